What follows belongs to an exercise in optimizing a design on an open flow for small area and a short achievable clock period; a production flow would make more cautious choices. At most, simulation tests tie the RTL to the original design; equivalence was not proved. Order is by start time. A run may have started before the one above it ended, and the first run may already hold edits. The series may have gaps, and a smaller design here may also do less where the tests do not look. The RTL of runs 2 to 5, 8, 11 and 14 to 16 was laid out without a check of its function. Power figures rest on the tool's default switching activity, not on a simulated workload.

File: flow/design.v
`timescale 1ns/1ns
`default_nettype none
package cray_pkg;
   typedef logic [15:0] parcel_t;    
   typedef logic [23:0] addr_t;      
   typedef logic [63:0] word_t;      
   typedef logic [7:0]  xa_t;        
   typedef logic [6:0]  vl_t;        
   localparam int            XP_WORDS    = 16;    
   localparam int            XP_CNT_W    = 4;
   localparam vl_t           VL_RESET    = 7'd64;
   localparam logic [17:0]   LIMIT_RESET = 18'h3FFFF;
   typedef enum logic [6:0] {
      OP_EXCH0  = 7'o000,
      OP_SET_VL = 7'o002,
      OP_EXCH4  = 7'o004,
      OP_IMM22  = 7'o020,    
      OP_IMM6   = 7'o022,
      OP_AADD   = 7'o030,
      OP_ASUB   = 7'o031
   } opcode_e;
   typedef enum logic [2:0] {
      XP_EXECUTE,
      XP_CLEAR_IBUF,
      XP_FETCH,
      XP_LOAD_WAIT,
      XP_STORE,
      XP_LOAD,
      XP_DONE
   } xp_state_e;
   typedef struct packed {
      xp_state_e             state;
      logic [XP_CNT_W-1:0]   cnt;      
      logic                  store;    
      logic                  load;     
   } xp_ctl_t;
   typedef struct packed {
      logic          wr_en;
      logic [6:0]    op;
      logic [2:0]    i;
      logic [2:0]    j;
      logic [2:0]    k;
      logic [21:0]   imm22;
   } a_op_t;
endpackage
`default_nettype wire
`timescale 1ns/1ns
`default_nettype none
module xp_sequencer
(
   input  wire      clk,
   input  wire      rst,
   input  wire      i_nip_vld,
   input  wire      i_exch_req,
   input  cray_pkg::addr_t    i_p,
   input  cray_pkg::xa_t      i_xa,
   input  cray_pkg::word_t    i_store_word,
   output cray_pkg::xp_ctl_t  o_ctl,
   output cray_pkg::xa_t      o_active_xa,
   output logic     o_clear_ibufs,
   output cray_pkg::addr_t    o_p_addr,
   output logic     o_mem_ce,
   output logic     o_mem_wr_en,
   output cray_pkg::word_t    o_data_to_mem
);
   localparam logic [cray_pkg::XP_CNT_W-1:0] CNT_LAST = 4'(cray_pkg::XP_WORDS - 1);
   cray_pkg::xp_state_e            state;
   logic [cray_pkg::XP_CNT_W-1:0]  cnt;
   cray_pkg::xa_t                  active_xa;
   logic                 storing;
   always_ff @(posedge clk)
   begin
      if (rst)
         state <= cray_pkg::XP_CLEAR_IBUF;     
      else
         case (state)
            cray_pkg::XP_EXECUTE:    if (i_exch_req) state <= cray_pkg::XP_CLEAR_IBUF;
            cray_pkg::XP_CLEAR_IBUF: state <= cray_pkg::XP_FETCH;
            cray_pkg::XP_FETCH:      if (i_nip_vld) state <= cray_pkg::XP_LOAD_WAIT;    
            cray_pkg::XP_LOAD_WAIT:  state <= cray_pkg::XP_STORE;
            cray_pkg::XP_STORE:      if (cnt == CNT_LAST) state <= cray_pkg::XP_LOAD;
            cray_pkg::XP_LOAD:       if (cnt == CNT_LAST) state <= cray_pkg::XP_DONE;
            default:       state <= cray_pkg::XP_EXECUTE;     
         endcase
   end
   always_ff @(posedge clk)
   begin
      if (rst)
         cnt <= '0;
      else if (state == cray_pkg::XP_STORE || state == cray_pkg::XP_LOAD)
         cnt <= cnt + 1'b1;     
      else
         cnt <= '0;
   end
   always_ff @(posedge clk)
   begin
      if (rst)
         active_xa <= '0;
      else if (state == cray_pkg::XP_EXECUTE)
         active_xa <= i_xa;
   end
   assign storing       = (state == cray_pkg::XP_STORE);
   assign o_ctl.state   = state;
   assign o_ctl.cnt     = cnt;
   assign o_ctl.store   = storing;
   assign o_ctl.load    = (state == cray_pkg::XP_LOAD);
   assign o_active_xa   = active_xa;
   assign o_clear_ibufs = (state == cray_pkg::XP_CLEAR_IBUF) || (state == cray_pkg::XP_DONE);
   assign o_p_addr      = (state == cray_pkg::XP_EXECUTE) ? i_p : {10'b0, active_xa, cnt, 2'b00};
   assign o_mem_ce      = storing;
   assign o_mem_wr_en   = storing;
   assign o_data_to_mem = storing ? i_store_word : '0;
endmodule
`default_nettype wire
`timescale 1ns/1ns
`default_nettype none
module parcel_issue
(
   input  wire      clk,
   input  wire      rst,
   input  cray_pkg::xp_ctl_t  i_ctl,
   input  cray_pkg::parcel_t  i_nip_nxt,
   input  wire      i_nip_vld,
   input  cray_pkg::word_t    i_word_nxt,
   output cray_pkg::a_op_t    o_a_op,
   output logic     o_exch_req,
   output logic     o_set_vl,
   output logic     o_k_zero,
   output cray_pkg::addr_t    o_p
);
   cray_pkg::parcel_t  nip, cip, lip;
   logic     nip_vld, cip_vld, lip_vld;
   logic     two_parcel_nip;
   logic     shift;
   logic     a_wr;
   logic [6:0]         op;
   cray_pkg::addr_t    p_addr;
   assign op             = cip[15:9];
   assign two_parcel_nip = nip_vld && (nip[15:9] == cray_pkg::OP_IMM22);
   assign o_exch_req     = cip_vld && (op == cray_pkg::OP_EXCH0 || op == cray_pkg::OP_EXCH4);
   assign shift          = (i_ctl.state == cray_pkg::XP_EXECUTE) && i_nip_vld && !o_exch_req;
   always_ff @(posedge clk)
   begin
      if (rst || i_ctl.state == cray_pkg::XP_DONE)
      begin
         nip     <= '0;
         cip     <= '0;
         lip     <= '0;
         nip_vld <= 1'b0;
         cip_vld <= 1'b0;
         lip_vld <= 1'b0;
      end
      else if (shift)
      begin
         nip     <= two_parcel_nip ? '0 : i_nip_nxt;    
         lip     <= i_nip_nxt;
         cip     <= nip;
         nip_vld <= !two_parcel_nip;
         cip_vld <= nip_vld;
         lip_vld <= two_parcel_nip;     
      end
   end
   always_comb
   begin
      case (op)
         cray_pkg::OP_IMM6, cray_pkg::OP_AADD, cray_pkg::OP_ASUB: a_wr = 1'b1;
         cray_pkg::OP_IMM22:                  a_wr = lip_vld;
         default:                   a_wr = 1'b0;
      endcase
   end
   assign o_a_op.wr_en = shift && cip_vld && a_wr;
   assign o_a_op.op    = op;
   assign o_a_op.i     = cip[8:6];
   assign o_a_op.j     = cip[5:3];
   assign o_a_op.k     = cip[2:0];
   assign o_a_op.imm22 = {cip[5:0], lip};
   assign o_set_vl = shift && cip_vld && (op == cray_pkg::OP_SET_VL);
   assign o_k_zero = (cip[2:0] == 3'd0);
   always_ff @(posedge clk)
   begin
      if (rst)
         p_addr <= '0;
      else if (shift)
         p_addr <= p_addr + 1'b1;
      else if (i_ctl.load && i_ctl.cnt == '0)
         p_addr <= i_word_nxt[47:24];
   end
   assign o_p = p_addr;
endmodule
`default_nettype wire
`timescale 1ns/1ns
`default_nettype none
module addr_unit
(
   input  wire      clk,
   input  wire      rst,
   input  cray_pkg::xp_ctl_t  i_ctl,
   input  cray_pkg::a_op_t    i_a_op,
   input  cray_pkg::word_t    i_word_nxt,
   output cray_pkg::addr_t    o_ak,
   output cray_pkg::addr_t    o_ex_data
);
   cray_pkg::addr_t  a_rf [8];
   cray_pkg::addr_t  aj, ak;
   cray_pkg::addr_t  result;
   logic   xp_wr;
   assign aj = (i_a_op.j == 3'd0) ? '0 : a_rf[i_a_op.j];
   assign ak = (i_a_op.k == 3'd0) ? '0 : a_rf[i_a_op.k];
   always_comb
   begin
      case (i_a_op.op)
         cray_pkg::OP_AADD:  result = aj + ak;     
         cray_pkg::OP_ASUB:  result = aj - ak;
         cray_pkg::OP_IMM6:  result = {18'b0, i_a_op.j, i_a_op.k};
         cray_pkg::OP_IMM22: result = {2'b0, i_a_op.imm22};
         default:  result = '0;
      endcase
   end
   assign xp_wr = i_ctl.load && !i_ctl.cnt[3];
   always_ff @(posedge clk)
   begin
      if (rst)
      begin
         for (int n = 0; n < 8; n++)
            a_rf[n] <= '0;
      end
      else if (xp_wr)
         a_rf[i_ctl.cnt[2:0]] <= i_word_nxt[23:0];
      else if (i_a_op.wr_en)
         a_rf[i_a_op.i] <= result;
   end
   assign o_ak      = ak;
   assign o_ex_data = a_rf[i_ctl.cnt[2:0]];    
endmodule
`default_nettype wire
`timescale 1ns/1ns
`default_nettype none
module xp_context
(
   input  wire      clk,
   input  wire      rst,
   input  cray_pkg::xp_ctl_t  i_ctl,
   input  cray_pkg::word_t    i_word_nxt,
   input  wire      i_set_vl,
   input  cray_pkg::addr_t    i_ak,
   input  wire      i_k_zero,
   input  cray_pkg::addr_t    i_p,
   input  cray_pkg::addr_t    i_ex_data,
   input  cray_pkg::xa_t      i_active_xa,
   output cray_pkg::xa_t      o_xa,
   output cray_pkg::word_t    o_store_word
);
   logic [17:0]  base_addr;
   logic [17:0]  limit_addr;
   cray_pkg::xa_t          xa;
   cray_pkg::vl_t          vl;
   always_ff @(posedge clk)
   begin
      if (rst)
      begin
         base_addr  <= '0;
         limit_addr <= cray_pkg::LIMIT_RESET;
         xa         <= '0;
         vl         <= cray_pkg::VL_RESET;
      end
      else if (i_ctl.load)
      begin
         if (i_ctl.cnt == 4'd1) base_addr  <= i_word_nxt[45:28];
         if (i_ctl.cnt == 4'd2) limit_addr <= i_word_nxt[45:28];
         if (i_ctl.cnt == 4'd3)
         begin
            xa <= i_word_nxt[47:40];
            vl <= i_word_nxt[39:33];
         end
      end
      else if (i_set_vl)
         vl <= i_k_zero ? 7'd1 : i_ak[6:0];    
   end
   assign o_xa = xa;
   always_comb
   begin
      case (i_ctl.cnt)
         4'd0:    o_store_word = {16'b0, i_p, i_ex_data};
         4'd1:    o_store_word = {18'b0, base_addr, 4'b0, i_ex_data};
         4'd2:    o_store_word = {18'b0, limit_addr, 4'b0, i_ex_data};
         4'd3:    o_store_word = {16'b0, i_active_xa, vl, 9'b0, i_ex_data};
         4'd4, 4'd5, 4'd6, 4'd7:
                  o_store_word = {40'b0, i_ex_data};
         default: o_store_word = '0;     
      endcase
   end
endmodule
`default_nettype wire
`timescale 1ns/1ns
`default_nettype none
module cray_core_top
(
   input  wire      clk,
   input  wire      rst,
   input  cray_pkg::parcel_t  i_nip_nxt,
   input  cray_pkg::word_t    i_word_nxt,
   input  wire      i_nip_vld,
   output cray_pkg::addr_t    o_p_addr,
   output logic     o_clear_ibufs,
   output logic     o_mem_ce,
   output cray_pkg::word_t    o_data_to_mem,
   output logic     o_mem_wr_en
);
   cray_pkg::xp_ctl_t  ctl;
   cray_pkg::a_op_t    a_op;
   logic     exch_req;
   logic     set_vl;
   logic     k_zero;
   cray_pkg::addr_t    p_addr;
   cray_pkg::addr_t    ak;
   cray_pkg::addr_t    ex_data;
   cray_pkg::xa_t      xa;
   cray_pkg::xa_t      active_xa;
   cray_pkg::word_t    store_word;
   xp_sequencer u_seq (
      .clk           (clk),
      .rst           (rst),
      .i_nip_vld     (i_nip_vld),
      .i_exch_req    (exch_req),
      .i_p           (p_addr),
      .i_xa          (xa),
      .i_store_word  (store_word),
      .o_ctl         (ctl),
      .o_active_xa   (active_xa),
      .o_clear_ibufs (o_clear_ibufs),
      .o_p_addr      (o_p_addr),
      .o_mem_ce      (o_mem_ce),
      .o_mem_wr_en   (o_mem_wr_en),
      .o_data_to_mem (o_data_to_mem)
   );
   parcel_issue u_issue (
      .clk        (clk),
      .rst        (rst),
      .i_ctl      (ctl),
      .i_nip_nxt  (i_nip_nxt),
      .i_nip_vld  (i_nip_vld),
      .i_word_nxt (i_word_nxt),
      .o_a_op     (a_op),
      .o_exch_req (exch_req),
      .o_set_vl   (set_vl),
      .o_k_zero   (k_zero),
      .o_p        (p_addr)
   );
   addr_unit u_addr (
      .clk        (clk),
      .rst        (rst),
      .i_ctl      (ctl),
      .i_a_op     (a_op),
      .i_word_nxt (i_word_nxt),
      .o_ak       (ak),
      .o_ex_data  (ex_data)
   );
   xp_context u_ctx (
      .clk          (clk),
      .rst          (rst),
      .i_ctl        (ctl),
      .i_word_nxt   (i_word_nxt),
      .i_set_vl     (set_vl),
      .i_ak         (ak),
      .i_k_zero     (k_zero),
      .i_p          (p_addr),
      .i_ex_data    (ex_data),
      .i_active_xa  (active_xa),
      .o_xa         (xa),
      .o_store_word (store_word)
   );
endmodule
`default_nettype wire
File: flow/run.sh
#!/bin/bash
# synth_recipe.tcl (not shown) runs the flow's synth.tcl, then flattens the netlist and writes it again
# the make line also repeats each setting of config.mk as NAME=value (left out here)
make -C /OpenROAD-flow-scripts/flow DESIGN_CONFIG=/design/flow/config.mk WORK_HOME=/design/flow/orfs CLKGATE_MAP_FILE= SYNTH_SCRIPT=/design/flow/synth_recipe.tcl finish
File: flow/config.mk
export PLATFORM = sky130hd
export DESIGN_NAME = cray_core_top
export DESIGN_NICKNAME = cray_core_top
export VERILOG_FILES = /design/flow/design.v
export SDC_FILE = /design/flow/constraint.sdc
export NUM_CORES = 4
export LEC_CHECK = 0
export CAP_MARGIN = 20
export CORE_MARGIN = 2
export CORE_UTILIZATION = 40
export SLEW_MARGIN = 20
File: flow/constraint.sdc
create_clock -name core_clock -period 6.0 [get_ports {clk}]
set_input_delay 1.2000 -clock core_clock [delete_from_list [all_inputs] [get_ports {clk}]]
set_output_delay 1.2000 -clock core_clock [all_outputs]
set_load 0.01 [all_outputs]
==> results.py, run 1 <==
metrics = {
    "drt": {
        "first_pass_iters": 6,
        "dr_total_vias": 16600,
        "route.detailed.drc": 0,
        "viasPerCell": 6.02,
        "wl_um": 67500,
        "wl_per_cell_um": 24.5,
        "antenna_left": 0,
        "drt_iter0_markers": 1960,
    },
    "setup_path": {
        "path_class": "reg -> reg",
        "arrival_ps": 5850,
        "critPathLaunchType": "register",
        "critPathSlowestCell": "dfxtp_2",
        "critPathMaxFanout": 21,
        "cp-end-kind": "register",
        "crit_required_ps": 6300,
        "critPathMaxStageDelay_ps": 810,
        "cp_cell_sequence": "mux4_2 > or2_2 > nand4_1 > ha_1 > nand2_1 > nor3_2 > nand4b_1 > o31ai_1 > xor2_1 > ha_1 > a21o_1 > a31o_2 > a21o_1 > a31oi_1 > nand2_1 > a2111o_1 > and3_1 > a211oi_4 > nor2_1",
    },
    "sta": {
        "setup_viol": 0,
        "clock.fmax_ghz": 0.180,
        "maxSlewHeadroom_pct": 28.9,
        "worst_slew_pin_slew_ps": 1070,
        "period_needed_ps": 5550,
        "clock_skew_ps": 25.5,
        "worst_slack_ps": 445,
        "rsz0062_at_grt": "no",
        "hold_viol": 0,
        "hold_ws_ps": 454,
        "tns_ps": 0,
        "fin_crit_sh_pct": 92.6,
        "maxSlewViolCount": 0,
    },
    "floorplan": {
        "io_pins": 174,
        "design.core.area_um2": 49200,
        "die_area_um2": 51900,
        "die_y_um": 228,
        "initial_utilization_pct": 40.7,
        "rows": 81,
        "die_w_um": 228,
    },
    "clock_network": {
        "clkTransAtPathRegs_ps": 60,
        "clkSinkCount": 339,
        "htreeDepth": 2,
        "cts_root_buf": "clkbuf_16",
        "cts_tree": "done",
        "cts_buffers": 39,
        "insertion_delay_ps": 570,
        "hold_buffers": 0,
        "post_cts_buffers": 0,
        "ctsLongestPathBuffers": 3,
    },
    "logic_synthesis": {
        "ys_async_sr_fraction_pct": 0,
        "ys_warn_count": 4,
        "synth_seq_area_share_pct": 43.5,
        "syn_area_um2": 20000,
        "netlist_instances": 1968,
        "netlist.area_leader.share_pct": 28.8,
        "synth.largest_area_cell": "edfxtp_1",
        "yosys.area_share.simple_pct": 18.3,
        "synth-compound-area-share_pct": 10.9,
        "synth.area.mux_share_pct": 19.7,
        "synth_ff_type": "edfxtp_1",
        "synth-edff-count": 192,
        "synth_comb_area_leader": "multiplexers",
        "ys_types": 81,
        "synth.avg_cell_area_um2": 10.2,
        "synth_fa_ha_area_share_pct": 1.91,
        "synthXorXnorAreaFrac_pct": 1.75,
        "synth_area_leaders": "edfxtp_1 29%, dfxtp_1 15%, mux4_2 15%, nor2_1 6.5%, nand2_1 5.5%",
        "ys_seq_elements": 339,
    },
    "power_and_ir_drop": {
        "cellPowerDensity_nw_per_um2": 251,
        "ir_drop_mv": 0.177,
        "p_leak_nw": 7.89,
    },
    "flow_run": {
        "drv_cap": 0,
    },
    "placement": {
        "numPortBuffers": 141,
        "hpwl_um": 44100,
        "pre_cts_ws_ps": 504,
        "dp.cells": 2679,
        "gp_congestion": 0.949,
    },
    "global_routing": {
        "grt_pass1_wl_um": 101000,
        "antenna_found_initial": 0,
        "grt_usage_pct": 25.5,
        "grt_pass1_vias": 16200,
        "grt_max_degree": 104,
        "overflow": 0,
    },
    "status": {
        "status": "finished clean",
    },
    "final_layout": {
        "num_antenna_cells": 0,
        "syn2layout_area_growth_pct": 17.0,
        "drive_gt1_share_pct": 13.8,
        "layout.cells.non_filler": 2750,
        "nets": 2169,
    },
    "min_path": {
        "hold_path.class": "reg -> reg",
    },
}
-- worst max-delay path: cells and delay by family (launching register included) --
kind            cells  cell delay (ps)
compound gates      7             1950
simple gates        8             1440
flops               1              810
fa+ha+maj           2              580
mux                 1              400
xor+xnor            1              110
-- worst paths after layout --
kind / startpoint / end / slack, ps / cells after the start
hold / removal: u_issue.nip[3] / u_issue.nip[3] / 450 / 2
setup reg to reg: register / u_addr.a_rf[5][23] / 450 / 19
setup / recovery: register / u_addr.a_rf[5][23] / 450 / 19
hold reg to reg: u_issue.nip[3] / u_issue.nip[3] / 450 / 2
-- cell usage after synthesis, types with 14 or more instances --
cell type and n:
ha_1 29, nand3_1 42, nor3_1 27, buf_4 20, mux4_2 129, and2_1 19, clkbuf_1 100, nand3b_1 23
nand2b_1 15, xor2_1 19, mux2i_1 68, edfxtp_1 192, xnor2_1 21, buf_1 25, o21ai_0 35, nand2_1 294
a22oi_1 38, and3_1 22, dfxtp_1 147, mux4_1 14, nor2_1 345, a21oi_1 141
-- cell families after synthesis --
kind of cell / after synthesis
simple gates: 837
flops: 339
compound gates: 337
mux: 211
buf+inv: 173
xor+xnor: 40
fa+ha+maj: 30
other cells: 1
-- layer usage --
| layer | up-vias | GRT usage [%] | wire length, um |
|---|---|---|---|
| met5 | - | 0 | 0 |
| met4 | 0 | 10.6 | 2580 |
| met3 | 157 | 4.31 | 5540 |
| met2 | 819 | 41.5 | 32000 |
| met1 | 8189 | 33.8 | 27300 |
| li1 | 7388 | - | - |
-- final cells by class --
| cell class | count | area (um^2) |
|---|---|---|
| fillers | 4542 | 25700 |
| multi-input cells | 1471 | 10600 |
| flip-flops and latches | 339 | 8720 |
| repair buffers | 194 | 1920 |
| clock buffers | 53 | 1110 |
| well taps | 664 | 831 |
| clock inverters | 18 | 163 |
| inverters | 11 | 41.3 |
-- sequential cells by signal (all words and copies together) (netlist names), named ones only --
name and flops:
u_addr.a_rf 192, u_ctx.base_addr 18, u_ctx.limit_addr 18, u_ctx.vl 7
u_ctx.xa 8, u_issue.cip 16, u_issue.cip_vld 1, u_issue.lip 16
u_issue.lip_vld 1, u_issue.nip 16, u_issue.nip_vld 1, u_issue.p_addr 24
u_seq.active_xa 8, u_seq.cnt 4, u_seq.state 3
-- power breakdown --
group / internal [W] / switching (W)
logic: 0.000387 / 0.000500
clock network: 0.00139 / 0.00100
registers: 0.00252 / 0.0000704
-- placed cells by master, fill, tap and decap left out, types with 12 or more instances in the layout --
cell	instances
buf_4	44
nand3_1	41
nand2b_1	14
a21oi_1	141
and2_1	18
edfxtp_1	192
mux4_2	129
xor2_1	19
clkbuf_16	41
nor3_1	22
and3_1	21
o21ai_0	35
nand2_1	294
dfxtp_1	140
a31oi_1	12
conb_1	16
ha_1	29
mux2i_1	68
nand3b_1	23
clkdlybuf4s50_1	140
a22oi_1	38
mux4_1	14
nor2_1	345
xnor2_1	21
-- per-stage QoR --
step / total power (W) / utilization (%) / cell area, um^2
finish: 0.00587 / 47.7 / 23400
global route: 0.00608 / 47.7 / 23400
CTS: 0.00589 / 47.7 / 23400
detailed placement: 0.00352 / 45.1 / 22200
global placement: 0.00350 / 45.1 / 22200
floorplan: 0.00323 / - / 20100
-- repair_timing --
action / CTS / global route
gates resized for setup: 0 / 1
endpoints found under the setup margin: 0 / 6
hold endpoints to repair: 0 / 0
==> run 2: changes to the inputs <==
==> flow/design.v (replaced) <==
`timescale 1ns/1ns
`default_nettype none
package cray_pkg;
   localparam logic [6:0]  VL_RESET    = 7'd64;
   localparam logic [17:0] LIMIT_RESET = 18'h3FFFF;
endpackage
`default_nettype wire
`timescale 1ns/1ns
`default_nettype none
module cray_core_top
(
   input  wire          clk,
   input  wire          rst,
   input  wire  [15:0]  i_nip_nxt,
   input  wire  [63:0]  i_word_nxt,
   input  wire          i_nip_vld,
   output logic [23:0]  o_p_addr,
   output logic         o_clear_ibufs,
   output logic         o_mem_ce,
   output logic [63:0]  o_data_to_mem,
   output logic         o_mem_wr_en
);
   logic s_exec, s_clr, s_fetch, s_wait, s_store, s_load, s_done;
   logic [3:0]  cnt;
   logic [3:0]  cnt_nxt;
   logic        last;
   logic        ctx_rst;
   logic [7:0]  active_xa;
   logic [7:0]  xa;
   logic [6:0]  vl;
   logic [17:0] base_addr;
   logic [17:0] limit_addr;
   logic [23:0] p_addr;
   logic [23:0] a_rf [8];
   logic [15:0] nip, cip;
   logic        nip_vld, cip_vld, lip_vld;
   logic [6:0]  op;
   logic        exch_req, shift, two_parcel_nip;
   logic        a_wr, wr_en, set_vl;
   logic [23:0] aj, ak, sum, result, wdata;
   logic        load_a;
   assign last    = &cnt;
   assign cnt_nxt = (s_store || s_load) ? cnt + 4'd1 : 4'd0;
   assign op             = cip[15:9];
   assign exch_req       = cip_vld && (op[6:3] == 4'd0) && (op[1:0] == 2'd0);
   assign shift          = s_exec && i_nip_vld && !exch_req;
   assign two_parcel_nip = nip_vld && (nip[15:9] == 7'o020);
   always_ff @(posedge clk)
   begin
      if (rst)
      begin
         s_exec  <= 1'b0;
         s_clr   <= 1'b1;
         s_fetch <= 1'b0;
         s_wait  <= 1'b0;
         s_store <= 1'b0;
         s_load  <= 1'b0;
         s_done  <= 1'b0;
         cnt     <= 4'd0;
      end
      else
      begin
         s_exec  <= (s_exec && !exch_req) || s_done;
         s_clr   <= s_exec && exch_req;
         s_fetch <= s_clr || (s_fetch && !i_nip_vld);
         s_wait  <= s_fetch && i_nip_vld;
         s_store <= s_wait || (s_store && !last);
         s_load  <= (s_store && last) || (s_load && !last);
         s_done  <= s_load && last;
         cnt     <= cnt_nxt;
      end
   end
   always_ff @(posedge clk)
   begin
      if (rst)
         ctx_rst <= 1'b1;
      else if (s_done)
         ctx_rst <= 1'b0;
   end
   always_ff @(posedge clk)
   begin
      if (rst)
         active_xa <= 8'd0;
      else if (s_exec)
         active_xa <= xa;
   end
   always_ff @(posedge clk)
   begin
      if (s_clr || s_done)
      begin
         nip_vld <= 1'b0;
         cip_vld <= 1'b0;
         lip_vld <= 1'b0;
      end
      else if (shift)
      begin
         nip_vld <= !two_parcel_nip;
         cip_vld <= nip_vld;
         lip_vld <= two_parcel_nip;
      end
   end
   always_ff @(posedge clk)
   begin
      if (shift)
      begin
         nip <= i_nip_nxt;
         cip <= nip;
      end
      else if (s_wait || s_store)
         cip[5:3] <= cnt_nxt[2:0];
   end
   always_comb
   begin
      case (cip[5:3])
         3'd0:    aj = s_store ? a_rf[0] : 24'd0;    
         3'd1:    aj = a_rf[1];
         3'd2:    aj = a_rf[2];
         3'd3:    aj = a_rf[3];
         3'd4:    aj = a_rf[4];
         3'd5:    aj = a_rf[5];
         3'd6:    aj = a_rf[6];
         default: aj = a_rf[7];
      endcase
      case (cip[2:0])
         3'd0:    ak = 24'd0;
         3'd1:    ak = a_rf[1];
         3'd2:    ak = a_rf[2];
         3'd3:    ak = a_rf[3];
         3'd4:    ak = a_rf[4];
         3'd5:    ak = a_rf[5];
         3'd6:    ak = a_rf[6];
         default: ak = a_rf[7];
      endcase
   end
   always_comb
   begin
      case (op)
         7'o022, 7'o030, 7'o031: a_wr = 1'b1;
         7'o020:                 a_wr = lip_vld;
         default:                a_wr = 1'b0;
      endcase
   end
   assign wr_en  = shift && cip_vld && a_wr;
   assign set_vl = shift && cip_vld && (op == 7'o002);
   assign sum    = op[0] ? aj - ak : aj + ak;
   assign result = op[3] ? sum : op[1] ? {18'd0, cip[5:0]} : {2'd0, cip[5:0], nip};
   assign load_a = s_load && !cnt[3];
   assign wdata  = s_load ? i_word_nxt[23:0] : result;
   always_ff @(posedge clk)
   begin
      for (int n = 0; n < 8; n++)
         if ((load_a && cnt[2:0] == 3'(n)) || (wr_en && cip[8:6] == 3'(n)))
            a_rf[n] <= wdata;
   end
   always_ff @(posedge clk)
   begin
      if (shift)
         p_addr <= p_addr + 24'd1;
      else if (s_load && cnt == 4'd0)
         p_addr <= i_word_nxt[47:24];
   end
   always_ff @(posedge clk)
   begin
      if (s_load && cnt == 4'd1) base_addr  <= i_word_nxt[45:28];
      if (s_load && cnt == 4'd2) limit_addr <= i_word_nxt[45:28];
      if (s_load && cnt == 4'd3) xa         <= i_word_nxt[47:40];
      if (s_load && cnt == 4'd3)
         vl <= i_word_nxt[39:33];
      else if (set_vl)
         vl <= (cip[2:0] == 3'd0) ? 7'd1 : ak[6:0];    
   end
   logic [23:0] st_a;
   logic [23:0] st_hi;
   assign st_a = (cnt[3] || ctx_rst) ? 24'd0 : aj;
   always_comb
   begin
      st_hi = 24'd0;
      if (cnt[3:2] == 2'd0)
         case (cnt[1:0])
            2'd0: st_hi = ctx_rst ? 24'd0 : p_addr;
            2'd1: st_hi = ctx_rst ? 24'd0 : {2'd0, base_addr, 4'd0};
            2'd2: st_hi = {2'd0, ctx_rst ? cray_pkg::LIMIT_RESET : limit_addr, 4'd0};
            2'd3: st_hi = {active_xa, ctx_rst ? cray_pkg::VL_RESET : vl, 9'd0};
         endcase
   end
   assign o_p_addr      = s_exec ? p_addr : {10'd0, active_xa, cnt, 2'b00};
   assign o_clear_ibufs = s_clr || s_done;
   assign o_mem_ce      = s_store;
   assign o_mem_wr_en   = s_store;
   assign o_data_to_mem = {16'd0, st_hi, st_a};
endmodule
`default_nettype wire
--- a/flow/config.mk
+++ b/flow/config.mk
@@ -7,2 +7,3 @@
 export LEC_CHECK = 0
+export ABC_CLOCK_PERIOD_IN_PS = 2500
 export CAP_MARGIN = 20
@@ -10,2 +11,3 @@
 export CORE_UTILIZATION = 40
+export SETUP_SLACK_MARGIN = 3.0
 export SLEW_MARGIN = 20
==> run 2 against run 1 <==
  * Worst setup slack improved by 670 ps
  * Still clean on timing, DRC and antenna
  * Critical endpoint is now a_rf[0][20]
  * Synthesized cell count decreased by 23%
  * Via count shrank 7.0%
==> results.py, run 2 <==
metrics = {
    "floorplan": {
        "io_pins": 174,
        "die_area_um2": 44400,
        "die_w_um": 211,
        "design.core.area_um2": 42000,
        "initial_utilization_pct": 40.6,
        "rows": 75,
        "die_y_um": 211,
    },
    "sta": {
        "maxSlewViolCount": 0,
        "period_needed_ps": 4890,
        "fin_crit_sh_pct": 81.5,
        "hold_viol": 0,
        "maxSlewHeadroom_pct": 34.8,
        "clock_skew_ps": 29.1,
        "setup_viol": 0,
        "worst_slew_pin_slew_ps": 978,
        "rsz0062_at_grt": "yes",
        "clock.fmax_ghz": 0.205,
        "tns_ps": 0,
    },
    "logic_synthesis": {
        "synth_fa_ha_area_share_pct": 2.46,
        "synth.area.mux_share_pct": 5.95,
        "synth.most_common_cell": "edfxtp_1",
        "synth_seq_area_share_pct": 55.3,
        "synth-edff-count": 299,
        "yosys.area_share.simple_pct": 12.1,
        "ys_async_sr_fraction_pct": 0,
        "synthXorXnorAreaFrac_pct": 3.28,
        "netlist_instances": 1515,
        "ys_types": 79,
        "synth.largest_area_cell": "edfxtp_1",
        "ys_seq_elements": 322,
        "synth_ff_type": "edfxtp_1",
        "synth-compound-area-share_pct": 16.8,
        "synth.avg_cell_area_um2": 11.3,
        "synth_area_leaders": "edfxtp_1 53%, a21oi_1 3.3%, nand2_1 3.2%, mux2i_1 3.0%, o21ai_0 2.8%",
        "syn_area_um2": 17100,
        "ys_warn_count": 2,
        "netlist.area_leader.share_pct": 52.6,
        "synth_comb_area_leader": "compound AO/OA/AOI/OAI gates",
        "synth_common_cells": "299 x edfxtp_1, 144 x nand2_1, 111 x a21oi_1, 100 x nor2_1, 96 x o21ai_0",
    },
    "final_layout": {
        "final_area_um2": 25200,
        "reg_top3": "a_rf: 192 flops, p_addr: 24 flops",
        "largest_reg_flops": 192,
        "final_cell_mix": "299 x edfxtp_1, 209 x buf_4, 139 x nand2_1",
        "fin_util_pct": 60.1,
        "syn2layout_area_growth_pct": 47.8,
        "final.fill_count": 3262,
        "top_register": "a_rf",
        "drive_gt1_share_pct": 40.9,
        "nets": 2057,
        "layout_commonest_cell": "edfxtp_1",
    },
    "setup_path": {
        "crit_family": "compound AO/OA/AOI/OAI gates",
        "path_common_cell": "buf_4",
        "cp-end-kind": "register",
        "arrival_ps": 5150,
        "cp_cell_sequence": "buf_4 > nor2b_1 > buf_4 > a221oi_2 > or3_4 > nor4b_4 > buf_4 > a21oi_2 > xor2_1 > ha_1 > a21o_1 > a21o_1 > a21o_1 > a41oi_2 > buf_4 > a21oi_4 > o2111ai_2 > nand2_1 > xor2_1 > a221o_2",
        "cp-startpoint": "cip[2]",
        "regToRegStartpoint": "cip[2]",
        "crit_path_end": "a_rf[0][20]",
        "path_class": "reg -> reg",
        "r2r_cells": 20,
        "critPathMaxStageDelay_ps": 520,
        "r2r_end": "a_rf[0][20]",
        "critPathBufInv": 4,
        "path_depth": 20,
        "critPathLaunchType": "register",
        "critPathSlowestCell": "edfxtp_1",
        "crit_required_ps": 6260,
        "critPathMaxFanout": 10,
        "r2r_slack_ps": 1110,
    },
    "min_path": {
        "hold_path.class": "reg -> reg",
    },
    "drt": {
        "route.detailed.drc": 0,
        "dr_total_vias": 15400,
        "viasPerCell": 6.14,
        "drt_iter0_markers": 1685,
        "wl_per_cell_um": 26.2,
        "wl_um": 65700,
        "antenna_left": 0,
        "first_pass_iters": 6,
    },
    "clock_network": {
        "ctsLongestPathBuffers": 3,
        "clkSinkCount": 322,
        "cts_root_buf": "clkbuf_16",
        "insertion_delay_ps": 550,
        "clkTransAtPathRegs_ps": 70,
        "cts_buffers": 37,
        "htreeDepth": 2,
        "hold_buffers": 0,
        "cts_tree": "done",
    },
    "flow_run": {
        "drv_cap": 0,
    },
    "power_and_ir_drop": {
        "p_leak_nw": 9.63,
        "ir_drop_mv": 0.240,
        "cellPowerDensity_nw_per_um2": 207,
    },
    "placement": {
        "numPortBuffers": 141,
        "hpwl_um": 37900,
        "gp_congestion": 0.945,
        "placed_cell_area_um2": 19500,
    },
    "status": {
        "status": "finished clean",
    },
    "global_routing": {
        "grt_pass1_vias": 14900,
        "antenna_found_initial": 2,
        "grt_max_degree": 57,
        "grt_usage_pct": 28.2,
        "overflow": 0,
        "grt_pass1_wl_um": 93000,
    },
}
[run 2: cell types whose count changed in the layout (fill, tap and decap cells not counted), moves of 35 or more]
cell             change
nor2_1             -265
buf_4              +165
nand2_1            -155
mux4_2             -126
dfxtp_1            -125
edfxtp_1           +107
buf_6              +104
a21oi_1             -88
clkdlybuf4s50_1     -71
a21oi_2             +43
buf_2               +35
[run 2: how the worst min path moves through the flow]
stage | start | endpoint | depth (start not counted)
final | nip_vld | cip_vld | 2
after global routing | nip_vld | cip_vld | 2
after CTS | nip_vld | cip_vld | 2
after detailed placement | nip[2] | cip[2] | 0
after global placement | s_clr | s_fetch | 2
after floorplan | nip[0] | cip[0] | 0
[run 2: logic make-up (layout without fill, tap and decap cells)]
logic type / count (synthesis) / in the layout
xor gates and xnor gates: 64 / 64
other: 1 / 18
DFF: 322 / 322
and+or+nand+nor: 424 / 424
AOI/OAI and AO/OA: 429 / 429
buffers and inverters: 149 / 588
muxes: 93 / 93
adders and majority gates: 33 / 33
[run 2: layout make-up]
type	count	area, um^2	share of cell area (%)
sequential	322	9460	37.5
timing repair buffer	491	4870	19.3
multi-input combinational	1059	8880	35.2
clock inverter	17	158	0.624
antenna	2	5.00	0.0198
inverter	30	128	0.505
tap	539	674	2.67
clock buffer	50	1070	4.23
[run 2: stage by stage]
step	power (W)	hold WS (ps)	setup slack, ps	cells
2_1_floorplan	0.00269	422	1610	1530
3_3_place_gp	0.00281	444	676	2159
3_5_place_dp	0.00281	436	679	2159
4_1_cts	0.00517	451	1310	2435
5_1_grt	0.00537	470	971	2510
6_report	0.00524	443	1110	2510
[run 2: worst reg2reg max path, delay by kind of cell, from the launching register on]
family / cells / cell delay, ps
xor gates and xnor gates: 2 / 320
buffers and inverters: 4 / 870
AOI/OAI and AO/OA: 9 / 1590
DFF: 1 / 520
adders and majority gates: 1 / 320
and+or+nand+nor: 4 / 960
[run 2: power by group]
part	total, W	switching [W]	leakage (nW)	internal, W
registers	0.00245	0.00000252	2.89	0.00245
logic	0.000503	0.000255	6.13	0.000248
clock network	0.00228	0.000933	0.605	0.00134
[run 2: metal layers]
metal / vias to the layer above / wire length [um] / track usage, %
met4: 0 / 3720 / 14.1
li1: 6588 / - / -
met1: 7664 / 25400 / 37.6
met2: 914 / 30500 / 44.9
met5: - / 0 / 0
met3: 235 / 5990 / 4.27
[run 2: timing repair]
| item | 4_1_cts | 5_1_grt |
|---|---|---|
| endpoints found under the setup margin | 397 | 425 |
| gates cloned | 11 | 2 |
| pin swaps | 146 | 102 |
| resized for setup | 526 | 208 |
| setup buffers | 198 | 71 |
==> run 3: changes to the inputs <==
--- a/flow/config.mk
+++ b/flow/config.mk
@@ -7,3 +7,2 @@
 export LEC_CHECK = 0
-export ABC_CLOCK_PERIOD_IN_PS = 2500
 export CAP_MARGIN = 20
@@ -11,3 +10,2 @@
 export CORE_UTILIZATION = 40
-export SETUP_SLACK_MARGIN = 3.0
 export SLEW_MARGIN = 20
==> run 3 against run 2 <==
  * Total power is 3.9% lower
  * Combinational power shrank 39%
  * Critical endpoint is now a_rf[0][23]
  * Count of clock-buffer cells in the layout rose by 4
  * Synthesized area unchanged
==> results.py, run 3 <==
metrics = {
    "setup_path": {
        "critPathLaunchType": "register",
        "arrival_ps": 6010,
        "path_class": "reg -> reg",
        "cp-end-kind": "register",
        "crit_required_ps": 6320,
        "critPathMaxFanout": 13,
    },
    "final_layout": {
        "regArea_um2": 9440,
        "final_area_um2": 20700,
        "top_register": "a_rf",
        "drive_gt1_share_pct": 12.8,
        "syn2layout_area_growth_pct": 21.1,
        "multi_input_area_um2": 7070,
        "final.fill_count": 3779,
        "reg_top3": "a_rf: 192 flops, p_addr: 24 flops",
        "layout_commonest_cell": "edfxtp_1",
        "nets": 1804,
        "final_cell_mix": "299 x edfxtp_1, 144 x nand2_1, 141 x clkdlybuf4s50_1",
        "largest_reg_flops": 192,
    },
    "sta": {
        "tns_ps": 0,
        "period_needed_ps": 5680,
        "fin_crit_sh_pct": 94.7,
        "setup_viol": 0,
        "hold_viol": 0,
        "rsz0062_at_grt": "no",
        "maxSlewViolCount": 0,
        "maxSlewHeadroom_pct": 28.7,
        "worst_slew_pin_slew_ps": 1060,
        "clock.fmax_ghz": 0.176,
        "clock_skew_ps": 37.6,
    },
    "clock_network": {
        "clkSinkCount": 322,
        "ctsLongestPathBuffers": 3,
        "insertion_delay_ps": 580,
        "cts_buffers": 38,
        "cts_resized": 0,
        "cts_root_buf": "clkbuf_16",
        "hold_buffers": 0,
        "htreeDepth": 2,
        "post_cts_buffers": 0,
        "cts_tree": "done",
        "clkTransAtPathRegs_ps": 60,
    },
    "logic_synthesis": {
        "netlist.area_leader.share_pct": 52.6,
        "synthXorXnorAreaFrac_pct": 3.28,
        "synth.most_common_cell": "edfxtp_1",
        "synth.largest_area_cell": "edfxtp_1",
        "synth.area.mux_share_pct": 5.95,
        "yosys.area_share.simple_pct": 12.1,
        "ys_types": 79,
        "synth_ff_type": "edfxtp_1",
        "ys_async_sr_fraction_pct": 0,
        "synth-edff-count": 299,
        "synth-compound-area-share_pct": 16.8,
        "synth.avg_cell_area_um2": 11.3,
        "synth_fa_ha_area_share_pct": 2.46,
        "synth_comb_area_leader": "compound AO/OA/AOI/OAI gates",
        "synth_seq_area_share_pct": 55.3,
        "synth_common_cells": "299 x edfxtp_1, 144 x nand2_1, 111 x a21oi_1, 100 x nor2_1, 96 x o21ai_0",
        "synth_area_leaders": "edfxtp_1 53%, a21oi_1 3.3%, nand2_1 3.2%, mux2i_1 3.0%, o21ai_0 2.8%",
        "syn_area_um2": 17100,
        "ys_warn_count": 2,
        "ys_seq_elements": 322,
        "netlist_instances": 1515,
    },
    "placement": {
        "gp_congestion": 0.908,
        "numPortBuffers": 141,
        "placed_cell_area_um2": 19500,
        "hpwl_um": 37400,
    },
    "floorplan": {
        "io_pins": 174,
        "die_w_um": 211,
        "design.core.area_um2": 42000,
        "die_y_um": 211,
        "die_area_um2": 44400,
        "initial_utilization_pct": 40.6,
        "rows": 75,
    },
    "drt": {
        "drt_iter0_markers": 1304,
        "first_pass_iters": 5,
        "viasPerCell": 5.91,
        "route.detailed.drc": 0,
        "antenna_left": 0,
        "wl_per_cell_um": 24.4,
        "dr_total_vias": 13400,
        "wl_um": 55100,
    },
    "global_routing": {
        "overflow": 0,
        "antenna_found_initial": 0,
        "grt_pass1_wl_um": 81100,
        "grt_usage_pct": 24.6,
        "grt_max_degree": 62,
        "grt_pass1_vias": 12900,
    },
    "status": {
        "status": "finished clean",
    },
    "min_path": {
        "hold_path.class": "reg -> reg",
    },
    "power_and_ir_drop": {
        "p_leak_nw": 7.30,
        "cellPowerDensity_nw_per_um2": 243,
        "ir_drop_mv": 0.203,
    },
    "flow_run": {
        "drv_cap": 0,
    },
}
-- run 3: cell counts after synthesis --
No cell type changed its count.
-- run 3: critical path, stage by stage, from the launching register on --
cell,delay (ps)
edfxtp_1,740
mux2_2,400
a221oi_1,280
a221oi_1,90
buf_4,180
inv_1,70
ha_1,290
inv_1,100
nor4_2,280
buf_4,170
a31oi_1,100
a21oi_1,220
xor2_1,180
ha_1,260
a21o_1,160
a21o_1,170
a21o_1,200
a211oi_1,280
a31oi_1,160
o21ai_0,270
a21oi_1,130
or4_1,400
nand3_1,300
-- run 3: cell families (layout without fill, tap and decap cells) --
group	count (synthesis)	in the layout
adders and majority gates	33	33
xor gates and xnor gates	64	64
muxes	93	93
and+or+nand+nor	424	424
other	1	17
buffers and inverters	149	337
AOI/OAI and AO/OA	429	429
DFF	322	322
-- run 3: routing by layer --
| metal | part of all wire, % | track usage, % | routed length (um) |
|---|---|---|---|
| met1 | 43 | 34.0 | 23600 |
| met2 | 46 | 38.2 | 25100 |
| met3 | 8.1 | 4.43 | 4460 |
| met4 | 3.5 | 10.2 | 1920 |
| met5 | 0 | 0 | 0 |
-- run 3: report_power, final --
part	internal [W]	switching [W]	leakage, nW
Clock	0.00131	0.000952	0.587
Sequential	0.00245	0.00000575	2.89
Combinational	0.000133	0.000172	3.83
-- run 3: through the flow --
| stage | hold WS [ps] | total power [W] | setup WS, ps | cells | util [%] |
|---|---|---|---|---|---|
| floorplan | 422 | 0.00267 | 1130 | 1530 | - |
| global placement | 444 | 0.00281 | 418 | 2186 | 46.3 |
| detailed placement | 442 | 0.00281 | 271 | 2186 | 46.3 |
| CTS | 442 | 0.00505 | 244 | 2256 | 49.2 |
| global route | 489 | 0.00516 | 42.8 | 2257 | 49.2 |
| finish | 437 | 0.00503 | 319 | 2258 | 49.2 |
-- run 3: area by class of cell --
type	instances	area share, %
Timing Repair Buffer	237	10.5
Clock inverter	16	0.841
Inverter	30	0.544
Tap cell	539	3.26
Clock buffer	54	5.03
Antenna cell	1	0.0121
Sequential cell	322	45.6
Multi-Input combinational cell	1059	34.2
-- run 3: path summary, 6_finish.rpt --
check                            start           to  slack, ps  cells after the start
worst min register to register   s_clr      s_fetch        440                      2
worst min-delay path             s_clr      s_fetch        440                      2
worst max-delay path            cip[1]  a_rf[0][23]        320                     22
worst max register to register  cip[1]  a_rf[0][23]        320                     22
==> run 4: changes to the inputs <==
--- a/flow/design.v
+++ b/flow/design.v
@@ -34,8 +34,20 @@
    logic [23:0] a_rf [8];
-   logic [15:0] nip, cip;
-   logic        nip_vld, cip_vld, lip_vld;
-   logic [6:0]  op;
+   logic [15:0] nip;
+   logic        nip_vld;
+   logic [2:0]  cls;
+   logic [2:0]  ci;
+   logic [7:0]  j_oh;
+   logic [7:1]  k_oh;
+   localparam logic [2:0] C_NOP   = 3'b000;
+   localparam logic [2:0] C_EXCH  = 3'b001;
+   localparam logic [2:0] C_SETVL = 3'b010;
+   localparam logic [2:0] C_IMM22 = 3'b100;
+   localparam logic [2:0] C_IMM6  = 3'b101;
+   localparam logic [2:0] C_ADD   = 3'b110;
+   localparam logic [2:0] C_SUB   = 3'b111;
+   logic [2:0]  nip_cls;
+   logic [2:0]  cj, ck;
    logic        exch_req, shift, two_parcel_nip;
-   logic        a_wr, wr_en, set_vl;
-   logic [23:0] aj, ak, sum, result, wdata;
+   logic        wr_en, set_vl;
+   logic [23:0] aj, ak, bk, sum, result, wdata;
    logic        load_a;
@@ -43,4 +55,15 @@
    assign cnt_nxt = (s_store || s_load) ? cnt + 4'd1 : 4'd0;
-   assign op             = cip[15:9];
-   assign exch_req       = cip_vld && (op[6:3] == 4'd0) && (op[1:0] == 2'd0);
+   always_comb
+   begin
+      case (nip[15:9])
+         7'o000, 7'o004: nip_cls = C_EXCH;
+         7'o002:         nip_cls = C_SETVL;
+         7'o020:         nip_cls = C_IMM22;
+         7'o022:         nip_cls = C_IMM6;
+         7'o030:         nip_cls = C_ADD;
+         7'o031:         nip_cls = C_SUB;
+         default:        nip_cls = C_NOP;
+      endcase
+   end
+   assign exch_req       = (cls == C_EXCH);
    assign shift          = s_exec && i_nip_vld && !exch_req;
@@ -91,4 +114,3 @@
          nip_vld <= 1'b0;
-         cip_vld <= 1'b0;
-         lip_vld <= 1'b0;
+         cls     <= C_NOP;
       end
@@ -97,4 +119,3 @@
          nip_vld <= !two_parcel_nip;
-         cip_vld <= nip_vld;
-         lip_vld <= two_parcel_nip;
+         cls     <= nip_vld ? nip_cls : C_NOP;
       end
@@ -105,43 +126,51 @@
       begin
-         nip <= i_nip_nxt;
-         cip <= nip;
+         nip  <= i_nip_nxt;
+         ci   <= nip[8:6];
+         j_oh <= 8'(1 << nip[5:3]) & 8'hFE;
+         k_oh <= 7'((1 << nip[2:0]) >> 1);
       end
       else if (s_wait || s_store)
-         cip[5:3] <= cnt_nxt[2:0];
-   end
-   always_comb
-   begin
-      case (cip[5:3])
-         3'd0:    aj = s_store ? a_rf[0] : 24'd0;    
-         3'd1:    aj = a_rf[1];
-         3'd2:    aj = a_rf[2];
-         3'd3:    aj = a_rf[3];
-         3'd4:    aj = a_rf[4];
-         3'd5:    aj = a_rf[5];
-         3'd6:    aj = a_rf[6];
-         default: aj = a_rf[7];
-      endcase
-      case (cip[2:0])
-         3'd0:    ak = 24'd0;
-         3'd1:    ak = a_rf[1];
-         3'd2:    ak = a_rf[2];
-         3'd3:    ak = a_rf[3];
-         3'd4:    ak = a_rf[4];
-         3'd5:    ak = a_rf[5];
-         3'd6:    ak = a_rf[6];
-         default: ak = a_rf[7];
-      endcase
-   end
-   always_comb
-   begin
-      case (op)
-         7'o022, 7'o030, 7'o031: a_wr = 1'b1;
-         7'o020:                 a_wr = lip_vld;
-         default:                a_wr = 1'b0;
-      endcase
-   end
-   assign wr_en  = shift && cip_vld && a_wr;
-   assign set_vl = shift && cip_vld && (op == 7'o002);
-   assign sum    = op[0] ? aj - ak : aj + ak;
-   assign result = op[3] ? sum : op[1] ? {18'd0, cip[5:0]} : {2'd0, cip[5:0], nip};
+         j_oh <= 8'(1 << cnt_nxt[2:0]);
+   end
+   assign cj = {|{j_oh[7:4]}, |{j_oh[7:6], j_oh[3:2]}, |{j_oh[7], j_oh[5], j_oh[3], j_oh[1]}};
+   assign ck = {|{k_oh[7:4]}, |{k_oh[7:6], k_oh[3:2]}, |{k_oh[7], k_oh[5], k_oh[3], k_oh[1]}};
+   always_comb
+   begin
+      aj = 24'd0;
+      ak = 24'd0;
+      for (int n = 0; n < 8; n++)
+         aj = aj | (a_rf[n] & {24{j_oh[n]}});
+      for (int n = 1; n < 8; n++)
+         ak = ak | (a_rf[n] & {24{k_oh[n]}});
+   end
+   logic [23:0] g, p;
+   logic [23:0] gg [6];
+   logic [23:0] pp [6];
+   logic        sub;
+   assign sub = cls[0];
+   assign bk  = ak ^ {24{sub}};
+   assign g   = aj & bk;
+   assign p   = aj ^ bk;
+   always_comb
+   begin
+      gg[0] = g;
+      pp[0] = p;
+      gg[0][0] = g[0] | (p[0] & sub);    
+      for (int l = 0; l < 5; l++)
+         for (int b = 0; b < 24; b++)
+            if (b >= (1 << l))
+            begin
+               gg[l+1][b] = gg[l][b] | (pp[l][b] & gg[l][b - (1 << l)]);
+               pp[l+1][b] = pp[l][b] & pp[l][b - (1 << l)];
+            end
+            else
+            begin
+               gg[l+1][b] = gg[l][b];
+               pp[l+1][b] = pp[l][b];
+            end
+   end
+   assign sum = p ^ {gg[5][22:0], sub};
+   assign wr_en  = shift && cls[2];
+   assign set_vl = shift && (cls == C_SETVL);
+   assign result = cls[1] ? sum : cls[0] ? {18'd0, cj, ck} : {2'd0, cj, ck, nip};
    assign load_a = s_load && !cnt[3];
@@ -151,5 +180,9 @@
       for (int n = 0; n < 8; n++)
-         if ((load_a && cnt[2:0] == 3'(n)) || (wr_en && cip[8:6] == 3'(n)))
+         if ((load_a && cnt[2:0] == 3'(n)) || (wr_en && ci == 3'(n)))
             a_rf[n] <= wdata;
    end
+   logic [23:0] p_inc;
+   always_comb
+      for (int b = 0; b < 24; b++)
+         p_inc[b] = p_addr[b] ^ (&(p_addr | ~((24'd1 << b) - 24'd1)));
    always_ff @(posedge clk)
@@ -157,3 +190,3 @@
       if (shift)
-         p_addr <= p_addr + 24'd1;
+         p_addr <= p_inc;
       else if (s_load && cnt == 4'd0)
@@ -169,3 +202,3 @@
       else if (set_vl)
-         vl <= (cip[2:0] == 3'd0) ? 7'd1 : ak[6:0];    
+         vl <= (k_oh == 7'd0) ? 7'd1 : ak[6:0];    
    end
--- a/flow/config.mk
+++ b/flow/config.mk
@@ -10,2 +10,3 @@
 export CORE_UTILIZATION = 40
+export SETUP_SLACK_MARGIN = 3.0
 export SLEW_MARGIN = 20
==> run 4 against run 3 <==
  * Maximum frequency increased by 55%
  * Still clean
  * Sequential power about the same
  * Synthesized area decreased by 6.2%
  * Largest power group unchanged
  * Combinational power about the same
  * Critical path type unchanged
  * Sequential cell count increased by 3
  * Hold slack improved by 35 ps
==> results.py, run 4 <==
metrics = {
    "status": {
        "status": "finished clean",
    },
    "setup_path": {
        "r2r_cells": 13,
        "r2r_end": "a_rf[3][16]",
        "critPathLaunchType": "register",
        "cp-end-kind": "register",
        "cp_cell_sequence": "buf_6 > buf_4 > a222oi_1 > nand3_1 > xnor2_1 > ha_2 > o21a_1 > o31ai_4 > nand2_2 > a211o_1 > a31oi_1 > xor2_1 > o221ai_4",
        "critPathMaxStageDelay_ps": 510,
        "arrival_ps": 3880,
        "crit_required_ps": 6210,
        "crit_path_end": "a_rf[3][16]",
        "cp-startpoint": "k_oh[7]",
        "critPathMaxFanout": 8,
        "path_class": "reg -> reg",
        "critPathSlowestCell": "edfxtp_1",
        "regToRegStartpoint": "k_oh[7]",
        "r2r_slack_ps": 2330,
    },
    "drt": {
        "drt_iter0_markers": 1715,
        "wl_um": 59700,
        "antenna_left": 0,
        "route.detailed.drc": 0,
        "viasPerCell": 6.09,
        "first_pass_iters": 7,
        "wl_per_cell_um": 26.3,
        "dr_total_vias": 13800,
    },
    "logic_synthesis": {
        "syn_area_um2": 16000,
        "ys_seq_elements": 325,
        "synth_area_leaders": "edfxtp_1 56%, a22oi_1 7.1%, dfxtp_1 3.1%, nand2_1 3.1%, ha_1 2.7%",
        "synth.largest_area_cell": "edfxtp_1",
        "synth_common_cells": "300 x edfxtp_1, 151 x a22oi_1, 133 x nand2_1, 89 x clkbuf_1, 74 x nor2_1",
        "synth.most_common_cell": "edfxtp_1",
        "netlist_instances": 1373,
        "netlist.area_leader.share_pct": 56.2,
        "synth_seq_area_share_pct": 59.4,
        "synth-edff-count": 300,
        "synth_ff_type": "edfxtp_1",
        "ys_async_sr_fraction_pct": 0,
        "ys_warn_count": 4,
        "synth.avg_cell_area_um2": 11.7,
        "ys_types": 72,
    },
    "power_and_ir_drop": {
        "p_leak_nw": 8.27,
        "ir_drop_mv": 0.188,
        "cellPowerDensity_nw_per_um2": 224,
    },
    "floorplan": {
        "die_y_um": 204,
        "rows": 73,
        "die_area_um2": 41700,
        "design.core.area_um2": 39600,
        "die_w_um": 204,
        "initial_utilization_pct": 40.4,
        "io_pins": 174,
    },
    "placement": {
        "gp_congestion": 0.939,
        "hpwl_um": 33200,
        "pre_cts_ws_ps": 1770,
        "numPortBuffers": 141,
    },
    "global_routing": {
        "antenna_found_initial": 0,
        "grt_pass1_wl_um": 84700,
        "grt_usage_pct": 27.4,
        "overflow": 0,
        "grt_max_degree": 51,
        "grt_pass1_vias": 13600,
    },
    "sta": {
        "maxSlewViolCount": 0,
        "tns_ps": 0,
        "rsz0062_at_grt": "yes",
        "period_needed_ps": 3670,
        "maxSlewHeadroom_pct": 35.5,
        "fin_crit_sh_pct": 61.2,
        "setup_viol": 0,
        "worst_slack_ps": 2330,
        "clock.fmax_ghz": 0.272,
        "hold_viol": 0,
        "worst_slew_pin_slew_ps": 965,
        "clock_skew_ps": 17.5,
        "hold_ws_ps": 472,
    },
    "final_layout": {
        "num_antenna_cells": 0,
        "reg_top3": "a_rf: 192 flops, p_addr: 24 flops",
        "final_cell_mix": "300 x edfxtp_1, 150 x buf_4, 123 x nand2_1",
        "largest_reg_flops": 192,
        "layout_commonest_cell": "edfxtp_1",
        "syn2layout_area_growth_pct": 41.1,
        "nets": 1836,
        "drive_gt1_share_pct": 33.7,
        "final.fill_count": 3153,
        "top_register": "a_rf",
    },
    "clock_network": {
        "htreeDepth": 2,
        "cts_tree": "done",
        "cts_root_buf": "clkbuf_16",
        "clkTransAtPathRegs_ps": 60,
        "clkSinkCount": 325,
        "cts_buffers": 37,
        "ctsLongestPathBuffers": 3,
        "insertion_delay_ps": 540,
    },
    "flow_run": {
        "drv_cap": 0,
    },
    "min_path": {
        "hold_path.class": "reg -> reg",
    },
}
-- run 4: cell types whose count changed after synthesis, sizes merged, moves of 24 or more --
cell,before,now
mux2,38,2
a221oi,46,2
o21ai,98,66
nand4,2,32
a21oi,111,73
a22oi,37,151
nor2,100,76
mux2i,52,2
-- run 4: worst min-delay path by stage --
| stage | from | to | cells after the start |
|---|---|---|---|
| 2_1_floorplan | s_done | ctx_rst | 1 |
| 5_1_grt | s_done | ctx_rst | 1 |
| 6_report | s_done | ctx_rst | 1 |
| 3_5_place_dp | s_done | ctx_rst | 1 |
| 4_1_cts | s_done | ctx_rst | 1 |
| 3_3_place_gp | s_done | ctx_rst | 1 |
-- run 4: per-stage QoR --
step | instances | cell area, um^2 | power, W | util, %
after floorplan | 1388 | 16300 | 0.00263 | -
after global placement | 1976 | 18100 | 0.00272 | 45.8
after detailed placement | 1976 | 18100 | 0.00272 | 45.8
after CTS | 2222 | 21500 | 0.00503 | 54.3
after global routing | 2271 | 22600 | 0.00517 | 57.0
final | 2271 | 22600 | 0.00506 | 57.0
-- run 4: cells by family (layout without fill, tap and decap cells) --
| group | count (synthesis) | in the layout | synth area share, % |
|---|---|---|---|
| multiplexers | 4 | 4 | 0.266 |
| buffers and inverters | 138 | 494 | 3.70 |
| adder cells (fa/ha/maj) | 35 | 35 | 2.78 |
| XOR/XNOR | 61 | 61 | 3.34 |
| AND/OR/NAND/NOR | 403 | 405 | 12.8 |
| flip-flops | 325 | 325 | 59.4 |
| AO/OA/AOI/OAI | 406 | 406 | 17.8 |
| other | 1 | 16 | 0.0234 |
-- run 4: what timing repair did --
action                                  in CTS  in global routing
resized for setup                          362                215
pin swaps                                  123                 94
gates cloned                                10                  1
hold buffers                                 0                  0
setup buffers                              169                 48
endpoints found under the setup margin     335                238
-- run 4: where the power goes --
part / leakage, nW / total, W / switching, W / internal, W
logic: 4.78 / 0.000308 / 0.000161 / 0.000148
registers: 2.89 / 0.00246 / 0.0000128 / 0.00245
clock network: 0.594 / 0.00228 / 0.000929 / 0.00136
-- run 4: routing by layer --
| layer | track usage, % | part of all wire [%] |
|---|---|---|
| met1 | 33.6 | 37 |
| met2 | 46.7 | 48 |
| met3 | 4.07 | 9.1 |
| met4 | 14.4 | 5.8 |
| met5 | 0 | 0 |
-- run 4: final cells by class --
| type | instances | area, um^2 | area share (%) |
|---|---|---|---|
| sequential | 325 | 9530 | 42.2 |
| multi-input combinational | 927 | 7170 | 31.7 |
| timing repair buffer | 402 | 3920 | 17.3 |
| clock buffer | 48 | 1040 | 4.60 |
| tap | 525 | 657 | 2.91 |
| clock inverter | 19 | 179 | 0.792 |
| inverter | 25 | 116 | 0.515 |
-- run 4: critical path, delay by kind of cell (launching register included) --
family,cells,cell delay (ps)
xor+xnor,2,550
simple gates,2,340
compound gates,6,1270
buf+inv,2,320
flops,1,510
fa+ha+maj,1,360
==> run 5: changes to the inputs <==
--- a/flow/config.mk
+++ b/flow/config.mk
@@ -10,3 +10,3 @@
 export CORE_UTILIZATION = 40
-export SETUP_SLACK_MARGIN = 3.0
+export SETUP_SLACK_MARGIN = 3.5
 export SLEW_MARGIN = 20
==> run 5 against run 4 <==
  * Still clean
  * Combinational power rose by 11%
  * Register-to-register slack worse by 60 ps
  * Count of clock-buffer cells in the layout is 1 higher
  * Sequential power about the same
  * Synthesized area is the same
  * Critical path depth is the same
  * Global-route usage is essentially flat
  * Worst setup slack worse by 57 ps
  * Core utilization increased by 3.0 points
  * Final area increased by 5.3%
  * Wire length increased by 2.1%
  * First-iteration DRC count unchanged
  * Critical path type unchanged
  * Largest power group unchanged
==> results.py, run 5 <==
metrics = {
    "status": {
        "status": "finished clean",
    },
    "clock_network": {
        "ctsLongestPathBuffers": 3,
        "clkTransAtPathRegs_ps": 60,
        "insertion_delay_ps": 540,
        "cts_buffers": 37,
        "hold_buffers": 0,
        "cts_root_buf": "clkbuf_16",
        "clkSinkCount": 325,
        "cts_tree": "done",
        "htreeDepth": 2,
    },
    "sta": {
        "hold_ws_ps": 448,
        "worst_slew_pin_slew_ps": 1080,
        "clock_skew_ps": 16.5,
        "hold_viol": 0,
        "rsz0062_at_grt": "yes",
        "setup_viol": 0,
        "fin_crit_sh_pct": 62.2,
        "period_needed_ps": 3730,
        "maxSlewHeadroom_pct": 27.9,
        "tns_ps": 0,
        "clock.fmax_ghz": 0.268,
        "maxSlewViolCount": 0,
    },
    "logic_synthesis": {
        "ys_warn_count": 4,
        "syn_area_um2": 16000,
        "synth_seq_area_share_pct": 59.4,
        "ys_seq_elements": 325,
        "netlist_instances": 1373,
        "netlist.area_leader.share_pct": 56.2,
        "synth_ff_type": "edfxtp_1",
        "ys_async_sr_fraction_pct": 0,
        "synth_area_leaders": "edfxtp_1 56%, a22oi_1 7.1%, dfxtp_1 3.1%, nand2_1 3.1%, ha_1 2.7%",
        "synth-edff-count": 300,
        "ys_types": 72,
        "synth.largest_area_cell": "edfxtp_1",
        "synth.avg_cell_area_um2": 11.7,
        "synth_common_cells": "300 x edfxtp_1, 151 x a22oi_1, 133 x nand2_1, 89 x clkbuf_1, 74 x nor2_1",
        "synth.most_common_cell": "edfxtp_1",
    },
    "drt": {
        "wl_met2_um": 29300,
        "dr_total_vias": 14100,
        "highest_layer": "met5",
        "m1WireLength_um": 22100,
        "viasPerCell": 6.07,
        "wl_per_cell_um": 26.3,
        "wl_um": 61000,
        "drt_iter0_markers": 1715,
        "antenna_left": 0,
        "wl_met3_um": 5680,
        "first_pass_iters": 8,
        "route.detailed.drc": 0,
    },
    "placement": {
        "gp_congestion": 0.891,
        "hpwl_um": 33500,
        "numPortBuffers": 141,
        "placed_cell_area_um2": 18200,
    },
    "min_path": {
        "hold_path.class": "reg -> reg",
        "whs_path_depth": 1,
    },
    "power_and_ir_drop": {
        "clockPowerShare_pct": 44.4,
        "p_switching_w": 0.00109,
        "total_power_w": 0.00503,
        "p_seq_share_pct": 48.8,
        "ir_drop_mv": 0.172,
        "cellPowerDensity_nw_per_um2": 211,
        "comb_power_share_pct": 6.8,
        "internal_power_w": 0.00395,
        "p_leak_nw": 8.67,
        "switching_share_pct": 21.6,
    },
    "global_routing": {
        "grt_max_degree": 54,
        "grt_usage_pct": 27.3,
        "grt_pass1_wl_um": 84400,
        "antenna_found_initial": 2,
        "overflow": 0,
        "grt_pass1_vias": 13600,
    },
    "final_layout": {
        "layout_commonest_cell": "edfxtp_1",
        "largest_reg_flops": 192,
        "fin_util_pct": 60.0,
        "final_cell_mix": "300 x edfxtp_1, 169 x buf_4, 125 x buf_6",
        "final_area_um2": 23800,
        "drive_gt1_share_pct": 40.8,
        "nets": 1889,
        "reg_top3": "a_rf: 192 flops, p_addr: 24 flops",
        "syn2layout_area_growth_pct": 48.6,
        "top_register": "a_rf",
        "final.fill_count": 2946,
        "num_antenna_cells": 0,
    },
    "setup_path": {
        "cp_cell_sequence": "buf_12 > buf_6 > a222oi_1 > nand3_1 > xnor2_1 > ha_2 > a2111oi_4 > buf_4 > a21boi_2 > o21ai_1 > nand2b_1 > xor2_1 > a221o_2",
        "r2r_cells": 13,
        "cp-end-kind": "register",
        "critPathLaunchType": "register",
        "critPathSlowestCell": "edfxtp_1",
        "crit_required_ps": 6250,
        "critPathMaxFanout": 8,
        "arrival_ps": 3990,
        "path_class": "reg -> reg",
        "critPathMaxStageDelay_ps": 470,
    },
    "floorplan": {
        "design.core.area_um2": 39600,
        "initial_utilization_pct": 40.4,
        "rows": 73,
        "die_w_um": 204,
        "die_area_um2": 41700,
        "die_y_um": 204,
        "io_pins": 174,
    },
    "flow_run": {
        "drv_cap": 0,
    },
}
[run 5: cell counts after synthesis]
Identical to the previous run, type by type.
[run 5: worst paths after layout]
path / to / startpoint / slack [ps]
max: a_rf[3][7] / k_oh[5] / 2270
min: ctx_rst / s_done / 450
max reg2reg: a_rf[3][7] / k_oh[5] / 2270
min reg2reg: ctx_rst / s_done / 450
[run 5: power groups by stage]
stage	clock, W	sequential, W	combinational (W)
final	0.00224	0.00245	0.000341
after global routing	0.00234	0.00245	0.000355
after CTS	0.00226	0.00246	0.000279
after detailed placement	0	0.00251	0.000218
after global placement	0	0.00251	0.000216
after floorplan	0	0.00250	0.000128
[run 5: cell type report]
class,instances,area [um^2],area share [%]
multi-input cells,927,7680,32.3
clock inverters,17,161,0.678
flip-flops and latches,325,9530,40.0
repair buffers,455,4630,19.5
inverters,25,119,0.499
clock buffers,49,1020,4.30
well taps,525,657,2.76
[run 5: critical path: cells and delay by family, from the launching register on]
family / cells / cell delay [ps]
flip-flops: 1 / 470
adder cells (fa/ha/maj): 1 / 350
AO/OA/AOI/OAI: 5 / 1490
buffers and inverters: 3 / 480
AND/OR/NAND/NOR: 2 / 270
XOR/XNOR: 2 / 380
[run 5: through the flow]
| stage | worst slack (ps) | cells |
|---|---|---|
| final | 2270 | 2323 |
| after global routing | 2100 | 2323 |
| after CTS | 2430 | 2236 |
| after detailed placement | 1770 | 1973 |
| after global placement | 1830 | 1973 |
| after floorplan | 2790 | 1388 |
[run 5: repair_timing]
action / 4_1_cts / 5_1_grt
gates cloned: 9 / 7
pin swaps: 130 / 126
setup buffers: 188 / 80
endpoints found under the hold margin: 0 / 0
resized for setup: 475 / 304
endpoints found under the setup margin: 563 / 386
[run 5: kinds of logic after synthesis]
group / count (synthesis) / synth area share [%]
other: 1 / 0.0234
flip-flops: 325 / 59.4
multiplexers: 4 / 0.266
buffers and inverters: 138 / 3.70
AO/OA/AOI/OAI: 406 / 17.8
AND/OR/NAND/NOR: 403 / 12.8
adder cells (fa/ha/maj): 35 / 2.78
XOR/XNOR: 61 / 3.34
[run 5: layer usage]
| layer | vias to the layer above | track usage, % |
|---|---|---|
| met5 | - | 0 |
| met2 | 880 | 45.8 |
| met3 | 252 | 4.78 |
| li1 | 6075 | - |
| met1 | 6884 | 33.4 |
| met4 | 2 | 15.3 |
==> run 6: changes to the inputs <==
--- a/flow/design.v
+++ b/flow/design.v
@@ -23,2 +23,3 @@
    logic s_exec, s_clr, s_fetch, s_wait, s_store, s_load, s_done;
+   logic clr_q;
    logic [3:0]  cnt;
@@ -27,2 +28,3 @@
    logic        ctx_rst;
+   logic        ctx_rst_nxt;
    logic [7:0]  active_xa;
@@ -37,5 +39,4 @@
    logic [2:0]  cls;
-   logic [2:0]  ci;
-   logic [7:0]  j_oh;
-   logic [7:1]  k_oh;
+   logic [2:0]  ci, cj, ck;
+   logic [23:0] op_a, op_b;
    localparam logic [2:0] C_NOP   = 3'b000;
@@ -48,6 +49,5 @@
    logic [2:0]  nip_cls;
-   logic [2:0]  cj, ck;
    logic        exch_req, shift, two_parcel_nip;
    logic        wr_en, set_vl;
-   logic [23:0] aj, ak, bk, sum, result, wdata;
+   logic [23:0] sum, result, wdata;
    logic        load_a;
@@ -81,2 +81,3 @@
          s_done  <= 1'b0;
+         clr_q   <= 1'b1;
          cnt     <= 4'd0;
@@ -92,2 +93,3 @@
          s_done  <= s_load && last;
+         clr_q   <= (s_exec && exch_req) || (s_load && last);
          cnt     <= cnt_nxt;
@@ -95,9 +97,5 @@
    end
-   always_ff @(posedge clk)
-   begin
-      if (rst)
-         ctx_rst <= 1'b1;
-      else if (s_done)
-         ctx_rst <= 1'b0;
-   end
+   assign ctx_rst_nxt = rst || (ctx_rst && !s_done);
+   always_ff @(posedge clk)
+      ctx_rst <= ctx_rst_nxt;
    always_ff @(posedge clk)
@@ -126,22 +124,26 @@
       begin
-         nip  <= i_nip_nxt;
-         ci   <= nip[8:6];
-         j_oh <= 8'(1 << nip[5:3]) & 8'hFE;
-         k_oh <= 7'((1 << nip[2:0]) >> 1);
-      end
-      else if (s_wait || s_store)
-         j_oh <= 8'(1 << cnt_nxt[2:0]);
-   end
-   assign cj = {|{j_oh[7:4]}, |{j_oh[7:6], j_oh[3:2]}, |{j_oh[7], j_oh[5], j_oh[3], j_oh[1]}};
-   assign ck = {|{k_oh[7:4]}, |{k_oh[7:6], k_oh[3:2]}, |{k_oh[7], k_oh[5], k_oh[3], k_oh[1]}};
-   always_comb
-   begin
-      aj = 24'd0;
-      ak = 24'd0;
-      for (int n = 0; n < 8; n++)
-         aj = aj | (a_rf[n] & {24{j_oh[n]}});
-      for (int n = 1; n < 8; n++)
-         ak = ak | (a_rf[n] & {24{k_oh[n]}});
-   end
-   logic [23:0] g, p;
+         nip <= i_nip_nxt;
+         ci  <= nip[8:6];
+         cj  <= nip[5:3];
+         ck  <= nip[2:0];
+      end
+   end
+   logic [2:0]  rj;
+   logic [23:0] rd_j, rd_k;
+   logic        fwd_j, fwd_k, zero_j, zero_k;
+   assign rj     = s_exec ? nip[5:3] : cnt_nxt[2:0];
+   assign rd_j   = a_rf[rj];
+   assign rd_k   = a_rf[nip[2:0]];
+   assign zero_j = s_exec && (nip[5:3] == 3'd0);    
+   assign zero_k = (nip[2:0] == 3'd0);
+   assign fwd_j  = s_exec && cls[2] && (ci == nip[5:3]) && !zero_j;
+   assign fwd_k  = cls[2] && (ci == nip[2:0]) && !zero_k;
+   always_ff @(posedge clk)
+   begin
+      if (shift || s_wait || s_store)
+         op_a <= fwd_j ? result : zero_j ? 24'd0 : rd_j;
+      if (shift)
+         op_b <= fwd_k ? result : zero_k ? 24'd0 : rd_k;
+   end
+   logic [23:0] bk, g, p;
    logic [23:0] gg [6];
@@ -150,5 +152,5 @@
    assign sub = cls[0];
-   assign bk  = ak ^ {24{sub}};
-   assign g   = aj & bk;
-   assign p   = aj ^ bk;
+   assign bk  = op_b ^ {24{sub}};
+   assign g   = op_a & bk;
+   assign p   = op_a ^ bk;
    always_comb
@@ -202,23 +204,29 @@
       else if (set_vl)
-         vl <= (k_oh == 7'd0) ? 7'd1 : ak[6:0];    
-   end
-   logic [23:0] st_a;
+         vl <= (ck == 3'd0) ? 7'd1 : op_b[6:0];    
+   end
+   logic sel_a, sel_p, sel_b, sel_l, sel_l1, sel_x, sel_v, sel_v1;
+   always_ff @(posedge clk)
+   begin
+      sel_a  <= !cnt_nxt[3] && !ctx_rst_nxt;
+      sel_p  <= (cnt_nxt == 4'd0) && !ctx_rst_nxt;
+      sel_b  <= (cnt_nxt == 4'd1) && !ctx_rst_nxt;
+      sel_l  <= (cnt_nxt == 4'd2) && !ctx_rst_nxt;
+      sel_l1 <= (cnt_nxt == 4'd2) &&  ctx_rst_nxt;
+      sel_x  <= (cnt_nxt == 4'd3);
+      sel_v  <= (cnt_nxt == 4'd3) && !ctx_rst_nxt;
+      sel_v1 <= (cnt_nxt == 4'd3) &&  ctx_rst_nxt;
+   end
    logic [23:0] st_hi;
-   assign st_a = (cnt[3] || ctx_rst) ? 24'd0 : aj;
-   always_comb
-   begin
-      st_hi = 24'd0;
-      if (cnt[3:2] == 2'd0)
-         case (cnt[1:0])
-            2'd0: st_hi = ctx_rst ? 24'd0 : p_addr;
-            2'd1: st_hi = ctx_rst ? 24'd0 : {2'd0, base_addr, 4'd0};
-            2'd2: st_hi = {2'd0, ctx_rst ? cray_pkg::LIMIT_RESET : limit_addr, 4'd0};
-            2'd3: st_hi = {active_xa, ctx_rst ? cray_pkg::VL_RESET : vl, 9'd0};
-         endcase
-   end
+   assign st_hi = ({24{sel_p}} & p_addr)
+                | ({24{sel_b}} & {2'd0, base_addr, 4'd0})
+                | ({24{sel_l}} & {2'd0, limit_addr, 4'd0})
+                | ({24{sel_l1}} & {2'd0, cray_pkg::LIMIT_RESET, 4'd0})
+                | ({24{sel_x}} & {active_xa, 16'd0})
+                | ({24{sel_v}} & {8'd0, vl, 9'd0})
+                | ({24{sel_v1}} & {8'd0, cray_pkg::VL_RESET, 9'd0});
    assign o_p_addr      = s_exec ? p_addr : {10'd0, active_xa, cnt, 2'b00};
-   assign o_clear_ibufs = s_clr || s_done;
+   assign o_clear_ibufs = clr_q;
    assign o_mem_ce      = s_store;
    assign o_mem_wr_en   = s_store;
-   assign o_data_to_mem = {16'd0, st_hi, st_a};
+   assign o_data_to_mem = {16'd0, st_hi, op_a & {24{sel_a}}};
 endmodule
--- a/flow/config.mk
+++ b/flow/config.mk
@@ -10,3 +10,3 @@
 export CORE_UTILIZATION = 40
-export SETUP_SLACK_MARGIN = 3.5
+export SETUP_SLACK_MARGIN = 3.0
 export SLEW_MARGIN = 20
==> run 6 against run 5 <==
  * Largest cell class unchanged
  * Global-route usage down 3.9 points
  * Critical path type is now reg -> out
  * Sequential cell count up 48
  * Core utilization down 8.7 points
  * Synthesized area up 18%
==> results.py, run 6 <==
metrics = {
    "drt": {
        "route.detailed.drc": 0,
        "wl_um": 60400,
        "antenna_left": 0,
        "dr_total_vias": 14500,
        "first_pass_iters": 25,
        "viasPerCell": 5.95,
        "drt_iter0_markers": 1584,
        "wl_per_cell_um": 24.8,
    },
    "power_and_ir_drop": {
        "internal_power_w": 0.00440,
        "total_power_w": 0.00563,
        "switching_share_pct": 21.8,
        "p_switching_w": 0.00123,
        "p_seq_share_pct": 50.1,
        "ir_drop_mv": 0.196,
        "clockPowerShare_pct": 45.7,
        "comb_power_share_pct": 4.2,
        "p_leak_nw": 9.13,
        "cellPowerDensity_nw_per_um2": 235,
    },
    "clock_network": {
        "clkTransAtPathRegs_ps": 60,
        "ctsLongestPathBuffers": 3,
        "cts_tree": "done",
        "cts_buffers": 43,
        "htreeDepth": 2,
        "cts_root_buf": "clkbuf_16",
        "clkSinkCount": 373,
        "insertion_delay_ps": 590,
    },
    "setup_path": {
        "cp_cell_sequence": "buf_12 > inv_8 > nand2_1 > nand2_1 > clkdlybuf4s50_1",
        "critPathMaxFanout": 10,
        "critPathSlowestCell": "clkdlybuf4s50_1",
        "crit_required_ps": 4800,
        "r2r_end": "a_rf[5][9]",
        "regToRegStartpoint": "cls[0]",
        "critPathLaunchType": "register",
        "r2r_slack_ps": 2950,
        "critPathMaxStageDelay_ps": 540,
        "cp-startpoint": "s_exec",
        "path_class": "reg -> out",
        "r2r_cells": 10,
        "arrival_ps": 1900,
        "path_common_cell": "nand2_1",
        "cp-end-kind": "output port",
    },
    "floorplan": {
        "rows": 79,
        "design.core.area_um2": 46700,
        "initial_utilization_pct": 40.6,
        "die_area_um2": 49100,
        "die_y_um": 222,
        "die_w_um": 222,
        "io_pins": 174,
    },
    "sta": {
        "clock_skew_ps": 36.3,
        "hold_viol": 0,
        "maxSlewViolCount": 0,
        "rsz0062_at_grt": "yes",
        "setup_viol": 0,
        "clock.fmax_ghz": 0.323,
        "tns_ps": 0,
        "worst_slack_ps": 2900,
        "worst_slew_pin_slew_ps": 1040,
        "period_needed_ps": 3100,
        "maxSlewHeadroom_pct": 30.9,
        "fin_crit_sh_pct": 51.6,
    },
    "final_layout": {
        "drive_gt1_share_pct": 20.0,
        "final_cell_mix": "340 x edfxtp_1, 187 x nand2_1, 90 x a21oi_1",
        "syn2layout_area_growth_pct": 26.5,
        "final.fill_count": 3996,
        "nets": 1916,
        "fin_util_pct": 51.4,
        "layout_commonest_cell": "edfxtp_1",
        "num_antenna_cells": 0,
        "largest_reg_flops": 192,
        "top_register": "a_rf",
        "final_area_um2": 24000,
    },
    "global_routing": {
        "grt_pass1_wl_um": 87600,
        "overflow": 0,
        "grt_pass1_vias": 14000,
        "grt_max_degree": 53,
        "grt_usage_pct": 23.5,
        "antenna_found_initial": 0,
    },
    "logic_synthesis": {
        "netlist_instances": 1605,
        "synth.most_common_cell": "edfxtp_1",
        "ys_seq_elements": 373,
        "synth_seq_area_share_pct": 57.4,
        "synth-edff-count": 340,
        "synth.avg_cell_area_um2": 11.8,
        "netlist.area_leader.share_pct": 53.9,
        "ys_types": 78,
        "synth_area_leaders": "edfxtp_1 54%, nand2_1 3.8%, mux4_2 3.7%, dfxtp_1 3.5%, mux2i_1 2.7%",
        "ys_warn_count": 4,
        "syn_area_um2": 18900,
        "synth_common_cells": "340 x edfxtp_1, 191 x nand2_1, 100 x a21oi_1, 91 x nor2_1, 61 x clkbuf_1",
        "ys_async_sr_fraction_pct": 0,
        "synth.largest_area_cell": "edfxtp_1",
        "synth_ff_type": "edfxtp_1",
    },
    "placement": {
        "placed_cell_area_um2": 20900,
        "pre_cts_ws_ps": 1980,
        "numPortBuffers": 141,
        "gp_congestion": 0.880,
        "hpwl_um": 39000,
    },
    "flow_run": {
        "drv_cap": 0,
    },
    "min_path": {
        "hp-start": "cnt[0]",
        "hold_path.class": "reg -> reg",
        "min_to": "sel_b",
        "whs_path_depth": 1,
    },
    "status": {
        "status": "finished clean",
    },
}
==> run 6: changes by cell type after synthesis, sizes merged, moves of 26 or more <==
cell / delta
a22oi: -132
nor2b: -29
a21oi: +29
o21ai: +36
edfxtp: +40
nand2: +58
mux2i: +49
xor2: +26
mux4: +31
o22ai: +44
and2: +29
clkbuf: -28
buf: +37
==> run 6: power by group through the flow <==
stage	combinational [W]	clock, W	sequential (W)
2_1_floorplan	0.000107	0	0.00287
3_3_place_gp	0.000186	0	0.00288
3_5_place_dp	0.000187	0	0.00288
4_1_cts	0.000206	0.00261	0.00282
5_1_grt	0.000250	0.00270	0.00282
6_report	0.000234	0.00257	0.00282
==> run 6: worst max-delay path by stage <==
stage                  endpoint
floorplan           a_rf[0][22]
global placement    a_rf[5][14]
detailed placement  a_rf[0][14]
CTS                 o_p_addr[5]
global route        o_p_addr[9]
finish              o_p_addr[9]
==> run 6: critical path, delay by kind of cell (launching register included) <==
family	cells	cell delay, ps
and+or+nand+nor	2	170
DFF	1	370
buffers and inverters	3	780
==> run 6: cell type report <==
cell class	count	area, um^2	area share (%)
clock buffer	53	1160	4.86
clock inverter	27	223	0.929
inverter	38	150	0.627
multi-input combinational	1088	8250	34.4
sequential	373	10900	45.5
tap	607	759	3.17
timing repair buffer	252	2500	10.4
==> run 6: metrics by stage <==
| step | hold WS [ps] | std cells |
|---|---|---|
| 6_report | 467 | 2438 |
| 5_1_grt | 482 | 2438 |
| 4_1_cts | 486 | 2389 |
| 3_5_place_dp | 459 | 2276 |
| 3_3_place_gp | 451 | 2275 |
| 2_1_floorplan | 421 | 1620 |
==> run 6: logic make-up after synthesis <==
logic type / after synthesis / share of synthesized area [%]
fa+ha+maj: 37 / 2.48
flops: 373 / 57.4
compound gates: 426 / 14.9
mux: 106 / 7.81
other cells: 1 / 0.0198
xor+xnor: 68 / 3.18
simple gates: 434 / 10.5
buf+inv: 160 / 3.82
==> run 6: routing by layer <==
layer	vias to the layer above	routed length, um	global-route usage [%]
li1	6471	-	-
met1	7167	25000	33.1
met2	768	28300	37.2
met3	101	5660	3.87
met4	0	1430	7.24
met5	-	0	0
==> run 6: repair_timing <==
action                                  CTS  global route
cloned                                    0             5
endpoints found under the setup margin  295           223
pin swaps                                33            52
setup buffers                            33            44
hold buffers                              0             0
gates resized for setup                 152           118
==> run 7: changes to the inputs <==
--- a/flow/config.mk
+++ b/flow/config.mk
@@ -10,3 +10,3 @@
 export CORE_UTILIZATION = 40
-export SETUP_SLACK_MARGIN = 3.0
+export SETUP_SLACK_MARGIN = 3.4
 export SLEW_MARGIN = 20
==> run 7 against run 6 <==
  * Core utilization is 3.5 points higher
  * Final area is 6.8% higher
  * Clock skew decreased by 23 ps
  * Critical path depth increased by 6
  * Critical path type is now reg -> reg
  * Worst setup slack better by 4.5 ps
  * Via count up 4.1%
  * Clock power is 2% lower
==> results.py, run 7 <==
metrics = {
    "power_and_ir_drop": {
        "cellPowerDensity_nw_per_um2": 220,
        "p_seq_share_pct": 50.2,
        "total_power_w": 0.00562,
        "comb_power_share_pct": 5.0,
        "p_switching_w": 0.00122,
        "clockPowerShare_pct": 44.7,
        "switching_share_pct": 21.7,
        "p_leak_nw": 9.34,
        "internal_power_w": 0.00440,
        "ir_drop_mv": 0.167,
    },
    "logic_synthesis": {
        "synth_ff_type": "edfxtp_1",
        "synth_seq_area_share_pct": 57.4,
        "synth.avg_cell_area_um2": 11.8,
        "ys_types": 78,
        "netlist_instances": 1605,
        "synth.area.mux_share_pct": 7.81,
        "synth.most_common_cell": "edfxtp_1",
        "synth_comb_area_leader": "compound AO/OA/AOI/OAI gates",
        "synthXorXnorAreaFrac_pct": 3.18,
        "synth_common_cells": "340 x edfxtp_1, 191 x nand2_1, 100 x a21oi_1, 91 x nor2_1, 61 x clkbuf_1",
        "ys_warn_count": 4,
        "yosys.area_share.simple_pct": 10.5,
        "synth-compound-area-share_pct": 14.9,
        "synth_fa_ha_area_share_pct": 2.48,
        "synth-edff-count": 340,
        "synth_area_leaders": "edfxtp_1 54%, nand2_1 3.8%, mux4_2 3.7%, dfxtp_1 3.5%, mux2i_1 2.7%",
        "ys_async_sr_fraction_pct": 0,
        "synth.largest_area_cell": "edfxtp_1",
        "ys_seq_elements": 373,
        "netlist.area_leader.share_pct": 53.9,
        "syn_area_um2": 18900,
    },
    "sta": {
        "worst_slew_pin_slew_ps": 1030,
        "fin_crit_sh_pct": 51.5,
        "setup_viol": 0,
        "tns_ps": 0,
        "maxSlewHeadroom_pct": 31.2,
        "period_needed_ps": 3090,
        "clock.fmax_ghz": 0.323,
        "clock_skew_ps": 13.2,
        "maxSlewViolCount": 0,
        "rsz0062_at_grt": "yes",
        "hold_viol": 0,
    },
    "drt": {
        "route.detailed.drc": 0,
        "antenna_left": 0,
        "drt_iter0_markers": 1473,
        "dr_total_vias": 15100,
        "first_pass_iters": 23,
        "viasPerCell": 5.95,
        "wl_per_cell_um": 25.4,
        "wl_um": 64400,
    },
    "floorplan": {
        "die_w_um": 222,
        "initial_utilization_pct": 40.6,
        "design.core.area_um2": 46700,
        "die_y_um": 222,
        "rows": 79,
        "die_area_um2": 49100,
        "io_pins": 174,
    },
    "placement": {
        "numPortBuffers": 141,
        "hpwl_um": 38800,
        "gp_congestion": 0.840,
    },
    "final_layout": {
        "num_antenna_cells": 0,
        "largest_reg_flops": 192,
        "drive_gt1_share_pct": 30.6,
        "layout_commonest_cell": "edfxtp_1",
        "nets": 2016,
        "final_cell_mix": "340 x edfxtp_1, 183 x nand2_1, 129 x buf_4",
        "syn2layout_area_growth_pct": 35.0,
        "top_register": "a_rf",
    },
    "setup_path": {
        "critPathSlowestCell": "or3_1",
        "r2r_end": "a_rf[4][22]",
        "critPathMaxFanout": 8,
        "cp-end-kind": "register",
        "critPathLaunchType": "register",
        "path_class": "reg -> reg",
        "path_common_cell": "buf_12",
        "r2r_cells": 11,
        "critPathBufInv": 2,
        "arrival_ps": 3400,
        "cp_cell_sequence": "buf_12 > buf_12 > xor2_2 > ha_4 > nand4_1 > or3_1 > or3_4 > a31oi_4 > o22ai_4 > xnor2_4 > a22o_4",
        "crit_required_ps": 6310,
        "regToRegStartpoint": "cls[0]",
        "r2r_slack_ps": 2910,
        "critPathMaxStageDelay_ps": 380,
        "crit_family": "simple AND/OR/NAND/NOR gates",
    },
    "global_routing": {
        "grt_busiest_layer": "met2",
        "use_met2_pct": 40.8,
        "grt_util_met3_pct": 4.25,
        "grt_use_met1_pct": 35.2,
        "grt_max_degree": 59,
        "grt_pass1_vias": 14500,
        "antenna_found_initial": 0,
        "grt_usage_pct": 25.3,
        "overflow": 0,
        "grt_pass1_wl_um": 93800,
    },
    "clock_network": {
        "insertion_delay_ps": 570,
        "ctsLongestPathBuffers": 3,
        "hold_buffers": 0,
        "cts_root_buf": "clkbuf_16",
        "clkSinkCount": 373,
        "htreeDepth": 2,
        "cts_buffers": 42,
        "cts_tree": "done",
        "clkTransAtPathRegs_ps": 60,
    },
    "min_path": {
        "hold_path.class": "reg -> reg",
        "min_to": "ci[2]",
        "whs_path_depth": 0,
        "hp-start": "nip[8]",
    },
    "status": {
        "status": "finished clean",
    },
    "flow_run": {
        "drv_cap": 0,
    },
}
## run 7: stage by stage
stage	cells	worst slack (ps)	hold slack [ps]	area (um^2)	utilization, %
after floorplan	1620	3060	421	19200	-
after global routing	2536	2830	488	25600	54.8
after global placement	2274	2150	451	21000	45.0
final	2536	2910	474	25600	54.8
after detailed placement	2274	2190	455	21000	45.0
after CTS	2483	2910	471	24500	52.5
## run 7: final cells by class
| class | instances | area [um^2] |
|---|---|---|
| well taps | 607 | 759 |
| fillers | 3841 | 21100 |
| repair buffers | 352 | 3310 |
| clock buffers | 58 | 1160 |
| inverters | 38 | 155 |
| clock inverters | 19 | 178 |
| multi-input cells | 1089 | 9100 |
| flip-flops and latches | 373 | 10900 |
## run 7: what timing repair did
item | 4_1_cts | 5_1_grt
cloned | 3 | 3
endpoints found under the setup margin | 528 | 527
setup buffers | 129 | 50
pin swaps | 128 | 78
gates resized for setup | 452 | 128
## run 7: worst max-delay path by stage
stage	depth (start not counted)	end	from
3_3_place_gp	9	a_rf[1][22]	cls[0]
2_1_floorplan	13	a_rf[0][22]	cls[0]
4_1_cts	3	o_p_addr[17]	s_exec
6_report	11	a_rf[4][22]	cls[0]
3_5_place_dp	10	op_a[18]	cnt[0]
5_1_grt	11	a_rf[2][22]	cls[0]
## run 7: power by group through the flow
stage / registers (W) / clock network (W) / logic (W)
after floorplan: 0.00287 / 0 / 0.000114
after global placement: 0.00288 / 0 / 0.000194
after detailed placement: 0.00288 / 0 / 0.000195
after CTS: 0.00282 / 0.00255 / 0.000253
after global routing: 0.00282 / 0.00264 / 0.000297
final: 0.00282 / 0.00251 / 0.000281
## run 7: cells by family (layout without fill, tap and decap cells)
| logic type | Yosys count | in the layout |
|---|---|---|
| compound gates | 426 | 428 |
| xor+xnor | 68 | 68 |
| fa+ha+maj | 37 | 37 |
| buf+inv | 160 | 467 |
| flops | 373 | 373 |
| mux | 106 | 106 |
| other cells | 1 | 16 |
| simple gates | 434 | 434 |
## run 7: worst reg2reg max path, delay by kind of cell, from the launching register on
family,cells,cell delay [ps]
AO/OA/AOI/OAI,3,570
flip-flops,1,360
adder cells (fa/ha/maj),1,300
AND/OR/NAND/NOR,3,950
XOR/XNOR,2,370
buffers and inverters,2,270
## run 7: per-layer routing
metal | part of all wire, % | vias to the layer above
met5 | 0 | -
met4 | 3.1 | 0
met3 | 8.3 | 131
met2 | 47 | 714
met1 | 42 | 7581
li1 | - | 6670
==> run 8: changes to the inputs <==
--- a/flow/design.v
+++ b/flow/design.v
@@ -6,2 +6,37 @@
 endpackage
+`default_nettype wire
+`timescale 1ns/1ns
+`default_nettype none
+module addr_unit
+(
+   input  wire  [23:0]  i_x,
+   input  wire  [23:0]  i_y,
+   input  wire          i_cin,
+   output logic [23:0]  o_sum
+);
+   logic [23:0] g, p;
+   logic [23:0] gl [6];
+   logic [23:0] pl [6];
+   assign g = i_x & i_y;
+   assign p = i_x ^ i_y;
+   always_comb
+   begin
+      gl[0] = g;
+      pl[0] = p;
+      gl[0][0] = g[0] | (p[0] & i_cin);
+      for (int l = 0; l < 5; l++)
+         for (int b = 0; b < 24; b++)
+            if (b >= (1 << l))
+            begin
+               gl[l+1][b] = gl[l][b] | (pl[l][b] & gl[l][b - (1 << l)]);
+               pl[l+1][b] = pl[l][b] & pl[l][b - (1 << l)];
+            end
+            else
+            begin
+               gl[l+1][b] = gl[l][b];
+               pl[l+1][b] = pl[l][b];
+            end
+   end
+   assign o_sum = p ^ {gl[5][22:0], i_cin};
+endmodule
 `default_nettype wire
@@ -51,3 +86,3 @@
    logic        wr_en, set_vl;
-   logic [23:0] sum, result, wdata;
+   logic [23:0] result, wdata;
    logic        load_a;
@@ -147,34 +182,13 @@
    end
-   logic [23:0] bk, g, p;
-   logic [23:0] gg [6];
-   logic [23:0] pp [6];
-   logic        sub;
-   assign sub = cls[0];
-   assign bk  = op_b ^ {24{sub}};
-   assign g   = op_a & bk;
-   assign p   = op_a ^ bk;
-   always_comb
-   begin
-      gg[0] = g;
-      pp[0] = p;
-      gg[0][0] = g[0] | (p[0] & sub);    
-      for (int l = 0; l < 5; l++)
-         for (int b = 0; b < 24; b++)
-            if (b >= (1 << l))
-            begin
-               gg[l+1][b] = gg[l][b] | (pp[l][b] & gg[l][b - (1 << l)]);
-               pp[l+1][b] = pp[l][b] & pp[l][b - (1 << l)];
-            end
-            else
-            begin
-               gg[l+1][b] = gg[l][b];
-               pp[l+1][b] = pp[l][b];
-            end
-   end
-   assign sum = p ^ {gg[5][22:0], sub};
+   logic [23:0] sum_add, sum_sub;
+   addr_unit u_add (.i_x(op_a), .i_y(op_b),  .i_cin(1'b0), .o_sum(sum_add));
+   addr_unit u_sub (.i_x(op_a), .i_y(~op_b), .i_cin(1'b1), .o_sum(sum_sub));
    assign wr_en  = shift && cls[2];
    assign set_vl = shift && (cls == C_SETVL);
-   assign result = cls[1] ? sum : cls[0] ? {18'd0, cj, ck} : {2'd0, cj, ck, nip};
+   assign result = ({24{cls == C_ADD}}   & sum_add)
+                 | ({24{cls == C_SUB}}   & sum_sub)
+                 | ({24{cls == C_IMM6}}  & {18'd0, cj, ck})
+                 | ({24{cls == C_IMM22}} & {2'd0, cj, ck, nip});
    assign load_a = s_load && !cnt[3];
-   assign wdata  = s_load ? i_word_nxt[23:0] : result;
+   assign wdata  = result | ({24{s_load}} & i_word_nxt[23:0]);
    always_ff @(posedge clk)
==> flow/flow/run.sh (new file) <==
#!/bin/bash
# Standard ORFS layout (standard.sh, standard synthesis unchanged),
# except that the I/O port buffers are plain buffers instead of the delay
# buffers buffer_ports picks by default. Full make output goes to make.log.
set -euo pipefail
export BUFFER_PORTS_ARGS="-buffer_cell sky130_fd_sc_hd__buf_2"
bash standard.sh > make.log 2>&1
==> flow/standard.sh (new file) <==
#!/bin/bash
# synth_recipe.tcl (not shown) runs the flow's synth.tcl, then flattens the netlist and writes it again
# the make line also repeats each setting of config.mk as NAME=value (left out here)
make -C /OpenROAD-flow-scripts/flow DESIGN_CONFIG=/design/flow/config.mk WORK_HOME=/design/flow/orfs CLKGATE_MAP_FILE= SYNTH_SCRIPT=/design/flow/synth_recipe.tcl "${@:-finish}"
--- a/flow/config.mk
+++ b/flow/config.mk
@@ -10,3 +10,3 @@
 export CORE_UTILIZATION = 40
-export SETUP_SLACK_MARGIN = 3.4
+export SETUP_SLACK_MARGIN = 3.0
 export SLEW_MARGIN = 20
removed: flow/run.sh
==> run 8 against run 7 <==
  * Still clean on timing, DRC and antenna
  * Sequential share of layout area grew 1.9 points
  * Sequential power about the same
  * Hold slack got worse by 29 ps
  * First-iteration DRC count is 33% higher
  * Largest power group unchanged
==> results.py, run 8 <==
metrics = {
    "clock_network": {
        "clkTransAtPathRegs_ps": 60,
        "htreeDepth": 2,
        "cts_tree": "done",
        "clkSinkCount": 373,
        "cts_buffers": 41,
        "ctsLongestPathBuffers": 3,
        "insertion_delay_ps": 580,
        "cts_root_buf": "clkbuf_16",
    },
    "power_and_ir_drop": {
        "p_leak_nw": 9.02,
        "ir_drop_mv": 0.199,
        "total_power_w": 0.00571,
        "cellPowerDensity_nw_per_um2": 234,
    },
    "status": {
        "status": "finished clean",
    },
    "setup_path": {
        "path_class": "reg -> reg",
        "critPathLaunchType": "register",
        "critPathSlowestCell": "a221o_2",
        "cp-end-kind": "register",
        "critPathBufInv": 2,
        "crit_required_ps": 6290,
        "crit_family": "compound AO/OA/AOI/OAI gates",
        "arrival_ps": 3340,
        "cp_cell_sequence": "inv_1 > ha_4 > buf_2 > nor4_4 > nand2_1 > o21ai_4 > o211ai_4 > a211oi_2 > o21ai_2 > xor2_2 > a221o_2",
        "critPathMaxFanout": 8,
        "critPathMaxStageDelay_ps": 490,
    },
    "logic_synthesis": {
        "synth.largest_area_cell": "edfxtp_1",
        "ys_async_sr_fraction_pct": 0,
        "ys_warn_count": 5,
        "synth-edff-count": 340,
        "ys_seq_elements": 373,
        "synth_common_cells": "340 x edfxtp_1, 279 x nand2_1, 149 x a21oi_1, 125 x o21ai_0, 82 x nor2_1",
        "synth_seq_area_share_pct": 53.9,
        "syn_area_um2": 20200,
        "netlist_instances": 1872,
        "synth.most_common_cell": "edfxtp_1",
        "synth_ff_type": "edfxtp_1",
        "synth_area_leaders": "edfxtp_1 51%, nand2_1 5.2%, a21oi_1 3.7%, ha_1 3.5%, dfxtp_1 3.3%",
        "netlist.area_leader.share_pct": 50.7,
        "synth.avg_cell_area_um2": 10.8,
        "ys_types": 104,
    },
    "drt": {
        "first_pass_iters": 5,
        "viasPerCell": 6.03,
        "wl_per_cell_um": 24.6,
        "dr_total_vias": 16500,
        "wl_um": 67400,
        "route.detailed.drc": 0,
        "antenna_left": 0,
        "drt_iter0_markers": 1952,
    },
    "final_layout": {
        "nets": 2180,
        "layout_commonest_cell": "edfxtp_1",
        "final_area_um2": 24500,
        "syn2layout_area_growth_pct": 21.4,
        "final.fill_count": 4459,
        "drive_gt1_share_pct": 25.3,
        "top_register": "a_rf",
        "final_cell_mix": "340 x edfxtp_1, 262 x nand2_1, 142 x a21oi_1, 142 x buf_2, 118 x o21ai_0",
        "largest_reg_flops": 192,
    },
    "sta": {
        "fin_crit_sh_pct": 50.9,
        "period_needed_ps": 3050,
        "maxSlewViolCount": 0,
        "hold_ws_ps": 445,
        "setup_viol": 0,
        "tns_ps": 0,
        "worst_slew_pin_slew_ps": 1060,
        "clock_skew_ps": 25.3,
        "maxSlewHeadroom_pct": 29.4,
        "hold_viol": 0,
        "rsz0062_at_grt": "yes",
        "clock.fmax_ghz": 0.327,
    },
    "global_routing": {
        "antenna_found_initial": 3,
        "grt_pass1_vias": 15700,
        "grt_pass1_wl_um": 98300,
        "grt_usage_pct": 24.7,
        "overflow": 0,
        "grt_max_degree": 60,
    },
    "min_path": {
        "hold_path.class": "reg -> reg",
    },
    "floorplan": {
        "design.core.area_um2": 50000,
        "initial_utilization_pct": 40.3,
        "die_w_um": 228,
        "rows": 82,
        "die_y_um": 228,
        "io_pins": 174,
        "die_area_um2": 52200,
    },
    "placement": {
        "gp_congestion": 0.905,
        "placed_cell_area_um2": 21400,
        "hpwl_um": 43100,
        "numPortBuffers": 141,
    },
    "flow_run": {
        "drv_cap": 0,
    },
}
==> run 8: cell count changes in the layout (fill, tap and decap cells not counted), sizes merged, moves of 12 or more <==
cell / before / now
mux2i: 51 / 24
ha: 36 / 57
a21oi: 102 / 151
nor2b: 4 / 16
nand2: 191 / 279
inv: 35 / 66
nor3: 15 / 37
o21ai: 102 / 134
mux4: 31 / 11
xor2: 41 / 16
a22oi: 19 / 37
o31ai: 3 / 17
o22ai: 50 / 21
clkdlybuf4s50: 85 / 0
==> run 8: worst register-to-register path, delay by kind of cell, from the launching register on <==
kind / cells / cell delay (ps)
AOI/OAI and AO/OA: 5 / 1260
DFF: 1 / 440
and+or+nand+nor: 2 / 370
buffers and inverters: 2 / 290
adders and majority gates: 1 / 230
xor gates and xnor gates: 1 / 190
==> run 8: per-layer routing <==
metal | global-route usage [%] | part of all wire (%) | vias up
met5 | 0 | 0 | -
met4 | 8.39 | 3.1 | 0
met3 | 4.08 | 8.8 | 125
met2 | 38.3 | 45 | 873
met1 | 35.1 | 43 | 8200
li1 | - | - | 7333
==> run 8: report_power, final <==
part           switching, W  internal (W)  total (W)
Sequential        0.0000136       0.00281    0.00283
Combinational      0.000141     0.0000996   0.000241
Clock               0.00106       0.00158    0.00265
Total               0.00122       0.00450    0.00571
==> run 8: cell families after synthesis <==
logic type | Yosys count | share of synthesized area (%)
muxes | 59 | 3.76
other | 1 | 0.0186
xor gates and xnor gates | 41 | 1.78
AOI/OAI and AO/OA | 556 | 18.7
and+or+nand+nor | 576 | 13.6
adders and majority gates | 59 | 3.74
buffers and inverters | 207 | 4.50
DFF | 373 | 53.9
==> run 8: stage by stage <==
| step | setup slack [ps] | utilization [%] | instances |
|---|---|---|---|
| after floorplan | 3070 | - | 1887 |
| after global placement | 2060 | 42.8 | 2590 |
| after detailed placement | 2000 | 42.8 | 2590 |
| after CTS | 2880 | 47.5 | 2707 |
| after global routing | 2810 | 49.0 | 2742 |
| final | 2950 | 49.0 | 2742 |
==> run 8: worst paths after layout <==
check	start	endpoint	cells after the start	slack [ps]
max	op_b[5]	a_rf[0][21]	11	2950
min	s_fetch	s_wait	2	450
max reg2reg	op_b[5]	a_rf[0][21]	11	2950
min reg2reg	s_fetch	s_wait	2	450
==> run 8: cell type report <==
cell class                 instances  area, um^2  share of cell area, %
antenna                            3        7.51                 0.0307
clock buffer                      53        1120                   4.59
clock inverter                    19         277                   1.13
inverter                          66         253                   1.03
multi-input combinational       1309        9430                   38.6
sequential                       373       10900                   44.5
tap                              672         841                   3.44
timing repair buffer             247        1640                   6.71
==> run 8: timing repair <==
item / 4_1_cts / 5_1_grt
setup endpoints to repair: 303 / 190
gates cloned: 2 / 2
pin swaps: 36 / 43
hold buffers: 0 / 0
gates resized for setup: 134 / 84
setup buffers: 43 / 30
==> run 9: changes to the inputs <==
==> flow/design.v: back to that of run 6 <==
==> flow/flow/run.sh (replaced) <==
#!/bin/bash
# Standard ORFS layout (standard.sh, standard synthesis unchanged),
# except that the I/O port buffers are plain buffers (buf_1 on inputs,
# buf_2 on outputs) instead of the delay buffers buffer_ports picks by
# default; flow/ports.tcl places them just before global placement.
# Full make output goes to make.log; ORFS keeps each step's log in orfs/logs.
set -euo pipefail
export DONT_BUFFER_PORTS=1
export PRE_GLOBAL_PLACE_TCL="$PWD/flow/ports.tcl"
bash standard.sh > make.log 2>&1
==> flow/flow/ports.tcl (new file) <==
# every input and output port gets a buffer, as buffer_ports does by default
puts "Perform port buffering (flow/ports.tcl)..."
buffer_ports -inputs -buffer_cell sky130_fd_sc_hd__buf_1
buffer_ports -outputs -buffer_cell sky130_fd_sc_hd__buf_2
--- a/flow/config.mk
+++ b/flow/config.mk
@@ -9,3 +9,3 @@
 export CORE_MARGIN = 2
-export CORE_UTILIZATION = 40
+export CORE_UTILIZATION = 55
 export SETUP_SLACK_MARGIN = 3.0
==> run 9 against run 8 <==
  * Synthesized area down 6.0%
  * Clock power down 12%
  * First-iteration DRC count down 13%
  * Hold slack better by 35 ps
  * Maximum frequency down 2.2%
  * Global-route usage up 7.5 points
  * Final cell count down 23%
  * Worst setup slack worse by 69 ps
  * Highest routed layer unchanged
  * Core utilization up 16 points
  * Wire length down 13%
  * Largest power group unchanged
  * Synthesized cell count down 14%
  * Still clean on timing, DRC and antenna
==> results.py, run 9 <==
metrics = {
    "status": {
        "status": "finished clean",
    },
    "drt": {
        "wl_um": 58500,
        "viasPerCell": 6.61,
        "first_pass_iters": 5,
        "drt_iter0_markers": 1695,
        "dr_total_vias": 13900,
        "antenna_left": 0,
        "route.detailed.drc": 0,
        "wl_per_cell_um": 27.8,
    },
    "final_layout": {
        "layout_commonest_cell": "edfxtp_1",
        "regArea_um2": 10900,
        "nets": 1742,
        "multi_input_area_um2": 8360,
        "drive_gt1_share_pct": 19.6,
        "syn2layout_area_growth_pct": 16.0,
        "top_register": "a_rf",
        "final.fill_count": 2541,
        "layout.cells.non_filler": 2103,
        "final_cell_mix": "340 x edfxtp_1, 188 x nand2_1, 89 x a21oi_1",
        "largest_reg_flops": 192,
    },
    "sta": {
        "tns_ps": 0,
        "hold_viol": 0,
        "maxSlewHeadroom_pct": 37.5,
        "period_needed_ps": 3120,
        "clock_skew_ps": 23.9,
        "fin_crit_sh_pct": 52.1,
        "worst_slew_pin_slew_ps": 938,
        "rsz0062_at_grt": "yes",
        "maxSlewViolCount": 0,
        "clock.fmax_ghz": 0.320,
        "setup_viol": 0,
    },
    "clock_network": {
        "cts_buffers": 41,
        "clkSinkCount": 373,
        "ctsLongestPathBuffers": 3,
        "cts_tree": "done",
        "clkTransAtPathRegs_ps": 60,
        "hold_buffers": 0,
        "htreeDepth": 2,
        "cts_root_buf": "clkbuf_16",
        "insertion_delay_ps": 580,
    },
    "logic_synthesis": {
        "ys_types": 78,
        "synth_area_leaders": "edfxtp_1 54%, nand2_1 3.8%, mux4_2 3.7%, dfxtp_1 3.5%, mux2i_1 2.7%",
        "synth.most_common_cell": "edfxtp_1",
        "synth_ff_type": "edfxtp_1",
        "ys_warn_count": 4,
        "netlist.area_leader.share_pct": 53.9,
        "synth_common_cells": "340 x edfxtp_1, 191 x nand2_1, 100 x a21oi_1, 91 x nor2_1, 61 x clkbuf_1",
        "ys_seq_elements": 373,
        "netlist_instances": 1605,
        "synth_seq_area_share_pct": 57.4,
        "synth-edff-count": 340,
        "synth.largest_area_cell": "edfxtp_1",
        "synth.avg_cell_area_um2": 11.8,
        "ys_async_sr_fraction_pct": 0,
        "syn_area_um2": 18900,
    },
    "power_and_ir_drop": {
        "p_switching_w": 0.00115,
        "comb_power_share_pct": 3.3,
        "ir_drop_mv": 0.277,
        "cellPowerDensity_nw_per_um2": 242,
        "internal_power_w": 0.00417,
        "switching_share_pct": 21.6,
        "clockPowerShare_pct": 43.6,
        "p_seq_share_pct": 53.1,
        "p_leak_nw": 7.73,
    },
    "global_routing": {
        "grt_pass1_vias": 13400,
        "grt_max_degree": 59,
        "overflow": 0,
        "grt_usage_pct": 32.2,
        "grt_pass1_wl_um": 84700,
        "antenna_found_initial": 2,
    },
    "placement": {
        "dp.cells": 1974,
        "numPortBuffers": 141,
        "hpwl_um": 37700,
        "gp_congestion": 0.887,
    },
    "setup_path": {
        "r2r_cells": 11,
        "crit_required_ps": 6380,
        "critPathMaxFanout": 8,
        "cp-end-kind": "register",
        "arrival_ps": 3510,
        "path_class": "reg -> reg",
        "critPathLaunchType": "register",
    },
    "floorplan": {
        "die_w_um": 190,
        "rows": 67,
        "initial_utilization_pct": 56.2,
        "io_pins": 174,
        "die_area_um2": 36000,
        "die_y_um": 190,
        "design.core.area_um2": 33700,
    },
    "flow_run": {
        "drv_cap": 0,
    },
    "min_path": {
        "hold_path.class": "reg -> reg",
        "whs_path_depth": 1,
    },
}
-- run 9: cell types whose count changed after synthesis, moves of 20 or more --
cell,change
a21oi_1,-49
ha_1,-21
inv_1,-29
mux2i_1,+27
mux4_2,+20
nand2_1,-88
nor3_1,-20
o21ai_0,-77
o21ai_1,+47
o22ai_1,+29
xor2_1,+25
-- run 9: area by class of cell --
type                       count  share of cell area [%]
antenna                        3                  0.0342
clock inverter                21                   0.581
multi-input combinational   1087                    38.0
inverter                      38                   0.655
tap                          448                    2.55
clock buffer                  52                    4.95
timing repair buffer          81                    3.64
sequential                   373                    49.6
-- run 9: cells by family after synthesis --
logic type               after synthesis  share of synthesized area, %
AND/OR/NAND/NOR                      434                          10.5
AO/OA/AOI/OAI                        426                          14.9
flip-flops                           373                          57.4
buffers and inverters                160                          3.82
multiplexers                         106                          7.81
XOR/XNOR                              68                          3.18
adder cells (fa/ha/maj)               37                          2.48
other                                  1                        0.0198
-- run 9: power by group through the flow --
stage	Combinational (W)	Clock [W]	Sequential (W)
CTS	0.000150	0.00234	0.00283
global placement	0.000132	0	0.00288
global route	0.000189	0.00244	0.00283
finish	0.000176	0.00232	0.00283
detailed placement	0.000132	0	0.00288
floorplan	0.000107	0	0.00287
-- run 9: worst max-delay path, cell delays in order, from the launching register on --
cell,delay (ps)
dfxtp_4,410
buf_4,160
mux2i_4,170
inv_2,60
fa_2,390
a21o_4,250
a22o_4,240
a211oi_4,310
o21bai_1,120
xor2_1,330
a22oi_2,180
o21ai_4,310
-- run 9: worst paths after layout --
kind	startpoint	to	slack, ps
worst min-delay path	s_fetch	s_wait	480
worst max register to register	cls[0]	a_rf[1][16]	2880
worst min register to register	s_fetch	s_wait	480
worst max-delay path	cls[0]	a_rf[1][16]	2880
-- run 9: stage by stage --
step	util [%]	cell area [um^2]	power [W]	hold slack (ps)	worst slack, ps
floorplan	-	19100	0.00298	421	3000
global placement	57.2	19300	0.00301	439	2080
detailed placement	57.2	19300	0.00301	440	2090
CTS	63.1	21300	0.00532	462	2880
global route	65.2	22000	0.00545	489	2820
finish	65.2	22000	0.00532	480	2880
-- run 9: routing by layer --
layer	wire length (um)	track usage [%]	share of wire [%]	vias to the layer above
li1	-	-	-	6110
met1	24200	46.0	41	6941
met2	26400	48.9	45	741
met3	6230	7.40	11	105
met4	1580	10.7	2.7	0
met5	0	0	0	-
-- run 9: what timing repair did --
| action | 4_1_cts | 5_1_grt |
|---|---|---|
| pin swaps | 23 | 36 |
| endpoints found under the hold margin | 0 | 0 |
| setup buffers | 22 | 26 |
| cloned | 2 | 2 |
| endpoints found under the setup margin | 347 | 208 |
| resized for setup | 103 | 80 |
==> run 10: changes to the inputs <==
--- a/flow/config.mk
+++ b/flow/config.mk
@@ -10,2 +10,4 @@
 export CORE_UTILIZATION = 55
+export CTS_BUF_LIST = sky130_fd_sc_hd__clkbuf_8 sky130_fd_sc_hd__clkbuf_4
+export CTS_CLUSTER_SIZE = 20
 export SETUP_SLACK_MARGIN = 3.0
==> run 10 against run 9 <==
  * Clock power fell by 4%
  * Clock skew shrank 11 ps
  * Final area down 0.18%
  * Maximum frequency is 1.0% lower
  * Wire length about the same
  * Count of clock-buffer cells in the layout grew 24
  * Sequential power hardly changed
  * Critical endpoint is now a_rf[5][18]
  * Largest power group unchanged
==> results.py, run 10 <==
metrics = {
    "logic_synthesis": {
        "synth_comb_area_leader": "compound AO/OA/AOI/OAI gates",
        "syn_area_um2": 18900,
        "netlist.area_leader.share_pct": 53.9,
        "synth.largest_area_cell": "edfxtp_1",
        "synth-edff-count": 340,
        "synth.avg_cell_area_um2": 11.8,
        "synthXorXnorAreaFrac_pct": 3.18,
        "yosys.area_share.simple_pct": 10.5,
        "synth_seq_area_share_pct": 57.4,
        "synth_ff_type": "edfxtp_1",
        "synth_fa_ha_area_share_pct": 2.48,
        "synth.area.mux_share_pct": 7.81,
        "ys_async_sr_fraction_pct": 0,
        "synth-compound-area-share_pct": 14.9,
        "synth_area_leaders": "edfxtp_1 54%, nand2_1 3.8%, mux4_2 3.7%, dfxtp_1 3.5%, mux2i_1 2.7%",
        "ys_types": 78,
        "ys_warn_count": 4,
        "synth.most_common_cell": "edfxtp_1",
        "synth_common_cells": "340 x edfxtp_1, 191 x nand2_1, 100 x a21oi_1, 91 x nor2_1, 61 x clkbuf_1",
        "netlist_instances": 1605,
        "ys_seq_elements": 373,
    },
    "setup_path": {
        "critPathMaxStageDelay_ps": 410,
        "path_common_cell": "a21oi_1",
        "critPathMaxFanout": 8,
        "regToRegStartpoint": "cls[0]",
        "crit_required_ps": 6430,
        "r2r_end": "a_rf[5][18]",
        "critPathLaunchType": "register",
        "path_class": "reg -> reg",
        "r2r_cells": 11,
        "arrival_ps": 3580,
        "cp-end-kind": "register",
        "cp_cell_sequence": "buf_6 > clkbuf_16 > xor2_4 > ha_2 > a21oi_1 > nor4_1 > a21oi_1 > nand3_1 > xnor2_2 > buf_4 > o221ai_4",
        "critPathSlowestCell": "a21oi_1",
        "r2r_slack_ps": 2840,
    },
    "clock_network": {
        "cts_root_buf": "clkbuf_8",
        "insertion_delay_ps": 660,
        "clkTransAtPathRegs_ps": 60,
        "clkSinkCount": 373,
        "htreeDepth": 2,
        "ctsLongestPathBuffers": 3,
        "cts_buffers": 60,
        "cts_tree": "done",
    },
    "min_path": {
        "whs_path_depth": 1,
        "hold_path.class": "reg -> reg",
        "hp-start": "s_fetch",
        "min_to": "s_wait",
    },
    "floorplan": {
        "die_w_um": 190,
        "die_y_um": 190,
        "io_pins": 174,
        "design.core.area_um2": 33700,
        "die_area_um2": 36000,
        "rows": 67,
        "initial_utilization_pct": 56.2,
    },
    "global_routing": {
        "grt_pass1_vias": 13400,
        "grt_pass1_wl_um": 84700,
        "antenna_found_initial": 1,
        "grt_max_degree": 59,
        "overflow": 0,
        "grt_usage_pct": 32.1,
    },
    "drt": {
        "wl_met3_um": 5580,
        "antenna_left": 0,
        "highest_layer": "met5",
        "viasPerCell": 6.55,
        "first_pass_iters": 5,
        "wl_per_cell_um": 27.3,
        "wl_um": 58500,
        "route.detailed.drc": 0,
        "wl_met2_um": 26400,
        "drt_iter0_markers": 1733,
        "dr_total_vias": 14000,
        "m1WireLength_um": 24600,
    },
    "sta": {
        "rsz0062_at_grt": "yes",
        "clock.fmax_ghz": 0.317,
        "maxSlewViolCount": 0,
        "fin_crit_sh_pct": 52.6,
        "setup_viol": 0,
        "clock_skew_ps": 12.9,
        "maxSlewHeadroom_pct": 37.1,
        "tns_ps": 0,
        "worst_slew_pin_slew_ps": 943,
        "period_needed_ps": 3160,
        "hold_viol": 0,
    },
    "flow_run": {
        "drv_cap": 0,
    },
    "final_layout": {
        "final_cell_mix": "340 x edfxtp_1, 187 x nand2_1, 92 x a21oi_1",
        "num_antenna_cells": 0,
        "top_register": "a_rf",
        "largest_reg_flops": 192,
        "syn2layout_area_growth_pct": 15.8,
        "final.fill_count": 2588,
        "drive_gt1_share_pct": 21.3,
        "nets": 1760,
        "fin_util_pct": 65.1,
        "layout_commonest_cell": "edfxtp_1",
    },
    "status": {
        "status": "finished clean",
    },
    "placement": {
        "numPortBuffers": 141,
        "hpwl_um": 37700,
        "gp_congestion": 0.887,
    },
    "power_and_ir_drop": {
        "total_power_w": 0.00522,
        "ir_drop_mv": 0.194,
        "cellPowerDensity_nw_per_um2": 238,
        "p_leak_nw": 7.79,
    },
}
run 10: cell counts after synthesis:
Identical to the previous run, type by type.
run 10: metrics by stage:
step,setup slack (ps),hold WS (ps),area [um^2],cells
after floorplan,3000,421,19100,1620
after global placement,2080,439,19300,1974
after detailed placement,2090,440,19300,1974
after CTS,2940,455,21200,2109
after global routing,2780,468,21900,2139
final,2840,483,21900,2139
run 10: per-layer routing:
metal / vias up / track usage, %
met5: - / 0
met4: 2 / 12.0
met3: 144 / 7.38
met2: 706 / 48.5
met1: 6997 / 45.7
li1: 6157 / -
run 10: how the worst max path moves through the flow:
stage / to / depth (start not counted) / startpoint / slack [ps]
final: a_rf[5][18] / 11 / cls[0] / 2840
after global routing: a_rf[4][18] / 11 / cls[0] / 2780
after CTS: a_rf[5][14] / 11 / op_b[0] / 2940
after detailed placement: a_rf[5][14] / 10 / cls[0] / 2090
after global placement: a_rf[0][14] / 10 / cls[0] / 2080
after floorplan: a_rf[0][22] / 13 / cls[0] / 3000
run 10: kinds of logic after synthesis:
family                     count (synthesis)
DFF                                      373
and+or+nand+nor                          434
xor gates and xnor gates                  68
other                                      1
muxes                                    106
buffers and inverters                    160
AOI/OAI and AO/OA                        426
adders and majority gates                 37
run 10: where the power goes:
| part | leakage (nW) | switching [W] | internal (W) |
|---|---|---|---|
| logic | 3.80 | 0.000108 | 0.0000678 |
| clock network | 0.652 | 0.00106 | 0.00116 |
| registers | 3.35 | 0.0000122 | 0.00281 |
| total | 7.79 | 0.00118 | 0.00404 |
run 10: final cells by class:
| type | instances | area (um^2) | share of cell area, % |
|---|---|---|---|
| inverter | 38 | 148 | 0.673 |
| clock buffer | 76 | 977 | 4.45 |
| timing repair buffer | 80 | 790 | 3.60 |
| tap | 448 | 561 | 2.56 |
| sequential | 373 | 10900 | 49.7 |
| clock inverter | 37 | 233 | 1.06 |
| multi-input combinational | 1087 | 8340 | 38.0 |
run 10: what timing repair did:
action	in CTS	in global routing
pin swaps	15	45
gates resized for setup	101	80
endpoints found under the setup margin	348	235
hold buffers	0	0
gates cloned	1	2
setup buffers	21	28
run 10: critical path, delay by kind of cell, from the launching register on:
family	cells	cell delay, ps
adder cells (fa/ha/maj)	1	320
flip-flops	1	380
AND/OR/NAND/NOR	2	310
XOR/XNOR	2	380
buffers and inverters	3	450
AO/OA/AOI/OAI	3	1060
==> run 11: changes to the inputs <==
--- a/flow/design.v
+++ b/flow/design.v
@@ -6,2 +6,37 @@
 endpackage
+`default_nettype wire
+`timescale 1ns/1ns
+`default_nettype none
+module addr_unit
+(
+   input  wire  [23:0]  i_x,
+   input  wire  [23:0]  i_y,
+   input  wire          i_cin,
+   output logic [23:0]  o_sum
+);
+   logic [23:0] g, p;
+   logic [23:0] gl [6];
+   logic [23:0] pl [6];
+   assign g = i_x & i_y;
+   assign p = i_x ^ i_y;
+   always_comb
+   begin
+      gl[0] = g;
+      pl[0] = p;
+      gl[0][0] = g[0] | (p[0] & i_cin);
+      for (int l = 0; l < 5; l++)
+         for (int b = 0; b < 24; b++)
+            if (b >= (1 << l))
+            begin
+               gl[l+1][b] = gl[l][b] | (pl[l][b] & gl[l][b - (1 << l)]);
+               pl[l+1][b] = pl[l][b] & pl[l][b - (1 << l)];
+            end
+            else
+            begin
+               gl[l+1][b] = gl[l][b];
+               pl[l+1][b] = pl[l][b];
+            end
+   end
+   assign o_sum = p ^ {gl[5][22:0], i_cin};
+endmodule
 `default_nettype wire
@@ -51,3 +86,3 @@
    logic        wr_en, set_vl;
-   logic [23:0] sum, result, wdata;
+   logic [23:0] result, wdata;
    logic        load_a;
@@ -130,5 +165,12 @@
    end
+   logic [23:0] res_q;
+   logic        wr_q;
+   logic [2:0]  wi_q;
    logic [2:0]  rj;
-   logic [23:0] rd_j, rd_k;
-   logic        fwd_j, fwd_k, zero_j, zero_k;
+   logic [23:0] rd_j, rd_k, pre_a, pre_b, imm;
+   logic        zero_j, zero_k;
+   logic        fa_j, fa_k, fi_j, fi_k, fq_j, fq_k;
+   logic        alu_op;
+   assign alu_op = cls[2] && cls[1];    
+   assign imm    = cls[0] ? {18'd0, cj, ck} : {2'd0, cj, ck, nip};
    assign rj     = s_exec ? nip[5:3] : cnt_nxt[2:0];
@@ -138,43 +180,32 @@
    assign zero_k = (nip[2:0] == 3'd0);
-   assign fwd_j  = s_exec && cls[2] && (ci == nip[5:3]) && !zero_j;
-   assign fwd_k  = cls[2] && (ci == nip[2:0]) && !zero_k;
-   always_ff @(posedge clk)
-   begin
-      if (shift || s_wait || s_store)
-         op_a <= fwd_j ? result : zero_j ? 24'd0 : rd_j;
-      if (shift)
-         op_b <= fwd_k ? result : zero_k ? 24'd0 : rd_k;
-   end
-   logic [23:0] bk, g, p;
-   logic [23:0] gg [6];
-   logic [23:0] pp [6];
+   assign fa_j   = s_exec && cls[2] && (ci == nip[5:3]) && !zero_j &&  cls[1];
+   assign fi_j   = s_exec && cls[2] && (ci == nip[5:3]) && !zero_j && !cls[1];
+   assign fa_k   = cls[2] && (ci == nip[2:0]) && !zero_k &&  cls[1];
+   assign fi_k   = cls[2] && (ci == nip[2:0]) && !zero_k && !cls[1];
+   assign fq_j   = s_exec && wr_q && (wi_q == nip[5:3]) && !zero_j;
+   assign fq_k   = wr_q && (wi_q == nip[2:0]) && !zero_k;
+   assign pre_a  = fi_j ? imm : fq_j ? res_q : zero_j ? 24'd0 : rd_j;
+   assign pre_b  = fi_k ? imm : fq_k ? res_q : zero_k ? 24'd0 : rd_k;
+   logic [23:0] sum;
    logic        sub;
    assign sub = cls[0];
-   assign bk  = op_b ^ {24{sub}};
-   assign g   = op_a & bk;
-   assign p   = op_a ^ bk;
-   always_comb
-   begin
-      gg[0] = g;
-      pp[0] = p;
-      gg[0][0] = g[0] | (p[0] & sub);    
-      for (int l = 0; l < 5; l++)
-         for (int b = 0; b < 24; b++)
-            if (b >= (1 << l))
-            begin
-               gg[l+1][b] = gg[l][b] | (pp[l][b] & gg[l][b - (1 << l)]);
-               pp[l+1][b] = pp[l][b] & pp[l][b - (1 << l)];
-            end
-            else
-            begin
-               gg[l+1][b] = gg[l][b];
-               pp[l+1][b] = pp[l][b];
-            end
-   end
-   assign sum = p ^ {gg[5][22:0], sub};
+   addr_unit u_add (.i_x(op_a), .i_y(op_b ^ {24{sub}}), .i_cin(sub), .o_sum(sum));
+   always_ff @(posedge clk)
+   begin
+      if (shift || s_wait || s_store)
+         op_a <= fa_j ? sum : pre_a;
+      if (shift)
+         op_b <= fa_k ? sum : pre_b;
+   end
    assign wr_en  = shift && cls[2];
    assign set_vl = shift && (cls == C_SETVL);
-   assign result = cls[1] ? sum : cls[0] ? {18'd0, cj, ck} : {2'd0, cj, ck, nip};
+   assign result = alu_op ? sum : imm;
    assign load_a = s_load && !cnt[3];
-   assign wdata  = s_load ? i_word_nxt[23:0] : result;
+   assign wdata  = s_load ? i_word_nxt[23:0] : res_q;
+   always_ff @(posedge clk)
+   begin
+      res_q <= result;
+      wr_q  <= wr_en;
+      wi_q  <= ci;
+   end
    always_ff @(posedge clk)
@@ -182,3 +213,3 @@
       for (int n = 0; n < 8; n++)
-         if ((load_a && cnt[2:0] == 3'(n)) || (wr_en && ci == 3'(n)))
+         if ((load_a && cnt[2:0] == 3'(n)) || (wr_q && wi_q == 3'(n)))
             a_rf[n] <= wdata;
==> flow/flow/run.sh (replaced) <==
#!/bin/bash
# Standard ORFS layout (standard.sh, standard synthesis unchanged),
# except that buffer_ports puts plain buf_2 buffers on the I/O ports instead
# of the delay buffers it picks by default.
# Full make output goes to make.log; ORFS keeps each step's log in orfs/logs.
set -euo pipefail
export BUFFER_PORTS_ARGS="-buffer_cell sky130_fd_sc_hd__buf_2"
bash standard.sh > make.log 2>&1
--- a/flow/config.mk
+++ b/flow/config.mk
@@ -10,4 +10,2 @@
 export CORE_UTILIZATION = 55
-export CTS_BUF_LIST = sky130_fd_sc_hd__clkbuf_8 sky130_fd_sc_hd__clkbuf_4
-export CTS_CLUSTER_SIZE = 20
 export SETUP_SLACK_MARGIN = 3.0
removed: flow/flow/ports.tcl
==> run 11 against run 10 <==
  * Combinational power rose by 6%
  * Via count rose by 15%
  * Sequential share of layout area shrank 2.0 points
  * Die area is 8.2% higher
  * Sequential power grew 6%
  * Critical path type unchanged
  * Critical endpoint is now op_b[18]
  * Largest cell class unchanged
==> results.py, run 11 <==
metrics = {
    "status": {
        "status": "finished clean",
    },
    "sta": {
        "maxSlewViolCount": 0,
        "rsz0062_at_grt": "yes",
        "hold_viol": 0,
        "maxSlewHeadroom_pct": 37.5,
        "tns_ps": 0,
        "clock.fmax_ghz": 0.332,
        "period_needed_ps": 3020,
        "fin_crit_sh_pct": 50.3,
        "hold_ws_ps": 450,
        "setup_viol": 0,
        "worst_slew_pin_slew_ps": 936,
        "clock_skew_ps": 14.8,
    },
    "setup_path": {
        "path_class": "reg -> reg",
        "cp-end-kind": "register",
        "regToRegStartpoint": "cls[0]",
        "r2r_slack_ps": 2980,
        "cp-startpoint": "cls[0]",
        "r2r_end": "op_b[18]",
        "r2r_cells": 10,
        "critPathLaunchType": "register",
        "critPathMaxFanout": 10,
        "crit_required_ps": 6310,
        "crit_path_end": "op_b[18]",
        "arrival_ps": 3330,
    },
    "clock_network": {
        "htreeDepth": 2,
        "insertion_delay_ps": 590,
        "ctsLongestPathBuffers": 3,
        "clkTransAtPathRegs_ps": 70,
        "clkSinkCount": 401,
        "hold_buffers": 0,
        "cts_buffers": 44,
        "cts_tree": "done",
        "cts_root_buf": "clkbuf_16",
    },
    "logic_synthesis": {
        "ys_types": 87,
        "ys_async_sr_fraction_pct": 0,
        "synth.avg_cell_area_um2": 11.3,
        "syn_area_um2": 20500,
        "netlist.area_leader.share_pct": 49.7,
        "synth_area_leaders": "edfxtp_1 50%, dfxtp_1 5.9%, nand2_1 3.9%, mux2_2 3.3%, a21oi_1 3.0%",
        "ys_seq_elements": 401,
        "synth_seq_area_share_pct": 55.7,
        "synth_ff_type": "edfxtp_1",
        "synth.largest_area_cell": "edfxtp_1",
        "ys_warn_count": 5,
        "synth_common_cells": "340 x edfxtp_1, 213 x nand2_1, 125 x a21oi_1, 95 x nor2_1, 83 x o21ai_0",
        "synth-edff-count": 340,
        "synth.most_common_cell": "edfxtp_1",
        "netlist_instances": 1819,
    },
    "final_layout": {
        "drive_gt1_share_pct": 24.0,
        "final_area_um2": 24000,
        "layout_commonest_cell": "edfxtp_1",
        "top_register": "a_rf",
        "final_cell_mix": "340 x edfxtp_1, 210 x nand2_1, 142 x buf_2",
        "nets": 2085,
        "largest_reg_flops": 192,
        "final.fill_count": 2912,
        "fin_util_pct": 65.5,
        "syn2layout_area_growth_pct": 17.0,
    },
    "min_path": {
        "whs_path_depth": 2,
        "hold_path.class": "reg -> reg",
    },
    "power_and_ir_drop": {
        "ir_drop_mv": 0.228,
        "p_leak_nw": 8.92,
        "cellPowerDensity_nw_per_um2": 242,
        "total_power_w": 0.00582,
    },
    "placement": {
        "numPortBuffers": 141,
        "hpwl_um": 41700,
        "gp_congestion": 0.884,
        "placed_cell_area_um2": 21600,
    },
    "drt": {
        "wl_per_cell_um": 26.7,
        "viasPerCell": 6.53,
        "dr_total_vias": 16100,
        "first_pass_iters": 7,
        "drt_iter0_markers": 1826,
        "antenna_left": 0,
        "wl_um": 66000,
        "route.detailed.drc": 0,
    },
    "global_routing": {
        "overflow": 0,
        "antenna_found_initial": 1,
        "grt_pass1_vias": 15100,
        "grt_max_degree": 51,
        "grt_usage_pct": 33.3,
        "grt_pass1_wl_um": 95500,
    },
    "floorplan": {
        "rows": 70,
        "io_pins": 174,
        "die_area_um2": 38900,
        "initial_utilization_pct": 56.0,
        "die_w_um": 197,
        "die_y_um": 197,
        "design.core.area_um2": 36700,
    },
    "flow_run": {
        "drv_cap": 0,
    },
}
run 11: cell count changes after synthesis, moves of 25 or more:
cell / before / now
dfxtp_1: 33 / 61
o22ai_1: 50 / 25
o21ai_0: 48 / 83
o21ai_1: 54 / 11
mux2_2: 5 / 60
a21oi_1: 100 / 125
run 11: logic make-up (layout without fill, tap and decap cells):
| kind of cell | count (synthesis) | in the layout | share of synthesized area (%) |
|---|---|---|---|
| buf+inv | 178 | 343 | 3.96 |
| mux | 114 | 114 | 7.05 |
| flops | 401 | 401 | 55.7 |
| compound gates | 503 | 505 | 16.6 |
| xor+xnor | 68 | 68 | 2.90 |
| simple gates | 520 | 520 | 11.7 |
| fa+ha+maj | 34 | 34 | 2.11 |
| other cells | 1 | 17 | 0.0183 |
run 11: per-layer routing:
metal / share of wire (%) / vias up / wire length [um] / GRT usage (%)
met2: 46 / 939 / 30200 / 52.1
li1: - / 7173 / - / -
met4: 3.2 / 0 / 2090 / 11.7
met1: 41 / 7864 / 26900 / 47.0
met3: 10 / 142 / 6820 / 5.86
met5: 0 / - / 0 / 0
run 11: how the worst min path moves through the flow:
stage | start | slack (ps) | endpoint
global route | s_fetch | 470 | s_wait
global placement | s_fetch | 440 | s_wait
finish | s_fetch | 450 | s_wait
detailed placement | s_fetch | 440 | s_wait
floorplan | ci[2] | 410 | wi_q[2]
CTS | s_fetch | 450 | s_wait
run 11: area by class of cell:
class | instances | area [um^2] | area share (%)
Sequential cell | 401 | 11500 | 47.6
Multi-Input combinational cell | 1257 | 8890 | 37.0
Timing Repair Buffer | 233 | 1620 | 6.72
Clock buffer | 54 | 1140 | 4.74
Tap cell | 468 | 586 | 2.44
Clock inverter | 25 | 226 | 0.942
Inverter | 31 | 128 | 0.531
Antenna cell | 1 | 2.50 | 0.0104
run 11: power breakdown:
| part | switching [W] | internal, W | total [W] |
|---|---|---|---|
| clock network | 0.00114 | 0.00148 | 0.00263 |
| logic | 0.000109 | 0.0000781 | 0.000187 |
| registers | 0.00000913 | 0.00300 | 0.00301 |
| total | 0.00126 | 0.00456 | 0.00582 |
run 11: metrics by stage:
step           instances  setup WS [ps]
6_report            2470           2980
2_1_floorplan       1834           2910
3_5_place_dp        2338           2090
4_1_cts             2454           2710
3_3_place_gp        2338           2100
5_1_grt             2469           2900
run 11: repair_timing:
item | 4_1_cts | 5_1_grt
gates resized for setup | 66 | 53
setup endpoints to repair | 228 | 98
setup buffers | 34 | 12
pin swaps | 12 | 18
gates cloned | 3 | 3
run 11: worst max-delay path, stage by stage (launching register included):
cell       delay (ps)
dfxtp_4           380
buf_12            150
buf_4             140
xor2_1            150
ha_1              360
nand2_1           130
or3_1             420
o31ai_4           390
xnor2_1           250
a2bb2oi_1         240
mux2i_1           120
==> run 12: changes to the inputs <==
==> flow/design.v: back to that of run 6 <==
==> run 12 against run 11 <==
  * Synthesized cell count decreased by 12%
  * Maximum frequency decreased by 2.0%
  * Register-to-register slack got worse by 60 ps
  * Die area decreased by 7.6%
  * Sequential power decreased by 6%
  * Worst setup slack got worse by 62 ps
  * Final cell count decreased by 9.8%
  * Final area decreased by 6.6%
  * Largest power group unchanged
==> results.py, run 12 <==
metrics = {
    "global_routing": {
        "grt_max_degree": 59,
        "grt_pass1_vias": 13600,
        "grt_pass1_wl_um": 84800,
        "grt_util_met3_pct": 5.39,
        "use_met2_pct": 49.1,
        "grt_usage_pct": 31.8,
        "antenna_found_initial": 3,
        "grt_busiest_layer": "met2",
        "overflow": 0,
        "grt_use_met1_pct": 46.7,
    },
    "logic_synthesis": {
        "ys_warn_count": 4,
        "ys_async_sr_fraction_pct": 0,
        "syn_area_um2": 18900,
        "synth_area_leaders": "edfxtp_1 54%, nand2_1 3.8%, mux4_2 3.7%, dfxtp_1 3.5%, mux2i_1 2.7%",
        "netlist.area_leader.share_pct": 53.9,
        "synth_ff_type": "edfxtp_1",
        "synth_seq_area_share_pct": 57.4,
        "synth.most_common_cell": "edfxtp_1",
        "synth.largest_area_cell": "edfxtp_1",
        "ys_seq_elements": 373,
        "ys_types": 78,
        "synth.avg_cell_area_um2": 11.8,
        "synth_common_cells": "340 x edfxtp_1, 191 x nand2_1, 100 x a21oi_1, 91 x nor2_1, 61 x clkbuf_1",
        "synth-edff-count": 340,
        "netlist_instances": 1605,
    },
    "setup_path": {
        "crit_required_ps": 6290,
        "r2r_slack_ps": 2920,
        "arrival_ps": 3370,
        "r2r_cells": 12,
        "r2r_end": "a_rf[0][22]",
        "regToRegStartpoint": "cls[0]",
        "path_class": "reg -> reg",
        "critPathLaunchType": "register",
        "critPathMaxFanout": 8,
        "cp-end-kind": "register",
    },
    "drt": {
        "viasPerCell": 6.42,
        "route.detailed.drc": 0,
        "wl_um": 57900,
        "dr_total_vias": 14300,
        "first_pass_iters": 9,
        "drt_iter0_markers": 1531,
        "wl_per_cell_um": 26.0,
        "antenna_left": 0,
    },
    "sta": {
        "hold_viol": 0,
        "clock.fmax_ghz": 0.325,
        "maxSlewViolCount": 0,
        "worst_slack_ps": 2920,
        "clock_skew_ps": 28.5,
        "fin_crit_sh_pct": 51.3,
        "maxSlewHeadroom_pct": 31.0,
        "rsz0062_at_grt": "yes",
        "worst_slew_pin_slew_ps": 1040,
        "hold_ws_ps": 476,
        "tns_ps": 0,
        "period_needed_ps": 3080,
        "setup_viol": 0,
    },
    "clock_network": {
        "clkTransAtPathRegs_ps": 60,
        "clkSinkCount": 373,
        "hold_buffers": 0,
        "ctsLongestPathBuffers": 3,
        "cts_buffers": 41,
        "cts_root_buf": "clkbuf_16",
        "htreeDepth": 2,
        "insertion_delay_ps": 560,
        "cts_tree": "done",
    },
    "floorplan": {
        "initial_utilization_pct": 56.2,
        "die_w_um": 190,
        "die_area_um2": 36000,
        "io_pins": 174,
        "die_y_um": 190,
        "design.core.area_um2": 33700,
        "rows": 67,
    },
    "final_layout": {
        "drive_gt1_share_pct": 23.9,
        "nets": 1872,
        "layout_commonest_cell": "edfxtp_1",
        "syn2layout_area_growth_pct": 18.5,
        "final_cell_mix": "340 x edfxtp_1, 186 x nand2_1, 141 x buf_2",
        "layout.cells.non_filler": 2229,
        "largest_reg_flops": 192,
        "top_register": "a_rf",
    },
    "min_path": {
        "hp-start": "s_wait",
        "min_to": "s_store",
        "whs_path_depth": 2,
        "hold_path.class": "reg -> reg",
    },
    "placement": {
        "numPortBuffers": 141,
        "gp_congestion": 0.886,
        "hpwl_um": 37500,
        "pre_cts_ws_ps": 2000,
        "dp.cells": 2114,
    },
    "flow_run": {
        "drv_cap": 0,
    },
    "status": {
        "status": "finished clean",
    },
    "power_and_ir_drop": {
        "p_leak_nw": 8.35,
        "cellPowerDensity_nw_per_um2": 242,
        "ir_drop_mv": 0.238,
    },
}
[run 12: logic make-up after synthesis]
group           after synthesis  synth area share (%)
other cells                   1                0.0198
fa+ha+maj                    37                  2.48
compound gates              426                  14.9
buf+inv                     160                  3.82
simple gates                434                  10.5
xor+xnor                     68                  3.18
mux                         106                  7.81
flops                       373                  57.4
[run 12: cell type report]
type,instances,area [um^2]
clock buffers,59,1150
inverters,38,144
repair buffers,211,1400
diodes,2,5.00
fillers,2607,11200
clock inverters,11,109
well taps,448,561
flip-flops and latches,373,10900
multi-input cells,1087,8190
[run 12: repair_timing]
| action | in CTS | in global routing |
|---|---|---|
| setup endpoints to repair | 395 | 221 |
| setup buffers | 23 | 16 |
| resized for setup | 95 | 61 |
| pin swaps | 18 | 17 |
| gates cloned | 1 | 3 |
[run 12: power breakdown]
| group | switching (W) | total, W | internal, W |
|---|---|---|---|
| logic | 0.000120 | 0.000200 | 0.0000795 |
| clock network | 0.000994 | 0.00241 | 0.00142 |
| registers | 0.0000118 | 0.00283 | 0.00281 |
| total | 0.00113 | 0.00543 | 0.00431 |
[run 12: worst max path at each step]
stage | from | endpoint | slack [ps] | cells past startpoint
after floorplan | cls[0] | a_rf[0][22] | 3000 | 13
after global placement | cls[0] | a_rf[1][14] | 2000 | 11
after detailed placement | cls[0] | a_rf[7][14] | 2000 | 11
after CTS | cls[0] | a_rf[0][23] | 2950 | 10
after global routing | cls[0] | a_rf[0][22] | 2850 | 11
final | cls[0] | a_rf[0][22] | 2920 | 12
[run 12: metal layers]
metal	vias to the layer above	wire, um
met5	-	13
met4	2	1480
met3	95	5270
met2	726	26200
met1	7104	25000
li1	6377	-
[run 12: critical path: stages (launching register included)]
cell and delay, ps:
dfxtp_4 390, clkbuf_16 180, xor2_2 180, ha_4 280, nand4_1 200, buf_4 200
buf_4 140, nor4_1 360, a21oi_2 120, a31oi_4 170, o22ai_2 100, xnor2_2 210
a22o_4 290
[run 12: per-stage QoR]
| step | utilization (%) | cell area [um^2] | total power (W) |
|---|---|---|---|
| 5_1_grt | 66.6 | 22500 | 0.00558 |
| 2_1_floorplan | - | 19100 | 0.00298 |
| 3_5_place_dp | 59.2 | 20000 | 0.00304 |
| 3_3_place_gp | 59.2 | 20000 | 0.00304 |
| 4_1_cts | 65.1 | 21900 | 0.00544 |
| 6_report | 66.6 | 22500 | 0.00543 |
==> run 13: changes to the inputs <==
--- a/flow/config.mk
+++ b/flow/config.mk
@@ -9,4 +9,6 @@
 export CORE_MARGIN = 2
-export CORE_UTILIZATION = 55
-export SETUP_SLACK_MARGIN = 3.0
+export CORE_UTILIZATION = 65
+export CTS_BUF_LIST = sky130_fd_sc_hd__clkbuf_8 sky130_fd_sc_hd__clkbuf_4
+export CTS_CLUSTER_SIZE = 20
+export SETUP_SLACK_MARGIN = 2.8
 export SLEW_MARGIN = 20
==> run 13 against run 12 <==
  * Worst setup slack worse by 89 ps
  * Count of clock-buffer cells in the layout grew 12
  * Clock power down 9.1%
  * Sequential power about the same
  * Synthesized area unchanged
  * Die area decreased by 15%
  * Maximum frequency shrank 2.8%
  * Sequential cell count stayed put
  * Critical path type unchanged
  * Highest routed layer is now met4
==> results.py, run 13 <==
metrics = {
    "placement": {
        "placed_cell_area_um2": 19800,
        "gp_congestion": 0.980,
        "numPortBuffers": 141,
        "hpwl_um": 35900,
    },
    "final_layout": {
        "fin_util_pct": 76.0,
        "top_register": "a_rf",
        "layout_commonest_cell": "edfxtp_1",
        "drive_gt1_share_pct": 23.6,
        "final.fill_count": 1902,
        "largest_reg_flops": 192,
        "final_area_um2": 21800,
        "syn2layout_area_growth_pct": 15.2,
        "nets": 1876,
        "multi_input_area_um2": 7940,
        "final_cell_mix": "340 x edfxtp_1, 186 x nand2_1, 141 x buf_2",
        "regArea_um2": 10900,
    },
    "logic_synthesis": {
        "ys_seq_elements": 373,
        "ys_warn_count": 4,
        "synth.avg_cell_area_um2": 11.8,
        "synth-edff-count": 340,
        "synth_ff_type": "edfxtp_1",
        "syn_area_um2": 18900,
        "ys_async_sr_fraction_pct": 0,
        "synth_common_cells": "340 x edfxtp_1, 191 x nand2_1, 100 x a21oi_1, 91 x nor2_1, 61 x clkbuf_1",
        "synth.largest_area_cell": "edfxtp_1",
        "synth_seq_area_share_pct": 57.4,
        "netlist_instances": 1605,
        "synth_area_leaders": "edfxtp_1 54%, nand2_1 3.8%, mux4_2 3.7%, dfxtp_1 3.5%, mux2i_1 2.7%",
        "netlist.area_leader.share_pct": 53.9,
        "ys_types": 78,
        "synth.most_common_cell": "edfxtp_1",
    },
    "setup_path": {
        "crit_required_ps": 6340,
        "cp-end-kind": "register",
        "r2r_slack_ps": 2830,
        "critPathLaunchType": "register",
        "critPathMaxFanout": 8,
        "regToRegStartpoint": "cls[0]",
        "r2r_cells": 10,
        "arrival_ps": 3510,
        "r2r_end": "a_rf[7][15]",
        "path_class": "reg -> reg",
    },
    "drt": {
        "antenna_left": 0,
        "dr_total_vias": 14800,
        "viasPerCell": 6.73,
        "route.detailed.drc": 0,
        "drt_iter0_markers": 2340,
        "wl_um": 55400,
        "wl_per_cell_um": 25.3,
        "first_pass_iters": 8,
    },
    "floorplan": {
        "design.core.area_um2": 28700,
        "rows": 62,
        "io_pins": 174,
        "initial_utilization_pct": 66.0,
        "die_area_um2": 30500,
        "die_w_um": 175,
        "die_y_um": 175,
    },
    "min_path": {
        "hp-start": "s_fetch",
        "whs_path_depth": 1,
        "min_to": "s_wait",
        "hold_path.class": "reg -> reg",
    },
    "clock_network": {
        "htreeDepth": 2,
        "cts_root_buf": "clkbuf_8",
        "clkSinkCount": 373,
        "ctsLongestPathBuffers": 3,
        "cts_tree": "done",
        "clkTransAtPathRegs_ps": 60,
        "cts_buffers": 60,
        "insertion_delay_ps": 640,
        "hold_buffers": 0,
    },
    "power_and_ir_drop": {
        "cellPowerDensity_nw_per_um2": 238,
        "p_leak_nw": 8.21,
        "ir_drop_mv": 0.204,
        "total_power_w": 0.00520,
    },
    "sta": {
        "setup_viol": 0,
        "rsz0062_at_grt": "yes",
        "clock.fmax_ghz": 0.316,
        "maxSlewViolCount": 0,
        "maxSlewHeadroom_pct": 29.1,
        "fin_crit_sh_pct": 52.8,
        "clock_skew_ps": 37.5,
        "tns_ps": 0,
        "period_needed_ps": 3170,
        "worst_slew_pin_slew_ps": 1050,
        "hold_viol": 0,
    },
    "global_routing": {
        "grt_max_degree": 59,
        "overflow": 0,
        "grt_pass1_wl_um": 81400,
        "grt_usage_pct": 35.1,
        "grt_pass1_vias": 13800,
        "antenna_found_initial": 2,
    },
    "flow_run": {
        "drv_cap": 0,
    },
    "status": {
        "status": "finished clean",
    },
}
-- run 13: changes by cell type in the layout (fill, tap and decap cells not counted), moves of 11 or more --
cell       delta
clkinv_1     +12
clkbuf_16    -45
clkbuf_4     +11
clkinv_2     +16
clkbuf_1     -13
clkbuf_8     +56
-- run 13: through the flow --
stage / worst slack, ps / cells / hold WS, ps
4_1_cts: 2640 / 2175 / 477
2_1_floorplan: 2810 / 1620 / 421
3_3_place_gp: 1950 / 2049 / 455
3_5_place_dp: 1900 / 2049 / 456
5_1_grt: 2720 / 2192 / 500
6_report: 2830 / 2193 / 485
-- run 13: layout make-up --
cell class | count | share of cell area, %
repair buffers | 195 | 5.39
flip-flops and latches | 373 | 49.9
diodes | 2 | 0.0229
multi-input cells | 1088 | 36.4
clock inverters | 42 | 1.30
inverters | 38 | 0.659
well taps | 384 | 2.20
clock buffers | 71 | 4.16
-- run 13: report_power, final --
group          total, W  internal [W]  switching [W]
registers       0.00283       0.00281      0.0000110
clock network   0.00219       0.00114        0.00104
logic          0.000187     0.0000710       0.000116
-- run 13: what timing repair did --
| action | in CTS | in global routing |
|---|---|---|
| gates resized for setup | 50 | 48 |
| cloned | 0 | 1 |
| setup buffers | 13 | 15 |
| pin swaps | 7 | 6 |
| endpoints found under the setup margin | 394 | 201 |
-- run 13: layer usage --
layer	GRT usage (%)	up-vias	wire, um
li1	-	6396	-
met1	51.0	7189	21600
met2	53.6	1047	25400
met3	8.22	124	6970
met4	10.2	0	1420
met5	0	-	0
-- run 13: cell families (layout without fill, tap and decap cells) --
group | count (synthesis) | in the layout | share of synthesized area (%)
fa+ha+maj | 37 | 37 | 2.48
mux | 106 | 106 | 7.81
buf+inv | 160 | 346 | 3.82
other cells | 1 | 18 | 0.0198
simple gates | 434 | 434 | 10.5
xor+xnor | 68 | 68 | 3.18
flops | 373 | 373 | 57.4
compound gates | 426 | 427 | 14.9
-- run 13: how the worst max path moves through the flow --
stage	from	endpoint	cells after the start
floorplan	cls[0]	a_rf[0][21]	13
global placement	cls[0]	a_rf[1][21]	9
detailed placement	cls[0]	a_rf[3][21]	9
CTS	s_exec	o_p_addr[7]	4
global route	op_b[0]	a_rf[3][16]	11
finish	cls[0]	a_rf[7][15]	10
-- run 13: critical path, cell delays in order (launching register included) --
cell and delay [ps]:
dfxtp_4 400, buf_4 180, xor2_1 160, ha_1 360, a21oi_1 300, o221ai_2 210
a211oi_1 440, o21ai_1 160, xor2_1 170, a22oi_2 310, mux2i_4 200
==> run 14: changes to the inputs <==
--- a/flow/design.v
+++ b/flow/design.v
@@ -6,2 +6,41 @@
 endpackage
+`default_nettype wire
+`timescale 1ns/1ns
+`default_nettype none
+module addr_unit
+(
+   input  wire  [23:0]  i_x,
+   input  wire  [23:0]  i_y,
+   input  wire          i_cin,
+   input  wire          i_flip,
+   output logic [23:0]  o_sum,
+   output logic [23:0]  o_sum_x
+);
+   logic [23:0] g, p, c;
+   logic [23:0] gl [6];
+   logic [23:0] pl [6];
+   assign g = i_x & i_y;
+   assign p = i_x ^ i_y;
+   always_comb
+   begin
+      gl[0] = g;
+      pl[0] = p;
+      gl[0][0] = g[0] | (p[0] & i_cin);
+      for (int l = 0; l < 5; l++)
+         for (int b = 0; b < 24; b++)
+            if (b >= (1 << l))
+            begin
+               gl[l+1][b] = gl[l][b] | (pl[l][b] & gl[l][b - (1 << l)]);
+               pl[l+1][b] = pl[l][b] & pl[l][b - (1 << l)];
+            end
+            else
+            begin
+               gl[l+1][b] = gl[l][b];
+               pl[l+1][b] = pl[l][b];
+            end
+   end
+   assign c       = {gl[5][22:0], i_cin};
+   assign o_sum   = p ^ c;
+   assign o_sum_x = (p ^ {24{i_flip}}) ^ c;
+endmodule
 `default_nettype wire
@@ -51,3 +90,3 @@
    logic        wr_en, set_vl;
-   logic [23:0] sum, result, wdata;
+   logic [23:0] result, wdata;
    logic        load_a;
@@ -145,31 +184,10 @@
       if (shift)
-         op_b <= fwd_k ? result : zero_k ? 24'd0 : rd_k;
-   end
-   logic [23:0] bk, g, p;
-   logic [23:0] gg [6];
-   logic [23:0] pp [6];
-   logic        sub;
-   assign sub = cls[0];
-   assign bk  = op_b ^ {24{sub}};
-   assign g   = op_a & bk;
-   assign p   = op_a ^ bk;
-   always_comb
-   begin
-      gg[0] = g;
-      pp[0] = p;
-      gg[0][0] = g[0] | (p[0] & sub);    
-      for (int l = 0; l < 5; l++)
-         for (int b = 0; b < 24; b++)
-            if (b >= (1 << l))
-            begin
-               gg[l+1][b] = gg[l][b] | (pp[l][b] & gg[l][b - (1 << l)]);
-               pp[l+1][b] = pp[l][b] & pp[l][b - (1 << l)];
-            end
-            else
-            begin
-               gg[l+1][b] = gg[l][b];
-               pp[l+1][b] = pp[l][b];
-            end
-   end
-   assign sum = p ^ {gg[5][22:0], sub};
+         op_b <= fwd_k ? result_x : (zero_k ? 24'd0 : rd_k) ^ {24{nsub}};
+   end
+   logic [23:0] sum, sum_x, result_x;
+   logic        sub, nsub;
+   assign sub  = cls[0];
+   assign nsub = (nip_cls == C_SUB);
+   addr_unit u_add (.i_x(op_a), .i_y(op_b), .i_cin(sub), .i_flip(nsub),
+                    .o_sum(sum), .o_sum_x(sum_x));
    assign wr_en  = shift && cls[2];
@@ -177,2 +195,3 @@
    assign result = cls[1] ? sum : cls[0] ? {18'd0, cj, ck} : {2'd0, cj, ck, nip};
+   assign result_x = cls[1] ? sum_x : (cls[0] ? {18'd0, cj, ck} : {2'd0, cj, ck, nip}) ^ {24{nsub}};
    assign load_a = s_load && !cnt[3];
--- a/flow/config.mk
+++ b/flow/config.mk
@@ -9,6 +9,4 @@
 export CORE_MARGIN = 2
-export CORE_UTILIZATION = 65
-export CTS_BUF_LIST = sky130_fd_sc_hd__clkbuf_8 sky130_fd_sc_hd__clkbuf_4
-export CTS_CLUSTER_SIZE = 20
-export SETUP_SLACK_MARGIN = 2.8
+export CORE_UTILIZATION = 55
+export SETUP_SLACK_MARGIN = 3.0
 export SLEW_MARGIN = 20
==> run 14 against run 13 <==
  * Wire length rose by 7.6%
  * Global-route usage fell by 2.6 points
  * Register-to-register slack got worse by 80 ps
  * Critical path depth rose by 1
  * Largest cell class unchanged
==> results.py, run 14 <==
metrics = {
    "status": {
        "status": "finished clean",
    },
    "setup_path": {
        "path_class": "reg -> reg",
        "cp-end-kind": "register",
        "critPathMaxStageDelay_ps": 440,
        "crit_required_ps": 6280,
        "critPathLaunchType": "register",
        "critPathMaxFanout": 4,
        "arrival_ps": 3530,
        "cp_cell_sequence": "fa_2 > fa_2 > a21o_1 > a221oi_4 > o221ai_4 > a21o_1 > a211oi_2 > xnor2_2 > buf_4 > a21oi_2 > xor2_1",
        "critPathSlowestCell": "edfxtp_1",
    },
    "logic_synthesis": {
        "ys_seq_elements": 373,
        "yosys.area_share.simple_pct": 11.1,
        "synth.largest_area_cell": "edfxtp_1",
        "synth_fa_ha_area_share_pct": 2.46,
        "netlist.area_leader.share_pct": 53.9,
        "synth_ff_type": "edfxtp_1",
        "netlist_instances": 1673,
        "synth_seq_area_share_pct": 57.4,
        "ys_types": 76,
        "synth-compound-area-share_pct": 16.8,
        "synth-edff-count": 340,
        "synth_common_cells": "340 x edfxtp_1, 233 x nand2_1, 149 x a21oi_1, 109 x o21ai_0, 107 x nor2_1",
        "synth.avg_cell_area_um2": 11.3,
        "synth_area_leaders": "edfxtp_1 54%, nand2_1 4.6%, a21oi_1 3.9%, dfxtp_1 3.5%, o21ai_0 2.9%",
        "synthXorXnorAreaFrac_pct": 3.19,
        "ys_warn_count": 5,
        "synth.area.mux_share_pct": 5.22,
        "ys_async_sr_fraction_pct": 0,
        "synth.most_common_cell": "edfxtp_1",
        "syn_area_um2": 18900,
        "synth_comb_area_leader": "compound AO/OA/AOI/OAI gates",
    },
    "clock_network": {
        "clkTransAtPathRegs_ps": 60,
        "clkSinkCount": 373,
        "htreeDepth": 2,
        "insertion_delay_ps": 550,
        "hold_buffers": 0,
        "cts_root_buf": "clkbuf_16",
        "cts_buffers": 40,
        "cts_tree": "done",
        "ctsLongestPathBuffers": 3,
    },
    "sta": {
        "hold_viol": 0,
        "maxSlewViolCount": 0,
        "worst_slew_pin_slew_ps": 1030,
        "clock_skew_ps": 19.6,
        "period_needed_ps": 3250,
        "setup_viol": 0,
        "maxSlewHeadroom_pct": 29.3,
        "rsz0062_at_grt": "yes",
        "clock.fmax_ghz": 0.308,
        "fin_crit_sh_pct": 54.1,
        "tns_ps": 0,
    },
    "final_layout": {
        "largest_reg_flops": 192,
        "num_antenna_cells": 0,
        "nets": 1951,
        "top_register": "a_rf",
        "syn2layout_area_growth_pct": 17.8,
        "final.fill_count": 2609,
        "layout_commonest_cell": "edfxtp_1",
        "final_cell_mix": "340 x edfxtp_1, 229 x nand2_1, 144 x a21oi_1",
        "drive_gt1_share_pct": 22.9,
    },
    "drt": {
        "m1WireLength_um": 25300,
        "wl_met3_um": 7100,
        "wl_um": 59600,
        "wl_met2_um": 25800,
        "viasPerCell": 6.52,
        "wl_per_cell_um": 25.8,
        "first_pass_iters": 6,
        "dr_total_vias": 15100,
        "antenna_left": 0,
        "drt_iter0_markers": 1964,
        "highest_layer": "met4",
        "route.detailed.drc": 0,
    },
    "global_routing": {
        "grt_pass1_vias": 14000,
        "overflow": 0,
        "grt_max_degree": 57,
        "grt_pass1_wl_um": 86800,
        "grt_usage_pct": 32.6,
        "antenna_found_initial": 0,
    },
    "floorplan": {
        "rows": 67,
        "die_y_um": 190,
        "io_pins": 174,
        "design.core.area_um2": 33700,
        "die_area_um2": 35900,
        "initial_utilization_pct": 56.2,
        "die_w_um": 190,
    },
    "min_path": {
        "hold_path.class": "reg -> reg",
    },
    "placement": {
        "numPortBuffers": 141,
        "gp_congestion": 0.906,
        "hpwl_um": 38900,
    },
    "power_and_ir_drop": {
        "cellPowerDensity_nw_per_um2": 244,
        "p_leak_nw": 8.24,
        "total_power_w": 0.00544,
        "ir_drop_mv": 0.286,
    },
    "flow_run": {
        "drv_cap": 0,
    },
}
run 14: cell count changes in the layout (fill, tap and decap cells not counted), sizes merged, moves of 17 or more:
cell,change
a21oi,+48
nand2,+42
buf,+28
o22ai,-25
clkinv,-23
a221oi,+17
mux2,-17
run 14: critical path, delay by kind of cell (launching register included):
family          cells  cell delay [ps]
buf+inv             1              170
compound gates      6             1220
xor+xnor            2              350
flops               1              440
fa+ha+maj           2              790
run 14: repair_timing:
item / CTS / global route
pin swaps: 23 / 27
gates cloned: 1 / 1
setup buffers: 29 / 20
endpoints found under the setup margin: 326 / 265
gates resized for setup: 91 / 42
run 14: where the power goes:
| part | total [W] | switching, W | internal, W |
|---|---|---|---|
| clock network | 0.00243 | 0.00102 | 0.00141 |
| logic | 0.000191 | 0.000119 | 0.0000725 |
| registers | 0.00282 | 0.00000794 | 0.00281 |
| total | 0.00544 | 0.00115 | 0.00429 |
run 14: worst paths after layout:
kind / startpoint / endpoint / slack, ps / depth (start not counted)
worst min-delay path: s_fetch / s_wait / 440 / 2
worst max register to register: op_b[0] / op_b[22] / 2750 / 11
worst max-delay path: op_b[0] / op_b[22] / 2750 / 11
worst min register to register: s_fetch / s_wait / 440 / 2
run 14: kinds of logic after synthesis:
logic type               after synthesis
AND/OR/NAND/NOR                      481
AO/OA/AOI/OAI                        478
flip-flops                           373
buffers and inverters                162
multiplexers                          73
XOR/XNOR                              69
adder cells (fa/ha/maj)               36
other                                  1
run 14: layer usage:
layer	vias to the layer above	track usage (%)
li1	6594	-
met4	0	8.74
met3	118	5.98
met2	973	48.1
met1	7378	49.7
met5	-	0
run 14: area by class of cell:
type	count	area (um^2)	share of cell area (%)
inverter	39	156	0.701
clock inverter	15	133	0.595
sequential	373	10900	48.8
clock buffer	58	1140	5.12
tap	448	561	2.51
timing repair buffer	223	1430	6.40
multi-input combinational	1155	7990	35.8
run 14: stage by stage:
step	utilization (%)	setup slack (ps)	hold WS, ps	cell area, um^2	cells
floorplan	-	3010	417	19000	1688
global placement	59.3	2040	433	20000	2186
detailed placement	59.4	2010	433	20000	2187
CTS	65.1	2690	443	21900	2290
global route	66.2	2650	482	22300	2311
finish	66.2	2750	444	22300	2311
==> run 15: changes to the inputs <==
--- a/flow/design.v
+++ b/flow/design.v
@@ -208,9 +208,6 @@
          p_inc[b] = p_addr[b] ^ (&(p_addr | ~((24'd1 << b) - 24'd1)));
-   always_ff @(posedge clk)
-   begin
-      if (shift)
-         p_addr <= p_inc;
-      else if (s_load && cnt == 4'd0)
-         p_addr <= i_word_nxt[47:24];
-   end
+   logic [23:0] p_nxt;
+   assign p_nxt = shift ? p_inc : (s_load && cnt == 4'd0) ? i_word_nxt[47:24] : p_addr;
+   always_ff @(posedge clk)
+      p_addr <= p_nxt;
    always_ff @(posedge clk)
@@ -225,23 +222,28 @@
    end
-   logic sel_a, sel_p, sel_b, sel_l, sel_l1, sel_x, sel_v, sel_v1;
-   always_ff @(posedge clk)
-   begin
-      sel_a  <= !cnt_nxt[3] && !ctx_rst_nxt;
-      sel_p  <= (cnt_nxt == 4'd0) && !ctx_rst_nxt;
-      sel_b  <= (cnt_nxt == 4'd1) && !ctx_rst_nxt;
-      sel_l  <= (cnt_nxt == 4'd2) && !ctx_rst_nxt;
-      sel_l1 <= (cnt_nxt == 4'd2) &&  ctx_rst_nxt;
-      sel_x  <= (cnt_nxt == 4'd3);
-      sel_v  <= (cnt_nxt == 4'd3) && !ctx_rst_nxt;
-      sel_v1 <= (cnt_nxt == 4'd3) &&  ctx_rst_nxt;
-   end
-   logic [23:0] st_hi;
-   assign st_hi = ({24{sel_p}} & p_addr)
-                | ({24{sel_b}} & {2'd0, base_addr, 4'd0})
-                | ({24{sel_l}} & {2'd0, limit_addr, 4'd0})
-                | ({24{sel_l1}} & {2'd0, cray_pkg::LIMIT_RESET, 4'd0})
-                | ({24{sel_x}} & {active_xa, 16'd0})
-                | ({24{sel_v}} & {8'd0, vl, 9'd0})
-                | ({24{sel_v1}} & {8'd0, cray_pkg::VL_RESET, 9'd0});
-   assign o_p_addr      = s_exec ? p_addr : {10'd0, active_xa, cnt, 2'b00};
+   logic        sel_a;
+   logic [23:0] st_hi_nxt;
+   logic [23:0] st_hi_q;
+   logic [23:0] p_port_q;
+   logic        exec_nxt;
+   logic [7:0]  axa_nxt;
+   always_comb
+   begin
+      st_hi_nxt = 24'd0;
+      if (cnt_nxt[3:2] == 2'd0)
+         case (cnt_nxt[1:0])
+            2'd0: st_hi_nxt = ctx_rst ? 24'd0 : p_addr;
+            2'd1: st_hi_nxt = ctx_rst ? 24'd0 : {2'd0, base_addr, 4'd0};
+            2'd2: st_hi_nxt = {2'd0, ctx_rst ? cray_pkg::LIMIT_RESET : limit_addr, 4'd0};
+            2'd3: st_hi_nxt = {active_xa, ctx_rst ? cray_pkg::VL_RESET : vl, 9'd0};
+         endcase
+   end
+   assign exec_nxt = !rst && ((s_exec && !exch_req) || s_done);
+   assign axa_nxt  = rst ? 8'd0 : s_exec ? xa : active_xa;
+   always_ff @(posedge clk)
+   begin
+      sel_a    <= !cnt_nxt[3] && !ctx_rst_nxt;
+      st_hi_q  <= st_hi_nxt;
+      p_port_q <= exec_nxt ? p_nxt : {10'd0, axa_nxt, rst ? 4'd0 : cnt_nxt, 2'b00};
+   end
+   assign o_p_addr      = p_port_q;
    assign o_clear_ibufs = clr_q;
@@ -249,3 +251,3 @@
    assign o_mem_wr_en   = s_store;
-   assign o_data_to_mem = {16'd0, st_hi, op_a & {24{sel_a}}};
+   assign o_data_to_mem = {16'd0, st_hi_q, op_a & {24{sel_a}}};
 endmodule
==> run 15 against run 14 <==
  * Clock skew grew 4.8 ps
  * Synthesized area increased by 4.2%
  * Still clean on timing, DRC and antenna
  * Sequential cell count is 41 higher
  * Final cell count rose by 3.9%
==> results.py, run 15 <==
metrics = {
    "floorplan": {
        "rows": 69,
        "die_w_um": 193,
        "initial_utilization_pct": 55.6,
        "design.core.area_um2": 35500,
        "io_pins": 174,
        "die_area_um2": 37400,
        "die_y_um": 193,
    },
    "global_routing": {
        "grt_pass1_wl_um": 90700,
        "grt_busiest_layer": "met1",
        "grt_usage_pct": 32.2,
        "grt_pass1_vias": 14500,
        "grt_use_met1_pct": 48.0,
        "grt_max_degree": 49,
        "overflow": 0,
        "grt_util_met3_pct": 9.19,
        "antenna_found_initial": 1,
        "use_met2_pct": 45.6,
    },
    "logic_synthesis": {
        "ys_async_sr_fraction_pct": 0,
        "synth_common_cells": "316 x edfxtp_1, 184 x nand2_1, 146 x o21ai_0, 131 x nor2_1, 129 x a21oi_1",
        "synth.most_common_cell": "edfxtp_1",
        "ys_seq_elements": 414,
        "synth.avg_cell_area_um2": 11.3,
        "synth_seq_area_share_pct": 58.0,
        "synth_ff_type": "edfxtp_1",
        "synth_area_leaders": "edfxtp_1 48%, dfxtp_1 9.9%, o21ai_0 3.7%, nand2_1 3.5%, a21oi_1 3.3%",
        "netlist.area_leader.share_pct": 48.1,
        "netlist_instances": 1746,
        "syn_area_um2": 19700,
        "ys_types": 86,
        "ys_warn_count": 5,
        "synth.largest_area_cell": "edfxtp_1",
        "synth-edff-count": 316,
    },
    "sta": {
        "tns_ps": 0,
        "worst_slew_pin_slew_ps": 1040,
        "setup_viol": 0,
        "period_needed_ps": 3190,
        "maxSlewHeadroom_pct": 30.5,
        "worst_slack_ps": 2810,
        "maxSlewViolCount": 0,
        "fin_crit_sh_pct": 53.2,
        "clock_skew_ps": 24.3,
        "hold_viol": 0,
        "clock.fmax_ghz": 0.313,
        "rsz0062_at_grt": "yes",
    },
    "setup_path": {
        "regToRegStartpoint": "op_b[0]",
        "cp-end-kind": "register",
        "path_class": "reg -> reg",
        "critPathLaunchType": "register",
        "cp_cell_sequence": "fa_2 > fa_2 > a211oi_4 > o21ai_2 > a21oi_2 > buf_4 > a21oi_4 > a21oi_2 > xnor2_2 > buf_4 > a22oi_2 > o21ai_2 > buf_6",
        "critPathMaxFanout": 8,
        "r2r_cells": 13,
        "arrival_ps": 3510,
        "r2r_end": "a_rf[1][16]",
        "crit_required_ps": 6320,
        "r2r_slack_ps": 2810,
        "critPathMaxStageDelay_ps": 430,
        "critPathSlowestCell": "fa_2",
    },
    "flow_run": {
        "drv_cap": 0,
    },
    "placement": {
        "pre_cts_ws_ps": 1420,
        "hpwl_um": 40600,
        "numPortBuffers": 141,
        "placed_cell_area_um2": 20800,
        "gp_congestion": 0.906,
    },
    "drt": {
        "viasPerCell": 6.37,
        "first_pass_iters": 5,
        "route.detailed.drc": 0,
        "wl_um": 61300,
        "dr_total_vias": 15300,
        "drt_iter0_markers": 1861,
        "antenna_left": 0,
        "wl_per_cell_um": 25.5,
    },
    "final_layout": {
        "layout_commonest_cell": "edfxtp_1",
        "drive_gt1_share_pct": 22.9,
        "final_cell_mix": "316 x edfxtp_1, 182 x nand2_1, 141 x buf_2",
        "final_area_um2": 23300,
        "multi_input_area_um2": 8260,
        "largest_reg_flops": 192,
        "syn2layout_area_growth_pct": 18.2,
        "nets": 2023,
        "top_register": "a_rf",
        "regArea_um2": 11500,
        "final.fill_count": 2794,
    },
    "min_path": {
        "hold_path.class": "reg -> reg",
        "whs_path_depth": 2,
        "min_to": "s_wait",
        "hp-start": "s_fetch",
    },
    "clock_network": {
        "cts_root_buf": "clkbuf_16",
        "insertion_delay_ps": 580,
        "clkTransAtPathRegs_ps": 60,
        "cts_tree": "done",
        "cts_buffers": 44,
        "hold_buffers": 0,
        "ctsLongestPathBuffers": 3,
        "htreeDepth": 2,
        "clkSinkCount": 414,
    },
    "power_and_ir_drop": {
        "ir_drop_mv": 0.290,
        "cellPowerDensity_nw_per_um2": 263,
        "p_leak_nw": 8.65,
    },
    "status": {
        "status": "finished clean",
    },
}
==> run 15: changes by cell type after synthesis, sizes merged, moves of 8 or more <==
cell / before / now
xor2: 35 / 26
nand3: 24 / 33
and3: 7 / 16
mux2: 7 / 16
nor2: 108 / 132
xnor2: 34 / 21
a31oi: 5 / 20
clkbuf: 63 / 71
o21ai: 117 / 165
dfxtp: 33 / 98
nand2: 233 / 184
edfxtp: 340 / 316
a21oi: 150 / 130
==> run 15: kinds of logic after synthesis <==
logic type | after synthesis | synth area share [%]
AO/OA/AOI/OAI | 516 | 16.7
XOR/XNOR | 47 | 2.09
adder cells (fa/ha/maj) | 36 | 2.36
buffers and inverters | 156 | 3.66
flip-flops | 414 | 58.0
multiplexers | 89 | 5.88
other | 1 | 0.0190
AND/OR/NAND/NOR | 487 | 11.3
==> run 15: metrics by stage <==
step	util (%)	hold WS, ps	total power [W]	instances
after floorplan	-	417	0.00331	1761
after global placement	58.8	421	0.00339	2280
after detailed placement	58.8	430	0.00340	2280
after CTS	64.5	438	0.00616	2378
after global routing	65.8	484	0.00630	2400
final	65.8	440	0.00614	2401
==> run 15: how the worst max path moves through the flow <==
stage	start	endpoint	slack [ps]	depth (start not counted)
3_5_place_dp	cnt[0]	op_a[18]	1420	10
5_1_grt	op_b[0]	a_rf[0][14]	2700	10
6_report	op_b[0]	a_rf[1][16]	2810	13
2_1_floorplan	op_a[0]	op_b[22]	3010	10
3_3_place_gp	cnt[0]	op_a[18]	1480	10
4_1_cts	op_b[0]	op_b[22]	2770	10
==> run 15: report_power, final <==
part           leakage [nW]  internal, W  switching, W
clock network         0.720      0.00164       0.00113
registers              3.65      0.00309     0.0000393
logic                  4.28    0.0000925      0.000150
==> run 15: worst max-delay path: cells and delay by family, from the launching register on <==
kind	cells	cell delay [ps]
XOR/XNOR	1	130
adder cells (fa/ha/maj)	2	820
buffers and inverters	3	440
AO/OA/AOI/OAI	7	1110
flip-flops	1	420
==> run 15: final cells by class <==
class                      instances  share of cell area [%]
timing repair buffer             220                    6.11
multi-input combinational       1192                    35.4
inverter                          32                   0.542
sequential                       414                    49.1
tap                              461                    2.47
antenna                            1                  0.0107
clock buffer                      60                    5.38
clock inverter                    21                   0.944
==> run 15: metal layers <==
| layer | wire (um) | part of all wire (%) |
|---|---|---|
| met5 | 0 | 0 |
| met4 | 1690 | 2.8 |
| met3 | 7610 | 12 |
| met2 | 25900 | 42 |
| met1 | 26100 | 43 |
==> run 15: timing repair <==
| item | in CTS | in global routing |
|---|---|---|
| resized for setup | 79 | 56 |
| setup buffers | 15 | 22 |
| gates cloned | 2 | 0 |
| endpoints found under the setup margin | 375 | 249 |
| endpoints found under the hold margin | 0 | 0 |
| pin swaps | 20 | 25 |
==> run 16: changes to the inputs <==
--- a/flow/design.v
+++ b/flow/design.v
@@ -13,4 +13,4 @@
    input  wire  [23:0]  i_y,
-   input  wire          i_cin,
    input  wire          i_flip,
+   input  wire          i_flip_x,
    output logic [23:0]  o_sum,
@@ -27,3 +27,2 @@
       pl[0] = p;
-      gl[0][0] = g[0] | (p[0] & i_cin);
       for (int l = 0; l < 5; l++)
@@ -41,5 +40,5 @@
    end
-   assign c       = {gl[5][22:0], i_cin};
-   assign o_sum   = p ^ c;
-   assign o_sum_x = (p ^ {24{i_flip}}) ^ c;
+   assign c       = {gl[5][22:0], 1'b0};
+   assign o_sum   = (p ^ {24{i_flip}}) ^ c;
+   assign o_sum_x = (p ^ {24{i_flip_x}}) ^ c;
 endmodule
@@ -182,5 +181,5 @@
       if (shift || s_wait || s_store)
-         op_a <= fwd_j ? result : zero_j ? 24'd0 : rd_j;
+         op_a <= fwd_j ? result_x : (zero_j ? 24'd0 : rd_j) ^ {24{nsub}};
       if (shift)
-         op_b <= fwd_k ? result_x : (zero_k ? 24'd0 : rd_k) ^ {24{nsub}};
+         op_b <= fwd_k ? result : zero_k ? 24'd0 : rd_k;
    end
@@ -189,4 +188,4 @@
    assign sub  = cls[0];
-   assign nsub = (nip_cls == C_SUB);
-   addr_unit u_add (.i_x(op_a), .i_y(op_b), .i_cin(sub), .i_flip(nsub),
+   assign nsub = s_exec && (nip_cls == C_SUB);
+   addr_unit u_add (.i_x(op_a), .i_y(op_b), .i_flip(sub), .i_flip_x(sub ^ nsub),
                     .o_sum(sum), .o_sum_x(sum_x));
@@ -208,6 +207,9 @@
          p_inc[b] = p_addr[b] ^ (&(p_addr | ~((24'd1 << b) - 24'd1)));
-   logic [23:0] p_nxt;
-   assign p_nxt = shift ? p_inc : (s_load && cnt == 4'd0) ? i_word_nxt[47:24] : p_addr;
-   always_ff @(posedge clk)
-      p_addr <= p_nxt;
+   always_ff @(posedge clk)
+   begin
+      if (shift)
+         p_addr <= p_inc;
+      else if (s_load && cnt == 4'd0)
+         p_addr <= i_word_nxt[47:24];
+   end
    always_ff @(posedge clk)
@@ -222,28 +224,23 @@
    end
-   logic        sel_a;
-   logic [23:0] st_hi_nxt;
-   logic [23:0] st_hi_q;
-   logic [23:0] p_port_q;
-   logic        exec_nxt;
-   logic [7:0]  axa_nxt;
-   always_comb
-   begin
-      st_hi_nxt = 24'd0;
-      if (cnt_nxt[3:2] == 2'd0)
-         case (cnt_nxt[1:0])
-            2'd0: st_hi_nxt = ctx_rst ? 24'd0 : p_addr;
-            2'd1: st_hi_nxt = ctx_rst ? 24'd0 : {2'd0, base_addr, 4'd0};
-            2'd2: st_hi_nxt = {2'd0, ctx_rst ? cray_pkg::LIMIT_RESET : limit_addr, 4'd0};
-            2'd3: st_hi_nxt = {active_xa, ctx_rst ? cray_pkg::VL_RESET : vl, 9'd0};
-         endcase
-   end
-   assign exec_nxt = !rst && ((s_exec && !exch_req) || s_done);
-   assign axa_nxt  = rst ? 8'd0 : s_exec ? xa : active_xa;
-   always_ff @(posedge clk)
-   begin
-      sel_a    <= !cnt_nxt[3] && !ctx_rst_nxt;
-      st_hi_q  <= st_hi_nxt;
-      p_port_q <= exec_nxt ? p_nxt : {10'd0, axa_nxt, rst ? 4'd0 : cnt_nxt, 2'b00};
-   end
-   assign o_p_addr      = p_port_q;
+   logic sel_a, sel_p, sel_b, sel_l, sel_l1, sel_x, sel_v, sel_v1;
+   always_ff @(posedge clk)
+   begin
+      sel_a  <= !cnt_nxt[3] && !ctx_rst_nxt;
+      sel_p  <= (cnt_nxt == 4'd0) && !ctx_rst_nxt;
+      sel_b  <= (cnt_nxt == 4'd1) && !ctx_rst_nxt;
+      sel_l  <= (cnt_nxt == 4'd2) && !ctx_rst_nxt;
+      sel_l1 <= (cnt_nxt == 4'd2) &&  ctx_rst_nxt;
+      sel_x  <= (cnt_nxt == 4'd3);
+      sel_v  <= (cnt_nxt == 4'd3) && !ctx_rst_nxt;
+      sel_v1 <= (cnt_nxt == 4'd3) &&  ctx_rst_nxt;
+   end
+   logic [23:0] st_hi;
+   assign st_hi = ({24{sel_p}} & p_addr)
+                | ({24{sel_b}} & {2'd0, base_addr, 4'd0})
+                | ({24{sel_l}} & {2'd0, limit_addr, 4'd0})
+                | ({24{sel_l1}} & {2'd0, cray_pkg::LIMIT_RESET, 4'd0})
+                | ({24{sel_x}} & {active_xa, 16'd0})
+                | ({24{sel_v}} & {8'd0, vl, 9'd0})
+                | ({24{sel_v1}} & {8'd0, cray_pkg::VL_RESET, 9'd0});
+   assign o_p_addr      = s_exec ? p_addr : {10'd0, active_xa, cnt, 2'b00};
    assign o_clear_ibufs = clr_q;
@@ -251,3 +248,3 @@
    assign o_mem_wr_en   = s_store;
-   assign o_data_to_mem = {16'd0, st_hi_q, op_a & {24{sel_a}}};
+   assign o_data_to_mem = {16'd0, st_hi, op_a & {24{sel_a}}};
 endmodule
==> run 16 against run 15 <==
  * Sequential share of layout area fell by 2.0 points
  * Non-clock buffer count rose by 14
  * First-iteration DRC count rose by 0.91%
  * Final cell count is 0.92% lower
  * Critical path depth down 2
  * Combinational power down 16%
  * Core utilization rose by 0.79 points
  * Largest cell class unchanged
  * Largest power group unchanged
==> results.py, run 16 <==
metrics = {
    "placement": {
        "hpwl_um": 41300,
        "dp.cells": 2249,
        "pre_cts_ws_ps": 2160,
        "gp_congestion": 0.920,
        "numPortBuffers": 141,
    },
    "setup_path": {
        "cp-end-kind": "register",
        "arrival_ps": 3440,
        "regToRegStartpoint": "op_b[1]",
        "crit_required_ps": 6350,
        "cp-startpoint": "op_b[1]",
        "path_class": "reg -> reg",
        "critPathLaunchType": "register",
        "critPathMaxFanout": 8,
        "r2r_cells": 11,
    },
    "drt": {
        "first_pass_iters": 8,
        "wl_um": 63400,
        "dr_total_vias": 15500,
        "viasPerCell": 6.51,
        "wl_per_cell_um": 26.6,
        "route.detailed.drc": 0,
        "antenna_left": 0,
        "drt_iter0_markers": 1878,
    },
    "final_layout": {
        "layout_commonest_cell": "edfxtp_1",
        "regArea_um2": 10900,
        "final_cell_mix": "340 x edfxtp_1, 226 x nand2_1, 141 x buf_2",
        "nets": 2010,
        "syn2layout_area_growth_pct": 18.6,
        "fin_util_pct": 66.6,
        "layout.cells.non_filler": 2379,
        "top_register": "a_rf",
        "multi_input_area_um2": 8620,
        "final.fill_count": 2672,
        "drive_gt1_share_pct": 24.7,
        "largest_reg_flops": 192,
        "num_antenna_cells": 0,
    },
    "clock_network": {
        "clkSinkCount": 373,
        "insertion_delay_ps": 580,
        "cts_root_buf": "clkbuf_16",
        "cts_tree": "done",
        "htreeDepth": 2,
        "clkTransAtPathRegs_ps": 60,
        "cts_buffers": 42,
        "ctsLongestPathBuffers": 3,
    },
    "flow_run": {
        "drv_cap": 0,
    },
    "global_routing": {
        "grt_pass1_vias": 14400,
        "overflow": 0,
        "antenna_found_initial": 0,
        "grt_usage_pct": 34.0,
        "grt_pass1_wl_um": 91400,
        "grt_max_degree": 49,
    },
    "sta": {
        "rsz0062_at_grt": "yes",
        "tns_ps": 0,
        "fin_crit_sh_pct": 51.5,
        "maxSlewHeadroom_pct": 25.8,
        "worst_slew_pin_slew_ps": 1100,
        "maxSlewViolCount": 0,
        "worst_slack_ps": 2910,
        "clock_skew_ps": 20.5,
        "clock.fmax_ghz": 0.324,
        "hold_viol": 0,
        "period_needed_ps": 3090,
        "setup_viol": 0,
    },
    "status": {
        "status": "finished clean",
    },
    "floorplan": {
        "design.core.area_um2": 34700,
        "die_area_um2": 36900,
        "io_pins": 174,
        "die_w_um": 192,
        "die_y_um": 192,
        "initial_utilization_pct": 56.1,
        "rows": 68,
    },
    "power_and_ir_drop": {
        "cellPowerDensity_nw_per_um2": 240,
        "total_power_w": 0.00555,
        "ir_drop_mv": 0.251,
        "p_leak_nw": 8.50,
    },
    "logic_synthesis": {
        "synth_area_leaders": "edfxtp_1 52%, nand2_1 4.4%, a21oi_1 3.7%, dfxtp_1 3.4%, o21ai_0 2.6%",
        "ys_types": 87,
        "netlist.area_leader.share_pct": 52.4,
        "yosys.area_share.simple_pct": 12.7,
        "ys_seq_elements": 373,
        "synthXorXnorAreaFrac_pct": 3.61,
        "synth_ff_type": "edfxtp_1",
        "synth_fa_ha_area_share_pct": 2.18,
        "ys_async_sr_fraction_pct": 0,
        "netlist_instances": 1737,
        "synth_common_cells": "340 x edfxtp_1, 230 x nand2_1, 143 x a21oi_1, 101 x o21ai_0, 89 x nor2_1",
        "ys_warn_count": 5,
        "synth-edff-count": 340,
        "synth_comb_area_leader": "compound AO/OA/AOI/OAI gates",
        "synth_seq_area_share_pct": 55.8,
        "synth-compound-area-share_pct": 16.5,
        "synth.avg_cell_area_um2": 11.2,
        "synth.area.mux_share_pct": 5.31,
        "syn_area_um2": 19500,
        "synth.largest_area_cell": "edfxtp_1",
        "synth.most_common_cell": "edfxtp_1",
    },
    "min_path": {
        "whs_path_depth": 2,
        "hold_path.class": "reg -> reg",
        "hp-start": "s_fetch",
    },
}
-- run 16: path summary, 6_finish.rpt --
| check | to | slack [ps] |
|---|---|---|
| worst min-delay path | s_wait | 440 |
| worst max register to register | a_rf[2][15] | 2910 |
| worst max-delay path | a_rf[2][15] | 2910 |
| worst min register to register | s_wait | 440 |
-- run 16: final cells by class --
cell class / count / share of cell area [%]
inverter: 22 / 0.374
timing repair buffer: 234 / 6.95
sequential: 373 / 47.1
clock inverter: 18 / 0.672
clock buffer: 57 / 5.08
tap: 455 / 2.46
multi-input combinational: 1220 / 37.3
-- run 16: kinds of logic after synthesis --
| logic type | after synthesis |
|---|---|
| simple gates | 525 |
| compound gates | 492 |
| flops | 373 |
| buf+inv | 159 |
| mux | 78 |
| xor+xnor | 75 |
| fa+ha+maj | 34 |
| other cells | 1 |
-- run 16: power breakdown --
part	switching, W	total (W)	internal (W)	leakage [nW]
combinational	0.000118	0.000205	0.0000870	4.50
clock	0.00106	0.00253	0.00146	0.662
sequential	0.00000936	0.00282	0.00281	3.33
-- run 16: metal layers --
layer  global-route usage [%]  vias to the layer above  routed length [um]
li1                         -                     6837                   -
met1                     50.5                     7594               26300
met2                     50.0                      925               27500
met3                     5.90                      131                7370
met4                     12.5                        0                2210
met5                        0                        -                   0
-- run 16: timing repair --
action                                  4_1_cts  5_1_grt
endpoints found under the setup margin      293      236
pin swaps                                    14       25
setup buffers                                20       32
hold buffers                                  0        0
cloned                                        1        1
resized for setup                            90       90
-- run 16: through the flow --
step | hold WS [ps] | instance area [um^2]
floorplan | 417 | 19500
global placement | 427 | 20500
detailed placement | 430 | 20500
CTS | 438 | 22400
global route | 453 | 23100
finish | 436 | 23100
-- run 16: critical path, stage by stage, from the launching register on --
cell and delay [ps]:
edfxtp_1 510, ha_4 310, a21o_1 170, nand4_1 110, buf_4 150, a21oi_4 60, buf_6 130, o41ai_4 420
o21ai_2 120, xor2_1 190, mux2_4 360, a31oi_4 350
==> run 17: changes to the inputs <==
==> flow/design.v: back to that of run 6 <==
--- a/flow/config.mk
+++ b/flow/config.mk
@@ -9,3 +9,3 @@
 export CORE_MARGIN = 2
-export CORE_UTILIZATION = 55
+export CORE_UTILIZATION = 65
 export SETUP_SLACK_MARGIN = 3.0
==> run 17 against run 16 <==
  * Via count decreased by 4.4%
  * Synthesized area shrank 2.7%
  * Count of clock-buffer cells in the layout down 4
  * Non-clock buffer count fell by 27
  * Sequential cell count unchanged
  * Sequential share of layout area rose by 1.3 points
  * Global-route usage rose by 1.6 points
  * Final area down 2.6%
  * Core utilization grew 12 points
  * First-iteration DRC count is 28% higher
  * Clock skew rose by 0.83 ps
  * Largest cell class unchanged
==> results.py, run 17 <==
metrics = {
    "status": {
        "status": "finished clean",
    },
    "global_routing": {
        "overflow": 0,
        "grt_pass1_vias": 13700,
        "grt_max_degree": 62,
        "grt_usage_pct": 35.6,
        "antenna_found_initial": 3,
        "grt_pass1_wl_um": 82200,
    },
    "sta": {
        "maxSlewHeadroom_pct": 31.1,
        "worst_slew_pin_slew_ps": 1020,
        "maxSlewViolCount": 0,
        "setup_viol": 0,
        "hold_viol": 0,
        "clock_skew_ps": 21.3,
        "fin_crit_sh_pct": 51.7,
        "worst_slack_ps": 2900,
        "period_needed_ps": 3100,
        "clock.fmax_ghz": 0.323,
        "hold_ws_ps": 481,
        "tns_ps": 0,
        "rsz0062_at_grt": "yes",
    },
    "clock_network": {
        "hold_buffers": 0,
        "clkTransAtPathRegs_ps": 60,
        "insertion_delay_ps": 540,
        "cts_tree": "done",
        "ctsLongestPathBuffers": 3,
        "cts_buffers": 39,
        "clkSinkCount": 373,
        "cts_root_buf": "clkbuf_16",
        "htreeDepth": 2,
    },
    "final_layout": {
        "nets": 1866,
        "layout_commonest_cell": "edfxtp_1",
        "top_register": "a_rf",
        "layout.cells.non_filler": 2163,
        "syn2layout_area_growth_pct": 18.7,
        "final_cell_mix": "340 x edfxtp_1, 185 x nand2_1, 141 x buf_2",
        "largest_reg_flops": 192,
        "final.fill_count": 1750,
        "drive_gt1_share_pct": 25.3,
    },
    "drt": {
        "first_pass_iters": 6,
        "drt_iter0_markers": 2395,
        "dr_total_vias": 14800,
        "route.detailed.drc": 0,
        "viasPerCell": 6.85,
        "wl_per_cell_um": 26.3,
        "wl_um": 56900,
        "antenna_left": 0,
    },
    "logic_synthesis": {
        "ys_async_sr_fraction_pct": 0,
        "ys_types": 78,
        "synth_seq_area_share_pct": 57.4,
        "synth.largest_area_cell": "edfxtp_1",
        "synth-edff-count": 340,
        "ys_seq_elements": 373,
        "synth_area_leaders": "edfxtp_1 54%, nand2_1 3.8%, mux4_2 3.7%, dfxtp_1 3.5%, mux2i_1 2.7%",
        "ys_warn_count": 4,
        "netlist.area_leader.share_pct": 53.9,
        "synth_common_cells": "340 x edfxtp_1, 191 x nand2_1, 100 x a21oi_1, 91 x nor2_1, 61 x clkbuf_1",
        "netlist_instances": 1605,
        "synth.most_common_cell": "edfxtp_1",
        "syn_area_um2": 18900,
        "synth.avg_cell_area_um2": 11.8,
        "synth_ff_type": "edfxtp_1",
    },
    "floorplan": {
        "initial_utilization_pct": 66.0,
        "die_area_um2": 30500,
        "die_w_um": 175,
        "io_pins": 174,
        "design.core.area_um2": 28700,
        "rows": 62,
        "die_y_um": 175,
    },
    "setup_path": {
        "path_class": "reg -> reg",
        "critPathMaxFanout": 8,
        "cp_cell_sequence": "clkbuf_16 > xor2_2 > ha_1 > a21oi_1 > nor4_1 > a21oi_1 > nand3_1 > xnor2_2 > buf_4 > o221ai_4",
        "crit_required_ps": 6310,
        "critPathBufInv": 2,
        "critPathMaxStageDelay_ps": 410,
        "crit_family": "compound AO/OA/AOI/OAI gates",
        "path_common_cell": "a21oi_1",
        "cp-end-kind": "register",
        "arrival_ps": 3410,
        "critPathLaunchType": "register",
        "critPathSlowestCell": "a21oi_1",
    },
    "power_and_ir_drop": {
        "p_leak_nw": 8.36,
        "total_power_w": 0.00546,
        "ir_drop_mv": 0.255,
        "cellPowerDensity_nw_per_um2": 243,
    },
    "flow_run": {
        "drv_cap": 0,
    },
    "placement": {
        "hpwl_um": 35800,
        "dp.cells": 2049,
        "numPortBuffers": 141,
        "pre_cts_ws_ps": 1980,
        "gp_congestion": 0.953,
    },
    "min_path": {
        "hold_path.class": "reg -> reg",
    },
}
run 17: cell types whose count changed in the layout (fill, tap and decap cells not counted), moves of 18 or more:
cell     before  now
mux2_1        1   19
nand2_1     226  185
buf_4        70   50
o21ai_0      93   44
xnor2_1      46   23
o22ai_1      16   41
o21ai_1      15   51
a21oi_1     127   91
run 17: where the power goes:
| group | total [W] | internal, W | switching, W |
|---|---|---|---|
| sequential | 0.00282 | 0.00281 | 0.0000118 |
| clock | 0.00243 | 0.00142 | 0.00101 |
| combinational | 0.000206 | 0.0000807 | 0.000125 |
| total | 0.00546 | 0.00431 | 0.00115 |
run 17: repair_timing:
item,CTS,global route
resized for setup,98,75
gates cloned,0,1
pin swaps,20,33
setup endpoints to repair,377,240
setup buffers,26,13
run 17: metrics by stage:
step / instance area (um^2) / util (%)
2_1_floorplan: 19100 / -
3_3_place_gp: 19900 / 69.2
3_5_place_dp: 19900 / 69.2
4_1_cts: 21900 / 76.3
5_1_grt: 22500 / 78.3
6_report: 22500 / 78.4
run 17: cell type report:
class	instances	area (um^2)	area share [%]
Antenna cell	3	7.51	0.0334
Timing Repair Buffer	207	1340	5.97
Clock buffer	53	1160	5.18
Sequential cell	373	10900	48.4
Multi-Input combinational cell	1087	8320	37.0
Tap cell	384	480	2.14
Clock inverter	18	135	0.601
Inverter	38	145	0.645
run 17: routing by layer:
layer  routed length, um  track usage (%)
met1               21200             52.3
met2               26200             54.7
met4                1650             10.1
met3                7840             7.03
met5                  13                0
run 17: kinds of logic (layout without fill, tap and decap cells):
family / after synthesis / after routing / share of synthesized area [%]
simple gates: 434 / 434 / 10.5
compound gates: 426 / 426 / 14.9
xor+xnor: 68 / 68 / 3.18
buf+inv: 160 / 316 / 3.82
flops: 373 / 373 / 57.4
mux: 106 / 106 / 7.81
other cells: 1 / 19 / 0.0198
fa+ha+maj: 37 / 37 / 2.48
run 17: final timing paths:
path,from,end,slack (ps),cells after the start
max,cls[0],a_rf[6][18],2900,10
min,s_fetch,s_wait,480,1
max reg2reg,cls[0],a_rf[6][18],2900,10
min reg2reg,s_fetch,s_wait,480,1
run 17: worst register-to-register path, stage by stage, from the launching register on:
cell and delay [ps]:
dfxtp_4 380, clkbuf_16 180, xor2_2 200, ha_1 350, a21oi_1 360, nor4_1 110, a21oi_1 410, nand3_1 220
xnor2_2 180, buf_4 160, o221ai_4 320
==> run 18: changes to the inputs <==
==> flow/flow/run.sh (replaced) <==
#!/bin/bash
# Standard ORFS layout (standard.sh, standard synthesis unchanged),
# except that buffer_ports puts plain buf_1 buffers on the I/O ports instead
# of the delay buffers it picks by default.
# Full make output goes to make.log; ORFS keeps each step's log in orfs/logs.
set -euo pipefail
export BUFFER_PORTS_ARGS="-buffer_cell sky130_fd_sc_hd__buf_1"
bash standard.sh > make.log 2>&1
--- a/flow/config.mk
+++ b/flow/config.mk
@@ -9,3 +9,3 @@
 export CORE_MARGIN = 2
-export CORE_UTILIZATION = 65
+export CORE_UTILIZATION = 55
 export SETUP_SLACK_MARGIN = 3.0
==> run 18 against run 17 <==
  * Total power increased by 0.30%
  * Critical path depth unchanged
  * Wire length increased by 3.9%
  * Maximum frequency decreased by 0.17%
  * Largest cell class unchanged
  * Highest routed layer is now met4
==> results.py, run 18 <==
metrics = {
    "setup_path": {
        "r2r_slack_ps": 2890,
        "cp-end-kind": "register",
        "path_class": "reg -> reg",
        "critPathLaunchType": "register",
        "arrival_ps": 3400,
        "crit_required_ps": 6290,
        "critPathMaxFanout": 8,
    },
    "logic_synthesis": {
        "syn_area_um2": 18900,
        "ys_async_sr_fraction_pct": 0,
        "synth.avg_cell_area_um2": 11.8,
        "ys_types": 78,
        "synth_seq_area_share_pct": 57.4,
        "synth.most_common_cell": "edfxtp_1",
        "synth_common_cells": "340 x edfxtp_1, 191 x nand2_1, 100 x a21oi_1, 91 x nor2_1, 61 x clkbuf_1",
        "synth_ff_type": "edfxtp_1",
        "synth_area_leaders": "edfxtp_1 54%, nand2_1 3.8%, mux4_2 3.7%, dfxtp_1 3.5%, mux2i_1 2.7%",
        "netlist_instances": 1605,
        "netlist.area_leader.share_pct": 53.9,
        "ys_warn_count": 4,
        "ys_seq_elements": 373,
        "synth-edff-count": 340,
        "synth.largest_area_cell": "edfxtp_1",
    },
    "placement": {
        "placed_cell_area_um2": 19800,
        "hpwl_um": 38200,
        "numPortBuffers": 141,
        "gp_congestion": 0.898,
    },
    "global_routing": {
        "grt_max_degree": 59,
        "grt_pass1_vias": 13500,
        "grt_pass1_wl_um": 85000,
        "grt_usage_pct": 32.0,
        "overflow": 0,
        "antenna_found_initial": 0,
    },
    "final_layout": {
        "syn2layout_area_growth_pct": 18.6,
        "fin_util_pct": 66.7,
        "final_area_um2": 22500,
        "multi_input_area_um2": 8370,
        "layout_commonest_cell": "edfxtp_1",
        "nets": 1876,
        "final.fill_count": 2537,
        "top_register": "a_rf",
        "final_cell_mix": "340 x edfxtp_1, 185 x nand2_1, 141 x buf_1",
        "drive_gt1_share_pct": 17.6,
        "num_antenna_cells": 0,
        "regArea_um2": 10900,
        "largest_reg_flops": 192,
    },
    "sta": {
        "rsz0062_at_grt": "yes",
        "setup_viol": 0,
        "hold_ws_ps": 488,
        "maxSlewHeadroom_pct": 36.3,
        "fin_crit_sh_pct": 51.8,
        "clock_skew_ps": 19.0,
        "worst_slew_pin_slew_ps": 955,
        "period_needed_ps": 3110,
        "clock.fmax_ghz": 0.322,
        "hold_viol": 0,
        "maxSlewViolCount": 0,
        "tns_ps": 0,
    },
    "clock_network": {
        "htreeDepth": 2,
        "clkTransAtPathRegs_ps": 60,
        "cts_tree": "done",
        "cts_root_buf": "clkbuf_16",
        "insertion_delay_ps": 560,
        "hold_buffers": 0,
        "clkSinkCount": 373,
        "cts_buffers": 41,
        "ctsLongestPathBuffers": 3,
    },
    "drt": {
        "wl_um": 59100,
        "antenna_left": 0,
        "viasPerCell": 6.45,
        "first_pass_iters": 8,
        "route.detailed.drc": 0,
        "drt_iter0_markers": 1763,
        "wl_per_cell_um": 26.5,
        "dr_total_vias": 14400,
    },
    "min_path": {
        "hold_path.class": "reg -> reg",
    },
    "power_and_ir_drop": {
        "cellPowerDensity_nw_per_um2": 244,
        "p_leak_nw": 7.87,
        "ir_drop_mv": 0.296,
        "total_power_w": 0.00548,
    },
    "floorplan": {
        "die_area_um2": 36000,
        "rows": 67,
        "die_y_um": 190,
        "initial_utilization_pct": 56.2,
        "die_w_um": 190,
        "io_pins": 174,
        "design.core.area_um2": 33700,
    },
    "status": {
        "status": "finished clean",
    },
    "flow_run": {
        "drv_cap": 0,
    },
}
[run 18: cell counts after synthesis]
No cell type changed its count.
[run 18: path summary, 6_finish.rpt]
path,startpoint,endpoint,cells past startpoint
setup / recovery,cls[0],a_rf[0][22],10
hold / removal,s_fetch,s_wait,1
setup reg to reg,cls[0],a_rf[0][22],10
hold reg to reg,s_fetch,s_wait,1
[run 18: cells by family (layout without fill, tap and decap cells)]
kind of cell               Yosys count  in the layout  synth area share, %
muxes                              106            106                 7.81
other                                1             16               0.0198
and+or+nand+nor                    434            434                 10.5
DFF                                373            373                 57.4
adders and majority gates           37             37                 2.48
xor gates and xnor gates            68             68                 3.18
buffers and inverters              160            322                 3.82
AOI/OAI and AO/OA                  426            428                 14.9
[run 18: timing repair]
item                                   CTS  global route
pin swaps                               18            40
cloned                                   1             3
endpoints found under the hold margin    0             0
gates resized for setup                 97            85
setup buffers                           17            23
setup endpoints to repair              411           244
[run 18: power breakdown]
part | internal [W] | total, W | switching [W]
sequential | 0.00281 | 0.00283 | 0.0000119
combinational | 0.0000769 | 0.000202 | 0.000125
clock | 0.00143 | 0.00245 | 0.00102
total | 0.00432 | 0.00548 | 0.00115
[run 18: layout make-up]
| class | instances | area share, % |
|---|---|---|
| Timing Repair Buffer | 213 | 5.44 |
| Inverter | 38 | 0.640 |
| Multi-Input combinational cell | 1089 | 37.2 |
| Clock inverter | 16 | 0.769 |
| Clock buffer | 55 | 4.94 |
| Sequential cell | 373 | 48.5 |
| Tap cell | 448 | 2.49 |
[run 18: stage by stage]
stage | std cells | setup WS, ps
floorplan | 1620 | 3000
global placement | 2117 | 1970
detailed placement | 2117 | 1920
CTS | 2206 | 2880
global route | 2232 | 2800
finish | 2232 | 2890
[run 18: worst max-delay path, cell delays in order (launching register included)]
cell and delay [ps]:
dfxtp_4 390, clkbuf_16 200, xor2_4 190, ha_4 340, nand4_1 190, or3_1 360
or3_4 380, a31oi_4 180, o22ai_2 100, xnor2_2 210, a22o_4 300
[run 18: layer usage]
| layer | up-vias | track usage, % | part of all wire (%) |
|---|---|---|---|
| met5 | - | 0 | 0 |
| met4 | 0 | 9.66 | 2.8 |
| met3 | 106 | 6.16 | 11 |
| met2 | 864 | 49.3 | 46 |
| met1 | 7054 | 46.4 | 41 |
| li1 | 6374 | - | - |
==> run 19: changes to the inputs <==
==> flow/flow/run.sh (replaced) <==
#!/bin/bash
# Standard ORFS layout (standard.sh, standard synthesis unchanged),
# except that buffer_ports puts plain buf_2 buffers on the I/O ports instead
# of the delay buffers it picks by default.
# Full make output goes to make.log; ORFS keeps each step's log in orfs/logs.
set -euo pipefail
export BUFFER_PORTS_ARGS="-buffer_cell sky130_fd_sc_hd__buf_2"
bash standard.sh > make.log 2>&1
--- a/flow/config.mk
+++ b/flow/config.mk
@@ -10,2 +10,4 @@
 export CORE_UTILIZATION = 55
+export CTS_CLUSTER_DIAMETER = 60
+export CTS_CLUSTER_SIZE = 24
 export SETUP_SLACK_MARGIN = 3.0
==> run 19 against run 18 <==
  * Still clean on timing, DRC and antenna
  * Via count rose by 0.97%
  * Synthesized cell count did not move
  * Hold slack got worse by 4.1 ps
  * Global-route usage rose by 0.13 points
  * Wire length barely moved
  * Maximum frequency rose by 0.31%
  * Count of clock-buffer cells in the layout fell by 15
  * Synthesized area did not move
  * Combinational power rose by 8%
  * Register-to-register slack barely moved
  * Sequential cell count did not move
  * Total power fell by 1.5%
  * Critical path type unchanged
==> results.py, run 19 <==
metrics = {
    "floorplan": {
        "die_w_um": 190,
        "die_y_um": 190,
        "io_pins": 174,
        "rows": 67,
        "die_area_um2": 36000,
        "initial_utilization_pct": 56.2,
        "design.core.area_um2": 33700,
    },
    "global_routing": {
        "grt_pass1_wl_um": 85700,
        "grt_usage_pct": 32.1,
        "overflow": 0,
        "grt_max_degree": 59,
        "grt_pass1_vias": 13800,
        "antenna_found_initial": 2,
    },
    "drt": {
        "antenna_left": 0,
        "first_pass_iters": 6,
        "route.detailed.drc": 0,
        "dr_total_vias": 14500,
        "viasPerCell": 6.47,
        "wl_um": 59200,
        "drt_iter0_markers": 1557,
        "wl_per_cell_um": 26.3,
    },
    "power_and_ir_drop": {
        "internal_power_w": 0.00417,
        "switching_share_pct": 22.8,
        "ir_drop_mv": 0.294,
        "clockPowerShare_pct": 43.7,
        "comb_power_share_pct": 4.0,
        "p_switching_w": 0.00123,
        "p_leak_nw": 8.48,
        "cellPowerDensity_nw_per_um2": 236,
        "p_seq_share_pct": 52.3,
    },
    "logic_synthesis": {
        "ys_async_sr_fraction_pct": 0,
        "netlist.area_leader.share_pct": 53.9,
        "synth.largest_area_cell": "edfxtp_1",
        "synth.avg_cell_area_um2": 11.8,
        "synth_area_leaders": "edfxtp_1 54%, nand2_1 3.8%, mux4_2 3.7%, dfxtp_1 3.5%, mux2i_1 2.7%",
        "synth.most_common_cell": "edfxtp_1",
        "synth_seq_area_share_pct": 57.4,
        "netlist_instances": 1605,
        "synth_common_cells": "340 x edfxtp_1, 191 x nand2_1, 100 x a21oi_1, 91 x nor2_1, 61 x clkbuf_1",
        "ys_seq_elements": 373,
        "syn_area_um2": 18900,
        "ys_warn_count": 4,
        "synth-edff-count": 340,
        "ys_types": 78,
        "synth_ff_type": "edfxtp_1",
    },
    "clock_network": {
        "clkTransAtPathRegs_ps": 70,
        "insertion_delay_ps": 560,
        "cts_buffers": 35,
        "ctsLongestPathBuffers": 3,
        "hold_buffers": 0,
        "cts_root_buf": "clkbuf_16",
        "htreeDepth": 2,
        "clkSinkCount": 373,
        "cts_tree": "done",
    },
    "sta": {
        "period_needed_ps": 3100,
        "hold_ws_ps": 484,
        "clock_skew_ps": 35.0,
        "clock.fmax_ghz": 0.323,
        "fin_crit_sh_pct": 51.6,
        "setup_viol": 0,
        "tns_ps": 0,
        "rsz0062_at_grt": "yes",
        "maxSlewHeadroom_pct": 32.0,
        "maxSlewViolCount": 0,
        "worst_slew_pin_slew_ps": 1020,
        "hold_viol": 0,
    },
    "final_layout": {
        "layout_commonest_cell": "edfxtp_1",
        "layout.cells.non_filler": 2246,
        "nets": 1891,
        "top_register": "a_rf",
        "syn2layout_area_growth_pct": 20.7,
        "largest_reg_flops": 192,
        "fin_util_pct": 67.9,
        "drive_gt1_share_pct": 26.9,
        "final_cell_mix": "340 x edfxtp_1, 186 x nand2_1, 141 x buf_2",
    },
    "setup_path": {
        "critPathLaunchType": "register",
        "cp_cell_sequence": "buf_6 > xor2_2 > ha_4 > nand4_1 > or3_1 > or3_4 > a31oi_4 > o22ai_4 > xnor2_4 > a22o_4",
        "crit_family": "simple AND/OR/NAND/NOR gates",
        "path_class": "reg -> reg",
        "r2r_end": "a_rf[0][22]",
        "r2r_slack_ps": 2900,
        "critPathMaxStageDelay_ps": 430,
        "cp-end-kind": "register",
        "r2r_cells": 10,
        "critPathMaxFanout": 8,
        "critPathSlowestCell": "or3_4",
        "critPathBufInv": 1,
        "crit_required_ps": 6270,
        "arrival_ps": 3370,
        "regToRegStartpoint": "cls[0]",
    },
    "placement": {
        "numPortBuffers": 141,
        "hpwl_um": 37500,
        "gp_congestion": 0.886,
        "dp.cells": 2114,
    },
    "flow_run": {
        "drv_cap": 0,
    },
    "min_path": {
        "hp-start": "s_wait",
        "hold_path.class": "reg -> reg",
        "min_to": "s_store",
        "whs_path_depth": 2,
    },
    "status": {
        "status": "finished clean",
    },
}
==> run 19: worst max-delay path by stage <==
stage,startpoint,to,depth (start not counted)
3_3_place_gp,cls[0],a_rf[1][14],11
2_1_floorplan,cls[0],a_rf[0][22],13
4_1_cts,cls[0],a_rf[0][22],10
6_report,cls[0],a_rf[0][22],10
5_1_grt,cls[0],a_rf[0][22],10
3_5_place_dp,cls[0],a_rf[7][14],11
==> run 19: worst min-delay path, delay by kind of cell, from the launching register on <==
kind               cells  cell delay, ps
DFF                    1             340
AOI/OAI and AO/OA      1              40
and+or+nand+nor        1              70
==> run 19: repair_timing <==
| item | 4_1_cts | 5_1_grt |
|---|---|---|
| cloned | 3 | 0 |
| pin swaps | 37 | 51 |
| setup endpoints to repair | 395 | 205 |
| resized for setup | 127 | 72 |
| setup buffers | 34 | 31 |
==> run 19: layout make-up <==
cell class                 count  area, um^2
timing repair buffer         236        1590
clock buffer                  40         937
multi-input combinational   1087        8460
antenna                        1        2.50
fill                        2520       10800
sequential                   373       10900
inverter                      38         144
tap                          448         561
clock inverter                23         284
==> run 19: metal layers <==
layer	wire length (um)	part of all wire, %	vias up	global-route usage (%)
li1	-	-	6405	-
met1	25200	43	7253	46.5
met2	27100	46	766	49.7
met3	5420	9.2	112	6.00
met4	1520	2.6	2	10.0
met5	13	0.022	-	0
==> run 19: metrics by stage <==
| step | worst slack [ps] | area (um^2) | total power (W) |
|---|---|---|---|
| 2_1_floorplan | 3000 | 19100 | 0.00298 |
| 3_3_place_gp | 2000 | 20000 | 0.00304 |
| 3_5_place_dp | 2000 | 20000 | 0.00304 |
| 4_1_cts | 2900 | 22200 | 0.00538 |
| 5_1_grt | 2860 | 22900 | 0.00553 |
| 6_report | 2900 | 22900 | 0.00540 |
==> run 19: cells by family (layout without fill, tap and decap cells) <==
logic type               count (synthesis)  in the layout  synth area share [%]
adder cells (fa/ha/maj)                 37             37                  2.48
flip-flops                             373            373                  57.4
buffers and inverters                  160            337                  3.82
other                                    1             17                0.0198
AND/OR/NAND/NOR                        434            434                  10.5
XOR/XNOR                                68             68                  3.18
AO/OA/AOI/OAI                          426            426                  14.9
multiplexers                           106            106                  7.81
==> run 19: power groups by stage <==
stage	sequential, W	clock [W]	combinational (W)
2_1_floorplan	0.00287	0	0.000107
3_3_place_gp	0.00288	0	0.000160
3_5_place_dp	0.00288	0	0.000162
4_1_cts	0.00282	0.00237	0.000191
5_1_grt	0.00282	0.00247	0.000233
6_report	0.00282	0.00236	0.000218
==> run 20: changes to the inputs <==
--- a/flow/config.mk
+++ b/flow/config.mk
@@ -10,5 +10,5 @@
 export CORE_UTILIZATION = 55
-export CTS_CLUSTER_DIAMETER = 60
-export CTS_CLUSTER_SIZE = 24
-export SETUP_SLACK_MARGIN = 3.0
+export CTS_CLUSTER_DIAMETER = 80
+export CTS_CLUSTER_SIZE = 30
+export SETUP_SLACK_MARGIN = 3.15
 export SLEW_MARGIN = 20
==> run 20 against run 19 <==
  * Global-route usage decreased by 0.56 points
  * Sequential power about the same
  * Final cell count is 0.80% lower
  * Count of clock-buffer cells in the layout is 18 lower
  * Sequential cell count stayed put
  * Via count shrank 0.98%
  * Combinational power up 5%
  * Total power is 13% lower
  * Synthesized cell count stayed put
  * Non-clock buffer count rose by 12
==> results.py, run 20 <==
metrics = {
    "global_routing": {
        "grt_pass1_vias": 13600,
        "grt_max_degree": 59,
        "antenna_found_initial": 0,
        "grt_pass1_wl_um": 84300,
        "overflow": 0,
        "grt_usage_pct": 31.6,
    },
    "drt": {
        "wl_per_cell_um": 26.4,
        "route.detailed.drc": 0,
        "antenna_left": 0,
        "viasPerCell": 6.46,
        "dr_total_vias": 14400,
        "first_pass_iters": 6,
        "drt_iter0_markers": 1638,
        "wl_um": 58800,
    },
    "logic_synthesis": {
        "synth_common_cells": "340 x edfxtp_1, 191 x nand2_1, 100 x a21oi_1, 91 x nor2_1, 61 x clkbuf_1",
        "ys_warn_count": 4,
        "netlist.area_leader.share_pct": 53.9,
        "synth_ff_type": "edfxtp_1",
        "ys_types": 78,
        "synth-edff-count": 340,
        "synth_area_leaders": "edfxtp_1 54%, nand2_1 3.8%, mux4_2 3.7%, dfxtp_1 3.5%, mux2i_1 2.7%",
        "ys_async_sr_fraction_pct": 0,
        "netlist_instances": 1605,
        "synth_seq_area_share_pct": 57.4,
        "synth.largest_area_cell": "edfxtp_1",
        "synth.most_common_cell": "edfxtp_1",
        "synth.avg_cell_area_um2": 11.8,
        "ys_seq_elements": 373,
        "syn_area_um2": 18900,
    },
    "clock_network": {
        "clkSinkCount": 373,
        "clkTransAtPathRegs_ps": 110,
        "cts_tree": "done",
        "cts_root_buf": "clkbuf_16",
        "cts_buffers": 20,
        "insertion_delay_ps": 560,
        "ctsLongestPathBuffers": 3,
        "hold_buffers": 0,
        "htreeDepth": 1,
    },
    "floorplan": {
        "io_pins": 174,
        "initial_utilization_pct": 56.2,
        "die_w_um": 190,
        "rows": 67,
        "die_y_um": 190,
        "die_area_um2": 36000,
        "design.core.area_um2": 33700,
    },
    "power_and_ir_drop": {
        "cellPowerDensity_nw_per_um2": 206,
        "ir_drop_mv": 0.285,
        "p_leak_nw": 8.37,
    },
    "sta": {
        "hold_viol": 0,
        "fin_crit_sh_pct": 50.7,
        "maxSlewHeadroom_pct": 30.8,
        "period_needed_ps": 3040,
        "clock.fmax_ghz": 0.329,
        "tns_ps": 0,
        "hold_ws_ps": 490,
        "clock_skew_ps": 18.9,
        "setup_viol": 0,
        "maxSlewViolCount": 0,
        "rsz0062_at_grt": "yes",
        "worst_slew_pin_slew_ps": 1030,
    },
    "setup_path": {
        "critPathMaxFanout": 8,
        "r2r_cells": 10,
        "critPathLaunchType": "register",
        "cp-end-kind": "register",
        "crit_required_ps": 6320,
        "arrival_ps": 3360,
        "path_class": "reg -> reg",
    },
    "final_layout": {
        "drive_gt1_share_pct": 28.7,
        "final_cell_mix": "340 x edfxtp_1, 186 x nand2_1, 141 x buf_2",
        "nets": 1888,
        "final_area_um2": 22900,
        "syn2layout_area_growth_pct": 20.8,
        "layout_commonest_cell": "edfxtp_1",
        "largest_reg_flops": 192,
        "top_register": "a_rf",
        "num_antenna_cells": 0,
    },
    "placement": {
        "placed_cell_area_um2": 20100,
        "gp_congestion": 0.914,
        "hpwl_um": 37700,
        "numPortBuffers": 141,
    },
    "flow_run": {
        "drv_cap": 0,
    },
    "min_path": {
        "whs_path_depth": 1,
        "hold_path.class": "reg -> reg",
    },
    "status": {
        "status": "finished clean",
    },
}
==> run 20: cell counts after synthesis <==
No cell type changed its count.
==> run 20: repair_timing <==
| action | CTS | global route |
|---|---|---|
| setup endpoints to repair | 426 | 256 |
| cloned | 2 | 1 |
| pin swaps | 31 | 64 |
| gates resized for setup | 151 | 113 |
| setup buffers | 38 | 33 |
==> run 20: metal layers <==
| layer | track usage (%) | part of all wire (%) |
|---|---|---|
| met5 | 0 | 0 |
| met4 | 7.27 | 2.4 |
| met3 | 6.92 | 11 |
| met2 | 48.7 | 46 |
| met1 | 46.2 | 41 |
==> run 20: kinds of logic (layout without fill, tap and decap cells) <==
logic type	Yosys count	count (layout)	share of synthesized area (%)
other	1	16	0.0198
AOI/OAI and AO/OA	426	426	14.9
muxes	106	106	7.81
DFF	373	373	57.4
and+or+nand+nor	434	434	10.5
buffers and inverters	160	320	3.82
adders and majority gates	37	37	2.48
xor gates and xnor gates	68	68	3.18
==> run 20: cell type report <==
class,count,area (um^2)
clock buffers,22,529
clock inverters,12,193
fillers,2481,10800
inverters,38,151
multi-input cells,1087,8780
flip-flops and latches,373,10900
well taps,448,561
repair buffers,248,1760
==> run 20: path summary, 6_finish.rpt <==
path / start / endpoint / slack (ps)
setup reg to reg: cls[0] / a_rf[0][22] / 2960
hold reg to reg: s_fetch / s_wait / 490
hold / removal: s_fetch / s_wait / 490
setup / recovery: cls[0] / a_rf[0][22] / 2960
==> run 20: report_power, final <==
| group | total (W) | leakage (nW) | switching [W] | internal [W] |
|---|---|---|---|---|
| clock network | 0.00167 | 0.342 | 0.000928 | 0.000739 |
| logic | 0.000229 | 4.69 | 0.000134 | 0.0000949 |
| registers | 0.00282 | 3.35 | 0.0000111 | 0.00281 |
| total | 0.00471 | 8.37 | 0.00107 | 0.00364 |
==> run 20: worst max-delay path: stages (launching register included) <==
cell,delay (ps)
dfxtp_4,420
buf_16,170
xor2_4,190
ha_4,310
nand4_1,200
or3_1,370
or3_4,380
a31oi_4,170
o22ai_4,120
xnor2_4,170
a22o_4,280
==> run 20: per-stage QoR <==
step / instances / worst slack [ps] / util, % / total power, W
6_report: 2228 / 2960 / 67.9 / 0.00471
2_1_floorplan: 1620 / 3060 / - / 0.00298
3_5_place_dp: 2120 / 2120 / 59.5 / 0.00304
5_1_grt: 2228 / 2900 / 67.9 / 0.00484
3_3_place_gp: 2119 / 2160 / 59.4 / 0.00304
4_1_cts: 2194 / 3010 / 65.1 / 0.00470
==> run 21: changes to the inputs <==
--- a/flow/config.mk
+++ b/flow/config.mk
@@ -12,3 +12,3 @@
 export CTS_CLUSTER_SIZE = 30
-export SETUP_SLACK_MARGIN = 3.15
+export SETUP_SLACK_MARGIN = 3.0
 export SLEW_MARGIN = 20
==> run 21 against run 20 <==
  * Synthesized cell count unchanged
  * Highest routed layer is now met5
  * Largest power group unchanged
  * Worst setup slack worse by 14 ps
  * Core utilization down 2.9 points
  * Non-clock buffer count down 43
  * Still clean
  * Final area down 4.3%
  * Sequential share of layout area up 2.1 points
  * Via count down 2.0%
  * Critical path depth unchanged
  * Synthesized area unchanged
  * Hold slack better by 8.4 ps
  * Die area unchanged
==> results.py, run 21 <==
metrics = {
    "status": {
        "status": "finished clean",
    },
    "floorplan": {
        "die_y_um": 190,
        "io_pins": 174,
        "design.core.area_um2": 33700,
        "die_w_um": 190,
        "rows": 67,
        "initial_utilization_pct": 56.2,
        "die_area_um2": 36000,
    },
    "sta": {
        "rsz0062_at_grt": "yes",
        "period_needed_ps": 3060,
        "clock.fmax_ghz": 0.327,
        "fin_crit_sh_pct": 50.9,
        "maxSlewHeadroom_pct": 33.8,
        "tns_ps": 0,
        "clock_skew_ps": 67.9,
        "hold_ws_ps": 498,
        "hold_viol": 0,
        "worst_slew_pin_slew_ps": 992,
        "setup_viol": 0,
        "maxSlewViolCount": 0,
    },
    "setup_path": {
        "cp-end-kind": "register",
        "critPathMaxFanout": 12,
        "r2r_slack_ps": 2940,
        "r2r_cells": 10,
        "critPathBufInv": 1,
        "crit_required_ps": 6340,
        "path_depth": 10,
        "cp_cell_sequence": "buf_12 > xor2_2 > ha_4 > nand4_1 > or3_1 > or3_4 > a31oi_4 > o22ai_2 > xnor2_2 > o2bb2ai_1",
        "critPathSlowestCell": "dfxtp_4",
        "crit_family": "simple AND/OR/NAND/NOR gates",
        "critPathMaxStageDelay_ps": 390,
        "critPathLaunchType": "register",
        "arrival_ps": 3400,
        "r2r_end": "op_b[22]",
        "regToRegStartpoint": "cls[0]",
        "path_class": "reg -> reg",
    },
    "logic_synthesis": {
        "netlist.area_leader.share_pct": 53.9,
        "synth.most_common_cell": "edfxtp_1",
        "synth.largest_area_cell": "edfxtp_1",
        "synth_ff_type": "edfxtp_1",
        "ys_async_sr_fraction_pct": 0,
        "ys_seq_elements": 373,
        "synth_common_cells": "340 x edfxtp_1, 191 x nand2_1, 100 x a21oi_1, 91 x nor2_1, 61 x clkbuf_1",
        "netlist_instances": 1605,
        "synth_area_leaders": "edfxtp_1 54%, nand2_1 3.8%, mux4_2 3.7%, dfxtp_1 3.5%, mux2i_1 2.7%",
        "syn_area_um2": 18900,
        "synth.avg_cell_area_um2": 11.8,
        "ys_types": 78,
        "synth-edff-count": 340,
        "synth_seq_area_share_pct": 57.4,
        "ys_warn_count": 4,
    },
    "drt": {
        "antenna_left": 0,
        "drt_iter0_markers": 1589,
        "viasPerCell": 6.45,
        "wl_per_cell_um": 26.2,
        "dr_total_vias": 14100,
        "first_pass_iters": 7,
        "route.detailed.drc": 0,
        "wl_um": 57300,
    },
    "global_routing": {
        "grt_usage_pct": 31.4,
        "antenna_found_initial": 2,
        "grt_pass1_wl_um": 83800,
        "grt_pass1_vias": 13400,
        "grt_max_degree": 59,
        "overflow": 0,
    },
    "clock_network": {
        "htreeDepth": 1,
        "clkTransAtPathRegs_ps": 110,
        "cts_tree": "done",
        "ctsLongestPathBuffers": 3,
        "cts_buffers": 20,
        "cts_root_buf": "clkbuf_16",
        "clkSinkCount": 373,
        "insertion_delay_ps": 590,
    },
    "power_and_ir_drop": {
        "clockPowerShare_pct": 36.1,
        "p_seq_share_pct": 59.6,
        "comb_power_share_pct": 4.3,
        "p_leak_nw": 8.06,
        "switching_share_pct": 22.9,
        "p_switching_w": 0.00108,
        "cellPowerDensity_nw_per_um2": 216,
        "ir_drop_mv": 0.239,
        "internal_power_w": 0.00364,
    },
    "placement": {
        "gp_congestion": 0.886,
        "numPortBuffers": 141,
        "hpwl_um": 37500,
    },
    "min_path": {
        "min_to": "s_wait",
        "whs_path_depth": 1,
        "hold_path.class": "reg -> reg",
        "hp-start": "s_fetch",
    },
    "final_layout": {
        "final_cell_mix": "340 x edfxtp_1, 186 x nand2_1, 141 x buf_2",
        "nets": 1845,
        "drive_gt1_share_pct": 23.2,
        "fin_util_pct": 65.0,
        "largest_reg_flops": 192,
        "layout_commonest_cell": "edfxtp_1",
        "syn2layout_area_growth_pct": 15.6,
        "top_register": "a_rf",
    },
    "flow_run": {
        "drv_cap": 0,
    },
}
-- run 21: final cells by class --
cell class                 instances  area [um^2]
antenna                            1         2.50
clock buffer                      22          539
clock inverter                    12          206
fill                            2603        11800
inverter                          38          145
multi-input combinational       1087         8210
sequential                       373        10900
tap                              448          561
timing repair buffer             205         1340
-- run 21: how the worst max path moves through the flow --
stage               slack [ps]    from          end
floorplan                 3000  cls[0]  a_rf[0][22]
global placement          2000  cls[0]  a_rf[1][14]
detailed placement        2000  cls[0]  a_rf[7][14]
CTS                       2970  cls[0]   a_rf[3][5]
global route              2920  cls[0]  a_rf[4][18]
finish                    2940  cls[0]     op_b[22]
-- run 21: kinds of logic (layout without fill, tap and decap cells) --
| logic type | count (synthesis) | after routing | share of synthesized area, % |
|---|---|---|---|
| fa+ha+maj | 37 | 37 | 2.48 |
| simple gates | 434 | 434 | 10.5 |
| other cells | 1 | 17 | 0.0198 |
| xor+xnor | 68 | 68 | 3.18 |
| flops | 373 | 373 | 57.4 |
| mux | 106 | 106 | 7.81 |
| buf+inv | 160 | 277 | 3.82 |
| compound gates | 426 | 426 | 14.9 |
-- run 21: what timing repair did --
item / CTS / global route
cloned: 1 / 1
resized for setup: 105 / 53
pin swaps: 27 / 17
setup buffers: 22 / 13
hold buffers: 0 / 0
endpoints found under the setup margin: 375 / 206
-- run 21: per-layer routing --
metal / global-route usage (%) / share of wire (%) / up-vias
li1: - / - / 6302
met1: 46.2 / 42 / 6955
met2: 48.9 / 46 / 760
met3: 5.64 / 10 / 91
met4: 7.78 / 2.5 / 2
met5: 0 / 0.023 / -
-- run 21: through the flow --
stage          total power (W)  setup WS [ps]  std cells  instance area [um^2]
2_1_floorplan          0.00298           3000       1620                 19100
3_3_place_gp           0.00304           2000       2113                 20000
3_5_place_dp           0.00304           2000       2114                 20000
4_1_cts                0.00472           2970       2171                 21500
5_1_grt                0.00484           2920       2186                 21900
6_report               0.00473           2940       2186                 21900
-- run 21: power groups by stage --
stage | combinational, W | sequential, W | clock [W]
global placement | 0.000160 | 0.00288 | 0
global route | 0.000216 | 0.00282 | 0.00181
detailed placement | 0.000162 | 0.00288 | 0
floorplan | 0.000107 | 0.00287 | 0
finish | 0.000201 | 0.00282 | 0.00171
CTS | 0.000183 | 0.00282 | 0.00172
-- run 21: worst reg2reg max path: stages, from the launching register on --
cell       delay (ps)
dfxtp_4           390
buf_12            170
xor2_2            200
ha_4              320
nand4_1           200
or3_1             400
or3_4             380
a31oi_4           190
o22ai_2           100
xnor2_2           310
o2bb2ai_1         240
==> run 22: changes to the inputs <==
--- a/flow/config.mk
+++ b/flow/config.mk
@@ -12,3 +12,3 @@
 export CTS_CLUSTER_SIZE = 30
-export SETUP_SLACK_MARGIN = 3.0
+export SETUP_SLACK_MARGIN = 2.8
 export SLEW_MARGIN = 20
==> run 22 against run 21 <==
  * Still clean on timing, DRC and antenna
  * Final cell count fell by 0.27%
  * Final area fell by 1.1%
  * Via count rose by 0.15%
  * Combinational power fell by 6%
  * Clock power rose by 8%
  * Sequential power barely moved
  * Total power rose by 2.5%
  * Critical path type unchanged
==> results.py, run 22 <==
metrics = {
    "final_layout": {
        "layout_commonest_cell": "edfxtp_1",
        "syn2layout_area_growth_pct": 14.3,
        "largest_reg_flops": 192,
        "final_cell_mix": "340 x edfxtp_1, 185 x nand2_1, 141 x buf_2",
        "top_register": "a_rf",
        "fin_util_pct": 64.3,
        "nets": 1836,
        "drive_gt1_share_pct": 22.5,
        "num_antenna_cells": 0,
    },
    "placement": {
        "hpwl_um": 37700,
        "gp_congestion": 0.905,
        "numPortBuffers": 141,
    },
    "logic_synthesis": {
        "synth_common_cells": "340 x edfxtp_1, 191 x nand2_1, 100 x a21oi_1, 91 x nor2_1, 61 x clkbuf_1",
        "synth.largest_area_cell": "edfxtp_1",
        "synth.most_common_cell": "edfxtp_1",
        "ys_types": 78,
        "ys_seq_elements": 373,
        "synth_seq_area_share_pct": 57.4,
        "synth.avg_cell_area_um2": 11.8,
        "syn_area_um2": 18900,
        "synth_ff_type": "edfxtp_1",
        "netlist_instances": 1605,
        "ys_async_sr_fraction_pct": 0,
        "netlist.area_leader.share_pct": 53.9,
        "synth-edff-count": 340,
        "synth_area_leaders": "edfxtp_1 54%, nand2_1 3.8%, mux4_2 3.7%, dfxtp_1 3.5%, mux2i_1 2.7%",
        "ys_warn_count": 4,
    },
    "sta": {
        "tns_ps": 0,
        "clock_skew_ps": 24.2,
        "setup_viol": 0,
        "maxSlewHeadroom_pct": 33.8,
        "hold_viol": 0,
        "fin_crit_sh_pct": 54.7,
        "clock.fmax_ghz": 0.305,
        "rsz0062_at_grt": "yes",
        "worst_slew_pin_slew_ps": 983,
        "period_needed_ps": 3280,
        "maxSlewViolCount": 0,
    },
    "drt": {
        "drt_iter0_markers": 1498,
        "wl_per_cell_um": 26.1,
        "antenna_left": 0,
        "dr_total_vias": 14100,
        "viasPerCell": 6.48,
        "wl_um": 57000,
        "route.detailed.drc": 0,
        "first_pass_iters": 5,
    },
    "min_path": {
        "whs_path_depth": 1,
        "hold_path.class": "reg -> reg",
    },
    "floorplan": {
        "rows": 67,
        "io_pins": 174,
        "die_y_um": 190,
        "initial_utilization_pct": 56.2,
        "die_w_um": 190,
        "design.core.area_um2": 33700,
        "die_area_um2": 36000,
    },
    "setup_path": {
        "arrival_ps": 3570,
        "r2r_end": "op_a[7]",
        "critPathLaunchType": "register",
        "cp-end-kind": "register",
        "r2r_cells": 7,
        "critPathMaxFanout": 24,
        "crit_required_ps": 6280,
        "path_class": "reg -> reg",
        "crit_path_end": "op_a[7]",
        "r2r_slack_ps": 2720,
    },
    "global_routing": {
        "grt_pass1_wl_um": 83900,
        "overflow": 0,
        "antenna_found_initial": 0,
        "grt_usage_pct": 31.3,
        "grt_pass1_vias": 13300,
        "grt_max_degree": 59,
    },
    "clock_network": {
        "clkSinkCount": 373,
        "cts_root_buf": "clkbuf_16",
        "ctsLongestPathBuffers": 3,
        "htreeDepth": 1,
        "cts_buffers": 22,
        "clkTransAtPathRegs_ps": 110,
        "cts_tree": "done",
        "insertion_delay_ps": 560,
    },
    "power_and_ir_drop": {
        "cellPowerDensity_nw_per_um2": 224,
        "total_power_w": 0.00485,
        "ir_drop_mv": 0.230,
        "p_leak_nw": 7.99,
    },
    "status": {
        "status": "finished clean",
    },
    "flow_run": {
        "drv_cap": 0,
    },
}
==> run 22: changes by cell type in the layout (fill, tap and decap cells not counted), sizes merged <==
cell,change
bufbuf,-1
o21a,+1
inv,+1
clkinv,+2
clkinvlp,+1
clkbuf,+2
buf,-11
diode,-1
==> run 22: worst max-delay path, stage by stage, from the launching register on <==
cell and delay (ps):
dfxtp_4 670, nor2_4 150, o31ai_4 610, nor2_1 240, nand2_2 400, buf_4 320, o21ai_1 80, o22ai_1 520
==> run 22: layout make-up <==
class	count	area, um^2
clock buffer	24	579
tap	448	561
timing repair buffer	193	1190
fill	2674	12000
sequential	373	10900
clock inverter	16	258
inverter	38	144
multi-input combinational	1088	8040
==> run 22: through the flow <==
step / std cells / instance area [um^2] / setup slack [ps] / hold WS [ps]
6_report: 2180 / 21700 / 2720 / 487
5_1_grt: 2180 / 21700 / 2670 / 508
2_1_floorplan: 1620 / 19000 / 2810 / 421
3_5_place_dp: 2110 / 19900 / 1850 / 462
4_1_cts: 2163 / 21200 / 2650 / 484
3_3_place_gp: 2110 / 19900 / 1910 / 457
==> run 22: power by group <==
| part | internal (W) | switching (W) | leakage (nW) | total [W] |
|---|---|---|---|---|
| clock | 0.000827 | 0.00101 | 0.402 | 0.00184 |
| combinational | 0.0000716 | 0.000118 | 4.24 | 0.000189 |
| sequential | 0.00281 | 0.0000112 | 3.34 | 0.00282 |
| total | 0.00371 | 0.00114 | 7.99 | 0.00485 |
==> run 22: timing repair <==
| item | in CTS | in global routing |
|---|---|---|
| setup buffers | 12 | 17 |
| hold endpoints to repair | 0 | 0 |
| pin swaps | 7 | 12 |
| hold buffers | 0 | 0 |
| cloned | 1 | 0 |
| gates resized for setup | 54 | 70 |
| endpoints found under the setup margin | 316 | 207 |
==> run 22: worst min path at each step <==
stage,startpoint,end,slack (ps)
2_1_floorplan,nip[0],ck[0],420
3_3_place_gp,s_wait,s_store,460
3_5_place_dp,s_wait,s_store,460
4_1_cts,s_fetch,s_wait,480
5_1_grt,s_fetch,s_wait,510
6_report,s_fetch,s_wait,490
==> run 22: kinds of logic after synthesis <==
family / Yosys count / synth area share, %
buffers and inverters: 160 / 3.82
DFF: 373 / 57.4
and+or+nand+nor: 434 / 10.5
adders and majority gates: 37 / 2.48
AOI/OAI and AO/OA: 426 / 14.9
muxes: 106 / 7.81
other: 1 / 0.0198
xor gates and xnor gates: 68 / 3.18
==> run 22: layer usage <==
layer	GRT usage [%]	vias up	routed length [um]
li1	-	6291	-
met1	48.0	7016	24900
met2	48.2	759	25600
met3	4.32	65	5430
met4	6.23	0	948
met5	0	-	0
==> run 23: changes to the inputs <==
--- a/flow/config.mk
+++ b/flow/config.mk
@@ -12,3 +12,3 @@
 export CTS_CLUSTER_SIZE = 30
-export SETUP_SLACK_MARGIN = 2.8
+export SETUP_SLACK_MARGIN = 2.7
 export SLEW_MARGIN = 20
==> run 23 against run 22 <==
  * Synthesized cell count stayed put
  * Clock power decreased by 11%
  * Via count is 0.47% lower
  * Non-clock buffer count down 11
  * Total power is 4.5% lower
  * First-iteration DRC count decreased by 1.3%
  * Critical path type unchanged
==> results.py, run 23 <==
metrics = {
    "drt": {
        "antenna_left": 0,
        "drt_iter0_markers": 1478,
        "first_pass_iters": 5,
        "wl_um": 56700,
        "viasPerCell": 6.50,
        "dr_total_vias": 14100,
        "wl_per_cell_um": 26.2,
        "route.detailed.drc": 0,
    },
    "sta": {
        "period_needed_ps": 3250,
        "setup_viol": 0,
        "maxSlewHeadroom_pct": 34.5,
        "maxSlewViolCount": 0,
        "rsz0062_at_grt": "yes",
        "clock.fmax_ghz": 0.308,
        "worst_slew_pin_slew_ps": 979,
        "clock_skew_ps": 27.9,
        "worst_slack_ps": 2750,
        "tns_ps": 0,
        "hold_viol": 0,
        "fin_crit_sh_pct": 54.2,
    },
    "global_routing": {
        "antenna_found_initial": 3,
        "grt_busiest_layer": "met2",
        "grt_pass1_vias": 13300,
        "grt_pass1_wl_um": 84000,
        "grt_usage_pct": 31.3,
        "grt_max_degree": 59,
        "grt_util_met3_pct": 4.37,
        "overflow": 0,
        "grt_use_met1_pct": 47.3,
        "use_met2_pct": 47.6,
    },
    "logic_synthesis": {
        "synth_ff_type": "edfxtp_1",
        "syn_area_um2": 18900,
        "synth_seq_area_share_pct": 57.4,
        "synth-edff-count": 340,
        "ys_seq_elements": 373,
        "synth_area_leaders": "edfxtp_1 54%, nand2_1 3.8%, mux4_2 3.7%, dfxtp_1 3.5%, mux2i_1 2.7%",
        "synth.avg_cell_area_um2": 11.8,
        "synth.largest_area_cell": "edfxtp_1",
        "ys_types": 78,
        "ys_warn_count": 4,
        "netlist_instances": 1605,
        "ys_async_sr_fraction_pct": 0,
        "netlist.area_leader.share_pct": 53.9,
        "synth_common_cells": "340 x edfxtp_1, 191 x nand2_1, 100 x a21oi_1, 91 x nor2_1, 61 x clkbuf_1",
        "synth.most_common_cell": "edfxtp_1",
    },
    "flow_run": {
        "drv_cap": 0,
    },
    "floorplan": {
        "die_area_um2": 36000,
        "rows": 67,
        "die_y_um": 190,
        "io_pins": 174,
        "design.core.area_um2": 33700,
        "initial_utilization_pct": 56.2,
        "die_w_um": 190,
    },
    "power_and_ir_drop": {
        "cellPowerDensity_nw_per_um2": 218,
        "total_power_w": 0.00463,
        "ir_drop_mv": 0.232,
        "p_leak_nw": 7.84,
    },
    "placement": {
        "placed_cell_area_um2": 19900,
        "gp_congestion": 0.903,
        "pre_cts_ws_ps": 1850,
        "numPortBuffers": 141,
        "hpwl_um": 37700,
    },
    "setup_path": {
        "critPathLaunchType": "register",
        "arrival_ps": 3470,
        "cp-end-kind": "register",
        "path_class": "reg -> reg",
        "critPathMaxFanout": 12,
        "crit_required_ps": 6220,
    },
    "clock_network": {
        "cts_root_buf": "clkbuf_16",
        "clkTransAtPathRegs_ps": 100,
        "ctsLongestPathBuffers": 3,
        "clkSinkCount": 373,
        "htreeDepth": 1,
        "insertion_delay_ps": 560,
        "cts_tree": "done",
        "cts_buffers": 20,
    },
    "final_layout": {
        "final_cell_mix": "340 x edfxtp_1, 187 x nand2_1, 141 x buf_2",
        "final.fill_count": 2724,
        "top_register": "a_rf",
        "final_area_um2": 21200,
        "drive_gt1_share_pct": 19.5,
        "largest_reg_flops": 192,
        "regArea_um2": 10900,
        "layout_commonest_cell": "edfxtp_1",
        "multi_input_area_um2": 7820,
        "num_antenna_cells": 0,
        "nets": 1823,
        "syn2layout_area_growth_pct": 11.9,
    },
    "min_path": {
        "hold_path.class": "reg -> reg",
    },
    "status": {
        "status": "finished clean",
    },
}
run 23: area by class of cell:
cell class,count,area share (%)
Inverter,38,0.679
Timing Repair Buffer,182,5.17
Multi-Input combinational cell,1088,36.9
Clock inverter,13,0.797
Clock buffer,21,2.48
Sequential cell,373,51.4
Tap cell,448,2.64
run 23: metal layers:
layer  up-vias  routed length [um]  share of wire [%]
met1      6976               24500                 43
li1       6252                   -                  -
met2       745               25500                 45
met4         0                1380                2.4
met5         -                   0                  0
met3        92                5330                9.4
run 23: metrics by stage:
step	instances	util [%]	hold slack, ps
after floorplan	1620	-	421
after global placement	2113	59.2	447
after detailed placement	2113	59.2	460
after CTS	2156	62.2	488
after global routing	2163	62.9	519
final	2163	62.9	487
run 23: critical path, stage by stage (launching register included):
cell and delay [ps]:
dfxtp_4 510, buf_4 180, xor2_1 150, ha_2 360
a21oi_2 280, nand3_1 110, a211oi_1 330, o21ai_1 140
xor2_1 160, a22oi_1 410, mux2i_2 300
run 23: kinds of logic (layout without fill, tap and decap cells):
logic type / Yosys count / in the layout / synth area share [%]
compound gates: 426 / 427 / 14.9
simple gates: 434 / 434 / 10.5
fa+ha+maj: 37 / 37 / 2.48
flops: 373 / 373 / 57.4
mux: 106 / 106 / 7.81
xor+xnor: 68 / 68 / 3.18
buf+inv: 160 / 254 / 3.82
other cells: 1 / 16 / 0.0198
run 23: what timing repair did:
| item | CTS | global route |
|---|---|---|
| hold buffers | 0 | 0 |
| resized for setup | 46 | 30 |
| pin swaps | 6 | 3 |
| setup buffers | 8 | 7 |
| hold endpoints to repair | 0 | 0 |
| cloned | 1 | 0 |
| setup endpoints to repair | 330 | 165 |
run 23: worst paths after layout:
check	slack [ps]	from	depth (start not counted)	endpoint
worst min register to register	490	s_fetch	1	s_wait
worst max-delay path	2750	cls[0]	10	a_rf[3][15]
worst min-delay path	490	s_fetch	1	s_wait
worst max register to register	2750	cls[0]	10	a_rf[3][15]
run 23: report_power, final:
part / leakage [nW] / switching, W / internal (W)
sequential: 3.34 / 0.0000105 / 0.00281
combinational: 4.16 / 0.000113 / 0.0000679
clock: 0.337 / 0.000936 / 0.000695
total: 7.84 / 0.00106 / 0.00357
==> run 24: changes to the inputs <==
--- a/flow/config.mk
+++ b/flow/config.mk
@@ -12,3 +12,3 @@
 export CTS_CLUSTER_SIZE = 30
-export SETUP_SLACK_MARGIN = 2.7
+export SETUP_SLACK_MARGIN = 2.9
 export SLEW_MARGIN = 20
==> run 24 against run 23 <==
  * Still clean on timing, DRC and antenna
  * Total power increased by 1.1%
  * Non-clock buffer count up 19
  * Final area is 2.1% higher
  * Critical path depth up 1
  * Clock skew increased by 4.6 ps
  * Register-to-register slack better by 220 ps
  * Count of clock-buffer cells in the layout grew 1
  * Die area stayed put
  * Highest routed layer is now met5
==> results.py, run 24 <==
metrics = {
    "status": {
        "status": "finished clean",
    },
    "power_and_ir_drop": {
        "ir_drop_mv": 0.260,
        "cellPowerDensity_nw_per_um2": 216,
        "p_leak_nw": 7.98,
    },
    "setup_path": {
        "path_class": "reg -> reg",
        "r2r_cells": 11,
        "cp-end-kind": "register",
        "crit_required_ps": 6250,
        "critPathLaunchType": "register",
        "arrival_ps": 3280,
        "critPathMaxFanout": 12,
    },
    "logic_synthesis": {
        "synth_area_leaders": "edfxtp_1 54%, nand2_1 3.8%, mux4_2 3.7%, dfxtp_1 3.5%, mux2i_1 2.7%",
        "ys_warn_count": 4,
        "ys_seq_elements": 373,
        "netlist.area_leader.share_pct": 53.9,
        "synth_common_cells": "340 x edfxtp_1, 191 x nand2_1, 100 x a21oi_1, 91 x nor2_1, 61 x clkbuf_1",
        "synth_ff_type": "edfxtp_1",
        "synth-edff-count": 340,
        "synth.avg_cell_area_um2": 11.8,
        "synth.largest_area_cell": "edfxtp_1",
        "ys_types": 78,
        "synth_seq_area_share_pct": 57.4,
        "syn_area_um2": 18900,
        "synth.most_common_cell": "edfxtp_1",
        "netlist_instances": 1605,
        "ys_async_sr_fraction_pct": 0,
    },
    "placement": {
        "numPortBuffers": 141,
        "dp.cells": 2118,
        "hpwl_um": 38000,
        "gp_congestion": 0.886,
    },
    "min_path": {
        "hold_path.class": "reg -> reg",
        "whs_path_depth": 1,
    },
    "floorplan": {
        "die_w_um": 190,
        "rows": 67,
        "initial_utilization_pct": 56.2,
        "die_area_um2": 36000,
        "design.core.area_um2": 33700,
        "io_pins": 174,
        "die_y_um": 190,
    },
    "drt": {
        "first_pass_iters": 5,
        "drt_iter0_markers": 1312,
        "route.detailed.drc": 0,
        "antenna_left": 0,
        "viasPerCell": 6.53,
        "dr_total_vias": 14300,
        "wl_um": 57200,
        "wl_per_cell_um": 26.2,
    },
    "global_routing": {
        "grt_pass1_vias": 13300,
        "grt_pass1_wl_um": 84100,
        "antenna_found_initial": 1,
        "overflow": 0,
        "grt_max_degree": 59,
        "grt_usage_pct": 31.4,
    },
    "sta": {
        "maxSlewViolCount": 0,
        "maxSlewHeadroom_pct": 28.6,
        "tns_ps": 0,
        "setup_viol": 0,
        "hold_viol": 0,
        "worst_slew_pin_slew_ps": 1060,
        "rsz0062_at_grt": "yes",
        "period_needed_ps": 3030,
        "clock.fmax_ghz": 0.330,
        "clock_skew_ps": 32.5,
        "fin_crit_sh_pct": 50.5,
    },
    "final_layout": {
        "drive_gt1_share_pct": 22.4,
        "syn2layout_area_growth_pct": 14.3,
        "final_cell_mix": "340 x edfxtp_1, 187 x nand2_1, 141 x buf_2",
        "top_register": "a_rf",
        "layout_commonest_cell": "edfxtp_1",
        "largest_reg_flops": 192,
        "nets": 1842,
        "layout.cells.non_filler": 2182,
        "num_antenna_cells": 0,
    },
    "clock_network": {
        "cts_buffers": 20,
        "insertion_delay_ps": 550,
        "clkSinkCount": 373,
        "hold_buffers": 0,
        "ctsLongestPathBuffers": 3,
        "clkTransAtPathRegs_ps": 110,
        "htreeDepth": 1,
        "cts_root_buf": "clkbuf_16",
        "cts_tree": "done",
    },
    "flow_run": {
        "drv_cap": 0,
    },
}
[run 24: cell counts after synthesis]
Identical to the previous run, type by type.
[run 24: worst max-delay path, cell delays in order, from the launching register on]
cell	delay, ps
dfxtp_4	390
buf_12	160
xor2_1	160
ha_1	380
a21oi_2	280
o22ai_2	140
a21oi_2	240
a31oi_4	150
o21a_1	230
o311ai_4	200
buf_4	200
o221ai_4	190
[run 24: final timing paths]
path,from,endpoint,slack (ps)
setup / recovery,cls[0],a_rf[3][21],2970
hold reg to reg,s_fetch,s_wait,490
hold / removal,s_fetch,s_wait,490
setup reg to reg,cls[0],a_rf[3][21],2970
[run 24: logic make-up (layout without fill, tap and decap cells)]
group / count (synthesis) / in the layout / synth area share (%)
flip-flops: 373 / 373 / 57.4
buffers and inverters: 160 / 273 / 3.82
adder cells (fa/ha/maj): 37 / 37 / 2.48
XOR/XNOR: 68 / 68 / 3.18
AO/OA/AOI/OAI: 426 / 427 / 14.9
multiplexers: 106 / 106 / 7.81
AND/OR/NAND/NOR: 434 / 434 / 10.5
other: 1 / 16 / 0.0198
[run 24: timing repair]
action,CTS,global route
cloned,1,1
gates resized for setup,87,43
pin swaps,7,22
setup buffers,14,14
setup endpoints to repair,310,192
endpoints found under the hold margin,0,0
[run 24: layer usage]
metal / vias to the layer above / routed length (um) / global-route usage, %
li1: 6303 / - / -
met1: 7135 / 24600 / 46.5
met2: 729 / 26000 / 48.6
met3: 85 / 5400 / 5.68
met4: 2 / 1200 / 7.13
met5: - / 9 / 0
[run 24: power by group]
group | switching [W] | total (W) | internal (W)
registers | 0.0000113 | 0.00282 | 0.00281
logic | 0.000120 | 0.000195 | 0.0000745
clock network | 0.000927 | 0.00167 | 0.000743
[run 24: area by class of cell]
| class | count | area, um^2 |
|---|---|---|
| Inverter | 38 | 144 |
| Multi-Input combinational cell | 1088 | 8090 |
| Clock buffer | 22 | 529 |
| Timing Repair Buffer | 201 | 1240 |
| Clock inverter | 12 | 194 |
| Sequential cell | 373 | 10900 |
| Tap cell | 448 | 561 |
| Fill cell | 2715 | 12100 |
[run 24: per-stage QoR]
| stage | hold slack [ps] | total power, W | cell area [um^2] | setup WS (ps) | util (%) |
|---|---|---|---|---|---|
| 6_report | 488 | 0.00468 | 21600 | 2970 | 64.2 |
| 5_1_grt | 514 | 0.00480 | 21600 | 2850 | 64.2 |
| 4_1_cts | 491 | 0.00469 | 21300 | 2870 | 63.1 |
| 3_5_place_dp | 458 | 0.00304 | 20000 | 1980 | 59.3 |
| 3_3_place_gp | 458 | 0.00304 | 20000 | 2010 | 59.2 |
| 2_1_floorplan | 421 | 0.00298 | 19000 | 2900 | - |
==> run 25: changes to the inputs <==
--- a/flow/config.mk
+++ b/flow/config.mk
@@ -9,3 +9,3 @@
 export CORE_MARGIN = 2
-export CORE_UTILIZATION = 55
+export CORE_UTILIZATION = 60
 export CTS_CLUSTER_DIAMETER = 80
==> run 25 against run 24 <==
  * Worst setup slack lost 57 ps
  * Via count shrank 1.0%
  * Core utilization grew 4.6 points
  * Combinational power is essentially flat
  * Clock skew grew 2.9 ps
  * Still clean
  * Largest cell class unchanged
  * Highest routed layer unchanged
  * Critical path type unchanged
==> results.py, run 25 <==
metrics = {
    "setup_path": {
        "cp-end-kind": "register",
        "arrival_ps": 3310,
        "critPathSlowestCell": "edfxtp_1",
        "critPathBufInv": 2,
        "r2r_end": "a_rf[0][18]",
        "r2r_slack_ps": 2910,
        "critPathMaxStageDelay_ps": 490,
        "crit_required_ps": 6230,
        "critPathLaunchType": "register",
        "regToRegStartpoint": "op_b[0]",
        "cp-startpoint": "op_b[0]",
        "crit_family": "compound AO/OA/AOI/OAI gates",
        "path_depth": 10,
        "path_class": "reg -> reg",
        "r2r_cells": 10,
        "crit_path_end": "a_rf[0][18]",
        "critPathMaxFanout": 8,
        "cp_cell_sequence": "mux2i_4 > inv_1 > fa_2 > a21o_1 > a221oi_4 > buf_4 > or3_4 > nand3_1 > xnor2_2 > o221ai_4",
    },
    "logic_synthesis": {
        "synth.most_common_cell": "edfxtp_1",
        "synth_area_leaders": "edfxtp_1 54%, nand2_1 3.8%, mux4_2 3.7%, dfxtp_1 3.5%, mux2i_1 2.7%",
        "synth.avg_cell_area_um2": 11.8,
        "synth.largest_area_cell": "edfxtp_1",
        "ys_types": 78,
        "synth_common_cells": "340 x edfxtp_1, 191 x nand2_1, 100 x a21oi_1, 91 x nor2_1, 61 x clkbuf_1",
        "synth-edff-count": 340,
        "synth_seq_area_share_pct": 57.4,
        "netlist_instances": 1605,
        "synth_ff_type": "edfxtp_1",
        "ys_seq_elements": 373,
        "ys_async_sr_fraction_pct": 0,
        "netlist.area_leader.share_pct": 53.9,
        "syn_area_um2": 18900,
        "ys_warn_count": 4,
    },
    "status": {
        "status": "finished clean",
    },
    "drt": {
        "drt_iter0_markers": 1632,
        "antenna_left": 0,
        "first_pass_iters": 9,
        "viasPerCell": 6.60,
        "wl_um": 55500,
        "dr_total_vias": 14100,
        "wl_per_cell_um": 26.0,
        "route.detailed.drc": 0,
    },
    "global_routing": {
        "grt_busiest_layer": "met2",
        "grt_use_met1_pct": 47.7,
        "grt_pass1_wl_um": 82100,
        "grt_pass1_vias": 13400,
        "grt_util_met3_pct": 8.56,
        "use_met2_pct": 50.4,
        "grt_usage_pct": 33.1,
        "overflow": 0,
        "antenna_found_initial": 2,
        "grt_max_degree": 59,
    },
    "sta": {
        "maxSlewHeadroom_pct": 34.8,
        "maxSlewViolCount": 0,
        "clock_skew_ps": 35.4,
        "tns_ps": 0,
        "setup_viol": 0,
        "period_needed_ps": 3090,
        "hold_ws_ps": 482,
        "clock.fmax_ghz": 0.324,
        "hold_viol": 0,
        "worst_slew_pin_slew_ps": 967,
        "rsz0062_at_grt": "yes",
        "fin_crit_sh_pct": 51.4,
    },
    "power_and_ir_drop": {
        "total_power_w": 0.00458,
        "cellPowerDensity_nw_per_um2": 212,
        "p_leak_nw": 7.97,
        "comb_power_share_pct": 4.3,
        "ir_drop_mv": 0.301,
        "p_switching_w": 0.00102,
        "clockPowerShare_pct": 34.1,
        "internal_power_w": 0.00356,
        "switching_share_pct": 22.3,
        "p_seq_share_pct": 61.6,
    },
    "placement": {
        "dp.cells": 2069,
        "numPortBuffers": 141,
        "hpwl_um": 36900,
        "gp_congestion": 0.916,
    },
    "clock_network": {
        "cts_buffers": 19,
        "cts_tree": "done",
        "htreeDepth": 1,
        "insertion_delay_ps": 550,
        "clkSinkCount": 373,
        "ctsLongestPathBuffers": 3,
        "hold_buffers": 0,
        "clkTransAtPathRegs_ps": 100,
        "cts_root_buf": "clkbuf_16",
    },
    "final_layout": {
        "largest_reg_flops": 192,
        "nets": 1844,
        "drive_gt1_share_pct": 22.1,
        "syn2layout_area_growth_pct": 13.7,
        "final_cell_mix": "340 x edfxtp_1, 187 x nand2_1, 141 x buf_2",
        "final.fill_count": 2352,
        "top_register": "a_rf",
        "layout_commonest_cell": "edfxtp_1",
        "layout.cells.non_filler": 2138,
    },
    "min_path": {
        "hold_path.class": "reg -> reg",
        "whs_path_depth": 1,
    },
    "floorplan": {
        "die_w_um": 182,
        "io_pins": 174,
        "rows": 65,
        "initial_utilization_pct": 60.5,
        "design.core.area_um2": 31300,
        "die_area_um2": 33000,
        "die_y_um": 182,
    },
    "flow_run": {
        "drv_cap": 0,
    },
}
run 25: cell counts after synthesis:
Identical to the previous run, type by type.
run 25: final cells by class:
type                    count  area [um^2]  share of cell area, %
diodes                      1         2.50                 0.0116
clock buffers              21          483                   2.24
clock inverters            11          156                  0.726
inverters                  38          144                  0.668
multi-input cells        1087         8080                   37.5
flip-flops and latches    373        10900                   50.5
well taps                 402          503                   2.33
repair buffers            205         1290                   6.01
run 25: cell families (layout without fill, tap and decap cells):
logic type	Yosys count	count (layout)	synth area share, %
simple gates	434	434	10.5
compound gates	426	426	14.9
flops	373	373	57.4
buf+inv	160	275	3.82
mux	106	106	7.81
xor+xnor	68	68	3.18
fa+ha+maj	37	37	2.48
other cells	1	17	0.0198
run 25: power groups by stage:
stage	sequential [W]	combinational (W)	clock [W]
3_3_place_gp	0.00288	0.000159	0
5_1_grt	0.00282	0.000211	0.00165
3_5_place_dp	0.00288	0.000161	0
2_1_floorplan	0.00287	0.000106	0
4_1_cts	0.00282	0.000177	0.00157
6_report	0.00282	0.000197	0.00156
run 25: layer usage:
| layer | wire length [um] | vias up |
|---|---|---|
| met3 | 5740 | 106 |
| met1 | 23100 | 6980 |
| met4 | 1550 | 2 |
| met2 | 25100 | 727 |
| li1 | - | 6296 |
| met5 | 12 | - |
run 25: through the flow:
stage	setup WS, ps	util (%)	instance area, um^2
after floorplan	2900	-	19000
final	2910	68.8	21600
after CTS	2900	67.6	21200
after global routing	2810	68.8	21600
after detailed placement	1930	63.5	19900
after global placement	1990	63.5	19900
run 25: how the worst min path moves through the flow:
stage          slack [ps]     end     from
2_1_floorplan         420   ck[0]   nip[0]
3_3_place_gp          450   ci[0]   nip[6]
3_5_place_dp          460   ci[0]   nip[6]
4_1_cts               480  s_wait  s_fetch
5_1_grt               500  s_wait  s_fetch
6_report              480  s_wait  s_fetch
run 25: what timing repair did:
action,4_1_cts,5_1_grt
setup endpoints to repair,403,204
pin swaps,11,23
resized for setup,86,45
setup buffers,18,18
run 25: worst reg2reg max path: cells and delay by family (launching register included):
kind                     cells  cell delay [ps]
AND/OR/NAND/NOR              2              250
adder cells (fa/ha/maj)      1              380
multiplexers                 1              280
XOR/XNOR                     1              350
buffers and inverters        2              260
flip-flops                   1              490
AO/OA/AOI/OAI                3              790
==> run 26: changes to the inputs <==
--- a/flow/design.v
+++ b/flow/design.v
@@ -136,5 +136,5 @@
    assign rd_k   = a_rf[nip[2:0]];
-   assign zero_j = s_exec && (nip[5:3] == 3'd0);    
+   assign zero_j = s_exec ? (nip[5:3] == 3'd0) : (cnt_nxt[3] || ctx_rst);
    assign zero_k = (nip[2:0] == 3'd0);
-   assign fwd_j  = s_exec && cls[2] && (ci == nip[5:3]) && !zero_j;
+   assign fwd_j  = s_exec && cls[2] && (ci == nip[5:3]) && (nip[5:3] != 3'd0);
    assign fwd_k  = cls[2] && (ci == nip[2:0]) && !zero_k;
@@ -206,6 +206,5 @@
    end
-   logic sel_a, sel_p, sel_b, sel_l, sel_l1, sel_x, sel_v, sel_v1;
-   always_ff @(posedge clk)
-   begin
-      sel_a  <= !cnt_nxt[3] && !ctx_rst_nxt;
+   logic sel_p, sel_b, sel_l, sel_l1, sel_x, sel_v, sel_v1;
+   always_ff @(posedge clk)
+   begin
       sel_p  <= (cnt_nxt == 4'd0) && !ctx_rst_nxt;
@@ -230,3 +229,3 @@
    assign o_mem_wr_en   = s_store;
-   assign o_data_to_mem = {16'd0, st_hi, op_a & {24{sel_a}}};
+   assign o_data_to_mem = {16'd0, st_hi, op_a};
 endmodule
--- a/flow/config.mk
+++ b/flow/config.mk
@@ -9,3 +9,3 @@
 export CORE_MARGIN = 2
-export CORE_UTILIZATION = 60
+export CORE_UTILIZATION = 55
 export CTS_CLUSTER_DIAMETER = 80
==> run 26 against run 25 <==
  * Die area increased by 7.3%
  * Sequential power about the same
  * Critical path depth increased by 3
  * Clock power increased by 6%
  * Largest cell class unchanged
  * Highest routed layer is now met4
==> results.py, run 26 <==
metrics = {
    "power_and_ir_drop": {
        "ir_drop_mv": 0.237,
        "p_leak_nw": 7.80,
        "comb_power_share_pct": 3.7,
        "p_seq_share_pct": 60.6,
        "clockPowerShare_pct": 35.7,
        "switching_share_pct": 22.3,
        "internal_power_w": 0.00361,
        "cellPowerDensity_nw_per_um2": 216,
        "p_switching_w": 0.00104,
    },
    "final_layout": {
        "final_cell_mix": "340 x edfxtp_1, 193 x nand2_1, 141 x buf_2",
        "final_area_um2": 21500,
        "layout_commonest_cell": "edfxtp_1",
        "top_register": "a_rf",
        "largest_reg_flops": 192,
        "syn2layout_area_growth_pct": 15.2,
        "num_antenna_cells": 0,
        "layout.cells.non_filler": 2183,
        "nets": 1842,
        "drive_gt1_share_pct": 23.1,
    },
    "global_routing": {
        "grt_usage_pct": 31.7,
        "overflow": 0,
        "antenna_found_initial": 0,
        "grt_pass1_vias": 13300,
        "grt_pass1_wl_um": 83500,
        "use_met2_pct": 50.2,
        "grt_use_met1_pct": 46.7,
        "grt_max_degree": 69,
        "grt_util_met3_pct": 4.21,
        "grt_busiest_layer": "met2",
    },
    "sta": {
        "period_needed_ps": 3170,
        "worst_slack_ps": 2830,
        "clock.fmax_ghz": 0.315,
        "setup_viol": 0,
        "maxSlewViolCount": 0,
        "worst_slew_pin_slew_ps": 1050,
        "fin_crit_sh_pct": 52.8,
        "rsz0062_at_grt": "yes",
        "maxSlewHeadroom_pct": 29.0,
        "hold_viol": 0,
        "tns_ps": 0,
        "clock_skew_ps": 36.1,
    },
    "status": {
        "status": "finished clean",
    },
    "clock_network": {
        "cts_root_buf": "clkbuf_16",
        "clkSinkCount": 372,
        "insertion_delay_ps": 570,
        "hold_buffers": 0,
        "htreeDepth": 1,
        "ctsLongestPathBuffers": 3,
        "cts_tree": "done",
        "cts_buffers": 20,
        "clkTransAtPathRegs_ps": 100,
    },
    "logic_synthesis": {
        "synth_area_leaders": "edfxtp_1 55%, nand2_1 4.0%, a21oi_1 3.4%, dfxtp_1 3.4%, mux4_2 3.4%",
        "ys_types": 72,
        "netlist_instances": 1602,
        "synth_common_cells": "340 x edfxtp_1, 200 x nand2_1, 128 x a21oi_1, 104 x o21ai_0, 98 x nor2_1",
        "synth.most_common_cell": "edfxtp_1",
        "synth.avg_cell_area_um2": 11.6,
        "syn_area_um2": 18700,
        "ys_async_sr_fraction_pct": 0,
        "synth_ff_type": "edfxtp_1",
        "synth.largest_area_cell": "edfxtp_1",
        "ys_seq_elements": 372,
        "synth_seq_area_share_pct": 58.1,
        "netlist.area_leader.share_pct": 54.7,
        "ys_warn_count": 4,
        "synth-edff-count": 340,
    },
    "placement": {
        "gp_congestion": 0.923,
        "placed_cell_area_um2": 19700,
        "hpwl_um": 37800,
        "pre_cts_ws_ps": 1750,
        "numPortBuffers": 141,
        "dp.cells": 2114,
    },
    "drt": {
        "dr_total_vias": 14100,
        "first_pass_iters": 6,
        "wl_per_cell_um": 26.1,
        "route.detailed.drc": 0,
        "wl_um": 57000,
        "viasPerCell": 6.46,
        "drt_iter0_markers": 1482,
        "antenna_left": 0,
    },
    "min_path": {
        "hold_path.class": "reg -> reg",
    },
    "flow_run": {
        "drv_cap": 0,
    },
    "floorplan": {
        "design.core.area_um2": 33400,
        "die_y_um": 188,
        "io_pins": 174,
        "die_area_um2": 35400,
        "die_w_um": 188,
        "rows": 67,
        "initial_utilization_pct": 55.8,
    },
    "setup_path": {
        "path_class": "reg -> reg",
        "arrival_ps": 3460,
        "cp_cell_sequence": "buf_12 > buf_12 > xor2_2 > ha_4 > a21oi_2 > o211ai_1 > buf_4 > a21oi_4 > nor4_4 > nand2b_1 > o211ai_1 > buf_4 > mux2_4",
        "critPathSlowestCell": "nor4_4",
        "cp-end-kind": "register",
        "crit_required_ps": 6290,
        "critPathLaunchType": "register",
        "critPathMaxFanout": 8,
        "critPathMaxStageDelay_ps": 420,
    },
}
==> run 26: final timing paths <==
kind / from / to / slack, ps / depth (start not counted)
worst max-delay path: cls[0] / a_rf[1][18] / 2830 / 13
worst min-delay path: nip[7] / ci[1] / 470 / 0
worst max register to register: cls[0] / a_rf[1][18] / 2830 / 13
worst min register to register: nip[7] / ci[1] / 470 / 0
==> run 26: cells by family after synthesis <==
kind of cell | share of synthesized area, %
AO/OA/AOI/OAI | 15.4
XOR/XNOR | 3.19
adder cells (fa/ha/maj) | 2.52
buffers and inverters | 3.77
flip-flops | 58.1
multiplexers | 6.80
other | 0.0201
AND/OR/NAND/NOR | 10.1
==> run 26: stage by stage <==
stage          total power (W)  util, %  hold slack, ps
2_1_floorplan          0.00296        -             424
3_3_place_gp           0.00302     58.9             440
3_5_place_dp           0.00302     59.0             454
4_1_cts                0.00465     62.9             471
5_1_grt                0.00476     64.3             508
6_report               0.00464     64.3             468
==> run 26: cell type report <==
class,instances,area (um^2)
clock buffers,22,529
inverters,38,143
flip-flops and latches,372,10900
clock inverters,13,178
multi-input cells,1086,7870
fillers,2627,11900
repair buffers,204,1360
well taps,448,561
==> run 26: worst max-delay path, delay by kind of cell (launching register included) <==
family	cells	cell delay (ps)
AO/OA/AOI/OAI	4	480
XOR/XNOR	1	180
adder cells (fa/ha/maj)	1	320
buffers and inverters	4	610
flip-flops	1	400
multiplexers	1	340
AND/OR/NAND/NOR	2	580
==> run 26: power groups by stage <==
| stage | Clock (W) | Combinational (W) | Sequential (W) |
|---|---|---|---|
| after detailed placement | 0 | 0.000147 | 0.00287 |
| after global placement | 0 | 0.000146 | 0.00287 |
| after CTS | 0.00168 | 0.000159 | 0.00281 |
| after floorplan | 0 | 0.0000878 | 0.00287 |
| final | 0.00166 | 0.000173 | 0.00281 |
| after global routing | 0.00176 | 0.000186 | 0.00281 |
==> run 26: per-layer routing <==
layer	share of wire [%]	vias to the layer above
li1	-	6266
met1	42	7037
met2	46	686
met3	8.6	104
met4	2.8	0
met5	0	-
==> run 26: repair_timing <==
| action | in CTS | in global routing |
|---|---|---|
| pin swaps | 22 | 16 |
| endpoints found under the hold margin | 0 | 0 |
| gates resized for setup | 87 | 71 |
| gates cloned | 1 | 0 |
| setup buffers | 23 | 10 |
| setup endpoints to repair | 399 | 312 |
==> run 27: changes to the inputs <==
--- a/flow/config.mk
+++ b/flow/config.mk
@@ -9,3 +9,3 @@
 export CORE_MARGIN = 2
-export CORE_UTILIZATION = 55
+export CORE_UTILIZATION = 50
 export CTS_CLUSTER_DIAMETER = 80
==> run 27 against run 26 <==
  * Sequential cell count unchanged
  * Die area is 9.8% higher
  * Largest power group unchanged
  * Wire length is 0.73% higher
  * Final cell count is 1.6% higher
==> results.py, run 27 <==
metrics = {
    "clock_network": {
        "cts_buffers": 24,
        "insertion_delay_ps": 580,
        "ctsLongestPathBuffers": 3,
        "cts_root_buf": "clkbuf_16",
        "hold_buffers": 0,
        "htreeDepth": 1,
        "clkTransAtPathRegs_ps": 100,
        "clkSinkCount": 372,
        "cts_tree": "done",
    },
    "logic_synthesis": {
        "synth.largest_area_cell": "edfxtp_1",
        "netlist.area_leader.share_pct": 54.7,
        "synth_area_leaders": "edfxtp_1 55%, nand2_1 4.0%, a21oi_1 3.4%, dfxtp_1 3.4%, mux4_2 3.4%",
        "synth.area.mux_share_pct": 6.80,
        "netlist_instances": 1602,
        "synth_ff_type": "edfxtp_1",
        "syn_area_um2": 18700,
        "ys_seq_elements": 372,
        "ys_types": 72,
        "synth.most_common_cell": "edfxtp_1",
        "synth-edff-count": 340,
        "synth_common_cells": "340 x edfxtp_1, 200 x nand2_1, 128 x a21oi_1, 104 x o21ai_0, 98 x nor2_1",
        "ys_async_sr_fraction_pct": 0,
        "synth_fa_ha_area_share_pct": 2.52,
        "synthXorXnorAreaFrac_pct": 3.19,
        "synth-compound-area-share_pct": 15.4,
        "synth_seq_area_share_pct": 58.1,
        "ys_warn_count": 4,
        "synth.avg_cell_area_um2": 11.6,
        "synth_comb_area_leader": "compound AO/OA/AOI/OAI gates",
        "yosys.area_share.simple_pct": 10.1,
    },
    "global_routing": {
        "grt_pass1_wl_um": 83500,
        "grt_usage_pct": 29.0,
        "overflow": 0,
        "grt_max_degree": 53,
        "grt_pass1_vias": 13000,
        "antenna_found_initial": 2,
    },
    "sta": {
        "period_needed_ps": 3100,
        "maxSlewViolCount": 0,
        "setup_viol": 0,
        "clock_skew_ps": 26.9,
        "hold_viol": 0,
        "clock.fmax_ghz": 0.322,
        "rsz0062_at_grt": "yes",
        "fin_crit_sh_pct": 51.7,
        "maxSlewHeadroom_pct": 19.4,
        "worst_slew_pin_slew_ps": 1210,
        "tns_ps": 0,
    },
    "setup_path": {
        "path_common_cell": "o211ai_1",
        "critPathLaunchType": "register",
        "critPathMaxStageDelay_ps": 440,
        "cp-end-kind": "register",
        "arrival_ps": 3400,
        "path_class": "reg -> reg",
        "cp_cell_sequence": "buf_4 > xor2_1 > ha_1 > o211ai_1 > o21ai_2 > o31ai_4 > nor4_4 > nand2b_1 > o211ai_1 > mux2_4",
        "critPathSlowestCell": "ha_1",
        "critPathMaxFanout": 8,
        "crit_required_ps": 6290,
    },
    "power_and_ir_drop": {
        "ir_drop_mv": 0.264,
        "p_leak_nw": 7.91,
        "cellPowerDensity_nw_per_um2": 228,
    },
    "final_layout": {
        "layout_commonest_cell": "edfxtp_1",
        "final_cell_mix": "340 x edfxtp_1, 195 x nand2_1, 142 x buf_2",
        "final.fill_count": 3027,
        "layout.cells.non_filler": 2218,
        "top_register": "a_rf",
        "syn2layout_area_growth_pct": 16.0,
        "final_area_um2": 21700,
        "drive_gt1_share_pct": 23.3,
        "largest_reg_flops": 192,
        "nets": 1851,
    },
    "drt": {
        "drt_iter0_markers": 1580,
        "wl_per_cell_um": 25.9,
        "first_pass_iters": 6,
        "antenna_left": 0,
        "wl_um": 57400,
        "dr_total_vias": 14000,
        "route.detailed.drc": 0,
        "viasPerCell": 6.31,
    },
    "floorplan": {
        "initial_utilization_pct": 50.9,
        "io_pins": 174,
        "design.core.area_um2": 36700,
        "die_w_um": 197,
        "die_y_um": 197,
        "die_area_um2": 38900,
        "rows": 70,
    },
    "placement": {
        "placed_cell_area_um2": 19700,
        "hpwl_um": 37700,
        "gp_congestion": 0.938,
        "dp.cells": 2130,
        "numPortBuffers": 141,
    },
    "status": {
        "status": "finished clean",
    },
    "min_path": {
        "hold_path.class": "reg -> reg",
    },
    "flow_run": {
        "drv_cap": 0,
    },
}
## run 27: cell types whose count changed in the layout (fill, tap and decap cells not counted), moves of 4 or more
| cell | change |
|---|---|
| buf_12 | -4 |
| inv_12 | +4 |
| buf_4 | +7 |
| clkbuf_16 | +4 |
| xor2_1 | +4 |
| ha_2 | +4 |
## run 27: worst paths after layout
path	from	end	slack, ps	depth (start not counted)
max	cls[0]	a_rf[0][18]	2900	10
min	nip[7]	ci[1]	480	0
min reg2reg	nip[7]	ci[1]	480	0
max reg2reg	cls[0]	a_rf[0][18]	2900	10
## run 27: logic make-up (layout without fill, tap and decap cells)
family / after synthesis / in the layout
compound gates: 448 / 450
xor+xnor: 68 / 68
flops: 372 / 372
fa+ha+maj: 37 / 37
buf+inv: 160 / 290
mux: 90 / 90
simple gates: 426 / 426
other cells: 1 / 17
## run 27: layout make-up
type	count	area, um^2	share of cell area (%)
diodes	1	2.50	0.0116
clock buffers	25	626	2.89
clock inverters	19	287	1.32
inverters	38	143	0.659
multi-input cells	1087	7800	36.0
flip-flops and latches	372	10900	50.2
well taps	468	586	2.70
repair buffers	208	1350	6.22
## run 27: per-layer routing
metal	wire, um	up-vias	GRT usage (%)
met5	0	-	0
met4	1480	0	8.30
met3	5430	76	4.75
met2	25000	702	42.0
met1	25500	6913	45.1
li1	-	6310	-
## run 27: through the flow
| stage | power (W) | setup WS (ps) | utilization, % | hold slack [ps] |
|---|---|---|---|---|
| 2_1_floorplan | 0.00296 | 2920 | - | 424 |
| 3_5_place_dp | 0.00302 | 1860 | 53.7 | 453 |
| 6_report | 0.00493 | 2900 | 59.0 | 480 |
| 4_1_cts | 0.00494 | 2900 | 57.5 | 475 |
| 3_3_place_gp | 0.00302 | 1930 | 53.7 | 446 |
| 5_1_grt | 0.00507 | 2800 | 59.0 | 514 |
## run 27: power breakdown
part	switching, W	internal (W)
Clock	0.00105	0.000900
Sequential	0.0000100	0.00280
Combinational	0.000106	0.0000667
Total	0.00116	0.00377
## run 27: worst max-delay path, delay by kind of cell, from the launching register on
family | cells | cell delay (ps)
adders and majority gates | 1 | 440
buffers and inverters | 1 | 150
and+or+nand+nor | 2 | 590
DFF | 1 | 410
xor gates and xnor gates | 1 | 160
AOI/OAI and AO/OA | 4 | 710
muxes | 1 | 390
## run 27: repair_timing
action / 4_1_cts / 5_1_grt
gates resized for setup: 71 / 67
setup buffers: 17 / 24
cloned: 1 / 1
pin swaps: 10 / 27
endpoints found under the setup margin: 340 / 207
endpoints found under the hold margin: 0 / 0
==> run 28: changes to the inputs <==
--- a/flow/design.v
+++ b/flow/design.v
@@ -136,5 +136,5 @@
    assign rd_k   = a_rf[nip[2:0]];
-   assign zero_j = s_exec ? (nip[5:3] == 3'd0) : (cnt_nxt[3] || ctx_rst);
+   assign zero_j = s_exec && (nip[5:3] == 3'd0);    
    assign zero_k = (nip[2:0] == 3'd0);
-   assign fwd_j  = s_exec && cls[2] && (ci == nip[5:3]) && (nip[5:3] != 3'd0);
+   assign fwd_j  = s_exec && cls[2] && (ci == nip[5:3]) && !zero_j;
    assign fwd_k  = cls[2] && (ci == nip[2:0]) && !zero_k;
@@ -206,5 +206,6 @@
    end
-   logic sel_p, sel_b, sel_l, sel_l1, sel_x, sel_v, sel_v1;
-   always_ff @(posedge clk)
-   begin
+   logic sel_a, sel_p, sel_b, sel_l, sel_l1, sel_x, sel_v, sel_v1;
+   always_ff @(posedge clk)
+   begin
+      sel_a  <= !cnt_nxt[3] && !ctx_rst_nxt;
       sel_p  <= (cnt_nxt == 4'd0) && !ctx_rst_nxt;
@@ -229,3 +230,3 @@
    assign o_mem_wr_en   = s_store;
-   assign o_data_to_mem = {16'd0, st_hi, op_a};
+   assign o_data_to_mem = {16'd0, st_hi, op_a & {24{sel_a}}};
 endmodule
--- a/flow/config.mk
+++ b/flow/config.mk
@@ -7,5 +7,6 @@
 export LEC_CHECK = 0
+export ABC_AREA = 1
 export CAP_MARGIN = 20
 export CORE_MARGIN = 2
-export CORE_UTILIZATION = 50
+export CORE_UTILIZATION = 55
 export CTS_CLUSTER_DIAMETER = 80
==> run 28 against run 27 <==
  * Wire length is 6.9% higher
  * Sequential power hardly changed
  * Worst setup slack worse by 30 ps
  * Final area is 1.7% higher
  * Non-clock buffer count is 12 lower
  * Synthesized cell count is 38% higher
  * Still clean
  * Largest cell class unchanged
  * Count of clock-buffer cells in the layout is 1 lower
  * Global-route usage is 4.1 points higher
  * Combinational power hardly changed
  * Synthesized area is 5.1% higher
  * Critical endpoint is now op_b[5]
  * Critical path type unchanged
  * Die area is 4.4% lower
==> results.py, run 28 <==
metrics = {
    "sta": {
        "period_needed_ps": 3130,
        "clock.fmax_ghz": 0.319,
        "hold_viol": 0,
        "clock_skew_ps": 41.0,
        "maxSlewViolCount": 0,
        "tns_ps": 0,
        "setup_viol": 0,
        "maxSlewHeadroom_pct": 27.5,
        "worst_slew_pin_slew_ps": 1090,
        "fin_crit_sh_pct": 52.2,
        "worst_slack_ps": 2870,
        "rsz0062_at_grt": "yes",
        "hold_ws_ps": 454,
    },
    "clock_network": {
        "ctsLongestPathBuffers": 3,
        "hold_buffers": 0,
        "cts_root_buf": "clkbuf_16",
        "htreeDepth": 1,
        "cts_tree": "done",
        "clkTransAtPathRegs_ps": 100,
        "insertion_delay_ps": 590,
        "cts_buffers": 23,
        "clkSinkCount": 373,
    },
    "floorplan": {
        "design.core.area_um2": 35300,
        "die_y_um": 193,
        "io_pins": 174,
        "rows": 69,
        "die_w_um": 193,
        "die_area_um2": 37200,
        "initial_utilization_pct": 55.5,
    },
    "drt": {
        "highest_layer": "met4",
        "wl_met3_um": 6720,
        "viasPerCell": 5.80,
        "dr_total_vias": 16400,
        "m1WireLength_um": 25900,
        "first_pass_iters": 6,
        "wl_met2_um": 26800,
        "wl_per_cell_um": 21.7,
        "drt_iter0_markers": 1729,
        "antenna_left": 0,
        "route.detailed.drc": 0,
        "wl_um": 61400,
    },
    "setup_path": {
        "cp_cell_sequence": "inv_1 > nand3_1 > buf_4 > inv_1 > a22oi_1 > o211ai_1 > nor2_1 > o21ai_0",
        "critPathSlowestCell": "inv_1",
        "critPathMaxStageDelay_ps": 700,
        "critPathLaunchType": "register",
        "path_common_cell": "inv_1",
        "arrival_ps": 3420,
        "cp-end-kind": "register",
        "crit_required_ps": 6280,
        "path_class": "reg -> reg",
        "critPathMaxFanout": 16,
    },
    "logic_synthesis": {
        "synth_area_leaders": "edfxtp_1 52%, nand2_1 12%, inv_1 5.6%, o21ai_0 4.0%, dfxtp_1 3.4%",
        "synth.most_common_cell": "nand2_1",
        "netlist_instances": 2216,
        "ys_warn_count": 4,
        "syn_area_um2": 19600,
        "netlist.area_leader.share_pct": 52.1,
        "synth_common_cells": "651 x nand2_1, 340 x edfxtp_1, 293 x inv_1, 156 x o21ai_0, 140 x nor2_1",
        "ys_async_sr_fraction_pct": 0,
        "ys_seq_elements": 373,
        "synth_ff_type": "edfxtp_1",
        "synth.largest_area_cell": "edfxtp_1",
        "synth.avg_cell_area_um2": 8.85,
        "ys_types": 49,
        "synth-edff-count": 340,
        "synth_seq_area_share_pct": 55.4,
    },
    "power_and_ir_drop": {
        "total_power_w": 0.00483,
        "p_leak_nw": 9.47,
        "cellPowerDensity_nw_per_um2": 219,
        "ir_drop_mv": 0.263,
    },
    "final_layout": {
        "nets": 2463,
        "final.fill_count": 3155,
        "final_cell_mix": "646 x nand2_1, 340 x edfxtp_1, 287 x inv_1",
        "syn2layout_area_growth_pct": 12.3,
        "layout.cells.non_filler": 2822,
        "largest_reg_flops": 192,
        "drive_gt1_share_pct": 12.7,
        "top_register": "a_rf",
        "layout_commonest_cell": "nand2_1",
    },
    "placement": {
        "dp.cells": 2758,
        "hpwl_um": 41800,
        "pre_cts_ws_ps": 1930,
        "gp_congestion": 0.930,
        "numPortBuffers": 141,
    },
    "min_path": {
        "hold_path.class": "reg -> reg",
    },
    "status": {
        "status": "finished clean",
    },
    "global_routing": {
        "grt_pass1_vias": 15000,
        "overflow": 0,
        "grt_pass1_wl_um": 90500,
        "antenna_found_initial": 2,
        "grt_usage_pct": 33.2,
        "grt_max_degree": 46,
    },
    "flow_run": {
        "drv_cap": 0,
    },
}
## run 28: changes by cell type after synthesis, sizes merged, moves of 58 or more
cell   previous run  this run
o21ai           105       196
nand2           200       654
nand4             9        84
inv              38       297
a21oi           129        70
nand3            25        83
## run 28: final timing paths
check | startpoint | cells after the start | to | slack (ps)
max | nip[0] | 8 | op_b[5] | 2870
min | s_fetch | 2 | s_wait | 450
max reg2reg | nip[0] | 8 | op_b[5] | 2870
min reg2reg | s_fetch | 2 | s_wait | 450
## run 28: kinds of logic after synthesis
logic type | synth area share (%)
AO/OA/AOI/OAI | 11.0
XOR/XNOR | 1.34
adder cells (fa/ha/maj) | 2.40
buffers and inverters | 8.52
flip-flops | 55.4
other | 0.0191
AND/OR/NAND/NOR | 21.3
## run 28: report_power, final
group	internal [W]	switching, W
clock	0.000798	0.00104
sequential	0.00281	0.00000818
combinational	0.0000559	0.000116
## run 28: final cells by class
cell class / instances / area [um^2] / area share [%]
Tap cell: 461 / 577 / 2.62
Clock inverter: 18 / 273 / 1.24
Sequential cell: 373 / 10900 / 49.4
Multi-Input combinational cell: 1450 / 7380 / 33.5
Timing Repair Buffer: 196 / 1160 / 5.29
Clock buffer: 24 / 579 / 2.63
Inverter: 299 / 1150 / 5.24
Antenna cell: 1 / 2.50 / 0.0114
## run 28: worst max-delay path, delay by kind of cell, from the launching register on
family / cells / cell delay [ps]
compound gates: 3 / 910
buf+inv: 3 / 1180
flops: 1 / 540
simple gates: 2 / 190
## run 28: layer usage
| layer | GRT usage, % | vias up |
|---|---|---|
| met5 | 0 | - |
| met4 | 11.0 | 0 |
| met3 | 5.84 | 127 |
| met2 | 49.6 | 881 |
| met1 | 48.9 | 7668 |
| li1 | - | 7705 |
## run 28: timing repair
action,in CTS,in global routing
gates resized for setup,34,17
pin swaps,1,2
endpoints found under the hold margin,0,0
setup buffers,10,11
endpoints found under the setup margin,454,146
## run 28: stage by stage
step	cell area, um^2	util, %
final	22000	62.4
after detailed placement	20800	59.0
after global placement	20800	59.0
after floorplan	19700	-
after global routing	22000	62.4
after CTS	21900	61.9
==> run 29: changes to the inputs <==
--- a/flow/design.v
+++ b/flow/design.v
@@ -136,5 +136,5 @@
    assign rd_k   = a_rf[nip[2:0]];
-   assign zero_j = s_exec && (nip[5:3] == 3'd0);    
+   assign zero_j = s_exec ? (nip[5:3] == 3'd0) : (cnt_nxt[3] || ctx_rst);
    assign zero_k = (nip[2:0] == 3'd0);
-   assign fwd_j  = s_exec && cls[2] && (ci == nip[5:3]) && !zero_j;
+   assign fwd_j  = s_exec && cls[2] && (ci == nip[5:3]) && (nip[5:3] != 3'd0);
    assign fwd_k  = cls[2] && (ci == nip[2:0]) && !zero_k;
@@ -206,6 +206,5 @@
    end
-   logic sel_a, sel_p, sel_b, sel_l, sel_l1, sel_x, sel_v, sel_v1;
-   always_ff @(posedge clk)
-   begin
-      sel_a  <= !cnt_nxt[3] && !ctx_rst_nxt;
+   logic sel_p, sel_b, sel_l, sel_l1, sel_x, sel_v, sel_v1;
+   always_ff @(posedge clk)
+   begin
       sel_p  <= (cnt_nxt == 4'd0) && !ctx_rst_nxt;
@@ -230,3 +229,3 @@
    assign o_mem_wr_en   = s_store;
-   assign o_data_to_mem = {16'd0, st_hi, op_a & {24{sel_a}}};
+   assign o_data_to_mem = {16'd0, st_hi, op_a};
 endmodule
==> run 29 against run 28 <==
  * Synthesized cell count decreased by 3.2%
  * Sequential power hardly changed
  * Highest routed layer unchanged
  * Wire length shrank 3.1%
  * Clock power fell by 9%
==> results.py, run 29 <==
metrics = {
    "global_routing": {
        "grt_pass1_wl_um": 87600,
        "grt_usage_pct": 32.2,
        "grt_max_degree": 81,
        "overflow": 0,
        "antenna_found_initial": 1,
        "grt_pass1_vias": 14500,
    },
    "final_layout": {
        "largest_reg_flops": 192,
        "final_cell_mix": "594 x nand2_1, 340 x edfxtp_1, 252 x inv_1",
        "syn2layout_area_growth_pct": 11.7,
        "drive_gt1_share_pct": 12.1,
        "fin_util_pct": 62.4,
        "top_register": "a_rf",
        "layout_commonest_cell": "nand2_1",
        "nets": 2380,
    },
    "setup_path": {
        "arrival_ps": 3430,
        "r2r_slack_ps": 2990,
        "path_class": "reg -> reg",
        "crit_required_ps": 6420,
        "critPathLaunchType": "register",
        "cp-end-kind": "register",
        "critPathMaxFanout": 15,
    },
    "floorplan": {
        "die_y_um": 191,
        "rows": 68,
        "die_area_um2": 36600,
        "io_pins": 174,
        "die_w_um": 191,
        "initial_utilization_pct": 55.9,
        "design.core.area_um2": 34500,
    },
    "power_and_ir_drop": {
        "p_leak_nw": 8.99,
        "ir_drop_mv": 0.235,
        "switching_share_pct": 23.0,
        "p_seq_share_pct": 60.4,
        "comb_power_share_pct": 3.7,
        "clockPowerShare_pct": 35.9,
        "p_switching_w": 0.00107,
        "internal_power_w": 0.00358,
        "cellPowerDensity_nw_per_um2": 216,
    },
    "sta": {
        "rsz0062_at_grt": "no",
        "setup_viol": 0,
        "worst_slew_pin_slew_ps": 1150,
        "hold_viol": 0,
        "clock.fmax_ghz": 0.332,
        "clock_skew_ps": 22.0,
        "hold_ws_ps": 462,
        "period_needed_ps": 3010,
        "maxSlewViolCount": 0,
        "maxSlewHeadroom_pct": 23.2,
        "tns_ps": 0,
        "fin_crit_sh_pct": 50.2,
    },
    "logic_synthesis": {
        "netlist.area_leader.share_pct": 52.9,
        "synth.most_common_cell": "nand2_1",
        "ys_async_sr_fraction_pct": 0,
        "synth-edff-count": 340,
        "netlist_instances": 2146,
        "synth_seq_area_share_pct": 56.2,
        "ys_types": 47,
        "ys_warn_count": 4,
        "synth.largest_area_cell": "edfxtp_1",
        "syn_area_um2": 19300,
        "synth_area_leaders": "edfxtp_1 53%, nand2_1 12%, inv_1 4.9%, nor2_1 3.5%, dfxtp_1 3.3%",
        "ys_seq_elements": 372,
        "synth_ff_type": "edfxtp_1",
        "synth_common_cells": "602 x nand2_1, 340 x edfxtp_1, 254 x inv_1, 179 x nor2_1, 104 x nand3_1",
        "synth.avg_cell_area_um2": 8.99,
    },
    "status": {
        "status": "finished clean",
    },
    "drt": {
        "route.detailed.drc": 0,
        "first_pass_iters": 6,
        "antenna_left": 0,
        "wl_um": 59500,
        "viasPerCell": 5.85,
        "drt_iter0_markers": 1752,
        "wl_per_cell_um": 21.8,
        "dr_total_vias": 16000,
    },
    "clock_network": {
        "hold_buffers": 0,
        "insertion_delay_ps": 550,
        "cts_root_buf": "clkbuf_16",
        "clkTransAtPathRegs_ps": 110,
        "htreeDepth": 1,
        "ctsLongestPathBuffers": 3,
        "cts_buffers": 21,
        "cts_tree": "done",
        "clkSinkCount": 372,
    },
    "placement": {
        "hpwl_um": 40300,
        "gp_congestion": 0.898,
        "numPortBuffers": 141,
    },
    "flow_run": {
        "drv_cap": 0,
    },
    "min_path": {
        "hold_path.class": "reg -> reg",
    },
}
==> run 29: cell type report <==
type / count / area, um^2
Clock inverter: 14 / 190
Tap cell: 455 / 569
Inverter: 260 / 990
Sequential cell: 372 / 10900
Multi-Input combinational cell: 1422 / 7260
Fill cell: 2990 / 13000
Timing Repair Buffer: 183 / 1130
Antenna cell: 1 / 2.50
Clock buffer: 22 / 539
==> run 29: repair_timing <==
item	4_1_cts	5_1_grt
resized for setup	34	33
pin swaps	1	1
setup buffers	7	4
endpoints found under the setup margin	392	200
==> run 29: worst max-delay path, cell delays in order, from the launching register on <==
cell and delay [ps]:
dfxtp_2 490, inv_1 250, ha_1 340, inv_1 60, a31oi_4 280, buf_4 350
nand3_2 420, o21ai_1 290, nor2_1 60, nand2_1 160, nand2_1 80, nand2_1 100
==> run 29: metal layers <==
layer	vias to the layer above	GRT usage, %	part of all wire (%)
met3	90	5.18	11
met1	7550	49.2	43
met4	0	7.28	2.2
met2	837	48.4	44
li1	7500	-	-
met5	-	0	0
==> run 29: kinds of logic (layout without fill, tap and decap cells) <==
logic type,after synthesis,count (layout),synth area share [%]
adders and majority gates,37,37,2.44
buffers and inverters,367,479,7.73
other,1,17,0.0194
and+or+nand+nor,1000,1000,21.6
xor gates and xnor gates,32,32,1.45
DFF,372,372,56.2
AOI/OAI and AO/OA,337,337,10.5
==> run 29: worst paths after layout <==
path | cells after the start | start | to
max reg2reg | 11 | cnt[2] | op_a[1]
max | 11 | cnt[2] | op_a[1]
min reg2reg | 2 | s_fetch | s_wait
min | 2 | s_fetch | s_wait
==> run 29: power by group through the flow <==
stage | Sequential, W | Clock, W | Combinational, W
2_1_floorplan | 0.00287 | 0 | 0.0000982
3_3_place_gp | 0.00287 | 0 | 0.000161
3_5_place_dp | 0.00287 | 0 | 0.000163
4_1_cts | 0.00281 | 0.00169 | 0.000165
5_1_grt | 0.00281 | 0.00178 | 0.000188
6_report | 0.00281 | 0.00167 | 0.000170
==> run 29: per-stage QoR <==
step,total power (W),std cells,setup WS (ps),area [um^2]
finish,0.00465,2729,2990,21500
global route,0.00478,2729,2890,21500
CTS,0.00467,2724,2900,21400
detailed placement,0.00303,2681,2210,20500
global placement,0.00303,2681,2230,20500
floorplan,0.00297,2161,2780,19500
==> run 30: changes to the inputs <==
--- a/flow/config.mk
+++ b/flow/config.mk
@@ -13,3 +13,3 @@
 export CTS_CLUSTER_SIZE = 30
-export SETUP_SLACK_MARGIN = 2.9
+export SETUP_SLACK_MARGIN = 3.0
 export SLEW_MARGIN = 20
==> run 30 against run 29 <==
  * Still clean on timing, DRC and antenna
  * Die area is the same
  * Core utilization shrank 0.18 points
  * Critical path depth shrank 4
  * Maximum frequency shrank 0.69%
  * Wire length grew 1.1%
  * Worst setup slack lost 21 ps
  * Clock skew grew 8.2 ps
  * Final area shrank 0.28%
  * Synthesized cell count is the same
  * Clock power shrank 7%
  * Synthesized area is the same
  * Via count shrank 0.16%
  * Highest routed layer unchanged
==> results.py, run 30 <==
metrics = {
    "final_layout": {
        "nets": 2380,
        "syn2layout_area_growth_pct": 11.3,
        "final.fill_count": 3009,
        "fin_util_pct": 62.2,
        "multi_input_area_um2": 7300,
        "drive_gt1_share_pct": 12.4,
        "layout_commonest_cell": "nand2_1",
        "top_register": "a_rf",
        "layout.cells.non_filler": 2729,
        "regArea_um2": 10900,
        "final_cell_mix": "592 x nand2_1, 340 x edfxtp_1, 251 x inv_1",
        "largest_reg_flops": 192,
    },
    "flow_run": {
        "drv_cap": 0,
    },
    "setup_path": {
        "crit_required_ps": 6280,
        "path_class": "reg -> reg",
        "cp-end-kind": "register",
        "critPathMaxFanout": 11,
        "critPathLaunchType": "register",
        "arrival_ps": 3320,
    },
    "floorplan": {
        "io_pins": 174,
        "rows": 68,
        "design.core.area_um2": 34500,
        "initial_utilization_pct": 55.9,
        "die_area_um2": 36600,
        "die_w_um": 191,
        "die_y_um": 191,
    },
    "global_routing": {
        "grt_pass1_wl_um": 88600,
        "grt_pass1_vias": 14600,
        "overflow": 0,
        "grt_usage_pct": 32.6,
        "grt_max_degree": 81,
        "antenna_found_initial": 0,
    },
    "logic_synthesis": {
        "ys_warn_count": 4,
        "syn_area_um2": 19300,
        "synth_seq_area_share_pct": 56.2,
        "synth_fa_ha_area_share_pct": 2.44,
        "netlist.area_leader.share_pct": 52.9,
        "synth-edff-count": 340,
        "ys_async_sr_fraction_pct": 0,
        "synth.most_common_cell": "nand2_1",
        "synth_comb_area_leader": "simple AND/OR/NAND/NOR gates",
        "synth.avg_cell_area_um2": 8.99,
        "synth_ff_type": "edfxtp_1",
        "synthXorXnorAreaFrac_pct": 1.45,
        "ys_seq_elements": 372,
        "synth_common_cells": "602 x nand2_1, 340 x edfxtp_1, 254 x inv_1, 179 x nor2_1, 104 x nand3_1",
        "ys_types": 47,
        "netlist_instances": 2146,
        "synth_area_leaders": "edfxtp_1 53%, nand2_1 12%, inv_1 4.9%, nor2_1 3.5%, dfxtp_1 3.3%",
        "yosys.area_share.simple_pct": 21.6,
        "synth.largest_area_cell": "edfxtp_1",
        "synth.area.mux_share_pct": 0,
        "synth-compound-area-share_pct": 10.5,
    },
    "clock_network": {
        "clkTransAtPathRegs_ps": 110,
        "insertion_delay_ps": 550,
        "hold_buffers": 0,
        "cts_tree": "done",
        "cts_buffers": 19,
        "clkSinkCount": 372,
        "htreeDepth": 1,
        "cts_root_buf": "clkbuf_16",
        "ctsLongestPathBuffers": 3,
    },
    "placement": {
        "hpwl_um": 40500,
        "dp.cells": 2681,
        "numPortBuffers": 141,
        "gp_congestion": 0.904,
    },
    "sta": {
        "clock_skew_ps": 30.2,
        "maxSlewHeadroom_pct": 21.7,
        "rsz0062_at_grt": "yes",
        "clock.fmax_ghz": 0.330,
        "period_needed_ps": 3030,
        "hold_viol": 0,
        "setup_viol": 0,
        "fin_crit_sh_pct": 50.6,
        "worst_slew_pin_slew_ps": 1170,
        "tns_ps": 0,
        "maxSlewViolCount": 0,
    },
    "min_path": {
        "hold_path.class": "reg -> reg",
    },
    "drt": {
        "drt_iter0_markers": 2007,
        "wl_um": 60100,
        "wl_per_cell_um": 22.0,
        "dr_total_vias": 16000,
        "antenna_left": 0,
        "first_pass_iters": 5,
        "route.detailed.drc": 0,
        "viasPerCell": 5.84,
    },
    "power_and_ir_drop": {
        "comb_power_share_pct": 3.8,
        "clockPowerShare_pct": 34.3,
        "internal_power_w": 0.00351,
        "p_leak_nw": 8.96,
        "ir_drop_mv": 0.282,
        "p_seq_share_pct": 61.9,
        "p_switching_w": 0.00103,
        "total_power_w": 0.00453,
        "cellPowerDensity_nw_per_um2": 211,
        "switching_share_pct": 22.7,
    },
    "status": {
        "status": "finished clean",
    },
}
-- run 30: cell count changes in the layout (fill, tap and decap cells not counted), moves of 3 or more --
cell | before | now
clkbuf_1 | 0 | 3
inv_16 | 3 | 0
buf_4 | 26 | 32
buf_6 | 9 | 4
-- run 30: worst paths after layout --
| kind | slack (ps) | start | end | depth (start not counted) |
|---|---|---|---|---|
| worst min register to register | 460 | s_fetch | s_wait | 2 |
| worst max register to register | 2970 | nip[0] | op_b[0] | 7 |
| worst min-delay path | 460 | s_fetch | s_wait | 2 |
| worst max-delay path | 2970 | nip[0] | op_b[0] | 7 |
-- run 30: layer usage --
| layer | vias to the layer above | global-route usage, % | share of wire (%) |
|---|---|---|---|
| li1 | 7492 | - | - |
| met1 | 7472 | 49.6 | 43 |
| met2 | 886 | 48.1 | 43 |
| met3 | 101 | 5.93 | 11 |
| met4 | 0 | 8.82 | 2.6 |
| met5 | - | 0 | 0 |
-- run 30: cell type report --
class	count	share of cell area (%)
sequential	372	50.6
multi-input combinational	1422	34.0
timing repair buffer	184	5.16
inverter	260	4.64
tap	455	2.65
clock buffer	23	2.33
clock inverter	11	0.623
timing repair inverter	1	0.0233
antenna	1	0.0116
-- run 30: metrics by stage --
step | hold WS (ps) | instance area [um^2] | setup slack, ps
global placement | 436 | 20500 | 2390
finish | 455 | 21500 | 2970
global route | 491 | 21500 | 2940
floorplan | 417 | 19500 | 2960
CTS | 455 | 21300 | 3010
detailed placement | 435 | 20500 | 2360
-- run 30: power groups by stage --
stage	sequential, W	clock [W]	combinational (W)
after floorplan	0.00287	0	0.0000982
after global placement	0.00287	0	0.000160
after detailed placement	0.00287	0	0.000162
after CTS	0.00281	0.00158	0.000167
after global routing	0.00281	0.00165	0.000188
final	0.00281	0.00156	0.000171
-- run 30: cell families (layout without fill, tap and decap cells) --
family / count (synthesis) / count (layout)
AO/OA/AOI/OAI: 337 / 337
adder cells (fa/ha/maj): 37 / 37
AND/OR/NAND/NOR: 1000 / 1000
XOR/XNOR: 32 / 32
flip-flops: 372 / 372
buffers and inverters: 367 / 479
other: 1 / 17
-- run 30: what timing repair did --
| action | 4_1_cts | 5_1_grt |
|---|---|---|
| pin swaps | 1 | 2 |
| cloned | 0 | 1 |
| gates resized for setup | 29 | 35 |
| setup endpoints to repair | 431 | 322 |
| setup buffers | 10 | 2 |
-- run 30: critical path, cell delays in order (launching register included) --
cell and delay [ps]:
edfxtp_1 550, inv_1 120, nand3_1 400, clkinvlp_2 790
nand2_1 210, o221ai_1 140, nor3_1 400, o21ai_0 160

## separate check: timing with driven ports
In the flow no input, the clock included, has a driving cell. The finished layouts below were timed again as built, in two steps. Step 1 sets driving cells, clkbuf_16 on the clock port and buf_2 on the other inputs (assumed; they add their load-dependent delay and slew). Step 2 moves the port delays by t, midway between the first and last clock arrival at a register: inputs arrive t later, outputs are due t later. That takes back most of the time a late clock gives input paths. a / b / c = ideal / step 1 / step 2; a / b = the first two.
run	t, ns	slack for setup (ns)	hold WS [ns]	worst data-port slew with drivers (ns)	cell pins on the clock port's net
run 1	0.608	0.445 / 0.445 / 0.445	0.454 / 0.454 / 0.454	0.07	1
run 2	0.598	1.110 / 1.110 / 1.110	0.443 / 0.443 / 0.443	0.09	1
run 3	0.617	0.319 / 0.319 / 0.319	0.437 / 0.437 / 0.437	0.07	1
run 4	0.591	2.325 / 2.325 / 2.325	0.472 / 0.472 / 0.472	0.09	1
run 5	0.589	2.268 / 2.268 / 2.268	0.448 / 0.448 / 0.448	0.12	1
run 6	0.635	2.903 / 2.842 / 2.561	0.467 / 0.467 / 0.467	0.07	1
run 7	0.625	2.908 / 2.862 / 2.737	0.474 / 0.474 / 0.474	0.07	1
run 8	0.628	2.945 / 2.945 / 2.945	0.445 / 0.445 / 0.445	0.09	1
run 9	0.620	2.877 / 2.877 / 2.877	0.480 / 0.483 / 0.483	0.45	1
run 10	0.706	2.844 / 2.844 / 2.844	0.483 / 0.485 / 0.485	0.45	1
run 11	0.636	2.983 / 2.983 / 2.962	0.450 / 0.450 / 0.450	0.05	1
run 12	0.607	2.921 / 2.921 / 2.915	0.476 / 0.476 / 0.476	0.09	1
run 13	0.671	2.832 / 2.804 / 2.488	0.485 / 0.485 / 0.485	0.07	1
run 14	0.597	2.753 / 2.753 / 2.716	0.444 / 0.444 / 0.444	0.05	1
run 15	0.621	2.808 / 2.808 / 2.632	0.440 / 0.440 / 0.440	0.09	1
run 16	0.628	2.910 / 2.910 / 2.741	0.436 / 0.436 / 0.436	0.06	1
run 17	0.577	2.900 / 2.900 / 2.794	0.481 / 0.481 / 0.481	0.07	1
run 18	0.605	2.894 / 2.894 / 2.676	0.488 / 0.488 / 0.488	0.06	1
run 19	0.595	2.904 / 2.904 / 2.904	0.484 / 0.484 / 0.484	0.09	1
run 20	0.607	2.958 / 2.958 / 2.856	0.490 / 0.490 / 0.490	0.07	1
run 21	0.615	2.945 / 2.945 / 2.721	0.498 / 0.498 / 0.498	0.10	1
run 22	0.607	2.718 / 2.718 / 2.707	0.487 / 0.487 / 0.487	0.07	1
run 23	0.604	2.750 / 2.750 / 2.610	0.487 / 0.487 / 0.487	0.06	1
run 24	0.593	2.972 / 2.947 / 2.692	0.488 / 0.488 / 0.488	0.06	1
run 25	0.586	2.915 / 2.915 / 2.711	0.482 / 0.482 / 0.482	0.07	1
run 26	0.610	2.829 / 2.829 / 2.657	0.468 / 0.468 / 0.468	0.06	1
run 27	0.619	2.899 / 2.899 / 2.899	0.480 / 0.480 / 0.480	0.07	1
run 28	0.627	2.869 / 2.869 / 2.611	0.454 / 0.454 / 0.454	0.07	1
run 29	0.593	2.987 / 2.987 / 2.831	0.462 / 0.462 / 0.462	0.06	1
run 30	0.593	2.966 / 2.966 / 2.869	0.455 / 0.455 / 0.455	0.08	1
After both steps every run listed still meets setup and hold. For run 13, which loses most, drivers alone change the setup slack by -0.028 ns; drivers and shift together by -0.344 ns.
